What follows belongs to an exercise in optimizing a design on an open flow for small area, a short achievable clock period and few clock cycles; a production flow would make more cautious choices. Function was checked by simulation only, so behaviour that the tests miss may differ from the original. Order is by start time. A run may have started before the one above it ended, and the first run may already hold edits. Not every run is shown, and edits may drop behaviour that the tests do not exercise. No activity file was given, so power comes from the tool's default toggle rates.

==> flow/design.v <==
`timescale 1ns/1ns
package mac_pkg;
  typedef enum logic [1:0] {
    OP_ADD   = 2'd0,
    OP_SUB   = 2'd1,
    OP_EWMUL = 2'd2,
    OP_OUTER = 2'd3
  } op_e;
  localparam int STEP_W = 4;
  localparam int ADD_LAT = 1;
  localparam int MUL_LAT = 2;
endpackage
`timescale 1ns/1ns
module mac_inst_reg
#(
  parameter int MATRIX_DIM = 4
)
(
  input  logic                                 dca_port_11,
  input  logic                                 dca_port_17,
  input  logic                                 i_start,
  input  logic                                 i_idle,
  input  logic [1:0]                           i_opcode,
  input  logic                                 i_init_acc,
  input  logic [MATRIX_DIM-1:0]                i_row_mask,
  input  logic [MATRIX_DIM-1:0]                i_col_mask,
  input  logic [mac_pkg::STEP_W-1:0]           i_steps,
  output logic [1:0]                           o_inst_opcode,
  output logic                                 o_inst_init_acc,
  output logic [mac_pkg::STEP_W-1:0]           o_inst_steps,
  output logic [MATRIX_DIM*MATRIX_DIM-1:0]     o_inst_elem_en
);
  localparam int NUM_ELEM = MATRIX_DIM * MATRIX_DIM;
  logic [NUM_ELEM-1:0]        elem_en_nxt;
  logic [mac_pkg::STEP_W-1:0] steps_nxt;
  always_comb
  begin
    for (int r = 0; r < MATRIX_DIM; r++)
    begin
      for (int c = 0; c < MATRIX_DIM; c++)
      begin
        elem_en_nxt[r*MATRIX_DIM + c] = i_row_mask[r] & i_col_mask[c];
      end
    end
  end
  always_comb
  begin
    steps_nxt = i_steps;
    if ((i_opcode != mac_pkg::OP_OUTER) || (i_steps == '0))
      steps_nxt = 'd1;
  end
  always_ff @(posedge dca_port_11 or negedge dca_port_17)
  begin
    if (!dca_port_17)
    begin
      o_inst_opcode   <= mac_pkg::OP_ADD;
      o_inst_init_acc <= 1'b0;
      o_inst_steps    <= 'd1;
      o_inst_elem_en  <= '0;
    end
    else if (i_start && i_idle)
    begin
      o_inst_opcode   <= i_opcode;
      o_inst_init_acc <= i_init_acc;
      o_inst_steps    <= steps_nxt;
      o_inst_elem_en  <= elem_en_nxt;
    end
  end
endmodule
`timescale 1ns/1ns
module mac_seq
(
  input  logic                       dca_port_11,
  input  logic                       dca_port_17,
  input  logic                       i_start,
  input  logic                       i_clear,
  input  logic [1:0]                 i_inst_opcode,
  input  logic [mac_pkg::STEP_W-1:0] i_inst_steps,
  output logic                       o_wb_valid,
  output logic                       o_wb_first,
  output logic                       o_wb_is_mul,
  output logic                       o_idle,
  output logic                       o_busy,
  output logic                       o_step_req,
  output logic                       o_done
);
  typedef enum logic {ST_IDLE, ST_RUN} state_e;
  state_e                      state;
  logic [mac_pkg::STEP_W-1:0]  step_cnt;
  logic [mac_pkg::STEP_W-1:0]  step_cnt_nxt;
  logic [mac_pkg::MUL_LAT-1:0] tag_valid;
  logic [mac_pkg::MUL_LAT-1:0] tag_first;
  logic                        is_mul;
  logic                        tags_pending;
  logic                        last_wb;
  int                          tap;
  assign is_mul = (i_inst_opcode == mac_pkg::OP_EWMUL) || (i_inst_opcode == mac_pkg::OP_OUTER);
  always_comb
  begin
    tap          = is_mul ? mac_pkg::MUL_LAT - 1 : mac_pkg::ADD_LAT - 1;
    tags_pending = 1'b0;
    for (int i = 0; i < mac_pkg::MUL_LAT; i++)
    begin
      if (i < tap)
        tags_pending = tags_pending | tag_valid[i];
    end
  end
  assign o_wb_valid  = tag_valid[tap];
  assign o_wb_first  = tag_first[tap];
  assign o_wb_is_mul = is_mul;
  assign last_wb      = o_wb_valid && !o_step_req && !tags_pending;
  assign step_cnt_nxt = step_cnt + 1'b1;
  assign o_idle = (state == ST_IDLE);
  assign o_busy = (state == ST_RUN);
  always_ff @(posedge dca_port_11 or negedge dca_port_17)
  begin
    if (!dca_port_17)
    begin
      state      <= ST_IDLE;
      step_cnt   <= '0;
      o_step_req <= 1'b0;
      o_done     <= 1'b0;
    end
    else if (i_clear)
    begin
      state      <= ST_IDLE;
      o_step_req <= 1'b0;
      o_done     <= 1'b0;
    end
    else
    begin
      case (state)
        ST_IDLE:
          if (i_start)
          begin
            state      <= ST_RUN;
            step_cnt   <= '0;
            o_step_req <= 1'b1;
          end
        ST_RUN:
        begin
          if (o_step_req)
          begin
            step_cnt <= step_cnt_nxt;
            if (step_cnt_nxt == i_inst_steps)
              o_step_req <= 1'b0;
          end
          o_done <= last_wb;
          if (o_done)
            state <= ST_IDLE;
        end
        default:
          state <= ST_IDLE;
      endcase
    end
  end
  always_ff @(posedge dca_port_11 or negedge dca_port_17)
  begin
    if (!dca_port_17)
    begin
      tag_valid <= '0;
      tag_first <= '0;
    end
    else if (i_clear)
    begin
      tag_valid <= '0;
      tag_first <= '0;
    end
    else
    begin
      tag_valid <= {tag_valid[mac_pkg::MUL_LAT-2:0], o_step_req};
      tag_first <= {tag_first[mac_pkg::MUL_LAT-2:0], o_step_req && (step_cnt == '0)};
    end
  end
endmodule
`timescale 1ns/1ns
module mac_lane
#(
  parameter int ELEM_W = 16
)
(
  input  logic              dca_port_11,
  input  logic              dca_port_17,
  input  logic              i_sub,
  input  logic [ELEM_W-1:0] i_a,
  input  logic [ELEM_W-1:0] i_b,
  output logic [ELEM_W-1:0] o_sum,
  output logic [ELEM_W-1:0] o_prod
);
  logic [ELEM_W-1:0] sum_pipe [mac_pkg::ADD_LAT];
  logic [ELEM_W-1:0] prod_pipe [mac_pkg::MUL_LAT];
  always_ff @(posedge dca_port_11 or negedge dca_port_17)
  begin
    if (!dca_port_17)
    begin
      for (int i = 0; i < mac_pkg::ADD_LAT; i++)
        sum_pipe[i] <= '0;
    end
    else
    begin
      sum_pipe[0] <= i_sub ? (i_a - i_b) : (i_a + i_b);
      for (int i = 1; i < mac_pkg::ADD_LAT; i++)
        sum_pipe[i] <= sum_pipe[i-1];
    end
  end
  always_ff @(posedge dca_port_11 or negedge dca_port_17)
  begin
    if (!dca_port_17)
    begin
      for (int i = 0; i < mac_pkg::MUL_LAT; i++)
        prod_pipe[i] <= '0;
    end
    else
    begin
      prod_pipe[0] <= i_a * i_b;
      for (int i = 1; i < mac_pkg::MUL_LAT; i++)
        prod_pipe[i] <= prod_pipe[i-1];
    end
  end
  assign o_sum  = sum_pipe[mac_pkg::ADD_LAT-1];
  assign o_prod = prod_pipe[mac_pkg::MUL_LAT-1];
endmodule
`timescale 1ns/1ns
module mac_datapath
#(
  parameter int MATRIX_DIM = 4,
  parameter int ELEM_W     = 16
)
(
  input  logic                                    dca_port_11,
  input  logic                                    dca_port_17,
  input  logic [MATRIX_DIM*MATRIX_DIM*ELEM_W-1:0] i_lhs,
  input  logic [MATRIX_DIM*MATRIX_DIM*ELEM_W-1:0] i_rhs,
  input  logic [1:0]                              i_inst_opcode,
  input  logic                                    i_wb_is_mul,
  output logic [MATRIX_DIM*MATRIX_DIM*ELEM_W-1:0] o_wb_data
);
  localparam int NUM_ELEM = MATRIX_DIM * MATRIX_DIM;
  logic                       is_outer;
  logic                       is_sub;
  logic [NUM_ELEM*ELEM_W-1:0] sum_flat;
  logic [NUM_ELEM*ELEM_W-1:0] prod_flat;
  assign is_outer = (i_inst_opcode == mac_pkg::OP_OUTER);
  assign is_sub   = (i_inst_opcode == mac_pkg::OP_SUB);
  for (genvar r = 0; r < MATRIX_DIM; r++)
  begin : g_row
    for (genvar c = 0; c < MATRIX_DIM; c++)
    begin : g_col
      localparam int IDX = r*MATRIX_DIM + c;
      logic [ELEM_W-1:0] op_a;
      logic [ELEM_W-1:0] op_b;
      assign op_a = is_outer ? i_lhs[(r*MATRIX_DIM)*ELEM_W +: ELEM_W] : i_lhs[IDX*ELEM_W +: ELEM_W];
      assign op_b = is_outer ? i_rhs[c*ELEM_W +: ELEM_W] : i_rhs[IDX*ELEM_W +: ELEM_W];
      mac_lane #(.ELEM_W(ELEM_W)) mac_lane_i
      (
        .dca_port_11 (dca_port_11),
        .dca_port_17 (dca_port_17),
        .i_sub       (is_sub),
        .i_a         (op_a),
        .i_b         (op_b),
        .o_sum       (sum_flat[IDX*ELEM_W +: ELEM_W]),
        .o_prod      (prod_flat[IDX*ELEM_W +: ELEM_W])
      );
    end
  end
  assign o_wb_data = i_wb_is_mul ? prod_flat : sum_flat;
endmodule
`timescale 1ns/1ns
module mac_acc
#(
  parameter int MATRIX_DIM = 4,
  parameter int ELEM_W     = 16
)
(
  input  logic                                    dca_port_11,
  input  logic                                    dca_port_17,
  input  logic [1:0]                              i_inst_opcode,
  input  logic                                    i_inst_init_acc,
  input  logic [MATRIX_DIM*MATRIX_DIM-1:0]        i_inst_elem_en,
  input  logic                                    i_wb_valid,
  input  logic                                    i_wb_first,
  input  logic                                    i_wb_is_mul,
  input  logic [MATRIX_DIM*MATRIX_DIM*ELEM_W-1:0] i_wb_data,
  output logic [MATRIX_DIM*MATRIX_DIM*ELEM_W-1:0] o_result
);
  localparam int NUM_ELEM = MATRIX_DIM * MATRIX_DIM;
  logic [NUM_ELEM-1:0][ELEM_W-1:0] bank;
  logic                            accumulate;
  assign accumulate = i_wb_is_mul && (i_inst_opcode == mac_pkg::OP_OUTER) &&
                      !(i_wb_first && i_inst_init_acc);
  always_ff @(posedge dca_port_11 or negedge dca_port_17)
  begin
    if (!dca_port_17)
      bank <= '0;
    else if (i_wb_valid)
    begin
      for (int i = 0; i < NUM_ELEM; i++)
      begin
        if (i_inst_elem_en[i])
        begin
          if (accumulate)
            bank[i] <= bank[i] + i_wb_data[i*ELEM_W +: ELEM_W];
          else
            bank[i] <= i_wb_data[i*ELEM_W +: ELEM_W];
        end
      end
    end
  end
  assign o_result = bank;
endmodule
`timescale 1ns/1ns
module matrix_mac_top
#(
  parameter int MATRIX_DIM = 4,
  parameter int ELEM_W     = 16
)
(
  input  logic                                    dca_port_11,
  input  logic                                    dca_port_17,
  input  logic                                    i_start,
  input  logic                                    i_clear,
  input  logic [1:0]                              i_opcode,
  input  logic                                    i_init_acc,
  input  logic [MATRIX_DIM-1:0]                   i_row_mask,
  input  logic [MATRIX_DIM-1:0]                   i_col_mask,
  input  logic [mac_pkg::STEP_W-1:0]              i_steps,
  input  logic [MATRIX_DIM*MATRIX_DIM*ELEM_W-1:0] i_lhs,
  input  logic [MATRIX_DIM*MATRIX_DIM*ELEM_W-1:0] i_rhs,
  output logic                                    o_busy,
  output logic                                    o_step_req,
  output logic                                    o_done,
  output logic [MATRIX_DIM*MATRIX_DIM*ELEM_W-1:0] o_result
);
  logic seq_idle;
  logic [1:0]                              inst_opcode;
  logic                                    inst_init_acc;
  logic [mac_pkg::STEP_W-1:0]              inst_steps;
  logic [MATRIX_DIM*MATRIX_DIM-1:0]        inst_elem_en;
  logic                                    wb_valid;
  logic                                    wb_first;
  logic                                    wb_is_mul;
  logic [MATRIX_DIM*MATRIX_DIM*ELEM_W-1:0] wb_data;
  mac_inst_reg #(.MATRIX_DIM(MATRIX_DIM)) mac_inst_reg_i
  (
    .dca_port_11     (dca_port_11),
    .dca_port_17     (dca_port_17),
    .i_start         (i_start),
    .i_idle          (seq_idle),
    .i_opcode        (i_opcode),
    .i_init_acc      (i_init_acc),
    .i_row_mask      (i_row_mask),
    .i_col_mask      (i_col_mask),
    .i_steps         (i_steps),
    .o_inst_opcode   (inst_opcode),
    .o_inst_init_acc (inst_init_acc),
    .o_inst_steps    (inst_steps),
    .o_inst_elem_en  (inst_elem_en)
  );
  mac_seq mac_seq_i
  (
    .dca_port_11   (dca_port_11),
    .dca_port_17   (dca_port_17),
    .i_start       (i_start),
    .i_clear       (i_clear),
    .i_inst_opcode (inst_opcode),
    .i_inst_steps  (inst_steps),
    .o_wb_valid    (wb_valid),
    .o_wb_first    (wb_first),
    .o_wb_is_mul   (wb_is_mul),
    .o_idle        (seq_idle),
    .o_busy        (o_busy),
    .o_step_req    (o_step_req),
    .o_done        (o_done)
  );
  mac_datapath #(.MATRIX_DIM(MATRIX_DIM), .ELEM_W(ELEM_W)) mac_datapath_i
  (
    .dca_port_11   (dca_port_11),
    .dca_port_17   (dca_port_17),
    .i_lhs         (i_lhs),
    .i_rhs         (i_rhs),
    .i_inst_opcode (inst_opcode),
    .i_wb_is_mul   (wb_is_mul),
    .o_wb_data     (wb_data)
  );
  mac_acc #(.MATRIX_DIM(MATRIX_DIM), .ELEM_W(ELEM_W)) mac_acc_i
  (
    .dca_port_11     (dca_port_11),
    .dca_port_17     (dca_port_17),
    .i_inst_opcode   (inst_opcode),
    .i_inst_init_acc (inst_init_acc),
    .i_inst_elem_en  (inst_elem_en),
    .i_wb_valid      (wb_valid),
    .i_wb_first      (wb_first),
    .i_wb_is_mul     (wb_is_mul),
    .i_wb_data       (wb_data),
    .o_result        (o_result)
  );
endmodule
==> flow/run.sh <==
#!/bin/bash
# synth_recipe.tcl (not shown) runs the flow's synth.tcl, then flattens the netlist and writes it again
# the make line also repeats each setting of config.mk as NAME=value (left out here)
make -C /OpenROAD-flow-scripts/flow DESIGN_CONFIG=/design/flow/config.mk WORK_HOME=/design/flow/orfs CLKGATE_MAP_FILE= SYNTH_SCRIPT=/design/flow/synth_recipe.tcl finish
==> flow/config.mk <==
export PLATFORM = sky130hd
export DESIGN_NAME = matrix_mac_top
export DESIGN_NICKNAME = matrix_mac_top
export VERILOG_FILES = /design/flow/design.v
export SDC_FILE = /design/flow/constraint.sdc
export NUM_CORES = 4
export LEC_CHECK = 0
export CAP_MARGIN = 20
export CORE_MARGIN = 2
export CORE_UTILIZATION = 40
export SLEW_MARGIN = 20
==> flow/constraint.sdc <==
create_clock -name core_clock -period 8.0 [get_ports {dca_port_11}]
set_input_delay 1.6000 -clock core_clock [delete_from_list [all_inputs] [get_ports {dca_port_11}]]
set_output_delay 1.6000 -clock core_clock [all_outputs]
set_load 0.01 [all_outputs]
==> impl_metrics.tcl, run 1 <==
set metrics [dict create \
    cts_root_buffer "clkbuf_16" \
    grt.overflow.total 0 \
    cp_slowest_cell "and2_2" \
    firstDrtPassIters 6 \
    area_delta_synth_final_pct 17.62 \
    rsz0062_at_grt "no" \
    fin_skew_ps 102.5 \
    ios 790 \
    clock_latency_ps 910 \
    die_w_um 564.8 \
    async_flop_share 1.000 \
    most-common-layout-cells "2155 x inv_1, 1592 x nand2_1, 1403 x nor2_1" \
    seq_area_um2 26480 \
    min_path_type "reg2reg" \
    syn_avg_cell_area_um2 8.789 \
    final_common_cell "inv_1" \
    multiInputGateArea_um2 89220 \
    yosys-top-cells-area "dfrtp_1 21%, fa_1 21%, ha_1 13%" \
    status "no timing/DRC/antenna violations" \
    cp_data_required_time_ps 8740 \
    finalSetupViolCount 0 \
    cp_common_cell "xnor2_1" \
    ant_nets 0 \
    cts_tree "done" \
    h-tree-depth 4 \
    drt_wl_total_mm 480.6 \
    crit_path_end_kind "register" \
    fin_crit_ps 7356 \
    antenna_found_initial 101 \
    clockBufferDepth 4 \
    post_cts_buffers 0 \
    portBuffers 789 \
    gp_congestion 0.9962 \
    drc 0 \
    max_freq_mhz 135.9 \
    synthDistinctLibCells 95 \
    period_share 0.9195 \
    synth_top_area_frac 0.2102 \
    path_cells "and2_2 > nand2_1 > nand2_1 > nand2_1 > fa_1 > fa_1 > inv_1 > fa_1 > fa_1 > inv_1 > fa_1 > fa_1 > xor2_1 > xnor2_1 > xnor2_1 > xnor2_1 > xnor2_1 > xnor2_1 > xnor2_1 > xnor2_1 > xnor2_1" \
    reg2reg_depth 21 \
    cap_violations 0 \
    hold_violations 0 \
    synth_edf_count 0 \
    initial_utilization 0.4027 \
    die_h_um 564.8 \
    reg2reg_from "mac_inst_reg_i.o_inst_opcode[1]" \
    final_cells 19766 \
    startpoint "mac_inst_reg_i.o_inst_opcode[1]" \
    num_rows 205 \
    dp_cells 19466 \
    critPathLaunchType "register" \
    drive_gt1_frac 0.08704 \
    ctsResizeCount 0 \
    grt_usage 0.3009 \
    synth_area_um2 125800 \
    drt_iter0_drc 7966 \
    postCtsHoldBufs 0 \
    dp_hpwl_mm 396.9 \
    path_max_fanout 23 \
    first_global_vias 103793 \
    yosysWarnings 6 \
    worst_slew_pin_slew_ps 1037 \
    nets 18604 \
    cts-buffers-inserted 140 \
    dr_total_vias 103951 \
    clkTransAtPathRegs_ps 60 \
    drv_slew 0 \
    synth_ff_type "dfrtp_1" \
    worstPathArrival_ps 8100 \
    ys_seq_area_frac 0.2104 \
    slew_headroom 0.3079 \
    die_area_um2 319000 \
    synthCells 14315 \
    vias_per_cell 5.259 \
    synth_nets 17450 \
    crit_path_max_incr_delay_ps 740 \
    critPathKind "reg2reg" \
    wl_per_cell_um 24.31 \
    grt_max_degree 158 \
    fill_cells 30489 \
    fin_tns_setup_ps 0 \
    coreArea_um2 312400 \
    r2r_slack_ps 640 \
    ys_seq_elements 1058 \
    synth_top_area_cell "dfrtp_1" \
    grt_pass1_wl_mm 701.2 \
    cts_sinks 1058 \
]
-- through the flow --
stage                     instance area (µm²)  hold WS, ps  utilization  setup slack (ps)
after floorplan                        125800        331.2            -              1012
after global placement                 143100        331.0       0.4579             49.05
after detailed placement               143100        334.7       0.4579             28.20
after CTS                              147800        307.4       0.4732             721.3
after global routing                   147900        313.9       0.4736             409.7
final                                  148000        313.9       0.4737             643.7
-- worst max-delay path, delay by kind of cell, from the launching register on --
kind | cells | cell delay, ps
xor+xnor | 9 | 1530
fa+ha+maj | 6 | 2830
buf+inv | 2 | 100
flops | 1 | 650
simple gates | 4 | 2000
-- how the worst min path moves through the flow --
stage,start,cells past startpoint,to
after global routing,register,0,register
after global placement,register,0,register
after detailed placement,register,0,register
final,register,0,register
after floorplan,register,0,register
after CTS,register,0,register
-- sequential cells by signal, indices dropped and copies added (netlist names) --
signal,cells
mac_datapath_i.g_row.g_col.mac_lane_i.prod_pipe,512
mac_acc_i.bank,256
mac_datapath_i.g_row.g_col.mac_lane_i.sum_pipe,256
mac_inst_reg_i.o_inst_elem_en,16
mac_inst_reg_i.o_inst_steps,4
mac_seq_i.step_cnt,4
mac_inst_reg_i.o_inst_opcode,2
mac_seq_i.tag_first,2
mac_seq_i.tag_valid,2
mac_inst_reg_i.o_inst_init_acc,1
mac_seq_i.o_done,1
mac_seq_i.o_step_req,1
mac_seq_i.state,1
-- final cells by class --
type,count,area share
antenna,47,0.0007948
clock buffer,183,0.02646
clock inverter,69,0.005910
inverter,2166,0.05494
multi-input combinational,10585,0.6029
sequential,1058,0.1790
tap,4140,0.03500
timing repair buffer,1518,0.09500
-- synth_stat cells (27+ instances only) --
master    instances
a211oi_1         29
a21boi_0         47
a21o_1          275
a21oi_1         797
a21oi_2          27
a31oi_1          79
and2_1          421
and3_1          145
buf_1            49
buf_2            61
clkbuf_1        383
dfrtp_1        1057
fa_1           1311
ha_1           1293
inv_1          2155
mux2_2          259
mux2i_1          74
nand2_1        1596
nand2b_1         54
nand3_1         118
nand4_1          30
nor2_1         1407
nor2b_1         116
nor3_1          183
o21a_1          121
o21ai_0         453
o21bai_1         74
o31ai_1          41
or2_2            62
or3_1            43
xnor2_1         948
xor2_1          255
-- cells by family after synthesis --
| logic type | after synthesis | synth area share |
|---|---|---|
| AND/OR/NAND/NOR | 4252 | 0.1496 |
| buffers and inverters | 2672 | 0.08096 |
| AO/OA/AOI/OAI | 2187 | 0.1085 |
| adder cells (fa/ha/maj) | 2610 | 0.3377 |
| multiplexers | 333 | 0.02907 |
| XOR/XNOR | 1203 | 0.08375 |
| flip-flops | 1058 | 0.2104 |
-- per-layer routing --
metal  track usage  vias to the layer above  share of wire
li1              -                    48102              -
met1        0.3968                    51222           0.42
met2        0.4589                     3736           0.44
met3       0.06402                      847          0.080
met4        0.1678                       44          0.064
met5             0                        -        0.00060
Testbench counts, summed over its fixed seeds: cycles 11,929.
Power of run 1 is not shown: the default activity estimate is doubtful for this run.
==> inputs of run 2 (changes only) <==
==> flow/design.v (replaced) <==
`timescale 1ns/1ns
package mac_pkg;
  typedef enum logic [1:0] {
    OP_ADD   = 2'd0,
    OP_SUB   = 2'd1,
    OP_EWMUL = 2'd2,
    OP_OUTER = 2'd3
  } op_e;
  localparam int STEP_W = 4;
endpackage
`timescale 1ns/1ns
module mac_inst_reg
#(
  parameter int MATRIX_DIM = 4
)
(
  input  logic                                 dca_port_11,
  input  logic                                 dca_port_17,
  input  logic                                 i_load,
  input  logic [1:0]                           i_opcode,
  input  logic                                 i_init_acc,
  input  logic [MATRIX_DIM-1:0]                i_row_mask,
  input  logic [MATRIX_DIM-1:0]                i_col_mask,
  output logic [1:0]                           o_inst_opcode,
  output logic                                 o_inst_init_acc,
  output logic [MATRIX_DIM*MATRIX_DIM-1:0]     o_inst_elem_en
);
  localparam int NUM_ELEM = MATRIX_DIM * MATRIX_DIM;
  logic [NUM_ELEM-1:0] elem_en_nxt;
  always_comb
  begin
    for (int r = 0; r < MATRIX_DIM; r++)
      for (int c = 0; c < MATRIX_DIM; c++)
        elem_en_nxt[r*MATRIX_DIM + c] = i_row_mask[r] & i_col_mask[c];
  end
  always_ff @(posedge dca_port_11 or negedge dca_port_17)
  begin
    if (!dca_port_17)
    begin
      o_inst_opcode   <= mac_pkg::OP_ADD;
      o_inst_init_acc <= 1'b0;
      o_inst_elem_en  <= '0;
    end
    else if (i_load)
    begin
      o_inst_opcode   <= i_opcode;
      o_inst_init_acc <= i_init_acc;
      o_inst_elem_en  <= elem_en_nxt;
    end
  end
endmodule
`timescale 1ns/1ns
module mac_seq
(
  input  logic                       dca_port_11,
  input  logic                       dca_port_17,
  input  logic                       i_start,
  input  logic                       i_clear,
  input  logic [1:0]                 i_opcode,
  input  logic [mac_pkg::STEP_W-1:0] i_steps,
  output logic                       o_run,
  output logic                       o_first,
  output logic                       o_done
);
  logic [mac_pkg::STEP_W-1:0] remain;
  logic [mac_pkg::STEP_W-1:0] remain_nxt;
  always_comb
  begin
    remain_nxt = i_steps - 1'b1;
    if ((i_opcode != mac_pkg::OP_OUTER) || (i_steps == '0))
      remain_nxt = '0;
  end
  always_ff @(posedge dca_port_11 or negedge dca_port_17)
  begin
    if (!dca_port_17)
    begin
      o_run   <= 1'b0;
      o_first <= 1'b0;
      o_done  <= 1'b0;
      remain  <= '0;
    end
    else if (!o_run)
    begin
      o_done <= 1'b0;
      if (i_start && !i_clear)
      begin
        o_run   <= 1'b1;
        o_first <= 1'b1;
        remain  <= remain_nxt;
      end
    end
    else
    begin
      o_first <= 1'b0;
      remain  <= remain - 1'b1;
      if (i_clear || (remain == '0))
        o_run <= 1'b0;
      o_done <= !i_clear && (remain == '0);
    end
  end
endmodule
`timescale 1ns/1ns
module mac_lane
#(
  parameter int ELEM_W = 16
)
(
  input  logic              dca_port_11,
  input  logic              dca_port_17,
  input  logic              i_we,
  input  logic [1:0]        i_op,
  input  logic              i_acc,
  input  logic [ELEM_W-1:0] i_l_rc,
  input  logic [ELEM_W-1:0] i_r_rc,
  input  logic [ELEM_W-1:0] i_l_r0,
  input  logic [ELEM_W-1:0] i_r_0c,
  output logic [ELEM_W-1:0] o_val
);
  logic [ELEM_W-1:0] bank;
  logic [ELEM_W-1:0] op_a;
  logic [ELEM_W-1:0] op_b;
  logic [ELEM_W-1:0] prod;
  logic [ELEM_W-1:0] nxt;
  logic              outer;
  assign outer = (i_op == mac_pkg::OP_OUTER);
  assign op_a  = outer ? i_l_r0 : i_l_rc;
  assign op_b  = outer ? i_r_0c : i_r_rc;
  always_comb
  begin
    case (i_op)
      mac_pkg::OP_ADD:   nxt = i_l_rc + i_r_rc;
      mac_pkg::OP_SUB:   nxt = i_l_rc - i_r_rc;
      mac_pkg::OP_EWMUL: nxt = op_a * op_b;
      default:           nxt = (i_acc ? bank : '0) + op_a * op_b;
    endcase
  end
  always_ff @(posedge dca_port_11 or negedge dca_port_17)
  begin
    if (!dca_port_17)
      bank <= '0;
    else if (i_we)
      bank <= nxt;
  end
  assign o_val = bank;
endmodule
`timescale 1ns/1ns
module mac_datapath
#(
  parameter int MATRIX_DIM = 4,
  parameter int ELEM_W     = 16
)
(
  input  logic                                    dca_port_11,
  input  logic                                    dca_port_17,
  input  logic                                    i_run,
  input  logic [MATRIX_DIM*MATRIX_DIM-1:0]        i_elem_en,
  input  logic [1:0]                              i_op,
  input  logic                                    i_acc,
  input  logic [MATRIX_DIM*MATRIX_DIM*ELEM_W-1:0] i_lhs,
  input  logic [MATRIX_DIM*MATRIX_DIM*ELEM_W-1:0] i_rhs,
  output logic [MATRIX_DIM*MATRIX_DIM*ELEM_W-1:0] o_result
);
  for (genvar r = 0; r < MATRIX_DIM; r++)
  begin : g_row
    for (genvar c = 0; c < MATRIX_DIM; c++)
    begin : g_col
      localparam int IDX = r*MATRIX_DIM + c;
      mac_lane #(.ELEM_W(ELEM_W)) mac_lane_i
      (
        .dca_port_11 (dca_port_11),
        .dca_port_17 (dca_port_17),
        .i_we        (i_run & i_elem_en[IDX]),
        .i_op        (i_op),
        .i_acc       (i_acc),
        .i_l_rc      (i_lhs[IDX*ELEM_W +: ELEM_W]),
        .i_r_rc      (i_rhs[IDX*ELEM_W +: ELEM_W]),
        .i_l_r0      (i_lhs[(r*MATRIX_DIM)*ELEM_W +: ELEM_W]),
        .i_r_0c      (i_rhs[c*ELEM_W +: ELEM_W]),
        .o_val       (o_result[IDX*ELEM_W +: ELEM_W])
      );
    end
  end
endmodule
`timescale 1ns/1ns
`timescale 1ns/1ns
module matrix_mac_top
#(
  parameter int MATRIX_DIM = 4,
  parameter int ELEM_W     = 16
)
(
  input  logic                                    dca_port_11,
  input  logic                                    dca_port_17,
  input  logic                                    i_start,
  input  logic                                    i_clear,
  input  logic [1:0]                              i_opcode,
  input  logic                                    i_init_acc,
  input  logic [MATRIX_DIM-1:0]                   i_row_mask,
  input  logic [MATRIX_DIM-1:0]                   i_col_mask,
  input  logic [mac_pkg::STEP_W-1:0]              i_steps,
  input  logic [MATRIX_DIM*MATRIX_DIM*ELEM_W-1:0] i_lhs,
  input  logic [MATRIX_DIM*MATRIX_DIM*ELEM_W-1:0] i_rhs,
  output logic                                    o_busy,
  output logic                                    o_step_req,
  output logic                                    o_done,
  output logic [MATRIX_DIM*MATRIX_DIM*ELEM_W-1:0] o_result
);
  logic                             run;
  logic                             first;
  logic [1:0]                       inst_opcode;
  logic                             inst_init_acc;
  logic [MATRIX_DIM*MATRIX_DIM-1:0] inst_elem_en;
  mac_seq mac_seq_i
  (
    .dca_port_11 (dca_port_11),
    .dca_port_17 (dca_port_17),
    .i_start     (i_start),
    .i_clear     (i_clear),
    .i_opcode    (i_opcode),
    .i_steps     (i_steps),
    .o_run       (run),
    .o_first     (first),
    .o_done      (o_done)
  );
  mac_inst_reg #(.MATRIX_DIM(MATRIX_DIM)) mac_inst_reg_i
  (
    .dca_port_11     (dca_port_11),
    .dca_port_17     (dca_port_17),
    .i_load          (!run),
    .i_opcode        (i_opcode),
    .i_init_acc      (i_init_acc),
    .i_row_mask      (i_row_mask),
    .i_col_mask      (i_col_mask),
    .o_inst_opcode   (inst_opcode),
    .o_inst_init_acc (inst_init_acc),
    .o_inst_elem_en  (inst_elem_en)
  );
  mac_datapath #(.MATRIX_DIM(MATRIX_DIM), .ELEM_W(ELEM_W)) mac_datapath_i
  (
    .dca_port_11 (dca_port_11),
    .dca_port_17 (dca_port_17),
    .i_run       (run),
    .i_elem_en   (inst_elem_en),
    .i_op        (inst_opcode),
    .i_acc       (!(first && inst_init_acc)),
    .i_lhs       (i_lhs),
    .i_rhs       (i_rhs),
    .o_result    (o_result)
  );
  assign o_busy     = run;
  assign o_step_req = run;
endmodule
==> run 2 against run 1 <==
Highest routed layer unchanged. Global-route usage rose by 5.9 points. First-iteration DRC count rose by 24%. Maximum frequency fell by 6.6%. Synthesized area fell by 13%. Final cell count rose by 1.4%.
==> impl_metrics.tcl, run 2 <==
set metrics [dict create \
    fin_skew_ps 87.15 \
    synth_ff_type "dfrtp_1" \
    num_rows 191 \
    synthDistinctLibCells 82 \
    cp_data_required_time_ps 8710 \
    dr_total_vias 108905 \
    period_share 0.9847 \
    synth_nets 17004 \
    drive_gt1_frac 0.1794 \
    synth_top_area_cell "fa_1" \
    placed_cell_area_um2 137200 \
    firstDrtPassIters 6 \
    area_delta_synth_final_pct 30.08 \
    final_cells 20048 \
    cts_tree "done" \
    max_freq_mhz 126.9 \
    clkTransAtPathRegs_ps 60 \
    syn_avg_cell_area_um2 7.864 \
    ys_seq_elements 282 \
    pre_cts_slack_ps -1247 \
    die_area_um2 277000 \
    min_path_type "reg2reg" \
    clockBufferDepth 3 \
    slew_headroom 0.2230 \
    top_register "mac_datapath_i.g_row.g_col.mac_lane_i.bank" \
    r2r_slack_ps 320 \
    yosysWarnings 3 \
    grt.overflow.total 0 \
    synth_top_area_frac 0.2407 \
    synth_common_cells "2058 x inv_1, 1507 x nor2_1, 1312 x fa_1, 1283 x ha_1, 1151 x nand2_1" \
    synth_edf_count 0 \
    drt_wl_total_mm 506.9 \
    path_max_fanout 2 \
    fin_crit_ps 7878 \
    synthMostInstantiatedCell "inv_1" \
    first_global_vias 106155 \
    coreArea_um2 271000 \
    portBuffers 789 \
    postCtsHoldBufs 0 \
    h-tree-depth 2 \
    worst_slew_pin_slew_ps 1165 \
    grt_max_degree 161 \
    antenna_found_initial 109 \
    hold_violations 0 \
    wl_per_cell_um 25.29 \
    die_w_um 526.3 \
    cts_root_buffer "clkbuf_16" \
    yosys-top-cells-area "fa_1 24%, ha_1 15%, xnor2_1 7.7%" \
    fin_area_um2 142000 \
    status "no timing/DRC/antenna violations" \
    clock_latency_ps 790 \
    grt_usage 0.3601 \
    largest_register_ffs 256 \
    async_flop_share 1.000 \
    die_h_um 526.3 \
    dp_hpwl_mm 429.1 \
    cap_violations 0 \
    fin_tns_setup_ps 0 \
    drv_slew 0 \
    gp_congestion 1.041 \
    synthCells 13878 \
    ios 790 \
    final_common_cell "inv_1" \
    dp_cells 19825 \
    worstPathArrival_ps 8580 \
    drc 0 \
    cts_sinks 282 \
    critPathLaunchType "input pin" \
    layout_setup_ws_ps 122.4 \
    vias_per_cell 5.432 \
    crit_path_end_kind "register" \
    nets 19489 \
    ant_nets 0 \
    synth_area_um2 109100 \
    initial_utilization 0.4027 \
    most-common-layout-cells "2053 x inv_1, 2035 x buf_4, 1475 x nor2_1" \
    finalSetupViolCount 0 \
    critPathKind "in2reg" \
    drt_iter0_drc 9845 \
    rsz0062_at_grt "yes" \
    cts-buffers-inserted 48 \
    grt_pass1_wl_mm 731.9 \
    ys_seq_area_frac 0.06466 \
    reg_top3 "mac_datapath_i.g_row.g_col.mac_lane_i.bank: 256 flops, mac_inst_reg_i.o_inst_elem_en: 16 flops, mac_seq_i.remain: 4 flops" \
]
-- run 2: metal layers --
layer | share of wire | routed length (µm) | vias up | GRT usage
met4 | 0.065 | 32960 | 40 | 0.1976
li1 | - | - | 49958 | -
met2 | 0.41 | 209200 | 4984 | 0.5244
met5 | 0.00053 | 267 | - | 0
met3 | 0.096 | 48730 | 961 | 0.07659
met1 | 0.43 | 215800 | 52962 | 0.4944
-- run 2: logic make-up after synthesis --
| family | Yosys count | share of synthesized area |
|---|---|---|
| AO/OA/AOI/OAI | 2466 | 0.1389 |
| adder cells (fa/ha/maj) | 2595 | 0.3878 |
| XOR/XNOR | 1318 | 0.1092 |
| multiplexers | 154 | 0.01479 |
| AND/OR/NAND/NOR | 4432 | 0.1923 |
| flip-flops | 282 | 0.06466 |
| buffers and inverters | 2631 | 0.09242 |
-- run 2: path summary, 6_finish.rpt --
kind,start,to,cells past startpoint
hold reg to reg,register,register,2
min in group asynchronous,dca_port_17,async pin,1
max in group asynchronous,dca_port_17,async pin,2
setup / recovery,i_lhs[12],register,26
hold / removal,register,register,2
setup reg to reg,mac_inst_reg_i.o_inst_opcode[0],register,28
-- run 2: worst max-delay path, cell delays in order --
cell	delay (ps)
clkdlybuf4s50_1	500
and3_2	340
buf_4	160
a21o_1	160
and2_1	170
fa_1	500
inv_1	60
fa_1	540
inv_1	50
fa_1	480
fa_1	550
inv_1	50
fa_1	450
fa_1	430
xor2_1	180
xnor2_1	190
xnor2_1	110
xnor2_1	320
xnor3_1	380
xnor3_1	400
xnor2_1	140
buf_4	150
xnor2_1	170
xnor2_1	140
nand2_1	90
a41oi_2	250
-- run 2: per-stage QoR --
stage / hold slack, ps / utilization
after detailed placement: 486.8 / 0.5064
after floorplan: 484.9 / -
final: 500.4 / 0.5239
after global routing: 515.4 / 0.5236
after CTS: 500.9 / 0.5143
after global placement: 480.7 / 0.5064
-- run 2: layout make-up --
type / instances / area [µm²]
fill: 26214 / 129000
antenna: 77 / 192.7
timing repair buffer: 3001 / 26450
tap: 3570 / 4467
clock inverter: 18 / 284.0
clock buffer: 70 / 1374
inverter: 2065 / 7761
sequential: 282 / 7068
multi-input combinational: 10965 / 94370
-- run 2: repair_timing --
item / CTS / global route
resized for setup: 112 / 456
pin swaps: 21 / 183
setup buffers: 8 / 50
endpoints found under the setup margin: 56 / 77
Testbench counts for the RTL of run 2, summed over its fixed seeds: cycles 7,501.
Power of run 2 is not shown: default switching activity piles up to over one toggle a cycle in this logic, so the estimate is an artifact.
==> inputs of run 3 (changes only) <==
--- a/flow/design.v
+++ b/flow/design.v
@@ -109,5 +109,9 @@
   input  logic              dca_port_17,
-  input  logic              i_we,
-  input  logic [1:0]        i_op,
-  input  logic              i_acc,
+  input  logic              i_outer,
+  input  logic              i_g_outer,
+  input  logic              i_g_ewmul,
+  input  logic              i_g_addsub,
+  input  logic              i_keep,
+  input  logic              i_sub,
+  input  logic              i_cin,
   input  logic [ELEM_W-1:0] i_l_rc,
@@ -121,17 +125,769 @@
   logic [ELEM_W-1:0] op_b;
-  logic [ELEM_W-1:0] prod;
+  logic [ELEM_W-1:0] op_c;
+  logic [ELEM_W-1:0] row0;
+  logic [ELEM_W-1:0] row1;
   logic [ELEM_W-1:0] nxt;
-  logic              outer;
-  assign outer = (i_op == mac_pkg::OP_OUTER);
-  assign op_a  = outer ? i_l_r0 : i_l_rc;
-  assign op_b  = outer ? i_r_0c : i_r_rc;
-  always_comb
-  begin
-    case (i_op)
-      mac_pkg::OP_ADD:   nxt = i_l_rc + i_r_rc;
-      mac_pkg::OP_SUB:   nxt = i_l_rc - i_r_rc;
-      mac_pkg::OP_EWMUL: nxt = op_a * op_b;
-      default:           nxt = (i_acc ? bank : '0) + op_a * op_b;
-    endcase
-  end
+  logic pp1;
+  logic pp2;
+  logic pp3;
+  logic pp4;
+  logic pp5;
+  logic pp6;
+  logic pp7;
+  logic pp8;
+  logic pp9;
+  logic pp10;
+  logic pp11;
+  logic pp12;
+  logic pp13;
+  logic pp14;
+  logic pp15;
+  logic pp16;
+  logic pp17;
+  logic pp18;
+  logic pp19;
+  logic pp20;
+  logic pp21;
+  logic pp22;
+  logic pp23;
+  logic pp24;
+  logic pp25;
+  logic pp26;
+  logic pp27;
+  logic pp28;
+  logic pp29;
+  logic pp30;
+  logic pp31;
+  logic pp32;
+  logic pp33;
+  logic pp34;
+  logic pp35;
+  logic pp36;
+  logic pp37;
+  logic pp38;
+  logic pp39;
+  logic pp40;
+  logic pp41;
+  logic pp42;
+  logic pp43;
+  logic pp44;
+  logic pp45;
+  logic pp46;
+  logic pp47;
+  logic pp48;
+  logic pp49;
+  logic pp50;
+  logic pp51;
+  logic pp52;
+  logic pp53;
+  logic pp54;
+  logic pp55;
+  logic pp56;
+  logic pp57;
+  logic pp58;
+  logic pp59;
+  logic pp60;
+  logic pp61;
+  logic pp62;
+  logic pp63;
+  logic pp64;
+  logic pp65;
+  logic pp66;
+  logic pp67;
+  logic pp68;
+  logic pp69;
+  logic pp70;
+  logic pp71;
+  logic pp72;
+  logic pp73;
+  logic pp74;
+  logic pp75;
+  logic pp76;
+  logic pp77;
+  logic pp78;
+  logic pp79;
+  logic pp80;
+  logic pp81;
+  logic pp82;
+  logic pp83;
+  logic pp84;
+  logic pp85;
+  logic pp86;
+  logic pp87;
+  logic pp88;
+  logic pp89;
+  logic pp90;
+  logic pp91;
+  logic pp92;
+  logic pp93;
+  logic pp94;
+  logic pp95;
+  logic pp96;
+  logic pp97;
+  logic pp98;
+  logic pp99;
+  logic pp100;
+  logic pp101;
+  logic pp102;
+  logic pp103;
+  logic pp104;
+  logic pp105;
+  logic pp106;
+  logic pp107;
+  logic pp108;
+  logic pp109;
+  logic pp110;
+  logic pp111;
+  logic pp112;
+  logic pp113;
+  logic pp114;
+  logic pp115;
+  logic pp116;
+  logic pp117;
+  logic pp118;
+  logic pp119;
+  logic pp120;
+  logic pp121;
+  logic pp122;
+  logic pp123;
+  logic pp124;
+  logic pp125;
+  logic pp126;
+  logic pp127;
+  logic pp128;
+  logic pp129;
+  logic pp130;
+  logic pp131;
+  logic pp132;
+  logic pp133;
+  logic pp134;
+  logic pp135;
+  logic pp136;
+  logic s137;
+  logic c138;
+  logic s139;
+  logic c140;
+  logic s141;
+  logic c142;
+  logic s143;
+  logic c144;
+  logic s145;
+  logic c146;
+  logic s147;
+  logic c148;
+  logic s149;
+  logic c150;
+  logic s151;
+  logic c152;
+  logic s153;
+  logic c154;
+  logic s155;
+  logic c156;
+  logic s157;
+  logic c158;
+  logic s159;
+  logic c160;
+  logic s161;
+  logic c162;
+  logic s163;
+  logic c164;
+  logic s165;
+  logic c166;
+  logic s167;
+  logic c168;
+  logic s169;
+  logic c170;
+  logic s171;
+  logic c172;
+  logic s173;
+  logic c174;
+  logic s175;
+  logic c176;
+  logic s177;
+  logic c178;
+  logic s179;
+  logic c180;
+  logic s181;
+  logic c182;
+  logic s183;
+  logic c184;
+  logic s185;
+  logic c186;
+  logic s187;
+  logic c188;
+  logic s189;
+  logic c190;
+  logic s191;
+  logic c192;
+  logic s193;
+  logic c194;
+  logic s195;
+  logic c196;
+  logic s197;
+  logic c198;
+  logic s199;
+  logic c200;
+  logic s201;
+  logic c202;
+  logic s203;
+  logic c204;
+  logic s205;
+  logic c206;
+  logic s207;
+  logic c208;
+  logic s209;
+  logic c210;
+  logic s211;
+  logic c212;
+  logic s213;
+  logic c214;
+  logic s215;
+  logic c216;
+  logic s217;
+  logic c218;
+  logic s219;
+  logic c220;
+  logic s221;
+  logic c222;
+  logic s223;
+  logic c224;
+  logic s225;
+  logic c226;
+  logic s227;
+  logic c228;
+  logic s229;
+  logic c230;
+  logic s231;
+  logic c232;
+  logic s233;
+  logic c234;
+  logic s235;
+  logic c236;
+  logic s237;
+  logic c238;
+  logic s239;
+  logic c240;
+  logic s241;
+  logic c242;
+  logic s243;
+  logic c244;
+  logic s245;
+  logic c246;
+  logic s247;
+  logic c248;
+  logic s249;
+  logic c250;
+  logic s251;
+  logic c252;
+  logic s253;
+  logic c254;
+  logic s255;
+  logic c256;
+  logic s257;
+  logic c258;
+  logic s259;
+  logic c260;
+  logic s261;
+  logic c262;
+  logic s263;
+  logic c264;
+  logic s265;
+  logic c266;
+  logic s267;
+  logic c268;
+  logic s269;
+  logic c270;
+  logic s271;
+  logic c272;
+  logic s273;
+  logic c274;
+  logic s275;
+  logic c276;
+  logic s277;
+  logic c278;
+  logic s279;
+  logic c280;
+  logic s281;
+  logic c282;
+  logic s283;
+  logic c284;
+  logic s285;
+  logic c286;
+  logic s287;
+  logic c288;
+  logic s289;
+  logic c290;
+  logic s291;
+  logic c292;
+  logic s293;
+  logic c294;
+  logic s295;
+  logic c296;
+  logic s297;
+  logic c298;
+  logic s299;
+  logic c300;
+  logic s301;
+  logic c302;
+  logic s303;
+  logic c304;
+  logic s305;
+  logic c306;
+  logic s307;
+  logic c308;
+  logic s309;
+  logic c310;
+  logic s311;
+  logic c312;
+  logic s313;
+  logic c314;
+  logic s315;
+  logic c316;
+  logic s317;
+  logic c318;
+  logic s319;
+  logic c320;
+  logic s321;
+  logic c322;
+  logic s323;
+  logic c324;
+  logic s325;
+  logic c326;
+  logic s327;
+  logic c328;
+  logic s329;
+  logic c330;
+  logic s331;
+  logic c332;
+  logic s333;
+  logic c334;
+  logic s335;
+  logic c336;
+  logic s337;
+  logic c338;
+  logic s339;
+  logic c340;
+  logic s341;
+  logic c342;
+  logic s343;
+  logic c344;
+  logic s345;
+  logic c346;
+  logic s347;
+  logic c348;
+  logic s349;
+  logic c350;
+  logic s351;
+  logic c352;
+  logic s353;
+  logic c354;
+  logic s355;
+  logic c356;
+  logic s357;
+  logic c358;
+  logic s359;
+  logic c360;
+  logic s361;
+  logic c362;
+  logic s363;
+  logic c364;
+  logic s365;
+  logic c366;
+  logic s367;
+  logic c368;
+  logic s369;
+  logic c370;
+  logic s371;
+  logic c372;
+  logic s373;
+  logic c374;
+  logic s375;
+  logic c376;
+  logic s377;
+  logic c378;
+  assign op_a = i_outer ? i_l_r0 : i_l_rc;
+  assign op_b = (i_r_0c & {ELEM_W{i_g_outer}}) | (i_r_rc & {ELEM_W{i_g_ewmul}}) |
+                {{(ELEM_W-1){1'b0}}, i_g_addsub};
+  assign op_c = (bank & {ELEM_W{i_keep}}) | ((i_r_rc ^ {ELEM_W{i_sub}}) & {ELEM_W{i_g_addsub}});
+  assign pp1 = op_a[0] & op_b[0];
+  assign pp2 = op_a[1] & op_b[0];
+  assign pp3 = op_a[2] & op_b[0];
+  assign pp4 = op_a[3] & op_b[0];
+  assign pp5 = op_a[4] & op_b[0];
+  assign pp6 = op_a[5] & op_b[0];
+  assign pp7 = op_a[6] & op_b[0];
+  assign pp8 = op_a[7] & op_b[0];
+  assign pp9 = op_a[8] & op_b[0];
+  assign pp10 = op_a[9] & op_b[0];
+  assign pp11 = op_a[10] & op_b[0];
+  assign pp12 = op_a[11] & op_b[0];
+  assign pp13 = op_a[12] & op_b[0];
+  assign pp14 = op_a[13] & op_b[0];
+  assign pp15 = op_a[14] & op_b[0];
+  assign pp16 = op_a[15] & op_b[0];
+  assign pp17 = op_a[0] & op_b[1];
+  assign pp18 = op_a[1] & op_b[1];
+  assign pp19 = op_a[2] & op_b[1];
+  assign pp20 = op_a[3] & op_b[1];
+  assign pp21 = op_a[4] & op_b[1];
+  assign pp22 = op_a[5] & op_b[1];
+  assign pp23 = op_a[6] & op_b[1];
+  assign pp24 = op_a[7] & op_b[1];
+  assign pp25 = op_a[8] & op_b[1];
+  assign pp26 = op_a[9] & op_b[1];
+  assign pp27 = op_a[10] & op_b[1];
+  assign pp28 = op_a[11] & op_b[1];
+  assign pp29 = op_a[12] & op_b[1];
+  assign pp30 = op_a[13] & op_b[1];
+  assign pp31 = op_a[14] & op_b[1];
+  assign pp32 = op_a[0] & op_b[2];
+  assign pp33 = op_a[1] & op_b[2];
+  assign pp34 = op_a[2] & op_b[2];
+  assign pp35 = op_a[3] & op_b[2];
+  assign pp36 = op_a[4] & op_b[2];
+  assign pp37 = op_a[5] & op_b[2];
+  assign pp38 = op_a[6] & op_b[2];
+  assign pp39 = op_a[7] & op_b[2];
+  assign pp40 = op_a[8] & op_b[2];
+  assign pp41 = op_a[9] & op_b[2];
+  assign pp42 = op_a[10] & op_b[2];
+  assign pp43 = op_a[11] & op_b[2];
+  assign pp44 = op_a[12] & op_b[2];
+  assign pp45 = op_a[13] & op_b[2];
+  assign pp46 = op_a[0] & op_b[3];
+  assign pp47 = op_a[1] & op_b[3];
+  assign pp48 = op_a[2] & op_b[3];
+  assign pp49 = op_a[3] & op_b[3];
+  assign pp50 = op_a[4] & op_b[3];
+  assign pp51 = op_a[5] & op_b[3];
+  assign pp52 = op_a[6] & op_b[3];
+  assign pp53 = op_a[7] & op_b[3];
+  assign pp54 = op_a[8] & op_b[3];
+  assign pp55 = op_a[9] & op_b[3];
+  assign pp56 = op_a[10] & op_b[3];
+  assign pp57 = op_a[11] & op_b[3];
+  assign pp58 = op_a[12] & op_b[3];
+  assign pp59 = op_a[0] & op_b[4];
+  assign pp60 = op_a[1] & op_b[4];
+  assign pp61 = op_a[2] & op_b[4];
+  assign pp62 = op_a[3] & op_b[4];
+  assign pp63 = op_a[4] & op_b[4];
+  assign pp64 = op_a[5] & op_b[4];
+  assign pp65 = op_a[6] & op_b[4];
+  assign pp66 = op_a[7] & op_b[4];
+  assign pp67 = op_a[8] & op_b[4];
+  assign pp68 = op_a[9] & op_b[4];
+  assign pp69 = op_a[10] & op_b[4];
+  assign pp70 = op_a[11] & op_b[4];
+  assign pp71 = op_a[0] & op_b[5];
+  assign pp72 = op_a[1] & op_b[5];
+  assign pp73 = op_a[2] & op_b[5];
+  assign pp74 = op_a[3] & op_b[5];
+  assign pp75 = op_a[4] & op_b[5];
+  assign pp76 = op_a[5] & op_b[5];
+  assign pp77 = op_a[6] & op_b[5];
+  assign pp78 = op_a[7] & op_b[5];
+  assign pp79 = op_a[8] & op_b[5];
+  assign pp80 = op_a[9] & op_b[5];
+  assign pp81 = op_a[10] & op_b[5];
+  assign pp82 = op_a[0] & op_b[6];
+  assign pp83 = op_a[1] & op_b[6];
+  assign pp84 = op_a[2] & op_b[6];
+  assign pp85 = op_a[3] & op_b[6];
+  assign pp86 = op_a[4] & op_b[6];
+  assign pp87 = op_a[5] & op_b[6];
+  assign pp88 = op_a[6] & op_b[6];
+  assign pp89 = op_a[7] & op_b[6];
+  assign pp90 = op_a[8] & op_b[6];
+  assign pp91 = op_a[9] & op_b[6];
+  assign pp92 = op_a[0] & op_b[7];
+  assign pp93 = op_a[1] & op_b[7];
+  assign pp94 = op_a[2] & op_b[7];
+  assign pp95 = op_a[3] & op_b[7];
+  assign pp96 = op_a[4] & op_b[7];
+  assign pp97 = op_a[5] & op_b[7];
+  assign pp98 = op_a[6] & op_b[7];
+  assign pp99 = op_a[7] & op_b[7];
+  assign pp100 = op_a[8] & op_b[7];
+  assign pp101 = op_a[0] & op_b[8];
+  assign pp102 = op_a[1] & op_b[8];
+  assign pp103 = op_a[2] & op_b[8];
+  assign pp104 = op_a[3] & op_b[8];
+  assign pp105 = op_a[4] & op_b[8];
+  assign pp106 = op_a[5] & op_b[8];
+  assign pp107 = op_a[6] & op_b[8];
+  assign pp108 = op_a[7] & op_b[8];
+  assign pp109 = op_a[0] & op_b[9];
+  assign pp110 = op_a[1] & op_b[9];
+  assign pp111 = op_a[2] & op_b[9];
+  assign pp112 = op_a[3] & op_b[9];
+  assign pp113 = op_a[4] & op_b[9];
+  assign pp114 = op_a[5] & op_b[9];
+  assign pp115 = op_a[6] & op_b[9];
+  assign pp116 = op_a[0] & op_b[10];
+  assign pp117 = op_a[1] & op_b[10];
+  assign pp118 = op_a[2] & op_b[10];
+  assign pp119 = op_a[3] & op_b[10];
+  assign pp120 = op_a[4] & op_b[10];
+  assign pp121 = op_a[5] & op_b[10];
+  assign pp122 = op_a[0] & op_b[11];
+  assign pp123 = op_a[1] & op_b[11];
+  assign pp124 = op_a[2] & op_b[11];
+  assign pp125 = op_a[3] & op_b[11];
+  assign pp126 = op_a[4] & op_b[11];
+  assign pp127 = op_a[0] & op_b[12];
+  assign pp128 = op_a[1] & op_b[12];
+  assign pp129 = op_a[2] & op_b[12];
+  assign pp130 = op_a[3] & op_b[12];
+  assign pp131 = op_a[0] & op_b[13];
+  assign pp132 = op_a[1] & op_b[13];
+  assign pp133 = op_a[2] & op_b[13];
+  assign pp134 = op_a[0] & op_b[14];
+  assign pp135 = op_a[1] & op_b[14];
+  assign pp136 = op_a[0] & op_b[15];
+  assign s137 = pp13 ^ pp28;
+  assign c138 = pp13 & pp28;
+  assign s139 = pp14 ^ pp29 ^ pp43;
+  assign c140 = (pp14 & pp29) | (pp14 & pp43) | (pp29 & pp43);
+  assign s141 = pp56 ^ pp68;
+  assign c142 = pp56 & pp68;
+  assign s143 = pp15 ^ pp30 ^ pp44;
+  assign c144 = (pp15 & pp30) | (pp15 & pp44) | (pp30 & pp44);
+  assign s145 = pp57 ^ pp69 ^ pp80;
+  assign c146 = (pp57 & pp69) | (pp57 & pp80) | (pp69 & pp80);
+  assign s147 = pp90 ^ pp99;
+  assign c148 = pp90 & pp99;
+  assign s149 = pp16 ^ pp31 ^ pp45;
+  assign c150 = (pp16 & pp31) | (pp16 & pp45) | (pp31 & pp45);
+  assign s151 = pp58 ^ pp70 ^ pp81;
+  assign c152 = (pp58 & pp70) | (pp58 & pp81) | (pp70 & pp81);
+  assign s153 = pp91 ^ pp100 ^ pp108;
+  assign c154 = (pp91 & pp100) | (pp91 & pp108) | (pp100 & pp108);
+  assign s155 = pp115 ^ pp121;
+  assign c156 = pp115 & pp121;
+  assign s157 = pp9 ^ pp24;
+  assign c158 = pp9 & pp24;
+  assign s159 = pp10 ^ pp25 ^ pp39;
+  assign c160 = (pp10 & pp25) | (pp10 & pp39) | (pp25 & pp39);
+  assign s161 = pp52 ^ pp64;
+  assign c162 = pp52 & pp64;
+  assign s163 = pp11 ^ pp26 ^ pp40;
+  assign c164 = (pp11 & pp26) | (pp11 & pp40) | (pp26 & pp40);
+  assign s165 = pp53 ^ pp65 ^ pp76;
+  assign c166 = (pp53 & pp65) | (pp53 & pp76) | (pp65 & pp76);
+  assign s167 = pp86 ^ pp95;
+  assign c168 = pp86 & pp95;
+  assign s169 = pp12 ^ pp27 ^ pp41;
+  assign c170 = (pp12 & pp27) | (pp12 & pp41) | (pp27 & pp41);
+  assign s171 = pp54 ^ pp66 ^ pp77;
+  assign c172 = (pp54 & pp66) | (pp54 & pp77) | (pp66 & pp77);
+  assign s173 = pp87 ^ pp96 ^ pp104;
+  assign c174 = (pp87 & pp96) | (pp87 & pp104) | (pp96 & pp104);
+  assign s175 = pp111 ^ pp117;
+  assign c176 = pp111 & pp117;
+  assign s177 = pp42 ^ pp55 ^ pp67;
+  assign c178 = (pp42 & pp55) | (pp42 & pp67) | (pp55 & pp67);
+  assign s179 = pp78 ^ pp88 ^ pp97;
+  assign c180 = (pp78 & pp88) | (pp78 & pp97) | (pp88 & pp97);
+  assign s181 = pp105 ^ pp112 ^ pp118;
+  assign c182 = (pp105 & pp112) | (pp105 & pp118) | (pp112 & pp118);
+  assign s183 = pp123 ^ pp127 ^ op_c[12];
+  assign c184 = (pp123 & pp127) | (pp123 & op_c[12]) | (pp127 & op_c[12]);
+  assign s185 = pp79 ^ pp89 ^ pp98;
+  assign c186 = (pp79 & pp89) | (pp79 & pp98) | (pp89 & pp98);
+  assign s187 = pp106 ^ pp113 ^ pp119;
+  assign c188 = (pp106 & pp113) | (pp106 & pp119) | (pp113 & pp119);
+  assign s189 = pp124 ^ pp128 ^ pp131;
+  assign c190 = (pp124 & pp128) | (pp124 & pp131) | (pp128 & pp131);
+  assign s191 = op_c[13] ^ s139 ^ s141;
+  assign c192 = (op_c[13] & s139) | (op_c[13] & s141) | (s139 & s141);
+  assign s193 = pp107 ^ pp114 ^ pp120;
+  assign c194 = (pp107 & pp114) | (pp107 & pp120) | (pp114 & pp120);
+  assign s195 = pp125 ^ pp129 ^ pp132;
+  assign c196 = (pp125 & pp129) | (pp125 & pp132) | (pp129 & pp132);
+  assign s197 = pp134 ^ op_c[14] ^ s143;
+  assign c198 = (pp134 & op_c[14]) | (pp134 & s143) | (op_c[14] & s143);
+  assign s199 = s145 ^ s147 ^ c140;
+  assign c200 = (s145 & s147) | (s145 & c140) | (s147 & c140);
+  assign s201 = pp126 ^ pp130 ^ pp133;
+  assign c202 = (pp126 & pp130) | (pp126 & pp133) | (pp130 & pp133);
+  assign s203 = pp135 ^ pp136 ^ op_c[15];
+  assign c204 = (pp135 & pp136) | (pp135 & op_c[15]) | (pp136 & op_c[15]);
+  assign s205 = s149 ^ s151 ^ s153;
+  assign c206 = (s149 & s151) | (s149 & s153) | (s151 & s153);
+  assign s207 = s155 ^ c144 ^ c146;
+  assign c208 = (s155 & c144) | (s155 & c146) | (c144 & c146);
+  assign s209 = pp6 ^ pp21;
+  assign c210 = pp6 & pp21;
+  assign s211 = pp7 ^ pp22 ^ pp36;
+  assign c212 = (pp7 & pp22) | (pp7 & pp36) | (pp22 & pp36);
+  assign s213 = pp49 ^ pp61;
+  assign c214 = pp49 & pp61;
+  assign s215 = pp8 ^ pp23 ^ pp37;
+  assign c216 = (pp8 & pp23) | (pp8 & pp37) | (pp23 & pp37);
+  assign s217 = pp50 ^ pp62 ^ pp73;
+  assign c218 = (pp50 & pp62) | (pp50 & pp73) | (pp62 & pp73);
+  assign s219 = pp83 ^ pp92;
+  assign c220 = pp83 & pp92;
+  assign s221 = pp38 ^ pp51 ^ pp63;
+  assign c222 = (pp38 & pp51) | (pp38 & pp63) | (pp51 & pp63);
+  assign s223 = pp74 ^ pp84 ^ pp93;
+  assign c224 = (pp74 & pp84) | (pp74 & pp93) | (pp84 & pp93);
+  assign s225 = pp101 ^ op_c[8] ^ s157;
+  assign c226 = (pp101 & op_c[8]) | (pp101 & s157) | (op_c[8] & s157);
+  assign s227 = pp75 ^ pp85 ^ pp94;
+  assign c228 = (pp75 & pp85) | (pp75 & pp94) | (pp85 & pp94);
+  assign s229 = pp102 ^ pp109 ^ op_c[9];
+  assign c230 = (pp102 & pp109) | (pp102 & op_c[9]) | (pp109 & op_c[9]);
+  assign s231 = s159 ^ s161 ^ c158;
+  assign c232 = (s159 & s161) | (s159 & c158) | (s161 & c158);
+  assign s233 = pp103 ^ pp110 ^ pp116;
+  assign c234 = (pp103 & pp110) | (pp103 & pp116) | (pp110 & pp116);
+  assign s235 = op_c[10] ^ s163 ^ s165;
+  assign c236 = (op_c[10] & s163) | (op_c[10] & s165) | (s163 & s165);
+  assign s237 = s167 ^ c160 ^ c162;
+  assign c238 = (s167 & c160) | (s167 & c162) | (c160 & c162);
+  assign s239 = pp122 ^ op_c[11] ^ s169;
+  assign c240 = (pp122 & op_c[11]) | (pp122 & s169) | (op_c[11] & s169);
+  assign s241 = s171 ^ s173 ^ s175;
+  assign c242 = (s171 & s173) | (s171 & s175) | (s173 & s175);
+  assign s243 = c164 ^ c166 ^ c168;
+  assign c244 = (c164 & c166) | (c164 & c168) | (c166 & c168);
+  assign s245 = s137 ^ s177 ^ s179;
+  assign c246 = (s137 & s177) | (s137 & s179) | (s177 & s179);
+  assign s247 = s181 ^ s183 ^ c170;
+  assign c248 = (s181 & s183) | (s181 & c170) | (s183 & c170);
+  assign s249 = c172 ^ c174 ^ c176;
+  assign c250 = (c172 & c174) | (c172 & c176) | (c174 & c176);
+  assign s251 = c138 ^ s185 ^ s187;
+  assign c252 = (c138 & s185) | (c138 & s187) | (s185 & s187);
+  assign s253 = s189 ^ s191 ^ c178;
+  assign c254 = (s189 & s191) | (s189 & c178) | (s191 & c178);
+  assign s255 = c180 ^ c182 ^ c184;
+  assign c256 = (c180 & c182) | (c180 & c184) | (c182 & c184);
+  assign s257 = c142 ^ s193 ^ s195;
+  assign c258 = (c142 & s193) | (c142 & s195) | (s193 & s195);
+  assign s259 = s197 ^ s199 ^ c186;
+  assign c260 = (s197 & s199) | (s197 & c186) | (s199 & c186);
+  assign s261 = c188 ^ c190 ^ c192;
+  assign c262 = (c188 & c190) | (c188 & c192) | (c190 & c192);
+  assign s263 = c148 ^ s201 ^ s203;
+  assign c264 = (c148 & s201) | (c148 & s203) | (s201 & s203);
+  assign s265 = s205 ^ s207 ^ c194;
+  assign c266 = (s205 & s207) | (s205 & c194) | (s207 & c194);
+  assign s267 = c196 ^ c198 ^ c200;
+  assign c268 = (c196 & c198) | (c196 & c200) | (c198 & c200);
+  assign s269 = pp4 ^ pp19;
+  assign c270 = pp4 & pp19;
+  assign s271 = pp5 ^ pp20 ^ pp34;
+  assign c272 = (pp5 & pp20) | (pp5 & pp34) | (pp20 & pp34);
+  assign s273 = pp47 ^ pp59;
+  assign c274 = pp47 & pp59;
+  assign s275 = pp35 ^ pp48 ^ pp60;
+  assign c276 = (pp35 & pp48) | (pp35 & pp60) | (pp48 & pp60);
+  assign s277 = pp71 ^ op_c[5] ^ s209;
+  assign c278 = (pp71 & op_c[5]) | (pp71 & s209) | (op_c[5] & s209);
+  assign s279 = pp72 ^ pp82 ^ op_c[6];
+  assign c280 = (pp72 & pp82) | (pp72 & op_c[6]) | (pp82 & op_c[6]);
+  assign s281 = s211 ^ s213 ^ c210;
+  assign c282 = (s211 & s213) | (s211 & c210) | (s213 & c210);
+  assign s283 = op_c[7] ^ s215 ^ s217;
+  assign c284 = (op_c[7] & s215) | (op_c[7] & s217) | (s215 & s217);
+  assign s285 = s219 ^ c212 ^ c214;
+  assign c286 = (s219 & c212) | (s219 & c214) | (c212 & c214);
+  assign s287 = s221 ^ s223 ^ s225;
+  assign c288 = (s221 & s223) | (s221 & s225) | (s223 & s225);
+  assign s289 = c216 ^ c218 ^ c220;
+  assign c290 = (c216 & c218) | (c216 & c220) | (c218 & c220);
+  assign s291 = s227 ^ s229 ^ s231;
+  assign c292 = (s227 & s229) | (s227 & s231) | (s229 & s231);
+  assign s293 = c222 ^ c224 ^ c226;
+  assign c294 = (c222 & c224) | (c222 & c226) | (c224 & c226);
+  assign s295 = s233 ^ s235 ^ s237;
+  assign c296 = (s233 & s235) | (s233 & s237) | (s235 & s237);
+  assign s297 = c228 ^ c230 ^ c232;
+  assign c298 = (c228 & c230) | (c228 & c232) | (c230 & c232);
+  assign s299 = s239 ^ s241 ^ s243;
+  assign c300 = (s239 & s241) | (s239 & s243) | (s241 & s243);
+  assign s301 = c234 ^ c236 ^ c238;
+  assign c302 = (c234 & c236) | (c234 & c238) | (c236 & c238);
+  assign s303 = s245 ^ s247 ^ s249;
+  assign c304 = (s245 & s247) | (s245 & s249) | (s247 & s249);
+  assign s305 = c240 ^ c242 ^ c244;
+  assign c306 = (c240 & c242) | (c240 & c244) | (c242 & c244);
+  assign s307 = s251 ^ s253 ^ s255;
+  assign c308 = (s251 & s253) | (s251 & s255) | (s253 & s255);
+  assign s309 = c246 ^ c248 ^ c250;
+  assign c310 = (c246 & c248) | (c246 & c250) | (c248 & c250);
+  assign s311 = s257 ^ s259 ^ s261;
+  assign c312 = (s257 & s259) | (s257 & s261) | (s259 & s261);
+  assign s313 = c252 ^ c254 ^ c256;
+  assign c314 = (c252 & c254) | (c252 & c256) | (c254 & c256);
+  assign s315 = s263 ^ s265 ^ s267;
+  assign c316 = (s263 & s265) | (s263 & s267) | (s265 & s267);
+  assign s317 = c258 ^ c260 ^ c262;
+  assign c318 = (c258 & c260) | (c258 & c262) | (c260 & c262);
+  assign s319 = pp3 ^ pp18;
+  assign c320 = pp3 & pp18;
+  assign s321 = pp33 ^ pp46 ^ op_c[3];
+  assign c322 = (pp33 & pp46) | (pp33 & op_c[3]) | (pp46 & op_c[3]);
+  assign s323 = op_c[4] ^ s271 ^ s273;
+  assign c324 = (op_c[4] & s271) | (op_c[4] & s273) | (s271 & s273);
+  assign s325 = s275 ^ s277 ^ c272;
+  assign c326 = (s275 & s277) | (s275 & c272) | (s277 & c272);
+  assign s327 = s279 ^ s281 ^ c276;
+  assign c328 = (s279 & s281) | (s279 & c276) | (s281 & c276);
+  assign s329 = s283 ^ s285 ^ c280;
+  assign c330 = (s283 & s285) | (s283 & c280) | (s285 & c280);
+  assign s331 = s287 ^ s289 ^ c284;
+  assign c332 = (s287 & s289) | (s287 & c284) | (s289 & c284);
+  assign s333 = s291 ^ s293 ^ c288;
+  assign c334 = (s291 & s293) | (s291 & c288) | (s293 & c288);
+  assign s335 = s295 ^ s297 ^ c292;
+  assign c336 = (s295 & s297) | (s295 & c292) | (s297 & c292);
+  assign s337 = s299 ^ s301 ^ c296;
+  assign c338 = (s299 & s301) | (s299 & c296) | (s301 & c296);
+  assign s339 = s303 ^ s305 ^ c300;
+  assign c340 = (s303 & s305) | (s303 & c300) | (s305 & c300);
+  assign s341 = s307 ^ s309 ^ c304;
+  assign c342 = (s307 & s309) | (s307 & c304) | (s309 & c304);
+  assign s343 = s311 ^ s313 ^ c308;
+  assign c344 = (s311 & s313) | (s311 & c308) | (s313 & c308);
+  assign s345 = s315 ^ s317 ^ c312;
+  assign c346 = (s315 & s317) | (s315 & c312) | (s317 & c312);
+  assign s347 = pp1 ^ op_c[0];
+  assign c348 = pp1 & op_c[0];
+  assign s349 = pp2 ^ pp17 ^ op_c[1];
+  assign c350 = (pp2 & pp17) | (pp2 & op_c[1]) | (pp17 & op_c[1]);
+  assign s351 = pp32 ^ op_c[2] ^ s319;
+  assign c352 = (pp32 & op_c[2]) | (pp32 & s319) | (op_c[2] & s319);
+  assign s353 = s269 ^ s321 ^ c320;
+  assign c354 = (s269 & s321) | (s269 & c320) | (s321 & c320);
+  assign s355 = c270 ^ s323 ^ c322;
+  assign c356 = (c270 & s323) | (c270 & c322) | (s323 & c322);
+  assign s357 = c274 ^ s325 ^ c324;
+  assign c358 = (c274 & s325) | (c274 & c324) | (s325 & c324);
+  assign s359 = c278 ^ s327 ^ c326;
+  assign c360 = (c278 & s327) | (c278 & c326) | (s327 & c326);
+  assign s361 = c282 ^ s329 ^ c328;
+  assign c362 = (c282 & s329) | (c282 & c328) | (s329 & c328);
+  assign s363 = c286 ^ s331 ^ c330;
+  assign c364 = (c286 & s331) | (c286 & c330) | (s331 & c330);
+  assign s365 = c290 ^ s333 ^ c332;
+  assign c366 = (c290 & s333) | (c290 & c332) | (s333 & c332);
+  assign s367 = c294 ^ s335 ^ c334;
+  assign c368 = (c294 & s335) | (c294 & c334) | (s335 & c334);
+  assign s369 = c298 ^ s337 ^ c336;
+  assign c370 = (c298 & s337) | (c298 & c336) | (s337 & c336);
+  assign s371 = c302 ^ s339 ^ c338;
+  assign c372 = (c302 & s339) | (c302 & c338) | (s339 & c338);
+  assign s373 = c306 ^ s341 ^ c340;
+  assign c374 = (c306 & s341) | (c306 & c340) | (s341 & c340);
+  assign s375 = c310 ^ s343 ^ c342;
+  assign c376 = (c310 & s343) | (c310 & c342) | (s343 & c342);
+  assign s377 = c314 ^ s345 ^ c344;
+  assign c378 = (c314 & s345) | (c314 & c344) | (s345 & c344);
+  assign row0 = {s377, s375, s373, s371, s369, s367, s365, s363, s361, s359, s357, s355, s353, s351, s349, i_cin};
+  assign row1 = {c376, c374, c372, c370, c368, c366, c364, c362, c360, c358, c356, c354, c352, c350, c348, s347};
+  assign nxt  = row0 + row1;
   always_ff @(posedge dca_port_11 or negedge dca_port_17)
@@ -140,3 +896,3 @@
       bank <= '0;
-    else if (i_we)
+    else
       bank <= nxt;
@@ -162,2 +918,10 @@
 );
+  logic outer;
+  logic ewmul;
+  logic addsub;
+  logic sub;
+  assign outer  = (i_op == mac_pkg::OP_OUTER);
+  assign ewmul  = (i_op == mac_pkg::OP_EWMUL);
+  assign addsub = (i_op == mac_pkg::OP_ADD) || (i_op == mac_pkg::OP_SUB);
+  assign sub    = (i_op == mac_pkg::OP_SUB);
   for (genvar r = 0; r < MATRIX_DIM; r++)
@@ -167,2 +931,4 @@
       localparam int IDX = r*MATRIX_DIM + c;
+      logic we;
+      assign we = i_run & i_elem_en[IDX];
       mac_lane #(.ELEM_W(ELEM_W)) mac_lane_i
@@ -171,5 +937,9 @@
         .dca_port_17 (dca_port_17),
-        .i_we        (i_run & i_elem_en[IDX]),
-        .i_op        (i_op),
-        .i_acc       (i_acc),
+        .i_outer     (outer),
+        .i_g_outer   (we & outer),
+        .i_g_ewmul   (we & ewmul),
+        .i_g_addsub  (we & addsub),
+        .i_keep      (!we || (outer && i_acc)),
+        .i_sub       (sub),
+        .i_cin       (we & sub),
         .i_l_rc      (i_lhs[IDX*ELEM_W +: ELEM_W]),
==> run 3 against run 2 <==
Worst setup slack better by 590 ps. Critical path depth shrank 5. Count of clock-buffer cells in the layout decreased by 6. Synthesized cell count down 35%. First-iteration DRC count fell by 36%. Design area decreased by 32%. Maximum frequency grew 8.1%. Core utilization decreased by 3.9 points. Via count fell by 35%. Synthesized area shrank 27%. Non-clock buffer count decreased by 1583. Critical path type unchanged. Largest cell class unchanged.
==> impl_metrics.tcl, run 3 <==
set metrics [dict create \
    vdd.ir_drop.worst_mv 0.1959 \
    period_share 0.9109 \
    h-tree-depth 2 \
    fill_cells 19253 \
    holdWs_ps 536.8 \
    combPwrFrac 0.705 \
    clockBufferDepth 3 \
    p_clk_frac 0.141 \
    num_rows 164 \
    slew_headroom 0.3645 \
    drv_slew 0 \
    hold_violations 0 \
    synthAdderAreaFrac 0.4442 \
    drc 0 \
    most-common-layout-cells "1488 x fa_1, 1225 x inv_1, 909 x nand2_1" \
    worstPathArrival_ps 7910 \
    power.internal_mw 9.556 \
    path_max_fanout 4 \
    die_area_um2 204100 \
    synth-compound-area-share 0.1070 \
    yosysWarnings 3 \
    cp_data_required_time_ps 8620 \
    synthMostInstantiatedCell "fa_1" \
    synth_ff_type "dfrtp_1" \
    final_common_cell "fa_1" \
    synthDistinctLibCells 80 \
    crit_path_end_kind "register" \
    rsz0062_at_grt "no" \
    cts_tree "done" \
    synth_top_area_cell "fa_1" \
    cts_root_buffer "clkbuf_16" \
    cts-buffers-inserted 49 \
    antenna_found_initial 92 \
    gp_congestion 1.053 \
    coreArea_um2 199500 \
    vias_per_cell 5.496 \
    ctsResizeCount 0 \
    synth_edf_count 0 \
    ys_seq_area_frac 0.08801 \
    die_h_um 451.7 \
    fin_crit_ps 7287 \
    status "no timing/DRC/antenna violations" \
    multiInputGateArea_um2 66740 \
    p_leak_nw 45.40 \
    largest_register_ffs 256 \
    p_seq_frac 0.154 \
    fin_tns_setup_ps 0 \
    initial_utilization 0.4020 \
    muxShareOfSynthArea 0.001951 \
    critPathLaunchType "input pin" \
    grt_pass1_wl_mm 533.7 \
    drive_gt1_frac 0.08785 \
    synth_xor_xnor_area_share 0.1053 \
    critPathKind "in2reg" \
    clock_latency_ps 750 \
    synth_area_um2 80180 \
    dr_total_vias 70810 \
    cap_violations 0 \
    p_per_area_nw_per_um2 193.4 \
    worst_slew_pin_slew_ps 949.7 \
    firstDrtPassIters 8 \
    grt.overflow.total 0 \
    yosys.area_share.simple 0.1737 \
    yosys-top-cells-area "fa_1 37%, dfrtp_1 8.8%, ha_1 7.3%" \
    portBuffers 789 \
    area_delta_synth_final_pct 20.61 \
    fin_skew_ps 44.01 \
    top_register "mac_datapath_i.g_row.g_col.mac_lane_i.bank" \
    drt_wl_total_mm 373.5 \
    ios 790 \
    die_w_um 451.7 \
    drt_iter0_drc 6281 \
    first_global_vias 74436 \
    sw_frac_of_total 0.4891 \
    finalSetupViolCount 0 \
    synth_common_cells "1488 x fa_1, 1225 x inv_1, 909 x nand2_1, 905 x nor2_1, 513 x xnor2_1" \
    wl_per_cell_um 28.99 \
    async_flop_share 1.000 \
    pre_cts_slack_ps 43.69 \
    ys_seq_elements 282 \
    cts_sinks 282 \
    synth_nets 11489 \
    postCtsHoldBufs 0 \
    ant_nets 0 \
    nets 12598 \
    clkTransAtPathRegs_ps 60 \
    grt_max_degree 99 \
    syn_avg_cell_area_um2 8.905 \
    synthCells 9004 \
    grt_usage 0.3649 \
    p_sw_mw 9.146 \
    max_freq_mhz 137.2 \
    synth_comb_area_leader "adder cells" \
    dp_hpwl_mm 318.1 \
    post_cts_buffers 0 \
    seq_area_um2 7068 \
    min_path_type "reg2reg" \
    layout_setup_ws_ps 712.6 \
    synth_top_area_frac 0.3715 \
    reg_top3 "mac_datapath_i.g_row.g_col.mac_lane_i.bank: 256 flops, mac_inst_reg_i.o_inst_elem_en: 16 flops, mac_seq_i.remain: 4 flops" \
]
## run 3: changes by cell type in the layout (fill, tap and decap cells not counted), moves of 126 or more
cell | before | now
a21o_1 | 309 | 154
a21oi_1 | 830 | 340
fa_1 | 1300 | 1488
o21ai_0 | 452 | 99
inv_1 | 2053 | 1225
xnor2_1 | 926 | 513
nor3_1 | 189 | 48
ha_1 | 1240 | 466
buf_4 | 2035 | 604
a22oi_1 | 7 | 133
and2_1 | 598 | 288
nand2_1 | 1147 | 909
nor2_1 | 1475 | 905
## run 3: area by class of cell
cell class,instances,share of cell area
Multi-Input combinational cell,7136,0.6901
Timing Repair Buffer,1418,0.1338
Sequential cell,282,0.07308
Inverter,1226,0.04758
Tap cell,2656,0.03436
Clock buffer,64,0.01453
Clock inverter,28,0.004619
Antenna cell,75,0.001941
## run 3: worst paths after layout
path	start	to	slack [ps]	cells past startpoint
worst max-delay path	i_rhs[0]	register	710	21
worst min-delay path	mac_seq_i.remain[1]	mac_seq_i.remain[1]	540	2
worst max register to register	mac_seq_i.o_run	register	940	18
worst min register to register	mac_seq_i.remain[1]	mac_seq_i.remain[1]	540	2
max in group asynchronous	dca_port_17	async pin	5840	2
min in group asynchronous	dca_port_17	async pin	820	1
## run 3: cell families (layout without fill, tap and decap cells)
logic type,count (synthesis),in the layout
buf+inv,1586,2736
simple gates,2976,2976
flops,282,282
compound gates,1267,1267
other cells,0,75
xor+xnor,924,924
mux,15,15
fa+ha+maj,1954,1954
## run 3: worst max-delay path, cell delays in order
cell             delay, ps
clkdlybuf4s50_1        680
a21oi_1                240
buf_4                  220
a21oi_1                300
buf_4                  180
nand2_1                 70
fa_1                   510
fa_1                   500
inv_1                   60
fa_1                   570
fa_1                   460
fa_1                   520
fa_1                   410
xor2_1                 180
xnor2_1                200
xnor2_1                160
xnor2_1                170
xnor2_1                160
xnor2_1                150
xnor3_1                430
xnor2_1                130
## run 3: per-stage QoR
| step | total power, mW | area, µm² | instances | utilization |
|---|---|---|---|---|
| 6_report | 18.70 | 96710 | 12885 | 0.4849 |
| 2_1_floorplan | 10.48 | 80180 | 9004 | - |
| 3_3_place_gp | 15.80 | 94670 | 12718 | 0.4747 |
| 4_1_cts | 18.73 | 96520 | 12810 | 0.4839 |
| 5_1_grt | 20.00 | 96670 | 12869 | 0.4847 |
| 3_5_place_dp | 15.93 | 94670 | 12718 | 0.4747 |
## run 3: power groups by stage
stage	clock, mW	sequential, mW	combinational [mW]
final	2.63	2.88	13.2
after global routing	2.72	2.91	14.4
after global placement	0	2.89	12.9
after floorplan	0	2.77	7.71
after detailed placement	0	2.87	13.1
after CTS	2.69	2.86	13.2
## run 3: metal layers
metal	vias up	track usage	share of wire	routed length (µm)
met5	-	0	0.00021	78
met4	10	0.2570	0.080	29710
met2	3319	0.5610	0.45	168100
met1	36035	0.4644	0.40	148100
met3	815	0.06685	0.073	27450
li1	30631	-	-	-
Testbench counts for the RTL of run 3, summed over its fixed seeds: cycles 7,501.
==> inputs of run 4 (changes only) <==
--- a/flow/config.mk
+++ b/flow/config.mk
@@ -7,5 +7,5 @@
 export LEC_CHECK = 0
-export CAP_MARGIN = 20
+export CAP_MARGIN = 5
 export CORE_MARGIN = 2
-export CORE_UTILIZATION = 40
-export SLEW_MARGIN = 20
+export CORE_UTILIZATION = 65
+export SLEW_MARGIN = 5
==> run 4 against run 3 <==
Non-clock buffer count fell by 153. Core utilization rose by 28 points. Power fell by 2.5%. Highest routed layer unchanged.
==> impl_metrics.tcl, run 4 <==
set metrics [dict create \
    ios 790 \
    initial_utilization 0.6570 \
    hold_violations 0 \
    fill_cells 8424 \
    worst_slew_pin_slew_ps 1304 \
    async_flop_share 1.000 \
    synth_nets 11489 \
    grt_pass1_wl_mm 509.9 \
    wl_met2_mm 139.7 \
    multiInputGateArea_um2 66740 \
    yosys-top-cells-area "fa_1 37%, dfrtp_1 8.8%, ha_1 7.3%" \
    critPathLaunchType "input pin" \
    final_cells 11677 \
    drt-met1-wl_mm 108.6 \
    ys_seq_elements 282 \
    rsz0062_at_grt "no" \
    power.internal_mw 9.043 \
    vias_per_cell 6.548 \
    largest_register_ffs 256 \
    synthMostInstantiatedCell "fa_1" \
    dr_wl_met3_mm 59.48 \
    min_path_type "reg2reg" \
    yosysWarnings 3 \
    cts-buffers-inserted 44 \
    most-common-layout-cells "1488 x fa_1, 1225 x inv_1, 909 x nand2_1" \
    dp_cells 11534 \
    status "no timing/DRC/antenna violations" \
    cts_tree "done" \
    ant_nets 0 \
    sw_frac_of_total 0.5040 \
    grt_max_degree 107 \
    postCtsHoldBufs 0 \
    drive_gt1_frac 0.07249 \
    layout_setup_ws_ps 541.7 \
    clockBufferDepth 3 \
    seq_area_um2 7068 \
    reg_top3 "mac_datapath_i.g_row.g_col.mac_lane_i.bank: 256 flops, mac_inst_reg_i.o_inst_elem_en: 16 flops, mac_seq_i.remain: 4 flops" \
    coreArea_um2 122000 \
    cap_violations 0 \
    fin_skew_ps 34.85 \
    drv_slew 0 \
    gp_congestion 1.131 \
    syn_avg_cell_area_um2 8.905 \
    highest_layer "met5" \
    crit_path_end_kind "register" \
    drt_iter0_drc 10734 \
    p_sw_mw 9.188 \
    combPwrFrac 0.727 \
    finalSetupViolCount 0 \
    synthDistinctLibCells 80 \
    dr_total_vias 76461 \
    firstDrtPassIters 10 \
    cts_sinks 282 \
    clock_latency_ps 690 \
    die_area_um2 126200 \
    portBuffers 789 \
    synth_edf_count 0 \
    cp_data_required_time_ps 8550 \
    period_share 0.9323 \
    slew_headroom 0.1275 \
    synth_common_cells "1488 x fa_1, 1225 x inv_1, 909 x nand2_1, 905 x nor2_1, 513 x xnor2_1" \
    critPathKind "in2reg" \
    synthCells 9004 \
    worstPathArrival_ps 8010 \
    die_w_um 355.2 \
    drt_wl_total_mm 346.2 \
    first_global_vias 80337 \
    nets 12440 \
    clkTransAtPathRegs_ps 60 \
    dp_hpwl_mm 283.2 \
    synth_top_area_cell "fa_1" \
    p_seq_frac 0.157 \
    grt.overflow.total 0 \
    power.total_mw 18.23 \
    wl_per_cell_um 29.65 \
    synth_area_um2 80180 \
    vdd.ir_drop.worst_mv 0.3253 \
    num_rows 128 \
    grt_usage 0.5540 \
    cts_root_buffer "clkbuf_16" \
    ctsResizeCount 0 \
    top_register "mac_datapath_i.g_row.g_col.mac_lane_i.bank" \
    die_h_um 355.2 \
    final_common_cell "fa_1" \
    path_max_fanout 7 \
    fin_tns_setup_ps 0 \
    drc 0 \
    p_clk_frac 0.116 \
    area_delta_synth_final_pct 16.81 \
    max_freq_mhz 134.1 \
    post_cts_buffers 0 \
    h-tree-depth 2 \
    fin_crit_ps 7458 \
    synth_top_area_frac 0.3715 \
    p_per_area_nw_per_um2 194.6 \
    antenna_found_initial 84 \
    synth_ff_type "dfrtp_1" \
    pre_cts_slack_ps 144.1 \
    p_leak_nw 44.41 \
    ys_seq_area_frac 0.08801 \
]
## run 4: through the flow
step	area [µm²]	hold slack, ps	utilization
floorplan	80180	484.9	-
global placement	92060	508.1	0.7544
detailed placement	92060	515.3	0.7544
CTS	93500	528.4	0.7662
global route	93620	567.9	0.7671
finish	93660	526.2	0.7675
## run 4: worst paths after layout
path | from | end | slack [ps] | cells after the start
setup / recovery | i_lhs[5] | register | 540 | 17
hold reg to reg | mac_seq_i.o_first | mac_seq_i.o_first | 530 | 2
hold / removal | mac_seq_i.o_first | mac_seq_i.o_first | 530 | 2
min in group asynchronous | dca_port_17 | async pin | 860 | 1
max in group asynchronous | dca_port_17 | async pin | 5830 | 2
setup reg to reg | mac_inst_reg_i.o_inst_opcode[0] | register | 710 | 17
## run 4: power by group through the flow
stage	registers [mW]	clock network, mW	logic [mW]
3_3_place_gp	2.77	0	12.2
3_5_place_dp	2.78	0	12.7
5_1_grt	2.85	2.14	14.1
4_1_cts	2.77	2.09	12.9
6_report	2.85	2.12	13.3
2_1_floorplan	2.77	0	7.71
## run 4: layout make-up
| class | instances | area share |
|---|---|---|
| well taps | 1625 | 0.02171 |
| repair buffers | 1265 | 0.1240 |
| multi-input cells | 7136 | 0.7126 |
| inverters | 1226 | 0.04913 |
| clock buffers | 61 | 0.01340 |
| flip-flops and latches | 282 | 0.07546 |
| diodes | 64 | 0.001710 |
| clock inverters | 18 | 0.002030 |
## run 4: worst max-delay path, stage by stage
cell             delay, ps
clkdlybuf4s50_1        900
and3_1                 660
a21oi_1                170
nor2_1                 170
fa_1                   440
inv_1                   90
fa_1                   410
inv_1                   90
fa_1                   460
fa_1                   620
fa_1                   450
ha_1                   250
or3_1                  390
o22ai_1                380
o21ai_0                280
a31oi_1                340
xnor3_1                280
## run 4: kinds of logic (layout without fill, tap and decap cells)
logic type	Yosys count	in the layout	synth area share
flip-flops	282	282	0.08801
XOR/XNOR	924	924	0.1053
multiplexers	15	15	0.001951
AND/OR/NAND/NOR	2976	2976	0.1737
buffers and inverters	1586	2570	0.07978
AO/OA/AOI/OAI	1267	1267	0.1070
other	0	64	0
adder cells (fa/ha/maj)	1954	1954	0.4442
## run 4: layer usage
metal | up-vias | global-route usage
met1 | 36907 | 0.6385
met2 | 6996 | 0.7749
li1 | 30292 | -
met5 | - | 0.005660
met4 | 52 | 0.4613
met3 | 2214 | 0.2689
==> inputs of run 5 (changes only) <==
--- a/flow/design.v
+++ b/flow/design.v
@@ -477,32 +477,2 @@
   logic c348;
-  logic s349;
-  logic c350;
-  logic s351;
-  logic c352;
-  logic s353;
-  logic c354;
-  logic s355;
-  logic c356;
-  logic s357;
-  logic c358;
-  logic s359;
-  logic c360;
-  logic s361;
-  logic c362;
-  logic s363;
-  logic c364;
-  logic s365;
-  logic c366;
-  logic s367;
-  logic c368;
-  logic s369;
-  logic c370;
-  logic s371;
-  logic c372;
-  logic s373;
-  logic c374;
-  logic s375;
-  logic c376;
-  logic s377;
-  logic c378;
   assign op_a = i_outer ? i_l_r0 : i_l_rc;
@@ -659,235 +629,212 @@
   assign c148 = pp90 & pp99;
-  assign s149 = pp16 ^ pp31 ^ pp45;
-  assign c150 = (pp16 & pp31) | (pp16 & pp45) | (pp31 & pp45);
-  assign s151 = pp58 ^ pp70 ^ pp81;
-  assign c152 = (pp58 & pp70) | (pp58 & pp81) | (pp70 & pp81);
-  assign s153 = pp91 ^ pp100 ^ pp108;
-  assign c154 = (pp91 & pp100) | (pp91 & pp108) | (pp100 & pp108);
-  assign s155 = pp115 ^ pp121;
-  assign c156 = pp115 & pp121;
-  assign s157 = pp9 ^ pp24;
-  assign c158 = pp9 & pp24;
-  assign s159 = pp10 ^ pp25 ^ pp39;
-  assign c160 = (pp10 & pp25) | (pp10 & pp39) | (pp25 & pp39);
-  assign s161 = pp52 ^ pp64;
-  assign c162 = pp52 & pp64;
-  assign s163 = pp11 ^ pp26 ^ pp40;
-  assign c164 = (pp11 & pp26) | (pp11 & pp40) | (pp26 & pp40);
-  assign s165 = pp53 ^ pp65 ^ pp76;
-  assign c166 = (pp53 & pp65) | (pp53 & pp76) | (pp65 & pp76);
-  assign s167 = pp86 ^ pp95;
-  assign c168 = pp86 & pp95;
-  assign s169 = pp12 ^ pp27 ^ pp41;
-  assign c170 = (pp12 & pp27) | (pp12 & pp41) | (pp27 & pp41);
-  assign s171 = pp54 ^ pp66 ^ pp77;
-  assign c172 = (pp54 & pp66) | (pp54 & pp77) | (pp66 & pp77);
-  assign s173 = pp87 ^ pp96 ^ pp104;
-  assign c174 = (pp87 & pp96) | (pp87 & pp104) | (pp96 & pp104);
-  assign s175 = pp111 ^ pp117;
-  assign c176 = pp111 & pp117;
-  assign s177 = pp42 ^ pp55 ^ pp67;
-  assign c178 = (pp42 & pp55) | (pp42 & pp67) | (pp55 & pp67);
-  assign s179 = pp78 ^ pp88 ^ pp97;
-  assign c180 = (pp78 & pp88) | (pp78 & pp97) | (pp88 & pp97);
-  assign s181 = pp105 ^ pp112 ^ pp118;
-  assign c182 = (pp105 & pp112) | (pp105 & pp118) | (pp112 & pp118);
-  assign s183 = pp123 ^ pp127 ^ op_c[12];
-  assign c184 = (pp123 & pp127) | (pp123 & op_c[12]) | (pp127 & op_c[12]);
-  assign s185 = pp79 ^ pp89 ^ pp98;
-  assign c186 = (pp79 & pp89) | (pp79 & pp98) | (pp89 & pp98);
-  assign s187 = pp106 ^ pp113 ^ pp119;
-  assign c188 = (pp106 & pp113) | (pp106 & pp119) | (pp113 & pp119);
-  assign s189 = pp124 ^ pp128 ^ pp131;
-  assign c190 = (pp124 & pp128) | (pp124 & pp131) | (pp128 & pp131);
-  assign s191 = op_c[13] ^ s139 ^ s141;
-  assign c192 = (op_c[13] & s139) | (op_c[13] & s141) | (s139 & s141);
-  assign s193 = pp107 ^ pp114 ^ pp120;
-  assign c194 = (pp107 & pp114) | (pp107 & pp120) | (pp114 & pp120);
-  assign s195 = pp125 ^ pp129 ^ pp132;
-  assign c196 = (pp125 & pp129) | (pp125 & pp132) | (pp129 & pp132);
-  assign s197 = pp134 ^ op_c[14] ^ s143;
-  assign c198 = (pp134 & op_c[14]) | (pp134 & s143) | (op_c[14] & s143);
-  assign s199 = s145 ^ s147 ^ c140;
-  assign c200 = (s145 & s147) | (s145 & c140) | (s147 & c140);
-  assign s201 = pp126 ^ pp130 ^ pp133;
-  assign c202 = (pp126 & pp130) | (pp126 & pp133) | (pp130 & pp133);
-  assign s203 = pp135 ^ pp136 ^ op_c[15];
-  assign c204 = (pp135 & pp136) | (pp135 & op_c[15]) | (pp136 & op_c[15]);
-  assign s205 = s149 ^ s151 ^ s153;
-  assign c206 = (s149 & s151) | (s149 & s153) | (s151 & s153);
-  assign s207 = s155 ^ c144 ^ c146;
-  assign c208 = (s155 & c144) | (s155 & c146) | (c144 & c146);
-  assign s209 = pp6 ^ pp21;
-  assign c210 = pp6 & pp21;
-  assign s211 = pp7 ^ pp22 ^ pp36;
-  assign c212 = (pp7 & pp22) | (pp7 & pp36) | (pp22 & pp36);
-  assign s213 = pp49 ^ pp61;
-  assign c214 = pp49 & pp61;
-  assign s215 = pp8 ^ pp23 ^ pp37;
-  assign c216 = (pp8 & pp23) | (pp8 & pp37) | (pp23 & pp37);
-  assign s217 = pp50 ^ pp62 ^ pp73;
-  assign c218 = (pp50 & pp62) | (pp50 & pp73) | (pp62 & pp73);
-  assign s219 = pp83 ^ pp92;
-  assign c220 = pp83 & pp92;
-  assign s221 = pp38 ^ pp51 ^ pp63;
-  assign c222 = (pp38 & pp51) | (pp38 & pp63) | (pp51 & pp63);
-  assign s223 = pp74 ^ pp84 ^ pp93;
-  assign c224 = (pp74 & pp84) | (pp74 & pp93) | (pp84 & pp93);
-  assign s225 = pp101 ^ op_c[8] ^ s157;
-  assign c226 = (pp101 & op_c[8]) | (pp101 & s157) | (op_c[8] & s157);
-  assign s227 = pp75 ^ pp85 ^ pp94;
-  assign c228 = (pp75 & pp85) | (pp75 & pp94) | (pp85 & pp94);
-  assign s229 = pp102 ^ pp109 ^ op_c[9];
-  assign c230 = (pp102 & pp109) | (pp102 & op_c[9]) | (pp109 & op_c[9]);
-  assign s231 = s159 ^ s161 ^ c158;
-  assign c232 = (s159 & s161) | (s159 & c158) | (s161 & c158);
-  assign s233 = pp103 ^ pp110 ^ pp116;
-  assign c234 = (pp103 & pp110) | (pp103 & pp116) | (pp110 & pp116);
-  assign s235 = op_c[10] ^ s163 ^ s165;
-  assign c236 = (op_c[10] & s163) | (op_c[10] & s165) | (s163 & s165);
-  assign s237 = s167 ^ c160 ^ c162;
-  assign c238 = (s167 & c160) | (s167 & c162) | (c160 & c162);
-  assign s239 = pp122 ^ op_c[11] ^ s169;
-  assign c240 = (pp122 & op_c[11]) | (pp122 & s169) | (op_c[11] & s169);
-  assign s241 = s171 ^ s173 ^ s175;
-  assign c242 = (s171 & s173) | (s171 & s175) | (s173 & s175);
-  assign s243 = c164 ^ c166 ^ c168;
-  assign c244 = (c164 & c166) | (c164 & c168) | (c166 & c168);
-  assign s245 = s137 ^ s177 ^ s179;
-  assign c246 = (s137 & s177) | (s137 & s179) | (s177 & s179);
-  assign s247 = s181 ^ s183 ^ c170;
-  assign c248 = (s181 & s183) | (s181 & c170) | (s183 & c170);
-  assign s249 = c172 ^ c174 ^ c176;
-  assign c250 = (c172 & c174) | (c172 & c176) | (c174 & c176);
-  assign s251 = c138 ^ s185 ^ s187;
-  assign c252 = (c138 & s185) | (c138 & s187) | (s185 & s187);
-  assign s253 = s189 ^ s191 ^ c178;
-  assign c254 = (s189 & s191) | (s189 & c178) | (s191 & c178);
-  assign s255 = c180 ^ c182 ^ c184;
-  assign c256 = (c180 & c182) | (c180 & c184) | (c182 & c184);
-  assign s257 = c142 ^ s193 ^ s195;
-  assign c258 = (c142 & s193) | (c142 & s195) | (s193 & s195);
-  assign s259 = s197 ^ s199 ^ c186;
-  assign c260 = (s197 & s199) | (s197 & c186) | (s199 & c186);
-  assign s261 = c188 ^ c190 ^ c192;
-  assign c262 = (c188 & c190) | (c188 & c192) | (c190 & c192);
-  assign s263 = c148 ^ s201 ^ s203;
-  assign c264 = (c148 & s201) | (c148 & s203) | (s201 & s203);
-  assign s265 = s205 ^ s207 ^ c194;
-  assign c266 = (s205 & s207) | (s205 & c194) | (s207 & c194);
-  assign s267 = c196 ^ c198 ^ c200;
-  assign c268 = (c196 & c198) | (c196 & c200) | (c198 & c200);
-  assign s269 = pp4 ^ pp19;
-  assign c270 = pp4 & pp19;
-  assign s271 = pp5 ^ pp20 ^ pp34;
-  assign c272 = (pp5 & pp20) | (pp5 & pp34) | (pp20 & pp34);
-  assign s273 = pp47 ^ pp59;
-  assign c274 = pp47 & pp59;
-  assign s275 = pp35 ^ pp48 ^ pp60;
-  assign c276 = (pp35 & pp48) | (pp35 & pp60) | (pp48 & pp60);
-  assign s277 = pp71 ^ op_c[5] ^ s209;
-  assign c278 = (pp71 & op_c[5]) | (pp71 & s209) | (op_c[5] & s209);
-  assign s279 = pp72 ^ pp82 ^ op_c[6];
-  assign c280 = (pp72 & pp82) | (pp72 & op_c[6]) | (pp82 & op_c[6]);
-  assign s281 = s211 ^ s213 ^ c210;
-  assign c282 = (s211 & s213) | (s211 & c210) | (s213 & c210);
-  assign s283 = op_c[7] ^ s215 ^ s217;
-  assign c284 = (op_c[7] & s215) | (op_c[7] & s217) | (s215 & s217);
-  assign s285 = s219 ^ c212 ^ c214;
-  assign c286 = (s219 & c212) | (s219 & c214) | (c212 & c214);
-  assign s287 = s221 ^ s223 ^ s225;
-  assign c288 = (s221 & s223) | (s221 & s225) | (s223 & s225);
-  assign s289 = c216 ^ c218 ^ c220;
-  assign c290 = (c216 & c218) | (c216 & c220) | (c218 & c220);
-  assign s291 = s227 ^ s229 ^ s231;
-  assign c292 = (s227 & s229) | (s227 & s231) | (s229 & s231);
-  assign s293 = c222 ^ c224 ^ c226;
-  assign c294 = (c222 & c224) | (c222 & c226) | (c224 & c226);
-  assign s295 = s233 ^ s235 ^ s237;
-  assign c296 = (s233 & s235) | (s233 & s237) | (s235 & s237);
-  assign s297 = c228 ^ c230 ^ c232;
-  assign c298 = (c228 & c230) | (c228 & c232) | (c230 & c232);
-  assign s299 = s239 ^ s241 ^ s243;
-  assign c300 = (s239 & s241) | (s239 & s243) | (s241 & s243);
-  assign s301 = c234 ^ c236 ^ c238;
-  assign c302 = (c234 & c236) | (c234 & c238) | (c236 & c238);
-  assign s303 = s245 ^ s247 ^ s249;
-  assign c304 = (s245 & s247) | (s245 & s249) | (s247 & s249);
-  assign s305 = c240 ^ c242 ^ c244;
-  assign c306 = (c240 & c242) | (c240 & c244) | (c242 & c244);
-  assign s307 = s251 ^ s253 ^ s255;
-  assign c308 = (s251 & s253) | (s251 & s255) | (s253 & s255);
-  assign s309 = c246 ^ c248 ^ c250;
-  assign c310 = (c246 & c248) | (c246 & c250) | (c248 & c250);
-  assign s311 = s257 ^ s259 ^ s261;
-  assign c312 = (s257 & s259) | (s257 & s261) | (s259 & s261);
-  assign s313 = c252 ^ c254 ^ c256;
-  assign c314 = (c252 & c254) | (c252 & c256) | (c254 & c256);
-  assign s315 = s263 ^ s265 ^ s267;
-  assign c316 = (s263 & s265) | (s263 & s267) | (s265 & s267);
-  assign s317 = c258 ^ c260 ^ c262;
-  assign c318 = (c258 & c260) | (c258 & c262) | (c260 & c262);
-  assign s319 = pp3 ^ pp18;
-  assign c320 = pp3 & pp18;
-  assign s321 = pp33 ^ pp46 ^ op_c[3];
-  assign c322 = (pp33 & pp46) | (pp33 & op_c[3]) | (pp46 & op_c[3]);
-  assign s323 = op_c[4] ^ s271 ^ s273;
-  assign c324 = (op_c[4] & s271) | (op_c[4] & s273) | (s271 & s273);
-  assign s325 = s275 ^ s277 ^ c272;
-  assign c326 = (s275 & s277) | (s275 & c272) | (s277 & c272);
-  assign s327 = s279 ^ s281 ^ c276;
-  assign c328 = (s279 & s281) | (s279 & c276) | (s281 & c276);
-  assign s329 = s283 ^ s285 ^ c280;
-  assign c330 = (s283 & s285) | (s283 & c280) | (s285 & c280);
-  assign s331 = s287 ^ s289 ^ c284;
-  assign c332 = (s287 & s289) | (s287 & c284) | (s289 & c284);
-  assign s333 = s291 ^ s293 ^ c288;
-  assign c334 = (s291 & s293) | (s291 & c288) | (s293 & c288);
-  assign s335 = s295 ^ s297 ^ c292;
-  assign c336 = (s295 & s297) | (s295 & c292) | (s297 & c292);
-  assign s337 = s299 ^ s301 ^ c296;
-  assign c338 = (s299 & s301) | (s299 & c296) | (s301 & c296);
-  assign s339 = s303 ^ s305 ^ c300;
-  assign c340 = (s303 & s305) | (s303 & c300) | (s305 & c300);
-  assign s341 = s307 ^ s309 ^ c304;
-  assign c342 = (s307 & s309) | (s307 & c304) | (s309 & c304);
-  assign s343 = s311 ^ s313 ^ c308;
-  assign c344 = (s311 & s313) | (s311 & c308) | (s313 & c308);
-  assign s345 = s315 ^ s317 ^ c312;
-  assign c346 = (s315 & s317) | (s315 & c312) | (s317 & c312);
-  assign s347 = pp1 ^ op_c[0];
-  assign c348 = pp1 & op_c[0];
-  assign s349 = pp2 ^ pp17 ^ op_c[1];
-  assign c350 = (pp2 & pp17) | (pp2 & op_c[1]) | (pp17 & op_c[1]);
-  assign s351 = pp32 ^ op_c[2] ^ s319;
-  assign c352 = (pp32 & op_c[2]) | (pp32 & s319) | (op_c[2] & s319);
-  assign s353 = s269 ^ s321 ^ c320;
-  assign c354 = (s269 & s321) | (s269 & c320) | (s321 & c320);
-  assign s355 = c270 ^ s323 ^ c322;
-  assign c356 = (c270 & s323) | (c270 & c322) | (s323 & c322);
-  assign s357 = c274 ^ s325 ^ c324;
-  assign c358 = (c274 & s325) | (c274 & c324) | (s325 & c324);
-  assign s359 = c278 ^ s327 ^ c326;
-  assign c360 = (c278 & s327) | (c278 & c326) | (s327 & c326);
-  assign s361 = c282 ^ s329 ^ c328;
-  assign c362 = (c282 & s329) | (c282 & c328) | (s329 & c328);
-  assign s363 = c286 ^ s331 ^ c330;
-  assign c364 = (c286 & s331) | (c286 & c330) | (s331 & c330);
-  assign s365 = c290 ^ s333 ^ c332;
-  assign c366 = (c290 & s333) | (c290 & c332) | (s333 & c332);
-  assign s367 = c294 ^ s335 ^ c334;
-  assign c368 = (c294 & s335) | (c294 & c334) | (s335 & c334);
-  assign s369 = c298 ^ s337 ^ c336;
-  assign c370 = (c298 & s337) | (c298 & c336) | (s337 & c336);
-  assign s371 = c302 ^ s339 ^ c338;
-  assign c372 = (c302 & s339) | (c302 & c338) | (s339 & c338);
-  assign s373 = c306 ^ s341 ^ c340;
-  assign c374 = (c306 & s341) | (c306 & c340) | (s341 & c340);
-  assign s375 = c310 ^ s343 ^ c342;
-  assign c376 = (c310 & s343) | (c310 & c342) | (s343 & c342);
-  assign s377 = c314 ^ s345 ^ c344;
-  assign c378 = (c314 & s345) | (c314 & c344) | (s345 & c344);
-  assign row0 = {s377, s375, s373, s371, s369, s367, s365, s363, s361, s359, s357, s355, s353, s351, s349, i_cin};
-  assign row1 = {c376, c374, c372, c370, c368, c366, c364, c362, c360, c358, c356, c354, c352, c350, c348, s347};
-  assign nxt  = row0 + row1;
+  assign s149 = pp9 ^ pp24;
+  assign c150 = pp9 & pp24;
+  assign s151 = pp10 ^ pp25 ^ pp39;
+  assign c152 = (pp10 & pp25) | (pp10 & pp39) | (pp25 & pp39);
+  assign s153 = pp52 ^ pp64;
+  assign c154 = pp52 & pp64;
+  assign s155 = pp11 ^ pp26 ^ pp40;
+  assign c156 = (pp11 & pp26) | (pp11 & pp40) | (pp26 & pp40);
+  assign s157 = pp53 ^ pp65 ^ pp76;
+  assign c158 = (pp53 & pp65) | (pp53 & pp76) | (pp65 & pp76);
+  assign s159 = pp86 ^ pp95;
+  assign c160 = pp86 & pp95;
+  assign s161 = pp12 ^ pp27 ^ pp41;
+  assign c162 = (pp12 & pp27) | (pp12 & pp41) | (pp27 & pp41);
+  assign s163 = pp54 ^ pp66 ^ pp77;
+  assign c164 = (pp54 & pp66) | (pp54 & pp77) | (pp66 & pp77);
+  assign s165 = pp87 ^ pp96 ^ pp104;
+  assign c166 = (pp87 & pp96) | (pp87 & pp104) | (pp96 & pp104);
+  assign s167 = pp111 ^ pp117;
+  assign c168 = pp111 & pp117;
+  assign s169 = pp42 ^ pp55 ^ pp67;
+  assign c170 = (pp42 & pp55) | (pp42 & pp67) | (pp55 & pp67);
+  assign s171 = pp78 ^ pp88 ^ pp97;
+  assign c172 = (pp78 & pp88) | (pp78 & pp97) | (pp88 & pp97);
+  assign s173 = pp105 ^ pp112 ^ pp118;
+  assign c174 = (pp105 & pp112) | (pp105 & pp118) | (pp112 & pp118);
+  assign s175 = pp123 ^ pp127 ^ op_c[12];
+  assign c176 = (pp123 & pp127) | (pp123 & op_c[12]) | (pp127 & op_c[12]);
+  assign s177 = pp79 ^ pp89 ^ pp98;
+  assign c178 = (pp79 & pp89) | (pp79 & pp98) | (pp89 & pp98);
+  assign s179 = pp106 ^ pp113 ^ pp119;
+  assign c180 = (pp106 & pp113) | (pp106 & pp119) | (pp113 & pp119);
+  assign s181 = pp124 ^ pp128 ^ pp131;
+  assign c182 = (pp124 & pp128) | (pp124 & pp131) | (pp128 & pp131);
+  assign s183 = op_c[13] ^ s139 ^ s141;
+  assign c184 = (op_c[13] & s139) | (op_c[13] & s141) | (s139 & s141);
+  assign s185 = pp107 ^ pp114 ^ pp120;
+  assign c186 = (pp107 & pp114) | (pp107 & pp120) | (pp114 & pp120);
+  assign s187 = pp125 ^ pp129 ^ pp132;
+  assign c188 = (pp125 & pp129) | (pp125 & pp132) | (pp129 & pp132);
+  assign s189 = pp134 ^ op_c[14] ^ s143;
+  assign c190 = (pp134 & op_c[14]) | (pp134 & s143) | (op_c[14] & s143);
+  assign s191 = s145 ^ s147 ^ c140;
+  assign c192 = (s145 & s147) | (s145 & c140) | (s147 & c140);
+  assign s193 = pp6 ^ pp21;
+  assign c194 = pp6 & pp21;
+  assign s195 = pp7 ^ pp22 ^ pp36;
+  assign c196 = (pp7 & pp22) | (pp7 & pp36) | (pp22 & pp36);
+  assign s197 = pp49 ^ pp61;
+  assign c198 = pp49 & pp61;
+  assign s199 = pp8 ^ pp23 ^ pp37;
+  assign c200 = (pp8 & pp23) | (pp8 & pp37) | (pp23 & pp37);
+  assign s201 = pp50 ^ pp62 ^ pp73;
+  assign c202 = (pp50 & pp62) | (pp50 & pp73) | (pp62 & pp73);
+  assign s203 = pp83 ^ pp92;
+  assign c204 = pp83 & pp92;
+  assign s205 = pp38 ^ pp51 ^ pp63;
+  assign c206 = (pp38 & pp51) | (pp38 & pp63) | (pp51 & pp63);
+  assign s207 = pp74 ^ pp84 ^ pp93;
+  assign c208 = (pp74 & pp84) | (pp74 & pp93) | (pp84 & pp93);
+  assign s209 = pp101 ^ op_c[8] ^ s149;
+  assign c210 = (pp101 & op_c[8]) | (pp101 & s149) | (op_c[8] & s149);
+  assign s211 = pp75 ^ pp85 ^ pp94;
+  assign c212 = (pp75 & pp85) | (pp75 & pp94) | (pp85 & pp94);
+  assign s213 = pp102 ^ pp109 ^ op_c[9];
+  assign c214 = (pp102 & pp109) | (pp102 & op_c[9]) | (pp109 & op_c[9]);
+  assign s215 = s151 ^ s153 ^ c150;
+  assign c216 = (s151 & s153) | (s151 & c150) | (s153 & c150);
+  assign s217 = pp103 ^ pp110 ^ pp116;
+  assign c218 = (pp103 & pp110) | (pp103 & pp116) | (pp110 & pp116);
+  assign s219 = op_c[10] ^ s155 ^ s157;
+  assign c220 = (op_c[10] & s155) | (op_c[10] & s157) | (s155 & s157);
+  assign s221 = s159 ^ c152 ^ c154;
+  assign c222 = (s159 & c152) | (s159 & c154) | (c152 & c154);
+  assign s223 = pp122 ^ op_c[11] ^ s161;
+  assign c224 = (pp122 & op_c[11]) | (pp122 & s161) | (op_c[11] & s161);
+  assign s225 = s163 ^ s165 ^ s167;
+  assign c226 = (s163 & s165) | (s163 & s167) | (s165 & s167);
+  assign s227 = c156 ^ c158 ^ c160;
+  assign c228 = (c156 & c158) | (c156 & c160) | (c158 & c160);
+  assign s229 = s137 ^ s169 ^ s171;
+  assign c230 = (s137 & s169) | (s137 & s171) | (s169 & s171);
+  assign s231 = s173 ^ s175 ^ c162;
+  assign c232 = (s173 & s175) | (s173 & c162) | (s175 & c162);
+  assign s233 = c164 ^ c166 ^ c168;
+  assign c234 = (c164 & c166) | (c164 & c168) | (c166 & c168);
+  assign s235 = c138 ^ s177 ^ s179;
+  assign c236 = (c138 & s177) | (c138 & s179) | (s177 & s179);
+  assign s237 = s181 ^ s183 ^ c170;
+  assign c238 = (s181 & s183) | (s181 & c170) | (s183 & c170);
+  assign s239 = c172 ^ c174 ^ c176;
+  assign c240 = (c172 & c174) | (c172 & c176) | (c174 & c176);
+  assign s241 = c142 ^ s185 ^ s187;
+  assign c242 = (c142 & s185) | (c142 & s187) | (s185 & s187);
+  assign s243 = s189 ^ s191 ^ c178;
+  assign c244 = (s189 & s191) | (s189 & c178) | (s191 & c178);
+  assign s245 = c180 ^ c182 ^ c184;
+  assign c246 = (c180 & c182) | (c180 & c184) | (c182 & c184);
+  assign s247 = pp4 ^ pp19;
+  assign c248 = pp4 & pp19;
+  assign s249 = pp5 ^ pp20 ^ pp34;
+  assign c250 = (pp5 & pp20) | (pp5 & pp34) | (pp20 & pp34);
+  assign s251 = pp47 ^ pp59;
+  assign c252 = pp47 & pp59;
+  assign s253 = pp35 ^ pp48 ^ pp60;
+  assign c254 = (pp35 & pp48) | (pp35 & pp60) | (pp48 & pp60);
+  assign s255 = pp71 ^ op_c[5] ^ s193;
+  assign c256 = (pp71 & op_c[5]) | (pp71 & s193) | (op_c[5] & s193);
+  assign s257 = pp72 ^ pp82 ^ op_c[6];
+  assign c258 = (pp72 & pp82) | (pp72 & op_c[6]) | (pp82 & op_c[6]);
+  assign s259 = s195 ^ s197 ^ c194;
+  assign c260 = (s195 & s197) | (s195 & c194) | (s197 & c194);
+  assign s261 = op_c[7] ^ s199 ^ s201;
+  assign c262 = (op_c[7] & s199) | (op_c[7] & s201) | (s199 & s201);
+  assign s263 = s203 ^ c196 ^ c198;
+  assign c264 = (s203 & c196) | (s203 & c198) | (c196 & c198);
+  assign s265 = s205 ^ s207 ^ s209;
+  assign c266 = (s205 & s207) | (s205 & s209) | (s207 & s209);
+  assign s267 = c200 ^ c202 ^ c204;
+  assign c268 = (c200 & c202) | (c200 & c204) | (c202 & c204);
+  assign s269 = s211 ^ s213 ^ s215;
+  assign c270 = (s211 & s213) | (s211 & s215) | (s213 & s215);
+  assign s271 = c206 ^ c208 ^ c210;
+  assign c272 = (c206 & c208) | (c206 & c210) | (c208 & c210);
+  assign s273 = s217 ^ s219 ^ s221;
+  assign c274 = (s217 & s219) | (s217 & s221) | (s219 & s221);
+  assign s275 = c212 ^ c214 ^ c216;
+  assign c276 = (c212 & c214) | (c212 & c216) | (c214 & c216);
+  assign s277 = s223 ^ s225 ^ s227;
+  assign c278 = (s223 & s225) | (s223 & s227) | (s225 & s227);
+  assign s279 = c218 ^ c220 ^ c222;
+  assign c280 = (c218 & c220) | (c218 & c222) | (c220 & c222);
+  assign s281 = s229 ^ s231 ^ s233;
+  assign c282 = (s229 & s231) | (s229 & s233) | (s231 & s233);
+  assign s283 = c224 ^ c226 ^ c228;
+  assign c284 = (c224 & c226) | (c224 & c228) | (c226 & c228);
+  assign s285 = s235 ^ s237 ^ s239;
+  assign c286 = (s235 & s237) | (s235 & s239) | (s237 & s239);
+  assign s287 = c230 ^ c232 ^ c234;
+  assign c288 = (c230 & c232) | (c230 & c234) | (c232 & c234);
+  assign s289 = s241 ^ s243 ^ s245;
+  assign c290 = (s241 & s243) | (s241 & s245) | (s243 & s245);
+  assign s291 = c236 ^ c238 ^ c240;
+  assign c292 = (c236 & c238) | (c236 & c240) | (c238 & c240);
+  assign s293 = pp3 ^ pp18;
+  assign c294 = pp3 & pp18;
+  assign s295 = pp33 ^ pp46 ^ op_c[3];
+  assign c296 = (pp33 & pp46) | (pp33 & op_c[3]) | (pp46 & op_c[3]);
+  assign s297 = op_c[4] ^ s249 ^ s251;
+  assign c298 = (op_c[4] & s249) | (op_c[4] & s251) | (s249 & s251);
+  assign s299 = s253 ^ s255 ^ c250;
+  assign c300 = (s253 & s255) | (s253 & c250) | (s255 & c250);
+  assign s301 = s257 ^ s259 ^ c254;
+  assign c302 = (s257 & s259) | (s257 & c254) | (s259 & c254);
+  assign s303 = s261 ^ s263 ^ c258;
+  assign c304 = (s261 & s263) | (s261 & c258) | (s263 & c258);
+  assign s305 = s265 ^ s267 ^ c262;
+  assign c306 = (s265 & s267) | (s265 & c262) | (s267 & c262);
+  assign s307 = s269 ^ s271 ^ c266;
+  assign c308 = (s269 & s271) | (s269 & c266) | (s271 & c266);
+  assign s309 = s273 ^ s275 ^ c270;
+  assign c310 = (s273 & s275) | (s273 & c270) | (s275 & c270);
+  assign s311 = s277 ^ s279 ^ c274;
+  assign c312 = (s277 & s279) | (s277 & c274) | (s279 & c274);
+  assign s313 = s281 ^ s283 ^ c278;
+  assign c314 = (s281 & s283) | (s281 & c278) | (s283 & c278);
+  assign s315 = s285 ^ s287 ^ c282;
+  assign c316 = (s285 & s287) | (s285 & c282) | (s287 & c282);
+  assign s317 = s289 ^ s291 ^ c286;
+  assign c318 = (s289 & s291) | (s289 & c286) | (s291 & c286);
+  assign s319 = pp1 ^ op_c[0];
+  assign c320 = pp1 & op_c[0];
+  assign s321 = pp2 ^ pp17 ^ op_c[1];
+  assign c322 = (pp2 & pp17) | (pp2 & op_c[1]) | (pp17 & op_c[1]);
+  assign s323 = pp32 ^ op_c[2] ^ s293;
+  assign c324 = (pp32 & op_c[2]) | (pp32 & s293) | (op_c[2] & s293);
+  assign s325 = s247 ^ s295 ^ c294;
+  assign c326 = (s247 & s295) | (s247 & c294) | (s295 & c294);
+  assign s327 = c248 ^ s297 ^ c296;
+  assign c328 = (c248 & s297) | (c248 & c296) | (s297 & c296);
+  assign s329 = c252 ^ s299 ^ c298;
+  assign c330 = (c252 & s299) | (c252 & c298) | (s299 & c298);
+  assign s331 = c256 ^ s301 ^ c300;
+  assign c332 = (c256 & s301) | (c256 & c300) | (s301 & c300);
+  assign s333 = c260 ^ s303 ^ c302;
+  assign c334 = (c260 & s303) | (c260 & c302) | (s303 & c302);
+  assign s335 = c264 ^ s305 ^ c304;
+  assign c336 = (c264 & s305) | (c264 & c304) | (s305 & c304);
+  assign s337 = c268 ^ s307 ^ c306;
+  assign c338 = (c268 & s307) | (c268 & c306) | (s307 & c306);
+  assign s339 = c272 ^ s309 ^ c308;
+  assign c340 = (c272 & s309) | (c272 & c308) | (s309 & c308);
+  assign s341 = c276 ^ s311 ^ c310;
+  assign c342 = (c276 & s311) | (c276 & c310) | (s311 & c310);
+  assign s343 = c280 ^ s313 ^ c312;
+  assign c344 = (c280 & s313) | (c280 & c312) | (s313 & c312);
+  assign s345 = c284 ^ s315 ^ c314;
+  assign c346 = (c284 & s315) | (c284 & c314) | (s315 & c314);
+  assign s347 = c288 ^ s317 ^ c316;
+  assign c348 = (c288 & s317) | (c288 & c316) | (s317 & c316);
+  logic              top_early;
+  logic              top_late;
+  logic              c_top;
+  logic [ELEM_W-2:0] low;
+  assign top_early = pp16 ^ pp31 ^ pp45 ^ pp58 ^ pp70 ^ pp81 ^ pp91 ^ pp100 ^ pp108 ^ pp115 ^ pp121 ^ pp126 ^ pp130 ^ pp133 ^ pp135 ^ pp136 ^ op_c[15];
+  assign top_late  = c144 ^ c146 ^ c148 ^ c186 ^ c188 ^ c190 ^ c192 ^ c242 ^ c244 ^ c246 ^ c290 ^ c292 ^ c318 ^ c348;
+  assign row0 = {1'b0, s347, s345, s343, s341, s339, s337, s335, s333, s331, s329, s327, s325, s323, s321, i_cin};
+  assign row1 = {1'b0, c346, c344, c342, c340, c338, c336, c334, c332, c330, c328, c326, c324, c322, c320, s319};
+  assign {c_top, low} = row0[ELEM_W-2:0] + row1[ELEM_W-2:0];
+  assign nxt  = {top_early ^ top_late ^ c_top, low};
   always_ff @(posedge dca_port_11 or negedge dca_port_17)
--- a/flow/config.mk
+++ b/flow/config.mk
@@ -7,5 +7,6 @@
 export LEC_CHECK = 0
-export CAP_MARGIN = 5
+export CAP_MARGIN = 20
 export CORE_MARGIN = 2
-export CORE_UTILIZATION = 65
-export SLEW_MARGIN = 5
+export CORE_UTILIZATION = 40
+export SETUP_SLACK_MARGIN = 1.5
+export SLEW_MARGIN = 20
==> run 5 against run 4 <==
Still clean. Register-to-register slack better by 780 ps. Routed wire length up 11%. Sequential power about the same. Critical path type unchanged.
==> impl_metrics.tcl, run 5 <==
set metrics [dict create \
    max_freq_mhz 152.0 \
    drc 0 \
    most-common-layout-cells "1459 x fa_1, 1258 x inv_1, 1130 x nor2_1" \
    clockBufferDepth 3 \
    firstDrtPassIters 6 \
    yosys.area_share.simple 0.1722 \
    wl_met2_mm 172.8 \
    r2r_slack_ps 1490 \
    cp_slowest_cell "fa_1" \
    cts_root_buffer "clkbuf_16" \
    finalCoreUtilization 0.5024 \
    final_common_cell "fa_1" \
    grt_usage 0.3694 \
    synth_top_area_cell "fa_1" \
    yosys-top-cells-area "fa_1 37%, dfrtp_1 8.8%, ha_1 7.3%" \
    dr_wl_met3_mm 31.62 \
    yosysWarnings 3 \
    fin_area_um2 100300 \
    critPathLaunchType "input pin" \
    die_w_um 452.1 \
    portBuffers 789 \
    nets 12663 \
    worst_slew_pin_slew_ps 1185 \
    top_register "mac_datapath_i.g_row.g_col.mac_lane_i.bank" \
    cts_sinks 282 \
    drt_iter0_drc 6791 \
    worstPathArrival_ps 7160 \
    vias_per_cell 5.612 \
    startpoint "i_lhs[9]" \
    largest_register_ffs 256 \
    drive_gt1_frac 0.1431 \
    path_max_fanout 4 \
    dr_total_vias 72695 \
    fin_crit_ps 6579 \
    placed_cell_area_um2 94320 \
    synth-compound-area-share 0.1077 \
    clkTransAtPathRegs_ps 60 \
    p_per_area_nw_per_um2 193.6 \
    antenna_found_initial 91 \
    fill_cells 19052 \
    synth_edf_count 0 \
    highest_layer "met5" \
    ys_seq_elements 282 \
    ios 790 \
    drt_wl_total_mm 384.1 \
    dp_hpwl_mm 313.4 \
    hold_violations 0 \
    async_flop_share 1.000 \
    slew_headroom 0.2084 \
    cap_violations 0 \
    die_h_um 452.1 \
    path_cells "clkdlybuf4s50_1 > and3_4 > a21oi_4 > or2_2 > fa_1 > fa_1 > inv_1 > fa_1 > fa_1 > fa_1 > ha_4 > and2_1 > a22o_1 > a311oi_1 > buf_4 > nor2_1 > o311ai_2" \
    synth_xor_xnor_area_share 0.1031 \
    synth_common_cells "1488 x fa_1, 1262 x inv_1, 1155 x nor2_1, 705 x nand2_1, 541 x xnor2_1" \
    holdWs_ps 508.8 \
    status "no timing/DRC/antenna violations" \
    period_share 0.8223 \
    synth_nets 11510 \
    drv_slew 0 \
    synth_area_um2 80320 \
    synthMostInstantiatedCell "fa_1" \
    area_delta_synth_final_pct 24.87 \
    synthCells 9025 \
    ant_nets 0 \
    synthAdderAreaFrac 0.4434 \
    synth_comb_area_leader "adder cells" \
    muxShareOfSynthArea 0.002414 \
    crit_path_end_kind "register" \
    fin_skew_ps 33.55 \
    min-delay-start "mac_inst_reg_i.o_inst_init_acc" \
    min_path_type "reg2reg" \
    h-tree-depth 2 \
    cp_common_cell "fa_1" \
    grt_max_degree 108 \
    ys_seq_area_frac 0.08785 \
    vdd.ir_drop.worst_mv 0.2108 \
    p_leak_nw 45.87 \
    final_cells 12954 \
    reg2reg_from "mac_inst_reg_i.o_inst_opcode[0]" \
    die_area_um2 204400 \
    path_buf_inv 3 \
    finalSetupViolCount 0 \
    crit_path_max_incr_delay_ps 590 \
    layout_setup_ws_ps 1421 \
    grt.overflow.total 0 \
    pre_cts_slack_ps 107.3 \
    cp_data_required_time_ps 8580 \
    coreArea_um2 199700 \
    drt-met1-wl_mm 145.5 \
    syn_avg_cell_area_um2 8.900 \
    rsz0062_at_grt "yes" \
    wl_per_cell_um 29.65 \
    reg_top3 "mac_datapath_i.g_row.g_col.mac_lane_i.bank: 256 flops, mac_inst_reg_i.o_inst_elem_en: 16 flops, mac_seq_i.remain: 4 flops" \
    power.total_mw 19.42 \
    multiInputGateArea_um2 68910 \
    first_global_vias 75776 \
    grt_pass1_wl_mm 542.1 \
    crit_family "adder cells" \
    num_rows 164 \
    cts-buffers-inserted 46 \
    synthDistinctLibCells 88 \
    gp_congestion 1.052 \
    critPathKind "in2reg" \
    synth_top_area_frac 0.3709 \
    clock_latency_ps 720 \
    synth_ff_type "dfrtp_1" \
    fin_tns_setup_ps 0 \
    dp_cells 12640 \
    cts_tree "done" \
    seq_area_um2 7068 \
    initial_utilization 0.4023 \
]
==> run 5: cell families (layout without fill, tap and decap cells) <==
group                      after synthesis  count (layout)
buffers and inverters                 1666            2855
xor gates and xnor gates               908             908
other                                    0              82
muxes                                   19              19
and+or+nand+nor                       2974            2974
AOI/OAI and AO/OA                     1222            1224
DFF                                    282             282
adders and majority gates             1954            1954
==> run 5: report_power, final <==
part           switching, mW  internal (mW)  total, mW
Sequential             0.715           2.13       2.85
Clock                   1.01           1.26       2.27
Combinational           7.96           6.34       14.3
Total                   9.69           9.73       19.4
==> run 5: final timing paths <==
path | end | cells after the start
worst min register to register | mac_inst_reg_i.o_inst_init_acc | 1
min in group asynchronous | async pin | 1
worst max register to register | register | 20
max in group asynchronous | mac_inst_reg_i.o_inst_opcode[0] | 3
worst max-delay path | register | 17
worst min-delay path | mac_inst_reg_i.o_inst_init_acc | 1
==> run 5: cell type report <==
type / count / share of cell area
Multi-Input combinational cell: 7079 / 0.6870
Timing Repair Buffer: 1505 / 0.1446
Sequential cell: 282 / 0.07047
Inverter: 1264 / 0.04730
Tap cell: 2656 / 0.03313
Clock buffer: 60 / 0.01280
Clock inverter: 26 / 0.002645
Antenna cell: 82 / 0.002046
==> run 5: layer usage <==
| metal | global-route usage | vias to the layer above |
|---|---|---|
| met5 | 0 | - |
| li1 | - | 30918 |
| met2 | 0.5711 | 3698 |
| met3 | 0.06810 | 988 |
| met1 | 0.4611 | 37085 |
| met4 | 0.2752 | 6 |
==> run 5: what timing repair did <==
action	in CTS	in global routing
hold buffers	0	0
gates cloned	4	12
setup buffers	57	73
endpoints found under the setup margin	69	52
pin swaps	70	189
resized for setup	326	489
Testbench counts for the RTL of run 5, summed over its fixed seeds: cycles 7,501.
==> inputs of run 6 (changes only) <==
==> flow/flow/run.sh (new file) <==
#!/bin/bash
# Layout: the standard flow (standard.sh, unchanged synthesis), except that
# the port buffers are buf_2 cells instead of the clkdlybuf4s50_1 delay cells
# that buffer_ports picks by default. Every port still gets its buffer.
set -euo pipefail
export BUFFER_PORTS_ARGS="-buffer_cell sky130_fd_sc_hd__buf_2"
bash standard.sh > standard_flow.log 2>&1
==> flow/standard.sh (new file) <==
#!/bin/bash
# synth_recipe.tcl (not shown) runs the flow's synth.tcl, then flattens the netlist and writes it again
# the make line also repeats each setting of config.mk as NAME=value (left out here)
make -C /OpenROAD-flow-scripts/flow DESIGN_CONFIG=/design/flow/config.mk WORK_HOME=/design/flow/orfs CLKGATE_MAP_FILE= SYNTH_SCRIPT=/design/flow/synth_recipe.tcl "${@:-finish}"
removed: flow/run.sh
==> run 6 against run 5 <==
Critical path type unchanged. Count of clock-buffer cells in the layout up 3. Power down 6.2%. Global-route usage down 1.0 points. Clock skew grew 26 ps. Register-to-register slack improved by 50 ps. Maximum frequency rose by 1.9%. First-iteration DRC count decreased by 5.4%. Combinational power fell by 9%. Largest cell class unchanged. Non-clock buffer count shrank 227. Still clean on timing, DRC and antenna. Routed wire length decreased by 2.1%. Synthesized area unchanged.
==> impl_metrics.tcl, run 6 <==
set metrics [dict create \
    min_path_type "reg2reg" \
    worstPathArrival_ps 7080 \
    rsz0062_at_grt "yes" \
    p_seq_frac 0.156 \
    status "no timing/DRC/antenna violations" \
    synthMostInstantiatedCell "fa_1" \
    synth_ff_type "dfrtp_1" \
    clockBufferDepth 3 \
    wl_per_cell_um 29.53 \
    grt.overflow.total 0 \
    crit_path_end_kind "register" \
    critPathLaunchType "input pin" \
    vias_per_cell 5.658 \
    drive_gt1_frac 0.1861 \
    nets 12439 \
    die_area_um2 204400 \
    p_leak_nw 44.08 \
    multiInputGateArea_um2 67860 \
    max_freq_mhz 154.8 \
    critPathKind "in2reg" \
    sw_frac_of_total 0.5204 \
    final_common_cell "fa_1" \
    ys_seq_area_frac 0.08785 \
    drt_iter0_drc 6425 \
    combPwrFrac 0.715 \
    coreArea_um2 199700 \
    worst_slew_pin_slew_ps 934.9 \
    synthDistinctLibCells 88 \
    grt_max_degree 94 \
    synth_area_um2 80320 \
    yosysWarnings 3 \
    p_clk_frac 0.129 \
    fill_cells 19597 \
    fin_skew_ps 59.10 \
    slew_headroom 0.3754 \
    hold_violations 0 \
    syn_avg_cell_area_um2 8.900 \
    synth_top_area_frac 0.3709 \
    dp_cells 12423 \
    finalCoreUtilization 0.4681 \
    seq_area_um2 7068 \
    area_delta_synth_final_pct 16.36 \
    cts_tree "done" \
    reg_top3 "mac_datapath_i.g_row.g_col.mac_lane_i.bank: 256 flops, mac_inst_reg_i.o_inst_elem_en: 16 flops, mac_seq_i.remain: 4 flops" \
    hold_path_depth 2 \
    fin_tns_setup_ps 0 \
    reg2reg_depth 19 \
    h-tree-depth 2 \
    drc 0 \
    die_w_um 452.1 \
    synth_top_area_cell "fa_1" \
    clkTransAtPathRegs_ps 80 \
    p_per_area_nw_per_um2 194.8 \
    dr_total_vias 72018 \
    first_global_vias 74306 \
    async_flop_share 1.000 \
    num_rows 164 \
    cap_violations 0 \
    cp_data_required_time_ps 8620 \
    yosys-top-cells-area "fa_1 37%, dfrtp_1 8.8%, ha_1 7.3%" \
    most-common-layout-cells "1468 x fa_1, 1260 x inv_1, 1151 x nor2_1" \
    portBuffers 789 \
    antenna_found_initial 114 \
    path_max_fanout 7 \
    synth_common_cells "1488 x fa_1, 1262 x inv_1, 1155 x nor2_1, 705 x nand2_1, 541 x xnor2_1" \
    largest_register_ffs 256 \
    final_cells 12728 \
    ios 790 \
    die_h_um 452.1 \
    synthCells 9025 \
    synth_edf_count 0 \
    cts_sinks 282 \
    vdd.ir_drop.worst_mv 0.2793 \
    drt_wl_total_mm 375.9 \
    postCtsHoldBufs 0 \
    cts-buffers-inserted 48 \
    clock_latency_ps 730 \
    firstDrtPassIters 8 \
    top_register "mac_datapath_i.g_row.g_col.mac_lane_i.bank" \
    finalSetupViolCount 0 \
    ys_seq_elements 282 \
    ant_nets 0 \
    synth_nets 11510 \
    cts_root_buffer "clkbuf_16" \
    p_sw_mw 9.477 \
    dp_hpwl_mm 306.5 \
    initial_utilization 0.4023 \
    grt_pass1_wl_mm 527.8 \
    power.internal_mw 8.734 \
    fin_crit_ps 6459 \
    grt_usage 0.3593 \
    gp_congestion 1.034 \
    period_share 0.8074 \
    drv_slew 0 \
]
run 6: cell counts after synthesis:
No cell type changed its count.
run 6: area by class of cell:
type                    instances  share of cell area
clock inverters                24            0.003440
flip-flops and latches        282             0.07562
inverters                    1264             0.05090
diodes                         81            0.002169
repair buffers               1278             0.09218
clock buffers                  63             0.01410
multi-input cells            7080              0.7260
well taps                    2656             0.03556
run 6: power by group through the flow:
stage	logic (mW)	registers (mW)	clock network [mW]
after floorplan	7.92	2.78	0
after global placement	12.1	2.86	0
after detailed placement	12.3	2.86	0
after CTS	12.6	2.81	2.41
after global routing	14.2	2.87	2.44
final	13.0	2.84	2.35
run 6: repair_timing:
| item | in CTS | in global routing |
|---|---|---|
| cloned | 1 | 17 |
| pin swaps | 10 | 97 |
| setup buffers | 33 | 86 |
| resized for setup | 96 | 286 |
| endpoints found under the setup margin | 75 | 44 |
run 6: metal layers:
layer	share of wire	wire [µm]	up-vias	GRT usage
met1	0.38	141700	36752	0.4484
met3	0.083	31310	1063	0.06316
li1	-	-	30458	-
met5	0.00026	97	-	0
met2	0.44	167200	3729	0.5491
met4	0.095	35560	16	0.2873
run 6: cell families (layout without fill, tap and decap cells):
family	Yosys count	after routing	synth area share
AOI/OAI and AO/OA	1222	1222	0.1077
muxes	19	19	0.002414
xor gates and xnor gates	908	908	0.1031
DFF	282	282	0.08785
buffers and inverters	1666	2629	0.08326
adders and majority gates	1954	1954	0.4434
other	0	81	0
and+or+nand+nor	2974	2977	0.1722
run 6: metrics by stage:
stage               worst slack (ps)  power (mW)  cell area [µm²]  hold WS [ps]
finish                          1541       18.21            93460         516.2
global route                    1420       19.51            93440         537.8
CTS                             1389       17.78            90940         517.3
detailed placement             342.3       15.16            88660         498.2
global placement               294.6       15.00            88660         478.0
floorplan                       1362       10.70            80740         458.5
run 6: path summary, 6_finish.rpt:
kind / startpoint / endpoint / slack [ps]
max: i_lhs[2] / register / 1540
min: mac_seq_i.o_first / mac_seq_i.o_first / 520
max reg2reg: mac_inst_reg_i.o_inst_opcode[1] / register / 1540
min reg2reg: mac_seq_i.o_first / mac_seq_i.o_first / 520
max in group asynchronous: dca_port_17 / async pin / 5880
min in group asynchronous: dca_port_17 / async pin / 890
run 6: critical path, cell delays in order:
cell and delay, ps:
buf_2 180, and3_1 380, a21oi_1 700, nor2_1 160, fa_1 520, inv_1 50, fa_1 470, inv_1 50
fa_1 570, fa_1 430, ha_1 390, and3_1 210, a221oi_1 330, a21oi_1 170, a41oi_1 440, a21oi_1 230
xnor2_1 170
==> inputs of run 7 (changes only) <==
--- a/flow/design.v
+++ b/flow/design.v
@@ -122,9 +122,17 @@
 );
-  logic [ELEM_W-1:0] bank;
+  logic [ELEM_W-2:0] bank_s;
+  logic [ELEM_W-1:0] bank_k;
+  logic              top_a;
+  logic              top_b;
   logic [ELEM_W-1:0] op_a;
   logic [ELEM_W-1:0] op_b;
-  logic [ELEM_W-1:0] op_c;
-  logic [ELEM_W-1:0] row0;
-  logic [ELEM_W-1:0] row1;
-  logic [ELEM_W-1:0] nxt;
+  logic [ELEM_W-1:0] op_s;
+  logic [ELEM_W-1:0] op_k;
+  logic              op_t;
+  logic [ELEM_W-2:0] row0;
+  logic [ELEM_W-2:0] row1;
+  logic [ELEM_W-2:0] nxt_s;
+  logic [ELEM_W-1:0] nxt_k;
+  logic              nxt_a;
+  logic              nxt_b;
   logic pp1;
@@ -477,2 +485,4 @@
   logic c348;
+  logic s349;
+  logic c350;
   assign op_a = i_outer ? i_l_r0 : i_l_rc;
@@ -480,3 +490,6 @@
                 {{(ELEM_W-1){1'b0}}, i_g_addsub};
-  assign op_c = (bank & {ELEM_W{i_keep}}) | ((i_r_rc ^ {ELEM_W{i_sub}}) & {ELEM_W{i_g_addsub}});
+  assign op_s = ({top_a, bank_s} & {ELEM_W{i_keep}}) |
+                ((i_r_rc ^ {ELEM_W{i_sub}}) & {ELEM_W{i_g_addsub}});
+  assign op_k = bank_k & {ELEM_W{i_keep}};
+  assign op_t = top_b & i_keep;
   assign pp1 = op_a[0] & op_b[0];
@@ -617,4 +630,4 @@
   assign pp136 = op_a[0] & op_b[15];
-  assign s137 = pp13 ^ pp28;
-  assign c138 = pp13 & pp28;
+  assign s137 = pp13 ^ pp28 ^ pp42;
+  assign c138 = (pp13 & pp28) | (pp13 & pp42) | (pp28 & pp42);
   assign s139 = pp14 ^ pp29 ^ pp43;
@@ -629,4 +642,4 @@
   assign c148 = pp90 & pp99;
-  assign s149 = pp9 ^ pp24;
-  assign c150 = pp9 & pp24;
+  assign s149 = pp9 ^ pp24 ^ pp38;
+  assign c150 = (pp9 & pp24) | (pp9 & pp38) | (pp24 & pp38);
   assign s151 = pp10 ^ pp25 ^ pp39;
@@ -649,10 +662,10 @@
   assign c168 = pp111 & pp117;
-  assign s169 = pp42 ^ pp55 ^ pp67;
-  assign c170 = (pp42 & pp55) | (pp42 & pp67) | (pp55 & pp67);
-  assign s171 = pp78 ^ pp88 ^ pp97;
-  assign c172 = (pp78 & pp88) | (pp78 & pp97) | (pp88 & pp97);
-  assign s173 = pp105 ^ pp112 ^ pp118;
-  assign c174 = (pp105 & pp112) | (pp105 & pp118) | (pp112 & pp118);
-  assign s175 = pp123 ^ pp127 ^ op_c[12];
-  assign c176 = (pp123 & pp127) | (pp123 & op_c[12]) | (pp127 & op_c[12]);
+  assign s169 = pp55 ^ pp67 ^ pp78;
+  assign c170 = (pp55 & pp67) | (pp55 & pp78) | (pp67 & pp78);
+  assign s171 = pp88 ^ pp97 ^ pp105;
+  assign c172 = (pp88 & pp97) | (pp88 & pp105) | (pp97 & pp105);
+  assign s173 = pp112 ^ pp118 ^ pp123;
+  assign c174 = (pp112 & pp118) | (pp112 & pp123) | (pp118 & pp123);
+  assign s175 = pp127 ^ op_s[12] ^ op_k[12];
+  assign c176 = (pp127 & op_s[12]) | (pp127 & op_k[12]) | (op_s[12] & op_k[12]);
   assign s177 = pp79 ^ pp89 ^ pp98;
@@ -663,4 +676,4 @@
   assign c182 = (pp124 & pp128) | (pp124 & pp131) | (pp128 & pp131);
-  assign s183 = op_c[13] ^ s139 ^ s141;
-  assign c184 = (op_c[13] & s139) | (op_c[13] & s141) | (s139 & s141);
+  assign s183 = op_s[13] ^ s139 ^ s141;
+  assign c184 = (op_s[13] & s139) | (op_s[13] & s141) | (s139 & s141);
   assign s185 = pp107 ^ pp114 ^ pp120;
@@ -669,172 +682,186 @@
   assign c188 = (pp125 & pp129) | (pp125 & pp132) | (pp129 & pp132);
-  assign s189 = pp134 ^ op_c[14] ^ s143;
-  assign c190 = (pp134 & op_c[14]) | (pp134 & s143) | (op_c[14] & s143);
+  assign s189 = pp134 ^ op_s[14] ^ s143;
+  assign c190 = (pp134 & op_s[14]) | (pp134 & s143) | (op_s[14] & s143);
   assign s191 = s145 ^ s147 ^ c140;
   assign c192 = (s145 & s147) | (s145 & c140) | (s147 & c140);
-  assign s193 = pp6 ^ pp21;
-  assign c194 = pp6 & pp21;
-  assign s195 = pp7 ^ pp22 ^ pp36;
-  assign c196 = (pp7 & pp22) | (pp7 & pp36) | (pp22 & pp36);
-  assign s197 = pp49 ^ pp61;
-  assign c198 = pp49 & pp61;
-  assign s199 = pp8 ^ pp23 ^ pp37;
-  assign c200 = (pp8 & pp23) | (pp8 & pp37) | (pp23 & pp37);
-  assign s201 = pp50 ^ pp62 ^ pp73;
-  assign c202 = (pp50 & pp62) | (pp50 & pp73) | (pp62 & pp73);
-  assign s203 = pp83 ^ pp92;
-  assign c204 = pp83 & pp92;
-  assign s205 = pp38 ^ pp51 ^ pp63;
-  assign c206 = (pp38 & pp51) | (pp38 & pp63) | (pp51 & pp63);
-  assign s207 = pp74 ^ pp84 ^ pp93;
-  assign c208 = (pp74 & pp84) | (pp74 & pp93) | (pp84 & pp93);
-  assign s209 = pp101 ^ op_c[8] ^ s149;
-  assign c210 = (pp101 & op_c[8]) | (pp101 & s149) | (op_c[8] & s149);
-  assign s211 = pp75 ^ pp85 ^ pp94;
-  assign c212 = (pp75 & pp85) | (pp75 & pp94) | (pp85 & pp94);
-  assign s213 = pp102 ^ pp109 ^ op_c[9];
-  assign c214 = (pp102 & pp109) | (pp102 & op_c[9]) | (pp109 & op_c[9]);
-  assign s215 = s151 ^ s153 ^ c150;
-  assign c216 = (s151 & s153) | (s151 & c150) | (s153 & c150);
-  assign s217 = pp103 ^ pp110 ^ pp116;
-  assign c218 = (pp103 & pp110) | (pp103 & pp116) | (pp110 & pp116);
-  assign s219 = op_c[10] ^ s155 ^ s157;
-  assign c220 = (op_c[10] & s155) | (op_c[10] & s157) | (s155 & s157);
-  assign s221 = s159 ^ c152 ^ c154;
-  assign c222 = (s159 & c152) | (s159 & c154) | (c152 & c154);
-  assign s223 = pp122 ^ op_c[11] ^ s161;
-  assign c224 = (pp122 & op_c[11]) | (pp122 & s161) | (op_c[11] & s161);
-  assign s225 = s163 ^ s165 ^ s167;
-  assign c226 = (s163 & s165) | (s163 & s167) | (s165 & s167);
-  assign s227 = c156 ^ c158 ^ c160;
-  assign c228 = (c156 & c158) | (c156 & c160) | (c158 & c160);
-  assign s229 = s137 ^ s169 ^ s171;
-  assign c230 = (s137 & s169) | (s137 & s171) | (s169 & s171);
-  assign s231 = s173 ^ s175 ^ c162;
-  assign c232 = (s173 & s175) | (s173 & c162) | (s175 & c162);
-  assign s233 = c164 ^ c166 ^ c168;
-  assign c234 = (c164 & c166) | (c164 & c168) | (c166 & c168);
-  assign s235 = c138 ^ s177 ^ s179;
-  assign c236 = (c138 & s177) | (c138 & s179) | (s177 & s179);
-  assign s237 = s181 ^ s183 ^ c170;
-  assign c238 = (s181 & s183) | (s181 & c170) | (s183 & c170);
-  assign s239 = c172 ^ c174 ^ c176;
-  assign c240 = (c172 & c174) | (c172 & c176) | (c174 & c176);
-  assign s241 = c142 ^ s185 ^ s187;
-  assign c242 = (c142 & s185) | (c142 & s187) | (s185 & s187);
-  assign s243 = s189 ^ s191 ^ c178;
-  assign c244 = (s189 & s191) | (s189 & c178) | (s191 & c178);
-  assign s245 = c180 ^ c182 ^ c184;
-  assign c246 = (c180 & c182) | (c180 & c184) | (c182 & c184);
-  assign s247 = pp4 ^ pp19;
-  assign c248 = pp4 & pp19;
-  assign s249 = pp5 ^ pp20 ^ pp34;
-  assign c250 = (pp5 & pp20) | (pp5 & pp34) | (pp20 & pp34);
-  assign s251 = pp47 ^ pp59;
-  assign c252 = pp47 & pp59;
-  assign s253 = pp35 ^ pp48 ^ pp60;
-  assign c254 = (pp35 & pp48) | (pp35 & pp60) | (pp48 & pp60);
-  assign s255 = pp71 ^ op_c[5] ^ s193;
-  assign c256 = (pp71 & op_c[5]) | (pp71 & s193) | (op_c[5] & s193);
-  assign s257 = pp72 ^ pp82 ^ op_c[6];
-  assign c258 = (pp72 & pp82) | (pp72 & op_c[6]) | (pp82 & op_c[6]);
-  assign s259 = s195 ^ s197 ^ c194;
-  assign c260 = (s195 & s197) | (s195 & c194) | (s197 & c194);
-  assign s261 = op_c[7] ^ s199 ^ s201;
-  assign c262 = (op_c[7] & s199) | (op_c[7] & s201) | (s199 & s201);
-  assign s263 = s203 ^ c196 ^ c198;
-  assign c264 = (s203 & c196) | (s203 & c198) | (c196 & c198);
-  assign s265 = s205 ^ s207 ^ s209;
-  assign c266 = (s205 & s207) | (s205 & s209) | (s207 & s209);
-  assign s267 = c200 ^ c202 ^ c204;
-  assign c268 = (c200 & c202) | (c200 & c204) | (c202 & c204);
-  assign s269 = s211 ^ s213 ^ s215;
-  assign c270 = (s211 & s213) | (s211 & s215) | (s213 & s215);
-  assign s271 = c206 ^ c208 ^ c210;
-  assign c272 = (c206 & c208) | (c206 & c210) | (c208 & c210);
-  assign s273 = s217 ^ s219 ^ s221;
-  assign c274 = (s217 & s219) | (s217 & s221) | (s219 & s221);
-  assign s275 = c212 ^ c214 ^ c216;
-  assign c276 = (c212 & c214) | (c212 & c216) | (c214 & c216);
-  assign s277 = s223 ^ s225 ^ s227;
-  assign c278 = (s223 & s225) | (s223 & s227) | (s225 & s227);
-  assign s279 = c218 ^ c220 ^ c222;
-  assign c280 = (c218 & c220) | (c218 & c222) | (c220 & c222);
-  assign s281 = s229 ^ s231 ^ s233;
-  assign c282 = (s229 & s231) | (s229 & s233) | (s231 & s233);
-  assign s283 = c224 ^ c226 ^ c228;
-  assign c284 = (c224 & c226) | (c224 & c228) | (c226 & c228);
-  assign s285 = s235 ^ s237 ^ s239;
-  assign c286 = (s235 & s237) | (s235 & s239) | (s237 & s239);
-  assign s287 = c230 ^ c232 ^ c234;
-  assign c288 = (c230 & c232) | (c230 & c234) | (c232 & c234);
-  assign s289 = s241 ^ s243 ^ s245;
-  assign c290 = (s241 & s243) | (s241 & s245) | (s243 & s245);
-  assign s291 = c236 ^ c238 ^ c240;
-  assign c292 = (c236 & c238) | (c236 & c240) | (c238 & c240);
-  assign s293 = pp3 ^ pp18;
-  assign c294 = pp3 & pp18;
-  assign s295 = pp33 ^ pp46 ^ op_c[3];
-  assign c296 = (pp33 & pp46) | (pp33 & op_c[3]) | (pp46 & op_c[3]);
-  assign s297 = op_c[4] ^ s249 ^ s251;
-  assign c298 = (op_c[4] & s249) | (op_c[4] & s251) | (s249 & s251);
-  assign s299 = s253 ^ s255 ^ c250;
-  assign c300 = (s253 & s255) | (s253 & c250) | (s255 & c250);
-  assign s301 = s257 ^ s259 ^ c254;
-  assign c302 = (s257 & s259) | (s257 & c254) | (s259 & c254);
-  assign s303 = s261 ^ s263 ^ c258;
-  assign c304 = (s261 & s263) | (s261 & c258) | (s263 & c258);
-  assign s305 = s265 ^ s267 ^ c262;
-  assign c306 = (s265 & s267) | (s265 & c262) | (s267 & c262);
-  assign s307 = s269 ^ s271 ^ c266;
-  assign c308 = (s269 & s271) | (s269 & c266) | (s271 & c266);
-  assign s309 = s273 ^ s275 ^ c270;
-  assign c310 = (s273 & s275) | (s273 & c270) | (s275 & c270);
-  assign s311 = s277 ^ s279 ^ c274;
-  assign c312 = (s277 & s279) | (s277 & c274) | (s279 & c274);
-  assign s313 = s281 ^ s283 ^ c278;
-  assign c314 = (s281 & s283) | (s281 & c278) | (s283 & c278);
-  assign s315 = s285 ^ s287 ^ c282;
-  assign c316 = (s285 & s287) | (s285 & c282) | (s287 & c282);
-  assign s317 = s289 ^ s291 ^ c286;
-  assign c318 = (s289 & s291) | (s289 & c286) | (s291 & c286);
-  assign s319 = pp1 ^ op_c[0];
-  assign c320 = pp1 & op_c[0];
-  assign s321 = pp2 ^ pp17 ^ op_c[1];
-  assign c322 = (pp2 & pp17) | (pp2 & op_c[1]) | (pp17 & op_c[1]);
-  assign s323 = pp32 ^ op_c[2] ^ s293;
-  assign c324 = (pp32 & op_c[2]) | (pp32 & s293) | (op_c[2] & s293);
-  assign s325 = s247 ^ s295 ^ c294;
-  assign c326 = (s247 & s295) | (s247 & c294) | (s295 & c294);
-  assign s327 = c248 ^ s297 ^ c296;
-  assign c328 = (c248 & s297) | (c248 & c296) | (s297 & c296);
-  assign s329 = c252 ^ s299 ^ c298;
-  assign c330 = (c252 & s299) | (c252 & c298) | (s299 & c298);
-  assign s331 = c256 ^ s301 ^ c300;
-  assign c332 = (c256 & s301) | (c256 & c300) | (s301 & c300);
-  assign s333 = c260 ^ s303 ^ c302;
-  assign c334 = (c260 & s303) | (c260 & c302) | (s303 & c302);
-  assign s335 = c264 ^ s305 ^ c304;
-  assign c336 = (c264 & s305) | (c264 & c304) | (s305 & c304);
-  assign s337 = c268 ^ s307 ^ c306;
-  assign c338 = (c268 & s307) | (c268 & c306) | (s307 & c306);
-  assign s339 = c272 ^ s309 ^ c308;
-  assign c340 = (c272 & s309) | (c272 & c308) | (s309 & c308);
-  assign s341 = c276 ^ s311 ^ c310;
-  assign c342 = (c276 & s311) | (c276 & c310) | (s311 & c310);
-  assign s343 = c280 ^ s313 ^ c312;
-  assign c344 = (c280 & s313) | (c280 & c312) | (s313 & c312);
-  assign s345 = c284 ^ s315 ^ c314;
-  assign c346 = (c284 & s315) | (c284 & c314) | (s315 & c314);
-  assign s347 = c288 ^ s317 ^ c316;
-  assign c348 = (c288 & s317) | (c288 & c316) | (s317 & c316);
-  logic              top_early;
-  logic              top_late;
-  logic              c_top;
-  logic [ELEM_W-2:0] low;
-  assign top_early = pp16 ^ pp31 ^ pp45 ^ pp58 ^ pp70 ^ pp81 ^ pp91 ^ pp100 ^ pp108 ^ pp115 ^ pp121 ^ pp126 ^ pp130 ^ pp133 ^ pp135 ^ pp136 ^ op_c[15];
-  assign top_late  = c144 ^ c146 ^ c148 ^ c186 ^ c188 ^ c190 ^ c192 ^ c242 ^ c244 ^ c246 ^ c290 ^ c292 ^ c318 ^ c348;
-  assign row0 = {1'b0, s347, s345, s343, s341, s339, s337, s335, s333, s331, s329, s327, s325, s323, s321, i_cin};
-  assign row1 = {1'b0, c346, c344, c342, c340, c338, c336, c334, c332, c330, c328, c326, c324, c322, c320, s319};
-  assign {c_top, low} = row0[ELEM_W-2:0] + row1[ELEM_W-2:0];
-  assign nxt  = {top_early ^ top_late ^ c_top, low};
+  assign s193 = pp5 ^ pp20;
+  assign c194 = pp5 & pp20;
+  assign s195 = pp6 ^ pp21 ^ pp35;
+  assign c196 = (pp6 & pp21) | (pp6 & pp35) | (pp21 & pp35);
+  assign s197 = pp7 ^ pp22 ^ pp36;
+  assign c198 = (pp7 & pp22) | (pp7 & pp36) | (pp22 & pp36);
+  assign s199 = pp49 ^ pp61;
+  assign c200 = pp49 & pp61;
+  assign s201 = pp8 ^ pp23 ^ pp37;
+  assign c202 = (pp8 & pp23) | (pp8 & pp37) | (pp23 & pp37);
+  assign s203 = pp50 ^ pp62 ^ pp73;
+  assign c204 = (pp50 & pp62) | (pp50 & pp73) | (pp62 & pp73);
+  assign s205 = pp83 ^ pp92;
+  assign c206 = pp83 & pp92;
+  assign s207 = pp51 ^ pp63 ^ pp74;
+  assign c208 = (pp51 & pp63) | (pp51 & pp74) | (pp63 & pp74);
+  assign s209 = pp84 ^ pp93 ^ pp101;
+  assign c210 = (pp84 & pp93) | (pp84 & pp101) | (pp93 & pp101);
+  assign s211 = op_s[8] ^ op_k[8] ^ s149;
+  assign c212 = (op_s[8] & op_k[8]) | (op_s[8] & s149) | (op_k[8] & s149);
+  assign s213 = pp75 ^ pp85 ^ pp94;
+  assign c214 = (pp75 & pp85) | (pp75 & pp94) | (pp85 & pp94);
+  assign s215 = pp102 ^ pp109 ^ op_s[9];
+  assign c216 = (pp102 & pp109) | (pp102 & op_s[9]) | (pp109 & op_s[9]);
+  assign s217 = s151 ^ s153 ^ c150;
+  assign c218 = (s151 & s153) | (s151 & c150) | (s153 & c150);
+  assign s219 = pp103 ^ pp110 ^ pp116;
+  assign c220 = (pp103 & pp110) | (pp103 & pp116) | (pp110 & pp116);
+  assign s221 = op_s[10] ^ s155 ^ s157;
+  assign c222 = (op_s[10] & s155) | (op_s[10] & s157) | (s155 & s157);
+  assign s223 = s159 ^ c152 ^ c154;
+  assign c224 = (s159 & c152) | (s159 & c154) | (c152 & c154);
+  assign s225 = pp122 ^ op_s[11] ^ s161;
+  assign c226 = (pp122 & op_s[11]) | (pp122 & s161) | (op_s[11] & s161);
+  assign s227 = s163 ^ s165 ^ s167;
+  assign c228 = (s163 & s165) | (s163 & s167) | (s165 & s167);
+  assign s229 = c156 ^ c158 ^ c160;
+  assign c230 = (c156 & c158) | (c156 & c160) | (c158 & c160);
+  assign s231 = s137 ^ s169 ^ s171;
+  assign c232 = (s137 & s169) | (s137 & s171) | (s169 & s171);
+  assign s233 = s173 ^ s175 ^ c162;
+  assign c234 = (s173 & s175) | (s173 & c162) | (s175 & c162);
+  assign s235 = c164 ^ c166 ^ c168;
+  assign c236 = (c164 & c166) | (c164 & c168) | (c166 & c168);
+  assign s237 = c138 ^ s177 ^ s179;
+  assign c238 = (c138 & s177) | (c138 & s179) | (s177 & s179);
+  assign s239 = s181 ^ s183 ^ c170;
+  assign c240 = (s181 & s183) | (s181 & c170) | (s183 & c170);
+  assign s241 = c172 ^ c174 ^ c176;
+  assign c242 = (c172 & c174) | (c172 & c176) | (c174 & c176);
+  assign s243 = c142 ^ s185 ^ s187;
+  assign c244 = (c142 & s185) | (c142 & s187) | (s185 & s187);
+  assign s245 = s189 ^ s191 ^ c178;
+  assign c246 = (s189 & s191) | (s189 & c178) | (s191 & c178);
+  assign s247 = c180 ^ c182 ^ c184;
+  assign c248 = (c180 & c182) | (c180 & c184) | (c182 & c184);
+  assign s249 = pp4 ^ pp19;
+  assign c250 = pp4 & pp19;
+  assign s251 = pp34 ^ pp47 ^ pp59;
+  assign c252 = (pp34 & pp47) | (pp34 & pp59) | (pp47 & pp59);
+  assign s253 = op_s[4] ^ op_k[4];
+  assign c254 = op_s[4] & op_k[4];
+  assign s255 = pp48 ^ pp60 ^ pp71;
+  assign c256 = (pp48 & pp60) | (pp48 & pp71) | (pp60 & pp71);
+  assign s257 = op_s[5] ^ s195 ^ c194;
+  assign c258 = (op_s[5] & s195) | (op_s[5] & c194) | (s195 & c194);
+  assign s259 = pp72 ^ pp82 ^ op_s[6];
+  assign c260 = (pp72 & pp82) | (pp72 & op_s[6]) | (pp82 & op_s[6]);
+  assign s261 = s197 ^ s199 ^ c196;
+  assign c262 = (s197 & s199) | (s197 & c196) | (s199 & c196);
+  assign s263 = op_s[7] ^ s201 ^ s203;
+  assign c264 = (op_s[7] & s201) | (op_s[7] & s203) | (s201 & s203);
+  assign s265 = s205 ^ c198 ^ c200;
+  assign c266 = (s205 & c198) | (s205 & c200) | (c198 & c200);
+  assign s267 = s207 ^ s209 ^ s211;
+  assign c268 = (s207 & s209) | (s207 & s211) | (s209 & s211);
+  assign s269 = c202 ^ c204 ^ c206;
+  assign c270 = (c202 & c204) | (c202 & c206) | (c204 & c206);
+  assign s271 = s213 ^ s215 ^ s217;
+  assign c272 = (s213 & s215) | (s213 & s217) | (s215 & s217);
+  assign s273 = c208 ^ c210 ^ c212;
+  assign c274 = (c208 & c210) | (c208 & c212) | (c210 & c212);
+  assign s275 = s219 ^ s221 ^ s223;
+  assign c276 = (s219 & s221) | (s219 & s223) | (s221 & s223);
+  assign s277 = c214 ^ c216 ^ c218;
+  assign c278 = (c214 & c216) | (c214 & c218) | (c216 & c218);
+  assign s279 = s225 ^ s227 ^ s229;
+  assign c280 = (s225 & s227) | (s225 & s229) | (s227 & s229);
+  assign s281 = c220 ^ c222 ^ c224;
+  assign c282 = (c220 & c222) | (c220 & c224) | (c222 & c224);
+  assign s283 = s231 ^ s233 ^ s235;
+  assign c284 = (s231 & s233) | (s231 & s235) | (s233 & s235);
+  assign s285 = c226 ^ c228 ^ c230;
+  assign c286 = (c226 & c228) | (c226 & c230) | (c228 & c230);
+  assign s287 = s237 ^ s239 ^ s241;
+  assign c288 = (s237 & s239) | (s237 & s241) | (s239 & s241);
+  assign s289 = c232 ^ c234 ^ c236;
+  assign c290 = (c232 & c234) | (c232 & c236) | (c234 & c236);
+  assign s291 = s243 ^ s245 ^ s247;
+  assign c292 = (s243 & s245) | (s243 & s247) | (s245 & s247);
+  assign s293 = c238 ^ c240 ^ c242;
+  assign c294 = (c238 & c240) | (c238 & c242) | (c240 & c242);
+  assign s295 = pp3 ^ pp18;
+  assign c296 = pp3 & pp18;
+  assign s297 = pp33 ^ pp46 ^ op_s[3];
+  assign c298 = (pp33 & pp46) | (pp33 & op_s[3]) | (pp46 & op_s[3]);
+  assign s299 = s193 ^ s251 ^ s253;
+  assign c300 = (s193 & s251) | (s193 & s253) | (s251 & s253);
+  assign s301 = s255 ^ s257 ^ c252;
+  assign c302 = (s255 & s257) | (s255 & c252) | (s257 & c252);
+  assign s303 = s259 ^ s261 ^ c256;
+  assign c304 = (s259 & s261) | (s259 & c256) | (s261 & c256);
+  assign s305 = s263 ^ s265 ^ c260;
+  assign c306 = (s263 & s265) | (s263 & c260) | (s265 & c260);
+  assign s307 = s267 ^ s269 ^ c264;
+  assign c308 = (s267 & s269) | (s267 & c264) | (s269 & c264);
+  assign s309 = s271 ^ s273 ^ c268;
+  assign c310 = (s271 & s273) | (s271 & c268) | (s273 & c268);
+  assign s311 = s275 ^ s277 ^ c272;
+  assign c312 = (s275 & s277) | (s275 & c272) | (s277 & c272);
+  assign s313 = s279 ^ s281 ^ c276;
+  assign c314 = (s279 & s281) | (s279 & c276) | (s281 & c276);
+  assign s315 = s283 ^ s285 ^ c280;
+  assign c316 = (s283 & s285) | (s283 & c280) | (s285 & c280);
+  assign s317 = s287 ^ s289 ^ c284;
+  assign c318 = (s287 & s289) | (s287 & c284) | (s289 & c284);
+  assign s319 = s291 ^ s293 ^ c288;
+  assign c320 = (s291 & s293) | (s291 & c288) | (s293 & c288);
+  assign s321 = pp1 ^ op_s[0];
+  assign c322 = pp1 & op_s[0];
+  assign s323 = pp2 ^ pp17 ^ op_s[1];
+  assign c324 = (pp2 & pp17) | (pp2 & op_s[1]) | (pp17 & op_s[1]);
+  assign s325 = pp32 ^ op_s[2] ^ s295;
+  assign c326 = (pp32 & op_s[2]) | (pp32 & s295) | (op_s[2] & s295);
+  assign s327 = s249 ^ s297 ^ c296;
+  assign c328 = (s249 & s297) | (s249 & c296) | (s297 & c296);
+  assign s329 = c250 ^ s299 ^ c298;
+  assign c330 = (c250 & s299) | (c250 & c298) | (s299 & c298);
+  assign s331 = c254 ^ s301 ^ c300;
+  assign c332 = (c254 & s301) | (c254 & c300) | (s301 & c300);
+  assign s333 = c258 ^ s303 ^ c302;
+  assign c334 = (c258 & s303) | (c258 & c302) | (s303 & c302);
+  assign s335 = c262 ^ s305 ^ c304;
+  assign c336 = (c262 & s305) | (c262 & c304) | (s305 & c304);
+  assign s337 = c266 ^ s307 ^ c306;
+  assign c338 = (c266 & s307) | (c266 & c306) | (s307 & c306);
+  assign s339 = c270 ^ s309 ^ c308;
+  assign c340 = (c270 & s309) | (c270 & c308) | (s309 & c308);
+  assign s341 = c274 ^ s311 ^ c310;
+  assign c342 = (c274 & s311) | (c274 & c310) | (s311 & c310);
+  assign s343 = c278 ^ s313 ^ c312;
+  assign c344 = (c278 & s313) | (c278 & c312) | (s313 & c312);
+  assign s345 = c282 ^ s315 ^ c314;
+  assign c346 = (c282 & s315) | (c282 & c314) | (s315 & c314);
+  assign s347 = c286 ^ s317 ^ c316;
+  assign c348 = (c286 & s317) | (c286 & c316) | (s317 & c316);
+  assign s349 = c290 ^ s319 ^ c318;
+  assign c350 = (c290 & s319) | (c290 & c318) | (s319 & c318);
+  logic c_top;
+  assign row0 = {s349, s347, s345, s343, s341, s339, s337, s335, s333, s331, s329, s327, s325, s323, i_cin};
+  assign row1 = {c348, c346, c344, c342, c340, c338, c336, c334, c332, c330, c328, c326, c324, c322, s321};
+  assign {nxt_k[4], nxt_s[3:0]} = row0[3:0] + row1[3:0];
+  assign {nxt_k[8], nxt_s[7:4]} = row0[7:4] + row1[7:4];
+  assign {nxt_k[12], nxt_s[11:8]} = row0[11:8] + row1[11:8];
+  assign {c_top, nxt_s[14:12]} = row0[14:12] + row1[14:12];
+  assign nxt_k[0] = 1'b0;
+  assign nxt_k[1] = 1'b0;
+  assign nxt_k[2] = 1'b0;
+  assign nxt_k[3] = 1'b0;
+  assign nxt_k[5] = 1'b0;
+  assign nxt_k[6] = 1'b0;
+  assign nxt_k[7] = 1'b0;
+  assign nxt_k[9] = 1'b0;
+  assign nxt_k[10] = 1'b0;
+  assign nxt_k[11] = 1'b0;
+  assign nxt_k[13] = 1'b0;
+  assign nxt_k[14] = 1'b0;
+  assign nxt_k[15] = 1'b0;
+  assign nxt_a = pp16 ^ pp31 ^ pp45 ^ pp58 ^ pp70 ^ pp81 ^ pp91 ^ pp100 ^ pp108 ^ pp115 ^ pp121 ^ pp126 ^ pp130 ^ pp133 ^ pp135 ^ pp136 ^ op_s[15] ^ op_t;
+  assign nxt_b = c144 ^ c146 ^ c148 ^ c186 ^ c188 ^ c190 ^ c192 ^ c244 ^ c246 ^ c248 ^ c292 ^ c294 ^ c320 ^ c350 ^ c_top;
   always_ff @(posedge dca_port_11 or negedge dca_port_17)
@@ -842,7 +869,17 @@
     if (!dca_port_17)
-      bank <= '0;
+    begin
+      bank_s <= '0;
+      bank_k <= '0;
+      top_a  <= 1'b0;
+      top_b  <= 1'b0;
+    end
     else
-      bank <= nxt;
+    begin
+      bank_s <= nxt_s;
+      bank_k <= nxt_k;
+      top_a  <= nxt_a;
+      top_b  <= nxt_b;
+    end
   end
-  assign o_val = bank;
+  assign o_val = {top_a ^ top_b, bank_s} + bank_k;
 endmodule
==> flow/run.sh (new file) <==
#!/bin/bash
# synth_recipe.tcl (not shown) runs the flow's synth.tcl, then flattens the netlist and writes it again
# the make line also repeats each setting of config.mk as NAME=value (left out here)
make -C /OpenROAD-flow-scripts/flow DESIGN_CONFIG=/design/flow/config.mk WORK_HOME=/design/flow/orfs CLKGATE_MAP_FILE= SYNTH_SCRIPT=/design/flow/synth_recipe.tcl finish
removed: flow/flow/run.sh
removed: flow/standard.sh
==> run 7 against run 6 <==
Critical path depth down 1. Still clean. Sequential share of layout area rose by 1.0 points. Via count up 0.62%. Worst setup slack better by 6.1 ps. Critical path type unchanged. Power up 7.6%. Global-route usage shrank 1.1 points. Synthesized area rose by 6.2%. Design area is 8.3% higher. Sequential power up 22%. Clock skew down 35 ps. Synthesized cell count increased by 6.2%. Routed wire length rose by 0.44%.
==> impl_metrics.tcl, run 7 <==
set metrics [dict create \
    min-delay-start "mac_inst_reg_i.o_inst_init_acc" \
    coreArea_um2 212100 \
    yosys-top-cells-area "fa_1 37%, dfrtp_1 10%, ha_1 7.3%" \
    hold_violations 0 \
    drt_iter0_drc 6792 \
    vias_per_cell 5.407 \
    gp_congestion 1.078 \
    synthDistinctLibCells 58 \
    area_delta_synth_final_pct 18.66 \
    p_seq_frac 0.177 \
    crit_path_end_kind "register" \
    syn_avg_cell_area_um2 8.893 \
    synth_edf_count 0 \
    fin_tns_setup_ps 0 \
    dp_hpwl_mm 315.5 \
    slew_headroom 0.2858 \
    fin_skew_ps 23.81 \
    top_register "mac_datapath_i.g_row.g_col.mac_lane_i.bank_s" \
    path_buf_inv 3 \
    grt_max_degree 99 \
    vdd.ir_drop.worst_mv 0.2178 \
    first_global_vias 77096 \
    antenna_found_initial 63 \
    reg_top3 "mac_datapath_i.g_row.g_col.mac_lane_i.bank_s: 240 flops, mac_datapath_i.g_row.g_col.mac_lane_i.bank_k: 48 flops" \
    drt_wl_total_mm 377.5 \
    ios 790 \
    clkTransAtPathRegs_ps 70 \
    power.internal_mw 10.05 \
    p_per_area_nw_per_um2 193.7 \
    combPwrFrac 0.677 \
    nets 13096 \
    fin_crit_ps 6453 \
    crit_family "adder cells" \
    cp_data_required_time_ps 8660 \
    reg2reg_depth 18 \
    async_flop_share 1.000 \
    die_w_um 465.7 \
    clockBufferDepth 3 \
    finalCoreUtilization 0.4771 \
    power.total_mw 19.60 \
    status "no timing/DRC/antenna violations" \
    portBuffers 789 \
    initial_utilization 0.4021 \
    critPathKind "in2reg" \
    synth_common_cells "1584 x fa_1, 1545 x inv_1, 988 x nor2_1, 906 x nand2_1, 683 x xnor2_1" \
    fill_cells 20489 \
    die_h_um 465.7 \
    period_share 0.8066 \
    final_common_cell "fa_1" \
    grt_usage 0.3481 \
    synth_top_area_cell "fa_1" \
    sw_frac_of_total 0.4874 \
    reg2reg_from "mac_inst_reg_i.o_inst_opcode[0]" \
    firstDrtPassIters 27 \
    yosysWarnings 3 \
    max_freq_mhz 155.0 \
    drc 0 \
    num_rows 169 \
    cts_sinks 346 \
    p_leak_nw 45.75 \
    path_max_fanout 4 \
    ys_seq_elements 346 \
    drv_slew 0 \
    finalSetupViolCount 0 \
    cts_root_buffer "clkbuf_16" \
    grt.overflow.total 0 \
    synth_area_um2 85280 \
    largest_register_ffs 240 \
    wl_per_cell_um 28.17 \
    grt_pass1_wl_mm 543.3 \
    worst_slew_pin_slew_ps 1069 \
    synthCells 9589 \
    h-tree-depth 2 \
    drive_gt1_frac 0.08185 \
    clock_latency_ps 740 \
    worstPathArrival_ps 7120 \
    cp_slowest_cell "clkdlybuf4s50_1" \
    synth_ff_type "dfrtp_1" \
    min_path_type "reg2reg" \
    p_sw_mw 9.554 \
    postCtsHoldBufs 0 \
    r2r_slack_ps 1650 \
    synthMostInstantiatedCell "fa_1" \
    rsz0062_at_grt "yes" \
    whs_endpoint "mac_inst_reg_i.o_inst_init_acc" \
    cts-buffers-inserted 57 \
    cts_tree "done" \
    p_clk_frac 0.146 \
    worstReg2RegEnd "mac_datapath_i.g_row[0].g_col[1].mac_lane_i.top_b" \
    crit_path_max_incr_delay_ps 720 \
    dr_total_vias 72463 \
    path_cells "clkdlybuf4s50_1 > and2_2 > o21ai_0 > nor2_1 > fa_1 > inv_1 > fa_1 > fa_1 > fa_1 > fa_1 > inv_1 > ha_1 > a21o_1 > a21oi_1 > xnor2_1 > xnor2_1" \
    hold_path_depth 1 \
    die_area_um2 216900 \
    ys_seq_area_frac 0.1015 \
    synth_top_area_frac 0.3719 \
    synth_nets 12202 \
    cp_common_cell "fa_1" \
    most-common-layout-cells "1584 x fa_1, 1543 x inv_1, 985 x nor2_1" \
    critPathLaunchType "input pin" \
    cap_violations 0 \
    ant_nets 0 \
]
==> run 7: cell types whose count changed in the layout (fill, tap and decap cells not counted), sizes merged, moves of 64 or more <==
cell / previous run / this run
o21ai: 132 / 266
a21o: 133 / 208
xnor2: 543 / 683
dfrtp: 282 / 346
nor2b: 77 / 166
fa: 1488 / 1584
or2: 155 / 56
inv: 1264 / 1545
clkdlybuf4s50: 0 / 759
nor2: 1156 / 990
a22oi: 235 / 120
nand2: 709 / 909
buf: 1252 / 488
a22o: 173 / 43
==> run 7: repair_timing <==
item                                    in CTS  in global routing
setup buffers                                9                 18
gates resized for setup                     63                178
gates cloned                                 0                  1
endpoints found under the setup margin      37                 40
pin swaps                                    1                 11
==> run 7: kinds of logic (layout without fill, tap and decap cells) <==
group           Yosys count  count (layout)  synth area share
buf+inv                1987            2929           0.09474
flops                   346             346            0.1015
fa+ha+maj              2082            2082            0.4449
other cells               0              49                 0
mux                      26              26          0.003155
simple gates           3025            3025            0.1636
xor+xnor               1009            1009            0.1077
compound gates         1114            1114           0.08438
==> run 7: worst max-delay path by stage <==
stage          cells after the start                                                end  slack [ps]  startpoint
2_1_floorplan                     18  mac_datapath_i.g_row[3].g_col[3].mac_lane_i.top_b        1510   i_rhs[51]
3_3_place_gp                      17  mac_datapath_i.g_row[2].g_col[3].mac_lane_i.top_b         260  i_lhs[140]
3_5_place_dp                      17  mac_datapath_i.g_row[2].g_col[3].mac_lane_i.top_b         300  i_lhs[140]
4_1_cts                           17  mac_datapath_i.g_row[2].g_col[3].mac_lane_i.top_b        1470  i_lhs[137]
5_1_grt                           18  mac_datapath_i.g_row[2].g_col[3].mac_lane_i.top_b        1410  i_lhs[139]
6_report                          16  mac_datapath_i.g_row[1].g_col[1].mac_lane_i.top_b        1550   i_rhs[29]
==> run 7: metal layers <==
layer,global-route usage,share of wire,vias to the layer above
li1,-,-,31172
met5,0,0.00033,-
met1,0.4528,0.40,37025
met3,0.08045,0.096,723
met4,0.1971,0.066,20
met2,0.5335,0.44,3523
==> run 7: layout make-up <==
| class | count | area, µm² | share of cell area |
|---|---|---|---|
| Inverter | 1545 | 5803 | 0.05735 |
| Clock inverter | 31 | 397.9 | 0.003932 |
| Tap cell | 2821 | 3530 | 0.03488 |
| Antenna cell | 49 | 122.6 | 0.001212 |
| Sequential cell | 346 | 8670 | 0.08568 |
| Multi-Input combinational cell | 7256 | 69170 | 0.6835 |
| Clock buffer | 76 | 1620 | 0.01601 |
| Timing Repair Buffer | 1277 | 11880 | 0.1174 |
==> run 7: stage by stage <==
step / cells / cell area [µm²] / hold WS [ps] / setup WS (ps)
2_1_floorplan: 9589 / 85290 / 458.5 / 1513
5_1_grt: 13386 / 101200 / 526.4 / 1411
6_report: 13401 / 101200 / 499.1 / 1547
3_3_place_gp: 13217 / 98070 / 480.9 / 261.1
4_1_cts: 13333 / 100400 / 499.7 / 1467
3_5_place_dp: 13217 / 98070 / 485.2 / 295.6
==> run 7: power groups by stage <==
stage | clock network [mW] | registers, mW | logic (mW)
after CTS | 2.93 | 3.45 | 13.2
after global routing | 2.98 | 3.54 | 14.6
after detailed placement | 0 | 3.49 | 13.0
after floorplan | 0 | 3.06 | 8.21
after global placement | 0 | 3.48 | 12.9
final | 2.86 | 3.46 | 13.3
==> run 7: worst reg2reg max path: cells and delay by family, from the launching register on <==
kind,cells,cell delay [ps]
compound gates,2,620
xor+xnor,2,280
buf+inv,5,820
flops,1,530
simple gates,2,600
fa+ha+maj,7,3410
Testbench counts for the RTL of run 7, summed over its fixed seeds: cycles 7,501.
==> inputs of run 8 (changes only) <==
==> flow/design.v: back to that of run 5 <==
==> flow/flow/run.sh (new file) <==
#!/bin/bash
# Layout: the standard flow (standard.sh, unchanged synthesis), except that
# the port buffers are buf_2 cells instead of the clkdlybuf4s50_1 delay cells
# that buffer_ports picks by default. Every port still gets its buffer.
set -euo pipefail
export BUFFER_PORTS_ARGS="-buffer_cell sky130_fd_sc_hd__buf_2"
bash standard.sh > standard_flow.log 2>&1
==> flow/standard.sh (new file) <==
#!/bin/bash
# synth_recipe.tcl (not shown) runs the flow's synth.tcl, then flattens the netlist and writes it again
# the make line also repeats each setting of config.mk as NAME=value (left out here)
make -C /OpenROAD-flow-scripts/flow DESIGN_CONFIG=/design/flow/config.mk WORK_HOME=/design/flow/orfs CLKGATE_MAP_FILE= SYNTH_SCRIPT=/design/flow/synth_recipe.tcl "${@:-finish}"
--- a/flow/config.mk
+++ b/flow/config.mk
@@ -10,3 +10,3 @@
 export CORE_UTILIZATION = 40
-export SETUP_SLACK_MARGIN = 1.5
+export SETUP_SLACK_MARGIN = 2.5
 export SLEW_MARGIN = 20
removed: flow/run.sh
==> run 8 against run 7 <==
Still clean. Hold slack about the same. Clock skew up 28 ps. First-iteration DRC count down 4.0%. Register-to-register slack better by 40 ps. Design area increased by 1.3%. Combinational power grew 17%. Sequential power fell by 16%. Via count up 1.8%. Core utilization grew 3.6 points. Worst setup slack better by 150 ps. Largest power group unchanged.
==> impl_metrics.tcl, run 8 <==
set metrics [dict create \
    cp_data_required_time_ps 8630 \
    worstPathArrival_ps 6940 \
    period_share 0.7885 \
    reg2reg_from "mac_inst_reg_i.o_inst_opcode[0]" \
    clock_latency_ps 760 \
    ys_seq_area_frac 0.08785 \
    cts-buffers-inserted 48 \
    drc 0 \
    synthDistinctLibCells 88 \
    area_delta_synth_final_pct 27.56 \
    cap_violations 0 \
    most-common-layout-cells "1432 x fa_1, 1193 x inv_1, 1071 x nor2_1" \
    fill_cells 18651 \
    nets 12734 \
    drt_iter0_drc 6519 \
    final_common_cell "fa_1" \
    sw_frac_of_total 0.5014 \
    worst_slew_pin_slew_ps 912.4 \
    grt_usage 0.3708 \
    synth_nets 11510 \
    p_per_area_nw_per_um2 202.8 \
    final_cells 13021 \
    grt_max_degree 115 \
    finalCoreUtilization 0.5132 \
    max_freq_mhz 158.5 \
    portBuffers 789 \
    largest_register_ffs 256 \
    fin_area_um2 102500 \
    critPathLaunchType "register" \
    path_cells "buf_12 > buf_16 > buf_6 > and4b_2 > a22oi_2 > or2_4 > fa_1 > inv_2 > fa_1 > inv_2 > fa_1 > fa_1 > fa_1 > fa_2 > xnor2_2 > xnor2_1 > xnor2_1 > xnor2_1 > xnor2_1 > xnor3_1 > xnor2_2 > xnor2_1" \
    yosys-top-cells-area "fa_1 37%, dfrtp_1 8.8%, ha_1 7.3%" \
    fin_tns_setup_ps 0 \
    grt_pass1_wl_mm 544.5 \
    finalSetupViolCount 0 \
    clkTransAtPathRegs_ps 80 \
    clockBufferDepth 3 \
    synth_top_area_cell "fa_1" \
    power.internal_mw 10.36 \
    hold_violations 0 \
    path_max_fanout 7 \
    cts_sinks 282 \
    h-tree-depth 2 \
    seq_area_um2 7068 \
    p_clk_frac 0.114 \
    path_buf_inv 5 \
    gp_congestion 1.054 \
    reg2reg_depth 22 \
    synth_common_cells "1488 x fa_1, 1262 x inv_1, 1155 x nor2_1, 705 x nand2_1, 541 x xnor2_1" \
    cts_tree "done" \
    crit_family "adder cells" \
    grt.overflow.total 0 \
    multiInputGateArea_um2 73110 \
    wl_per_cell_um 29.54 \
    firstDrtPassIters 7 \
    r2r_slack_ps 1690 \
    crit_cells 22 \
    syn_avg_cell_area_um2 8.900 \
    slew_headroom 0.3918 \
    rsz0062_at_grt "yes" \
    die_w_um 452.1 \
    fin_crit_ps 6308 \
    p_seq_frac 0.139 \
    num_rows 164 \
    coreArea_um2 199700 \
    first_global_vias 76412 \
    synthMostInstantiatedCell "fa_1" \
    p_leak_nw 46.62 \
    drt_wl_total_mm 384.7 \
    synth_edf_count 0 \
    crit_path_end_kind "register" \
    drv_slew 0 \
    drive_gt1_frac 0.2797 \
    vias_per_cell 5.664 \
    ios 790 \
    ant_nets 0 \
    synth_ff_type "dfrtp_1" \
    dr_total_vias 73745 \
    yosysWarnings 3 \
    async_flop_share 1.000 \
    fin_skew_ps 51.47 \
    dp_hpwl_mm 303.9 \
    ys_seq_elements 282 \
    die_h_um 452.1 \
    synthCells 9025 \
    critPathKind "reg2reg" \
    cp_slowest_cell "dfrtp_4" \
    status "no timing/DRC/antenna violations" \
    vdd.ir_drop.worst_mv 0.1928 \
    cts_root_buffer "clkbuf_16" \
    placed_cell_area_um2 90800 \
    startpoint "mac_inst_reg_i.o_inst_opcode[0]" \
    holdWs_ps 498.8 \
    top_register "mac_datapath_i.g_row.g_col.mac_lane_i.bank" \
    synth_top_area_frac 0.3709 \
    combPwrFrac 0.747 \
    p_sw_mw 10.42 \
    synth_area_um2 80320 \
    initial_utilization 0.4023 \
    antenna_found_initial 104 \
    crit_path_max_incr_delay_ps 600 \
    reg_top3 "mac_datapath_i.g_row.g_col.mac_lane_i.bank: 256 flops, mac_inst_reg_i.o_inst_elem_en: 16 flops, mac_seq_i.remain: 4 flops" \
    min_path_type "reg2reg" \
    die_area_um2 204400 \
    dp_cells 12308 \
]
run 8: area by class of cell:
cell class                 instances  share of cell area
clock inverter                    28            0.003529
tap                             2656             0.03243
multi-input combinational       7080              0.7136
antenna                           77            0.001881
sequential                       282             0.06899
clock buffer                      61             0.01249
timing repair buffer            1573              0.1203
inverter                        1264             0.04686
run 8: worst reg2reg max path, stage by stage, from the launching register on:
cell and delay (ps):
dfrtp_4 600, buf_12 190, buf_16 150, buf_6 140, and4b_2 320, a22oi_2 100, or2_4 270, fa_1 520
inv_2 40, fa_1 560, inv_2 50, fa_1 560, fa_1 460, fa_1 480, fa_2 370, xnor2_2 150
xnor2_1 180, xnor2_1 170, xnor2_1 160, xnor2_1 150, xnor3_1 280, xnor2_2 170, xnor2_1 130
run 8: per-stage QoR:
stage	setup slack (ps)	power, mW
floorplan	1658	11.74
global placement	604.9	16.04
detailed placement	547.0	16.20
CTS	1717	19.76
global route	1549	22.10
finish	1692	20.78
run 8: worst min-delay path by stage:
stage | startpoint | endpoint | slack [ps] | depth (start not counted)
finish | mac_seq_i.o_first | mac_seq_i.o_first | 500 | 2
global route | mac_seq_i.o_first | mac_seq_i.o_first | 540 | 2
CTS | mac_seq_i.o_first | mac_seq_i.o_first | 500 | 2
detailed placement | mac_seq_i.o_first | mac_seq_i.o_first | 490 | 2
global placement | mac_seq_i.o_first | mac_seq_i.o_first | 480 | 2
floorplan | mac_seq_i.o_first | mac_seq_i.o_first | 460 | 2
run 8: cell families (layout without fill, tap and decap cells):
logic type / Yosys count / in the layout / synth area share
AND/OR/NAND/NOR: 2974 / 2977 / 0.1722
adder cells (fa/ha/maj): 1954 / 1954 / 0.4434
buffers and inverters: 1666 / 2926 / 0.08326
AO/OA/AOI/OAI: 1222 / 1222 / 0.1077
XOR/XNOR: 908 / 908 / 0.1031
flip-flops: 282 / 282 / 0.08785
multiplexers: 19 / 19 / 0.002414
other: 0 / 77 / 0
run 8: timing repair:
item                                    4_1_cts  5_1_grt
hold buffers                                  0        0
endpoints found under the setup margin      149      112
cloned                                       27       10
setup buffers                               308      202
pin swaps                                   268      370
resized for setup                           696      381
hold endpoints to repair                      0        0
run 8: metal layers:
layer	GRT usage	vias up	routed length, µm
met5	0	-	139
met4	0.3048	24	38460
met3	0.07172	1131	32320
met2	0.5649	3819	170500
met1	0.4568	37683	143300
li1	-	31088	-
run 8: power groups by stage:
stage | Sequential (mW) | Clock [mW] | Combinational [mW]
2_1_floorplan | 2.78 | 0 | 8.96
3_3_place_gp | 2.90 | 0 | 13.1
3_5_place_dp | 2.89 | 0 | 13.3
4_1_cts | 2.86 | 2.42 | 14.5
5_1_grt | 2.92 | 2.46 | 16.7
6_report | 2.90 | 2.37 | 15.5
Testbench counts for the RTL of run 8, summed over its fixed seeds: cycles 7,501.
==> inputs of run 9 (changes only) <==
--- a/flow/config.mk
+++ b/flow/config.mk
@@ -7,2 +7,3 @@
 export LEC_CHECK = 0
+export ABC_AREA = 1
 export CAP_MARGIN = 20
@@ -10,3 +11,3 @@
 export CORE_UTILIZATION = 40
-export SETUP_SLACK_MARGIN = 2.5
+export SETUP_SLACK_MARGIN = 1.5
 export SLEW_MARGIN = 20
==> run 9 against run 8 <==
Sequential power rose by 4%. Synthesized area rose by 2.7%. Routed wire length rose by 8.7%. Via count rose by 12%. Power fell by 12%. Clock skew fell by 9.8 ps. Clock power rose by 3%. Worst setup slack got worse by 180 ps. Maximum frequency fell by 2.8%. Sequential share of layout area rose by 0.29 points. Critical path depth rose by 5. Largest cell class unchanged. Largest power group unchanged. Highest routed layer unchanged.
==> impl_metrics.tcl, run 9 <==
set metrics [dict create \
    syn_avg_cell_area_um2 7.380 \
    r2r_slack_ps 1510 \
    coreArea_um2 204800 \
    rsz0062_at_grt "yes" \
    min_path_type "reg2reg" \
    cts-buffers-inserted 49 \
    p_per_area_nw_per_um2 186.4 \
    status "no timing/DRC/antenna violations" \
    synth_ff_type "dfrtp_1" \
    ys_seq_area_frac 0.08556 \
    dr_total_vias 82588 \
    cts_root_buffer "clkbuf_16" \
    pre_cts_slack_ps 224.0 \
    fin_tns_setup_ps 0 \
    ios 790 \
    h-tree-depth 2 \
    die_h_um 458.1 \
    drive_gt1_frac 0.1729 \
    synthCells 11175 \
    die_w_um 458.1 \
    crit_path_max_incr_delay_ps 560 \
    synthMostInstantiatedCell "nand2_1" \
    grt_pass1_wl_mm 589.5 \
    postCtsHoldBufs 0 \
    critPathLaunchType "register" \
    drv_slew 0 \
    fill_cells 20836 \
    portBuffers 789 \
    yosysWarnings 3 \
    async_flop_share 1.000 \
    cap_violations 0 \
    area_delta_synth_final_pct 19.25 \
    nets 14864 \
    critPathKind "reg2reg" \
    gp_congestion 1.053 \
    clock_latency_ps 740 \
    top_register "mac_datapath_i.g_row.g_col.mac_lane_i.bank" \
    fin_skew_ps 41.66 \
    placed_cell_area_um2 91620 \
    fin_area_um2 98350 \
    cp_slowest_cell "dfrtp_4" \
    reg2reg_from "mac_inst_reg_i.o_inst_opcode[1]" \
    synth_top_area_frac 0.3612 \
    layout_setup_ws_ps 1511 \
    cp_common_cell "inv_1" \
    worst_slew_pin_slew_ps 1268 \
    crit_family "adder cells" \
    ant_nets 0 \
    synth_common_cells "3073 x nand2_1, 2213 x inv_1, 1488 x fa_1, 1358 x nor2_1, 466 x ha_1" \
    finalCoreUtilization 0.4802 \
    drc 0 \
    first_global_vias 83147 \
    cts_sinks 282 \
    grt.overflow.total 0 \
    whs_endpoint "mac_seq_i.o_done" \
    power.total_mw 18.33 \
    drt_wl_total_mm 418.2 \
    cts_tree "done" \
    period_share 0.8111 \
    initial_utilization 0.4027 \
    max_freq_mhz 154.1 \
    synth_edf_count 0 \
    fin_crit_ps 6489 \
    min-delay-start "mac_seq_i.remain[3]" \
    synthDistinctLibCells 52 \
    reg_top3 "mac_datapath_i.g_row.g_col.mac_lane_i.bank: 256 flops, mac_inst_reg_i.o_inst_elem_en: 16 flops, mac_seq_i.remain: 4 flops" \
    vias_per_cell 5.447 \
    hold_violations 0 \
    worstPathArrival_ps 7110 \
    wl_per_cell_um 27.59 \
    synth_area_um2 82470 \
    clkTransAtPathRegs_ps 60 \
    antenna_found_initial 84 \
    vdd.ir_drop.worst_mv 0.1853 \
    drt_iter0_drc 7996 \
    synth_nets 13660 \
    path_buf_inv 11 \
    crit_cells 27 \
    die_area_um2 209800 \
    hold_path_depth 1 \
    synth_top_area_cell "fa_1" \
    reg2reg_depth 27 \
    finalSetupViolCount 0 \
    p_leak_nw 50.95 \
    final_common_cell "nand2_1" \
    yosys-top-cells-area "fa_1 36%, nand2_1 14%, inv_1 10%" \
    clockBufferDepth 3 \
    grt_usage 0.3926 \
    most-common-layout-cells "2942 x nand2_1, 2116 x inv_1, 1473 x fa_1" \
    largest_register_ffs 256 \
    crit_path_end_kind "register" \
    path_max_fanout 8 \
    num_rows 166 \
    ys_seq_elements 282 \
    slew_headroom 0.1522 \
    dp_hpwl_mm 344.4 \
    firstDrtPassIters 6 \
    cp_data_required_time_ps 8630 \
    grt_max_degree 114 \
]
==> run 9: cell types whose count changed in the layout (fill, tap and decap cells not counted), moves of 123 or more <==
| cell | before | now |
|---|---|---|
| xnor2_1 | 521 | 167 |
| nor2_1 | 1071 | 1312 |
| and2_1 | 228 | 1 |
| a21oi_1 | 137 | 270 |
| inv_1 | 1193 | 2116 |
| a22oi_1 | 160 | 2 |
| nand3_1 | 120 | 311 |
| nand2b_1 | 134 | 1 |
| a32oi_1 | 0 | 123 |
| a22o_1 | 143 | 3 |
| nand2_1 | 677 | 2942 |
==> run 9: worst max-delay path by stage <==
stage / end / from / slack (ps)
after global routing: register / mac_inst_reg_i.o_inst_opcode[1] / 1340
after global placement: register / mac_seq_i.o_run / 200
after detailed placement: register / i_lhs[201] / 220
after CTS: register / mac_inst_reg_i.o_inst_opcode[1] / 1440
after floorplan: register / i_rhs[16] / 1450
final: register / mac_inst_reg_i.o_inst_opcode[1] / 1510
==> run 9: repair_timing <==
item                                    CTS  global route
endpoints found under the setup margin   74            51
pin swaps                                28           110
gates cloned                              7             5
setup buffers                            96           133
gates resized for setup                 226           506
==> run 9: cell type report <==
class | count | area, µm² | share of cell area
Timing Repair Buffer | 1355 | 9156 | 0.09310
Clock inverter | 22 | 311.5 | 0.003168
Antenna cell | 55 | 137.6 | 0.001399
Clock buffer | 68 | 1419 | 0.01443
Sequential cell | 282 | 7068 | 0.07187
Tap cell | 2688 | 3363 | 0.03420
Timing Repair inverter | 2 | 32.53 | 0.0003308
Multi-Input combinational cell | 8444 | 68170 | 0.6932
Inverter | 2245 | 8690 | 0.08836
==> run 9: cells by family after synthesis <==
family / synth area share
flops: 0.08556
fa+ha+maj: 0.4319
compound gates: 0.07836
xor+xnor: 0.04768
buf+inv: 0.1130
simple gates: 0.2435
==> run 9: per-layer routing <==
| layer | up-vias | GRT usage | part of all wire |
|---|---|---|---|
| met3 | 993 | 0.07695 | 0.086 |
| met2 | 4099 | 0.5990 | 0.44 |
| met4 | 10 | 0.2840 | 0.084 |
| li1 | 36295 | - | - |
| met1 | 41191 | 0.4970 | 0.39 |
| met5 | - | 0 | 0.00016 |
==> run 9: report_power, final <==
group / leakage (nW) / switching (mW) / internal, mW / total [mW]
registers: 3.38 / 0.886 / 2.14 / 3.03
logic: 46.7 / 8.16 / 4.70 / 12.9
clock network: 0.843 / 1.01 / 1.43 / 2.44
==> run 9: worst register-to-register path, cell delays in order (launching register included) <==
cell	delay (ps)
dfrtp_4	560
nand2_8	190
clkinv_16	160
buf_16	190
buf_4	210
nand2_4	80
buf_4	170
o21ai_1	120
inv_1	100
nand2_1	90
fa_1	540
inv_1	50
fa_1	480
inv_1	60
fa_1	500
fa_1	560
fa_1	460
fa_2	550
inv_1	60
ha_4	260
nand2_1	110
inv_1	70
a221oi_2	250
inv_1	90
a221oi_2	230
inv_1	90
nand3_1	90
nand2_1	50
==> run 9: metrics by stage <==
stage | cells | hold WS [ps]
after floorplan | 11175 | 408.2
after global placement | 14775 | 427.0
after detailed placement | 14775 | 422.5
after CTS | 14968 | 435.0
after global routing | 15142 | 447.9
final | 15161 | 435.8
==> inputs of run 10 (changes only) <==
--- a/flow/design.v
+++ b/flow/design.v
@@ -122,9 +122,19 @@
 );
-  logic [ELEM_W-1:0] bank;
+  logic [ELEM_W-2:0] bank_s;
+  logic [ELEM_W-1:0] bank_k;
+  logic              top_a;
+  logic              top_b;
+  logic              top_c;
   logic [ELEM_W-1:0] op_a;
   logic [ELEM_W-1:0] op_b;
-  logic [ELEM_W-1:0] op_c;
-  logic [ELEM_W-1:0] row0;
-  logic [ELEM_W-1:0] row1;
-  logic [ELEM_W-1:0] nxt;
+  logic [ELEM_W-1:0] op_s;
+  logic [ELEM_W-1:0] op_k;
+  logic              op_t;
+  logic [ELEM_W-2:0] row0;
+  logic [ELEM_W-2:0] row1;
+  logic [ELEM_W-2:0] nxt_s;
+  logic [ELEM_W-1:0] nxt_k;
+  logic              nxt_a;
+  logic              nxt_b;
+  logic              nxt_c;
   logic pp1;
@@ -480,3 +490,6 @@
                 {{(ELEM_W-1){1'b0}}, i_g_addsub};
-  assign op_c = (bank & {ELEM_W{i_keep}}) | ((i_r_rc ^ {ELEM_W{i_sub}}) & {ELEM_W{i_g_addsub}});
+  assign op_s = ({top_a, bank_s} & {ELEM_W{i_keep}}) |
+                ((i_r_rc ^ {ELEM_W{i_sub}}) & {ELEM_W{i_g_addsub}});
+  assign op_k = bank_k & {ELEM_W{i_keep}};
+  assign op_t = (top_b ^ top_c) & i_keep;
   assign pp1 = op_a[0] & op_b[0];
@@ -617,224 +630,237 @@
   assign pp136 = op_a[0] & op_b[15];
-  assign s137 = pp13 ^ pp28;
-  assign c138 = pp13 & pp28;
-  assign s139 = pp14 ^ pp29 ^ pp43;
-  assign c140 = (pp14 & pp29) | (pp14 & pp43) | (pp29 & pp43);
-  assign s141 = pp56 ^ pp68;
-  assign c142 = pp56 & pp68;
-  assign s143 = pp15 ^ pp30 ^ pp44;
-  assign c144 = (pp15 & pp30) | (pp15 & pp44) | (pp30 & pp44);
-  assign s145 = pp57 ^ pp69 ^ pp80;
-  assign c146 = (pp57 & pp69) | (pp57 & pp80) | (pp69 & pp80);
-  assign s147 = pp90 ^ pp99;
-  assign c148 = pp90 & pp99;
-  assign s149 = pp9 ^ pp24;
-  assign c150 = pp9 & pp24;
-  assign s151 = pp10 ^ pp25 ^ pp39;
-  assign c152 = (pp10 & pp25) | (pp10 & pp39) | (pp25 & pp39);
-  assign s153 = pp52 ^ pp64;
-  assign c154 = pp52 & pp64;
-  assign s155 = pp11 ^ pp26 ^ pp40;
-  assign c156 = (pp11 & pp26) | (pp11 & pp40) | (pp26 & pp40);
-  assign s157 = pp53 ^ pp65 ^ pp76;
-  assign c158 = (pp53 & pp65) | (pp53 & pp76) | (pp65 & pp76);
-  assign s159 = pp86 ^ pp95;
-  assign c160 = pp86 & pp95;
-  assign s161 = pp12 ^ pp27 ^ pp41;
-  assign c162 = (pp12 & pp27) | (pp12 & pp41) | (pp27 & pp41);
-  assign s163 = pp54 ^ pp66 ^ pp77;
-  assign c164 = (pp54 & pp66) | (pp54 & pp77) | (pp66 & pp77);
-  assign s165 = pp87 ^ pp96 ^ pp104;
-  assign c166 = (pp87 & pp96) | (pp87 & pp104) | (pp96 & pp104);
-  assign s167 = pp111 ^ pp117;
-  assign c168 = pp111 & pp117;
-  assign s169 = pp42 ^ pp55 ^ pp67;
-  assign c170 = (pp42 & pp55) | (pp42 & pp67) | (pp55 & pp67);
-  assign s171 = pp78 ^ pp88 ^ pp97;
-  assign c172 = (pp78 & pp88) | (pp78 & pp97) | (pp88 & pp97);
-  assign s173 = pp105 ^ pp112 ^ pp118;
-  assign c174 = (pp105 & pp112) | (pp105 & pp118) | (pp112 & pp118);
-  assign s175 = pp123 ^ pp127 ^ op_c[12];
-  assign c176 = (pp123 & pp127) | (pp123 & op_c[12]) | (pp127 & op_c[12]);
-  assign s177 = pp79 ^ pp89 ^ pp98;
-  assign c178 = (pp79 & pp89) | (pp79 & pp98) | (pp89 & pp98);
-  assign s179 = pp106 ^ pp113 ^ pp119;
-  assign c180 = (pp106 & pp113) | (pp106 & pp119) | (pp113 & pp119);
-  assign s181 = pp124 ^ pp128 ^ pp131;
-  assign c182 = (pp124 & pp128) | (pp124 & pp131) | (pp128 & pp131);
-  assign s183 = op_c[13] ^ s139 ^ s141;
-  assign c184 = (op_c[13] & s139) | (op_c[13] & s141) | (s139 & s141);
-  assign s185 = pp107 ^ pp114 ^ pp120;
-  assign c186 = (pp107 & pp114) | (pp107 & pp120) | (pp114 & pp120);
-  assign s187 = pp125 ^ pp129 ^ pp132;
-  assign c188 = (pp125 & pp129) | (pp125 & pp132) | (pp129 & pp132);
-  assign s189 = pp134 ^ op_c[14] ^ s143;
-  assign c190 = (pp134 & op_c[14]) | (pp134 & s143) | (op_c[14] & s143);
-  assign s191 = s145 ^ s147 ^ c140;
-  assign c192 = (s145 & s147) | (s145 & c140) | (s147 & c140);
-  assign s193 = pp6 ^ pp21;
-  assign c194 = pp6 & pp21;
-  assign s195 = pp7 ^ pp22 ^ pp36;
-  assign c196 = (pp7 & pp22) | (pp7 & pp36) | (pp22 & pp36);
-  assign s197 = pp49 ^ pp61;
-  assign c198 = pp49 & pp61;
-  assign s199 = pp8 ^ pp23 ^ pp37;
-  assign c200 = (pp8 & pp23) | (pp8 & pp37) | (pp23 & pp37);
-  assign s201 = pp50 ^ pp62 ^ pp73;
-  assign c202 = (pp50 & pp62) | (pp50 & pp73) | (pp62 & pp73);
-  assign s203 = pp83 ^ pp92;
-  assign c204 = pp83 & pp92;
-  assign s205 = pp38 ^ pp51 ^ pp63;
-  assign c206 = (pp38 & pp51) | (pp38 & pp63) | (pp51 & pp63);
-  assign s207 = pp74 ^ pp84 ^ pp93;
-  assign c208 = (pp74 & pp84) | (pp74 & pp93) | (pp84 & pp93);
-  assign s209 = pp101 ^ op_c[8] ^ s149;
-  assign c210 = (pp101 & op_c[8]) | (pp101 & s149) | (op_c[8] & s149);
-  assign s211 = pp75 ^ pp85 ^ pp94;
-  assign c212 = (pp75 & pp85) | (pp75 & pp94) | (pp85 & pp94);
-  assign s213 = pp102 ^ pp109 ^ op_c[9];
-  assign c214 = (pp102 & pp109) | (pp102 & op_c[9]) | (pp109 & op_c[9]);
-  assign s215 = s151 ^ s153 ^ c150;
-  assign c216 = (s151 & s153) | (s151 & c150) | (s153 & c150);
-  assign s217 = pp103 ^ pp110 ^ pp116;
-  assign c218 = (pp103 & pp110) | (pp103 & pp116) | (pp110 & pp116);
-  assign s219 = op_c[10] ^ s155 ^ s157;
-  assign c220 = (op_c[10] & s155) | (op_c[10] & s157) | (s155 & s157);
-  assign s221 = s159 ^ c152 ^ c154;
-  assign c222 = (s159 & c152) | (s159 & c154) | (c152 & c154);
-  assign s223 = pp122 ^ op_c[11] ^ s161;
-  assign c224 = (pp122 & op_c[11]) | (pp122 & s161) | (op_c[11] & s161);
-  assign s225 = s163 ^ s165 ^ s167;
-  assign c226 = (s163 & s165) | (s163 & s167) | (s165 & s167);
-  assign s227 = c156 ^ c158 ^ c160;
-  assign c228 = (c156 & c158) | (c156 & c160) | (c158 & c160);
-  assign s229 = s137 ^ s169 ^ s171;
-  assign c230 = (s137 & s169) | (s137 & s171) | (s169 & s171);
-  assign s231 = s173 ^ s175 ^ c162;
-  assign c232 = (s173 & s175) | (s173 & c162) | (s175 & c162);
-  assign s233 = c164 ^ c166 ^ c168;
-  assign c234 = (c164 & c166) | (c164 & c168) | (c166 & c168);
-  assign s235 = c138 ^ s177 ^ s179;
-  assign c236 = (c138 & s177) | (c138 & s179) | (s177 & s179);
-  assign s237 = s181 ^ s183 ^ c170;
-  assign c238 = (s181 & s183) | (s181 & c170) | (s183 & c170);
-  assign s239 = c172 ^ c174 ^ c176;
-  assign c240 = (c172 & c174) | (c172 & c176) | (c174 & c176);
-  assign s241 = c142 ^ s185 ^ s187;
-  assign c242 = (c142 & s185) | (c142 & s187) | (s185 & s187);
-  assign s243 = s189 ^ s191 ^ c178;
-  assign c244 = (s189 & s191) | (s189 & c178) | (s191 & c178);
-  assign s245 = c180 ^ c182 ^ c184;
-  assign c246 = (c180 & c182) | (c180 & c184) | (c182 & c184);
-  assign s247 = pp4 ^ pp19;
-  assign c248 = pp4 & pp19;
-  assign s249 = pp5 ^ pp20 ^ pp34;
-  assign c250 = (pp5 & pp20) | (pp5 & pp34) | (pp20 & pp34);
-  assign s251 = pp47 ^ pp59;
-  assign c252 = pp47 & pp59;
-  assign s253 = pp35 ^ pp48 ^ pp60;
-  assign c254 = (pp35 & pp48) | (pp35 & pp60) | (pp48 & pp60);
-  assign s255 = pp71 ^ op_c[5] ^ s193;
-  assign c256 = (pp71 & op_c[5]) | (pp71 & s193) | (op_c[5] & s193);
-  assign s257 = pp72 ^ pp82 ^ op_c[6];
-  assign c258 = (pp72 & pp82) | (pp72 & op_c[6]) | (pp82 & op_c[6]);
-  assign s259 = s195 ^ s197 ^ c194;
-  assign c260 = (s195 & s197) | (s195 & c194) | (s197 & c194);
-  assign s261 = op_c[7] ^ s199 ^ s201;
-  assign c262 = (op_c[7] & s199) | (op_c[7] & s201) | (s199 & s201);
-  assign s263 = s203 ^ c196 ^ c198;
-  assign c264 = (s203 & c196) | (s203 & c198) | (c196 & c198);
-  assign s265 = s205 ^ s207 ^ s209;
-  assign c266 = (s205 & s207) | (s205 & s209) | (s207 & s209);
-  assign s267 = c200 ^ c202 ^ c204;
-  assign c268 = (c200 & c202) | (c200 & c204) | (c202 & c204);
-  assign s269 = s211 ^ s213 ^ s215;
-  assign c270 = (s211 & s213) | (s211 & s215) | (s213 & s215);
-  assign s271 = c206 ^ c208 ^ c210;
-  assign c272 = (c206 & c208) | (c206 & c210) | (c208 & c210);
-  assign s273 = s217 ^ s219 ^ s221;
-  assign c274 = (s217 & s219) | (s217 & s221) | (s219 & s221);
-  assign s275 = c212 ^ c214 ^ c216;
-  assign c276 = (c212 & c214) | (c212 & c216) | (c214 & c216);
-  assign s277 = s223 ^ s225 ^ s227;
-  assign c278 = (s223 & s225) | (s223 & s227) | (s225 & s227);
-  assign s279 = c218 ^ c220 ^ c222;
-  assign c280 = (c218 & c220) | (c218 & c222) | (c220 & c222);
-  assign s281 = s229 ^ s231 ^ s233;
-  assign c282 = (s229 & s231) | (s229 & s233) | (s231 & s233);
-  assign s283 = c224 ^ c226 ^ c228;
-  assign c284 = (c224 & c226) | (c224 & c228) | (c226 & c228);
-  assign s285 = s235 ^ s237 ^ s239;
-  assign c286 = (s235 & s237) | (s235 & s239) | (s237 & s239);
-  assign s287 = c230 ^ c232 ^ c234;
-  assign c288 = (c230 & c232) | (c230 & c234) | (c232 & c234);
-  assign s289 = s241 ^ s243 ^ s245;
-  assign c290 = (s241 & s243) | (s241 & s245) | (s243 & s245);
-  assign s291 = c236 ^ c238 ^ c240;
-  assign c292 = (c236 & c238) | (c236 & c240) | (c238 & c240);
-  assign s293 = pp3 ^ pp18;
-  assign c294 = pp3 & pp18;
-  assign s295 = pp33 ^ pp46 ^ op_c[3];
-  assign c296 = (pp33 & pp46) | (pp33 & op_c[3]) | (pp46 & op_c[3]);
-  assign s297 = op_c[4] ^ s249 ^ s251;
-  assign c298 = (op_c[4] & s249) | (op_c[4] & s251) | (s249 & s251);
-  assign s299 = s253 ^ s255 ^ c250;
-  assign c300 = (s253 & s255) | (s253 & c250) | (s255 & c250);
-  assign s301 = s257 ^ s259 ^ c254;
-  assign c302 = (s257 & s259) | (s257 & c254) | (s259 & c254);
-  assign s303 = s261 ^ s263 ^ c258;
-  assign c304 = (s261 & s263) | (s261 & c258) | (s263 & c258);
-  assign s305 = s265 ^ s267 ^ c262;
-  assign c306 = (s265 & s267) | (s265 & c262) | (s267 & c262);
-  assign s307 = s269 ^ s271 ^ c266;
-  assign c308 = (s269 & s271) | (s269 & c266) | (s271 & c266);
-  assign s309 = s273 ^ s275 ^ c270;
-  assign c310 = (s273 & s275) | (s273 & c270) | (s275 & c270);
-  assign s311 = s277 ^ s279 ^ c274;
-  assign c312 = (s277 & s279) | (s277 & c274) | (s279 & c274);
-  assign s313 = s281 ^ s283 ^ c278;
-  assign c314 = (s281 & s283) | (s281 & c278) | (s283 & c278);
-  assign s315 = s285 ^ s287 ^ c282;
-  assign c316 = (s285 & s287) | (s285 & c282) | (s287 & c282);
-  assign s317 = s289 ^ s291 ^ c286;
-  assign c318 = (s289 & s291) | (s289 & c286) | (s291 & c286);
-  assign s319 = pp1 ^ op_c[0];
-  assign c320 = pp1 & op_c[0];
-  assign s321 = pp2 ^ pp17 ^ op_c[1];
-  assign c322 = (pp2 & pp17) | (pp2 & op_c[1]) | (pp17 & op_c[1]);
-  assign s323 = pp32 ^ op_c[2] ^ s293;
-  assign c324 = (pp32 & op_c[2]) | (pp32 & s293) | (op_c[2] & s293);
-  assign s325 = s247 ^ s295 ^ c294;
-  assign c326 = (s247 & s295) | (s247 & c294) | (s295 & c294);
-  assign s327 = c248 ^ s297 ^ c296;
-  assign c328 = (c248 & s297) | (c248 & c296) | (s297 & c296);
-  assign s329 = c252 ^ s299 ^ c298;
-  assign c330 = (c252 & s299) | (c252 & c298) | (s299 & c298);
-  assign s331 = c256 ^ s301 ^ c300;
-  assign c332 = (c256 & s301) | (c256 & c300) | (s301 & c300);
-  assign s333 = c260 ^ s303 ^ c302;
-  assign c334 = (c260 & s303) | (c260 & c302) | (s303 & c302);
-  assign s335 = c264 ^ s305 ^ c304;
-  assign c336 = (c264 & s305) | (c264 & c304) | (s305 & c304);
-  assign s337 = c268 ^ s307 ^ c306;
-  assign c338 = (c268 & s307) | (c268 & c306) | (s307 & c306);
-  assign s339 = c272 ^ s309 ^ c308;
-  assign c340 = (c272 & s309) | (c272 & c308) | (s309 & c308);
-  assign s341 = c276 ^ s311 ^ c310;
-  assign c342 = (c276 & s311) | (c276 & c310) | (s311 & c310);
-  assign s343 = c280 ^ s313 ^ c312;
-  assign c344 = (c280 & s313) | (c280 & c312) | (s313 & c312);
-  assign s345 = c284 ^ s315 ^ c314;
-  assign c346 = (c284 & s315) | (c284 & c314) | (s315 & c314);
-  assign s347 = c288 ^ s317 ^ c316;
-  assign c348 = (c288 & s317) | (c288 & c316) | (s317 & c316);
-  logic              top_early;
-  logic              top_late;
-  logic              c_top;
-  logic [ELEM_W-2:0] low;
-  assign top_early = pp16 ^ pp31 ^ pp45 ^ pp58 ^ pp70 ^ pp81 ^ pp91 ^ pp100 ^ pp108 ^ pp115 ^ pp121 ^ pp126 ^ pp130 ^ pp133 ^ pp135 ^ pp136 ^ op_c[15];
-  assign top_late  = c144 ^ c146 ^ c148 ^ c186 ^ c188 ^ c190 ^ c192 ^ c242 ^ c244 ^ c246 ^ c290 ^ c292 ^ c318 ^ c348;
-  assign row0 = {1'b0, s347, s345, s343, s341, s339, s337, s335, s333, s331, s329, s327, s325, s323, s321, i_cin};
-  assign row1 = {1'b0, c346, c344, c342, c340, c338, c336, c334, c332, c330, c328, c326, c324, c322, c320, s319};
-  assign {c_top, low} = row0[ELEM_W-2:0] + row1[ELEM_W-2:0];
-  assign nxt  = {top_early ^ top_late ^ c_top, low};
+  assign s137 = i_cin ^ op_s[0] ^ pp1;
+  assign c138 = (i_cin & op_s[0]) | (i_cin & pp1) | (op_s[0] & pp1);
+  assign s139 = op_s[1] ^ pp2 ^ pp17;
+  assign c140 = (op_s[1] & pp2) | (op_s[1] & pp17) | (pp2 & pp17);
+  assign s141 = op_s[2] ^ pp3 ^ pp18;
+  assign c142 = (op_s[2] & pp3) | (op_s[2] & pp18) | (pp3 & pp18);
+  assign s143 = pp32 ^ c140 ^ s141;
+  assign c144 = (pp32 & c140) | (pp32 & s141) | (c140 & s141);
+  assign s145 = op_s[3] ^ pp4 ^ pp19;
+  assign c146 = (op_s[3] & pp4) | (op_s[3] & pp19) | (pp4 & pp19);
+  assign s147 = pp33 ^ pp46 ^ c142;
+  assign c148 = (pp33 & pp46) | (pp33 & c142) | (pp46 & c142);
+  assign s149 = s145 ^ c144 ^ s147;
+  assign c150 = (s145 & c144) | (s145 & s147) | (c144 & s147);
+  assign s151 = op_s[4] ^ pp5 ^ pp20;
+  assign c152 = (op_s[4] & pp5) | (op_s[4] & pp20) | (pp5 & pp20);
+  assign s153 = pp34 ^ pp47 ^ pp59;
+  assign c154 = (pp34 & pp47) | (pp34 & pp59) | (pp47 & pp59);
+  assign s155 = c146 ^ s151 ^ s153;
+  assign c156 = (c146 & s151) | (c146 & s153) | (s151 & s153);
+  assign s157 = c148 ^ s155 ^ c150;
+  assign c158 = (c148 & s155) | (c148 & c150) | (s155 & c150);
+  assign s159 = op_s[5] ^ pp6 ^ pp21;
+  assign c160 = (op_s[5] & pp6) | (op_s[5] & pp21) | (pp6 & pp21);
+  assign s161 = pp35 ^ pp48 ^ pp60;
+  assign c162 = (pp35 & pp48) | (pp35 & pp60) | (pp48 & pp60);
+  assign s163 = pp71 ^ c152 ^ c154;
+  assign c164 = (pp71 & c152) | (pp71 & c154) | (c152 & c154);
+  assign s165 = s159 ^ s161 ^ c156;
+  assign c166 = (s159 & s161) | (s159 & c156) | (s161 & c156);
+  assign s167 = s163 ^ s165 ^ c158;
+  assign c168 = (s163 & s165) | (s163 & c158) | (s165 & c158);
+  assign s169 = op_s[6] ^ pp7 ^ pp22;
+  assign c170 = (op_s[6] & pp7) | (op_s[6] & pp22) | (pp7 & pp22);
+  assign s171 = pp36 ^ pp49 ^ pp61;
+  assign c172 = (pp36 & pp49) | (pp36 & pp61) | (pp49 & pp61);
+  assign s173 = pp72 ^ pp82 ^ c160;
+  assign c174 = (pp72 & pp82) | (pp72 & c160) | (pp82 & c160);
+  assign s175 = c162 ^ s169 ^ s171;
+  assign c176 = (c162 & s169) | (c162 & s171) | (s169 & s171);
+  assign s177 = c164 ^ s173 ^ s175;
+  assign c178 = (c164 & s173) | (c164 & s175) | (s173 & s175);
+  assign s179 = c166 ^ s177 ^ c168;
+  assign c180 = (c166 & s177) | (c166 & c168) | (s177 & c168);
+  assign s181 = op_s[7] ^ pp8 ^ pp23;
+  assign c182 = (op_s[7] & pp8) | (op_s[7] & pp23) | (pp8 & pp23);
+  assign s183 = pp37 ^ pp50 ^ pp62;
+  assign c184 = (pp37 & pp50) | (pp37 & pp62) | (pp50 & pp62);
+  assign s185 = pp73 ^ pp83 ^ pp92;
+  assign c186 = (pp73 & pp83) | (pp73 & pp92) | (pp83 & pp92);
+  assign s187 = c170 ^ c172 ^ s181;
+  assign c188 = (c170 & c172) | (c170 & s181) | (c172 & s181);
+  assign s189 = s183 ^ s185 ^ c174;
+  assign c190 = (s183 & s185) | (s183 & c174) | (s185 & c174);
+  assign s191 = c176 ^ s187 ^ s189;
+  assign c192 = (c176 & s187) | (c176 & s189) | (s187 & s189);
+  assign s193 = c178 ^ s191 ^ c180;
+  assign c194 = (c178 & s191) | (c178 & c180) | (s191 & c180);
+  assign s195 = op_s[8] ^ op_k[8] ^ pp9;
+  assign c196 = (op_s[8] & op_k[8]) | (op_s[8] & pp9) | (op_k[8] & pp9);
+  assign s197 = pp24 ^ pp38 ^ pp51;
+  assign c198 = (pp24 & pp38) | (pp24 & pp51) | (pp38 & pp51);
+  assign s199 = pp63 ^ pp74 ^ pp84;
+  assign c200 = (pp63 & pp74) | (pp63 & pp84) | (pp74 & pp84);
+  assign s201 = pp93 ^ pp101 ^ c182;
+  assign c202 = (pp93 & pp101) | (pp93 & c182) | (pp101 & c182);
+  assign s203 = c184 ^ c186 ^ s195;
+  assign c204 = (c184 & c186) | (c184 & s195) | (c186 & s195);
+  assign s205 = s197 ^ s199 ^ c188;
+  assign c206 = (s197 & s199) | (s197 & c188) | (s199 & c188);
+  assign s207 = s201 ^ s203 ^ c190;
+  assign c208 = (s201 & s203) | (s201 & c190) | (s203 & c190);
+  assign s209 = s205 ^ c192 ^ s207;
+  assign c210 = (s205 & c192) | (s205 & s207) | (c192 & s207);
+  assign s211 = op_s[9] ^ pp10 ^ pp25;
+  assign c212 = (op_s[9] & pp10) | (op_s[9] & pp25) | (pp10 & pp25);
+  assign s213 = pp39 ^ pp52 ^ pp64;
+  assign c214 = (pp39 & pp52) | (pp39 & pp64) | (pp52 & pp64);
+  assign s215 = pp75 ^ pp85 ^ pp94;
+  assign c216 = (pp75 & pp85) | (pp75 & pp94) | (pp85 & pp94);
+  assign s217 = pp102 ^ pp109 ^ c196;
+  assign c218 = (pp102 & pp109) | (pp102 & c196) | (pp109 & c196);
+  assign s219 = c198 ^ c200 ^ s211;
+  assign c220 = (c198 & c200) | (c198 & s211) | (c200 & s211);
+  assign s221 = s213 ^ s215 ^ c202;
+  assign c222 = (s213 & s215) | (s213 & c202) | (s215 & c202);
+  assign s223 = c204 ^ s217 ^ s219;
+  assign c224 = (c204 & s217) | (c204 & s219) | (s217 & s219);
+  assign s225 = c206 ^ s221 ^ s223;
+  assign c226 = (c206 & s221) | (c206 & s223) | (s221 & s223);
+  assign s227 = c208 ^ s225 ^ c210;
+  assign c228 = (c208 & s225) | (c208 & c210) | (s225 & c210);
+  assign s229 = op_s[10] ^ pp11 ^ pp26;
+  assign c230 = (op_s[10] & pp11) | (op_s[10] & pp26) | (pp11 & pp26);
+  assign s231 = pp40 ^ pp53 ^ pp65;
+  assign c232 = (pp40 & pp53) | (pp40 & pp65) | (pp53 & pp65);
+  assign s233 = pp76 ^ pp86 ^ pp95;
+  assign c234 = (pp76 & pp86) | (pp76 & pp95) | (pp86 & pp95);
+  assign s235 = pp103 ^ pp110 ^ pp116;
+  assign c236 = (pp103 & pp110) | (pp103 & pp116) | (pp110 & pp116);
+  assign s237 = c212 ^ c214 ^ c216;
+  assign c238 = (c212 & c214) | (c212 & c216) | (c214 & c216);
+  assign s239 = s229 ^ s231 ^ s233;
+  assign c240 = (s229 & s231) | (s229 & s233) | (s231 & s233);
+  assign s241 = s235 ^ c218 ^ c220;
+  assign c242 = (s235 & c218) | (s235 & c220) | (c218 & c220);
+  assign s243 = s237 ^ s239 ^ c222;
+  assign c244 = (s237 & s239) | (s237 & c222) | (s239 & c222);
+  assign s245 = c224 ^ s241 ^ s243;
+  assign c246 = (c224 & s241) | (c224 & s243) | (s241 & s243);
+  assign s247 = c226 ^ s245 ^ c228;
+  assign c248 = (c226 & s245) | (c226 & c228) | (s245 & c228);
+  assign s249 = op_s[11] ^ pp12 ^ pp27;
+  assign c250 = (op_s[11] & pp12) | (op_s[11] & pp27) | (pp12 & pp27);
+  assign s251 = pp41 ^ pp54 ^ pp66;
+  assign c252 = (pp41 & pp54) | (pp41 & pp66) | (pp54 & pp66);
+  assign s253 = pp77 ^ pp87 ^ pp96;
+  assign c254 = (pp77 & pp87) | (pp77 & pp96) | (pp87 & pp96);
+  assign s255 = pp104 ^ pp111 ^ pp117;
+  assign c256 = (pp104 & pp111) | (pp104 & pp117) | (pp111 & pp117);
+  assign s257 = pp122 ^ c230 ^ c232;
+  assign c258 = (pp122 & c230) | (pp122 & c232) | (c230 & c232);
+  assign s259 = c234 ^ c236 ^ s249;
+  assign c260 = (c234 & c236) | (c234 & s249) | (c236 & s249);
+  assign s261 = s251 ^ s253 ^ s255;
+  assign c262 = (s251 & s253) | (s251 & s255) | (s253 & s255);
+  assign s263 = c238 ^ c240 ^ s257;
+  assign c264 = (c238 & c240) | (c238 & s257) | (c240 & s257);
+  assign s265 = s259 ^ s261 ^ c242;
+  assign c266 = (s259 & s261) | (s259 & c242) | (s261 & c242);
+  assign s267 = s263 ^ c244 ^ s265;
+  assign c268 = (s263 & c244) | (s263 & s265) | (c244 & s265);
+  assign s269 = c246 ^ s267 ^ c248;
+  assign c270 = (c246 & s267) | (c246 & c248) | (s267 & c248);
+  assign s271 = op_s[12] ^ op_k[12] ^ pp13;
+  assign c272 = (op_s[12] & op_k[12]) | (op_s[12] & pp13) | (op_k[12] & pp13);
+  assign s273 = pp28 ^ pp42 ^ pp55;
+  assign c274 = (pp28 & pp42) | (pp28 & pp55) | (pp42 & pp55);
+  assign s275 = pp67 ^ pp78 ^ pp88;
+  assign c276 = (pp67 & pp78) | (pp67 & pp88) | (pp78 & pp88);
+  assign s277 = pp97 ^ pp105 ^ pp112;
+  assign c278 = (pp97 & pp105) | (pp97 & pp112) | (pp105 & pp112);
+  assign s279 = pp118 ^ pp123 ^ pp127;
+  assign c280 = (pp118 & pp123) | (pp118 & pp127) | (pp123 & pp127);
+  assign s281 = c250 ^ c252 ^ c254;
+  assign c282 = (c250 & c252) | (c250 & c254) | (c252 & c254);
+  assign s283 = c256 ^ s271 ^ s273;
+  assign c284 = (c256 & s271) | (c256 & s273) | (s271 & s273);
+  assign s285 = s275 ^ s277 ^ s279;
+  assign c286 = (s275 & s277) | (s275 & s279) | (s277 & s279);
+  assign s287 = c258 ^ c260 ^ c262;
+  assign c288 = (c258 & c260) | (c258 & c262) | (c260 & c262);
+  assign s289 = s281 ^ s283 ^ s285;
+  assign c290 = (s281 & s283) | (s281 & s285) | (s283 & s285);
+  assign s291 = c264 ^ s287 ^ s289;
+  assign c292 = (c264 & s287) | (c264 & s289) | (s287 & s289);
+  assign s293 = c266 ^ s291 ^ c268;
+  assign c294 = (c266 & s291) | (c266 & c268) | (s291 & c268);
+  assign s295 = op_s[13] ^ pp14 ^ pp29;
+  assign c296 = (op_s[13] & pp14) | (op_s[13] & pp29) | (pp14 & pp29);
+  assign s297 = pp43 ^ pp56 ^ pp68;
+  assign c298 = (pp43 & pp56) | (pp43 & pp68) | (pp56 & pp68);
+  assign s299 = pp79 ^ pp89 ^ pp98;
+  assign c300 = (pp79 & pp89) | (pp79 & pp98) | (pp89 & pp98);
+  assign s301 = pp106 ^ pp113 ^ pp119;
+  assign c302 = (pp106 & pp113) | (pp106 & pp119) | (pp113 & pp119);
+  assign s303 = pp124 ^ pp128 ^ pp131;
+  assign c304 = (pp124 & pp128) | (pp124 & pp131) | (pp128 & pp131);
+  assign s305 = c272 ^ c274 ^ c276;
+  assign c306 = (c272 & c274) | (c272 & c276) | (c274 & c276);
+  assign s307 = c278 ^ c280 ^ s295;
+  assign c308 = (c278 & c280) | (c278 & s295) | (c280 & s295);
+  assign s309 = s297 ^ s299 ^ s301;
+  assign c310 = (s297 & s299) | (s297 & s301) | (s299 & s301);
+  assign s311 = s303 ^ c282 ^ c284;
+  assign c312 = (s303 & c282) | (s303 & c284) | (c282 & c284);
+  assign s313 = c286 ^ s305 ^ s307;
+  assign c314 = (c286 & s305) | (c286 & s307) | (s305 & s307);
+  assign s315 = s309 ^ c288 ^ c290;
+  assign c316 = (s309 & c288) | (s309 & c290) | (c288 & c290);
+  assign s317 = s311 ^ s313 ^ c292;
+  assign c318 = (s311 & s313) | (s311 & c292) | (s313 & c292);
+  assign s319 = s315 ^ s317 ^ c294;
+  assign c320 = (s315 & s317) | (s315 & c294) | (s317 & c294);
+  assign s321 = op_s[14] ^ pp15 ^ pp30;
+  assign c322 = (op_s[14] & pp15) | (op_s[14] & pp30) | (pp15 & pp30);
+  assign s323 = pp44 ^ pp57 ^ pp69;
+  assign c324 = (pp44 & pp57) | (pp44 & pp69) | (pp57 & pp69);
+  assign s325 = pp80 ^ pp90 ^ pp99;
+  assign c326 = (pp80 & pp90) | (pp80 & pp99) | (pp90 & pp99);
+  assign s327 = pp107 ^ pp114 ^ pp120;
+  assign c328 = (pp107 & pp114) | (pp107 & pp120) | (pp114 & pp120);
+  assign s329 = pp125 ^ pp129 ^ pp132;
+  assign c330 = (pp125 & pp129) | (pp125 & pp132) | (pp129 & pp132);
+  assign s331 = pp134 ^ c296 ^ c298;
+  assign c332 = (pp134 & c296) | (pp134 & c298) | (c296 & c298);
+  assign s333 = c300 ^ c302 ^ c304;
+  assign c334 = (c300 & c302) | (c300 & c304) | (c302 & c304);
+  assign s335 = s321 ^ s323 ^ s325;
+  assign c336 = (s321 & s323) | (s321 & s325) | (s323 & s325);
+  assign s337 = s327 ^ s329 ^ c306;
+  assign c338 = (s327 & s329) | (s327 & c306) | (s329 & c306);
+  assign s339 = c308 ^ c310 ^ s331;
+  assign c340 = (c308 & c310) | (c308 & s331) | (c310 & s331);
+  assign s341 = s333 ^ s335 ^ c312;
+  assign c342 = (s333 & s335) | (s333 & c312) | (s335 & c312);
+  assign s343 = s337 ^ c314 ^ s339;
+  assign c344 = (s337 & c314) | (s337 & s339) | (c314 & s339);
+  assign s345 = c316 ^ s341 ^ s343;
+  assign c346 = (c316 & s341) | (c316 & s343) | (s341 & s343);
+  assign s347 = c318 ^ s345 ^ c320;
+  assign c348 = (c318 & s345) | (c318 & c320) | (s345 & c320);
+  logic c_top;
+  assign row0 = {s347, s319, s293, s269, s247, s227, s209, s193, s179, s167, s157, s149, s143, c138, s137};
+  assign row1 = {1'b0, 1'b0, c270, 1'b0, 1'b0, 1'b0, c194, 1'b0, 1'b0, 1'b0, 1'b0, 1'b0, 1'b0, s139, 1'b0};
+  assign {nxt_k[8], nxt_s[7:0]} = row0[7:0] + row1[7:0];
+  assign {nxt_k[12], nxt_s[11:8]} = row0[11:8] + row1[11:8];
+  assign {c_top, nxt_s[14:12]} = row0[14:12] + row1[14:12];
+  assign nxt_k[0] = 1'b0;
+  assign nxt_k[1] = 1'b0;
+  assign nxt_k[2] = 1'b0;
+  assign nxt_k[3] = 1'b0;
+  assign nxt_k[4] = 1'b0;
+  assign nxt_k[5] = 1'b0;
+  assign nxt_k[6] = 1'b0;
+  assign nxt_k[7] = 1'b0;
+  assign nxt_k[9] = 1'b0;
+  assign nxt_k[10] = 1'b0;
+  assign nxt_k[11] = 1'b0;
+  assign nxt_k[13] = 1'b0;
+  assign nxt_k[14] = 1'b0;
+  assign nxt_k[15] = 1'b0;
+  assign nxt_a = pp16 ^ pp31 ^ pp45 ^ pp58 ^ pp70 ^ pp81 ^ pp91 ^ pp100 ^ pp108 ^ pp115 ^ pp121 ^ pp126 ^ pp130 ^ pp133 ^ pp135 ^ pp136 ^ op_s[15] ^ op_t;
+  assign nxt_b = c322 ^ c324 ^ c326 ^ c328 ^ c330 ^ c332 ^ c334 ^ c336 ^ c338 ^ c340 ^ c342 ^ c344 ^ c346;
+  assign nxt_c = c348 ^ c_top;
   always_ff @(posedge dca_port_11 or negedge dca_port_17)
@@ -842,7 +868,48 @@
     if (!dca_port_17)
-      bank <= '0;
+    begin
+      bank_s <= '0;
+      bank_k <= '0;
+      top_a  <= 1'b0;
+      top_b  <= 1'b0;
+      top_c  <= 1'b0;
+    end
     else
-      bank <= nxt;
+    begin
+      bank_s <= nxt_s;
+      bank_k <= nxt_k;
+      top_a  <= nxt_a;
+      top_b  <= nxt_b;
+      top_c  <= nxt_c;
+    end
   end
-  assign o_val = bank;
+  logic oc8;
+  logic oc9;
+  logic oc10;
+  logic oc11;
+  logic oc12;
+  logic oc13;
+  logic oc14;
+  assign o_val[0] = bank_s[0];
+  assign o_val[1] = bank_s[1];
+  assign o_val[2] = bank_s[2];
+  assign o_val[3] = bank_s[3];
+  assign o_val[4] = bank_s[4];
+  assign o_val[5] = bank_s[5];
+  assign o_val[6] = bank_s[6];
+  assign o_val[7] = bank_s[7];
+  assign o_val[8] = bank_s[8] ^ bank_k[8];
+  assign oc8 = bank_s[8] & bank_k[8];
+  assign o_val[9] = bank_s[9] ^ oc8;
+  assign oc9 = bank_s[9] & oc8;
+  assign o_val[10] = bank_s[10] ^ oc9;
+  assign oc10 = bank_s[10] & oc9;
+  assign o_val[11] = bank_s[11] ^ oc10;
+  assign oc11 = bank_s[11] & oc10;
+  assign o_val[12] = bank_s[12] ^ bank_k[12] ^ oc11;
+  assign oc12 = (bank_s[12] & bank_k[12]) | (bank_s[12] & oc11) | (bank_k[12] & oc11);
+  assign o_val[13] = bank_s[13] ^ oc12;
+  assign oc13 = bank_s[13] & oc12;
+  assign o_val[14] = bank_s[14] ^ oc13;
+  assign oc14 = bank_s[14] & oc13;
+  assign o_val[15] = top_a ^ top_b ^ top_c ^ oc14;
 endmodule
==> flow/flow/run.sh (replaced) <==
#!/bin/bash
# Layout flow: the standard flow (standard.sh) with two changes.
#  1. The port buffers are buf_2 cells instead of the clkdlybuf4s50_1 delay
#     cells that buffer_ports picks by default; every port still gets one.
#  2. After the standard synthesis (run unchanged), fa_polarity.py re-chooses
#     the polarity of each full-adder cell (a full adder is self-dual) so that
#     fewer inverters sit between them. Registers and all other cells are kept.
#     simeq.py compares the netlists by random simulation of every register
#     input and output; if they differ, the standard netlist is used as is.
set -euo pipefail
export BUFFER_PORTS_ARGS="-buffer_cell sky130_fd_sc_hd__buf_2"
R=orfs/results/${FLOW_PLATFORM}/matrix_mac_top/base
LIB=${FLOW_HOME}/platforms/${FLOW_PLATFORM}/lib/sky130_fd_sc_hd__tt_025C_1v80.lib

bash standard.sh synth > standard_synth.log 2>&1
cp "$R/1_2_yosys.v" "$R/1_2_yosys_standard.v"
if python3 flow/fa_polarity.py "$R/1_2_yosys_standard.v" polarity.v > fa_polarity.log 2>&1 &&
   python3 flow/simeq.py "$LIB" "$R/1_2_yosys_standard.v" polarity.v > simeq.log 2>&1; then
  cp polarity.v "$R/1_2_yosys.v"
  rm -f "$R/1_synth.odb" "$R/1_synth.sdc"
else
  echo "polarity step not used" >> fa_polarity.log
fi
bash standard.sh > standard_flow.log 2>&1
==> flow/flow/fa_polarity.py (new file) <==
#!/usr/bin/env python3
"""Re-choose the polarity of full-adder cells in a mapped netlist.

A full adder is self-dual: FA(~a, ~b, ~c) = (~sum, ~cout). Synthesis leaves
many inverters between full adders; this script picks, for each fa_* cell,
whether it computes the true or the inverted values so that as few inverters
as possible are needed, then rebuilds the inverters between cells. Inverters
that drive a port or a net named in an assign are kept. Registers and all
other cells are left as they are.
usage: fa_polarity.py IN.v OUT.v
"""
import math
import random
import re
import sys
from collections import defaultdict

OUT_PINS = {"X", "Y", "Q", "Q_N", "SUM", "COUT", "HI", "LO"}
src = open(sys.argv[1]).read()

m = re.search(r"\bmodule\s+(\S+)\s*\((.*?)\);", src, re.S)
inst_re = re.compile(r"^\s*(sky130_fd_sc_hd__\w+)\s+(\S+)\s*\((.*?)\);\s*$", re.S | re.M)
pin_re = re.compile(r"\.(\w+)\(\s*(.*?)\s*\)\s*(?:,|$)", re.S)

insts = []
for im in inst_re.finditer(src):
    typ, name, body = im.group(1), im.group(2), im.group(3)
    pins = {}
    for p, n in pin_re.findall(body):
        pins[p] = n.strip()
    insts.append([typ, name, pins, im.start(), im.end()])

ports = set()
for d in re.finditer(r"^\s*(input|output|inout)\s+(?:\[[^\]]*\]\s*)?(.*?);", src, re.M):
    for n in d.group(2).split(","):
        ports.add(n.strip())
assign_nets = set()
for a in re.finditer(r"^\s*assign\s+(.*?)\s*=\s*(.*?);", src, re.M):
    for side in a.groups():
        for tok in re.findall(r"\\\S+|[A-Za-z_][\w$]*(?:\s*\[\d+\])?", side):
            assign_nets.add(tok.strip())


def base_name(n):
    # a bit of a port vector: "name [3]" or "name[3]" -> name
    return re.sub(r"\s*\[\d+\]$", "", n)


def is_inv(t):
    return re.match(r"sky130_fd_sc_hd__(clk)?inv_\d+$", t) is not None


def is_fa(t):
    return re.match(r"sky130_fd_sc_hd__fa_\d+$", t) is not None


driver = {}
for i, (t, n, pins, _, _) in enumerate(insts):
    for p, net in pins.items():
        if p in OUT_PINS:
            driver[net] = (i, p)

fixed = set()
for i, (t, n, pins, _, _) in enumerate(insts):
    if is_inv(t):
        y = pins["Y"]
        if y in assign_nets or base_name(y) in ports or y in ports:
            fixed.add(i)


def source(net, depth=0):
    """(base net, polarity) of a net, looking through removable inverters."""
    d = driver.get(net)
    if d is None or depth > 20:
        return net, 0
    i, p = d
    if is_inv(insts[i][0]) and i not in fixed:
        b, pol = source(insts[i][2]["A"], depth + 1)
        return b, pol ^ 1
    return net, 0


# consumers: (inst, pin, base, pol)
cons = []
for i, (t, n, pins, _, _) in enumerate(insts):
    if is_inv(t) and i not in fixed:
        continue
    for p, net in pins.items():
        if p in OUT_PINS:
            continue
        b, pol = source(net)
        cons.append((i, p, b, pol))

def pinned(net):
    return net in assign_nets or net in ports or base_name(net) in ports


# a full adder that drives a port or an assigned net keeps its polarity
fa_ids = [i for i, x in enumerate(insts) if is_fa(x[0])
          and not any(pinned(x[2].get(p, "")) for p in ("SUM", "COUT"))]
flip = defaultdict(int)
by_base = defaultdict(list)
for k, (i, p, b, pol) in enumerate(cons):
    by_base[b].append(k)
fa_inputs = defaultdict(list)
for k, (i, p, b, pol) in enumerate(cons):
    if is_fa(insts[i][0]):
        fa_inputs[i].append(k)


def avail(b):
    d = driver.get(b)
    if d and is_fa(insts[d[0]][0]):
        return flip[d[0]]
    return 0


def req(k):
    i, p, b, pol = cons[k]
    return pol ^ (flip[i] if is_fa(insts[i][0]) else 0)


def cost_base(b):
    a = avail(b)
    return int(any(req(k) != a for k in by_base[b]))


def local_cost(f):
    bases = {cons[k][2] for k in fa_inputs[f]}
    for p in ("SUM", "COUT"):
        if p in insts[f][2]:
            bases.add(insts[f][2][p])
    return sum(cost_base(b) for b in bases)


before = sum(cost_base(b) for b in by_base)
rng = random.Random(1)
cur = before
best = (cur, dict(flip))
# simulated annealing over the flips, then keep the best state seen
steps = 400 * max(1, len(fa_ids))
temp0, temp1 = 1.5, 0.05
for it in range(steps):
    temp = temp0 * (temp1 / temp0) ** (it / steps)
    f = fa_ids[rng.randrange(len(fa_ids))] if fa_ids else None
    if f is None:
        break
    c0 = local_cost(f)
    flip[f] ^= 1
    c1 = local_cost(f)
    d = c1 - c0
    if d <= 0 or rng.random() < math.exp(-d / temp):
        cur += d
        if cur < best[0]:
            best = (cur, dict(flip))
    else:
        flip[f] ^= 1
flip = defaultdict(int, best[1])
after = sum(cost_base(b) for b in by_base)
n_old = sum(1 for i, x in enumerate(insts) if is_inv(x[0]) and i not in fixed)
sys.stderr.write(f"fa_polarity: {len(fa_ids)} full adders, {sum(flip.values())} flipped; "
                 f"inverters {n_old} -> {after} (estimate before {before})\n")

# rebuild
new_inv = {}
out_lines = []
cnt = 0


def inv_of(b):
    global cnt
    if b not in new_inv:
        cnt += 1
        new_inv[b] = (f"_fapol_{cnt}_", f"_fapol_{cnt}_y")
    return new_inv[b][1]


rewired = defaultdict(dict)
for k, (i, p, b, pol) in enumerate(cons):
    r = req(k)
    a = avail(b)
    if b.startswith("1'b") and r != a:
        rewired[i][p] = "1'b1" if b == "1'b0" else "1'b0"
    else:
        rewired[i][p] = b if r == a else inv_of(b)

def esc(v):
    # an escaped identifier ends at white space
    return v + " " if v.startswith("\\") else v


pieces = []
last = 0
wires = []
for i, (t, n, pins, s0, s1) in enumerate(insts):
    pieces.append(src[last:s0])
    last = s1
    if is_inv(t) and i not in fixed:
        continue
    newpins = dict(pins)
    newpins.update(rewired.get(i, {}))
    body = ",\n".join(f"    .{p}({esc(v)})" for p, v in newpins.items())
    pieces.append(f"  {t} {n} (\n{body}\n  );")
pieces.append(src[last:])
text = "".join(pieces)
decl = "".join(f"  wire {y};\n" for (_, y) in new_inv.values())
cells = "".join(f"  sky130_fd_sc_hd__inv_1 {n} (\n    .A({esc(b)}),\n    .Y({y})\n  );\n"
                for b, (n, y) in new_inv.items())
endpos = text.rindex("endmodule")
text = text[:endpos] + cells + text[endpos:]
# declarations right after the module header
hdr_end = text.index(";", text.index("module")) + 1
text = text[:hdr_end] + "\n" + decl + text[hdr_end:]
open(sys.argv[2], "w").write(text)
sys.stderr.write(f"fa_polarity: wrote {len(new_inv)} inverters\n")
==> flow/flow/simeq.py (new file) <==
#!/usr/bin/env python3
"""Random-simulation comparison of two mapped netlists with the same registers
and ports: every register input and every output must match for random values
of the inputs and register outputs. usage: simeq.py LIB A.v B.v"""
import re, sys, random

lib = open(sys.argv[1]).read()
funcs = {}
seq = set()
for m in re.finditer(r'cell\s*\(\s*"?(sky130_fd_sc_hd__\w+)"?\s*\)\s*\{', lib):
    name = m.group(1)
    start = m.end()
    depth = 1
    i = start
    while depth:
        c = lib[i]
        if c == '{': depth += 1
        elif c == '}': depth -= 1
        i += 1
    body = lib[start:i]
    if re.search(r'\b(ff|latch)\s*\(', body):
        seq.add(name)
    fs = {}
    for pm in re.finditer(r'pin\s*\(\s*"?(\w+)"?\s*\)\s*\{([^{}]*)', body):
        f = re.search(r'function\s*:\s*"([^"]*)"', pm.group(2))
        if f:
            fs[pm.group(1)] = f.group(1)
    funcs[name] = fs

def pyexpr(f):
    f = f.replace('!', ' ~').replace('*', '&').replace('+', '|')
    f = re.sub(r'(\w)\s+(?=[\w(~])', r'\1 & ', f)
    f = re.sub(r'\)\s+(?=[\w(~])', r') & ', f)
    return f

inst_re = re.compile(r"^\s*(sky130_fd_sc_hd__\w+)\s+(\S+)\s*\((.*?)\);\s*$", re.S | re.M)
pin_re = re.compile(r"\.(\w+)\(\s*(.*?)\s*\)\s*(?:,|$)", re.S)

def load(path):
    src = open(path).read()
    insts = []
    for im in inst_re.finditer(src):
        pins = {p: n.strip() for p, n in pin_re.findall(im.group(3))}
        insts.append((im.group(1), im.group(2), pins))
    assigns = []
    for a in re.finditer(r"^\s*assign\s+(.*?)\s*=\s*(.*?)\s*;", src, re.M):
        assigns.append((a.group(1).strip(), a.group(2).strip()))
    outs = []
    for d in re.finditer(r"^\s*output\s+(?:\[(\d+):(\d+)\]\s*)?(\S+?)\s*;", src, re.M):
        if d.group(1):
            for b in range(int(d.group(2)), int(d.group(1)) + 1):
                outs.append(f"{d.group(3)}[{b}]")
        else:
            outs.append(d.group(3))
    return insts, assigns, outs

def norm(n):
    n = n.strip()
    if n.startswith('\\'):
        n = n[1:]
    return re.sub(r'\s+\[', '[', n)

def simulate(path, rnd_vals, W):
    insts, assigns, outs = load(path)
    val = {"1'b0": 0, "1'b1": (1 << W) - 1}
    drv = {}
    regs = {}
    for t, n, pins in insts:
        if t in seq:
            regs[n] = pins
            for p in ('Q', 'Q_N'):
                if p in pins:
                    key = 'Q:' + n
                    if key not in rnd_vals:
                        rnd_vals[key] = random.getrandbits(W)
                    q = rnd_vals[key]
                    val[norm(pins[p])] = q if p == 'Q' else ~q & ((1 << W) - 1)
            continue
        for p, f in funcs[t].items():
            if p in pins:
                drv[norm(pins[p])] = (t, pins, p)
    alias = {norm(l): norm(r) for l, r in assigns}
    mask = (1 << W) - 1
    sys.setrecursionlimit(100000)
    def get(n):
        n = norm(n)
        if n in val:
            return val[n]
        if n in drv:
            t, pins, p = drv[n]
            env = {}
            for q in re.findall(r'[A-Za-z_]\w*', funcs[t][p]):
                env[q] = get(pins[q])
            v = eval(pyexpr(funcs[t][p]), {}, env) & mask
        elif n in alias:
            v = get(alias[n])
        else:
            key = 'I:' + n
            if key not in rnd_vals:
                rnd_vals[key] = random.getrandbits(W)
            v = rnd_vals[key]
        val[n] = v
        return v
    res = {}
    for n, pins in regs.items():
        for p in ('D', 'RESET_B', 'SET_B', 'DE'):
            if p in pins:
                res[f'{n}.{p}'] = get(pins[p])
    for o in outs:
        res['O:' + o] = get(o)
    return res

random.seed(1)
rv = {}
W = 256
a = simulate(sys.argv[2], rv, W)
b = simulate(sys.argv[3], rv, W)
bad = [k for k in a if a[k] != b.get(k)]
missing = [k for k in a if k not in b] + [k for k in b if k not in a]
print(f"compared {len(a)} points; {len(bad)} differ; {len(missing)} unmatched")
for k in bad[:10]:
    print(" differ:", k)
sys.exit(1 if bad or missing else 0)
--- a/flow/config.mk
+++ b/flow/config.mk
@@ -7,3 +7,2 @@
 export LEC_CHECK = 0
-export ABC_AREA = 1
 export CAP_MARGIN = 20
==> run 10 against run 9 <==
Still clean on timing, DRC and antenna. Via count decreased by 24%. Worst setup slack improved by 76 ps. Count of clock-buffer cells in the layout increased by 4. First-iteration DRC count decreased by 31%. Sequential power increased by 6%. Maximum frequency increased by 1.2%. Register-to-register slack improved by 80 ps. Power decreased by 7.3%. Largest cell class unchanged.
==> impl_metrics.tcl, run 10 <==
set metrics [dict create \
    worstReg2RegEnd "mac_datapath_i.g_row[3].g_col[2].mac_lane_i.top_c" \
    synth_area_um2 77360 \
    die_h_um 443.8 \
    p_leak_nw 43.18 \
    grt.overflow.total 0 \
    path_buf_inv 3 \
    power.total_mw 16.99 \
    reg2reg_from "mac_inst_reg_i.o_inst_opcode[0]" \
    crit_path_max_incr_delay_ps 650 \
    dp_hpwl_mm 272.4 \
    cts-buffers-inserted 53 \
    drv_slew 0 \
    finalSetupViolCount 0 \
    h-tree-depth 2 \
    clockBufferDepth 3 \
    ant_nets 0 \
    crit_path_end_kind "register" \
    fin_tns_setup_ps 0 \
    yosysWarnings 3 \
    rsz0062_at_grt "yes" \
    wl_per_cell_um 29.67 \
    cp_data_required_time_ps 8630 \
    synthCells 8006 \
    seq_area_um2 8670 \
    fin_area_um2 86330 \
    initial_utilization 0.4021 \
    whs_endpoint "mac_seq_i.o_first" \
    gp_congestion 1.020 \
    hold_path_depth 2 \
    critPathLaunchType "input pin" \
    critPathKind "in2reg" \
    ios 790 \
    period_share 0.8016 \
    first_global_vias 68398 \
    final_common_cell "fa_1" \
    r2r_slack_ps 1590 \
    synth_nets 10443 \
    portBuffers 789 \
    grt_usage 0.3405 \
    vdd.ir_drop.worst_mv 0.2056 \
    cp_slowest_cell "and2_1" \
    reg2reg_depth 17 \
    worstPathArrival_ps 7040 \
    vias_per_cell 5.569 \
    placed_cell_area_um2 83720 \
    clkTransAtPathRegs_ps 60 \
    cts_tree "done" \
    drt_iter0_drc 5522 \
    min-delay-start "mac_seq_i.o_first" \
    firstDrtPassIters 6 \
    fin_crit_ps 6413 \
    num_rows 161 \
    area_delta_synth_final_pct 11.60 \
    cts_sinks 346 \
    largest_register_ffs 240 \
    fin_skew_ps 48.46 \
    pre_cts_slack_ps 684.9 \
    layout_setup_ws_ps 1587 \
    multiInputGateArea_um2 63920 \
    hold_violations 0 \
    reg_top3 "mac_datapath_i.g_row.g_col.mac_lane_i.bank_s: 240 flops, mac_datapath_i.g_row.g_col.mac_lane_i.bank_k: 32 flops" \
    drt_wl_total_mm 333.7 \
    die_area_um2 196900 \
    die_w_um 443.8 \
    cap_violations 0 \
    cp_common_cell "fa_1" \
    coreArea_um2 192400 \
    grt_max_degree 122 \
    most-common-layout-cells "1712 x fa_1, 1282 x nor2_1, 788 x buf_2" \
    fill_cells 18672 \
    path_cells "buf_2 > and2_1 > o21ai_2 > or2_2 > fa_1 > inv_1 > fa_1 > fa_1 > fa_1 > fa_1 > fa_1 > fa_1 > inv_1 > nor2_1 > nand2_1 > xor2_1" \
    clock_latency_ps 740 \
    path_max_fanout 12 \
    top_register "mac_datapath_i.g_row.g_col.mac_lane_i.bank_s" \
    slew_headroom 0.2839 \
    min_path_type "reg2reg" \
    antenna_found_initial 110 \
    status "no timing/DRC/antenna violations" \
    syn_avg_cell_area_um2 9.662 \
    grt_pass1_wl_mm 480.9 \
    cts_root_buffer "clkbuf_16" \
    nets 11026 \
    crit_family "adder cells" \
    worst_slew_pin_slew_ps 1063 \
    drc 0 \
    max_freq_mhz 155.9 \
    dr_total_vias 62630 \
    drive_gt1_frac 0.1752 \
    p_per_area_nw_per_um2 196.8 \
]
[run 10: what timing repair did]
action / in CTS / in global routing
hold endpoints to repair: 0 / 0
gates cloned: 1 / 2
pin swaps: 2 / 2
endpoints found under the setup margin: 64 / 48
hold buffers: 0 / 0
setup buffers: 5 / 17
gates resized for setup: 24 / 42
[run 10: area by class of cell]
cell class,count,share of cell area
Inverter,632,0.02752
Tap cell,2526,0.03661
Clock inverter,25,0.003913
Sequential cell,346,0.1004
Clock buffer,72,0.01796
Timing Repair Buffer,1045,0.07059
Multi-Input combinational cell,6511,0.7404
Antenna cell,89,0.002580
[run 10: tightest hold or removal path, stage by stage (launching register included)]
cell     delay, ps
dfrtp_1        350
nor2_1          50
nor2_1          80
[run 10: power by group]
group	internal, mW	total, mW	switching (mW)
combinational	4.32	11.1	6.80
clock	1.58	2.67	1.09
sequential	2.52	3.20	0.680
[run 10: how the worst max path moves through the flow]
stage / startpoint / endpoint / slack, ps / cells past startpoint
floorplan: i_lhs[7] / mac_datapath_i.g_row[0].g_col[3].mac_lane_i.top_c / 1650 / 17
global route: mac_inst_reg_i.o_inst_opcode[1] / mac_datapath_i.g_row[3].g_col[1].mac_lane_i.top_c / 1370 / 16
finish: i_rhs[52] / mac_datapath_i.g_row[2].g_col[3].mac_lane_i.top_c / 1590 / 16
CTS: mac_inst_reg_i.o_inst_opcode[1] / register / 1450 / 17
detailed placement: i_lhs[69] / register / 680 / 15
global placement: i_lhs[132] / mac_datapath_i.g_row[2].g_col[1].mac_lane_i.top_c / 660 / 16
[run 10: layer usage]
metal / routed length, µm / track usage / vias to the layer above
met4: 38470 / 0.3332 / 14
met3: 27880 / 0.07550 / 1094
met5: 113 / 0 / -
met2: 148800 / 0.5097 / 3396
li1: - / - / 25812
met1: 118400 / 0.4014 / 32314
[run 10: per-stage QoR]
stage	std cells	util	hold WS, ps
2_1_floorplan	8006	-	466.6
3_3_place_gp	11035	0.4351	489.1
3_5_place_dp	11035	0.4352	503.2
4_1_cts	11138	0.4457	517.0
5_1_grt	11239	0.4486	562.2
6_report	11246	0.4487	516.4
Testbench counts for the RTL of run 10, summed over its fixed seeds: cycles 7,501.
==> inputs of run 11 (changes only) <==
--- a/flow/config.mk
+++ b/flow/config.mk
@@ -10,3 +10,3 @@
 export CORE_UTILIZATION = 40
-export SETUP_SLACK_MARGIN = 1.5
+export SETUP_SLACK_MARGIN = 2.0
 export SLEW_MARGIN = 20
==> run 11 against run 10 <==
Maximum frequency rose by 7.5%. Design area rose by 3.1%. Synthesized cell count did not move. Clock power rose by 6%. Register-to-register slack improved by 490 ps. Largest power group unchanged.
==> impl_metrics.tcl, run 11 <==
set metrics [dict create \
    fin_crit_ps 5968 \
    p_seq_frac 0.187 \
    clkTransAtPathRegs_ps 60 \
    combPwrFrac 0.650 \
    num_rows 161 \
    vdd.ir_drop.worst_mv 0.1914 \
    vias_per_cell 5.586 \
    yosysWarnings 3 \
    portBuffers 789 \
    cts_root_buffer "clkbuf_16" \
    clockBufferDepth 3 \
    cts_sinks 346 \
    die_h_um 443.8 \
    firstDrtPassIters 6 \
    antenna_found_initial 112 \
    max_freq_mhz 167.6 \
    largest_register_ffs 240 \
    coreArea_um2 192400 \
    grt_usage 0.3413 \
    fin_skew_ps 19.50 \
    reg2reg_from "mac_inst_reg_i.o_inst_opcode[0]" \
    first_global_vias 67856 \
    cts_tree "done" \
    drv_slew 0 \
    dr_total_vias 63351 \
    slew_headroom 0.1701 \
    die_w_um 443.8 \
    startpoint "i_rhs[33]" \
    power.total_mw 17.38 \
    holdWs_ps 519.0 \
    path_cells "buf_2 > and2_2 > o21a_1 > nand2b_1 > fa_1 > inv_1 > fa_1 > fa_1 > fa_1 > fa_1 > fa_1 > fa_1 > ha_1 > ha_1 > xnor2_1" \
    power.internal_mw 8.752 \
    path_max_fanout 9 \
    sw_frac_of_total 0.4963 \
    grt_pass1_wl_mm 481.7 \
    final_common_cell "fa_1" \
    ios 790 \
    p_sw_mw 8.624 \
    dp_cells 11014 \
    worst_slew_pin_slew_ps 1242 \
    synth_nets 10443 \
    min_path_type "reg2reg" \
    finalSetupViolCount 0 \
    top_register "mac_datapath_i.g_row.g_col.mac_lane_i.bank_s" \
    grt_max_degree 117 \
    cp_data_required_time_ps 8630 \
    drt_iter0_drc 5793 \
    dp_hpwl_mm 266.2 \
    cap_violations 0 \
    critPathLaunchType "input pin" \
    cts-buffers-inserted 56 \
    synth_area_um2 77360 \
    fin_area_um2 88980 \
    initial_utilization 0.4021 \
    cp_common_cell "fa_1" \
    fin_tns_setup_ps 0 \
    r2r_slack_ps 2080 \
    final_cells 11341 \
    drc 0 \
    p_per_area_nw_per_um2 195.3 \
    grt.overflow.total 0 \
    pre_cts_slack_ps 716.2 \
    clock_latency_ps 720 \
    period_share 0.7459 \
    status "no timing/DRC/antenna violations" \
    critPathKind "in2reg" \
    wl_per_cell_um 29.51 \
    most-common-layout-cells "1664 x fa_1, 1276 x nor2_1, 774 x buf_2" \
    placed_cell_area_um2 83790 \
    die_area_um2 196900 \
    area_delta_synth_final_pct 15.02 \
    syn_avg_cell_area_um2 9.662 \
    cp_slowest_cell "fa_1" \
    hold_violations 0 \
    rsz0062_at_grt "yes" \
    reg2reg_depth 17 \
    gp_congestion 1.040 \
    drive_gt1_frac 0.2105 \
    finalCoreUtilization 0.4625 \
    p_clk_frac 0.162 \
    drt_wl_total_mm 334.7 \
    crit_family "adder cells" \
    ant_nets 0 \
    worstPathArrival_ps 6600 \
    crit_path_max_incr_delay_ps 510 \
    h-tree-depth 2 \
    worstReg2RegEnd "mac_datapath_i.g_row[3].g_col[3].mac_lane_i.top_c" \
    crit_cells 15 \
    path_buf_inv 2 \
    crit_path_end_kind "register" \
    reg_top3 "mac_datapath_i.g_row.g_col.mac_lane_i.bank_s: 240 flops, mac_datapath_i.g_row.g_col.mac_lane_i.bank_k: 32 flops" \
    p_leak_nw 43.82 \
    synthCells 8006 \
    layout_setup_ws_ps 2032 \
    nets 11123 \
]
[run 11: layout make-up]
type	count	area (µm²)
antenna	87	217.7
clock buffer	75	1594
clock inverter	25	414.1
fill	18401	103400
inverter	632	2376
multi-input combinational	6514	65320
sequential	346	8670
tap	2526	3161
timing repair buffer	1136	7226
[run 11: worst register-to-register path, cell delays in order, from the launching register on]
cell and delay, ps:
dfrtp_4 540, buf_16 250, nand2_8 270, buf_12 360
a21oi_2 510, nor2_1 140, fa_1 540, fa_2 370
fa_1 380, fa_1 470, fa_2 350, fa_1 390
fa_1 390, fa_1 500, inv_1 60, nor2_1 100
nand2_1 80, xor2_1 140
[run 11: repair_timing]
action / 4_1_cts / 5_1_grt
hold buffers: 0 / 0
resized for setup: 167 / 254
setup buffers: 24 / 105
gates cloned: 6 / 5
setup endpoints to repair: 184 / 78
pin swaps: 8 / 33
[run 11: metal layers]
metal,share of wire,GRT usage
met4,0.11,0.3179
met3,0.094,0.09069
met2,0.44,0.5046
met1,0.35,0.4041
met5,0.00085,0
[run 11: power by group through the flow]
stage	clock network (mW)	registers (mW)	logic, mW
3_3_place_gp	0	3.27	10.6
6_report	2.82	3.26	11.3
3_5_place_dp	0	3.27	10.8
4_1_cts	2.87	3.23	11.0
5_1_grt	2.92	3.30	12.4
2_1_floorplan	0	2.86	7.56
[run 11: worst min-delay path by stage]
stage                         to               from  slack (ps)  cells after the start
6_report       mac_seq_i.o_first  mac_seq_i.o_first         520                      2
5_1_grt        mac_seq_i.o_first  mac_seq_i.o_first         540                      2
4_1_cts        mac_seq_i.o_first  mac_seq_i.o_first         520                      2
3_5_place_dp   mac_seq_i.o_first  mac_seq_i.o_first         490                      2
3_3_place_gp   mac_seq_i.o_first  mac_seq_i.o_first         490                      2
2_1_floorplan  mac_seq_i.o_first  mac_seq_i.o_first         470                      2
==> inputs of run 12 (changes only) <==
--- a/flow/config.mk
+++ b/flow/config.mk
@@ -10,3 +10,4 @@
 export CORE_UTILIZATION = 40
-export SETUP_SLACK_MARGIN = 2.0
+export GPL_TIMING_DRIVEN = 0
+export SETUP_SLACK_MARGIN = 1.5
 export SLEW_MARGIN = 20
==> run 12 against run 11 <==
Worst setup slack got worse by 600 ps. Hold slack got worse by 21 ps. Synthesized area did not move. Routed wire length rose by 28%. Die area did not move.
==> impl_metrics.tcl, run 12 <==
set metrics [dict create \
    num_rows 161 \
    power.total_mw 19.08 \
    dr_wl_met3_mm 45.78 \
    dp_hpwl_mm 342.0 \
    min_path_type "reg2reg" \
    max_freq_mhz 152.4 \
    drv_slew 0 \
    area_delta_synth_final_pct 17.69 \
    highest_layer "met5" \
    dr_total_vias 67949 \
    most-common-layout-cells "1705 x fa_1, 1280 x nor2_1, 822 x buf_2" \
    rsz0062_at_grt "yes" \
    top_register "mac_datapath_i.g_row.g_col.mac_lane_i.bank_s" \
    cts_sinks 346 \
    worst_slew_pin_slew_ps 1130 \
    grt.overflow.total 0 \
    portBuffers 786 \
    grt_pass1_wl_mm 581.8 \
    yosysWarnings 3 \
    drt_wl_total_mm 428.1 \
    finalSetupViolCount 0 \
    path_cells "clkbuf_8 > buf_6 > and3_1 > a21oi_4 > or2_2 > fa_1 > inv_1 > fa_1 > fa_1 > fa_1 > fa_1 > fa_1 > fa_1 > ha_2 > ha_1 > xnor2_2" \
    vdd.ir_drop.worst_mv 0.2223 \
    grt_usage 0.4337 \
    largest_register_ffs 240 \
    final_common_cell "fa_1" \
    firstDrtPassIters 6 \
    clock_latency_ps 770 \
    p_leak_nw 45.36 \
    cp_common_cell "fa_1" \
    fin_skew_ps 37.52 \
    coreArea_um2 192400 \
    crit_path_max_incr_delay_ps 610 \
    reg_top3 "mac_datapath_i.g_row.g_col.mac_lane_i.bank_s: 240 flops, mac_datapath_i.g_row.g_col.mac_lane_i.bank_k: 32 flops" \
    cp_data_required_time_ps 8640 \
    cts_tree "done" \
    p_per_area_nw_per_um2 209.6 \
    clockBufferDepth 3 \
    fill_cells 18725 \
    antenna_found_initial 77 \
    die_h_um 443.8 \
    h-tree-depth 2 \
    drt-met1-wl_mm 153.2 \
    synth_area_um2 77360 \
    period_share 0.8203 \
    die_w_um 443.8 \
    drc 0 \
    drt_iter0_drc 7391 \
    critPathLaunchType "register" \
    r2r_slack_ps 1440 \
    pre_cts_slack_ps -1490 \
    vias_per_cell 5.845 \
    cts-buffers-inserted 53 \
    die_area_um2 196900 \
    path_max_fanout 11 \
    cts_root_buffer "clkbuf_16" \
    first_global_vias 71602 \
    wl_per_cell_um 36.82 \
    cp_slowest_cell "and3_1" \
    syn_avg_cell_area_um2 9.662 \
    clkTransAtPathRegs_ps 70 \
    drive_gt1_frac 0.2180 \
    worstPathArrival_ps 7210 \
    synthCells 8006 \
    status "no timing/DRC/antenna violations" \
    wl_met2_mm 182.1 \
    critPathKind "reg2reg" \
    initial_utilization 0.4021 \
    ios 790 \
    gp_congestion 1.026 \
    synth_nets 10443 \
    crit_path_end_kind "register" \
    layout_setup_ws_ps 1437 \
    cap_violations 0 \
    nets 11427 \
    fin_crit_ps 6563 \
    hold_violations 0 \
    ant_nets 0 \
    slew_headroom 0.2419 \
    grt_max_degree 86 \
]
[run 12: final timing paths]
| kind | from | endpoint | depth (start not counted) |
|---|---|---|---|
| max in group asynchronous | dca_port_17 | mac_inst_reg_i.o_inst_opcode[0] | 4 |
| worst min-delay path | mac_seq_i.o_first | mac_seq_i.o_first | 2 |
| worst max-delay path | mac_inst_reg_i.o_inst_opcode[0] | register | 16 |
| min in group asynchronous | dca_port_17 | async pin | 1 |
| worst max register to register | mac_inst_reg_i.o_inst_opcode[0] | register | 16 |
| worst min register to register | mac_seq_i.o_first | mac_seq_i.o_first | 2 |
[run 12: final cells by class]
cell class / instances / area (µm²) / area share
clock inverters: 25 / 375.4 / 0.004123
well taps: 2526 / 3161 / 0.03472
inverters: 632 / 2384 / 0.02618
clock buffers: 72 / 1509 / 0.01658
diodes: 68 / 170.2 / 0.001869
flip-flops and latches: 346 / 8665 / 0.09518
multi-input cells: 6508 / 64910 / 0.7131
plain buffers: 520 / 4463 / 0.04902
repair buffers: 929 / 5396 / 0.05928
[run 12: routing by layer]
metal	vias to the layer above	global-route usage
met3	1317	0.1300
met1	35436	0.5230
met4	8	0.3720
met2	4533	0.6332
li1	26655	-
met5	-	0.002442
[run 12: what timing repair did]
item,in CTS,in global routing
hold buffers,0,0
setup endpoints to repair,255,59
resized for setup,648,356
pin swaps,13,20
gates cloned,0,5
setup buffers,75,52
[run 12: worst max-delay path: cells and delay by family, from the launching register on]
family | cells | cell delay [ps]
buf+inv | 3 | 740
flops | 1 | 560
simple gates | 2 | 960
xor+xnor | 1 | 290
compound gates | 1 | 200
fa+ha+maj | 9 | 3550
[run 12: report_power, final]
group	switching (mW)	internal, mW	total, mW
combinational	8.02	5.12	13.1
clock	1.13	1.57	2.70
sequential	0.710	2.52	3.23
[run 12: per-stage QoR]
stage	TNS [ps]	cell area, µm²	cells	hold slack, ps	util
after floorplan	0	77360	8006	466.6	-
final	0	91040	11626	497.7	0.4732
after global placement	-1119320	84450	11318	482.6	0.4390
after detailed placement	-97810	84750	11329	489.7	0.4405
after CTS	0	89440	11501	501.9	0.4649
after global routing	0	90970	11598	543.4	0.4729
==> inputs of run 13 (changes only) <==
--- a/flow/config.mk
+++ b/flow/config.mk
@@ -10,4 +10,3 @@
 export CORE_UTILIZATION = 40
-export GPL_TIMING_DRIVEN = 0
-export SETUP_SLACK_MARGIN = 1.5
+export SETUP_SLACK_MARGIN = 2.5
 export SLEW_MARGIN = 20
==> run 13 against run 12 <==
Synthesized cell count is the same. Synthesized area unchanged. Maximum frequency up 15%. Clock skew down 7.3 ps. Combinational power is 3% lower.
==> impl_metrics.tcl, run 13 <==
set metrics [dict create \
    period_share 0.7150 \
    firstDrtPassIters 6 \
    die_w_um 443.8 \
    min_path_type "reg2reg" \
    status "no timing/DRC/antenna violations" \
    grt_max_degree 101 \
    critPathLaunchType "input pin" \
    slew_headroom 0.2147 \
    final_cells 11679 \
    path_max_fanout 6 \
    drt_wl_total_mm 357.8 \
    most-common-layout-cells "1311 x fa_1, 1248 x nor2_1, 742 x buf_2" \
    fin_tns_setup_ps 0 \
    fin_crit_ps 5720 \
    ios 790 \
    postCtsHoldBufs 0 \
    grt_pass1_wl_mm 500.8 \
    synth_nets 10443 \
    final_common_cell "fa_1" \
    dp_cells 10970 \
    drv_slew 0 \
    p_leak_nw 45.80 \
    top_register "mac_datapath_i.g_row.g_col.mac_lane_i.bank_s" \
    dr_wl_met3_mm 29.41 \
    drc 0 \
    die_area_um2 196900 \
    nets 11476 \
    max_freq_mhz 174.8 \
    antenna_found_initial 97 \
    syn_avg_cell_area_um2 9.662 \
    coreArea_um2 192400 \
    finalSetupViolCount 0 \
    first_global_vias 69327 \
    portBuffers 789 \
    cts_root_buffer "clkbuf_16" \
    wl_met2_mm 160.9 \
    drt_iter0_drc 6554 \
    num_rows 161 \
    clockBufferDepth 3 \
    dr_total_vias 65515 \
    cp_common_cell "fa_1" \
    dp_hpwl_mm 273.3 \
    pre_cts_slack_ps 742.0 \
    worst_slew_pin_slew_ps 1176 \
    initial_utilization 0.4021 \
    hold_violations 0 \
    cp_slowest_cell "and3_1" \
    layout_setup_ws_ps 2280 \
    die_h_um 443.8 \
    cap_violations 0 \
    path_cells "buf_2 > and3_1 > a21oi_2 > nand2b_1 > fa_1 > inv_1 > fa_1 > fa_1 > fa_2 > fa_1 > fa_2 > fa_1 > inv_1 > nor2_1 > nand2_1 > xor2_1" \
    clkTransAtPathRegs_ps 60 \
    yosysWarnings 3 \
    vias_per_cell 5.610 \
    p_per_area_nw_per_um2 193.1 \
    grt.overflow.total 0 \
    fin_skew_ps 30.27 \
    holdWs_ps 525.2 \
    fill_cells 17782 \
    wl_per_cell_um 30.63 \
    synth_area_um2 77360 \
    ant_nets 0 \
    finalCoreUtilization 0.5025 \
    largest_register_ffs 240 \
    clock_latency_ps 750 \
    highest_layer "met5" \
    drt-met1-wl_mm 128.8 \
    drive_gt1_frac 0.3171 \
    area_delta_synth_final_pct 24.97 \
    h-tree-depth 2 \
    cts_sinks 346 \
    reg_top3 "mac_datapath_i.g_row.g_col.mac_lane_i.bank_s: 240 flops, mac_datapath_i.g_row.g_col.mac_lane_i.bank_k: 32 flops" \
    rsz0062_at_grt "yes" \
    worstPathArrival_ps 6340 \
    critPathKind "in2reg" \
    cts-buffers-inserted 55 \
    synthCells 8006 \
    crit_path_end_kind "register" \
    gp_congestion 1.031 \
    grt_usage 0.3568 \
    cts_tree "done" \
    vdd.ir_drop.worst_mv 0.1660 \
    cp_data_required_time_ps 8620 \
    crit_path_max_incr_delay_ps 560 \
]
[run 13: path summary, 6_finish.rpt]
check,cells past startpoint,slack (ps),end,start
worst max-delay path,16,2280,mac_datapath_i.g_row[2].g_col[1].mac_lane_i.top_c,i_lhs[139]
min in group asynchronous,1,820,async pin,dca_port_17
max in group asynchronous,2,5920,async pin,dca_port_17
worst max register to register,17,2300,mac_datapath_i.g_row[3].g_col[2].mac_lane_i.top_c,mac_inst_reg_i.o_inst_opcode[0]
worst min register to register,1,530,mac_inst_reg_i.o_inst_init_acc,mac_inst_reg_i.o_inst_init_acc
worst min-delay path,1,530,mac_inst_reg_i.o_inst_init_acc,mac_inst_reg_i.o_inst_init_acc
[run 13: layout make-up]
cell class              count  area, µm²  share of cell area
clock buffers              67       1523             0.01575
inverters                 632       2392             0.02475
clock inverters            36      404.1            0.004181
flip-flops and latches    346       8670             0.08968
multi-input cells        6540      69050              0.7143
diodes                     68      170.2            0.001760
well taps                2526       3161             0.03269
repair buffers           1464      11300              0.1169
[run 13: stage by stage]
stage / total power, mW / cell area (µm²)
2_1_floorplan: 10.79 / 79750
3_3_place_gp: 14.29 / 85080
3_5_place_dp: 14.45 / 85090
4_1_cts: 18.17 / 93000
5_1_grt: 19.90 / 96660
6_report: 18.67 / 96670
[run 13: repair_timing]
action | in CTS | in global routing
pin swaps | 91 | 172
cloned | 34 | 27
endpoints found under the hold margin | 0 | 0
setup buffers | 285 | 192
resized for setup | 695 | 416
endpoints found under the setup margin | 201 | 109
[run 13: worst max-delay path: cells and delay by family]
family,cells,cell delay [ps]
simple gates,4,940
xor+xnor,1,140
fa+ha+maj,7,3150
compound gates,1,180
buf+inv,3,320
[run 13: power breakdown]
part           internal [mW]  switching [mW]
Clock                   1.55            1.18
Combinational           5.30            7.37
Sequential              2.52           0.755
Total                   9.37            9.30
[run 13: layer usage]
| metal | track usage | up-vias |
|---|---|---|
| met2 | 0.5481 | 3602 |
| li1 | - | 26805 |
| met3 | 0.07136 | 1157 |
| met1 | 0.4280 | 33935 |
| met4 | 0.3125 | 16 |
| met5 | 0 | - |
==> inputs of run 14 (changes only) <==
--- a/flow/config.mk
+++ b/flow/config.mk
@@ -9,4 +9,4 @@
 export CORE_MARGIN = 2
-export CORE_UTILIZATION = 40
-export SETUP_SLACK_MARGIN = 2.5
+export CORE_UTILIZATION = 50
+export SETUP_SLACK_MARGIN = 2.0
 export SLEW_MARGIN = 20
==> run 14 against run 13 <==
Power fell by 8.0%. Highest routed layer unchanged. Flip-flop and latch count is the same. Design area is 8.5% lower. Routed wire length is 8.7% lower.
==> impl_metrics.tcl, run 14 <==
set metrics [dict create \
    initial_utilization 0.5027 \
    grt_util_met1 0.5222 \
    vdd.ir_drop.worst_mv 0.2105 \
    cts_sinks 346 \
    finalSetupViolCount 0 \
    reg_top3 "mac_datapath_i.g_row.g_col.mac_lane_i.bank_s: 240 flops, mac_datapath_i.g_row.g_col.mac_lane_i.bank_k: 32 flops" \
    path_cells "buf_2 > and3_1 > a21oi_1 > nor2_1 > fa_1 > fa_1 > fa_1 > fa_1 > fa_1 > fa_1 > fa_1 > inv_1 > nor2_1 > nand2_1 > xor2_1" \
    largest_register_ffs 240 \
    final_common_cell "fa_1" \
    multiInputGateArea_um2 65390 \
    grt_usage 0.4161 \
    h-tree-depth 2 \
    reg2reg_from "mac_inst_reg_i.o_inst_opcode[0]" \
    die_h_um 397.3 \
    r2r_slack_ps 2050 \
    cp_data_required_time_ps 8560 \
    grt_pass1_wl_mm 469.3 \
    rsz0062_at_grt "yes" \
    vias_per_cell 5.830 \
    hold_violations 0 \
    nets 11153 \
    syn_avg_cell_area_um2 9.662 \
    ios 790 \
    crit_end "mac_datapath_i.g_row[3].g_col[2].mac_lane_i.top_c" \
    critPathLaunchType "input pin" \
    path_max_fanout 5 \
    fill_cells 13958 \
    wl_per_cell_um 30.12 \
    cts_root_buffer "clkbuf_16" \
    postCtsHoldBufs 0 \
    clock_latency_ps 700 \
    clockBufferDepth 3 \
    drive_gt1_frac 0.2157 \
    min-delay-start "mac_seq_i.o_first" \
    most-common-layout-cells "1661 x fa_1, 1275 x nor2_1, 769 x buf_2" \
    drt_wl_total_mm 326.6 \
    p_per_area_nw_per_um2 194.1 \
    grt_busiest_layer "met2" \
    p_leak_nw 43.93 \
    power.total_mw 17.17 \
    crit_path_max_incr_delay_ps 570 \
    dp_hpwl_mm 261.5 \
    max_freq_mhz 166.5 \
    antenna_found_initial 75 \
    synthCells 8006 \
    cap_violations 0 \
    critPathKind "in2reg" \
    gp_congestion 1.024 \
    fin_area_um2 88470 \
    startpoint "i_lhs[204]" \
    synth_area_um2 77360 \
    cts-buffers-inserted 53 \
    top_register "mac_datapath_i.g_row.g_col.mac_lane_i.bank_s" \
    die_area_um2 157900 \
    drt_iter0_drc 6183 \
    cp_common_cell "fa_1" \
    holdWs_ps 500.4 \
    coreArea_um2 153900 \
    crit_cells 15 \
    firstDrtPassIters 6 \
    clkTransAtPathRegs_ps 60 \
    portBuffers 789 \
    fin_tns_setup_ps 0 \
    reg2reg_depth 17 \
    worst_slew_pin_slew_ps 1237 \
    drc 0 \
    seq_area_um2 8670 \
    area_delta_synth_final_pct 14.36 \
    min_path_type "reg2reg" \
    dr_total_vias 63212 \
    ant_nets 0 \
    crit_path_end_kind "register" \
    path_buf_inv 2 \
    grt_use_met2 0.6145 \
    fin_crit_ps 6005 \
    finalCoreUtilization 0.5750 \
    grt_max_degree 127 \
    die_w_um 397.3 \
    grt.overflow.total 0 \
    period_share 0.7507 \
    placed_cell_area_um2 83260 \
    yosysWarnings 3 \
    first_global_vias 67259 \
    fin_skew_ps 25.93 \
    worstPathArrival_ps 6570 \
    status "no timing/DRC/antenna violations" \
    cts_tree "done" \
    crit_family "adder cells" \
    drv_slew 0 \
    cp_slowest_cell "a21oi_1" \
    num_rows 144 \
    synth_nets 10443 \
    grt_util_met3 0.1350 \
    slew_headroom 0.1738 \
]
run 14: cell count changes in the layout (fill, tap and decap cells not counted), moves of 28 or more:
cell / delta
buf_6: -62
o21ai_4: -39
buf_4: -175
o21ai_0: +74
buf_12: -49
a21oi_4: -75
ha_1: +35
diode_2: -28
fa_2: -350
a21oi_1: +49
nand2_1: +47
fa_1: +350
run 14: through the flow:
step,cells,worst slack (ps)
CTS,10692,1915
finish,10843,1995
global placement,10541,796.3
detailed placement,10541,797.8
global route,10828,1945
floorplan,8006,1962
run 14: layer usage:
metal,vias to the layer above,share of wire
li1,26027,-
met1,32617,0.37
met2,3565,0.44
met3,931,0.11
met4,72,0.080
met5,-,0.0019
run 14: worst reg2reg max path, stage by stage (launching register included):
cell and delay [ps]:
dfrtp_4 510, buf_12 170, buf_16 240, nor2b_1 610
o211ai_1 160, buf_4 230, or2_2 330, fa_1 480
fa_1 500, inv_1 50, fa_1 410, fa_1 420
fa_1 400, fa_1 390, fa_1 380, ha_2 240
ha_1 200, xnor2_1 120
run 14: power by group:
part / internal [mW] / total, mW / switching [mW] / leakage (nW)
clock: 1.53 / 2.61 / 1.08 / 0.892
combinational: 4.54 / 11.4 / 6.84 / 38.8
sequential: 2.52 / 3.18 / 0.663 / 4.26
total: 8.59 / 17.2 / 8.57 / 43.9
run 14: final cells by class:
type / count / share of cell area
Clock buffer: 72 / 0.01741
Tap cell: 2044 / 0.02891
Clock inverter: 26 / 0.003564
Multi-Input combinational cell: 6514 / 0.7391
Antenna cell: 40 / 0.001131
Timing Repair Buffer: 1169 / 0.08499
Inverter: 632 / 0.02690
Sequential cell: 346 / 0.09800
run 14: timing repair:
item / CTS / global route
gates resized for setup: 197 / 249
pin swaps: 6 / 28
gates cloned: 6 / 5
setup endpoints to repair: 171 / 78
setup buffers: 47 / 106
run 14: worst min path at each step:
| stage | end | slack [ps] | cells past startpoint |
|---|---|---|---|
| 2_1_floorplan | mac_seq_i.o_first | 470 | 2 |
| 3_3_place_gp | mac_seq_i.o_first | 490 | 2 |
| 3_5_place_dp | mac_seq_i.o_first | 490 | 2 |
| 4_1_cts | mac_seq_i.o_first | 510 | 2 |
| 5_1_grt | mac_seq_i.o_first | 540 | 2 |
| 6_report | mac_seq_i.o_first | 500 | 2 |
==> inputs of run 15 (changes only) <==
--- a/flow/config.mk
+++ b/flow/config.mk
@@ -9,3 +9,4 @@
 export CORE_MARGIN = 2
-export CORE_UTILIZATION = 50
+export CORE_UTILIZATION = 40
+export PLACE_DENSITY = 0.75
 export SETUP_SLACK_MARGIN = 2.0
==> run 15 against run 14 <==
Still clean. Routed wire length is 6.3% higher. Final cell count rose by 5.1%. Maximum frequency about the same. Design area increased by 1.6%. Largest cell class unchanged.
==> impl_metrics.tcl, run 15 <==
set metrics [dict create \
    sw_frac_of_total 0.5067 \
    cts-buffers-inserted 54 \
    synth_nets 10443 \
    dr_total_vias 65472 \
    fin_tns_setup_ps 0 \
    grt_usage 0.3494 \
    num_rows 161 \
    slew_headroom 0.1808 \
    cp_data_required_time_ps 8610 \
    hold_violations 0 \
    drv_slew 0 \
    cap_violations 0 \
    clock_latency_ps 720 \
    die_area_um2 196900 \
    final_common_cell "fa_1" \
    postCtsHoldBufs 0 \
    synthCells 8006 \
    cts_root_buffer "clkbuf_16" \
    most-common-layout-cells "1653 x fa_1, 1272 x nor2_1, 772 x buf_2" \
    cts_sinks 346 \
    fin_skew_ps 15.60 \
    fin_crit_ps 6009 \
    nets 11173 \
    drive_gt1_frac 0.2195 \
    initial_utilization 0.4021 \
    area_delta_synth_final_pct 16.14 \
    first_global_vias 69729 \
    vdd.ir_drop.worst_mv 0.1824 \
    power.total_mw 17.72 \
    firstDrtPassIters 6 \
    critPathKind "in2reg" \
    grt_max_degree 144 \
    wl_per_cell_um 30.47 \
    ios 790 \
    grt_pass1_wl_mm 493.6 \
    reg_top3 "mac_datapath_i.g_row.g_col.mac_lane_i.bank_s: 240 flops, mac_datapath_i.g_row.g_col.mac_lane_i.bank_k: 32 flops" \
    crit_path_max_incr_delay_ps 530 \
    largest_register_ffs 240 \
    startpoint "i_rhs[39]" \
    yosysWarnings 3 \
    crit_end "mac_datapath_i.g_row[1].g_col[2].mac_lane_i.top_c" \
    gp_congestion 1.045 \
    portBuffers 789 \
    die_w_um 443.8 \
    worst_slew_pin_slew_ps 1226 \
    drt_wl_total_mm 347.3 \
    top_register "mac_datapath_i.g_row.g_col.mac_lane_i.bank_s" \
    max_freq_mhz 166.4 \
    cp_slowest_cell "and2_1" \
    h-tree-depth 2 \
    clkTransAtPathRegs_ps 60 \
    p_per_area_nw_per_um2 197.3 \
    rsz0062_at_grt "yes" \
    grt.overflow.total 0 \
    path_max_fanout 9 \
    hold_path_depth 1 \
    period_share 0.7511 \
    synth_area_um2 77360 \
    die_h_um 443.8 \
    clockBufferDepth 3 \
    syn_avg_cell_area_um2 9.662 \
    worstReg2RegEnd "mac_datapath_i.g_row[2].g_col[0].mac_lane_i.top_c" \
    ant_nets 0 \
    reg2reg_depth 17 \
    vias_per_cell 5.746 \
    cts_tree "done" \
    p_sw_mw 8.980 \
    reg2reg_from "mac_inst_reg_i.o_inst_opcode[0]" \
    path_cells "buf_2 > and2_1 > o21ai_2 > or2_2 > fa_1 > inv_1 > fa_1 > fa_1 > fa_1 > fa_1 > fa_2 > fa_1 > inv_1 > nor2_1 > nand2_1 > xor2_1" \
    finalSetupViolCount 0 \
    p_clk_frac 0.154 \
    min_path_type "reg2reg" \
    status "no timing/DRC/antenna violations" \
    dp_hpwl_mm 272.1 \
    critPathLaunchType "input pin" \
    r2r_slack_ps 2080 \
    worstPathArrival_ps 6620 \
    drc 0 \
    cp_common_cell "fa_1" \
    crit_path_end_kind "register" \
    p_leak_nw 44.18 \
    combPwrFrac 0.663 \
    power.internal_mw 8.741 \
    drt_iter0_drc 6960 \
    coreArea_um2 192400 \
    finalCoreUtilization 0.4670 \
    antenna_found_initial 104 \
    p_seq_frac 0.183 \
]
## run 15: timing repair
item / 4_1_cts / 5_1_grt
gates cloned: 9 / 12
gates resized for setup: 236 / 266
setup buffers: 64 / 121
hold endpoints to repair: 0 / 0
pin swaps: 11 / 25
setup endpoints to repair: 187 / 67
## run 15: stage by stage
stage               hold WS (ps)  std cells  instance area (µm²)  worst slack [ps]
detailed placement         497.5      11000                83690             613.7
finish                     509.3      11395                89840              1991
CTS                        510.2      11173                87390              1983
floorplan                  466.6       8006                77760              1962
global route               548.2      11383                89810              1917
global placement           488.0      10999                83660             664.8
## run 15: power groups by stage
stage	Combinational (mW)	Sequential (mW)	Clock [mW]
after floorplan	7.56	2.86	0
after global placement	10.7	3.23	0
after detailed placement	10.9	3.24	0
after CTS	11.3	3.21	2.77
after global routing	12.7	3.29	2.82
final	11.7	3.24	2.73
## run 15: worst min-delay path by stage
stage / from / end / slack, ps
floorplan: mac_seq_i.o_first / mac_seq_i.o_first / 470
global placement: mac_seq_i.o_first / mac_seq_i.o_first / 490
detailed placement: mac_inst_reg_i.o_inst_init_acc / mac_inst_reg_i.o_inst_init_acc / 500
CTS: mac_inst_reg_i.o_inst_init_acc / mac_inst_reg_i.o_inst_init_acc / 510
global route: mac_inst_reg_i.o_inst_init_acc / mac_inst_reg_i.o_inst_init_acc / 550
finish: mac_inst_reg_i.o_inst_init_acc / mac_inst_reg_i.o_inst_init_acc / 510
## run 15: final cells by class
type / count / area [µm²]
clock inverter: 35 / 464.2
timing repair buffer: 1186 / 7865
multi-input combinational: 6516 / 65620
antenna: 89 / 222.7
sequential: 346 / 8670
inverter: 632 / 2380
fill: 17959 / 102500
clock buffer: 65 / 1464
tap: 2526 / 3161
## run 15: critical path: cells and delay by family
| kind | cells | cell delay [ps] |
|---|---|---|
| AO/OA/AOI/OAI | 1 | 310 |
| AND/OR/NAND/NOR | 4 | 1060 |
| buffers and inverters | 3 | 390 |
| adder cells (fa/ha/maj) | 7 | 3100 |
| XOR/XNOR | 1 | 140 |
## run 15: routing by layer
metal / share of wire / vias up / global-route usage
met1: 0.33 / 33241 / 0.4052
met4: 0.13 / 10 / 0.3619
li1: - / 26132 / -
met2: 0.43 / 4637 / 0.5151
met5: 0.00017 / - / 0
met3: 0.10 / 1452 / 0.08606
==> inputs of run 16 (changes only) <==
--- a/flow/flow/run.sh
+++ b/flow/flow/run.sh
@@ -2,3 +2,3 @@
 # Layout flow: the standard flow (standard.sh) with two changes.
-#  1. The port buffers are buf_2 cells instead of the clkdlybuf4s50_1 delay
+#  1. The port buffers are buf_1 cells instead of the clkdlybuf4s50_1 delay
 #     cells that buffer_ports picks by default; every port still gets one.
@@ -10,3 +10,3 @@
 set -euo pipefail
-export BUFFER_PORTS_ARGS="-buffer_cell sky130_fd_sc_hd__buf_2"
+export BUFFER_PORTS_ARGS="-buffer_cell sky130_fd_sc_hd__buf_1"
 R=orfs/results/${FLOW_PLATFORM}/matrix_mac_top/base
--- a/flow/config.mk
+++ b/flow/config.mk
@@ -10,3 +10,2 @@
 export CORE_UTILIZATION = 40
-export PLACE_DENSITY = 0.75
 export SETUP_SLACK_MARGIN = 2.0
==> run 16 against run 15 <==
Routed wire length fell by 2.2%. Power fell by 4.0%. Combinational power fell by 4%. Critical path type unchanged. Global-route usage fell by 0.31 points. Largest cell class unchanged. Design area fell by 1.5%. Count of clock-buffer cells in the layout rose by 1. Maximum frequency fell by 0.47%. Via count fell by 2.9%. Synthesized area did not move. Critical path depth fell by 2.
==> impl_metrics.tcl, run 16 <==
set metrics [dict create \
    placed_cell_area_um2 83470 \
    reg2reg_depth 15 \
    firstDrtPassIters 6 \
    portBuffers 789 \
    cp_common_cell "fa_1" \
    syn_avg_cell_area_um2 9.662 \
    cap_violations 0 \
    clkTransAtPathRegs_ps 60 \
    reg_top3 "mac_datapath_i.g_row.g_col.mac_lane_i.bank_s: 240 flops, mac_datapath_i.g_row.g_col.mac_lane_i.bank_k: 32 flops" \
    first_global_vias 68427 \
    period_share 0.7547 \
    dr_total_vias 63571 \
    nets 11194 \
    p_per_area_nw_per_um2 192.3 \
    most-common-layout-cells "1657 x fa_1, 1275 x nor2_1, 768 x buf_1" \
    path_cells "buf_1 > and3_2 > a21oi_4 > nor2_1 > fa_1 > fa_1 > fa_1 > fa_1 > fa_1 > fa_1 > fa_1 > ha_1 > ha_1 > xnor2_1" \
    crit_family "adder cells" \
    drive_gt1_frac 0.1328 \
    coreArea_um2 192400 \
    cp_slowest_cell "fa_1" \
    die_h_um 443.8 \
    grt.overflow.total 0 \
    h-tree-depth 2 \
    final_common_cell "fa_1" \
    cts_root_buffer "clkbuf_16" \
    yosysWarnings 3 \
    ios 790 \
    synth_nets 10443 \
    initial_utilization 0.4021 \
    postCtsHoldBufs 0 \
    grt_usage 0.3463 \
    gp_congestion 1.025 \
    ant_nets 0 \
    dp_hpwl_mm 271.8 \
    die_area_um2 196900 \
    critPathKind "in2reg" \
    grt_max_degree 128 \
    finalCoreUtilization 0.4599 \
    synthCells 8006 \
    antenna_found_initial 104 \
    hold_violations 0 \
    pre_cts_slack_ps 681.3 \
    top_register "mac_datapath_i.g_row.g_col.mac_lane_i.bank_s" \
    crit_path_end_kind "register" \
    clockBufferDepth 3 \
    status "no timing/DRC/antenna violations" \
    max_freq_mhz 165.6 \
    dp_cells 11099 \
    holdWs_ps 506.9 \
    drv_slew 0 \
    drt_iter0_drc 5960 \
    worstPathArrival_ps 6660 \
    path_buf_inv 1 \
    vias_per_cell 5.572 \
    final_cells 11409 \
    fin_crit_ps 6038 \
    cts_tree "done" \
    crit_path_max_incr_delay_ps 570 \
    finalSetupViolCount 0 \
    drc 0 \
    critPathLaunchType "input pin" \
    crit_cells 14 \
    worst_slew_pin_slew_ps 1158 \
    synth_area_um2 77360 \
    layout_setup_ws_ps 1962 \
    num_rows 161 \
    fin_skew_ps 31.52 \
    clock_latency_ps 750 \
    min_path_type "reg2reg" \
    cp_data_required_time_ps 8620 \
    slew_headroom 0.2265 \
    path_max_fanout 13 \
    grt_pass1_wl_mm 487.1 \
    largest_register_ffs 240 \
    rsz0062_at_grt "yes" \
    p_leak_nw 42.01 \
    power.total_mw 17.01 \
    fin_tns_setup_ps 0 \
    drt_wl_total_mm 339.5 \
    hold_path_depth 2 \
    fin_area_um2 88470 \
    cts_sinks 346 \
    cts-buffers-inserted 54 \
    wl_per_cell_um 29.76 \
    vdd.ir_drop.worst_mv 0.1895 \
    die_w_um 443.8 \
    area_delta_synth_final_pct 14.37 \
]
## run 16: where the power goes
group	total, mW	switching, mW	internal, mW
clock	2.59	1.12	1.47
sequential	3.23	0.709	2.52
combinational	11.2	6.87	4.32
## run 16: area by class of cell
| type | instances | area [µm²] |
|---|---|---|
| fillers | 18446 | 103900 |
| multi-input cells | 6514 | 65390 |
| flip-flops and latches | 346 | 8670 |
| repair buffers | 1209 | 6849 |
| well taps | 2526 | 3161 |
| inverters | 632 | 2380 |
| clock buffers | 66 | 1478 |
| clock inverters | 33 | 336.6 |
| diodes | 83 | 207.7 |
## run 16: repair_timing
item                       4_1_cts  5_1_grt
setup endpoints to repair      186       77
setup buffers                   49       68
gates resized for setup        184      260
cloned                           6        5
pin swaps                        8       20
## run 16: path summary, 6_finish.rpt
check	start	to	slack [ps]
max in group asynchronous	dca_port_17	mac_datapath_i.g_row[2].g_col[0].mac_lane_i.top_a	6020
hold reg to reg	mac_seq_i.o_first	mac_seq_i.o_first	510
setup / recovery	i_lhs[129]	register	1960
hold / removal	mac_seq_i.o_first	mac_seq_i.o_first	510
min in group asynchronous	dca_port_17	mac_datapath_i.g_row[3].g_col[3].mac_lane_i.top_a	720
setup reg to reg	mac_inst_reg_i.o_inst_opcode[0]	register	2020
## run 16: per-layer routing
layer	up-vias	wire length (µm)	global-route usage
li1	26170	-	-
met1	32691	121100	0.4139
met2	3588	149200	0.5124
met3	1094	30890	0.08596
met4	28	38130	0.3210
met5	-	246	0.005861
## run 16: worst reg2reg max path: cells and delay by family, from the launching register on
| family | cells | cell delay (ps) |
|---|---|---|
| adder cells (fa/ha/maj) | 9 | 3680 |
| flip-flops | 1 | 510 |
| XOR/XNOR | 1 | 120 |
| AND/OR/NAND/NOR | 2 | 480 |
| AO/OA/AOI/OAI | 1 | 660 |
| buffers and inverters | 2 | 400 |
==> inputs of run 17 (changes only) <==
--- a/flow/flow/run.sh
+++ b/flow/flow/run.sh
@@ -2,3 +2,3 @@
 # Layout flow: the standard flow (standard.sh) with two changes.
-#  1. The port buffers are buf_1 cells instead of the clkdlybuf4s50_1 delay
+#  1. The port buffers are buf_2 cells instead of the clkdlybuf4s50_1 delay
 #     cells that buffer_ports picks by default; every port still gets one.
@@ -10,3 +10,3 @@
 set -euo pipefail
-export BUFFER_PORTS_ARGS="-buffer_cell sky130_fd_sc_hd__buf_1"
+export BUFFER_PORTS_ARGS="-buffer_cell sky130_fd_sc_hd__buf_2"
 R=orfs/results/${FLOW_PLATFORM}/matrix_mac_top/base
--- a/flow/config.mk
+++ b/flow/config.mk
@@ -10,2 +10,4 @@
 export CORE_UTILIZATION = 40
+export CTS_BUF_LIST = sky130_fd_sc_hd__clkbuf_4 sky130_fd_sc_hd__clkbuf_8
+export CTS_CLUSTER_SIZE = 20
 export SETUP_SLACK_MARGIN = 2.0
==> run 17 against run 16 <==
Non-clock buffer count down 69. Count of clock-buffer cells in the layout rose by 47. Sequential share of layout area barely moved. Flip-flop and latch count is the same. Combinational power hardly changed. Die area is the same. Design area is 0.50% higher. Sequential power about the same.
==> impl_metrics.tcl, run 17 <==
set metrics [dict create \
    holdWs_ps 497.2 \
    critPathKind "in2reg" \
    synthCells 8006 \
    fin_tns_setup_ps 0 \
    status "no timing/DRC/antenna violations" \
    crit_path_end_kind "register" \
    cts-buffers-inserted 81 \
    initial_utilization 0.4021 \
    num_rows 161 \
    drt_wl_total_mm 337.3 \
    hold_violations 0 \
    coreArea_um2 192400 \
    dp_cells 11014 \
    wl_per_cell_um 29.59 \
    reg2reg_from "mac_inst_reg_i.o_inst_opcode[0]" \
    cp_slowest_cell "o21ai_2" \
    critPathLaunchType "input pin" \
    postCtsHoldBufs 0 \
    crit_family "adder cells" \
    grt_pass1_wl_mm 480.9 \
    final_common_cell "fa_1" \
    nets 11158 \
    ant_nets 0 \
    yosysWarnings 3 \
    die_w_um 443.8 \
    most-common-layout-cells "1652 x fa_1, 1277 x nor2_1, 786 x buf_2" \
    grt.overflow.total 0 \
    clock_latency_ps 890 \
    synth_nets 10443 \
    p_sw_mw 8.637 \
    clockBufferDepth 3 \
    power.internal_mw 8.497 \
    vdd.ir_drop.worst_mv 0.1812 \
    whs_endpoint "mac_seq_i.o_first" \
    min-delay-start "mac_seq_i.o_first" \
    max_freq_mhz 167.6 \
    fin_skew_ps 64.02 \
    ios 790 \
    reg2reg_depth 18 \
    drive_gt1_frac 0.2135 \
    p_seq_frac 0.190 \
    fin_crit_ps 5967 \
    drc 0 \
    slew_headroom 0.1718 \
    p_per_area_nw_per_um2 192.7 \
    cp_data_required_time_ps 8730 \
    min_path_type "reg2reg" \
    crit_path_max_incr_delay_ps 720 \
    fin_area_um2 88920 \
    drv_slew 0 \
    area_delta_synth_final_pct 14.95 \
    gp_congestion 1.040 \
    first_global_vias 67926 \
    portBuffers 789 \
    power.total_mw 17.13 \
    top_register "mac_datapath_i.g_row.g_col.mac_lane_i.bank_s" \
    layout_setup_ws_ps 2033 \
    syn_avg_cell_area_um2 9.662 \
    finalSetupViolCount 0 \
    cp_common_cell "fa_1" \
    sw_frac_of_total 0.5041 \
    drt-met1-wl_mm 119.1 \
    worst_slew_pin_slew_ps 1240 \
    firstDrtPassIters 8 \
    placed_cell_area_um2 83790 \
    worstReg2RegEnd "mac_datapath_i.g_row[3].g_col[3].mac_lane_i.top_c" \
    dp_hpwl_mm 266.2 \
    h-tree-depth 3 \
    dr_wl_met3_mm 31.97 \
    reg_top3 "mac_datapath_i.g_row.g_col.mac_lane_i.bank_s: 240 flops, mac_datapath_i.g_row.g_col.mac_lane_i.bank_k: 32 flops" \
    cts_root_buffer "clkbuf_8" \
    path_max_fanout 10 \
    p_clk_frac 0.148 \
    grt_usage 0.3411 \
    final_cells 11399 \
    worstPathArrival_ps 6700 \
    grt_max_degree 117 \
    p_leak_nw 43.88 \
    rsz0062_at_grt "yes" \
    cts_sinks 346 \
    period_share 0.7459 \
    vias_per_cell 5.579 \
    r2r_slack_ps 2060 \
    path_buf_inv 2 \
    cts_tree "done" \
    wl_met2_mm 147.9 \
    antenna_found_initial 120 \
    die_h_um 443.8 \
    finalCoreUtilization 0.4622 \
    cap_violations 0 \
    combPwrFrac 0.662 \
    highest_layer "met5" \
    clkTransAtPathRegs_ps 70 \
    largest_register_ffs 240 \
    hold_path_depth 2 \
    drt_iter0_drc 5690 \
    synth_area_um2 77360 \
    pre_cts_slack_ps 716.2 \
    die_area_um2 196900 \
    path_cells "buf_2 > and2_1 > o21ai_2 > nor2_1 > fa_1 > fa_1 > fa_1 > fa_1 > fa_1 > fa_1 > fa_1 > inv_1 > nor2_1 > nand2_1 > xor2_1" \
    dr_total_vias 63590 \
]
-- run 17: cell count changes in the layout (fill, tap and decap cells not counted), moves of 15 or more --
cell / before / now
a21oi_1: 103 / 118
buf_1: 768 / 0
clkbuf_16: 58 / 7
a21oi_2: 63 / 44
buf_2: 2 / 786
buf_4: 359 / 285
o21ai_0: 184 / 162
clkbuf_2: 17 / 0
o21ai_1: 37 / 67
clkbuf_8: 6 / 95
clkbuf_4: 2 / 21
-- run 17: what timing repair did --
action,4_1_cts,5_1_grt
hold endpoints to repair,0,0
endpoints found under the setup margin,184,69
cloned,4,16
resized for setup,130,262
setup buffers,22,108
pin swaps,7,22
-- run 17: routing by layer --
layer / global-route usage / vias to the layer above
met5: 0 / -
li1: - / 26119
met2: 0.5027 / 3789
met1: 0.4023 / 32462
met3: 0.09320 / 1182
met4: 0.3206 / 38
-- run 17: how the worst max path moves through the flow --
stage / from / to / slack (ps) / cells after the start
floorplan: i_lhs[7] / mac_datapath_i.g_row[0].g_col[3].mac_lane_i.top_c / 1960 / 17
global placement: i_rhs[21] / mac_datapath_i.g_row[3].g_col[1].mac_lane_i.top_c / 770 / 16
detailed placement: i_rhs[21] / mac_datapath_i.g_row[3].g_col[1].mac_lane_i.top_c / 720 / 16
CTS: mac_inst_reg_i.o_inst_opcode[0] / mac_datapath_i.g_row[2].g_col[3].mac_lane_i.top_c / 1950 / 17
global route: mac_inst_reg_i.o_inst_opcode[1] / mac_datapath_i.g_row[1].g_col[1].mac_lane_i.top_c / 1970 / 18
finish: i_rhs[54] / mac_datapath_i.g_row[3].g_col[3].mac_lane_i.top_c / 2030 / 15
-- run 17: power by group through the flow --
stage | Sequential, mW | Clock [mW] | Combinational (mW)
2_1_floorplan | 2.86 | 0 | 7.56
3_3_place_gp | 3.27 | 0 | 10.6
3_5_place_dp | 3.27 | 0 | 10.8
4_1_cts | 3.23 | 2.60 | 11.0
5_1_grt | 3.30 | 2.66 | 12.4
6_report | 3.25 | 2.53 | 11.3
-- run 17: cell type report --
class	instances	area (µm²)
inverters	632	2376
flip-flops and latches	346	8671
diodes	97	242.7
clock buffers	113	1443
well taps	2526	3161
clock inverters	25	360.3
repair buffers	1140	7378
fillers	18444	103500
multi-input cells	6520	65290
-- run 17: worst min-delay path, stage by stage (launching register included) --
cell and delay, ps:
dfrtp_1 340, nor2_1 50, nor2_1 70
==> inputs of run 18 (changes only) <==
--- a/flow/config.mk
+++ b/flow/config.mk
@@ -10,5 +10,3 @@
 export CORE_UTILIZATION = 40
-export CTS_BUF_LIST = sky130_fd_sc_hd__clkbuf_4 sky130_fd_sc_hd__clkbuf_8
-export CTS_CLUSTER_SIZE = 20
-export SETUP_SLACK_MARGIN = 2.0
+export SETUP_SLACK_MARGIN = 2.25
 export SLEW_MARGIN = 20
==> run 18 against run 17 <==
Clock skew shrank 21 ps. Global-route usage is 1.4 points higher. Clock power is 9.1% higher. Synthesized cell count is the same. Critical endpoint is now mac_datapath_i.g_row[0].g_col[3].mac_lane_i.top_c. First-iteration DRC count increased by 5.5%. Maximum frequency increased by 4.0%. Routed wire length grew 5.2%. Sequential power about the same. Worst setup slack improved by 230 ps. Core utilization up 2.3 points.
==> impl_metrics.tcl, run 18 <==
set metrics [dict create \
    status "no timing/DRC/antenna violations" \
    drt_wl_total_mm 354.9 \
    firstDrtPassIters 6 \
    num_rows 161 \
    cts_root_buffer "clkbuf_16" \
    critPathLaunchType "input pin" \
    gp_congestion 1.017 \
    drt_iter0_drc 6001 \
    fin_crit_ps 5739 \
    final_common_cell "fa_1" \
    max_freq_mhz 174.3 \
    synth_area_um2 77360 \
    vdd.ir_drop.worst_mv 0.2007 \
    critPathKind "in2reg" \
    ios 790 \
    die_area_um2 196900 \
    cts_sinks 346 \
    reg_top3 "mac_datapath_i.g_row.g_col.mac_lane_i.bank_s: 240 flops, mac_datapath_i.g_row.g_col.mac_lane_i.bank_k: 32 flops" \
    dp_hpwl_mm 279.2 \
    grt_usage 0.3546 \
    first_global_vias 68600 \
    fin_tns_setup_ps 0 \
    placed_cell_area_um2 84580 \
    grt_max_degree 97 \
    crit_family "adder cells" \
    min_path_type "reg2reg" \
    dr_total_vias 64746 \
    rsz0062_at_grt "yes" \
    fin_area_um2 93400 \
    postCtsHoldBufs 0 \
    crit_path_end_kind "register" \
    grt_pass1_wl_mm 496.5 \
    vias_per_cell 5.606 \
    path_buf_inv 2 \
    h-tree-depth 2 \
    drc 0 \
    fill_cells 17920 \
    initial_utilization 0.4021 \
    wl_per_cell_um 30.73 \
    antenna_found_initial 110 \
    period_share 0.7173 \
    grt.overflow.total 0 \
    yosysWarnings 3 \
    top_register "mac_datapath_i.g_row.g_col.mac_lane_i.bank_s" \
    ant_nets 0 \
    most-common-layout-cells "1497 x fa_1, 1260 x nor2_1, 746 x buf_2" \
    nets 11318 \
    area_delta_synth_final_pct 20.74 \
    fin_skew_ps 43.29 \
    cp_common_cell "fa_1" \
    multiInputGateArea_um2 67390 \
    slew_headroom 0.2040 \
    cap_violations 0 \
    largest_register_ffs 240 \
    p_per_area_nw_per_um2 194.7 \
    cp_data_required_time_ps 8590 \
    clockBufferDepth 3 \
    syn_avg_cell_area_um2 9.662 \
    hold_violations 0 \
    portBuffers 789 \
    cts_tree "done" \
    path_cells "buf_2 > and3_1 > nor2_1 > nor2_1 > fa_1 > fa_1 > fa_1 > fa_1 > fa_1 > fa_1 > fa_1 > inv_1 > nor2_1 > nand2_1 > xor2_1" \
    path_max_fanout 6 \
    seq_area_um2 8670 \
    die_w_um 443.8 \
    drive_gt1_frac 0.2664 \
    drv_slew 0 \
    cts-buffers-inserted 55 \
    coreArea_um2 192400 \
    crit_path_max_incr_delay_ps 600 \
    worst_slew_pin_slew_ps 1192 \
    worstPathArrival_ps 6330 \
    synth_nets 10443 \
    synthCells 8006 \
    die_h_um 443.8 \
    p_leak_nw 45.03 \
    clkTransAtPathRegs_ps 60 \
    cp_slowest_cell "fa_1" \
    clock_latency_ps 740 \
    finalSetupViolCount 0 \
    finalCoreUtilization 0.4855 \
]
## run 18: layout make-up
class / count / area share
inverters: 632 / 0.02561
repair buffers: 1319 / 0.1027
well taps: 2526 / 0.03384
diodes: 96 / 0.002572
flip-flops and latches: 346 / 0.09283
clock inverters: 32 / 0.004582
multi-input cells: 6527 / 0.7215
clock buffers: 71 / 0.01636
## run 18: layer usage
layer / up-vias / global-route usage / part of all wire
li1: 26487 / - / -
met1: 33345 / 0.4217 / 0.35
met2: 3824 / 0.5293 / 0.44
met3: 1072 / 0.08133 / 0.092
met4: 18 / 0.3364 / 0.11
met5: - / 0 / 0.00032
## run 18: worst reg2reg max path: cells and delay by family (launching register included)
family / cells / cell delay, ps
xor gates and xnor gates: 1 / 140
buffers and inverters: 4 / 580
and+or+nand+nor: 5 / 980
DFF: 1 / 500
adders and majority gates: 7 / 3370
## run 18: timing repair
item | CTS | global route
setup endpoints to repair | 201 | 83
cloned | 11 | 27
pin swaps | 22 | 102
setup buffers | 103 | 233
gates resized for setup | 372 | 358
## run 18: path summary, 6_finish.rpt
check	startpoint	endpoint	slack [ps]	depth (start not counted)
min in group asynchronous	dca_port_17	mac_datapath_i.g_row[3].g_col[3].mac_lane_i.top_c	800	1
max reg2reg	mac_inst_reg_i.o_inst_opcode[1]	mac_datapath_i.g_row[0].g_col[3].mac_lane_i.top_c	2290	17
min reg2reg	mac_seq_i.remain[1]	mac_seq_i.remain[1]	540	2
min	mac_seq_i.remain[1]	mac_seq_i.remain[1]	540	2
max in group asynchronous	dca_port_17	async pin	5600	3
max	i_lhs[11]	mac_datapath_i.g_row[0].g_col[3].mac_lane_i.top_c	2260	15
## run 18: per-stage QoR
step	setup slack (ps)	power, mW	instances	hold WS [ps]
global placement	931.8	14.28	10976	511.9
detailed placement	902.0	14.41	10976	516.1
CTS	2196	17.66	11193	543.6
floorplan	2029	10.64	8006	466.6
finish	2261	18.18	11549	544.5
global route	2178	19.36	11536	574.0
## run 18: power breakdown
part	internal, mW	switching (mW)	total [mW]
Clock	1.63	1.13	2.76
Combinational	4.94	7.22	12.2
Sequential	2.52	0.738	3.26
==> inputs of run 19 (changes only) <==
--- a/flow/config.mk
+++ b/flow/config.mk
@@ -7,6 +7,6 @@
 export LEC_CHECK = 0
-export CAP_MARGIN = 20
+export CAP_MARGIN = 10
 export CORE_MARGIN = 2
 export CORE_UTILIZATION = 40
-export SETUP_SLACK_MARGIN = 2.25
-export SLEW_MARGIN = 20
+export SETUP_SLACK_MARGIN = 2.0
+export SLEW_MARGIN = 10
==> run 19 against run 18 <==
Largest cell class unchanged. Via count decreased by 2.4%. Count of clock-buffer cells in the layout is 1 higher. Still clean on timing, DRC and antenna. Flip-flop and latch count stayed put. Combinational power down 7%. Final cell count shrank 1.9%. Synthesized cell count did not move. Maximum frequency shrank 3.8%. Routed wire length decreased by 5.5%. Design area shrank 4.8%. Power shrank 4.7%.
==> impl_metrics.tcl, run 19 <==
set metrics [dict create \
    status "no timing/DRC/antenna violations" \
    top_register "mac_datapath_i.g_row.g_col.mac_lane_i.bank_s" \
    path_max_fanout 16 \
    fill_cells 18406 \
    worst_slew_pin_slew_ps 1260 \
    power.total_mw 17.33 \
    h-tree-depth 2 \
    slew_headroom 0.1580 \
    drt_wl_total_mm 335.5 \
    p_per_area_nw_per_um2 194.9 \
    dp_cells 11013 \
    grt_pass1_wl_mm 481.0 \
    coreArea_um2 192400 \
    wl_per_cell_um 29.61 \
    final_common_cell "fa_1" \
    clkTransAtPathRegs_ps 60 \
    ant_nets 0 \
    syn_avg_cell_area_um2 9.662 \
    drt_iter0_drc 5789 \
    period_share 0.7458 \
    reg2reg_depth 20 \
    sw_frac_of_total 0.4965 \
    clock_latency_ps 740 \
    max_freq_mhz 167.6 \
    ios 790 \
    fin_crit_ps 5966 \
    initial_utilization 0.4021 \
    crit_path_end_kind "register" \
    fin_tns_setup_ps 0 \
    p_leak_nw 43.82 \
    die_h_um 443.8 \
    drc 0 \
    path_cells "buf_2 > and3_1 > a21oi_1 > buf_4 > or2_2 > fa_1 > inv_1 > fa_1 > fa_2 > fa_1 > fa_1 > fa_1 > fa_1 > ha_1 > ha_1 > xnor2_1" \
    finalCoreUtilization 0.4623 \
    worstReg2RegEnd "mac_datapath_i.g_row[3].g_col[0].mac_lane_i.top_c" \
    finalSetupViolCount 0 \
    cts-buffers-inserted 56 \
    cp_slowest_cell "and3_1" \
    cp_common_cell "fa_1" \
    dr_total_vias 63180 \
    seq_area_um2 8670 \
    critPathKind "in2reg" \
    reg2reg_from "mac_inst_reg_i.o_inst_opcode[0]" \
    dp_hpwl_mm 266.2 \
    yosysWarnings 3 \
    vias_per_cell 5.575 \
    largest_register_ffs 240 \
    p_seq_frac 0.188 \
    cts_sinks 346 \
    drive_gt1_frac 0.2109 \
    path_buf_inv 3 \
    cp_data_required_time_ps 8610 \
    combPwrFrac 0.653 \
    synthCells 8006 \
    p_sw_mw 8.607 \
    most-common-layout-cells "1661 x fa_1, 1273 x nor2_1, 772 x buf_2" \
    grt.overflow.total 0 \
    first_global_vias 68600 \
    firstDrtPassIters 7 \
    rsz0062_at_grt "yes" \
    power.internal_mw 8.726 \
    cts_tree "done" \
    p_clk_frac 0.160 \
    min_path_type "reg2reg" \
    crit_family "adder cells" \
    cap_violations 0 \
    num_rows 161 \
    synth_area_um2 77360 \
    crit_path_max_incr_delay_ps 610 \
    critPathLaunchType "input pin" \
    synth_nets 10443 \
    grt_max_degree 117 \
    portBuffers 789 \
    reg_top3 "mac_datapath_i.g_row.g_col.mac_lane_i.bank_s: 240 flops, mac_datapath_i.g_row.g_col.mac_lane_i.bank_k: 32 flops" \
    area_delta_synth_final_pct 14.98 \
    postCtsHoldBufs 0 \
    die_w_um 443.8 \
    drv_slew 0 \
    multiInputGateArea_um2 65310 \
    r2r_slack_ps 2090 \
    cts_root_buffer "clkbuf_16" \
    die_area_um2 196900 \
    nets 11119 \
    startpoint "i_lhs[128]" \
    vdd.ir_drop.worst_mv 0.1929 \
    gp_congestion 1.040 \
    worstPathArrival_ps 6580 \
    clockBufferDepth 3 \
    grt_usage 0.3410 \
    crit_cells 16 \
    hold_violations 0 \
    antenna_found_initial 113 \
    final_cells 11332 \
    fin_skew_ps 34.93 \
]
## run 19: cell types whose count changed in the layout (fill, tap and decap cells not counted), sizes merged
cell / change
clkinv: -3
clkbuf: -21
a21oi: -7
nand3: -4
o21ai: -3
clkinvlp: -4
diode: -13
nand2: +1
buf: -164
bufinv: +2
bufbuf: -1
## run 19: final cells by class
| type | instances | share of cell area |
|---|---|---|
| Multi-Input combinational cell | 6514 | 0.7343 |
| Sequential cell | 346 | 0.09747 |
| Timing Repair Buffer | 1132 | 0.08154 |
| Tap cell | 2526 | 0.03553 |
| Inverter | 632 | 0.02671 |
| Clock buffer | 72 | 0.01735 |
| Clock inverter | 27 | 0.004797 |
| Antenna cell | 83 | 0.002335 |
## run 19: power groups by stage
stage | Combinational (mW) | Clock (mW) | Sequential, mW
2_1_floorplan | 7.56 | 0 | 2.86
3_3_place_gp | 10.6 | 0 | 3.27
3_5_place_dp | 10.8 | 0 | 3.27
4_1_cts | 11.1 | 2.82 | 3.23
5_1_grt | 12.4 | 2.88 | 3.30
6_report | 11.3 | 2.77 | 3.25
## run 19: how the worst min path moves through the flow
| stage | slack, ps | to | start | cells past startpoint |
|---|---|---|---|---|
| finish | 520 | mac_seq_i.o_first | mac_seq_i.o_first | 2 |
| global placement | 490 | mac_seq_i.o_first | mac_seq_i.o_first | 2 |
| global route | 540 | mac_seq_i.o_first | mac_seq_i.o_first | 2 |
| floorplan | 470 | mac_seq_i.o_first | mac_seq_i.o_first | 2 |
| detailed placement | 490 | mac_seq_i.o_first | mac_seq_i.o_first | 2 |
| CTS | 500 | mac_seq_i.o_first | mac_seq_i.o_first | 2 |
## run 19: timing repair
action | 4_1_cts | 5_1_grt
setup buffers | 27 | 96
resized for setup | 177 | 251
gates cloned | 7 | 7
endpoints found under the setup margin | 185 | 71
pin swaps | 7 | 24
## run 19: routing by layer
metal | share of wire | vias to the layer above | routed length, µm | track usage
li1 | - | 26008 | - | -
met3 | 0.096 | 1129 | 32320 | 0.09339
met4 | 0.11 | 38 | 36470 | 0.3156
met2 | 0.44 | 3694 | 149200 | 0.5076
met1 | 0.35 | 32311 | 117300 | 0.3999
met5 | 0.00077 | - | 260 | 0
## run 19: metrics by stage
| stage | area [µm²] | setup slack [ps] | hold WS (ps) |
|---|---|---|---|
| 2_1_floorplan | 77760 | 1962 | 466.6 |
| 3_3_place_gp | 83770 | 774.3 | 485.6 |
| 3_5_place_dp | 83770 | 737.2 | 489.3 |
| 4_1_cts | 86790 | 1961 | 502.7 |
| 5_1_grt | 88920 | 1969 | 541.0 |
| 6_report | 88940 | 2034 | 517.5 |
## run 19: tightest hold or removal path, stage by stage, from the launching register on
cell and delay [ps]:
dfrtp_1 360, nor2_1 50, nor2_1 70
==> inputs of run 20 (changes only) <==
--- a/flow/design.v
+++ b/flow/design.v
@@ -742,74 +742,74 @@
   assign c248 = (c226 & s245) | (c226 & c228) | (s245 & c228);
-  assign s249 = op_s[11] ^ pp12 ^ pp27;
-  assign c250 = (op_s[11] & pp12) | (op_s[11] & pp27) | (pp12 & pp27);
-  assign s251 = pp41 ^ pp54 ^ pp66;
-  assign c252 = (pp41 & pp54) | (pp41 & pp66) | (pp54 & pp66);
-  assign s253 = pp77 ^ pp87 ^ pp96;
-  assign c254 = (pp77 & pp87) | (pp77 & pp96) | (pp87 & pp96);
-  assign s255 = pp104 ^ pp111 ^ pp117;
-  assign c256 = (pp104 & pp111) | (pp104 & pp117) | (pp111 & pp117);
-  assign s257 = pp122 ^ c230 ^ c232;
-  assign c258 = (pp122 & c230) | (pp122 & c232) | (c230 & c232);
-  assign s259 = c234 ^ c236 ^ s249;
-  assign c260 = (c234 & c236) | (c234 & s249) | (c236 & s249);
-  assign s261 = s251 ^ s253 ^ s255;
-  assign c262 = (s251 & s253) | (s251 & s255) | (s253 & s255);
-  assign s263 = c238 ^ c240 ^ s257;
-  assign c264 = (c238 & c240) | (c238 & s257) | (c240 & s257);
-  assign s265 = s259 ^ s261 ^ c242;
-  assign c266 = (s259 & s261) | (s259 & c242) | (s261 & c242);
-  assign s267 = s263 ^ c244 ^ s265;
-  assign c268 = (s263 & c244) | (s263 & s265) | (c244 & s265);
-  assign s269 = c246 ^ s267 ^ c248;
-  assign c270 = (c246 & s267) | (c246 & c248) | (s267 & c248);
-  assign s271 = op_s[12] ^ op_k[12] ^ pp13;
-  assign c272 = (op_s[12] & op_k[12]) | (op_s[12] & pp13) | (op_k[12] & pp13);
-  assign s273 = pp28 ^ pp42 ^ pp55;
-  assign c274 = (pp28 & pp42) | (pp28 & pp55) | (pp42 & pp55);
-  assign s275 = pp67 ^ pp78 ^ pp88;
-  assign c276 = (pp67 & pp78) | (pp67 & pp88) | (pp78 & pp88);
-  assign s277 = pp97 ^ pp105 ^ pp112;
-  assign c278 = (pp97 & pp105) | (pp97 & pp112) | (pp105 & pp112);
-  assign s279 = pp118 ^ pp123 ^ pp127;
-  assign c280 = (pp118 & pp123) | (pp118 & pp127) | (pp123 & pp127);
-  assign s281 = c250 ^ c252 ^ c254;
-  assign c282 = (c250 & c252) | (c250 & c254) | (c252 & c254);
-  assign s283 = c256 ^ s271 ^ s273;
-  assign c284 = (c256 & s271) | (c256 & s273) | (s271 & s273);
-  assign s285 = s275 ^ s277 ^ s279;
-  assign c286 = (s275 & s277) | (s275 & s279) | (s277 & s279);
-  assign s287 = c258 ^ c260 ^ c262;
-  assign c288 = (c258 & c260) | (c258 & c262) | (c260 & c262);
-  assign s289 = s281 ^ s283 ^ s285;
-  assign c290 = (s281 & s283) | (s281 & s285) | (s283 & s285);
-  assign s291 = c264 ^ s287 ^ s289;
-  assign c292 = (c264 & s287) | (c264 & s289) | (s287 & s289);
-  assign s293 = c266 ^ s291 ^ c268;
-  assign c294 = (c266 & s291) | (c266 & c268) | (s291 & c268);
-  assign s295 = op_s[13] ^ pp14 ^ pp29;
-  assign c296 = (op_s[13] & pp14) | (op_s[13] & pp29) | (pp14 & pp29);
-  assign s297 = pp43 ^ pp56 ^ pp68;
-  assign c298 = (pp43 & pp56) | (pp43 & pp68) | (pp56 & pp68);
-  assign s299 = pp79 ^ pp89 ^ pp98;
-  assign c300 = (pp79 & pp89) | (pp79 & pp98) | (pp89 & pp98);
-  assign s301 = pp106 ^ pp113 ^ pp119;
-  assign c302 = (pp106 & pp113) | (pp106 & pp119) | (pp113 & pp119);
-  assign s303 = pp124 ^ pp128 ^ pp131;
-  assign c304 = (pp124 & pp128) | (pp124 & pp131) | (pp128 & pp131);
-  assign s305 = c272 ^ c274 ^ c276;
-  assign c306 = (c272 & c274) | (c272 & c276) | (c274 & c276);
-  assign s307 = c278 ^ c280 ^ s295;
-  assign c308 = (c278 & c280) | (c278 & s295) | (c280 & s295);
+  assign s249 = op_s[11] ^ op_k[11] ^ pp12;
+  assign c250 = (op_s[11] & op_k[11]) | (op_s[11] & pp12) | (op_k[11] & pp12);
+  assign s251 = pp27 ^ pp41 ^ pp54;
+  assign c252 = (pp27 & pp41) | (pp27 & pp54) | (pp41 & pp54);
+  assign s253 = pp66 ^ pp77 ^ pp87;
+  assign c254 = (pp66 & pp77) | (pp66 & pp87) | (pp77 & pp87);
+  assign s255 = pp96 ^ pp104 ^ pp111;
+  assign c256 = (pp96 & pp104) | (pp96 & pp111) | (pp104 & pp111);
+  assign s257 = pp117 ^ pp122 ^ c230;
+  assign c258 = (pp117 & pp122) | (pp117 & c230) | (pp122 & c230);
+  assign s259 = c232 ^ c234 ^ c236;
+  assign c260 = (c232 & c234) | (c232 & c236) | (c234 & c236);
+  assign s261 = s249 ^ s251 ^ s253;
+  assign c262 = (s249 & s251) | (s249 & s253) | (s251 & s253);
+  assign s263 = s255 ^ c238 ^ c240;
+  assign c264 = (s255 & c238) | (s255 & c240) | (c238 & c240);
+  assign s265 = s257 ^ s259 ^ s261;
+  assign c266 = (s257 & s259) | (s257 & s261) | (s259 & s261);
+  assign s267 = c242 ^ s263 ^ s265;
+  assign c268 = (c242 & s263) | (c242 & s265) | (s263 & s265);
+  assign s269 = c244 ^ s267 ^ c246;
+  assign c270 = (c244 & s267) | (c244 & c246) | (s267 & c246);
+  assign s271 = op_s[12] ^ pp13 ^ pp28;
+  assign c272 = (op_s[12] & pp13) | (op_s[12] & pp28) | (pp13 & pp28);
+  assign s273 = pp42 ^ pp55 ^ pp67;
+  assign c274 = (pp42 & pp55) | (pp42 & pp67) | (pp55 & pp67);
+  assign s275 = pp78 ^ pp88 ^ pp97;
+  assign c276 = (pp78 & pp88) | (pp78 & pp97) | (pp88 & pp97);
+  assign s277 = pp105 ^ pp112 ^ pp118;
+  assign c278 = (pp105 & pp112) | (pp105 & pp118) | (pp112 & pp118);
+  assign s279 = pp123 ^ pp127 ^ c250;
+  assign c280 = (pp123 & pp127) | (pp123 & c250) | (pp127 & c250);
+  assign s281 = c252 ^ c254 ^ c256;
+  assign c282 = (c252 & c254) | (c252 & c256) | (c254 & c256);
+  assign s283 = s271 ^ s273 ^ s275;
+  assign c284 = (s271 & s273) | (s271 & s275) | (s273 & s275);
+  assign s285 = s277 ^ c258 ^ c260;
+  assign c286 = (s277 & c258) | (s277 & c260) | (c258 & c260);
+  assign s287 = c262 ^ s279 ^ s281;
+  assign c288 = (c262 & s279) | (c262 & s281) | (s279 & s281);
+  assign s289 = s283 ^ c264 ^ s285;
+  assign c290 = (s283 & c264) | (s283 & s285) | (c264 & s285);
+  assign s291 = c266 ^ s287 ^ s289;
+  assign c292 = (c266 & s287) | (c266 & s289) | (s287 & s289);
+  assign s293 = c268 ^ s291 ^ c270;
+  assign c294 = (c268 & s291) | (c268 & c270) | (s291 & c270);
+  assign s295 = op_s[13] ^ op_k[13] ^ pp14;
+  assign c296 = (op_s[13] & op_k[13]) | (op_s[13] & pp14) | (op_k[13] & pp14);
+  assign s297 = pp29 ^ pp43 ^ pp56;
+  assign c298 = (pp29 & pp43) | (pp29 & pp56) | (pp43 & pp56);
+  assign s299 = pp68 ^ pp79 ^ pp89;
+  assign c300 = (pp68 & pp79) | (pp68 & pp89) | (pp79 & pp89);
+  assign s301 = pp98 ^ pp106 ^ pp113;
+  assign c302 = (pp98 & pp106) | (pp98 & pp113) | (pp106 & pp113);
+  assign s303 = pp119 ^ pp124 ^ pp128;
+  assign c304 = (pp119 & pp124) | (pp119 & pp128) | (pp124 & pp128);
+  assign s305 = pp131 ^ c272 ^ c274;
+  assign c306 = (pp131 & c272) | (pp131 & c274) | (c272 & c274);
+  assign s307 = c276 ^ c278 ^ s295;
+  assign c308 = (c276 & c278) | (c276 & s295) | (c278 & s295);
   assign s309 = s297 ^ s299 ^ s301;
   assign c310 = (s297 & s299) | (s297 & s301) | (s299 & s301);
-  assign s311 = s303 ^ c282 ^ c284;
-  assign c312 = (s303 & c282) | (s303 & c284) | (c282 & c284);
-  assign s313 = c286 ^ s305 ^ s307;
-  assign c314 = (c286 & s305) | (c286 & s307) | (s305 & s307);
-  assign s315 = s309 ^ c288 ^ c290;
-  assign c316 = (s309 & c288) | (s309 & c290) | (c288 & c290);
-  assign s317 = s311 ^ s313 ^ c292;
-  assign c318 = (s311 & s313) | (s311 & c292) | (s313 & c292);
-  assign s319 = s315 ^ s317 ^ c294;
-  assign c320 = (s315 & s317) | (s315 & c294) | (s317 & c294);
+  assign s311 = s303 ^ c280 ^ c282;
+  assign c312 = (s303 & c280) | (s303 & c282) | (c280 & c282);
+  assign s313 = c284 ^ s305 ^ s307;
+  assign c314 = (c284 & s305) | (c284 & s307) | (s305 & s307);
+  assign s315 = s309 ^ c286 ^ c288;
+  assign c316 = (s309 & c286) | (s309 & c288) | (c286 & c288);
+  assign s317 = s311 ^ s313 ^ c290;
+  assign c318 = (s311 & s313) | (s311 & c290) | (s313 & c290);
+  assign s319 = s315 ^ c292 ^ s317;
+  assign c320 = (s315 & c292) | (s315 & s317) | (c292 & s317);
   assign s321 = op_s[14] ^ pp15 ^ pp30;
@@ -844,6 +844,7 @@
   assign row0 = {s347, s319, s293, s269, s247, s227, s209, s193, s179, s167, s157, s149, s143, c138, s137};
-  assign row1 = {1'b0, 1'b0, c270, 1'b0, 1'b0, 1'b0, c194, 1'b0, 1'b0, 1'b0, 1'b0, 1'b0, 1'b0, s139, 1'b0};
+  assign row1 = {1'b0, c294, 1'b0, c248, 1'b0, 1'b0, c194, 1'b0, 1'b0, 1'b0, 1'b0, 1'b0, 1'b0, s139, 1'b0};
   assign {nxt_k[8], nxt_s[7:0]} = row0[7:0] + row1[7:0];
-  assign {nxt_k[12], nxt_s[11:8]} = row0[11:8] + row1[11:8];
-  assign {c_top, nxt_s[14:12]} = row0[14:12] + row1[14:12];
+  assign {nxt_k[11], nxt_s[10:8]} = row0[10:8] + row1[10:8];
+  assign {nxt_k[13], nxt_s[12:11]} = row0[12:11] + row1[12:11];
+  assign {c_top, nxt_s[14:13]} = row0[14:13] + row1[14:13];
   assign nxt_k[0] = 1'b0;
@@ -858,4 +859,3 @@
   assign nxt_k[10] = 1'b0;
-  assign nxt_k[11] = 1'b0;
-  assign nxt_k[13] = 1'b0;
+  assign nxt_k[12] = 1'b0;
   assign nxt_k[14] = 1'b0;
@@ -863,4 +863,4 @@
   assign nxt_a = pp16 ^ pp31 ^ pp45 ^ pp58 ^ pp70 ^ pp81 ^ pp91 ^ pp100 ^ pp108 ^ pp115 ^ pp121 ^ pp126 ^ pp130 ^ pp133 ^ pp135 ^ pp136 ^ op_s[15] ^ op_t;
-  assign nxt_b = c322 ^ c324 ^ c326 ^ c328 ^ c330 ^ c332 ^ c334 ^ c336 ^ c338 ^ c340 ^ c342 ^ c344 ^ c346;
-  assign nxt_c = c348 ^ c_top;
+  assign nxt_b = c322 ^ c324 ^ c326 ^ c328 ^ c330 ^ c332 ^ c334 ^ c336 ^ c338 ^ c340 ^ c342 ^ c344;
+  assign nxt_c = c346 ^ c348 ^ c_top;
   always_ff @(posedge dca_port_11 or negedge dca_port_17)
@@ -905,8 +905,8 @@
   assign oc10 = bank_s[10] & oc9;
-  assign o_val[11] = bank_s[11] ^ oc10;
-  assign oc11 = bank_s[11] & oc10;
-  assign o_val[12] = bank_s[12] ^ bank_k[12] ^ oc11;
-  assign oc12 = (bank_s[12] & bank_k[12]) | (bank_s[12] & oc11) | (bank_k[12] & oc11);
-  assign o_val[13] = bank_s[13] ^ oc12;
-  assign oc13 = bank_s[13] & oc12;
+  assign o_val[11] = bank_s[11] ^ bank_k[11] ^ oc10;
+  assign oc11 = (bank_s[11] & bank_k[11]) | (bank_s[11] & oc10) | (bank_k[11] & oc10);
+  assign o_val[12] = bank_s[12] ^ oc11;
+  assign oc12 = bank_s[12] & oc11;
+  assign o_val[13] = bank_s[13] ^ bank_k[13] ^ oc12;
+  assign oc13 = (bank_s[13] & bank_k[13]) | (bank_s[13] & oc12) | (bank_k[13] & oc12);
   assign o_val[14] = bank_s[14] ^ oc13;
--- a/flow/config.mk
+++ b/flow/config.mk
@@ -7,3 +7,3 @@
 export LEC_CHECK = 0
-export CAP_MARGIN = 10
+export CAP_MARGIN = 20
 export CORE_MARGIN = 2
@@ -11,2 +11,2 @@
 export SETUP_SLACK_MARGIN = 2.0
-export SLEW_MARGIN = 10
+export SLEW_MARGIN = 20
==> run 20 against run 19 <==
Synthesized area up 1.9%. Worst setup slack worse by 1.2 ps. Maximum frequency is essentially flat. Register-to-register slack lost 60 ps. Critical path type is now reg2reg. Sequential power grew 5%. Highest routed layer unchanged. Still clean on timing, DRC and antenna.
==> impl_metrics.tcl, run 20 <==
set metrics [dict create \
    max_freq_mhz 167.6 \
    drt_iter0_drc 6041 \
    final_common_cell "fa_1" \
    antenna_found_initial 97 \
    path_max_fanout 18 \
    dp_hpwl_mm 296.5 \
    synthCells 8184 \
    cap_violations 0 \
    initial_utilization 0.4033 \
    die_area_um2 200600 \
    syn_avg_cell_area_um2 9.629 \
    period_share 0.7459 \
    dr_wl_met3_mm 29.49 \
    p_leak_nw 43.88 \
    die_h_um 447.9 \
    clkTransAtPathRegs_ps 60 \
    status "no timing/DRC/antenna violations" \
    slew_headroom 0.3049 \
    portBuffers 789 \
    worst_slew_pin_slew_ps 1040 \
    hold_path_depth 2 \
    synth_area_um2 78800 \
    clock_latency_ps 740 \
    ant_nets 0 \
    h-tree-depth 2 \
    wl_per_cell_um 31.19 \
    finalCoreUtilization 0.4542 \
    dr_total_vias 64111 \
    yosysWarnings 3 \
    path_cells "buf_8 > buf_4 > and3_1 > a21oi_1 > nand2b_1 > fa_1 > inv_1 > fa_1 > fa_1 > fa_1 > fa_1 > fa_1 > ha_1 > xnor2_1 > xnor2_1" \
    fin_tns_setup_ps 0 \
    p_per_area_nw_per_um2 195.7 \
    cp_slowest_cell "and3_1" \
    crit_path_end_kind "register" \
    largest_register_ffs 240 \
    reg_top3 "mac_datapath_i.g_row.g_col.mac_lane_i.bank_s: 240 flops, mac_datapath_i.g_row.g_col.mac_lane_i.bank_k: 48 flops" \
    crit_family "adder cells" \
    die_w_um 447.9 \
    rsz0062_at_grt "yes" \
    nets 11272 \
    cts_sinks 362 \
    synth_nets 10653 \
    drive_gt1_frac 0.1758 \
    grt_max_degree 104 \
    vdd.ir_drop.worst_mv 0.1927 \
    top_register "mac_datapath_i.g_row.g_col.mac_lane_i.bank_s" \
    placed_cell_area_um2 85180 \
    num_rows 162 \
    clockBufferDepth 3 \
    cts_tree "done" \
    cp_common_cell "fa_1" \
    crit_cells 15 \
    fin_crit_ps 5967 \
    critPathKind "reg2reg" \
    drt_wl_total_mm 359.9 \
    most-common-layout-cells "1728 x fa_1, 1082 x nor2_1, 785 x buf_2" \
    worstPathArrival_ps 6590 \
    vias_per_cell 5.557 \
    ios 790 \
    fin_area_um2 88760 \
    cp_data_required_time_ps 8620 \
    startpoint "mac_inst_reg_i.o_inst_opcode[1]" \
    power.total_mw 17.37 \
    highest_layer "met5" \
    critPathLaunchType "register" \
    hold_violations 0 \
    reg2reg_from "mac_inst_reg_i.o_inst_opcode[1]" \
    grt_pass1_wl_mm 508.2 \
    crit_path_max_incr_delay_ps 660 \
    wl_met2_mm 162.2 \
    first_global_vias 68683 \
    min-delay-start "mac_seq_i.remain[1]" \
    min_path_type "reg2reg" \
    grt_usage 0.3607 \
    grt.overflow.total 0 \
    coreArea_um2 195400 \
    gp_congestion 1.032 \
    firstDrtPassIters 9 \
    finalSetupViolCount 0 \
    reg2reg_depth 15 \
    drc 0 \
    fin_skew_ps 45.37 \
    cts_root_buffer "clkbuf_16" \
    cts-buffers-inserted 57 \
    area_delta_synth_final_pct 12.63 \
    path_buf_inv 3 \
    drv_slew 0 \
    drt-met1-wl_mm 134.7 \
]
==> run 20: final timing paths <==
check,end,slack [ps]
min in group asynchronous,mac_datapath_i.g_row[3].g_col[0].mac_lane_i.top_b,870
max in group asynchronous,async pin,5790
setup reg to reg,mac_datapath_i.g_row[2].g_col[1].mac_lane_i.top_c,2030
hold / removal,mac_seq_i.remain[1],530
hold reg to reg,mac_seq_i.remain[1],530
setup / recovery,mac_datapath_i.g_row[2].g_col[1].mac_lane_i.top_c,2030
==> run 20: per-layer routing <==
layer	up-vias	global-route usage
li1	26391	-
met3	891	0.06047
met1	33412	0.4556
met2	3401	0.5501
met4	16	0.2845
met5	-	0
==> run 20: report_power, final <==
part           leakage [nW]  internal [mW]  switching [mW]  total, mW
combinational          38.4           4.35            6.84       11.2
clock                 0.971           1.63            1.16       2.78
sequential             4.48           2.60           0.790       3.40
==> run 20: through the flow <==
step,setup slack [ps],hold slack [ps],instances
after global routing,1904,579.1,11523
after CTS,1911,528.1,11449
after floorplan,1940,466.6,8184
after global placement,848.3,517.1,11321
after detailed placement,895.8,515.2,11321
final,2033,530.1,11538
==> run 20: layout make-up <==
type	instances	area [µm²]
sequential	362	9070
inverter	779	2924
antenna	64	160.2
clock buffer	70	1575
clock inverter	36	426.7
multi-input combinational	6546	64930
fill	19230	106600
tap	2624	3283
timing repair buffer	1057	6386
==> run 20: repair_timing <==
item,CTS,global route
hold buffers,0,0
setup endpoints to repair,166,58
setup buffers,21,19
cloned,1,6
resized for setup,87,212
pin swaps,1,9
==> run 20: worst reg2reg max path: stages (launching register included) <==
cell	delay, ps
dfrtp_4	580
buf_8	240
buf_4	280
and3_1	660
a21oi_1	330
nand2b_1	260
fa_1	520
inv_1	70
fa_1	470
fa_1	460
fa_1	540
fa_1	430
fa_1	480
ha_1	230
xnor2_1	170
xnor2_1	130
Testbench counts for the RTL of run 20, summed over its fixed seeds: cycles 7,501.
==> inputs of run 21 (changes only) <==
--- a/flow/config.mk
+++ b/flow/config.mk
@@ -7,3 +7,3 @@
 export LEC_CHECK = 0
-export CAP_MARGIN = 20
+export CAP_MARGIN = 10
 export CORE_MARGIN = 2
@@ -11,2 +11,2 @@
 export SETUP_SLACK_MARGIN = 2.0
-export SLEW_MARGIN = 20
+export SLEW_MARGIN = 10
==> run 21 against run 20 <==
Count of clock-buffer cells in the layout shrank 2. Via count rose by 0.44%. Core utilization increased by 0.27 points. Register-to-register slack lost 30 ps. Final cell count up 0.26%. Power up 0.66%. Design area rose by 0.59%. Critical path type unchanged. Largest power group unchanged. Highest routed layer unchanged.
==> impl_metrics.tcl, run 21 <==
set metrics [dict create \
    status "no timing/DRC/antenna violations" \
    cap_violations 0 \
    final_common_cell "fa_1" \
    ios 790 \
    firstDrtPassIters 6 \
    drc 0 \
    p_leak_nw 44.12 \
    wl_per_cell_um 31.39 \
    synth_nets 10653 \
    max_freq_mhz 166.7 \
    first_global_vias 68683 \
    antenna_found_initial 98 \
    fin_crit_ps 6000 \
    die_area_um2 200600 \
    min_path_type "reg2reg" \
    drv_slew 0 \
    portBuffers 789 \
    cp_common_cell "fa_1" \
    reg_top3 "mac_datapath_i.g_row.g_col.mac_lane_i.bank_s: 240 flops, mac_datapath_i.g_row.g_col.mac_lane_i.bank_k: 48 flops" \
    nets 11306 \
    cts-buffers-inserted 56 \
    period_share 0.7500 \
    worstPathArrival_ps 6610 \
    cts_tree "done" \
    synth_area_um2 78800 \
    most-common-layout-cells "1727 x fa_1, 1082 x nor2_1, 782 x buf_2" \
    clockBufferDepth 3 \
    multiInputGateArea_um2 65080 \
    fill_cells 19160 \
    drt_iter0_drc 6334 \
    critPathLaunchType "register" \
    vias_per_cell 5.566 \
    crit_path_end_kind "register" \
    dp_hpwl_mm 296.7 \
    grt_max_degree 104 \
    clock_latency_ps 730 \
    power.total_mw 17.48 \
    crit_path_max_incr_delay_ps 600 \
    clkTransAtPathRegs_ps 70 \
    top_register "mac_datapath_i.g_row.g_col.mac_lane_i.bank_s" \
    worst_slew_pin_slew_ps 1067 \
    synthCells 8184 \
    rsz0062_at_grt "yes" \
    vdd.ir_drop.worst_mv 0.1777 \
    num_rows 162 \
    path_cells "buf_12 > buf_12 > nor2b_4 > buf_4 > nand2_1 > o21ai_0 > fa_1 > inv_1 > fa_1 > fa_1 > inv_1 > fa_1 > fa_1 > fa_1 > fa_1 > ha_1 > ha_1" \
    initial_utilization 0.4033 \
    ant_nets 0 \
    cp_data_required_time_ps 8610 \
    hold_violations 0 \
    die_h_um 447.9 \
    cp_slowest_cell "dfrtp_4" \
    critPathKind "reg2reg" \
    finalSetupViolCount 0 \
    postCtsHoldBufs 0 \
    path_max_fanout 17 \
    syn_avg_cell_area_um2 9.629 \
    grt.overflow.total 0 \
    drive_gt1_frac 0.1796 \
    fin_skew_ps 28.19 \
    die_w_um 447.9 \
    r2r_slack_ps 2000 \
    area_delta_synth_final_pct 13.30 \
    h-tree-depth 2 \
    cts_root_buffer "clkbuf_16" \
    largest_register_ffs 240 \
    p_per_area_nw_per_um2 195.8 \
    drt_wl_total_mm 363.2 \
    cts_sinks 362 \
    grt_usage 0.3616 \
    gp_congestion 1.032 \
    seq_area_um2 9070 \
    slew_headroom 0.2886 \
    coreArea_um2 195400 \
    fin_tns_setup_ps 0 \
    grt_pass1_wl_mm 509.4 \
    yosysWarnings 3 \
    dr_total_vias 64390 \
]
run 21: area by class of cell:
class / instances / area share
multi-input cells: 6548 / 0.7290
flip-flops and latches: 362 / 0.1016
repair buffers: 1090 / 0.07589
well taps: 2624 / 0.03677
inverters: 779 / 0.03275
clock buffers: 68 / 0.01756
clock inverters: 34 / 0.004695
diodes: 63 / 0.001766
run 21: what timing repair did:
action | in CTS | in global routing
pin swaps | 2 | 12
endpoints found under the setup margin | 165 | 52
resized for setup | 110 | 218
cloned | 3 | 10
setup buffers | 25 | 44
run 21: final timing paths:
path	start	to	cells after the start
max in group asynchronous	dca_port_17	async pin	2
hold / removal	mac_seq_i.remain[1]	mac_seq_i.remain[1]	2
hold reg to reg	mac_seq_i.remain[1]	mac_seq_i.remain[1]	2
setup / recovery	mac_inst_reg_i.o_inst_opcode[1]	register	17
min in group asynchronous	dca_port_17	mac_datapath_i.g_row[3].g_col[0].mac_lane_i.top_b	1
setup reg to reg	mac_inst_reg_i.o_inst_opcode[1]	register	17
run 21: power breakdown:
group	internal (mW)	switching, mW	total [mW]
combinational	4.39	6.89	11.3
sequential	2.60	0.783	3.39
clock	1.65	1.16	2.81
total	8.64	8.84	17.5
run 21: stage by stage:
step	utilization	setup WS (ps)	hold WS, ps	area [µm²]	std cells
after global routing	0.4568	1900	586.1	89260	11559
after global placement	0.4359	848.3	517.1	85170	11321
after detailed placement	0.4359	880.5	515.2	85170	11321
after floorplan	-	1940	466.6	78830	8184
final	0.4569	2000	523.1	89280	11568
after CTS	0.4495	1877	527.9	87830	11451
run 21: routing by layer:
layer	GRT usage	vias to the layer above	share of wire
met4	0.2763	22	0.093
met1	0.4561	33596	0.37
met3	0.06140	892	0.081
met2	0.5558	3422	0.45
met5	0	-	0.00038
li1	-	26458	-
run 21: worst max-delay path, delay by kind of cell, from the launching register on:
kind | cells | cell delay (ps)
fa+ha+maj | 9 | 3480
buf+inv | 5 | 860
simple gates | 2 | 550
compound gates | 1 | 360
flops | 1 | 600
==> inputs of run 22 (changes only) <==
--- a/flow/config.mk
+++ b/flow/config.mk
@@ -9,3 +9,3 @@
 export CORE_MARGIN = 2
-export CORE_UTILIZATION = 40
+export CORE_UTILIZATION = 45
 export SETUP_SLACK_MARGIN = 2.0
==> run 22 against run 21 <==
Still clean on timing, DRC and antenna. Combinational power about the same. Global-route usage is 3.0 points higher. Design area shrank 0.84%. Routed wire length decreased by 4.3%. Sequential power down 3%. Synthesized area stayed put. Die area down 11%. Maximum frequency up 0.41%. Non-clock buffer count fell by 10. Clock power rose by 4%. Clock skew shrank 1.7 ps. Synthesized cell count unchanged. Critical path type unchanged. Largest cell class unchanged.
==> impl_metrics.tcl, run 22 <==
set metrics [dict create \
    fin_crit_ps 5975 \
    die_w_um 422.5 \
    cp_common_cell "fa_1" \
    largest_register_ffs 240 \
    final_cells 11258 \
    finalCoreUtilization 0.5088 \
    path_max_fanout 41 \
    rsz0062_at_grt "yes" \
    synthCells 8184 \
    path_cells "buf_12 > buf_12 > and3_4 > a21oi_1 > or2_2 > fa_1 > inv_1 > fa_1 > fa_1 > fa_1 > fa_1 > fa_1 > fa_1 > ha_1 > xnor2_1 > xnor2_1" \
    grt_usage 0.3916 \
    max_freq_mhz 167.4 \
    dr_total_vias 64114 \
    top_register "mac_datapath_i.g_row.g_col.mac_lane_i.bank_s" \
    clkTransAtPathRegs_ps 60 \
    vias_per_cell 5.695 \
    power.total_mw 17.36 \
    drv_slew 0 \
    cts_tree "done" \
    grt_max_degree 87 \
    critPathKind "reg2reg" \
    fin_tns_setup_ps 0 \
    fin_skew_ps 26.48 \
    most-common-layout-cells "1728 x fa_1, 1085 x nor2_1, 785 x buf_2" \
    hold_violations 0 \
    pre_cts_slack_ps 778.6 \
    cts_root_buffer "clkbuf_16" \
    first_global_vias 68506 \
    slew_headroom 0.3243 \
    initial_utilization 0.4528 \
    yosysWarnings 3 \
    cp_data_required_time_ps 8650 \
    h-tree-depth 2 \
    clock_latency_ps 750 \
    critPathLaunchType "register" \
    dp_cells 11020 \
    placed_cell_area_um2 84810 \
    vdd.ir_drop.worst_mv 0.1922 \
    grt.overflow.total 0 \
    cp_slowest_cell "dfrtp_4" \
    num_rows 153 \
    finalSetupViolCount 0 \
    holdWs_ps 517.2 \
    period_share 0.7469 \
    crit_path_end_kind "register" \
    synth_nets 10653 \
    postCtsHoldBufs 0 \
    worst_slew_pin_slew_ps 1005 \
    dp_hpwl_mm 283.7 \
    fin_area_um2 88540 \
    drc 0 \
    p_per_area_nw_per_um2 196.0 \
    drt_wl_total_mm 347.4 \
    drive_gt1_frac 0.1756 \
    syn_avg_cell_area_um2 9.629 \
    crit_path_max_incr_delay_ps 580 \
    ant_nets 0 \
    die_h_um 422.5 \
    cts_sinks 362 \
    gp_congestion 1.038 \
    cts-buffers-inserted 56 \
    status "no timing/DRC/antenna violations" \
    min_path_type "reg2reg" \
    grt_pass1_wl_mm 496.9 \
    die_area_um2 178500 \
    cap_violations 0 \
    reg_top3 "mac_datapath_i.g_row.g_col.mac_lane_i.bank_s: 240 flops, mac_datapath_i.g_row.g_col.mac_lane_i.bank_k: 48 flops" \
    area_delta_synth_final_pct 12.35 \
    p_leak_nw 43.98 \
    nets 11292 \
    drt_iter0_drc 6249 \
    final_common_cell "fa_1" \
    firstDrtPassIters 6 \
    layout_setup_ws_ps 2025 \
    ios 790 \
    coreArea_um2 174000 \
    worstPathArrival_ps 6630 \
    antenna_found_initial 74 \
    portBuffers 789 \
    wl_per_cell_um 30.86 \
    clockBufferDepth 3 \
    synth_area_um2 78800 \
]
-- run 22: cell type report --
class	count	area [µm²]
fill	16454	85480
multi-input combinational	6544	64850
sequential	362	9070
timing repair buffer	1080	6583
inverter	779	2924
tap	2325	2909
clock buffer	74	1560
clock inverter	29	478.0
antenna	65	162.7
-- run 22: power by group --
group          total, mW  switching [mW]  internal (mW)  leakage (nW)
Clock               2.92            1.17           1.75         0.988
Sequential          3.29           0.682           2.61          4.48
Combinational       11.2            6.81           4.34          38.5
Total               17.4            8.66           8.70          44.0
-- run 22: worst paths after layout --
path,slack [ps],cells after the start,endpoint,startpoint
max,2020,16,mac_datapath_i.g_row[3].g_col[1].mac_lane_i.top_c,mac_inst_reg_i.o_inst_opcode[0]
min,520,2,mac_seq_i.o_first,mac_seq_i.o_first
max reg2reg,2020,16,mac_datapath_i.g_row[3].g_col[1].mac_lane_i.top_c,mac_inst_reg_i.o_inst_opcode[0]
min reg2reg,520,2,mac_seq_i.o_first,mac_seq_i.o_first
max in group asynchronous,5430,3,async pin,dca_port_17
min in group asynchronous,820,1,mac_datapath_i.g_row[0].g_col[3].mac_lane_i.top_c,dca_port_17
-- run 22: critical path: cells and delay by family, from the launching register on --
family | cells | cell delay (ps)
AO/OA/AOI/OAI | 1 | 210
XOR/XNOR | 2 | 320
adder cells (fa/ha/maj) | 8 | 3320
buffers and inverters | 3 | 620
flip-flops | 1 | 580
AND/OR/NAND/NOR | 2 | 730
-- run 22: layer usage --
metal,up-vias,track usage,part of all wire
met5,-,0,0.00025
met4,14,0.2990,0.093
met3,945,0.09204,0.091
met2,3576,0.5862,0.44
met1,33153,0.4921,0.37
li1,26426,-,-
-- run 22: what timing repair did --
item	in CTS	in global routing
setup endpoints to repair	150	40
gates resized for setup	132	133
pin swaps	5	10
setup buffers	27	38
cloned	2	3

-- separate check: timing with driven ports --
The results above use ideal ports. As a check the final layouts listed here were re-extracted and re-timed, cells and wires unchanged. Step 1 (the two cells are an assumption about what drives the block):
set clk [get_ports {dca_port_11}]
set_driving_cell -lib_cell sky130_fd_sc_hd__clkbuf_16 $clk
set_driving_cell -lib_cell sky130_fd_sc_hd__buf_2 [delete_from_list [all_inputs] $clk]
Step 2, shift: input delay + t, output delay - t, t = (earliest + latest rising clock arrival at the registers) / 2. This alone moves slack from input paths to output paths. Slacks: ideal / step 1 / step 2; pairs: ideal / step 1.
| run | shift t [ns] | setup slack, ns | worst setup path after step 2 | worst data-port slew with drivers (ns) |
|---|---|---|---|---|
| run 1 | 0.960 | 0.644 / 0.644 / -0.037 | input to register | 0.22 |
| run 2 | 0.835 | 0.122 / 0.096 / -0.738 | input to register | 0.25 |
| run 3 | 0.817 | 0.713 / 0.763 / -0.053 | input to register | 0.24 |
| run 4 | 0.752 | 0.542 / 0.603 / -0.149 | input to register | 0.23 |
| run 5 | 0.799 | 1.421 / 1.393 / 0.593 | input to register | 0.26 |
| run 6 | 0.804 | 1.541 / 1.534 / 0.730 | input to register | 0.25 |
| run 7 | 0.822 | 1.547 / 1.613 / 0.791 | input to register | 0.25 |
| run 8 | 0.830 | 1.692 / 1.692 / 0.905 | input to register | 0.24 |
| run 9 | 0.821 | 1.511 / 1.511 / 0.779 | input to register | 0.23 |
| run 10 | 0.809 | 1.587 / 1.531 / 0.721 | input to register | 0.36 |
| run 11 | 0.811 | 2.032 / 2.032 / 1.221 | input to register | 0.25 |
| run 12 | 0.843 | 1.437 / 1.437 / 0.739 | input to register | 0.28 |
| run 13 | 0.819 | 2.280 / 2.297 / 1.523 | input to register | 0.27 |
| run 14 | 0.777 | 1.995 / 2.055 / 1.282 | input to register | 0.28 |
| run 15 | 0.805 | 1.991 / 1.965 / 1.160 | input to register | 0.33 |
| run 16 | 0.826 | 1.962 / 2.015 / 1.189 | input to register | 0.24 |
| run 17 | 0.957 | 2.033 / 2.040 / 1.084 | input to register | 0.29 |
| run 18 | 0.814 | 2.261 / 2.234 / 1.420 | input to register | 0.39 |
| run 19 | 0.804 | 2.034 / 1.923 / 1.118 | input to register | 0.32 |
| run 20 | 0.805 | 2.033 / 2.033 / 1.263 | input to register | 0.27 |
| run 21 | 0.812 | 2.000 / 2.000 / 1.256 | input to register | 0.26 |
| run 22 | 0.837 | 2.025 / 2.025 / 1.250 | input to register | 0.22 |
Met with ideal ports but missed after step 2: setup timing in run 1, run 2, run 3 and run 4. For run 17, which loses most, drivers alone change the setup slack by +0.007 ns; drivers and shift together by -0.949 ns.
